From an optimization exercise on the open Yosys and OpenROAD flow, aimed at small area, a short achievable clock period and few clock cycles; shortcuts taken in it are not production practice. RTL that was checked went through simulation tests only; none was proved equivalent to the original. Order is by start time. A run may have started before the one above it ended, and the first run may already hold edits. Some runs may be left out. An edit can pass the tests and still lose a function that they never use. No functional check of the RTL was part of runs 3 to 5 and 7. Power is estimated from default activity; no workload was simulated.

--- design/flow/design.v ---
package coprocessador_pkg;
  localparam int DATA_W_DEF = 8;
  localparam int N_MAX_DEF = 5;
  localparam logic [2:0] OP_ADD = 3'b000;
  localparam logic [2:0] OP_SUB = 3'b001;
  localparam logic [2:0] OP_OPO = 3'b010;
  localparam logic [2:0] OP_MUL = 3'b011;
  localparam logic [2:0] OP_TRN = 3'b100;
  localparam logic [2:0] OP_UNS = 3'b101;
  localparam logic [2:0] OP_SCL = 3'b110;
  localparam logic [2:0] OP_CLR = 3'b111;
  typedef enum logic [1:0] {ST_IDLE, ST_CALC, ST_DONE} state_t;
  typedef enum logic [1:0] {ALU_ADD, ALU_SUB, ALU_NEG, ALU_SCL} alu_op_t;
endpackage
import coprocessador_pkg::*;
module elemento_alu
#(
  parameter int DATA_W = DATA_W_DEF
) (
  input  logic signed [DATA_W-1:0] i_a,
  input  logic signed [DATA_W-1:0] i_b,
  input  coprocessador_pkg::alu_op_t i_op,
  output logic signed [DATA_W-1:0] o_y,
  output logic                     o_ovf
);
  localparam int FW = 2*DATA_W+1;
  logic signed [FW-1:0] w_a, w_b, w_full;
  always_comb begin
    w_a = {{(FW-DATA_W){i_a[DATA_W-1]}}, i_a};
    w_b = {{(FW-DATA_W){i_b[DATA_W-1]}}, i_b};
    w_full = (i_op == ALU_SUB) ? w_a - w_b :
             (i_op == ALU_NEG) ? -w_a :
             (i_op == ALU_SCL) ? w_a * w_b : w_a + w_b;
    o_y = w_full[DATA_W-1:0];
    o_ovf = w_full != {{(FW-DATA_W){w_full[DATA_W-1]}}, w_full[DATA_W-1:0]};
  end
endmodule
import coprocessador_pkg::*;
module coprocessador_param
#(
  parameter int DATA_W = DATA_W_DEF,
  parameter int N_MAX = N_MAX_DEF,
  localparam int M_W = N_MAX*N_MAX*DATA_W
) (
  input  logic           clk,
  input  logic           rst,
  input  logic           start,
  input  logic [2:0]     tamanho,
  input  logic [2:0]     op,
  input  logic [M_W-1:0] matriz1,
  input  logic [M_W-1:0] matriz2,
  output logic [M_W-1:0] matrizresult,
  output logic           overflow,
  output logic           erro,
  output logic           busy,
  output logic           done
);
  localparam int AW = 2*DATA_W+3;
  localparam logic [2:0] N_TOP = 3'(N_MAX);
  typedef logic signed [DATA_W-1:0] elem_t;
  coprocessador_pkg::state_t r_state;
  logic [2:0] r_op, r_n, r_i, r_j, r_k;
  logic [AW-1:0] r_acc;
  logic r_ovf, r_erro;
  elem_t r_a [N_MAX][N_MAX];
  elem_t r_b [N_MAX][N_MAX];
  elem_t r_res [N_MAX][N_MAX];
  elem_t w_a, w_b, w_y;
  coprocessador_pkg::alu_op_t w_alu_op;
  logic w_alu_ovf, w_mac_ovf, w_last_i, w_last_j, w_last_k, w_step, w_bad, w_imm;
  logic signed [2*DATA_W-1:0] w_pa, w_pb, w_prod;
  logic [AW-1:0] w_acc_nx;
  always_comb begin
    w_a = (r_op == OP_TRN) ? r_a[r_j][r_i] : r_a[r_i][r_j];
    w_b = (r_op == OP_SCL) ? r_b[0][0] : (r_op == OP_TRN) ? '0 : r_b[r_i][r_j];
    w_alu_op = (r_op == OP_SUB) ? ALU_SUB : (r_op == OP_OPO) ? ALU_NEG :
               (r_op == OP_SCL) ? ALU_SCL : ALU_ADD;
    w_pa = {{DATA_W{r_a[r_i][r_k][DATA_W-1]}}, r_a[r_i][r_k]};
    w_pb = {{DATA_W{r_b[r_k][r_j][DATA_W-1]}}, r_b[r_k][r_j]};
    w_prod = w_pa * w_pb;
    w_acc_nx = ((r_k == 3'd0) ? '0 : r_acc) + {{3{w_prod[2*DATA_W-1]}}, w_prod};
    w_mac_ovf = w_acc_nx != {{(AW-DATA_W){w_acc_nx[DATA_W-1]}}, w_acc_nx[DATA_W-1:0]};
    w_last_i = r_i == r_n - 3'd1;
    w_last_j = r_j == r_n - 3'd1;
    w_last_k = r_k == r_n - 3'd1;
    w_step = (r_op != OP_MUL) || w_last_k;
    w_bad = (tamanho < 3'd2) || (tamanho > N_TOP) || (op == OP_UNS);
    w_imm = w_bad || (op == OP_CLR);
  end
  elemento_alu #(.DATA_W(DATA_W)) u_alu (
    .i_a(w_a), .i_b(w_b), .i_op(w_alu_op), .o_y(w_y), .o_ovf(w_alu_ovf)
  );
  always_ff @(posedge clk) begin
    if (rst) begin
      r_state <= ST_IDLE;
      r_op <= '0;
      r_n <= '0;
      r_i <= '0;
      r_j <= '0;
      r_k <= '0;
      r_acc <= '0;
      r_ovf <= 1'b0;
      r_erro <= 1'b0;
      for (int x = 0; x < N_MAX; x++)
        for (int y = 0; y < N_MAX; y++) begin
          r_a[x][y] <= '0;
          r_b[x][y] <= '0;
          r_res[x][y] <= '0;
        end
    end else begin
      unique case (r_state)
        ST_IDLE: if (start) begin
          r_op <= op;
          r_n <= tamanho;
          for (int x = 0; x < N_MAX; x++)
            for (int y = 0; y < N_MAX; y++) begin
              r_a[x][y] <= matriz1[(x*N_MAX+y)*DATA_W +: DATA_W];
              r_b[x][y] <= matriz2[(x*N_MAX+y)*DATA_W +: DATA_W];
              r_res[x][y] <= '0;
            end
          r_ovf <= 1'b0;
          r_erro <= w_bad;
          r_i <= '0;
          r_j <= '0;
          r_k <= '0;
          r_acc <= '0;
          r_state <= w_imm ? ST_DONE : ST_CALC;
        end
        ST_CALC: begin
          if (r_op == OP_MUL) begin
            r_acc <= w_acc_nx;
            r_k <= w_last_k ? 3'd0 : r_k + 3'd1;
            if (w_last_k) begin
              r_res[r_i][r_j] <= w_acc_nx[DATA_W-1:0];
              r_ovf <= r_ovf | w_mac_ovf;
            end
          end else begin
            r_res[r_i][r_j] <= w_y;
            r_ovf <= r_ovf | w_alu_ovf;
          end
          if (w_step) begin
            r_j <= w_last_j ? 3'd0 : r_j + 3'd1;
            if (w_last_j) r_i <= r_i + 3'd1;
            if (w_last_i && w_last_j) r_state <= ST_DONE;
          end
        end
        ST_DONE: r_state <= ST_IDLE;
        default: r_state <= ST_IDLE;
      endcase
    end
  end
  for (genvar g = 0; g < N_MAX; g++) begin : g_row
    for (genvar h = 0; h < N_MAX; h++) begin : g_col
      assign matrizresult[(g*N_MAX+h)*DATA_W +: DATA_W] = r_res[g][h];
    end
  end
  assign overflow = r_ovf;
  assign erro = r_erro;
  assign busy = r_state != ST_IDLE;
  assign done = r_state == ST_DONE;
endmodule
--- design/flow/constraint.sdc ---
create_clock -name core_clock -period 12.0 [get_ports {clk}]
set_input_delay 2.4000 -clock core_clock [delete_from_list [all_inputs] [get_ports {clk}]]
set_output_delay 2.4000 -clock core_clock [all_outputs]
set_load 0.01 [all_outputs]
--- design/flow/config.mk ---
export PLATFORM = sky130hd
export DESIGN_NAME = coprocessador_param
export DESIGN_NICKNAME = coprocessador_param
export VERILOG_FILES = /design/flow/design.v
export SDC_FILE = /design/flow/constraint.sdc
export NUM_CORES = 4
export LEC_CHECK = 0
export CAP_MARGIN = 20
export CORE_MARGIN = 2
export CORE_UTILIZATION = 35
export SLEW_MARGIN = 20
--- design/flow/run.sh ---
#!/bin/bash
# synth_recipe.tcl (not shown) runs the flow's synth.tcl, then flattens the netlist and writes it again
# the make line also repeats each setting of config.mk as NAME=value (left out here)
make -C /OpenROAD-flow-scripts/flow DESIGN_CONFIG=/design/flow/config.mk WORK_HOME=/design/flow/orfs CLKGATE_MAP_FILE= SYNTH_SCRIPT=/design/flow/synth_recipe.tcl finish
==> notes.md, run 1 <==
highest clock rate 0.0904 GHz; initial antenna violation count 10; area delta synth->final 27.6%; Worst EP arrival 11.64 ns; Die W 334 µm; Remaining Overflow, GRT 0; status finished clean; ranking of synthesized cells by area dfxtp_1 23%, edfxtp_1 16%, nand2_1 10%; peak supply drop roughly 100 µV; WL per Instance 31.9 µm; CTS buffer count 70; sum of net half-perimeters after detailed placement ~160000 µm; Avg Inst Size Synth about 8.3 µm²; # setup viols final 0; RSZ-0062 raised after global routing false; worst slew pin tran 1.17 ns; distinct cell type count after synthesis 99; Yosys top cell area share 0.230; share of layout cells above drive strength 1 0.0701; slew margin rel. 0.220; Fin Setup TNS 0 ns; startpoint types register; period utilisation layout 0.922; capturing element type of the critical path register; sequential share of the synthesized area 0.387; post-route ant nets 0; largest net degree at the start of global routing 201; Clock Path Buffers 3; H-tree depth 3; metal2 WL 88800 µm; Setup Fix Bufs, Post-CTS 0; # rows 121; Post-route DRC 0; Die Ht around 330 µm; Via density 6.08; final WL around 210000 µm; TritonCTS clock tree built; number of buffers inserted by hold repair at cts 0; skew final between 0.04 and 0.05 ns; Syn Std Cell Area around 38000 µm²; Final Power 0.00753 W; CP Buf/Inv Count 3; DR top layer met5; Clk Latency, worst-skew pair 0.68 ns; Vias a little over 40000; Final Non-Filler Cells 6633; Synth Flop Type dfxtp_1; PwrDens 155 nW/µm²; met3 routed WL 23100 µm; Hold Crit Class reg -> reg; gpl congestion approximately 1.1; Multi-input gate area 21700 µm²; count leader, synth nand2_1; EDFF count, synth 200; total core area 109000 µm²; max-cap violations 0; fin area 48700 µm²; DR pass1 iterations 10; Initial Util 0.351; Post-Syn Instances 4609; Post-synth ARST share 0; slowest CP cell nor2_1; max-slew violations 0; Fillers 10800; Fin. Hold Viols 0; synth cell count leaders 1027 x nand2_1, 527 x a21oi_1, 438 x dfxtp_1, 428 x nor2_1, 206 x inv_1; Worst-path clk slew 0.06 ns; first-pass GRT wire length 293000 µm; critical path data required time 12.58 ns; leakage power 18.2 nW; clk root buf clkbuf_16; IO buf count 612; cts repair resizes 0; Critical Path Max Stage Delay 0.95 ns; Tot GR Track Use 0.366; die area about 110000 µm²; FF/Latch Area 14800 µm²; leading area contributor after synthesis dfxtp_1; Final #Nets 5804; most used cell along the critical path nor2_1; placed insts 6496; M1 WL between 80000 and 90000 µm; Clock Sinks ~640; Placement Cell Area approximately 46000 µm²; Critical Path Fanout Max 26; #FFs+latches synth approximately 640; I/O pin count 613; Crit Path Class reg -> reg; Initial DRC Count between 4000 and 5000; vias in the first global route 38400; total number of yosys warnings 4; crit path time final 11.06 ns; CP delay by family, top simple AND/OR/NAND/NOR gates; syn nets 5259
==> metal layers <==
metal / track usage / vias up
met3: 0.109 / 618
met4: 0.176 / 6
met2: 0.541 / 2652
li1: - / 17300
met5: 0 / -
met1: 0.487 / 19700
==> power breakdown <==
| group | internal (W) | switching, W |
|---|---|---|
| registers | 0.00239 | 0.000280 |
| logic | 0.000964 | 0.00161 |
| clock network | 0.00133 | 0.000945 |
| total | 0.00469 | 0.00284 |
==> worst reg2reg max path, delay by kind of cell (launching register included) <==
kind | cells | cell delay (ns)
xor+xnor | 1 | 0.47
simple gates | 9 | 3.62
compound gates | 12 | 2.85
buf+inv | 3 | 0.41
flops | 1 | 0.41
fa+ha+maj | 7 | 3.22
==> final cells by class <==
class | count | share of cell area
Antenna cell | 9 | 0.000462
Clock buffer | 96 | 0.0403
Clock inverter | 32 | 0.00938
Inverter | 206 | 0.0159
Multi-Input combinational cell | 3484 | 0.445
Sequential cell | 638 | 0.303
Tap cell | 1414 | 0.0363
Timing Repair Buffer | 754 | 0.149
==> registers in the layout (all words and copies together) (netlist names) <==
register  cells
r_acc        19
r_res       200
r_k           3
r_n           3
r_b         200
r_state       2
r_erro        1
r_ovf         1
r_a         200
r_j           3
r_op          3
r_i           3
==> kinds of logic (layout without fill, tap and decap cells) <==
logic type / Yosys count / after routing / synth area share
buffers and inverters: 487 / 1088 / 0.0508
AND/OR/NAND/NOR: 1913 / 1913 / 0.215
AO/OA/AOI/OAI: 1176 / 1176 / 0.205
other: 0 / 9 / 0
multiplexers: 68 / 68 / 0.0194
adder cells (fa/ha/maj): 241 / 241 / 0.102
XOR/XNOR: 86 / 86 / 0.0203
flip-flops: 638 / 638 / 0.387
==> through the flow <==
stage / setup WS [ns] / hold WS (ns) / util
floorplan: 3.34 / 0.436 / -
global placement: 1.48 / 0.445 / 0.426
detailed placement: 1.24 / 0.455 / 0.426
CTS: 1.21 / 0.463 / 0.448
global route: 0.408 / 0.483 / 0.448
finish: 0.941 / 0.463 / 0.449
==> layout by cell type, fill, tap and decap left out, types with 66 or more instances in the layout <==
cell                n
nand4_1            66
dfxtp_1           438
clkdlybuf4s50_1   611
buf_4             138
o21ai_0            72
inv_1             206
edfxtp_1          200
nor2_1            421
a21oi_1           526
nand3_1           106
nand2_1          1026
and2_1             70
fa_1              117
ha_1              122
clkbuf_16          71
a22oi_1           156
==> final timing paths <==
| kind | slack (ns) | start | endpoint | cells after the start |
|---|---|---|---|---|
| worst min-delay path | 0.46 | r_acc[11] | r_acc[11] | 2 |
| worst max-delay path | 0.94 | r_i[0] | r_ovf | 32 |
| worst min register to register | 0.46 | r_acc[11] | r_acc[11] | 2 |
| worst max register to register | 0.94 | r_i[0] | r_ovf | 32 |
Testbench counts, summed over its fixed seeds: cycles 46,133.
==> run 2, diff against run 1 <==
==> design/flow/design.v (replaced) <==
package coprocessador_pkg;
  localparam int DATA_W_DEF = 8;
  localparam int N_MAX_DEF = 5;
  localparam logic [2:0] OP_ADD = 3'b000;
  localparam logic [2:0] OP_SUB = 3'b001;
  localparam logic [2:0] OP_OPO = 3'b010;
  localparam logic [2:0] OP_MUL = 3'b011;
  localparam logic [2:0] OP_TRN = 3'b100;
  localparam logic [2:0] OP_UNS = 3'b101;
  localparam logic [2:0] OP_SCL = 3'b110;
  localparam logic [2:0] OP_CLR = 3'b111;
endpackage
import coprocessador_pkg::*;
module elemento_alu
#(
  parameter int DATA_W = DATA_W_DEF
) (
  input  logic [DATA_W-1:0] i_a,     
  input  logic [DATA_W-1:0] i_b,     
  input  logic [DATA_W-1:0] i_t,     
  input  logic              i_neg,   
  input  logic              i_sub,   
  input  logic              i_ar,    
  input  logic              i_tr,    
  input  logic              i_pa,    
  output logic [DATA_W-1:0] o_y,
  output logic              o_ovf
);
  logic [DATA_W-1:0] w_x, w_y;
  logic [DATA_W:0] w_s;
  logic w_c7;
  always_comb begin
    w_x = i_a ^ {DATA_W{i_neg}};
    w_y = (i_b ^ {DATA_W{i_sub}}) & {DATA_W{!i_neg}};
    w_s = {1'b0, w_x} + {1'b0, w_y} + (DATA_W+1)'(i_sub | i_neg);
    w_c7 = w_x[DATA_W-1] ^ w_y[DATA_W-1] ^ w_s[DATA_W-1];
    o_y = ({DATA_W{i_ar}} & w_s[DATA_W-1:0]) | ({DATA_W{i_tr}} & i_t) | ({DATA_W{i_pa}} & i_a);
    o_ovf = i_ar && (w_s[DATA_W] != w_c7);
  end
endmodule
module dot5 (input logic [39:0] a, input logic [39:0] b, output logic [7:0] y, output logic ovf);
  wire t1, t2;
  wire t3, t4;
  wire t5, t6;
  wire t7, t8;
  wire t9, t10;
  wire t11, t12;
  wire t13, t14;
  wire t15, t16;
  wire t17, t18;
  wire t19, t20;
  wire t21, t22;
  wire t23, t24;
  wire t25, t26;
  wire t27, t28;
  wire t29, t30;
  wire t31, t32;
  wire t33, t34;
  wire t35, t36;
  wire t37, t38;
  wire t39, t40;
  wire t41, t42;
  wire t43, t44;
  wire t45, t46;
  wire t47, t48;
  wire t49, t50;
  wire t51, t52;
  wire t53, t54;
  wire t55, t56;
  wire t57, t58;
  wire t59, t60;
  wire t61, t62;
  wire t63, t64;
  wire t65, t66;
  wire t67, t68;
  wire t69, t70;
  wire t71, t72;
  wire t73, t74;
  wire t75, t76;
  wire t77, t78;
  wire t79, t80;
  wire t81, t82;
  wire t83, t84;
  wire t85, t86;
  wire t87, t88;
  wire t89, t90;
  wire t91, t92;
  wire t93, t94;
  wire t95, t96;
  wire t97, t98;
  wire t99, t100;
  wire t101, t102;
  wire t103, t104;
  wire t105, t106;
  wire t107, t108;
  wire t109, t110;
  wire t111, t112;
  wire t113, t114;
  wire t115, t116;
  wire t117, t118;
  wire t119, t120;
  wire t121, t122;
  wire t123, t124;
  wire t125, t126;
  wire t127, t128;
  wire t129, t130;
  wire t131, t132;
  wire t133, t134;
  wire t135, t136;
  wire t137, t138;
  wire t139, t140;
  wire t141, t142;
  wire t143, t144;
  wire t145, t146;
  wire t147, t148;
  wire t149, t150;
  wire t151, t152;
  wire t153, t154;
  wire t155, t156;
  wire t157, t158;
  wire t159, t160;
  wire t161, t162;
  wire t163, t164;
  wire t165, t166;
  wire t167, t168;
  wire t169, t170;
  wire t171, t172;
  wire t173, t174;
  wire t175, t176;
  wire t177, t178;
  wire t179, t180;
  wire t181, t182;
  wire t183, t184;
  wire t185, t186;
  wire t187, t188;
  wire t189, t190;
  wire t191, t192;
  wire t193, t194;
  wire t195, t196;
  wire t197, t198;
  wire t199, t200;
  wire t201, t202;
  wire t203, t204;
  wire t205, t206;
  wire t207, t208;
  wire t209, t210;
  wire t211, t212;
  wire t213, t214;
  wire t215, t216;
  wire t217, t218;
  wire t219, t220;
  wire t221, t222;
  wire t223, t224;
  wire t225, t226;
  wire t227, t228;
  wire t229, t230;
  wire t231, t232;
  wire t233, t234;
  wire t235, t236;
  wire t237, t238;
  wire t239, t240;
  wire t241, t242;
  wire t243, t244;
  wire t245, t246;
  wire t247, t248;
  wire t249, t250;
  wire t251, t252;
  wire t253, t254;
  wire t255, t256;
  wire t257, t258;
  wire t259, t260;
  wire t261, t262;
  wire t263, t264;
  wire t265, t266;
  wire t267, t268;
  wire t269, t270;
  wire t271, t272;
  wire t273, t274;
  wire t275, t276;
  wire t277, t278;
  wire t279, t280;
  wire t281, t282;
  wire t283, t284;
  wire t285, t286;
  wire t287, t288;
  wire t289, t290;
  wire t291, t292;
  wire t293, t294;
  wire t295, t296;
  wire t297, t298;
  wire t299, t300;
  wire t301, t302;
  wire t303, t304;
  wire t305, t306;
  wire t307, t308;
  wire t309, t310;
  wire t311, t312;
  wire t313, t314;
  wire t315, t316;
  wire t317, t318;
  wire t319, t320;
  wire t321, t322;
  wire t323, t324;
  wire t325, t326;
  wire t327, t328;
  wire t329, t330;
  wire t331, t332;
  wire t333, t334;
  wire t335, t336;
  wire t337, t338;
  wire t339, t340;
  wire t341, t342;
  wire t343, t344;
  wire t345, t346;
  wire t347, t348;
  wire t349, t350;
  wire t351, t352;
  wire t353, t354;
  wire t355, t356;
  wire t357, t358;
  wire t359, t360;
  wire t361, t362;
  wire t363, t364;
  wire t365, t366;
  wire t367, t368;
  wire t369, t370;
  wire t371, t372;
  wire t373, t374;
  wire t375, t376;
  wire t377, t378;
  wire t379, t380;
  wire t381, t382;
  wire t383, t384;
  wire t385, t386;
  wire t387, t388;
  wire t389, t390;
  wire t391, t392;
  wire t393, t394;
  wire t395, t396;
  wire t397, t398;
  wire t399, t400;
  wire t401, t402;
  wire t403, t404;
  wire t405, t406;
  wire t407, t408;
  wire t409, t410;
  wire t411, t412;
  wire t413, t414;
  wire t415, t416;
  wire t417, t418;
  wire t419, t420;
  wire t421, t422;
  wire t423, t424;
  wire t425, t426;
  wire t427, t428;
  wire t429, t430;
  wire t431, t432;
  wire t433, t434;
  wire t435, t436;
  wire t437, t438;
  wire t439, t440;
  wire t441, t442;
  wire t443, t444;
  wire t445, t446;
  wire t447, t448;
  wire t449, t450;
  wire t451, t452;
  wire t453, t454;
  wire t455, t456;
  wire t457, t458;
  wire t459, t460;
  wire t461, t462;
  wire t463, t464;
  wire t465, t466;
  wire t467, t468;
  wire t469, t470;
  wire t471, t472;
  wire t473, t474;
  wire t475, t476;
  wire t477, t478;
  wire t479, t480;
  wire t481, t482;
  wire t483, t484;
  wire t485, t486;
  wire t487, t488;
  wire t489, t490;
  wire t491, t492;
  wire t493, t494;
  wire t495, t496;
  wire t497, t498;
  wire t499, t500;
  wire t501, t502;
  wire t503, t504;
  wire t505, t506;
  wire t507, t508;
  wire t509, t510;
  wire t511, t512;
  wire t513, t514;
  wire t515, t516;
  wire t517, t518;
  wire t519, t520;
  wire t521, t522;
  wire t523, t524;
  wire t525, t526;
  wire t527, t528;
  wire t529, t530;
  wire t531, t532;
  wire t533, t534;
  wire t535, t536;
  wire t537, t538;
  wire t539, t540;
  wire t541, t542;
  wire t543, t544;
  wire t545, t546;
  wire t547, t548;
  wire t549, t550;
  wire t551, t552;
  wire t553, t554;
  wire t555, t556;
  wire t557, t558;
  wire t559, t560;
  wire t561, t562;
  wire t563, t564;
  wire t565, t566;
  wire t567, t568;
  wire t569, t570;
  wire t571, t572;
  wire t573, t574;
  wire t575, t576;
  wire t577, t578;
  wire t579, t580;
  wire t581, t582;
  wire t583, t584;
  wire t585, t586;
  wire t587, t588;
  wire t589, t590;
  wire t591, t592;
  wire t593, t594;
  wire t595, t596;
  wire t597, t598;
  wire t599, t600;
  wire t601, t602;
  wire t603, t604;
  wire t605, t606;
  wire t607, t608;
  wire t609, t610;
  wire t611, t612;
  wire t613, t614;
  wire t615, t616;
  wire t617, t618;
  assign {t2, t1} = {1'b0, (a[0] & b[5])} + {1'b0, (a[1] & b[4])} + {1'b0, (a[2] & b[3])};
  assign {t4, t3} = {1'b0, (a[0] & b[6])} + {1'b0, (a[1] & b[5])} + {1'b0, (a[2] & b[4])};
  assign {t6, t5} = {1'b0, (a[3] & b[3])} + {1'b0, (a[4] & b[2])} + {1'b0, (a[5] & b[1])};
  assign {t8, t7} = {1'b0, (a[6] & b[0])} + {1'b0, (a[8] & b[14])} + {1'b0, (a[9] & b[13])};
  assign {t10, t9} = {1'b0, (a[10] & b[12])} + {1'b0, (a[11] & b[11])} + {1'b0, (a[12] & b[10])};
  assign {t12, t11} = {1'b0, ~(a[0] & b[7])} + {1'b0, (a[1] & b[6])} + {1'b0, (a[2] & b[5])};
  assign {t14, t13} = {1'b0, (a[3] & b[4])} + {1'b0, (a[4] & b[3])} + {1'b0, (a[5] & b[2])};
  assign {t16, t15} = {1'b0, (a[6] & b[1])} + {1'b0, ~(a[7] & b[0])} + {1'b0, ~(a[8] & b[15])};
  assign {t18, t17} = {1'b0, (a[9] & b[14])} + {1'b0, (a[10] & b[13])} + {1'b0, (a[11] & b[12])};
  assign {t20, t19} = {1'b0, (a[12] & b[11])} + {1'b0, (a[13] & b[10])} + {1'b0, (a[14] & b[9])};
  assign {t22, t21} = {1'b0, ~(a[15] & b[8])} + {1'b0, ~(a[16] & b[23])} + {1'b0, (a[17] & b[22])};
  assign {t24, t23} = {1'b0, (a[18] & b[21])} + {1'b0, (a[19] & b[20])} + {1'b0, (a[20] & b[19])};
  assign {t26, t25} = {1'b0, (a[21] & b[18])} + {1'b0, (a[22] & b[17])} + {1'b0, ~(a[23] & b[16])};
  assign {t28, t27} = {1'b0, ~(a[24] & b[31])} + {1'b0, (a[25] & b[30])};
  assign {t30, t29} = {1'b0, ~(a[1] & b[7])} + {1'b0, (a[2] & b[6])} + {1'b0, (a[3] & b[5])};
  assign {t32, t31} = {1'b0, (a[4] & b[4])} + {1'b0, (a[5] & b[3])} + {1'b0, (a[6] & b[2])};
  assign {t34, t33} = {1'b0, ~(a[7] & b[1])} + {1'b0, ~(a[9] & b[15])} + {1'b0, (a[10] & b[14])};
  assign {t36, t35} = {1'b0, (a[11] & b[13])} + {1'b0, (a[12] & b[12])} + {1'b0, (a[13] & b[11])};
  assign {t38, t37} = {1'b0, (a[14] & b[10])} + {1'b0, ~(a[15] & b[9])} + {1'b0, ~(a[17] & b[23])};
  assign {t40, t39} = {1'b0, (a[18] & b[22])} + {1'b0, (a[19] & b[21])} + {1'b0, (a[20] & b[20])};
  assign {t42, t41} = {1'b0, (a[21] & b[19])} + {1'b0, (a[22] & b[18])} + {1'b0, ~(a[23] & b[17])};
  assign {t44, t43} = {1'b0, ~(a[25] & b[31])} + {1'b0, (a[26] & b[30])} + {1'b0, (a[27] & b[29])};
  assign {t46, t45} = {1'b0, (a[28] & b[28])} + {1'b0, (a[29] & b[27])};
  assign {t48, t47} = {1'b0, ~(a[2] & b[7])} + {1'b0, (a[3] & b[6])} + {1'b0, (a[4] & b[5])};
  assign {t50, t49} = {1'b0, (a[5] & b[4])} + {1'b0, (a[6] & b[3])} + {1'b0, ~(a[7] & b[2])};
  assign {t52, t51} = {1'b0, ~(a[10] & b[15])} + {1'b0, (a[11] & b[14])} + {1'b0, (a[12] & b[13])};
  assign {t54, t53} = {1'b0, (a[13] & b[12])} + {1'b0, (a[14] & b[11])} + {1'b0, ~(a[15] & b[10])};
  assign {t56, t55} = {1'b0, ~(a[18] & b[23])} + {1'b0, (a[19] & b[22])} + {1'b0, (a[20] & b[21])};
  assign {t58, t57} = {1'b0, (a[21] & b[20])} + {1'b0, (a[22] & b[19])};
  assign {t60, t59} = {1'b0, ~(a[3] & b[7])} + {1'b0, (a[4] & b[6])} + {1'b0, (a[5] & b[5])};
  assign {t62, t61} = {1'b0, (a[6] & b[4])} + {1'b0, ~(a[7] & b[3])} + {1'b0, ~(a[11] & b[15])};
  assign {t64, t63} = {1'b0, (a[0] & b[3])} + {1'b0, (a[1] & b[2])};
  assign {t66, t65} = {1'b0, (a[0] & b[4])} + {1'b0, (a[1] & b[3])} + {1'b0, (a[2] & b[2])};
  assign {t68, t67} = {1'b0, (a[3] & b[1])} + {1'b0, (a[4] & b[0])} + {1'b0, (a[8] & b[12])};
  assign {t70, t69} = {1'b0, (a[9] & b[11])} + {1'b0, (a[10] & b[10])} + {1'b0, (a[11] & b[9])};
  assign {t72, t71} = {1'b0, (a[12] & b[8])} + {1'b0, (a[16] & b[20])};
  assign {t74, t73} = {1'b0, (a[3] & b[2])} + {1'b0, (a[4] & b[1])} + {1'b0, (a[5] & b[0])};
  assign {t76, t75} = {1'b0, (a[8] & b[13])} + {1'b0, (a[9] & b[12])} + {1'b0, (a[10] & b[11])};
  assign {t78, t77} = {1'b0, (a[11] & b[10])} + {1'b0, (a[12] & b[9])} + {1'b0, (a[13] & b[8])};
  assign {t80, t79} = {1'b0, (a[16] & b[21])} + {1'b0, (a[17] & b[20])} + {1'b0, (a[18] & b[19])};
  assign {t82, t81} = {1'b0, (a[19] & b[18])} + {1'b0, (a[20] & b[17])} + {1'b0, (a[21] & b[16])};
  assign {t84, t83} = {1'b0, (a[24] & b[29])} + {1'b0, (a[25] & b[28])} + {1'b0, (a[26] & b[27])};
  assign {t86, t85} = {1'b0, (a[27] & b[26])} + {1'b0, (a[28] & b[25])};
  assign {t88, t87} = {1'b0, (a[13] & b[9])} + {1'b0, (a[14] & b[8])} + {1'b0, (a[16] & b[22])};
  assign {t90, t89} = {1'b0, (a[17] & b[21])} + {1'b0, (a[18] & b[20])} + {1'b0, (a[19] & b[19])};
  assign {t92, t91} = {1'b0, (a[20] & b[18])} + {1'b0, (a[21] & b[17])} + {1'b0, (a[22] & b[16])};
  assign {t94, t93} = {1'b0, (a[24] & b[30])} + {1'b0, (a[25] & b[29])} + {1'b0, (a[26] & b[28])};
  assign {t96, t95} = {1'b0, (a[27] & b[27])} + {1'b0, (a[28] & b[26])} + {1'b0, (a[29] & b[25])};
  assign {t98, t97} = {1'b0, (a[30] & b[24])} + {1'b0, (a[32] & b[38])} + {1'b0, (a[33] & b[37])};
  assign {t100, t99} = {1'b0, (a[34] & b[36])} + {1'b0, (a[35] & b[35])} + {1'b0, (a[36] & b[34])};
  assign {t102, t101} = {1'b0, (a[37] & b[33])} + {1'b0, (a[38] & b[32])} + {1'b0, t2};
  assign {t104, t103} = {1'b0, (a[26] & b[29])} + {1'b0, (a[27] & b[28])} + {1'b0, (a[28] & b[27])};
  assign {t106, t105} = {1'b0, (a[29] & b[26])} + {1'b0, (a[30] & b[25])} + {1'b0, ~(a[31] & b[24])};
  assign {t108, t107} = {1'b0, ~(a[32] & b[39])} + {1'b0, (a[33] & b[38])} + {1'b0, (a[34] & b[37])};
  assign {t110, t109} = {1'b0, (a[35] & b[36])} + {1'b0, (a[36] & b[35])} + {1'b0, (a[37] & b[34])};
  assign {t112, t111} = {1'b0, (a[38] & b[33])} + {1'b0, ~(a[39] & b[32])} + {1'b0, 1'b1};
  assign {t114, t113} = {1'b0, t4} + {1'b0, t6} + {1'b0, t8};
  assign {t116, t115} = {1'b0, t10} + {1'b0, t11} + {1'b0, t13};
  assign {t118, t117} = {1'b0, t15} + {1'b0, t17} + {1'b0, t19};
  assign {t120, t119} = {1'b0, t21} + {1'b0, t23};
  assign {t122, t121} = {1'b0, (a[30] & b[26])} + {1'b0, ~(a[31] & b[25])} + {1'b0, ~(a[33] & b[39])};
  assign {t124, t123} = {1'b0, (a[34] & b[38])} + {1'b0, (a[35] & b[37])} + {1'b0, (a[36] & b[36])};
  assign {t126, t125} = {1'b0, (a[37] & b[35])} + {1'b0, (a[38] & b[34])} + {1'b0, ~(a[39] & b[33])};
  assign {t128, t127} = {1'b0, 1'b1} + {1'b0, t12} + {1'b0, t14};
  assign {t130, t129} = {1'b0, t16} + {1'b0, t18} + {1'b0, t20};
  assign {t132, t131} = {1'b0, t22} + {1'b0, t24} + {1'b0, t26};
  assign {t134, t133} = {1'b0, t28} + {1'b0, t29} + {1'b0, t31};
  assign {t136, t135} = {1'b0, t33} + {1'b0, t35} + {1'b0, t37};
  assign {t138, t137} = {1'b0, t39} + {1'b0, t41} + {1'b0, t43};
  assign {t140, t139} = {1'b0, ~(a[23] & b[18])} + {1'b0, ~(a[26] & b[31])} + {1'b0, (a[27] & b[30])};
  assign {t142, t141} = {1'b0, (a[28] & b[29])} + {1'b0, (a[29] & b[28])} + {1'b0, (a[30] & b[27])};
  assign {t144, t143} = {1'b0, ~(a[31] & b[26])} + {1'b0, ~(a[34] & b[39])} + {1'b0, (a[35] & b[38])};
  assign {t146, t145} = {1'b0, (a[36] & b[37])} + {1'b0, (a[37] & b[36])} + {1'b0, (a[38] & b[35])};
  assign {t148, t147} = {1'b0, ~(a[39] & b[34])} + {1'b0, t30} + {1'b0, t32};
  assign {t150, t149} = {1'b0, t34} + {1'b0, t36} + {1'b0, t38};
  assign {t152, t151} = {1'b0, t40} + {1'b0, t42} + {1'b0, t44};
  assign {t154, t153} = {1'b0, t46} + {1'b0, t47} + {1'b0, t49};
  assign {t156, t155} = {1'b0, t51} + {1'b0, t53} + {1'b0, t55};
  assign {t158, t157} = {1'b0, (a[12] & b[14])} + {1'b0, (a[13] & b[13])} + {1'b0, (a[14] & b[12])};
  assign {t160, t159} = {1'b0, ~(a[15] & b[11])} + {1'b0, ~(a[19] & b[23])} + {1'b0, (a[20] & b[22])};
  assign {t162, t161} = {1'b0, (a[21] & b[21])} + {1'b0, (a[22] & b[20])} + {1'b0, ~(a[23] & b[19])};
  assign {t164, t163} = {1'b0, ~(a[27] & b[31])} + {1'b0, (a[28] & b[30])} + {1'b0, (a[29] & b[29])};
  assign {t166, t165} = {1'b0, (a[30] & b[28])} + {1'b0, ~(a[31] & b[27])} + {1'b0, ~(a[35] & b[39])};
  assign {t168, t167} = {1'b0, (a[36] & b[38])} + {1'b0, (a[37] & b[37])} + {1'b0, (a[38] & b[36])};
  assign {t170, t169} = {1'b0, ~(a[39] & b[35])} + {1'b0, 1'b1} + {1'b0, t48};
  assign {t172, t171} = {1'b0, t50} + {1'b0, t52} + {1'b0, t54};
  assign {t174, t173} = {1'b0, t56} + {1'b0, t58} + {1'b0, t59};
  assign {t176, t175} = {1'b0, ~(a[4] & b[7])} + {1'b0, (a[5] & b[6])} + {1'b0, (a[6] & b[5])};
  assign {t178, t177} = {1'b0, ~(a[7] & b[4])} + {1'b0, ~(a[12] & b[15])} + {1'b0, (a[13] & b[14])};
  assign {t180, t179} = {1'b0, (a[14] & b[13])} + {1'b0, ~(a[15] & b[12])} + {1'b0, ~(a[20] & b[23])};
  assign {t182, t181} = {1'b0, (a[21] & b[22])} + {1'b0, (a[22] & b[21])} + {1'b0, ~(a[23] & b[20])};
  assign {t184, t183} = {1'b0, ~(a[28] & b[31])} + {1'b0, (a[29] & b[30])} + {1'b0, (a[30] & b[29])};
  assign {t186, t185} = {1'b0, ~(a[31] & b[28])} + {1'b0, ~(a[36] & b[39])} + {1'b0, (a[37] & b[38])};
  assign {t188, t187} = {1'b0, ~(a[5] & b[7])} + {1'b0, (a[6] & b[6])} + {1'b0, ~(a[7] & b[5])};
  assign {t190, t189} = {1'b0, (a[0] & b[2])} + {1'b0, (a[1] & b[1])} + {1'b0, (a[2] & b[0])};
  assign {t192, t191} = {1'b0, (a[2] & b[1])} + {1'b0, (a[3] & b[0])} + {1'b0, (a[8] & b[11])};
  assign {t194, t193} = {1'b0, (a[9] & b[10])} + {1'b0, (a[10] & b[9])} + {1'b0, (a[11] & b[8])};
  assign {t196, t195} = {1'b0, (a[16] & b[19])} + {1'b0, (a[17] & b[18])} + {1'b0, (a[18] & b[17])};
  assign {t198, t197} = {1'b0, (a[19] & b[16])} + {1'b0, (a[24] & b[27])};
  assign {t200, t199} = {1'b0, (a[17] & b[19])} + {1'b0, (a[18] & b[18])} + {1'b0, (a[19] & b[17])};
  assign {t202, t201} = {1'b0, (a[20] & b[16])} + {1'b0, (a[24] & b[28])} + {1'b0, (a[25] & b[27])};
  assign {t204, t203} = {1'b0, (a[26] & b[26])} + {1'b0, (a[27] & b[25])} + {1'b0, (a[28] & b[24])};
  assign {t206, t205} = {1'b0, (a[32] & b[36])} + {1'b0, (a[33] & b[35])} + {1'b0, (a[34] & b[34])};
  assign {t208, t207} = {1'b0, (a[35] & b[33])} + {1'b0, (a[36] & b[32])} + {1'b0, t64};
  assign {t210, t209} = {1'b0, (a[29] & b[24])} + {1'b0, (a[32] & b[37])} + {1'b0, (a[33] & b[36])};
  assign {t212, t211} = {1'b0, (a[34] & b[35])} + {1'b0, (a[35] & b[34])} + {1'b0, (a[36] & b[33])};
  assign {t214, t213} = {1'b0, (a[37] & b[32])} + {1'b0, t1} + {1'b0, t66};
  assign {t216, t215} = {1'b0, t68} + {1'b0, t70} + {1'b0, t72};
  assign {t218, t217} = {1'b0, t73} + {1'b0, t75} + {1'b0, t77};
  assign {t220, t219} = {1'b0, t79} + {1'b0, t81};
  assign {t222, t221} = {1'b0, t3} + {1'b0, t5} + {1'b0, t7};
  assign {t224, t223} = {1'b0, t9} + {1'b0, t74} + {1'b0, t76};
  assign {t226, t225} = {1'b0, t78} + {1'b0, t80} + {1'b0, t82};
  assign {t228, t227} = {1'b0, t84} + {1'b0, t86} + {1'b0, t87};
  assign {t230, t229} = {1'b0, t89} + {1'b0, t91} + {1'b0, t93};
  assign {t232, t231} = {1'b0, t95} + {1'b0, t97} + {1'b0, t99};
  assign {t234, t233} = {1'b0, t25} + {1'b0, t27} + {1'b0, t88};
  assign {t236, t235} = {1'b0, t90} + {1'b0, t92} + {1'b0, t94};
  assign {t238, t237} = {1'b0, t96} + {1'b0, t98} + {1'b0, t100};
  assign {t240, t239} = {1'b0, t102} + {1'b0, t103} + {1'b0, t105};
  assign {t242, t241} = {1'b0, t107} + {1'b0, t109} + {1'b0, t111};
  assign {t244, t243} = {1'b0, t113} + {1'b0, t115} + {1'b0, t117};
  assign {t246, t245} = {1'b0, t45} + {1'b0, t104} + {1'b0, t106};
  assign {t248, t247} = {1'b0, t108} + {1'b0, t110} + {1'b0, t112};
  assign {t250, t249} = {1'b0, t114} + {1'b0, t116} + {1'b0, t118};
  assign {t252, t251} = {1'b0, t120} + {1'b0, t121} + {1'b0, t123};
  assign {t254, t253} = {1'b0, t125} + {1'b0, t127} + {1'b0, t129};
  assign {t256, t255} = {1'b0, t131} + {1'b0, t133} + {1'b0, t135};
  assign {t258, t257} = {1'b0, t57} + {1'b0, t122} + {1'b0, t124};
  assign {t260, t259} = {1'b0, t126} + {1'b0, t128} + {1'b0, t130};
  assign {t262, t261} = {1'b0, t132} + {1'b0, t134} + {1'b0, t136};
  assign {t264, t263} = {1'b0, t138} + {1'b0, t139} + {1'b0, t141};
  assign {t266, t265} = {1'b0, t143} + {1'b0, t145} + {1'b0, t147};
  assign {t268, t267} = {1'b0, t149} + {1'b0, t151} + {1'b0, t153};
  assign {t270, t269} = {1'b0, t61} + {1'b0, t140} + {1'b0, t142};
  assign {t272, t271} = {1'b0, t144} + {1'b0, t146} + {1'b0, t148};
  assign {t274, t273} = {1'b0, t150} + {1'b0, t152} + {1'b0, t154};
  assign {t276, t275} = {1'b0, t156} + {1'b0, t157} + {1'b0, t159};
  assign {t278, t277} = {1'b0, t161} + {1'b0, t163} + {1'b0, t165};
  assign {t280, t279} = {1'b0, t167} + {1'b0, t169} + {1'b0, t171};
  assign {t282, t281} = {1'b0, (a[38] & b[37])} + {1'b0, ~(a[39] & b[36])} + {1'b0, t60};
  assign {t284, t283} = {1'b0, t62} + {1'b0, t158} + {1'b0, t160};
  assign {t286, t285} = {1'b0, t162} + {1'b0, t164} + {1'b0, t166};
  assign {t288, t287} = {1'b0, t168} + {1'b0, t170} + {1'b0, t172};
  assign {t290, t289} = {1'b0, t174} + {1'b0, t175} + {1'b0, t177};
  assign {t292, t291} = {1'b0, t179} + {1'b0, t181} + {1'b0, t183};
  assign {t294, t293} = {1'b0, ~(a[13] & b[15])} + {1'b0, (a[14] & b[14])} + {1'b0, ~(a[15] & b[13])};
  assign {t296, t295} = {1'b0, ~(a[21] & b[23])} + {1'b0, (a[22] & b[22])} + {1'b0, ~(a[23] & b[21])};
  assign {t298, t297} = {1'b0, ~(a[29] & b[31])} + {1'b0, (a[30] & b[30])} + {1'b0, ~(a[31] & b[29])};
  assign {t300, t299} = {1'b0, ~(a[37] & b[39])} + {1'b0, (a[38] & b[38])} + {1'b0, ~(a[39] & b[37])};
  assign {t302, t301} = {1'b0, t176} + {1'b0, t178} + {1'b0, t180};
  assign {t304, t303} = {1'b0, t182} + {1'b0, t184} + {1'b0, t186};
  assign {t306, t305} = {1'b0, ~(a[6] & b[7])} + {1'b0, ~(a[7] & b[6])} + {1'b0, ~(a[14] & b[15])};
  assign {t308, t307} = {1'b0, ~(a[15] & b[14])} + {1'b0, ~(a[22] & b[23])} + {1'b0, ~(a[23] & b[22])};
  assign {t310, t309} = {1'b0, (a[0] & b[1])} + {1'b0, (a[1] & b[0])};
  assign {t312, t311} = {1'b0, (a[8] & b[10])} + {1'b0, (a[9] & b[9])} + {1'b0, (a[10] & b[8])};
  assign {t314, t313} = {1'b0, (a[16] & b[18])} + {1'b0, (a[17] & b[17])} + {1'b0, (a[18] & b[16])};
  assign {t316, t315} = {1'b0, (a[24] & b[26])} + {1'b0, (a[25] & b[25])};
  assign {t318, t317} = {1'b0, (a[25] & b[26])} + {1'b0, (a[26] & b[25])} + {1'b0, (a[27] & b[24])};
  assign {t320, t319} = {1'b0, (a[32] & b[35])} + {1'b0, (a[33] & b[34])} + {1'b0, (a[34] & b[33])};
  assign {t322, t321} = {1'b0, (a[35] & b[32])} + {1'b0, t63} + {1'b0, t190};
  assign {t324, t323} = {1'b0, t191} + {1'b0, t193};
  assign {t326, t325} = {1'b0, t65} + {1'b0, t67} + {1'b0, t69};
  assign {t328, t327} = {1'b0, t71} + {1'b0, t192} + {1'b0, t194};
  assign {t330, t329} = {1'b0, t196} + {1'b0, t198} + {1'b0, t199};
  assign {t332, t331} = {1'b0, t201} + {1'b0, t203} + {1'b0, t205};
  assign {t334, t333} = {1'b0, t83} + {1'b0, t85} + {1'b0, t200};
  assign {t336, t335} = {1'b0, t202} + {1'b0, t204} + {1'b0, t206};
  assign {t338, t337} = {1'b0, t208} + {1'b0, t209} + {1'b0, t211};
  assign {t340, t339} = {1'b0, t213} + {1'b0, t215} + {1'b0, t217};
  assign {t342, t341} = {1'b0, t101} + {1'b0, t210} + {1'b0, t212};
  assign {t344, t343} = {1'b0, t214} + {1'b0, t216} + {1'b0, t218};
  assign {t346, t345} = {1'b0, t220} + {1'b0, t221} + {1'b0, t223};
  assign {t348, t347} = {1'b0, t225} + {1'b0, t227} + {1'b0, t229};
  assign {t350, t349} = {1'b0, t119} + {1'b0, t222} + {1'b0, t224};
  assign {t352, t351} = {1'b0, t226} + {1'b0, t228} + {1'b0, t230};
  assign {t354, t353} = {1'b0, t232} + {1'b0, t233} + {1'b0, t235};
  assign {t356, t355} = {1'b0, t237} + {1'b0, t239} + {1'b0, t241};
  assign {t358, t357} = {1'b0, t137} + {1'b0, t234} + {1'b0, t236};
  assign {t360, t359} = {1'b0, t238} + {1'b0, t240} + {1'b0, t242};
  assign {t362, t361} = {1'b0, t244} + {1'b0, t245} + {1'b0, t247};
  assign {t364, t363} = {1'b0, t249} + {1'b0, t251} + {1'b0, t253};
  assign {t366, t365} = {1'b0, t155} + {1'b0, t246} + {1'b0, t248};
  assign {t368, t367} = {1'b0, t250} + {1'b0, t252} + {1'b0, t254};
  assign {t370, t369} = {1'b0, t256} + {1'b0, t257} + {1'b0, t259};
  assign {t372, t371} = {1'b0, t261} + {1'b0, t263} + {1'b0, t265};
  assign {t374, t373} = {1'b0, t173} + {1'b0, t258} + {1'b0, t260};
  assign {t376, t375} = {1'b0, t262} + {1'b0, t264} + {1'b0, t266};
  assign {t378, t377} = {1'b0, t268} + {1'b0, t269} + {1'b0, t271};
  assign {t380, t379} = {1'b0, t273} + {1'b0, t275} + {1'b0, t277};
  assign {t382, t381} = {1'b0, t185} + {1'b0, t270} + {1'b0, t272};
  assign {t384, t383} = {1'b0, t274} + {1'b0, t276} + {1'b0, t278};
  assign {t386, t385} = {1'b0, t280} + {1'b0, t281} + {1'b0, t283};
  assign {t388, t387} = {1'b0, t285} + {1'b0, t287} + {1'b0, t289};
  assign {t390, t389} = {1'b0, t187} + {1'b0, t282} + {1'b0, t284};
  assign {t392, t391} = {1'b0, t286} + {1'b0, t288} + {1'b0, t290};
  assign {t394, t393} = {1'b0, t292} + {1'b0, t293} + {1'b0, t295};
  assign {t396, t395} = {1'b0, t297} + {1'b0, t299} + {1'b0, t301};
  assign {t398, t397} = {1'b0, ~(a[30] & b[31])} + {1'b0, ~(a[31] & b[30])} + {1'b0, ~(a[38] & b[39])};
  assign {t400, t399} = {1'b0, ~(a[39] & b[38])} + {1'b0, t188} + {1'b0, t294};
  assign {t402, t401} = {1'b0, t296} + {1'b0, t298} + {1'b0, t300};
  assign {t404, t403} = {1'b0, t302} + {1'b0, t304} + {1'b0, t305};
  assign {t406, t405} = {1'b0, (a[7] & b[7])} + {1'b0, (a[15] & b[15])} + {1'b0, (a[23] & b[23])};
  assign {t408, t407} = {1'b0, (a[8] & b[9])} + {1'b0, (a[9] & b[8])} + {1'b0, (a[16] & b[17])};
  assign {t410, t409} = {1'b0, (a[17] & b[16])} + {1'b0, (a[24] & b[25])};
  assign {t412, t411} = {1'b0, (a[26] & b[24])} + {1'b0, (a[32] & b[34])} + {1'b0, (a[33] & b[33])};
  assign {t414, t413} = {1'b0, (a[34] & b[32])} + {1'b0, t189} + {1'b0, t310};
  assign {t416, t415} = {1'b0, t311} + {1'b0, t313};
  assign {t418, t417} = {1'b0, t195} + {1'b0, t197} + {1'b0, t312};
  assign {t420, t419} = {1'b0, t314} + {1'b0, t316} + {1'b0, t317};
  assign {t422, t421} = {1'b0, t319} + {1'b0, t321} + {1'b0, t323};
  assign {t424, t423} = {1'b0, t207} + {1'b0, t318} + {1'b0, t320};
  assign {t426, t425} = {1'b0, t322} + {1'b0, t324} + {1'b0, t325};
  assign {t428, t427} = {1'b0, t327} + {1'b0, t329} + {1'b0, t331};
  assign {t430, t429} = {1'b0, t219} + {1'b0, t326} + {1'b0, t328};
  assign {t432, t431} = {1'b0, t330} + {1'b0, t332} + {1'b0, t333};
  assign {t434, t433} = {1'b0, t335} + {1'b0, t337} + {1'b0, t339};
  assign {t436, t435} = {1'b0, t231} + {1'b0, t334} + {1'b0, t336};
  assign {t438, t437} = {1'b0, t338} + {1'b0, t340} + {1'b0, t341};
  assign {t440, t439} = {1'b0, t343} + {1'b0, t345} + {1'b0, t347};
  assign {t442, t441} = {1'b0, t243} + {1'b0, t342} + {1'b0, t344};
  assign {t444, t443} = {1'b0, t346} + {1'b0, t348} + {1'b0, t349};
  assign {t446, t445} = {1'b0, t351} + {1'b0, t353} + {1'b0, t355};
  assign {t448, t447} = {1'b0, t255} + {1'b0, t350} + {1'b0, t352};
  assign {t450, t449} = {1'b0, t354} + {1'b0, t356} + {1'b0, t357};
  assign {t452, t451} = {1'b0, t359} + {1'b0, t361} + {1'b0, t363};
  assign {t454, t453} = {1'b0, t267} + {1'b0, t358} + {1'b0, t360};
  assign {t456, t455} = {1'b0, t362} + {1'b0, t364} + {1'b0, t365};
  assign {t458, t457} = {1'b0, t367} + {1'b0, t369} + {1'b0, t371};
  assign {t460, t459} = {1'b0, t279} + {1'b0, t366} + {1'b0, t368};
  assign {t462, t461} = {1'b0, t370} + {1'b0, t372} + {1'b0, t373};
  assign {t464, t463} = {1'b0, t375} + {1'b0, t377} + {1'b0, t379};
  assign {t466, t465} = {1'b0, t291} + {1'b0, t374} + {1'b0, t376};
  assign {t468, t467} = {1'b0, t378} + {1'b0, t380} + {1'b0, t381};
  assign {t470, t469} = {1'b0, t383} + {1'b0, t385} + {1'b0, t387};
  assign {t472, t471} = {1'b0, t303} + {1'b0, t382} + {1'b0, t384};
  assign {t474, t473} = {1'b0, t386} + {1'b0, t388} + {1'b0, t389};
  assign {t476, t475} = {1'b0, t391} + {1'b0, t393} + {1'b0, t395};
  assign {t478, t477} = {1'b0, t307} + {1'b0, t390} + {1'b0, t392};
  assign {t480, t479} = {1'b0, t394} + {1'b0, t396} + {1'b0, t397};
  assign {t482, t481} = {1'b0, t399} + {1'b0, t401} + {1'b0, t403};
  assign {t484, t483} = {1'b0, (a[31] & b[31])} + {1'b0, (a[39] & b[39])} + {1'b0, t306};
  assign {t486, t485} = {1'b0, t308} + {1'b0, t398} + {1'b0, t400};
  assign {t488, t487} = {1'b0, t402} + {1'b0, t404} + {1'b0, t405};
  assign {t490, t489} = {1'b0, (a[0] & b[0])} + {1'b0, (a[8] & b[8])};
  assign {t492, t491} = {1'b0, (a[25] & b[24])} + {1'b0, (a[32] & b[33])} + {1'b0, (a[33] & b[32])};
  assign {t494, t493} = {1'b0, t309} + {1'b0, t407};
  assign {t496, t495} = {1'b0, t315} + {1'b0, t408} + {1'b0, t410};
  assign {t498, t497} = {1'b0, t411} + {1'b0, t413} + {1'b0, t415};
  assign {t500, t499} = {1'b0, t412} + {1'b0, t414} + {1'b0, t416};
  assign {t502, t501} = {1'b0, t417} + {1'b0, t419} + {1'b0, t421};
  assign {t504, t503} = {1'b0, t418} + {1'b0, t420} + {1'b0, t422};
  assign {t506, t505} = {1'b0, t423} + {1'b0, t425} + {1'b0, t427};
  assign {t508, t507} = {1'b0, t424} + {1'b0, t426} + {1'b0, t428};
  assign {t510, t509} = {1'b0, t429} + {1'b0, t431} + {1'b0, t433};
  assign {t512, t511} = {1'b0, t430} + {1'b0, t432} + {1'b0, t434};
  assign {t514, t513} = {1'b0, t435} + {1'b0, t437} + {1'b0, t439};
  assign {t516, t515} = {1'b0, t436} + {1'b0, t438} + {1'b0, t440};
  assign {t518, t517} = {1'b0, t441} + {1'b0, t443} + {1'b0, t445};
  assign {t520, t519} = {1'b0, t442} + {1'b0, t444} + {1'b0, t446};
  assign {t522, t521} = {1'b0, t447} + {1'b0, t449} + {1'b0, t451};
  assign {t524, t523} = {1'b0, t448} + {1'b0, t450} + {1'b0, t452};
  assign {t526, t525} = {1'b0, t453} + {1'b0, t455} + {1'b0, t457};
  assign {t528, t527} = {1'b0, t454} + {1'b0, t456} + {1'b0, t458};
  assign {t530, t529} = {1'b0, t459} + {1'b0, t461} + {1'b0, t463};
  assign {t532, t531} = {1'b0, t460} + {1'b0, t462} + {1'b0, t464};
  assign {t534, t533} = {1'b0, t465} + {1'b0, t467} + {1'b0, t469};
  assign {t536, t535} = {1'b0, t466} + {1'b0, t468} + {1'b0, t470};
  assign {t538, t537} = {1'b0, t471} + {1'b0, t473} + {1'b0, t475};
  assign {t540, t539} = {1'b0, t472} + {1'b0, t474} + {1'b0, t476};
  assign {t542, t541} = {1'b0, t477} + {1'b0, t479} + {1'b0, t481};
  assign {t544, t543} = {1'b0, t478} + {1'b0, t480} + {1'b0, t482};
  assign {t546, t545} = {1'b0, t483} + {1'b0, t485} + {1'b0, t487};
  assign {t548, t547} = {1'b0, 1'b1} + {1'b0, t406} + {1'b0, t484};
  assign {t550, t549} = {1'b0, t486} + {1'b0, t488};
  assign {t552, t551} = {1'b0, (a[16] & b[16])} + {1'b0, (a[24] & b[24])};
  assign {t554, t553} = {1'b0, t409} + {1'b0, t490} + {1'b0, t491};
  assign {t556, t555} = {1'b0, t492} + {1'b0, t494} + {1'b0, t495};
  assign {t558, t557} = {1'b0, t496} + {1'b0, t498} + {1'b0, t499};
  assign {t560, t559} = {1'b0, t500} + {1'b0, t502} + {1'b0, t503};
  assign {t562, t561} = {1'b0, t504} + {1'b0, t506} + {1'b0, t507};
  assign {t564, t563} = {1'b0, t508} + {1'b0, t510} + {1'b0, t511};
  assign {t566, t565} = {1'b0, t512} + {1'b0, t514} + {1'b0, t515};
  assign {t568, t567} = {1'b0, t516} + {1'b0, t518} + {1'b0, t519};
  assign {t570, t569} = {1'b0, t520} + {1'b0, t522} + {1'b0, t523};
  assign {t572, t571} = {1'b0, t524} + {1'b0, t526} + {1'b0, t527};
  assign {t574, t573} = {1'b0, t528} + {1'b0, t530} + {1'b0, t531};
  assign {t576, t575} = {1'b0, t532} + {1'b0, t534} + {1'b0, t535};
  assign {t578, t577} = {1'b0, t536} + {1'b0, t538} + {1'b0, t539};
  assign {t580, t579} = {1'b0, t540} + {1'b0, t542} + {1'b0, t543};
  assign {t582, t581} = {1'b0, t544} + {1'b0, t546} + {1'b0, t547};
  assign {t584, t583} = {1'b0, 1'b1} + {1'b0, t548};
  assign {t586, t585} = {1'b0, (a[32] & b[32])} + {1'b0, t489};
  assign {t588, t587} = {1'b0, t493} + {1'b0, t552} + {1'b0, t553};
  assign {t590, t589} = {1'b0, t497} + {1'b0, t554} + {1'b0, t555};
  assign {t592, t591} = {1'b0, t501} + {1'b0, t556} + {1'b0, t557};
  assign {t594, t593} = {1'b0, t505} + {1'b0, t558} + {1'b0, t559};
  assign {t596, t595} = {1'b0, t509} + {1'b0, t560} + {1'b0, t561};
  assign {t598, t597} = {1'b0, t513} + {1'b0, t562} + {1'b0, t563};
  assign {t600, t599} = {1'b0, t517} + {1'b0, t564} + {1'b0, t565};
  assign {t602, t601} = {1'b0, t521} + {1'b0, t566} + {1'b0, t567};
  assign {t604, t603} = {1'b0, t525} + {1'b0, t568} + {1'b0, t569};
  assign {t606, t605} = {1'b0, t529} + {1'b0, t570} + {1'b0, t571};
  assign {t608, t607} = {1'b0, t533} + {1'b0, t572} + {1'b0, t573};
  assign {t610, t609} = {1'b0, t537} + {1'b0, t574} + {1'b0, t575};
  assign {t612, t611} = {1'b0, t541} + {1'b0, t576} + {1'b0, t577};
  assign {t614, t613} = {1'b0, t545} + {1'b0, t578} + {1'b0, t579};
  assign {t616, t615} = {1'b0, t549} + {1'b0, t580} + {1'b0, t581};
  assign {t618, t617} = {1'b0, t550} + {1'b0, t582} + {1'b0, t583};
  wire [17:0] r0 = {t584, t616, t614, t612, t610, t608, t606, t604, t602, t600, t598, t596, t594, t592, t590, t588, t586, t551};
  wire [17:0] r1 = {t618, t617, t615, t613, t611, t609, t607, t605, t603, t601, t599, t597, t595, t593, t591, t589, t587, t585};
  wire [8:0] lo = {1'b0, r0[7:0]} + {1'b0, r1[7:0]};
  assign y = {~lo[7], lo[6:0]};
  wire [9:0] xh = r0[17:8], yh = r1[17:8];
  wire [9:0] hx = xh ^ yh;
  wire [9:0] ho = xh | yh;
  wire zhi = &(hx[9:1] ~^ ho[8:0]);
  assign ovf = !(zhi && (hx[0] == lo[8]));
endmodule
import coprocessador_pkg::*;
module coprocessador_param
#(
  parameter int DATA_W = DATA_W_DEF,
  parameter int N_MAX = N_MAX_DEF,
  localparam int M_W = N_MAX*N_MAX*DATA_W
) (
  input  logic           clk,
  input  logic           rst,
  input  logic           start,
  input  logic [2:0]     tamanho,
  input  logic [2:0]     op,
  input  logic [M_W-1:0] matriz1,
  input  logic [M_W-1:0] matriz2,
  output logic [M_W-1:0] matrizresult,
  output logic           overflow,
  output logic           erro,
  output logic           busy,
  output logic           done
);
  typedef logic [DATA_W-1:0] elem_t;
  logic r_busy, r_done, r_erro;
  logic [N_MAX-1:0] r_ovf_l, r_ovf_m;    
  logic [N_MAX-1:0] r_row, r_last, r_colv;
  elem_t r_res [N_MAX][N_MAX];
  elem_t r_b [N_MAX][N_MAX];
  logic w_bad, w_seq, w_neg, w_sub, w_ar, w_tr, w_pa;
  logic [N_MAX-1:0] w_v, w_last;
  always_comb begin
    w_bad = (tamanho < 3'd2) || (tamanho > 3'(N_MAX)) || (op == OP_UNS);
    w_seq = !w_bad && (op == OP_MUL || op == OP_SCL);
    w_neg = op == OP_OPO;
    w_sub = op == OP_SUB;
    w_ar = op == OP_ADD || op == OP_SUB || op == OP_OPO;
    w_tr = op == OP_TRN;
    w_pa = op == OP_MUL || op == OP_SCL;
    for (int x = 0; x < N_MAX; x++) begin
      w_v[x] = !w_bad && (3'(x) < tamanho);
      w_last[x] = (3'(x+1) == tamanho);
    end
  end
  elem_t w_lane [N_MAX][N_MAX];
  logic [N_MAX-1:0] w_lovf [N_MAX];
  logic [N_MAX-1:0] w_lrow;
  for (genvar g = 0; g < N_MAX; g++) begin : g_lr
    for (genvar h = 0; h < N_MAX; h++) begin : g_lc
      logic w_en;
      assign w_en = w_v[g] && w_v[h];
      elemento_alu #(.DATA_W(DATA_W)) u_alu (
        .i_a(matriz1[(g*N_MAX+h)*DATA_W +: DATA_W]),
        .i_b(matriz2[(g*N_MAX+h)*DATA_W +: DATA_W]),
        .i_t(matriz1[(h*N_MAX+g)*DATA_W +: DATA_W]),
        .i_neg(w_neg),
        .i_sub(w_sub),
        .i_ar(w_en && w_ar),
        .i_tr(w_en && w_tr),
        .i_pa(w_en && w_pa),
        .o_y(w_lane[g][h]),
        .o_ovf(w_lovf[g][h])
      );
    end
    assign w_lrow[g] = |w_lovf[g];
  end
  logic [N_MAX*DATA_W-1:0] w_arow;
  elem_t w_dot [N_MAX];
  logic [N_MAX-1:0] w_dovf, w_dovf_raw;
  for (genvar k = 0; k < N_MAX; k++) begin : g_ar
    assign w_arow[k*DATA_W +: DATA_W] = r_res[0][k];
  end
  for (genvar h = 0; h < N_MAX; h++) begin : g_dot
    logic [N_MAX*DATA_W-1:0] w_bcol;
    for (genvar k = 0; k < N_MAX; k++) begin : g_k
      assign w_bcol[k*DATA_W +: DATA_W] = r_b[k][h];
    end
    dot5 u_dot (.a(w_arow), .b(w_bcol), .y(w_dot[h]), .ovf(w_dovf_raw[h]));
    assign w_dovf[h] = r_colv[h] && w_dovf_raw[h];
  end
  always_ff @(posedge clk) begin
    if (rst) begin
      r_busy <= 1'b0;
      r_done <= 1'b0;
      r_ovf_l <= '0;
      r_ovf_m <= '0;
      r_erro <= 1'b0;
      r_row <= '0;
      r_last <= '0;
      r_colv <= '0;
      for (int x = 0; x < N_MAX; x++)
        for (int y = 0; y < N_MAX; y++)
          r_res[x][y] <= '0;
    end else if (!r_busy) begin
      if (start) begin
        r_busy <= 1'b1;
        r_done <= !w_seq;
        r_ovf_l <= w_lrow;
        r_ovf_m <= '0;
        r_erro <= w_bad;
        r_row <= N_MAX'(1);
        r_last <= w_last;
        r_colv <= w_v;
        for (int x = 0; x < N_MAX; x++)
          for (int y = 0; y < N_MAX; y++)
            r_res[x][y] <= w_lane[x][y];
      end
    end else if (r_done) begin
      r_busy <= 1'b0;
      r_done <= 1'b0;
    end else begin
      r_row <= {r_row[N_MAX-2:0], 1'b0};
      r_done <= |(r_row & r_last);
      r_ovf_m <= r_ovf_m | w_dovf;
      for (int x = 0; x < N_MAX; x++)
        for (int y = 0; y < N_MAX; y++)
          if (r_last[x]) r_res[x][y] <= r_colv[y] ? w_dot[y] : '0;
          else r_res[x][y] <= (x < N_MAX-1) ? r_res[(x+1)%N_MAX][y] : '0;
    end
  end
  always_ff @(posedge clk) begin
    if (!r_busy)
      for (int x = 0; x < N_MAX; x++)
        for (int y = 0; y < N_MAX; y++)
          if (op == OP_SCL)
            r_b[x][y] <= (x == y) ? matriz2[DATA_W-1:0] : '0;
          else
            r_b[x][y] <= matriz2[(x*N_MAX+y)*DATA_W +: DATA_W];
  end
  for (genvar g = 0; g < N_MAX; g++) begin : g_row
    for (genvar h = 0; h < N_MAX; h++) begin : g_col
      assign matrizresult[(g*N_MAX+h)*DATA_W +: DATA_W] = r_res[g][h];
    end
  end
  assign overflow = |{r_ovf_l, r_ovf_m};
  assign erro = r_erro;
  assign busy = r_busy;
  assign done = r_done;
endmodule
--- a/design/flow/config.mk
+++ b/design/flow/config.mk
@@ -7,5 +7,6 @@
 export LEC_CHECK = 0
 export CAP_MARGIN = 20
 export CORE_MARGIN = 2
-export CORE_UTILIZATION = 35
+export CORE_UTILIZATION = 55
+export SETUP_SLACK_MARGIN = 5
 export SLEW_MARGIN = 20
==> run 2 against run 1 <==
  * Sequential cell count down 210
  * Clock-buffer cell count down 32
  * Clock skew up 0.0065 ns
  * Power rose to 3.3 times the previous value
  * Non-clock buffer count up 33
  * Global-route usage up 18 points
  * Synthesized cell count up 83%
  * Combinational power rose to 8.1 times the previous value
  * Critical path type is now in -> reg
  * Critical endpoint is now r_res[21][3]
  * Largest power group is now combinational logic
==> notes.md, run 2 <==
Tot GR Track Use 0.548 (was 0.366); Syn Std Cell Area 79100 µm² (was 38200 µm²); reg2reg path depth 17 (was 32); number of buffers inserted by hold repair at cts 0 (unchanged); synth cell count leaders 1480 x fa_1, 1167 x and2_1, 983 x inv_1, 870 x nand2_1, 533 x nor2_1 (was 1027 x nand2_1, 527 x a21oi_1, 438 x dfxtp_1, 428 x nor2_1, 206 x inv_1); period utilisation layout 0.586 (was 0.922); capturing element type of the critical path register (unchanged); peak supply drop 1190 µV (was 99.6 µV); total core area 143000 µm² (was 109000 µm²); Remaining Overflow, GRT 0 (unchanged); status finished clean (unchanged); most common cell after layout, fill and taps aside fa_1 (was nand2_1); Hold Startpoint r_res[2][7] (was r_acc[11]); area delta synth->final 13.5% (was 27.6%); RSZ-0062 raised after global routing false (unchanged); critical path data required time 12.64 ns (was 12.58 ns); Hold Crit Class reg -> reg (unchanged); Worst-path clk slew 0.08 ns (was 0.06 ns); count leader, synth fa_1 (was nand2_1); Die W 383 µm (was 334 µm); Placement Cell Area 87000 µm² (was 46300 µm²); #FFs+latches synth 428 (was 638); max-slew violations 0 (unchanged); Avg Inst Size Synth 9.39 µm² (was 8.28 µm²); distinct cell type count after synthesis 90 (was 99); Via density 6.64 (was 6.08); worst slew pin tran 1.36 ns (was 1.17 ns); DR pass1 iterations 10 (unchanged); Worst EP arrival 7.67 ns (was 11.64 ns); WL per Instance 37.4 µm (was 31.9 µm); skew final 0.0486 ns (was 0.0421 ns); share of layout cells above drive strength 1 0.0495 (was 0.0701); Critical R2R Launch r_res[0][3] (was r_i[0]); # setup viols final 0 (unchanged); WHS Endpoint r_res[2][7] (was r_acc[11]); first-pass GRT wire length 556000 µm (was 293000 µm); Critical Path Fanout Max 18 (was 26); largest net degree at the start of global routing 148 (was 201); commonest non-fill, non-tap cells in the layout 1480 x fa_1, 1165 x and2_1, 982 x inv_1, 865 x nand2_1, 611 x clkdlybuf4s50_1 (was 1026 x nand2_1, 611 x clkdlybuf4s50_1, 526 x a21oi_1, 438 x dfxtp_1, 421 x nor2_1); crit path time final 7.03 ns (was 11.06 ns); Worst Hold Depth 1 (was 2); Final #Nets 11100 (was 5804); CTS buffer count 53 (was 70); final WL 405000 µm (was 211000 µm); Initial Util 0.553 (was 0.351); Crit Path Class in -> reg (was reg -> reg); Initial DRC Count 11300 (was 4908); Post-Syn Instances 8421 (was 4609); Final Power 0.0248 W (was 0.00753 W); Post-synth ARST share 0 (unchanged); vias in the first global route 72700 (was 38400); Yosys top cell area share 0.375 (was 0.230); ranking of synthesized cells by area fa_1 37%, and2_1 9.2%, edfxtp_1 7.6% (was dfxtp_1 23%, edfxtp_1 16%, nand2_1 10%); biggest regs r_b: 200 flops, r_res: 200 flops (was r_a: 200 flops, r_b: 200 flops, r_res: 200 flops); slew margin rel. 0.0926 (was 0.220); syn nets 10700 (was 5259); clk root buf clkbuf_16 (unchanged); gpl congestion 1.14 (was 1.09); FF-to-FF End r_res[16][7] (was r_ovf); leakage power 34.9 nW (was 18.2 nW); Vias 71800 (was 40300); fin area 89800 µm² (was 48700 µm²); die area 147000 µm² (was 112000 µm²); highest clock rate 0.142 GHz (was 0.0904 GHz); Synth Flop Type dfxtp_1 (unchanged); leading area contributor after synthesis fa_1 (was dfxtp_1); initial antenna violation count 75 (was 10); Clk Latency, worst-skew pair 0.73 ns (was 0.68 ns); # rows 139 (was 121); IO buf count 612 (unchanged); placed insts 10600 (was 6496); max-cap violations 0 (unchanged); Fin Setup TNS 0 ns (unchanged); sequential share of the synthesized area 0.134 (was 0.387); TritonCTS clock tree built (unchanged); startpoint types input port (was register); PwrDens 277 nW/µm² (was 155 nW/µm²); Die Ht 383 µm (was 334 µm); Clock Sinks 428 (was 638); Reg2Reg Setup Slack 5.09 ns (was 0.94 ns); I/O pin count 613 (unchanged); sum of net half-perimeters after detailed placement 313000 µm (was 164000 µm); H-tree depth 2 (was 3); total number of yosys warnings 9 (was 4); Final Non-Filler Cells 10800 (was 6633); Min Hold Slack 0.459 ns (was 0.463 ns); Clock Path Buffers 3 (unchanged); Post-route DRC 0 (unchanged); EDFF count, synth 200 (unchanged); Fin. Hold Viols 0 (unchanged); post-route ant nets 0 (unchanged)
run 2: cell count changes after synthesis, sizes merged, moves of 112 or more:
cell	previous run	this run
fa	118	1480
and2	72	1168
inv	206	983
a21oi	529	214
xnor2	56	339
xor2	29	294
ha	123	378
dfxtp	438	228
nand2	1028	871
clkbuf	205	350
o21ai	81	199
nor2	429	541
run 2: power breakdown:
part	switching (W)	leakage (nW)	internal (W)
sequential	0.000467	3.97	0.00169
combinational	0.0120	30.1	0.00897
clock	0.000847	0.837	0.000899
total	0.0133	34.9	0.0116
run 2: layer usage:
metal / wire (µm) / vias up / global-route usage
met5: 383 / - / 0.00165
met4: 43200 / 60 / 0.457
met3: 67500 / 1796 / 0.269
met2: 159000 / 6592 / 0.737
met1: 134000 / 35600 / 0.652
li1: - / 27800 / -
run 2: layout make-up:
type                       instances  area (µm²)
antenna                           55         138
clock buffer                      64        1410
clock inverter                    36         350
fill                           12100       53300
inverter                         984        3700
multi-input combinational       6562       63200
sequential                       428       10700
tap                             1903        2380
timing repair buffer             787        7910
run 2: what timing repair did:
action / 4_1_cts / 5_1_grt
setup buffers: 1 / 35
gates cloned: 0 / 3
pin swaps: 0 / 3
setup endpoints to repair: 37 / 43
resized for setup: 45 / 55
run 2: kinds of logic after synthesis:
logic type | synth area share
simple gates | 0.187
flops | 0.134
buf+inv | 0.0696
fa+ha+maj | 0.434
compound gates | 0.0907
xor+xnor | 0.0702
mux | 0.0147
run 2: worst max path at each step:
stage,from,endpoint,slack [ns],cells after the start
2_1_floorplan,r_busy,r_res[6][3],5.21,5
3_3_place_gp,op[1],r_ovf_l[1],4.19,14
3_5_place_dp,op[1],r_ovf_l[1],4.09,16
4_1_cts,r_res[1][5],r_res[4][6],5.00,18
5_1_grt,r_res[2][4],r_ovf_m[4],5.02,18
6_report,tamanho[1],r_res[21][3],4.97,10
run 2: metrics by stage:
| step | utilization | worst slack (ns) |
|---|---|---|
| 6_report | 0.627 | 4.97 |
| 5_1_grt | 0.627 | 5.02 |
| 4_1_cts | 0.621 | 5.00 |
| 3_5_place_dp | 0.608 | 4.09 |
| 3_3_place_gp | 0.608 | 4.19 |
| 2_1_floorplan | - | 5.21 |
run 2: worst max-delay path, cell delays in order:
cell and delay, ns:
clkdlybuf4s50_1 0.78, inv_1 0.19, ha_1 0.26, nand2b_1 0.75
nand4_1 1.01, nor2_1 1.07, a22oi_1 0.57, o221ai_1 0.36
o21ai_0 0.13, nor2_1 0.13
Testbench counts for the RTL of run 2, summed over its fixed seeds: cycles 5,825.
==> run 3, diff against run 2 <==
==> design/flow/design.v (replaced) <==
package coprocessador_pkg;
  localparam int DATA_W_DEF = 8;
  localparam int N_MAX_DEF = 5;
  localparam logic [2:0] OP_ADD = 3'b000;
  localparam logic [2:0] OP_SUB = 3'b001;
  localparam logic [2:0] OP_OPO = 3'b010;
  localparam logic [2:0] OP_MUL = 3'b011;
  localparam logic [2:0] OP_TRN = 3'b100;
  localparam logic [2:0] OP_UNS = 3'b101;
  localparam logic [2:0] OP_SCL = 3'b110;
  localparam logic [2:0] OP_CLR = 3'b111;
endpackage
import coprocessador_pkg::*;
module elemento_alu
#(
  parameter int DATA_W = DATA_W_DEF
) (
  input  logic [DATA_W-1:0] i_a,     
  input  logic [DATA_W-1:0] i_b,     
  input  logic [DATA_W-1:0] i_t,     
  input  logic              i_neg,   
  input  logic              i_sub,   
  input  logic              i_ar,    
  input  logic              i_tr,    
  input  logic              i_pa,    
  output logic [DATA_W-1:0] o_y,
  output logic              o_ovf
);
  logic [DATA_W-1:0] w_x, w_y;
  logic [DATA_W:0] w_s;
  logic w_c7;
  always_comb begin
    w_x = i_a ^ {DATA_W{i_neg}};
    w_y = (i_b ^ {DATA_W{i_sub}}) & {DATA_W{!i_neg}};
    w_s = {1'b0, w_x} + {1'b0, w_y} + (DATA_W+1)'(i_sub | i_neg);
    w_c7 = w_x[DATA_W-1] ^ w_y[DATA_W-1] ^ w_s[DATA_W-1];
    o_y = ({DATA_W{i_ar}} & w_s[DATA_W-1:0]) | ({DATA_W{i_tr}} & i_t) | ({DATA_W{i_pa}} & i_a);
    o_ovf = i_ar && (w_s[DATA_W] != w_c7);
  end
endmodule
module dot5_csa (input logic [39:0] a, input logic [39:0] b, output logic [33:0] r);
  wire k0m0n = b[1] & ~(b[0] & 1'b0);
  wire k0m0o = b[0] ^ 1'b0;
  wire k0m0t = (b[1] & ~b[0] & ~1'b0) | (~b[1] & b[0] & 1'b0);
  wire k0m0p0 = (((k0m0o & a[0]) | (k0m0t & 1'b0)) ^ k0m0n);
  wire k0m0p1 = (((k0m0o & a[1]) | (k0m0t & a[0])) ^ k0m0n);
  wire k0m0p2 = (((k0m0o & a[2]) | (k0m0t & a[1])) ^ k0m0n);
  wire k0m0p3 = (((k0m0o & a[3]) | (k0m0t & a[2])) ^ k0m0n);
  wire k0m0p4 = (((k0m0o & a[4]) | (k0m0t & a[3])) ^ k0m0n);
  wire k0m0p5 = (((k0m0o & a[5]) | (k0m0t & a[4])) ^ k0m0n);
  wire k0m0p6 = (((k0m0o & a[6]) | (k0m0t & a[5])) ^ k0m0n);
  wire k0m0p7 = (((k0m0o & a[7]) | (k0m0t & a[6])) ^ k0m0n);
  wire k0m0p8 = ~(((k0m0o & a[7]) | (k0m0t & a[7])) ^ k0m0n);
  wire k0m1n = b[3] & ~(b[2] & b[1]);
  wire k0m1o = b[2] ^ b[1];
  wire k0m1t = (b[3] & ~b[2] & ~b[1]) | (~b[3] & b[2] & b[1]);
  wire k0m1p0 = (((k0m1o & a[0]) | (k0m1t & 1'b0)) ^ k0m1n);
  wire k0m1p1 = (((k0m1o & a[1]) | (k0m1t & a[0])) ^ k0m1n);
  wire k0m1p2 = (((k0m1o & a[2]) | (k0m1t & a[1])) ^ k0m1n);
  wire k0m1p3 = (((k0m1o & a[3]) | (k0m1t & a[2])) ^ k0m1n);
  wire k0m1p4 = (((k0m1o & a[4]) | (k0m1t & a[3])) ^ k0m1n);
  wire k0m1p5 = (((k0m1o & a[5]) | (k0m1t & a[4])) ^ k0m1n);
  wire k0m1p6 = (((k0m1o & a[6]) | (k0m1t & a[5])) ^ k0m1n);
  wire k0m1p7 = (((k0m1o & a[7]) | (k0m1t & a[6])) ^ k0m1n);
  wire k0m1p8 = ~(((k0m1o & a[7]) | (k0m1t & a[7])) ^ k0m1n);
  wire k0m2n = b[5] & ~(b[4] & b[3]);
  wire k0m2o = b[4] ^ b[3];
  wire k0m2t = (b[5] & ~b[4] & ~b[3]) | (~b[5] & b[4] & b[3]);
  wire k0m2p0 = (((k0m2o & a[0]) | (k0m2t & 1'b0)) ^ k0m2n);
  wire k0m2p1 = (((k0m2o & a[1]) | (k0m2t & a[0])) ^ k0m2n);
  wire k0m2p2 = (((k0m2o & a[2]) | (k0m2t & a[1])) ^ k0m2n);
  wire k0m2p3 = (((k0m2o & a[3]) | (k0m2t & a[2])) ^ k0m2n);
  wire k0m2p4 = (((k0m2o & a[4]) | (k0m2t & a[3])) ^ k0m2n);
  wire k0m2p5 = (((k0m2o & a[5]) | (k0m2t & a[4])) ^ k0m2n);
  wire k0m2p6 = (((k0m2o & a[6]) | (k0m2t & a[5])) ^ k0m2n);
  wire k0m2p7 = (((k0m2o & a[7]) | (k0m2t & a[6])) ^ k0m2n);
  wire k0m2p8 = ~(((k0m2o & a[7]) | (k0m2t & a[7])) ^ k0m2n);
  wire k0m3n = b[7] & ~(b[6] & b[5]);
  wire k0m3o = b[6] ^ b[5];
  wire k0m3t = (b[7] & ~b[6] & ~b[5]) | (~b[7] & b[6] & b[5]);
  wire k0m3p0 = (((k0m3o & a[0]) | (k0m3t & 1'b0)) ^ k0m3n);
  wire k0m3p1 = (((k0m3o & a[1]) | (k0m3t & a[0])) ^ k0m3n);
  wire k0m3p2 = (((k0m3o & a[2]) | (k0m3t & a[1])) ^ k0m3n);
  wire k0m3p3 = (((k0m3o & a[3]) | (k0m3t & a[2])) ^ k0m3n);
  wire k0m3p4 = (((k0m3o & a[4]) | (k0m3t & a[3])) ^ k0m3n);
  wire k0m3p5 = (((k0m3o & a[5]) | (k0m3t & a[4])) ^ k0m3n);
  wire k0m3p6 = (((k0m3o & a[6]) | (k0m3t & a[5])) ^ k0m3n);
  wire k0m3p7 = (((k0m3o & a[7]) | (k0m3t & a[6])) ^ k0m3n);
  wire k0m3p8 = ~(((k0m3o & a[7]) | (k0m3t & a[7])) ^ k0m3n);
  wire k1m0n = b[9] & ~(b[8] & 1'b0);
  wire k1m0o = b[8] ^ 1'b0;
  wire k1m0t = (b[9] & ~b[8] & ~1'b0) | (~b[9] & b[8] & 1'b0);
  wire k1m0p0 = (((k1m0o & a[8]) | (k1m0t & 1'b0)) ^ k1m0n);
  wire k1m0p1 = (((k1m0o & a[9]) | (k1m0t & a[8])) ^ k1m0n);
  wire k1m0p2 = (((k1m0o & a[10]) | (k1m0t & a[9])) ^ k1m0n);
  wire k1m0p3 = (((k1m0o & a[11]) | (k1m0t & a[10])) ^ k1m0n);
  wire k1m0p4 = (((k1m0o & a[12]) | (k1m0t & a[11])) ^ k1m0n);
  wire k1m0p5 = (((k1m0o & a[13]) | (k1m0t & a[12])) ^ k1m0n);
  wire k1m0p6 = (((k1m0o & a[14]) | (k1m0t & a[13])) ^ k1m0n);
  wire k1m0p7 = (((k1m0o & a[15]) | (k1m0t & a[14])) ^ k1m0n);
  wire k1m0p8 = ~(((k1m0o & a[15]) | (k1m0t & a[15])) ^ k1m0n);
  wire k1m1n = b[11] & ~(b[10] & b[9]);
  wire k1m1o = b[10] ^ b[9];
  wire k1m1t = (b[11] & ~b[10] & ~b[9]) | (~b[11] & b[10] & b[9]);
  wire k1m1p0 = (((k1m1o & a[8]) | (k1m1t & 1'b0)) ^ k1m1n);
  wire k1m1p1 = (((k1m1o & a[9]) | (k1m1t & a[8])) ^ k1m1n);
  wire k1m1p2 = (((k1m1o & a[10]) | (k1m1t & a[9])) ^ k1m1n);
  wire k1m1p3 = (((k1m1o & a[11]) | (k1m1t & a[10])) ^ k1m1n);
  wire k1m1p4 = (((k1m1o & a[12]) | (k1m1t & a[11])) ^ k1m1n);
  wire k1m1p5 = (((k1m1o & a[13]) | (k1m1t & a[12])) ^ k1m1n);
  wire k1m1p6 = (((k1m1o & a[14]) | (k1m1t & a[13])) ^ k1m1n);
  wire k1m1p7 = (((k1m1o & a[15]) | (k1m1t & a[14])) ^ k1m1n);
  wire k1m1p8 = ~(((k1m1o & a[15]) | (k1m1t & a[15])) ^ k1m1n);
  wire k1m2n = b[13] & ~(b[12] & b[11]);
  wire k1m2o = b[12] ^ b[11];
  wire k1m2t = (b[13] & ~b[12] & ~b[11]) | (~b[13] & b[12] & b[11]);
  wire k1m2p0 = (((k1m2o & a[8]) | (k1m2t & 1'b0)) ^ k1m2n);
  wire k1m2p1 = (((k1m2o & a[9]) | (k1m2t & a[8])) ^ k1m2n);
  wire k1m2p2 = (((k1m2o & a[10]) | (k1m2t & a[9])) ^ k1m2n);
  wire k1m2p3 = (((k1m2o & a[11]) | (k1m2t & a[10])) ^ k1m2n);
  wire k1m2p4 = (((k1m2o & a[12]) | (k1m2t & a[11])) ^ k1m2n);
  wire k1m2p5 = (((k1m2o & a[13]) | (k1m2t & a[12])) ^ k1m2n);
  wire k1m2p6 = (((k1m2o & a[14]) | (k1m2t & a[13])) ^ k1m2n);
  wire k1m2p7 = (((k1m2o & a[15]) | (k1m2t & a[14])) ^ k1m2n);
  wire k1m2p8 = ~(((k1m2o & a[15]) | (k1m2t & a[15])) ^ k1m2n);
  wire k1m3n = b[15] & ~(b[14] & b[13]);
  wire k1m3o = b[14] ^ b[13];
  wire k1m3t = (b[15] & ~b[14] & ~b[13]) | (~b[15] & b[14] & b[13]);
  wire k1m3p0 = (((k1m3o & a[8]) | (k1m3t & 1'b0)) ^ k1m3n);
  wire k1m3p1 = (((k1m3o & a[9]) | (k1m3t & a[8])) ^ k1m3n);
  wire k1m3p2 = (((k1m3o & a[10]) | (k1m3t & a[9])) ^ k1m3n);
  wire k1m3p3 = (((k1m3o & a[11]) | (k1m3t & a[10])) ^ k1m3n);
  wire k1m3p4 = (((k1m3o & a[12]) | (k1m3t & a[11])) ^ k1m3n);
  wire k1m3p5 = (((k1m3o & a[13]) | (k1m3t & a[12])) ^ k1m3n);
  wire k1m3p6 = (((k1m3o & a[14]) | (k1m3t & a[13])) ^ k1m3n);
  wire k1m3p7 = (((k1m3o & a[15]) | (k1m3t & a[14])) ^ k1m3n);
  wire k1m3p8 = ~(((k1m3o & a[15]) | (k1m3t & a[15])) ^ k1m3n);
  wire k2m0n = b[17] & ~(b[16] & 1'b0);
  wire k2m0o = b[16] ^ 1'b0;
  wire k2m0t = (b[17] & ~b[16] & ~1'b0) | (~b[17] & b[16] & 1'b0);
  wire k2m0p0 = (((k2m0o & a[16]) | (k2m0t & 1'b0)) ^ k2m0n);
  wire k2m0p1 = (((k2m0o & a[17]) | (k2m0t & a[16])) ^ k2m0n);
  wire k2m0p2 = (((k2m0o & a[18]) | (k2m0t & a[17])) ^ k2m0n);
  wire k2m0p3 = (((k2m0o & a[19]) | (k2m0t & a[18])) ^ k2m0n);
  wire k2m0p4 = (((k2m0o & a[20]) | (k2m0t & a[19])) ^ k2m0n);
  wire k2m0p5 = (((k2m0o & a[21]) | (k2m0t & a[20])) ^ k2m0n);
  wire k2m0p6 = (((k2m0o & a[22]) | (k2m0t & a[21])) ^ k2m0n);
  wire k2m0p7 = (((k2m0o & a[23]) | (k2m0t & a[22])) ^ k2m0n);
  wire k2m0p8 = ~(((k2m0o & a[23]) | (k2m0t & a[23])) ^ k2m0n);
  wire k2m1n = b[19] & ~(b[18] & b[17]);
  wire k2m1o = b[18] ^ b[17];
  wire k2m1t = (b[19] & ~b[18] & ~b[17]) | (~b[19] & b[18] & b[17]);
  wire k2m1p0 = (((k2m1o & a[16]) | (k2m1t & 1'b0)) ^ k2m1n);
  wire k2m1p1 = (((k2m1o & a[17]) | (k2m1t & a[16])) ^ k2m1n);
  wire k2m1p2 = (((k2m1o & a[18]) | (k2m1t & a[17])) ^ k2m1n);
  wire k2m1p3 = (((k2m1o & a[19]) | (k2m1t & a[18])) ^ k2m1n);
  wire k2m1p4 = (((k2m1o & a[20]) | (k2m1t & a[19])) ^ k2m1n);
  wire k2m1p5 = (((k2m1o & a[21]) | (k2m1t & a[20])) ^ k2m1n);
  wire k2m1p6 = (((k2m1o & a[22]) | (k2m1t & a[21])) ^ k2m1n);
  wire k2m1p7 = (((k2m1o & a[23]) | (k2m1t & a[22])) ^ k2m1n);
  wire k2m1p8 = ~(((k2m1o & a[23]) | (k2m1t & a[23])) ^ k2m1n);
  wire k2m2n = b[21] & ~(b[20] & b[19]);
  wire k2m2o = b[20] ^ b[19];
  wire k2m2t = (b[21] & ~b[20] & ~b[19]) | (~b[21] & b[20] & b[19]);
  wire k2m2p0 = (((k2m2o & a[16]) | (k2m2t & 1'b0)) ^ k2m2n);
  wire k2m2p1 = (((k2m2o & a[17]) | (k2m2t & a[16])) ^ k2m2n);
  wire k2m2p2 = (((k2m2o & a[18]) | (k2m2t & a[17])) ^ k2m2n);
  wire k2m2p3 = (((k2m2o & a[19]) | (k2m2t & a[18])) ^ k2m2n);
  wire k2m2p4 = (((k2m2o & a[20]) | (k2m2t & a[19])) ^ k2m2n);
  wire k2m2p5 = (((k2m2o & a[21]) | (k2m2t & a[20])) ^ k2m2n);
  wire k2m2p6 = (((k2m2o & a[22]) | (k2m2t & a[21])) ^ k2m2n);
  wire k2m2p7 = (((k2m2o & a[23]) | (k2m2t & a[22])) ^ k2m2n);
  wire k2m2p8 = ~(((k2m2o & a[23]) | (k2m2t & a[23])) ^ k2m2n);
  wire k2m3n = b[23] & ~(b[22] & b[21]);
  wire k2m3o = b[22] ^ b[21];
  wire k2m3t = (b[23] & ~b[22] & ~b[21]) | (~b[23] & b[22] & b[21]);
  wire k2m3p0 = (((k2m3o & a[16]) | (k2m3t & 1'b0)) ^ k2m3n);
  wire k2m3p1 = (((k2m3o & a[17]) | (k2m3t & a[16])) ^ k2m3n);
  wire k2m3p2 = (((k2m3o & a[18]) | (k2m3t & a[17])) ^ k2m3n);
  wire k2m3p3 = (((k2m3o & a[19]) | (k2m3t & a[18])) ^ k2m3n);
  wire k2m3p4 = (((k2m3o & a[20]) | (k2m3t & a[19])) ^ k2m3n);
  wire k2m3p5 = (((k2m3o & a[21]) | (k2m3t & a[20])) ^ k2m3n);
  wire k2m3p6 = (((k2m3o & a[22]) | (k2m3t & a[21])) ^ k2m3n);
  wire k2m3p7 = (((k2m3o & a[23]) | (k2m3t & a[22])) ^ k2m3n);
  wire k2m3p8 = ~(((k2m3o & a[23]) | (k2m3t & a[23])) ^ k2m3n);
  wire k3m0n = b[25] & ~(b[24] & 1'b0);
  wire k3m0o = b[24] ^ 1'b0;
  wire k3m0t = (b[25] & ~b[24] & ~1'b0) | (~b[25] & b[24] & 1'b0);
  wire k3m0p0 = (((k3m0o & a[24]) | (k3m0t & 1'b0)) ^ k3m0n);
  wire k3m0p1 = (((k3m0o & a[25]) | (k3m0t & a[24])) ^ k3m0n);
  wire k3m0p2 = (((k3m0o & a[26]) | (k3m0t & a[25])) ^ k3m0n);
  wire k3m0p3 = (((k3m0o & a[27]) | (k3m0t & a[26])) ^ k3m0n);
  wire k3m0p4 = (((k3m0o & a[28]) | (k3m0t & a[27])) ^ k3m0n);
  wire k3m0p5 = (((k3m0o & a[29]) | (k3m0t & a[28])) ^ k3m0n);
  wire k3m0p6 = (((k3m0o & a[30]) | (k3m0t & a[29])) ^ k3m0n);
  wire k3m0p7 = (((k3m0o & a[31]) | (k3m0t & a[30])) ^ k3m0n);
  wire k3m0p8 = ~(((k3m0o & a[31]) | (k3m0t & a[31])) ^ k3m0n);
  wire k3m1n = b[27] & ~(b[26] & b[25]);
  wire k3m1o = b[26] ^ b[25];
  wire k3m1t = (b[27] & ~b[26] & ~b[25]) | (~b[27] & b[26] & b[25]);
  wire k3m1p0 = (((k3m1o & a[24]) | (k3m1t & 1'b0)) ^ k3m1n);
  wire k3m1p1 = (((k3m1o & a[25]) | (k3m1t & a[24])) ^ k3m1n);
  wire k3m1p2 = (((k3m1o & a[26]) | (k3m1t & a[25])) ^ k3m1n);
  wire k3m1p3 = (((k3m1o & a[27]) | (k3m1t & a[26])) ^ k3m1n);
  wire k3m1p4 = (((k3m1o & a[28]) | (k3m1t & a[27])) ^ k3m1n);
  wire k3m1p5 = (((k3m1o & a[29]) | (k3m1t & a[28])) ^ k3m1n);
  wire k3m1p6 = (((k3m1o & a[30]) | (k3m1t & a[29])) ^ k3m1n);
  wire k3m1p7 = (((k3m1o & a[31]) | (k3m1t & a[30])) ^ k3m1n);
  wire k3m1p8 = ~(((k3m1o & a[31]) | (k3m1t & a[31])) ^ k3m1n);
  wire k3m2n = b[29] & ~(b[28] & b[27]);
  wire k3m2o = b[28] ^ b[27];
  wire k3m2t = (b[29] & ~b[28] & ~b[27]) | (~b[29] & b[28] & b[27]);
  wire k3m2p0 = (((k3m2o & a[24]) | (k3m2t & 1'b0)) ^ k3m2n);
  wire k3m2p1 = (((k3m2o & a[25]) | (k3m2t & a[24])) ^ k3m2n);
  wire k3m2p2 = (((k3m2o & a[26]) | (k3m2t & a[25])) ^ k3m2n);
  wire k3m2p3 = (((k3m2o & a[27]) | (k3m2t & a[26])) ^ k3m2n);
  wire k3m2p4 = (((k3m2o & a[28]) | (k3m2t & a[27])) ^ k3m2n);
  wire k3m2p5 = (((k3m2o & a[29]) | (k3m2t & a[28])) ^ k3m2n);
  wire k3m2p6 = (((k3m2o & a[30]) | (k3m2t & a[29])) ^ k3m2n);
  wire k3m2p7 = (((k3m2o & a[31]) | (k3m2t & a[30])) ^ k3m2n);
  wire k3m2p8 = ~(((k3m2o & a[31]) | (k3m2t & a[31])) ^ k3m2n);
  wire k3m3n = b[31] & ~(b[30] & b[29]);
  wire k3m3o = b[30] ^ b[29];
  wire k3m3t = (b[31] & ~b[30] & ~b[29]) | (~b[31] & b[30] & b[29]);
  wire k3m3p0 = (((k3m3o & a[24]) | (k3m3t & 1'b0)) ^ k3m3n);
  wire k3m3p1 = (((k3m3o & a[25]) | (k3m3t & a[24])) ^ k3m3n);
  wire k3m3p2 = (((k3m3o & a[26]) | (k3m3t & a[25])) ^ k3m3n);
  wire k3m3p3 = (((k3m3o & a[27]) | (k3m3t & a[26])) ^ k3m3n);
  wire k3m3p4 = (((k3m3o & a[28]) | (k3m3t & a[27])) ^ k3m3n);
  wire k3m3p5 = (((k3m3o & a[29]) | (k3m3t & a[28])) ^ k3m3n);
  wire k3m3p6 = (((k3m3o & a[30]) | (k3m3t & a[29])) ^ k3m3n);
  wire k3m3p7 = (((k3m3o & a[31]) | (k3m3t & a[30])) ^ k3m3n);
  wire k3m3p8 = ~(((k3m3o & a[31]) | (k3m3t & a[31])) ^ k3m3n);
  wire k4m0n = b[33] & ~(b[32] & 1'b0);
  wire k4m0o = b[32] ^ 1'b0;
  wire k4m0t = (b[33] & ~b[32] & ~1'b0) | (~b[33] & b[32] & 1'b0);
  wire k4m0p0 = (((k4m0o & a[32]) | (k4m0t & 1'b0)) ^ k4m0n);
  wire k4m0p1 = (((k4m0o & a[33]) | (k4m0t & a[32])) ^ k4m0n);
  wire k4m0p2 = (((k4m0o & a[34]) | (k4m0t & a[33])) ^ k4m0n);
  wire k4m0p3 = (((k4m0o & a[35]) | (k4m0t & a[34])) ^ k4m0n);
  wire k4m0p4 = (((k4m0o & a[36]) | (k4m0t & a[35])) ^ k4m0n);
  wire k4m0p5 = (((k4m0o & a[37]) | (k4m0t & a[36])) ^ k4m0n);
  wire k4m0p6 = (((k4m0o & a[38]) | (k4m0t & a[37])) ^ k4m0n);
  wire k4m0p7 = (((k4m0o & a[39]) | (k4m0t & a[38])) ^ k4m0n);
  wire k4m0p8 = ~(((k4m0o & a[39]) | (k4m0t & a[39])) ^ k4m0n);
  wire k4m1n = b[35] & ~(b[34] & b[33]);
  wire k4m1o = b[34] ^ b[33];
  wire k4m1t = (b[35] & ~b[34] & ~b[33]) | (~b[35] & b[34] & b[33]);
  wire k4m1p0 = (((k4m1o & a[32]) | (k4m1t & 1'b0)) ^ k4m1n);
  wire k4m1p1 = (((k4m1o & a[33]) | (k4m1t & a[32])) ^ k4m1n);
  wire k4m1p2 = (((k4m1o & a[34]) | (k4m1t & a[33])) ^ k4m1n);
  wire k4m1p3 = (((k4m1o & a[35]) | (k4m1t & a[34])) ^ k4m1n);
  wire k4m1p4 = (((k4m1o & a[36]) | (k4m1t & a[35])) ^ k4m1n);
  wire k4m1p5 = (((k4m1o & a[37]) | (k4m1t & a[36])) ^ k4m1n);
  wire k4m1p6 = (((k4m1o & a[38]) | (k4m1t & a[37])) ^ k4m1n);
  wire k4m1p7 = (((k4m1o & a[39]) | (k4m1t & a[38])) ^ k4m1n);
  wire k4m1p8 = ~(((k4m1o & a[39]) | (k4m1t & a[39])) ^ k4m1n);
  wire k4m2n = b[37] & ~(b[36] & b[35]);
  wire k4m2o = b[36] ^ b[35];
  wire k4m2t = (b[37] & ~b[36] & ~b[35]) | (~b[37] & b[36] & b[35]);
  wire k4m2p0 = (((k4m2o & a[32]) | (k4m2t & 1'b0)) ^ k4m2n);
  wire k4m2p1 = (((k4m2o & a[33]) | (k4m2t & a[32])) ^ k4m2n);
  wire k4m2p2 = (((k4m2o & a[34]) | (k4m2t & a[33])) ^ k4m2n);
  wire k4m2p3 = (((k4m2o & a[35]) | (k4m2t & a[34])) ^ k4m2n);
  wire k4m2p4 = (((k4m2o & a[36]) | (k4m2t & a[35])) ^ k4m2n);
  wire k4m2p5 = (((k4m2o & a[37]) | (k4m2t & a[36])) ^ k4m2n);
  wire k4m2p6 = (((k4m2o & a[38]) | (k4m2t & a[37])) ^ k4m2n);
  wire k4m2p7 = (((k4m2o & a[39]) | (k4m2t & a[38])) ^ k4m2n);
  wire k4m2p8 = ~(((k4m2o & a[39]) | (k4m2t & a[39])) ^ k4m2n);
  wire k4m3n = b[39] & ~(b[38] & b[37]);
  wire k4m3o = b[38] ^ b[37];
  wire k4m3t = (b[39] & ~b[38] & ~b[37]) | (~b[39] & b[38] & b[37]);
  wire k4m3p0 = (((k4m3o & a[32]) | (k4m3t & 1'b0)) ^ k4m3n);
  wire k4m3p1 = (((k4m3o & a[33]) | (k4m3t & a[32])) ^ k4m3n);
  wire k4m3p2 = (((k4m3o & a[34]) | (k4m3t & a[33])) ^ k4m3n);
  wire k4m3p3 = (((k4m3o & a[35]) | (k4m3t & a[34])) ^ k4m3n);
  wire k4m3p4 = (((k4m3o & a[36]) | (k4m3t & a[35])) ^ k4m3n);
  wire k4m3p5 = (((k4m3o & a[37]) | (k4m3t & a[36])) ^ k4m3n);
  wire k4m3p6 = (((k4m3o & a[38]) | (k4m3t & a[37])) ^ k4m3n);
  wire k4m3p7 = (((k4m3o & a[39]) | (k4m3t & a[38])) ^ k4m3n);
  wire k4m3p8 = ~(((k4m3o & a[39]) | (k4m3t & a[39])) ^ k4m3n);
  wire t1, t2;
  wire t3, t4;
  wire t5, t6;
  wire t7, t8;
  wire t9, t10;
  wire t11, t12;
  wire t13, t14;
  wire t15, t16;
  wire t17, t18;
  wire t19, t20;
  wire t21, t22;
  wire t23, t24;
  wire t25, t26;
  wire t27, t28;
  wire t29, t30;
  wire t31, t32;
  wire t33, t34;
  wire t35, t36;
  wire t37, t38;
  wire t39, t40;
  wire t41, t42;
  wire t43, t44;
  wire t45, t46;
  wire t47, t48;
  wire t49, t50;
  wire t51, t52;
  wire t53, t54;
  wire t55, t56;
  wire t57, t58;
  wire t59, t60;
  wire t61, t62;
  wire t63, t64;
  wire t65, t66;
  wire t67, t68;
  wire t69, t70;
  wire t71, t72;
  wire t73, t74;
  wire t75, t76;
  wire t77, t78;
  wire t79, t80;
  wire t81, t82;
  wire t83, t84;
  wire t85, t86;
  wire t87, t88;
  wire t89, t90;
  wire t91, t92;
  wire t93, t94;
  wire t95, t96;
  wire t97, t98;
  wire t99, t100;
  wire t101, t102;
  wire t103, t104;
  wire t105, t106;
  wire t107, t108;
  wire t109, t110;
  wire t111, t112;
  wire t113, t114;
  wire t115, t116;
  wire t117, t118;
  wire t119, t120;
  wire t121, t122;
  wire t123, t124;
  wire t125, t126;
  wire t127, t128;
  wire t129, t130;
  wire t131, t132;
  wire t133, t134;
  wire t135, t136;
  wire t137, t138;
  wire t139, t140;
  wire t141, t142;
  wire t143, t144;
  wire t145, t146;
  wire t147, t148;
  wire t149, t150;
  wire t151, t152;
  wire t153, t154;
  wire t155, t156;
  wire t157, t158;
  wire t159, t160;
  wire t161, t162;
  wire t163, t164;
  wire t165, t166;
  wire t167, t168;
  wire t169, t170;
  wire t171, t172;
  wire t173, t174;
  wire t175, t176;
  wire t177, t178;
  wire t179, t180;
  wire t181, t182;
  wire t183, t184;
  wire t185, t186;
  wire t187, t188;
  wire t189, t190;
  wire t191, t192;
  wire t193, t194;
  wire t195, t196;
  wire t197, t198;
  wire t199, t200;
  wire t201, t202;
  wire t203, t204;
  wire t205, t206;
  wire t207, t208;
  wire t209, t210;
  wire t211, t212;
  wire t213, t214;
  wire t215, t216;
  wire t217, t218;
  wire t219, t220;
  wire t221, t222;
  wire t223, t224;
  wire t225, t226;
  wire t227, t228;
  wire t229, t230;
  wire t231, t232;
  wire t233, t234;
  wire t235, t236;
  wire t237, t238;
  wire t239, t240;
  wire t241, t242;
  wire t243, t244;
  wire t245, t246;
  wire t247, t248;
  wire t249, t250;
  wire t251, t252;
  wire t253, t254;
  wire t255, t256;
  wire t257, t258;
  wire t259, t260;
  wire t261, t262;
  wire t263, t264;
  wire t265, t266;
  wire t267, t268;
  wire t269, t270;
  wire t271, t272;
  wire t273, t274;
  wire t275, t276;
  wire t277, t278;
  wire t279, t280;
  wire t281, t282;
  wire t283, t284;
  wire t285, t286;
  wire t287, t288;
  wire t289, t290;
  wire t291, t292;
  wire t293, t294;
  wire t295, t296;
  wire t297, t298;
  wire t299, t300;
  wire t301, t302;
  wire t303, t304;
  wire t305, t306;
  wire t307, t308;
  wire t309, t310;
  wire t311, t312;
  wire t313, t314;
  wire t315, t316;
  wire t317, t318;
  wire t319, t320;
  wire t321, t322;
  wire t323, t324;
  wire t325, t326;
  wire t327, t328;
  wire t329, t330;
  wire t331, t332;
  wire t333, t334;
  wire t335, t336;
  wire t337, t338;
  wire t339, t340;
  wire t341, t342;
  wire t343, t344;
  wire t345, t346;
  wire t347, t348;
  wire t349, t350;
  wire t351, t352;
  wire t353, t354;
  wire t355, t356;
  wire t357, t358;
  wire t359, t360;
  wire t361, t362;
  wire t363, t364;
  wire t365, t366;
  wire t367, t368;
  wire t369, t370;
  wire t371, t372;
  wire t373, t374;
  assign {t2, t1} = {1'b0, k0m0p4} + {1'b0, k0m1p2};
  assign {t4, t3} = {1'b0, k0m0p6} + {1'b0, k0m1p4} + {1'b0, k0m2p2};
  assign {t6, t5} = {1'b0, k0m3p0} + {1'b0, k0m3n} + {1'b0, k1m0p6};
  assign {t8, t7} = {1'b0, k1m1p4} + {1'b0, k1m2p2} + {1'b0, k1m3p0};
  assign {t10, t9} = {1'b0, k0m0p7} + {1'b0, k0m1p5} + {1'b0, k0m2p3};
  assign {t12, t11} = {1'b0, k0m3p1} + {1'b0, k1m0p7} + {1'b0, k1m1p5};
  assign {t14, t13} = {1'b0, k1m2p3} + {1'b0, k1m3p1};
  assign {t16, t15} = {1'b0, k0m0p8} + {1'b0, k0m1p6} + {1'b0, k0m2p4};
  assign {t18, t17} = {1'b0, k0m3p2} + {1'b0, k1m0p8} + {1'b0, k1m1p6};
  assign {t20, t19} = {1'b0, k1m2p4} + {1'b0, k1m3p2};
  assign {t22, t21} = {1'b0, k0m0p2} + {1'b0, k0m1p0} + {1'b0, k0m1n};
  assign {t24, t23} = {1'b0, k0m2p0} + {1'b0, k0m2n} + {1'b0, k1m0p4};
  assign {t26, t25} = {1'b0, k1m1p2} + {1'b0, k1m2p0} + {1'b0, k1m2n};
  assign {t28, t27} = {1'b0, k2m0p4} + {1'b0, k2m1p2} + {1'b0, k2m2p0};
  assign {t30, t29} = {1'b0, k0m0p5} + {1'b0, k0m1p3} + {1'b0, k0m2p1};
  assign {t32, t31} = {1'b0, k1m0p5} + {1'b0, k1m1p3} + {1'b0, k1m2p1};
  assign {t34, t33} = {1'b0, k2m0p5} + {1'b0, k2m1p3} + {1'b0, k2m2p1};
  assign {t36, t35} = {1'b0, k1m3n} + {1'b0, k2m0p6} + {1'b0, k2m1p4};
  assign {t38, t37} = {1'b0, k2m2p2} + {1'b0, k2m3p0} + {1'b0, k2m3n};
  assign {t40, t39} = {1'b0, k3m0p6} + {1'b0, k3m1p4} + {1'b0, k3m2p2};
  assign {t42, t41} = {1'b0, k3m3p0} + {1'b0, k3m3n} + {1'b0, k4m0p6};
  assign {t44, t43} = {1'b0, k4m1p4} + {1'b0, k4m2p2};
  assign {t46, t45} = {1'b0, k2m0p7} + {1'b0, k2m1p5} + {1'b0, k2m2p3};
  assign {t48, t47} = {1'b0, k2m3p1} + {1'b0, k3m0p7} + {1'b0, k3m1p5};
  assign {t50, t49} = {1'b0, k3m2p3} + {1'b0, k3m3p1} + {1'b0, k4m0p7};
  assign {t52, t51} = {1'b0, k4m1p5} + {1'b0, k4m2p3} + {1'b0, k4m3p1};
  assign {t54, t53} = {1'b0, 1'b1} + {1'b0, t4} + {1'b0, t6};
  assign {t56, t55} = {1'b0, t8} + {1'b0, t9};
  assign {t58, t57} = {1'b0, k2m0p8} + {1'b0, k2m1p6} + {1'b0, k2m2p4};
  assign {t60, t59} = {1'b0, k2m3p2} + {1'b0, k3m0p8} + {1'b0, k3m1p6};
  assign {t62, t61} = {1'b0, k3m2p4} + {1'b0, k3m3p2} + {1'b0, k4m0p8};
  assign {t64, t63} = {1'b0, k4m1p6} + {1'b0, k4m2p4} + {1'b0, k4m3p2};
  assign {t66, t65} = {1'b0, 1'b1} + {1'b0, t10} + {1'b0, t12};
  assign {t68, t67} = {1'b0, t14} + {1'b0, t15} + {1'b0, t17};
  assign {t70, t69} = {1'b0, k0m1p7} + {1'b0, k0m2p5} + {1'b0, k0m3p3};
  assign {t72, t71} = {1'b0, k1m1p7} + {1'b0, k1m2p5} + {1'b0, k1m3p3};
  assign {t74, t73} = {1'b0, k2m1p7} + {1'b0, k2m2p5} + {1'b0, k2m3p3};
  assign {t76, t75} = {1'b0, k3m1p7} + {1'b0, k3m2p5} + {1'b0, k3m3p3};
  assign {t78, t77} = {1'b0, k4m1p7} + {1'b0, k4m2p5} + {1'b0, k4m3p3};
  assign {t80, t79} = {1'b0, 1'b1} + {1'b0, t16} + {1'b0, t18};
  assign {t82, t81} = {1'b0, k0m1p8} + {1'b0, k0m2p6} + {1'b0, k0m3p4};
  assign {t84, t83} = {1'b0, k1m1p8} + {1'b0, k1m2p6} + {1'b0, k1m3p4};
  assign {t86, t85} = {1'b0, k2m1p8} + {1'b0, k2m2p6} + {1'b0, k2m3p4};
  assign {t88, t87} = {1'b0, k3m1p8} + {1'b0, k3m2p6} + {1'b0, k3m3p4};
  assign {t90, t89} = {1'b0, k4m1p8} + {1'b0, k4m2p6};
  assign {t92, t91} = {1'b0, k0m2p7} + {1'b0, k0m3p5} + {1'b0, k1m2p7};
  assign {t94, t93} = {1'b0, k0m0p0} + {1'b0, k0m0n};
  assign {t96, t95} = {1'b0, k1m0p2} + {1'b0, k1m1p0} + {1'b0, k1m1n};
  assign {t98, t97} = {1'b0, k2m0p2} + {1'b0, k2m1p0} + {1'b0, k2m1n};
  assign {t100, t99} = {1'b0, k0m0p3} + {1'b0, k0m1p1} + {1'b0, k1m0p3};
  assign {t102, t101} = {1'b0, k1m1p1} + {1'b0, k2m0p3} + {1'b0, k2m1p1};
  assign {t104, t103} = {1'b0, k2m2n} + {1'b0, k3m0p4} + {1'b0, k3m1p2};
  assign {t106, t105} = {1'b0, k3m2p0} + {1'b0, k3m2n} + {1'b0, k4m0p4};
  assign {t108, t107} = {1'b0, k4m1p2} + {1'b0, k4m2p0} + {1'b0, k4m2n};
  assign {t110, t109} = {1'b0, k3m0p5} + {1'b0, k3m1p3} + {1'b0, k3m2p1};
  assign {t112, t111} = {1'b0, k4m0p5} + {1'b0, k4m1p3} + {1'b0, k4m2p1};
  assign {t114, t113} = {1'b0, t2} + {1'b0, t24} + {1'b0, t26};
  assign {t116, t115} = {1'b0, t28} + {1'b0, t29};
  assign {t118, t117} = {1'b0, k4m3p0} + {1'b0, k4m3n} + {1'b0, t3};
  assign {t120, t119} = {1'b0, t5} + {1'b0, t7} + {1'b0, t30};
  assign {t122, t121} = {1'b0, t32} + {1'b0, t34} + {1'b0, t35};
  assign {t124, t123} = {1'b0, t37} + {1'b0, t39} + {1'b0, t41};
  assign {t126, t125} = {1'b0, t11} + {1'b0, t13} + {1'b0, t36};
  assign {t128, t127} = {1'b0, t38} + {1'b0, t40} + {1'b0, t42};
  assign {t130, t129} = {1'b0, t44} + {1'b0, t45} + {1'b0, t47};
  assign {t132, t131} = {1'b0, t49} + {1'b0, t51} + {1'b0, t53};
  assign {t134, t133} = {1'b0, t19} + {1'b0, t46} + {1'b0, t48};
  assign {t136, t135} = {1'b0, t50} + {1'b0, t52} + {1'b0, t54};
  assign {t138, t137} = {1'b0, t56} + {1'b0, t57} + {1'b0, t59};
  assign {t140, t139} = {1'b0, t61} + {1'b0, t63} + {1'b0, t65};
  assign {t142, t141} = {1'b0, t20} + {1'b0, t58} + {1'b0, t60};
  assign {t144, t143} = {1'b0, t62} + {1'b0, t64} + {1'b0, t66};
  assign {t146, t145} = {1'b0, t68} + {1'b0, t69} + {1'b0, t71};
  assign {t148, t147} = {1'b0, t73} + {1'b0, t75} + {1'b0, t77};
  assign {t150, t149} = {1'b0, k4m3p4} + {1'b0, 1'b1} + {1'b0, t70};
  assign {t152, t151} = {1'b0, t72} + {1'b0, t74} + {1'b0, t76};
  assign {t154, t153} = {1'b0, t78} + {1'b0, t80} + {1'b0, t81};
  assign {t156, t155} = {1'b0, t83} + {1'b0, t85} + {1'b0, t87};
  assign {t158, t157} = {1'b0, k1m3p5} + {1'b0, k2m2p7} + {1'b0, k2m3p5};
  assign {t160, t159} = {1'b0, k3m2p7} + {1'b0, k3m3p5} + {1'b0, k4m2p7};
  assign {t162, t161} = {1'b0, k4m3p5} + {1'b0, t82} + {1'b0, t84};
  assign {t164, t163} = {1'b0, t86} + {1'b0, t88} + {1'b0, t90};
  assign {t166, t165} = {1'b0, k0m2p8} + {1'b0, k0m3p6} + {1'b0, k1m2p8};
  assign {t168, t167} = {1'b0, k1m3p6} + {1'b0, k2m2p8} + {1'b0, k2m3p6};
  assign {t170, t169} = {1'b0, k3m2p8} + {1'b0, k3m3p6} + {1'b0, k4m2p8};
  assign {t172, t171} = {1'b0, k4m3p6} + {1'b0, 1'b1};
  assign {t174, t173} = {1'b0, k1m0p0} + {1'b0, k1m0n} + {1'b0, k2m0p0};
  assign {t176, t175} = {1'b0, k2m0n} + {1'b0, k3m0p0};
  assign {t178, t177} = {1'b0, k0m0p1} + {1'b0, k1m0p1} + {1'b0, k2m0p1};
  assign {t180, t179} = {1'b0, k3m0p2} + {1'b0, k3m1p0} + {1'b0, k3m1n};
  assign {t182, t181} = {1'b0, k4m0p2} + {1'b0, k4m1p0} + {1'b0, k4m1n};
  assign {t184, t183} = {1'b0, k3m0p3} + {1'b0, k3m1p1} + {1'b0, k4m0p3};
  assign {t186, t185} = {1'b0, k4m1p1} + {1'b0, t22} + {1'b0, t96};
  assign {t188, t187} = {1'b0, t98} + {1'b0, t99};
  assign {t190, t189} = {1'b0, t1} + {1'b0, t23} + {1'b0, t25};
  assign {t192, t191} = {1'b0, t27} + {1'b0, t100} + {1'b0, t102};
  assign {t194, t193} = {1'b0, t103} + {1'b0, t105} + {1'b0, t107};
  assign {t196, t195} = {1'b0, t31} + {1'b0, t33} + {1'b0, t104};
  assign {t198, t197} = {1'b0, t106} + {1'b0, t108} + {1'b0, t109};
  assign {t200, t199} = {1'b0, t111} + {1'b0, t113} + {1'b0, t115};
  assign {t202, t201} = {1'b0, t43} + {1'b0, t110} + {1'b0, t112};
  assign {t204, t203} = {1'b0, t114} + {1'b0, t116} + {1'b0, t117};
  assign {t206, t205} = {1'b0, t119} + {1'b0, t121} + {1'b0, t123};
  assign {t208, t207} = {1'b0, t55} + {1'b0, t118} + {1'b0, t120};
  assign {t210, t209} = {1'b0, t122} + {1'b0, t124} + {1'b0, t125};
  assign {t212, t211} = {1'b0, t127} + {1'b0, t129} + {1'b0, t131};
  assign {t214, t213} = {1'b0, t67} + {1'b0, t126} + {1'b0, t128};
  assign {t216, t215} = {1'b0, t130} + {1'b0, t132} + {1'b0, t133};
  assign {t218, t217} = {1'b0, t135} + {1'b0, t137} + {1'b0, t139};
  assign {t220, t219} = {1'b0, t79} + {1'b0, t134} + {1'b0, t136};
  assign {t222, t221} = {1'b0, t138} + {1'b0, t140} + {1'b0, t141};
  assign {t224, t223} = {1'b0, t143} + {1'b0, t145} + {1'b0, t147};
  assign {t226, t225} = {1'b0, t89} + {1'b0, t142} + {1'b0, t144};
  assign {t228, t227} = {1'b0, t146} + {1'b0, t148} + {1'b0, t149};
  assign {t230, t229} = {1'b0, t151} + {1'b0, t153} + {1'b0, t155};
  assign {t232, t231} = {1'b0, t91} + {1'b0, t150} + {1'b0, t152};
  assign {t234, t233} = {1'b0, t154} + {1'b0, t156} + {1'b0, t157};
  assign {t236, t235} = {1'b0, t159} + {1'b0, t161} + {1'b0, t163};
  assign {t238, t237} = {1'b0, t92} + {1'b0, t158} + {1'b0, t160};
  assign {t240, t239} = {1'b0, t162} + {1'b0, t164} + {1'b0, t165};
  assign {t242, t241} = {1'b0, t167} + {1'b0, t169} + {1'b0, t171};
  assign {t244, t243} = {1'b0, k0m3p7} + {1'b0, k1m3p7} + {1'b0, k2m3p7};
  assign {t246, t245} = {1'b0, k3m3p7} + {1'b0, k4m3p7} + {1'b0, t166};
  assign {t248, t247} = {1'b0, t168} + {1'b0, t170} + {1'b0, t172};
  assign {t250, t249} = {1'b0, k0m3p8} + {1'b0, k1m3p8} + {1'b0, k2m3p8};
  assign {t252, t251} = {1'b0, k3m3p8} + {1'b0, k4m3p8};
  assign {t254, t253} = {1'b0, k3m0n} + {1'b0, k4m0p0} + {1'b0, k4m0n};
  assign {t256, t255} = {1'b0, k3m0p1} + {1'b0, k4m0p1} + {1'b0, t94};
  assign {t258, t257} = {1'b0, t174} + {1'b0, t176};
  assign {t260, t259} = {1'b0, t21} + {1'b0, t95} + {1'b0, t97};
  assign {t262, t261} = {1'b0, t178} + {1'b0, t179} + {1'b0, t181};
  assign {t264, t263} = {1'b0, t101} + {1'b0, t180} + {1'b0, t182};
  assign {t266, t265} = {1'b0, t183} + {1'b0, t185} + {1'b0, t187};
  assign {t268, t267} = {1'b0, t184} + {1'b0, t186} + {1'b0, t188};
  assign {t270, t269} = {1'b0, t189} + {1'b0, t191} + {1'b0, t193};
  assign {t272, t271} = {1'b0, t190} + {1'b0, t192} + {1'b0, t194};
  assign {t274, t273} = {1'b0, t195} + {1'b0, t197} + {1'b0, t199};
  assign {t276, t275} = {1'b0, t196} + {1'b0, t198} + {1'b0, t200};
  assign {t278, t277} = {1'b0, t201} + {1'b0, t203} + {1'b0, t205};
  assign {t280, t279} = {1'b0, t202} + {1'b0, t204} + {1'b0, t206};
  assign {t282, t281} = {1'b0, t207} + {1'b0, t209} + {1'b0, t211};
  assign {t284, t283} = {1'b0, t208} + {1'b0, t210} + {1'b0, t212};
  assign {t286, t285} = {1'b0, t213} + {1'b0, t215} + {1'b0, t217};
  assign {t288, t287} = {1'b0, t214} + {1'b0, t216} + {1'b0, t218};
  assign {t290, t289} = {1'b0, t219} + {1'b0, t221} + {1'b0, t223};
  assign {t292, t291} = {1'b0, t220} + {1'b0, t222} + {1'b0, t224};
  assign {t294, t293} = {1'b0, t225} + {1'b0, t227} + {1'b0, t229};
  assign {t296, t295} = {1'b0, t226} + {1'b0, t228} + {1'b0, t230};
  assign {t298, t297} = {1'b0, t231} + {1'b0, t233} + {1'b0, t235};
  assign {t300, t299} = {1'b0, t232} + {1'b0, t234} + {1'b0, t236};
  assign {t302, t301} = {1'b0, t237} + {1'b0, t239} + {1'b0, t241};
  assign {t304, t303} = {1'b0, t238} + {1'b0, t240} + {1'b0, t242};
  assign {t306, t305} = {1'b0, t243} + {1'b0, t245} + {1'b0, t247};
  assign {t308, t307} = {1'b0, 1'b1} + {1'b0, t244} + {1'b0, t246};
  assign {t310, t309} = {1'b0, t248} + {1'b0, t249} + {1'b0, t251};
  assign {t312, t311} = {1'b0, t93} + {1'b0, t173};
  assign {t314, t313} = {1'b0, t177} + {1'b0, t254} + {1'b0, t255};
  assign {t316, t315} = {1'b0, t256} + {1'b0, t258} + {1'b0, t259};
  assign {t318, t317} = {1'b0, t260} + {1'b0, t262} + {1'b0, t263};
  assign {t320, t319} = {1'b0, t264} + {1'b0, t266} + {1'b0, t267};
  assign {t322, t321} = {1'b0, t268} + {1'b0, t270} + {1'b0, t271};
  assign {t324, t323} = {1'b0, t272} + {1'b0, t274} + {1'b0, t275};
  assign {t326, t325} = {1'b0, t276} + {1'b0, t278} + {1'b0, t279};
  assign {t328, t327} = {1'b0, t280} + {1'b0, t282} + {1'b0, t283};
  assign {t330, t329} = {1'b0, t284} + {1'b0, t286} + {1'b0, t287};
  assign {t332, t331} = {1'b0, t288} + {1'b0, t290} + {1'b0, t291};
  assign {t334, t333} = {1'b0, t292} + {1'b0, t294} + {1'b0, t295};
  assign {t336, t335} = {1'b0, t296} + {1'b0, t298} + {1'b0, t299};
  assign {t338, t337} = {1'b0, t300} + {1'b0, t302} + {1'b0, t303};
  assign {t340, t339} = {1'b0, t304} + {1'b0, t306} + {1'b0, t307};
  assign {t342, t341} = {1'b0, t250} + {1'b0, t252} + {1'b0, t308};
  assign {t344, t343} = {1'b0, t175} + {1'b0, t253};
  assign {t346, t345} = {1'b0, t257} + {1'b0, t312} + {1'b0, t313};
  assign {t348, t347} = {1'b0, t261} + {1'b0, t314} + {1'b0, t315};
  assign {t350, t349} = {1'b0, t265} + {1'b0, t316} + {1'b0, t317};
  assign {t352, t351} = {1'b0, t269} + {1'b0, t318} + {1'b0, t319};
  assign {t354, t353} = {1'b0, t273} + {1'b0, t320} + {1'b0, t321};
  assign {t356, t355} = {1'b0, t277} + {1'b0, t322} + {1'b0, t323};
  assign {t358, t357} = {1'b0, t281} + {1'b0, t324} + {1'b0, t325};
  assign {t360, t359} = {1'b0, t285} + {1'b0, t326} + {1'b0, t327};
  assign {t362, t361} = {1'b0, t289} + {1'b0, t328} + {1'b0, t329};
  assign {t364, t363} = {1'b0, t293} + {1'b0, t330} + {1'b0, t331};
  assign {t366, t365} = {1'b0, t297} + {1'b0, t332} + {1'b0, t333};
  assign {t368, t367} = {1'b0, t301} + {1'b0, t334} + {1'b0, t335};
  assign {t370, t369} = {1'b0, t305} + {1'b0, t336} + {1'b0, t337};
  assign {t372, t371} = {1'b0, t309} + {1'b0, t338} + {1'b0, t339};
  assign {t374, t373} = {1'b0, t310} + {1'b0, t340} + {1'b0, t341};
  assign r = {t374, t373, t371, t369, t367, t365, t363, t361, t359, t357, t355, t353, t351, t349, t347, t345, t343, t342, t372, t370, t368, t366, t364, t362, t360, t358, t356, t354, t352, t350, t348, t346, t344, t311};
endmodule
module dot5_fin (input logic [33:0] r, output logic [7:0] y, output logic ovf);
  wire [17:0] r0 = {1'b1, r[16], r[15], r[14], r[13], r[12], r[11], r[10], r[9], r[8], r[7], r[6], r[5], r[4], r[3], r[2], r[1], r[0]};
  wire [17:0] r1 = {1'b0, r[33], r[32], r[31], r[30], r[29], r[28], r[27], r[26], r[25], r[24], r[23], r[22], r[21], r[20], r[19], r[18], r[17]};
  wire [8:0] lo = {1'b0, r0[7:0]} + {1'b0, r1[7:0]};
  assign y = {~lo[7], lo[6:0]};
  wire [9:0] xh = r0[17:8], yh = r1[17:8];
  wire [9:0] hx = xh ^ yh;
  wire [9:0] ho = xh | yh;
  wire zhi = &(hx[9:1] ~^ ho[8:0]);
  assign ovf = !(zhi && (hx[0] == lo[8]));
endmodule
import coprocessador_pkg::*;
module coprocessador_param
#(
  parameter int DATA_W = DATA_W_DEF,
  parameter int N_MAX = N_MAX_DEF,
  localparam int M_W = N_MAX*N_MAX*DATA_W
) (
  input  logic           clk,
  input  logic           rst,
  input  logic           start,
  input  logic [2:0]     tamanho,
  input  logic [2:0]     op,
  input  logic [M_W-1:0] matriz1,
  input  logic [M_W-1:0] matriz2,
  output logic [M_W-1:0] matrizresult,
  output logic           overflow,
  output logic           erro,
  output logic           busy,
  output logic           done
);
  typedef logic [DATA_W-1:0] elem_t;
  logic r_busy, r_done, r_erro;
  logic [N_MAX-1:0] r_ovf_l, r_ovf_m;    
  logic [N_MAX-1:0] r_last, r_colv;
  logic [N_MAX:0] r_row, r_end;
  logic r_pv;                            
  elem_t r_res [N_MAX][N_MAX];
  elem_t r_b [N_MAX][N_MAX];
  logic w_bad, w_seq, w_neg, w_sub, w_ar, w_tr, w_pa;
  logic [N_MAX-1:0] w_v, w_last;
  always_comb begin
    w_bad = (tamanho < 3'd2) || (tamanho > 3'(N_MAX)) || (op == OP_UNS);
    w_seq = !w_bad && (op == OP_MUL || op == OP_SCL);
    w_neg = op == OP_OPO;
    w_sub = op == OP_SUB;
    w_ar = op == OP_ADD || op == OP_SUB || op == OP_OPO;
    w_tr = op == OP_TRN;
    w_pa = op == OP_MUL || op == OP_SCL;
    for (int x = 0; x < N_MAX; x++) begin
      w_v[x] = !w_bad && (3'(x) < tamanho);
      w_last[x] = (3'(x+1) == tamanho);
    end
  end
  elem_t w_lane [N_MAX][N_MAX];
  logic [N_MAX-1:0] w_lovf [N_MAX];
  logic [N_MAX-1:0] w_lrow;
  for (genvar g = 0; g < N_MAX; g++) begin : g_lr
    for (genvar h = 0; h < N_MAX; h++) begin : g_lc
      logic w_en;
      assign w_en = w_v[g] && w_v[h];
      elemento_alu #(.DATA_W(DATA_W)) u_alu (
        .i_a(matriz1[(g*N_MAX+h)*DATA_W +: DATA_W]),
        .i_b(matriz2[(g*N_MAX+h)*DATA_W +: DATA_W]),
        .i_t(matriz1[(h*N_MAX+g)*DATA_W +: DATA_W]),
        .i_neg(w_neg),
        .i_sub(w_sub),
        .i_ar(w_en && w_ar),
        .i_tr(w_en && w_tr),
        .i_pa(w_en && w_pa),
        .o_y(w_lane[g][h]),
        .o_ovf(w_lovf[g][h])
      );
    end
    assign w_lrow[g] = |w_lovf[g];
  end
  localparam int CSW = 34;
  logic [N_MAX*DATA_W-1:0] w_arow;
  logic [CSW-1:0] w_csa [N_MAX];
  logic [CSW-1:0] r_csa [N_MAX];
  elem_t w_dot [N_MAX];
  logic [N_MAX-1:0] w_dovf, w_dovf_raw;
  for (genvar k = 0; k < N_MAX; k++) begin : g_ar
    assign w_arow[k*DATA_W +: DATA_W] = r_res[0][k];
  end
  for (genvar h = 0; h < N_MAX; h++) begin : g_dot
    logic [N_MAX*DATA_W-1:0] w_bcol;
    for (genvar k = 0; k < N_MAX; k++) begin : g_k
      assign w_bcol[k*DATA_W +: DATA_W] = r_b[k][h];
    end
    dot5_csa u_csa (.a(w_arow), .b(w_bcol), .r(w_csa[h]));
    dot5_fin u_fin (.r(r_csa[h]), .y(w_dot[h]), .ovf(w_dovf_raw[h]));
    assign w_dovf[h] = r_pv && r_colv[h] && w_dovf_raw[h];
  end
  always_ff @(posedge clk) begin
    if (rst) begin
      r_busy <= 1'b0;
      r_done <= 1'b0;
      r_ovf_l <= '0;
      r_ovf_m <= '0;
      r_erro <= 1'b0;
      r_row <= '0;
      r_end <= '0;
      r_pv <= 1'b0;
      r_last <= '0;
      r_colv <= '0;
      for (int x = 0; x < N_MAX; x++)
        for (int y = 0; y < N_MAX; y++)
          r_res[x][y] <= '0;
    end else if (!r_busy) begin
      if (start) begin
        r_busy <= 1'b1;
        r_done <= !w_seq;
        r_ovf_l <= w_lrow;
        r_ovf_m <= '0;
        r_erro <= w_bad;
        r_row <= (N_MAX+1)'(1);
        r_end <= {w_last, 1'b0};
        r_pv <= 1'b0;
        r_last <= w_last;
        r_colv <= w_v;
        for (int x = 0; x < N_MAX; x++)
          for (int y = 0; y < N_MAX; y++)
            r_res[x][y] <= w_lane[x][y];
      end
    end else if (r_done) begin
      r_busy <= 1'b0;
      r_done <= 1'b0;
    end else begin
      r_row <= {r_row[N_MAX-1:0], 1'b0};
      r_done <= |(r_row & r_end);
      r_pv <= 1'b1;
      r_ovf_m <= r_ovf_m | w_dovf;
      for (int x = 0; x < N_MAX; x++)
        for (int y = 0; y < N_MAX; y++)
          if (r_last[x]) r_res[x][y] <= r_colv[y] ? w_dot[y] : '0;
          else r_res[x][y] <= (x < N_MAX-1) ? r_res[(x+1)%N_MAX][y] : '0;
    end
  end
  always_ff @(posedge clk) begin
    for (int y = 0; y < N_MAX; y++)
      r_csa[y] <= w_csa[y];
  end
  always_ff @(posedge clk) begin
    if (!r_busy)
      for (int x = 0; x < N_MAX; x++)
        for (int y = 0; y < N_MAX; y++)
          if (op == OP_SCL)
            r_b[x][y] <= (x == y) ? matriz2[DATA_W-1:0] : '0;
          else
            r_b[x][y] <= matriz2[(x*N_MAX+y)*DATA_W +: DATA_W];
  end
  for (genvar g = 0; g < N_MAX; g++) begin : g_row
    for (genvar h = 0; h < N_MAX; h++) begin : g_col
      assign matrizresult[(g*N_MAX+h)*DATA_W +: DATA_W] = r_res[g][h];
    end
  end
  assign overflow = |{r_ovf_l, r_ovf_m};
  assign erro = r_erro;
  assign busy = r_busy;
  assign done = r_done;
endmodule
==> design/flow/flow/run.sh (new file) <==
#!/bin/bash
set -euo pipefail
MARGIN=7
sed "s/CLKGATE_MAP_FILE= /CLKGATE_MAP_FILE= SETUP_SLACK_MARGIN=$MARGIN /" standard.sh > standard_margin.sh
grep -q "SETUP_SLACK_MARGIN=$MARGIN" standard_margin.sh
bash standard_margin.sh > make.log 2>&1
==> design/flow/standard.sh (new file) <==
#!/bin/bash
# synth_recipe.tcl (not shown) runs the flow's synth.tcl, then flattens the netlist and writes it again
# the make line also repeats each setting of config.mk as NAME=value (left out here)
make -C /OpenROAD-flow-scripts/flow DESIGN_CONFIG=/design/flow/config.mk WORK_HOME=/design/flow/orfs CLKGATE_MAP_FILE= SYNTH_SCRIPT=/design/flow/synth_recipe.tcl "${@:-finish}"
--- a/design/flow/config.mk
+++ b/design/flow/config.mk
@@ -7,6 +7,5 @@
 export LEC_CHECK = 0
 export CAP_MARGIN = 20
 export CORE_MARGIN = 2
-export CORE_UTILIZATION = 55
-export SETUP_SLACK_MARGIN = 5
+export CORE_UTILIZATION = 50
 export SLEW_MARGIN = 20
removed: design/flow/run.sh
==> run 3 against run 2 <==
  * Still clean
  * Die area up 7.7%
  * Sequential power up 45%
  * Setup slack better by 1.7 ns
  * Sequential share of layout area up 3.3 points
  * Register-to-register slack better by 1.9 ns
  * Final cell count up 2.8%
  * Critical path depth up 5
  * Maximum frequency up 32%
  * Clock power up 48%
  * Clock skew up 0.0024 ns
  * Critical path type unchanged
  * Largest power group unchanged
==> notes.md, run 3 <==
status finished clean (unchanged); PwrDens 217 nW/µm² (was 277 nW/µm²); H-tree depth 3 (was 2); clk root buf clkbuf_16 (unchanged); Die Ht 398 µm (was 383 µm); first-pass GRT wire length 533000 µm (was 556000 µm); peak supply drop 190 µV (was 1190 µV); TritonCTS clock tree built (unchanged); Clk Latency, worst-skew pair 0.73 ns (about the same); biggest regs r_b: 200 flops, r_res: 200 flops, r_csa: 170 flops (was r_b: 200 flops, r_res: 200 flops); distinct cell type count after synthesis 85 (was 90); highest clock rate 0.187 GHz (was 0.142 GHz); EDFF count, synth 200 (unchanged); Initial Util 0.503 (was 0.553); largest net degree at the start of global routing 159 (was 148); total core area 154000 µm² (was 143000 µm²); sum of net half-perimeters after detailed placement 301000 µm (was 313000 µm); # setup viols final 0 (unchanged); # rows 144 (was 139); commonest non-fill, non-tap cells in the layout 809 x xor2_1, 778 x fa_1, 721 x nor2_1, 679 x inv_1, 677 x a22oi_1 (was 1480 x fa_1, 1165 x and2_1, 982 x inv_1, 865 x nand2_1, 611 x clkdlybuf4s50_1); Vias 73200 (was 71800); Worst-path clk slew 0.06 ns (was 0.08 ns); number of buffers inserted by hold repair at cts 0 (unchanged); Tot GR Track Use 0.482 (was 0.548); die area 158000 µm² (was 147000 µm²); leading area contributor after synthesis fa_1 (unchanged); period utilisation layout 0.445 (was 0.586); startpoint types input port (unchanged); Clock Sinks 600 (was 428); Fin. Hold Viols 0 (unchanged); total number of yosys warnings 12 (was 9); skew final 0.0509 ns (was 0.0486 ns); RSZ-0062 raised after global routing true (was false); leakage power 36.4 nW (was 34.9 nW); share of layout cells above drive strength 1 0.117 (was 0.0495); I/O pin count 613 (unchanged); max-cap violations 0 (unchanged); ranking of synthesized cells by area fa_1 21%, dfxtp_1 10%, xor2_1 9.3% (was fa_1 37%, and2_1 9.2%, edfxtp_1 7.6%); Post-route DRC 0 (unchanged); pre-CTS WS 3.97 ns (was 4.09 ns); crit path time final 5.34 ns (was 7.03 ns); IO buf count 612 (unchanged); Crit Path Class in -> reg (unchanged); Fin Setup TNS 0 ns (unchanged); critical path data required time 12.56 ns (was 12.64 ns); Avg Inst Size Synth 9.06 µm² (was 9.39 µm²); vias in the first global route 69100 (was 72700); Fillers 13400 (was 12100); Final #Nets 10600 (was 11100); area delta synth->final 19.7% (was 13.5%); Clock Path Buffers 3 (unchanged); Hold Crit Class reg -> reg (unchanged); worst slew pin tran 1.29 ns (was 1.36 ns); #FFs+latches synth 600 (was 428); synth cell count leaders 823 x xor2_1, 815 x fa_1, 755 x nor2_1, 690 x inv_1, 686 x a22oi_1 (was 1480 x fa_1, 1167 x and2_1, 983 x inv_1, 870 x nand2_1, 533 x nor2_1); Initial DRC Count 11000 (was 11300); Post-synth ARST share 0 (unchanged); post-route ant nets 0 (unchanged); CTS buffer count 78 (was 53); WL per Instance 35.8 µm (was 37.4 µm); Via density 6.58 (was 6.64); initial antenna violation count 66 (was 75); max-slew violations 0 (unchanged); capturing element type of the critical path register (unchanged); syn nets 10200 (was 10700); most common cell after layout, fill and taps aside xor2_1 (was fa_1); fin worst setup slack 6.66 ns (was 4.97 ns); Worst EP arrival 5.90 ns (was 7.67 ns); Die W 398 µm (was 383 µm); sequential share of the synthesized area 0.181 (was 0.134); gpl congestion 1.06 (was 1.14); final WL 398000 µm (was 405000 µm); count leader, synth xor2_1 (was fa_1); Critical Path Fanout Max 6 (was 18); post-layout util 0.602 (was 0.627); Syn Std Cell Area 77500 µm² (was 79100 µm²); Remaining Overflow, GRT 0 (unchanged); DR pass1 iterations 9 (was 10); Yosys top cell area share 0.211 (was 0.375); slew margin rel. 0.134 (was 0.0926); Synth Flop Type dfxtp_1 (unchanged); Post-Syn Instances 8557 (was 8421)
run 3: layout make-up:
cell class / instances / area (µm²) / share of cell area
diodes: 35 / 87.6 / 0.000944
clock buffers: 89 / 2040 / 0.0220
clock inverters: 57 / 669 / 0.00721
inverters: 691 / 2610 / 0.0281
multi-input cells: 6596 / 60300 / 0.649
flip-flops and latches: 600 / 14100 / 0.152
well taps: 2044 / 2560 / 0.0276
repair buffers: 1012 / 10500 / 0.113
run 3: worst max-delay path, stage by stage:
cell	delay (ns)
buf_12	0.11
nor3b_4	0.19
buf_6	0.16
bufbuf_16	0.29
xnor2_1	0.09
nor2_2	0.35
ha_4	0.28
nor2b_2	0.15
o31a_1	0.31
o21a_1	0.19
nor2_1	0.11
xnor2_1	0.10
a222oi_1	0.86
nand2b_1	0.21
a21oi_1	0.07
run 3: per-stage QoR:
| stage | cell area [µm²] | hold WS [ns] | cells | power (W) |
|---|---|---|---|---|
| final | 92800 | 0.460 | 11100 | 0.0201 |
| after global routing | 92700 | 0.494 | 11100 | 0.0219 |
| after CTS | 89700 | 0.461 | 10900 | 0.0198 |
| after detailed placement | 84900 | 0.447 | 10700 | 0.0169 |
| after global placement | 84900 | 0.439 | 10700 | 0.0165 |
| after floorplan | 77800 | 0.425 | 8557 | 0.0124 |
run 3: final timing paths:
kind	from	endpoint	slack, ns	cells after the start
max	op[2]	r_res[8][6]	6.66	15
min	r_pv	r_pv	0.46	1
max reg2reg	r_res[1][7]	r_csa[3][27]	7.02	10
min reg2reg	r_pv	r_pv	0.46	1
run 3: logic make-up after synthesis:
kind of cell | synth area share
xor+xnor | 0.156
simple gates | 0.112
mux | 0.0362
fa+ha+maj | 0.280
compound gates | 0.167
buf+inv | 0.0675
flops | 0.181
run 3: where the power goes:
group          internal, W  switching (W)
Sequential         0.00284       0.000301
Combinational      0.00602        0.00835
Clock              0.00148        0.00111
Total               0.0103        0.00976
run 3: metal layers:
metal / track usage / up-vias / wire (µm)
met5: 0 / - / 252
met3: 0.146 / 1482 / 51800
li1: - / 30000 / -
met2: 0.686 / 5763 / 163000
met4: 0.400 / 42 / 41800
met1: 0.598 / 35900 / 141000
run 3: what timing repair did:
action | in CTS | in global routing
endpoints found under the setup margin | 291 | 140
cloned | 13 | 19
resized for setup | 292 | 278
hold endpoints to repair | 0 | 0
setup buffers | 87 | 155
pin swaps | 48 | 143
==> run 4, diff against run 3 <==
--- a/design/flow/design.v
+++ b/design/flow/design.v
@@ -18,27 +18,30 @@
   input  logic [DATA_W-1:0] i_a,     
   input  logic [DATA_W-1:0] i_b,     
   input  logic [DATA_W-1:0] i_t,     
-  input  logic              i_neg,   
-  input  logic              i_sub,   
-  input  logic              i_ar,    
+  input  logic              i_op0,   
+  input  logic              i_as,    
+  input  logic              i_ng,    
   input  logic              i_tr,    
   input  logic              i_pa,    
   output logic [DATA_W-1:0] o_y,
   output logic              o_ovf
 );
-  logic [DATA_W-1:0] w_x, w_y;
+  logic [DATA_W-1:0] w_y, w_n, w_lo;
   logic [DATA_W:0] w_s;
   logic w_c7;
   always_comb begin
-    w_x = i_a ^ {DATA_W{i_neg}};
-    w_y = (i_b ^ {DATA_W{i_sub}}) & {DATA_W{!i_neg}};
-    w_s = {1'b0, w_x} + {1'b0, w_y} + (DATA_W+1)'(i_sub | i_neg);
-    w_c7 = w_x[DATA_W-1] ^ w_y[DATA_W-1] ^ w_s[DATA_W-1];
-    o_y = ({DATA_W{i_ar}} & w_s[DATA_W-1:0]) | ({DATA_W{i_tr}} & i_t) | ({DATA_W{i_pa}} & i_a);
-    o_ovf = i_ar && (w_s[DATA_W] != w_c7);
+    w_y = i_b ^ {DATA_W{i_op0}};
+    w_s = {1'b0, i_a} + {1'b0, w_y} + (DATA_W+1)'(i_op0);
+    w_c7 = i_a[DATA_W-1] ^ w_y[DATA_W-1] ^ w_s[DATA_W-1];
+    w_lo[0] = 1'b0;
+    for (int k = 1; k < DATA_W; k++) w_lo[k] = w_lo[k-1] | i_a[k-1];
+    w_n = i_a ^ w_lo;
+    o_y = ({DATA_W{i_as}} & w_s[DATA_W-1:0]) | ({DATA_W{i_ng}} & w_n) |
+          ({DATA_W{i_tr}} & i_t) | ({DATA_W{i_pa}} & i_a);
+    o_ovf = (i_as && (w_s[DATA_W] != w_c7)) || (i_ng && i_a[DATA_W-1] && !w_lo[DATA_W-1]);
   end
 endmodule
-module dot5_csa (input logic [39:0] a, input logic [39:0] b, output logic [33:0] r);
+module dot5_csa (input logic [39:0] a, input logic [39:0] b, output logic [48:0] r);
   wire k0m0n = b[1] & ~(b[0] & 1'b0);
   wire k0m0o = b[0] ^ 1'b0;
   wire k0m0t = (b[1] & ~b[0] & ~1'b0) | (~b[1] & b[0] & 1'b0);
@@ -450,214 +453,214 @@
   wire t337, t338;
   wire t339, t340;
   wire t341, t342;
-  wire t343, t344;
-  wire t345, t346;
-  wire t347, t348;
-  wire t349, t350;
-  wire t351, t352;
-  wire t353, t354;
-  wire t355, t356;
-  wire t357, t358;
-  wire t359, t360;
-  wire t361, t362;
-  wire t363, t364;
-  wire t365, t366;
-  wire t367, t368;
-  wire t369, t370;
-  wire t371, t372;
-  wire t373, t374;
-  assign {t2, t1} = {1'b0, k0m0p4} + {1'b0, k0m1p2};
-  assign {t4, t3} = {1'b0, k0m0p6} + {1'b0, k0m1p4} + {1'b0, k0m2p2};
-  assign {t6, t5} = {1'b0, k0m3p0} + {1'b0, k0m3n} + {1'b0, k1m0p6};
-  assign {t8, t7} = {1'b0, k1m1p4} + {1'b0, k1m2p2} + {1'b0, k1m3p0};
-  assign {t10, t9} = {1'b0, k0m0p7} + {1'b0, k0m1p5} + {1'b0, k0m2p3};
-  assign {t12, t11} = {1'b0, k0m3p1} + {1'b0, k1m0p7} + {1'b0, k1m1p5};
-  assign {t14, t13} = {1'b0, k1m2p3} + {1'b0, k1m3p1};
-  assign {t16, t15} = {1'b0, k0m0p8} + {1'b0, k0m1p6} + {1'b0, k0m2p4};
-  assign {t18, t17} = {1'b0, k0m3p2} + {1'b0, k1m0p8} + {1'b0, k1m1p6};
-  assign {t20, t19} = {1'b0, k1m2p4} + {1'b0, k1m3p2};
-  assign {t22, t21} = {1'b0, k0m0p2} + {1'b0, k0m1p0} + {1'b0, k0m1n};
-  assign {t24, t23} = {1'b0, k0m2p0} + {1'b0, k0m2n} + {1'b0, k1m0p4};
-  assign {t26, t25} = {1'b0, k1m1p2} + {1'b0, k1m2p0} + {1'b0, k1m2n};
-  assign {t28, t27} = {1'b0, k2m0p4} + {1'b0, k2m1p2} + {1'b0, k2m2p0};
-  assign {t30, t29} = {1'b0, k0m0p5} + {1'b0, k0m1p3} + {1'b0, k0m2p1};
-  assign {t32, t31} = {1'b0, k1m0p5} + {1'b0, k1m1p3} + {1'b0, k1m2p1};
-  assign {t34, t33} = {1'b0, k2m0p5} + {1'b0, k2m1p3} + {1'b0, k2m2p1};
-  assign {t36, t35} = {1'b0, k1m3n} + {1'b0, k2m0p6} + {1'b0, k2m1p4};
-  assign {t38, t37} = {1'b0, k2m2p2} + {1'b0, k2m3p0} + {1'b0, k2m3n};
-  assign {t40, t39} = {1'b0, k3m0p6} + {1'b0, k3m1p4} + {1'b0, k3m2p2};
-  assign {t42, t41} = {1'b0, k3m3p0} + {1'b0, k3m3n} + {1'b0, k4m0p6};
-  assign {t44, t43} = {1'b0, k4m1p4} + {1'b0, k4m2p2};
-  assign {t46, t45} = {1'b0, k2m0p7} + {1'b0, k2m1p5} + {1'b0, k2m2p3};
-  assign {t48, t47} = {1'b0, k2m3p1} + {1'b0, k3m0p7} + {1'b0, k3m1p5};
-  assign {t50, t49} = {1'b0, k3m2p3} + {1'b0, k3m3p1} + {1'b0, k4m0p7};
-  assign {t52, t51} = {1'b0, k4m1p5} + {1'b0, k4m2p3} + {1'b0, k4m3p1};
-  assign {t54, t53} = {1'b0, 1'b1} + {1'b0, t4} + {1'b0, t6};
-  assign {t56, t55} = {1'b0, t8} + {1'b0, t9};
-  assign {t58, t57} = {1'b0, k2m0p8} + {1'b0, k2m1p6} + {1'b0, k2m2p4};
-  assign {t60, t59} = {1'b0, k2m3p2} + {1'b0, k3m0p8} + {1'b0, k3m1p6};
-  assign {t62, t61} = {1'b0, k3m2p4} + {1'b0, k3m3p2} + {1'b0, k4m0p8};
-  assign {t64, t63} = {1'b0, k4m1p6} + {1'b0, k4m2p4} + {1'b0, k4m3p2};
-  assign {t66, t65} = {1'b0, 1'b1} + {1'b0, t10} + {1'b0, t12};
-  assign {t68, t67} = {1'b0, t14} + {1'b0, t15} + {1'b0, t17};
-  assign {t70, t69} = {1'b0, k0m1p7} + {1'b0, k0m2p5} + {1'b0, k0m3p3};
-  assign {t72, t71} = {1'b0, k1m1p7} + {1'b0, k1m2p5} + {1'b0, k1m3p3};
-  assign {t74, t73} = {1'b0, k2m1p7} + {1'b0, k2m2p5} + {1'b0, k2m3p3};
-  assign {t76, t75} = {1'b0, k3m1p7} + {1'b0, k3m2p5} + {1'b0, k3m3p3};
-  assign {t78, t77} = {1'b0, k4m1p7} + {1'b0, k4m2p5} + {1'b0, k4m3p3};
-  assign {t80, t79} = {1'b0, 1'b1} + {1'b0, t16} + {1'b0, t18};
-  assign {t82, t81} = {1'b0, k0m1p8} + {1'b0, k0m2p6} + {1'b0, k0m3p4};
-  assign {t84, t83} = {1'b0, k1m1p8} + {1'b0, k1m2p6} + {1'b0, k1m3p4};
-  assign {t86, t85} = {1'b0, k2m1p8} + {1'b0, k2m2p6} + {1'b0, k2m3p4};
-  assign {t88, t87} = {1'b0, k3m1p8} + {1'b0, k3m2p6} + {1'b0, k3m3p4};
-  assign {t90, t89} = {1'b0, k4m1p8} + {1'b0, k4m2p6};
+  assign {t2, t1} = {1'b0, k0m2n} + {1'b0, k1m2n};
+  assign {t4, t3} = {1'b0, k0m3n} + {1'b0, k1m3n} + {1'b0, k2m3n};
+  assign {t6, t5} = {1'b0, k3m3n} + {1'b0, k4m3n} + {1'b0, k0m0p6};
+  assign {t8, t7} = {1'b0, k0m1p4} + {1'b0, k0m2p2} + {1'b0, k0m3p0};
+  assign {t10, t9} = {1'b0, 1'b1} + {1'b0, k0m0p7} + {1'b0, k0m1p5};
+  assign {t12, t11} = {1'b0, k0m2p3} + {1'b0, k0m3p1} + {1'b0, k1m0p7};
+  assign {t14, t13} = {1'b0, k1m1p5} + {1'b0, k1m2p3};
+  assign {t16, t15} = {1'b0, 1'b1} + {1'b0, k0m0p8} + {1'b0, k0m1p6};
+  assign {t18, t17} = {1'b0, k0m2p4} + {1'b0, k0m3p2} + {1'b0, k1m0p8};
+  assign {t20, t19} = {1'b0, k1m1p6} + {1'b0, k1m2p4};
+  assign {t22, t21} = {1'b0, k0m1n} + {1'b0, k1m1n} + {1'b0, k2m1n};
+  assign {t24, t23} = {1'b0, k2m2n} + {1'b0, k3m2n} + {1'b0, k4m2n};
+  assign {t26, t25} = {1'b0, t1} + {1'b0, k0m0p4} + {1'b0, k0m1p2};
+  assign {t28, t27} = {1'b0, k0m2p0} + {1'b0, k1m0p4} + {1'b0, k1m1p2};
+  assign {t30, t29} = {1'b0, t2} + {1'b0, k0m0p5} + {1'b0, k0m1p3};
+  assign {t32, t31} = {1'b0, k0m2p1} + {1'b0, k1m0p5} + {1'b0, k1m1p3};
+  assign {t34, t33} = {1'b0, k1m2p1} + {1'b0, k2m0p5} + {1'b0, k2m1p3};
+  assign {t36, t35} = {1'b0, k1m0p6} + {1'b0, k1m1p4} + {1'b0, k1m2p2};
+  assign {t38, t37} = {1'b0, k1m3p0} + {1'b0, k2m0p6} + {1'b0, k2m1p4};
+  assign {t40, t39} = {1'b0, k2m2p2} + {1'b0, k2m3p0} + {1'b0, k3m0p6};
+  assign {t42, t41} = {1'b0, k3m1p4} + {1'b0, k3m2p2} + {1'b0, k3m3p0};
+  assign {t44, t43} = {1'b0, k4m0p6} + {1'b0, k4m1p4};
+  assign {t46, t45} = {1'b0, t4} + {1'b0, k1m3p1} + {1'b0, k2m0p7};
+  assign {t48, t47} = {1'b0, k2m1p5} + {1'b0, k2m2p3} + {1'b0, k2m3p1};
+  assign {t50, t49} = {1'b0, k3m0p7} + {1'b0, k3m1p5} + {1'b0, k3m2p3};
+  assign {t52, t51} = {1'b0, k3m3p1} + {1'b0, k4m0p7} + {1'b0, k4m1p5};
+  assign {t54, t53} = {1'b0, k4m2p3} + {1'b0, k4m3p1} + {1'b0, t13};
+  assign {t56, t55} = {1'b0, t6} + {1'b0, t8};
+  assign {t58, t57} = {1'b0, k1m3p2} + {1'b0, k2m0p8} + {1'b0, k2m1p6};
+  assign {t60, t59} = {1'b0, k2m2p4} + {1'b0, k2m3p2} + {1'b0, k3m0p8};
+  assign {t62, t61} = {1'b0, k3m1p6} + {1'b0, k3m2p4} + {1'b0, k3m3p2};
+  assign {t64, t63} = {1'b0, k4m0p8} + {1'b0, k4m1p6} + {1'b0, k4m2p4};
+  assign {t66, t65} = {1'b0, k4m3p2} + {1'b0, t14} + {1'b0, t19};
+  assign {t68, t67} = {1'b0, t10} + {1'b0, t12} + {1'b0, t15};
+  assign {t70, t69} = {1'b0, 1'b1} + {1'b0, k0m1p7} + {1'b0, k0m2p5};
+  assign {t72, t71} = {1'b0, k0m3p3} + {1'b0, k1m1p7} + {1'b0, k1m2p5};
+  assign {t74, t73} = {1'b0, k1m3p3} + {1'b0, k2m1p7} + {1'b0, k2m2p5};
+  assign {t76, t75} = {1'b0, k2m3p3} + {1'b0, k3m1p7} + {1'b0, k3m2p5};
+  assign {t78, t77} = {1'b0, k3m3p3} + {1'b0, k4m1p7} + {1'b0, k4m2p5};
+  assign {t80, t79} = {1'b0, k4m3p3} + {1'b0, t20} + {1'b0, t16};
+  assign {t82, t81} = {1'b0, 1'b1} + {1'b0, k0m1p8} + {1'b0, k0m2p6};
+  assign {t84, t83} = {1'b0, k0m3p4} + {1'b0, k1m1p8} + {1'b0, k1m2p6};
+  assign {t86, t85} = {1'b0, k1m3p4} + {1'b0, k2m1p8} + {1'b0, k2m2p6};
+  assign {t88, t87} = {1'b0, k2m3p4} + {1'b0, k3m1p8} + {1'b0, k3m2p6};
+  assign {t90, t89} = {1'b0, k3m3p4} + {1'b0, k4m1p8};
   assign {t92, t91} = {1'b0, k0m2p7} + {1'b0, k0m3p5} + {1'b0, k1m2p7};
-  assign {t94, t93} = {1'b0, k0m0p0} + {1'b0, k0m0n};
-  assign {t96, t95} = {1'b0, k1m0p2} + {1'b0, k1m1p0} + {1'b0, k1m1n};
-  assign {t98, t97} = {1'b0, k2m0p2} + {1'b0, k2m1p0} + {1'b0, k2m1n};
-  assign {t100, t99} = {1'b0, k0m0p3} + {1'b0, k0m1p1} + {1'b0, k1m0p3};
-  assign {t102, t101} = {1'b0, k1m1p1} + {1'b0, k2m0p3} + {1'b0, k2m1p1};
-  assign {t104, t103} = {1'b0, k2m2n} + {1'b0, k3m0p4} + {1'b0, k3m1p2};
-  assign {t106, t105} = {1'b0, k3m2p0} + {1'b0, k3m2n} + {1'b0, k4m0p4};
-  assign {t108, t107} = {1'b0, k4m1p2} + {1'b0, k4m2p0} + {1'b0, k4m2n};
-  assign {t110, t109} = {1'b0, k3m0p5} + {1'b0, k3m1p3} + {1'b0, k3m2p1};
-  assign {t112, t111} = {1'b0, k4m0p5} + {1'b0, k4m1p3} + {1'b0, k4m2p1};
-  assign {t114, t113} = {1'b0, t2} + {1'b0, t24} + {1'b0, t26};
+  assign {t94, t93} = {1'b0, k0m0n} + {1'b0, k1m0n};
+  assign {t96, t95} = {1'b0, k3m1n} + {1'b0, k4m1n} + {1'b0, k0m0p2};
+  assign {t98, t97} = {1'b0, k0m1p0} + {1'b0, k1m0p2} + {1'b0, k1m1p0};
+  assign {t100, t99} = {1'b0, t22} + {1'b0, k0m0p3} + {1'b0, k0m1p1};
+  assign {t102, t101} = {1'b0, k1m0p3} + {1'b0, k1m1p1} + {1'b0, k2m0p3};
+  assign {t104, t103} = {1'b0, k1m2p0} + {1'b0, k2m0p4} + {1'b0, k2m1p2};
+  assign {t106, t105} = {1'b0, k2m2p0} + {1'b0, k3m0p4} + {1'b0, k3m1p2};
+  assign {t108, t107} = {1'b0, k3m2p0} + {1'b0, k4m0p4} + {1'b0, k4m1p2};
+  assign {t110, t109} = {1'b0, t24} + {1'b0, k2m2p1} + {1'b0, k3m0p5};
+  assign {t112, t111} = {1'b0, k3m1p3} + {1'b0, k3m2p1} + {1'b0, k4m0p5};
+  assign {t114, t113} = {1'b0, k4m1p3} + {1'b0, k4m2p1} + {1'b0, t26};
   assign {t116, t115} = {1'b0, t28} + {1'b0, t29};
-  assign {t118, t117} = {1'b0, k4m3p0} + {1'b0, k4m3n} + {1'b0, t3};
-  assign {t120, t119} = {1'b0, t5} + {1'b0, t7} + {1'b0, t30};
-  assign {t122, t121} = {1'b0, t32} + {1'b0, t34} + {1'b0, t35};
-  assign {t124, t123} = {1'b0, t37} + {1'b0, t39} + {1'b0, t41};
-  assign {t126, t125} = {1'b0, t11} + {1'b0, t13} + {1'b0, t36};
-  assign {t128, t127} = {1'b0, t38} + {1'b0, t40} + {1'b0, t42};
-  assign {t130, t129} = {1'b0, t44} + {1'b0, t45} + {1'b0, t47};
-  assign {t132, t131} = {1'b0, t49} + {1'b0, t51} + {1'b0, t53};
-  assign {t134, t133} = {1'b0, t19} + {1'b0, t46} + {1'b0, t48};
-  assign {t136, t135} = {1'b0, t50} + {1'b0, t52} + {1'b0, t54};
-  assign {t138, t137} = {1'b0, t56} + {1'b0, t57} + {1'b0, t59};
-  assign {t140, t139} = {1'b0, t61} + {1'b0, t63} + {1'b0, t65};
-  assign {t142, t141} = {1'b0, t20} + {1'b0, t58} + {1'b0, t60};
-  assign {t144, t143} = {1'b0, t62} + {1'b0, t64} + {1'b0, t66};
-  assign {t146, t145} = {1'b0, t68} + {1'b0, t69} + {1'b0, t71};
-  assign {t148, t147} = {1'b0, t73} + {1'b0, t75} + {1'b0, t77};
-  assign {t150, t149} = {1'b0, k4m3p4} + {1'b0, 1'b1} + {1'b0, t70};
-  assign {t152, t151} = {1'b0, t72} + {1'b0, t74} + {1'b0, t76};
-  assign {t154, t153} = {1'b0, t78} + {1'b0, t80} + {1'b0, t81};
+  assign {t118, t117} = {1'b0, k4m2p2} + {1'b0, k4m3p0} + {1'b0, t3};
+  assign {t120, t119} = {1'b0, t43} + {1'b0, t30} + {1'b0, t32};
+  assign {t122, t121} = {1'b0, t34} + {1'b0, t5} + {1'b0, t7};
+  assign {t124, t123} = {1'b0, t35} + {1'b0, t37} + {1'b0, t39};
+  assign {t126, t125} = {1'b0, t44} + {1'b0, t36} + {1'b0, t38};
+  assign {t128, t127} = {1'b0, t40} + {1'b0, t42} + {1'b0, t9};
+  assign {t130, t129} = {1'b0, t11} + {1'b0, t45} + {1'b0, t47};
+  assign {t132, t131} = {1'b0, t49} + {1'b0, t51} + {1'b0, t55};
+  assign {t134, t133} = {1'b0, t46} + {1'b0, t48} + {1'b0, t50};
+  assign {t136, t135} = {1'b0, t52} + {1'b0, t17} + {1'b0, t57};
+  assign {t138, t137} = {1'b0, t59} + {1'b0, t61} + {1'b0, t63};
+  assign {t140, t139} = {1'b0, t56} + {1'b0, t54} + {1'b0, t65};
+  assign {t142, t141} = {1'b0, t18} + {1'b0, t58} + {1'b0, t60};
+  assign {t144, t143} = {1'b0, t62} + {1'b0, t64} + {1'b0, t69};
+  assign {t146, t145} = {1'b0, t71} + {1'b0, t73} + {1'b0, t75};
+  assign {t148, t147} = {1'b0, t77} + {1'b0, t66} + {1'b0, t68};
+  assign {t150, t149} = {1'b0, k4m2p6} + {1'b0, k4m3p4} + {1'b0, t89};
+  assign {t152, t151} = {1'b0, t70} + {1'b0, t72} + {1'b0, t74};
+  assign {t154, t153} = {1'b0, t76} + {1'b0, t78} + {1'b0, t81};
   assign {t156, t155} = {1'b0, t83} + {1'b0, t85} + {1'b0, t87};
   assign {t158, t157} = {1'b0, k1m3p5} + {1'b0, k2m2p7} + {1'b0, k2m3p5};
   assign {t160, t159} = {1'b0, k3m2p7} + {1'b0, k3m3p5} + {1'b0, k4m2p7};
-  assign {t162, t161} = {1'b0, k4m3p5} + {1'b0, t82} + {1'b0, t84};
-  assign {t164, t163} = {1'b0, t86} + {1'b0, t88} + {1'b0, t90};
-  assign {t166, t165} = {1'b0, k0m2p8} + {1'b0, k0m3p6} + {1'b0, k1m2p8};
-  assign {t168, t167} = {1'b0, k1m3p6} + {1'b0, k2m2p8} + {1'b0, k2m3p6};
-  assign {t170, t169} = {1'b0, k3m2p8} + {1'b0, k3m3p6} + {1'b0, k4m2p8};
-  assign {t172, t171} = {1'b0, k4m3p6} + {1'b0, 1'b1};
-  assign {t174, t173} = {1'b0, k1m0p0} + {1'b0, k1m0n} + {1'b0, k2m0p0};
-  assign {t176, t175} = {1'b0, k2m0n} + {1'b0, k3m0p0};
-  assign {t178, t177} = {1'b0, k0m0p1} + {1'b0, k1m0p1} + {1'b0, k2m0p1};
-  assign {t180, t179} = {1'b0, k3m0p2} + {1'b0, k3m1p0} + {1'b0, k3m1n};
-  assign {t182, t181} = {1'b0, k4m0p2} + {1'b0, k4m1p0} + {1'b0, k4m1n};
-  assign {t184, t183} = {1'b0, k3m0p3} + {1'b0, k3m1p1} + {1'b0, k4m0p3};
-  assign {t186, t185} = {1'b0, k4m1p1} + {1'b0, t22} + {1'b0, t96};
+  assign {t162, t161} = {1'b0, k4m3p5} + {1'b0, t90} + {1'b0, t82};
+  assign {t164, t163} = {1'b0, t84} + {1'b0, t86} + {1'b0, t88};
+  assign {t166, t165} = {1'b0, 1'b1} + {1'b0, k0m2p8} + {1'b0, k0m3p6};
+  assign {t168, t167} = {1'b0, k1m2p8} + {1'b0, k1m3p6} + {1'b0, k2m2p8};
+  assign {t170, t169} = {1'b0, k2m3p6} + {1'b0, k3m2p8} + {1'b0, k3m3p6};
+  assign {t172, t171} = {1'b0, k4m2p8} + {1'b0, k4m3p6};
+  assign {t174, t173} = {1'b0, k2m0n} + {1'b0, k3m0n} + {1'b0, k4m0n};
+  assign {t176, t175} = {1'b0, t93} + {1'b0, k0m0p0};
+  assign {t178, t177} = {1'b0, t94} + {1'b0, k0m0p1} + {1'b0, k1m0p1};
+  assign {t180, t179} = {1'b0, k2m0p2} + {1'b0, k2m1p0} + {1'b0, k3m0p2};
+  assign {t182, t181} = {1'b0, k3m1p0} + {1'b0, k4m0p2} + {1'b0, k4m1p0};
+  assign {t184, t183} = {1'b0, k2m1p1} + {1'b0, k3m0p3} + {1'b0, k3m1p1};
+  assign {t186, t185} = {1'b0, k4m0p3} + {1'b0, k4m1p1} + {1'b0, t96};
   assign {t188, t187} = {1'b0, t98} + {1'b0, t99};
-  assign {t190, t189} = {1'b0, t1} + {1'b0, t23} + {1'b0, t25};
-  assign {t192, t191} = {1'b0, t27} + {1'b0, t100} + {1'b0, t102};
+  assign {t190, t189} = {1'b0, k4m2p0} + {1'b0, t23} + {1'b0, t100};
+  assign {t192, t191} = {1'b0, t102} + {1'b0, t25} + {1'b0, t27};
   assign {t194, t193} = {1'b0, t103} + {1'b0, t105} + {1'b0, t107};
-  assign {t196, t195} = {1'b0, t31} + {1'b0, t33} + {1'b0, t104};
-  assign {t198, t197} = {1'b0, t106} + {1'b0, t108} + {1'b0, t109};
-  assign {t200, t199} = {1'b0, t111} + {1'b0, t113} + {1'b0, t115};
-  assign {t202, t201} = {1'b0, t43} + {1'b0, t110} + {1'b0, t112};
-  assign {t204, t203} = {1'b0, t114} + {1'b0, t116} + {1'b0, t117};
+  assign {t196, t195} = {1'b0, t104} + {1'b0, t106} + {1'b0, t108};
+  assign {t198, t197} = {1'b0, t31} + {1'b0, t33} + {1'b0, t109};
+  assign {t200, t199} = {1'b0, t111} + {1'b0, t115} + {1'b0, t113};
+  assign {t202, t201} = {1'b0, t110} + {1'b0, t112} + {1'b0, t41};
+  assign {t204, t203} = {1'b0, t117} + {1'b0, t116} + {1'b0, t114};
   assign {t206, t205} = {1'b0, t119} + {1'b0, t121} + {1'b0, t123};
-  assign {t208, t207} = {1'b0, t55} + {1'b0, t118} + {1'b0, t120};
+  assign {t208, t207} = {1'b0, t118} + {1'b0, t53} + {1'b0, t120};
   assign {t210, t209} = {1'b0, t122} + {1'b0, t124} + {1'b0, t125};
   assign {t212, t211} = {1'b0, t127} + {1'b0, t129} + {1'b0, t131};
-  assign {t214, t213} = {1'b0, t67} + {1'b0, t126} + {1'b0, t128};
-  assign {t216, t215} = {1'b0, t130} + {1'b0, t132} + {1'b0, t133};
-  assign {t218, t217} = {1'b0, t135} + {1'b0, t137} + {1'b0, t139};
-  assign {t220, t219} = {1'b0, t79} + {1'b0, t134} + {1'b0, t136};
-  assign {t222, t221} = {1'b0, t138} + {1'b0, t140} + {1'b0, t141};
-  assign {t224, t223} = {1'b0, t143} + {1'b0, t145} + {1'b0, t147};
-  assign {t226, t225} = {1'b0, t89} + {1'b0, t142} + {1'b0, t144};
-  assign {t228, t227} = {1'b0, t146} + {1'b0, t148} + {1'b0, t149};
-  assign {t230, t229} = {1'b0, t151} + {1'b0, t153} + {1'b0, t155};
-  assign {t232, t231} = {1'b0, t91} + {1'b0, t150} + {1'b0, t152};
-  assign {t234, t233} = {1'b0, t154} + {1'b0, t156} + {1'b0, t157};
-  assign {t236, t235} = {1'b0, t159} + {1'b0, t161} + {1'b0, t163};
-  assign {t238, t237} = {1'b0, t92} + {1'b0, t158} + {1'b0, t160};
-  assign {t240, t239} = {1'b0, t162} + {1'b0, t164} + {1'b0, t165};
-  assign {t242, t241} = {1'b0, t167} + {1'b0, t169} + {1'b0, t171};
+  assign {t214, t213} = {1'b0, t126} + {1'b0, t128} + {1'b0, t130};
+  assign {t216, t215} = {1'b0, t133} + {1'b0, t67} + {1'b0, t135};
+  assign {t218, t217} = {1'b0, t137} + {1'b0, t132} + {1'b0, t139};
+  assign {t220, t219} = {1'b0, t134} + {1'b0, t79} + {1'b0, t136};
+  assign {t222, t221} = {1'b0, t138} + {1'b0, t141} + {1'b0, t143};
+  assign {t224, t223} = {1'b0, t145} + {1'b0, t140} + {1'b0, t147};
+  assign {t226, t225} = {1'b0, t149} + {1'b0, t80} + {1'b0, t142};
+  assign {t228, t227} = {1'b0, t144} + {1'b0, t146} + {1'b0, t151};
+  assign {t230, t229} = {1'b0, t153} + {1'b0, t155} + {1'b0, t148};
+  assign {t232, t231} = {1'b0, t91} + {1'b0, t157} + {1'b0, t159};
+  assign {t234, t233} = {1'b0, t150} + {1'b0, t152} + {1'b0, t154};
+  assign {t236, t235} = {1'b0, t156} + {1'b0, t161} + {1'b0, t163};
+  assign {t238, t237} = {1'b0, t171} + {1'b0, t92} + {1'b0, t158};
+  assign {t240, t239} = {1'b0, t160} + {1'b0, t165} + {1'b0, t167};
+  assign {t242, t241} = {1'b0, t169} + {1'b0, t162} + {1'b0, t164};
   assign {t244, t243} = {1'b0, k0m3p7} + {1'b0, k1m3p7} + {1'b0, k2m3p7};
-  assign {t246, t245} = {1'b0, k3m3p7} + {1'b0, k4m3p7} + {1'b0, t166};
-  assign {t248, t247} = {1'b0, t168} + {1'b0, t170} + {1'b0, t172};
-  assign {t250, t249} = {1'b0, k0m3p8} + {1'b0, k1m3p8} + {1'b0, k2m3p8};
-  assign {t252, t251} = {1'b0, k3m3p8} + {1'b0, k4m3p8};
-  assign {t254, t253} = {1'b0, k3m0n} + {1'b0, k4m0p0} + {1'b0, k4m0n};
-  assign {t256, t255} = {1'b0, k3m0p1} + {1'b0, k4m0p1} + {1'b0, t94};
-  assign {t258, t257} = {1'b0, t174} + {1'b0, t176};
-  assign {t260, t259} = {1'b0, t21} + {1'b0, t95} + {1'b0, t97};
-  assign {t262, t261} = {1'b0, t178} + {1'b0, t179} + {1'b0, t181};
-  assign {t264, t263} = {1'b0, t101} + {1'b0, t180} + {1'b0, t182};
-  assign {t266, t265} = {1'b0, t183} + {1'b0, t185} + {1'b0, t187};
-  assign {t268, t267} = {1'b0, t184} + {1'b0, t186} + {1'b0, t188};
+  assign {t246, t245} = {1'b0, k3m3p7} + {1'b0, k4m3p7} + {1'b0, t172};
+  assign {t248, t247} = {1'b0, t166} + {1'b0, t168} + {1'b0, t170};
+  assign {t250, t249} = {1'b0, 1'b1} + {1'b0, k0m3p8} + {1'b0, k1m3p8};
+  assign {t252, t251} = {1'b0, k2m3p8} + {1'b0, k3m3p8};
+  assign {t254, t253} = {1'b0, k1m0p0} + {1'b0, k2m0p0} + {1'b0, k3m0p0};
+  assign {t256, t255} = {1'b0, t174} + {1'b0, k2m0p1} + {1'b0, k3m0p1};
+  assign {t258, t257} = {1'b0, k4m0p1} + {1'b0, t176};
+  assign {t260, t259} = {1'b0, t21} + {1'b0, t178} + {1'b0, t95};
+  assign {t262, t261} = {1'b0, t97} + {1'b0, t179} + {1'b0, t181};
+  assign {t264, t263} = {1'b0, t180} + {1'b0, t182} + {1'b0, t101};
+  assign {t266, t265} = {1'b0, t183} + {1'b0, t187} + {1'b0, t185};
+  assign {t268, t267} = {1'b0, t184} + {1'b0, t188} + {1'b0, t186};
   assign {t270, t269} = {1'b0, t189} + {1'b0, t191} + {1'b0, t193};
   assign {t272, t271} = {1'b0, t190} + {1'b0, t192} + {1'b0, t194};
   assign {t274, t273} = {1'b0, t195} + {1'b0, t197} + {1'b0, t199};
-  assign {t276, t275} = {1'b0, t196} + {1'b0, t198} + {1'b0, t200};
-  assign {t278, t277} = {1'b0, t201} + {1'b0, t203} + {1'b0, t205};
-  assign {t280, t279} = {1'b0, t202} + {1'b0, t204} + {1'b0, t206};
-  assign {t282, t281} = {1'b0, t207} + {1'b0, t209} + {1'b0, t211};
-  assign {t284, t283} = {1'b0, t208} + {1'b0, t210} + {1'b0, t212};
-  assign {t286, t285} = {1'b0, t213} + {1'b0, t215} + {1'b0, t217};
-  assign {t288, t287} = {1'b0, t214} + {1'b0, t216} + {1'b0, t218};
-  assign {t290, t289} = {1'b0, t219} + {1'b0, t221} + {1'b0, t223};
-  assign {t292, t291} = {1'b0, t220} + {1'b0, t222} + {1'b0, t224};
-  assign {t294, t293} = {1'b0, t225} + {1'b0, t227} + {1'b0, t229};
-  assign {t296, t295} = {1'b0, t226} + {1'b0, t228} + {1'b0, t230};
-  assign {t298, t297} = {1'b0, t231} + {1'b0, t233} + {1'b0, t235};
-  assign {t300, t299} = {1'b0, t232} + {1'b0, t234} + {1'b0, t236};
-  assign {t302, t301} = {1'b0, t237} + {1'b0, t239} + {1'b0, t241};
-  assign {t304, t303} = {1'b0, t238} + {1'b0, t240} + {1'b0, t242};
-  assign {t306, t305} = {1'b0, t243} + {1'b0, t245} + {1'b0, t247};
-  assign {t308, t307} = {1'b0, 1'b1} + {1'b0, t244} + {1'b0, t246};
-  assign {t310, t309} = {1'b0, t248} + {1'b0, t249} + {1'b0, t251};
-  assign {t312, t311} = {1'b0, t93} + {1'b0, t173};
-  assign {t314, t313} = {1'b0, t177} + {1'b0, t254} + {1'b0, t255};
+  assign {t276, t275} = {1'b0, t196} + {1'b0, t198} + {1'b0, t201};
+  assign {t278, t277} = {1'b0, t200} + {1'b0, t203} + {1'b0, t205};
+  assign {t280, t279} = {1'b0, t202} + {1'b0, t204} + {1'b0, t207};
+  assign {t282, t281} = {1'b0, t206} + {1'b0, t209} + {1'b0, t211};
+  assign {t284, t283} = {1'b0, t208} + {1'b0, t210} + {1'b0, t213};
+  assign {t286, t285} = {1'b0, t215} + {1'b0, t212} + {1'b0, t217};
+  assign {t288, t287} = {1'b0, t214} + {1'b0, t216} + {1'b0, t219};
+  assign {t290, t289} = {1'b0, t221} + {1'b0, t218} + {1'b0, t223};
+  assign {t292, t291} = {1'b0, t220} + {1'b0, t225} + {1'b0, t222};
+  assign {t294, t293} = {1'b0, t227} + {1'b0, t224} + {1'b0, t229};
+  assign {t296, t295} = {1'b0, t231} + {1'b0, t226} + {1'b0, t228};
+  assign {t298, t297} = {1'b0, t233} + {1'b0, t235} + {1'b0, t230};
+  assign {t300, t299} = {1'b0, t232} + {1'b0, t237} + {1'b0, t239};
+  assign {t302, t301} = {1'b0, t234} + {1'b0, t236} + {1'b0, t241};
+  assign {t304, t303} = {1'b0, t243} + {1'b0, t245} + {1'b0, t238};
+  assign {t306, t305} = {1'b0, t240} + {1'b0, t247} + {1'b0, t242};
+  assign {t308, t307} = {1'b0, k4m3p8} + {1'b0, t251} + {1'b0, t244};
+  assign {t310, t309} = {1'b0, t249} + {1'b0, t246} + {1'b0, t248};
+  assign {t312, t311} = {1'b0, k4m0p0} + {1'b0, t173};
+  assign {t314, t313} = {1'b0, t254} + {1'b0, t177} + {1'b0, t255};
   assign {t316, t315} = {1'b0, t256} + {1'b0, t258} + {1'b0, t259};
   assign {t318, t317} = {1'b0, t260} + {1'b0, t262} + {1'b0, t263};
   assign {t320, t319} = {1'b0, t264} + {1'b0, t266} + {1'b0, t267};
   assign {t322, t321} = {1'b0, t268} + {1'b0, t270} + {1'b0, t271};
-  assign {t324, t323} = {1'b0, t272} + {1'b0, t274} + {1'b0, t275};
-  assign {t326, t325} = {1'b0, t276} + {1'b0, t278} + {1'b0, t279};
-  assign {t328, t327} = {1'b0, t280} + {1'b0, t282} + {1'b0, t283};
-  assign {t330, t329} = {1'b0, t284} + {1'b0, t286} + {1'b0, t287};
-  assign {t332, t331} = {1'b0, t288} + {1'b0, t290} + {1'b0, t291};
-  assign {t334, t333} = {1'b0, t292} + {1'b0, t294} + {1'b0, t295};
-  assign {t336, t335} = {1'b0, t296} + {1'b0, t298} + {1'b0, t299};
-  assign {t338, t337} = {1'b0, t300} + {1'b0, t302} + {1'b0, t303};
-  assign {t340, t339} = {1'b0, t304} + {1'b0, t306} + {1'b0, t307};
-  assign {t342, t341} = {1'b0, t250} + {1'b0, t252} + {1'b0, t308};
-  assign {t344, t343} = {1'b0, t175} + {1'b0, t253};
-  assign {t346, t345} = {1'b0, t257} + {1'b0, t312} + {1'b0, t313};
-  assign {t348, t347} = {1'b0, t261} + {1'b0, t314} + {1'b0, t315};
-  assign {t350, t349} = {1'b0, t265} + {1'b0, t316} + {1'b0, t317};
-  assign {t352, t351} = {1'b0, t269} + {1'b0, t318} + {1'b0, t319};
-  assign {t354, t353} = {1'b0, t273} + {1'b0, t320} + {1'b0, t321};
-  assign {t356, t355} = {1'b0, t277} + {1'b0, t322} + {1'b0, t323};
-  assign {t358, t357} = {1'b0, t281} + {1'b0, t324} + {1'b0, t325};
-  assign {t360, t359} = {1'b0, t285} + {1'b0, t326} + {1'b0, t327};
-  assign {t362, t361} = {1'b0, t289} + {1'b0, t328} + {1'b0, t329};
-  assign {t364, t363} = {1'b0, t293} + {1'b0, t330} + {1'b0, t331};
-  assign {t366, t365} = {1'b0, t297} + {1'b0, t332} + {1'b0, t333};
-  assign {t368, t367} = {1'b0, t301} + {1'b0, t334} + {1'b0, t335};
-  assign {t370, t369} = {1'b0, t305} + {1'b0, t336} + {1'b0, t337};
-  assign {t372, t371} = {1'b0, t309} + {1'b0, t338} + {1'b0, t339};
-  assign {t374, t373} = {1'b0, t310} + {1'b0, t340} + {1'b0, t341};
-  assign r = {t374, t373, t371, t369, t367, t365, t363, t361, t359, t357, t355, t353, t351, t349, t347, t345, t343, t342, t372, t370, t368, t366, t364, t362, t360, t358, t356, t354, t352, t350, t348, t346, t344, t311};
+  assign {t324, t323} = {1'b0, t272} + {1'b0, t275} + {1'b0, t274};
+  assign {t326, t325} = {1'b0, t276} + {1'b0, t279} + {1'b0, t278};
+  assign {t328, t327} = {1'b0, t280} + {1'b0, t283} + {1'b0, t282};
+  assign {t330, t329} = {1'b0, t284} + {1'b0, t287} + {1'b0, t286};
+  assign {t332, t331} = {1'b0, t288} + {1'b0, t291} + {1'b0, t290};
+  assign {t334, t333} = {1'b0, t292} + {1'b0, t295} + {1'b0, t297};
+  assign {t336, t335} = {1'b0, t299} + {1'b0, t296} + {1'b0, t301};
+  assign {t338, t337} = {1'b0, t303} + {1'b0, t300} + {1'b0, t302};
+  assign {t340, t339} = {1'b0, t307} + {1'b0, t304} + {1'b0, t309};
+  assign {t342, t341} = {1'b0, t252} + {1'b0, t250} + {1'b0, t308};
+  assign r = {t341, t339, t337, t335, t333, t331, t329, t327, t325, t323, t321, t319, t317, t315, t313, t311, t340, t338, t336, t334, t332, t330, t328, t326, t324, t322, t320, t318, t316, t314, t312, t253, t342, t310, t306, t305, t298, t294, t293, t289, t285, t281, t277, t273, t269, t265, t261, t257, t175};
 endmodule
-module dot5_fin (input logic [33:0] r, output logic [7:0] y, output logic ovf);
-  wire [17:0] r0 = {1'b1, r[16], r[15], r[14], r[13], r[12], r[11], r[10], r[9], r[8], r[7], r[6], r[5], r[4], r[3], r[2], r[1], r[0]};
-  wire [17:0] r1 = {1'b0, r[33], r[32], r[31], r[30], r[29], r[28], r[27], r[26], r[25], r[24], r[23], r[22], r[21], r[20], r[19], r[18], r[17]};
+module dot5_fin (input logic [48:0] r, output logic [7:0] y, output logic ovf);
+  wire t343, t344;
+  wire t345, t346;
+  wire t347, t348;
+  wire t349, t350;
+  wire t351, t352;
+  wire t353, t354;
+  wire t355, t356;
+  wire t357, t358;
+  wire t359, t360;
+  wire t361, t362;
+  wire t363, t364;
+  wire t365, t366;
+  wire t367, t368;
+  wire t369, t370;
+  wire t371, t372;
+  wire t373, t374;
+  assign {t344, t343} = {1'b0, r[0]} + {1'b0, r[17]};
+  assign {t346, t345} = {1'b0, r[1]} + {1'b0, r[18]} + {1'b0, r[34]};
+  assign {t348, t347} = {1'b0, r[2]} + {1'b0, r[19]} + {1'b0, r[35]};
+  assign {t350, t349} = {1'b0, r[3]} + {1'b0, r[20]} + {1'b0, r[36]};
+  assign {t352, t351} = {1'b0, r[4]} + {1'b0, r[21]} + {1'b0, r[37]};
+  assign {t354, t353} = {1'b0, r[5]} + {1'b0, r[22]} + {1'b0, r[38]};
+  assign {t356, t355} = {1'b0, r[6]} + {1'b0, r[23]} + {1'b0, r[39]};
+  assign {t358, t357} = {1'b0, r[7]} + {1'b0, r[24]} + {1'b0, r[40]};
+  assign {t360, t359} = {1'b0, r[8]} + {1'b0, r[25]} + {1'b0, r[41]};
+  assign {t362, t361} = {1'b0, r[9]} + {1'b0, r[26]} + {1'b0, r[42]};
+  assign {t364, t363} = {1'b0, r[10]} + {1'b0, r[27]} + {1'b0, r[43]};
+  assign {t366, t365} = {1'b0, r[11]} + {1'b0, r[28]} + {1'b0, r[44]};
+  assign {t368, t367} = {1'b0, r[12]} + {1'b0, r[29]} + {1'b0, r[45]};
+  assign {t370, t369} = {1'b0, r[13]} + {1'b0, r[30]} + {1'b0, r[46]};
+  assign {t372, t371} = {1'b0, r[14]} + {1'b0, r[31]} + {1'b0, r[47]};
+  assign {t374, t373} = {1'b0, r[15]} + {1'b0, r[32]} + {1'b0, r[48]};
+  wire [17:0] r0 = {1'b1, r[16], t372, t370, t368, t366, t364, t362, t360, t358, t356, t354, t352, t350, t348, t346, t344, r[33]};
+  wire [17:0] r1 = {1'b0, t374, t373, t371, t369, t367, t365, t363, t361, t359, t357, t355, t353, t351, t349, t347, t345, t343};
   wire [8:0] lo = {1'b0, r0[7:0]} + {1'b0, r1[7:0]};
   assign y = {~lo[7], lo[6:0]};
   wire [9:0] xh = r0[17:8], yh = r1[17:8];
@@ -694,14 +697,13 @@
   logic r_pv;                            
   elem_t r_res [N_MAX][N_MAX];
   elem_t r_b [N_MAX][N_MAX];
-  logic w_bad, w_seq, w_neg, w_sub, w_ar, w_tr, w_pa;
+  logic w_bad, w_seq, w_as, w_ng, w_tr, w_pa;
   logic [N_MAX-1:0] w_v, w_last;
   always_comb begin
     w_bad = (tamanho < 3'd2) || (tamanho > 3'(N_MAX)) || (op == OP_UNS);
     w_seq = !w_bad && (op == OP_MUL || op == OP_SCL);
-    w_neg = op == OP_OPO;
-    w_sub = op == OP_SUB;
-    w_ar = op == OP_ADD || op == OP_SUB || op == OP_OPO;
+    w_as = op == OP_ADD || op == OP_SUB;
+    w_ng = op == OP_OPO;
     w_tr = op == OP_TRN;
     w_pa = op == OP_MUL || op == OP_SCL;
     for (int x = 0; x < N_MAX; x++) begin
@@ -720,9 +722,9 @@
         .i_a(matriz1[(g*N_MAX+h)*DATA_W +: DATA_W]),
         .i_b(matriz2[(g*N_MAX+h)*DATA_W +: DATA_W]),
         .i_t(matriz1[(h*N_MAX+g)*DATA_W +: DATA_W]),
-        .i_neg(w_neg),
-        .i_sub(w_sub),
-        .i_ar(w_en && w_ar),
+        .i_op0(op[0]),
+        .i_as(w_en && w_as),
+        .i_ng(w_en && w_ng),
         .i_tr(w_en && w_tr),
         .i_pa(w_en && w_pa),
         .o_y(w_lane[g][h]),
@@ -731,7 +733,7 @@
     end
     assign w_lrow[g] = |w_lovf[g];
   end
-  localparam int CSW = 34;
+  localparam int CSW = 49;
   logic [N_MAX*DATA_W-1:0] w_arow;
   logic [CSW-1:0] w_csa [N_MAX];
   logic [CSW-1:0] r_csa [N_MAX];
==> design/flow/flow/run.sh (replaced) <==
#!/bin/bash
set -euo pipefail
MARGIN=7.5
sed "s/CLKGATE_MAP_FILE= /CLKGATE_MAP_FILE= SETUP_SLACK_MARGIN=$MARGIN /" standard.sh > standard_margin.sh
grep -q "SETUP_SLACK_MARGIN=$MARGIN" standard_margin.sh
bash standard_margin.sh > make.log 2>&1
--- a/design/flow/config.mk
+++ b/design/flow/config.mk
@@ -6,6 +6,7 @@
 export NUM_CORES = 4
 export LEC_CHECK = 0
 export CAP_MARGIN = 20
+export CELL_PAD_IN_SITES_DETAIL_PLACEMENT = 1
 export CORE_MARGIN = 2
 export CORE_UTILIZATION = 50
 export SLEW_MARGIN = 20
==> run 4 against run 3 <==
  * Global-route usage rose by 2.1 points
  * Sequential share of layout area rose by 0.53 points
  * Clock power rose by 12%
  * Non-clock buffer count fell by 5
  * Critical path depth fell by 1
  * Final area rose by 7.2%
  * Still clean
  * Sequential power rose by 13%
==> notes.md, run 4 <==
CP delay by family, top compound AO/OA/AOI/OAI gates (unchanged); Die Ht 409 µm (was 398 µm); Final #Nets 11300 (was 10600); post-route ant nets 0 (unchanged); vias in the first global route 82000 (was 69100); Post-Syn Instances 8938 (was 8557); Reg2Reg Setup Slack 7.43 ns (was 7.02 ns); share of layout cells above drive strength 1 0.142 (was 0.117); FF/Latch Area 15600 µm² (was 14100 µm²); ranking of synthesized cells by area fa_1 21%, dfxtp_1 12%, ha_1 9.0% (was fa_1 21%, dfxtp_1 10%, xor2_1 9.3%); CP Buf/Inv Count 2 (was 3); Critical Path Fanout Max 2 (was 6); Via density 6.88 (was 6.58); # setup viols final 0 (unchanged); total number of yosys warnings 12 (unchanged); RSZ-0062 raised after global routing true (unchanged); Fillers 17700 (was 13400); Multi-input gate area 63700 µm² (was 60300 µm²); period utilisation layout 0.396 (was 0.445); PwrDens 206 nW/µm² (was 217 nW/µm²); Die W 409 µm (was 398 µm); most used cell along the critical path ha_4 (was xnor2_1); IO buf count 612 (unchanged); Syn Std Cell Area 82200 µm² (was 77500 µm²); Post-route DRC 0 (unchanged); distinct cell type count after synthesis 103 (was 85); Yosys top cell area share 0.209 (was 0.211); largest net degree at the start of global routing 175 (was 159); Initial Util 0.504 (was 0.503); Clk Latency, worst-skew pair 0.76 ns (was 0.73 ns); DR pass1 iterations 9 (unchanged); status finished clean (unchanged); Hold Crit Class reg -> reg (unchanged); biggest regs r_csa: 245 flops, r_b: 200 flops, r_res: 200 flops (was r_b: 200 flops, r_res: 200 flops, r_csa: 170 flops); TritonCTS clock tree built (unchanged); Clock Sinks 675 (was 600); gpl congestion 1.06 (about the same); synth cell count leaders 972 x inv_1, 860 x fa_1, 698 x xor2_1, 696 x a22oi_1, 593 x ha_1 (was 823 x xor2_1, 815 x fa_1, 755 x nor2_1, 690 x inv_1, 686 x a22oi_1); WL per Instance 37.9 µm (was 35.8 µm); CTS buffer count 88 (was 78); peak supply drop 239 µV (was 190 µV); area delta synth->final 21.0% (was 19.7%); #FFs+latches synth 675 (was 600); H-tree depth 3 (unchanged); worst path cell trace buf_8 > inv_6 > ha_4 > ha_4 > ha_4 > ha_4 > ha_4 > ha_4 > a222oi_1 > a21oi_1 > a311oi_1 > o31ai_1 > nor4_1 > a311oi_1 (was buf_12 > nor3b_4 > buf_6 > bufbuf_16 > xnor2_1 > nor2_2 > ha_4 > nor2b_2 > o31a_1 > o21a_1 > nor2_1 > xnor2_1 > a222oi_1 > nand2b_1 > a21oi_1); Remaining Overflow, GRT 0 (unchanged); initial antenna violation count 91 (was 66); Fin Setup TNS 0 ns (unchanged); count leader, synth inv_1 (was xor2_1); Synth Flop Type dfxtp_1 (unchanged); Worst-path clk slew 0.06 ns (about the same); Critical Path Max Stage Delay 0.78 ns (was 0.86 ns); Switch Pwr 0.0101 W (was 0.00976 W); Levels on crit path 14 (was 15); leading area contributor after synthesis fa_1 (unchanged); Reg with most FFs r_csa; die area 168000 µm² (was 158000 µm²); Worst EP arrival 5.36 ns (was 5.90 ns); clock power share 0.142 (was 0.129); max-cap violations 0 (unchanged); max-slew violations 0 (unchanged); syn nets 10800 (was 10200); switching power share of the total 0.494 (was 0.485); slew margin rel. 0.209 (was 0.134); crit path time final 4.75 ns (was 5.34 ns); Crit Path Class in -> reg (unchanged); worst slew pin tran 1.19 ns (was 1.29 ns); Fin. Hold Viols 0 (unchanged); Post-synth ARST share 0 (unchanged); cell internal pwr 0.0104 W (was 0.0103 W); Avg Inst Size Synth 9.20 µm² (was 9.06 µm²); Clock Path Buffers 3 (unchanged); Vias 80500 (was 73200); Worst Hold Depth 1 (unchanged); Combinational Power Share 0.685 (was 0.715); capturing element type of the critical path register (unchanged); most common cell after layout, fill and taps aside inv_1 (was xor2_1); highest clock rate 0.210 GHz (was 0.187 GHz); Final Power 0.0204 W (was 0.0201 W); I/O pin count 613 (unchanged); Initial DRC Count 11700 (was 11000); slowest CP cell a222oi_1 (unchanged); leakage power 40.8 nW (was 36.4 nW); sequential share of the synthesized area 0.189 (was 0.181); # rows 148 (was 144); Tot GR Track Use 0.503 (was 0.482); sum of net half-perimeters after detailed placement 321000 µm (was 301000 µm); EDFF count, synth 200 (unchanged); sequential power share 0.174 (was 0.156); max reg flops 245; clk root buf clkbuf_16 (unchanged); critical path data required time 12.61 ns (was 12.56 ns); final WL 443000 µm (was 398000 µm); commonest non-fill, non-tap cells in the layout 959 x inv_1, 846 x fa_1, 676 x a22oi_1, 666 x xor2_1, 542 x nor2_1 (was 809 x xor2_1, 778 x fa_1, 721 x nor2_1, 679 x inv_1, 677 x a22oi_1); first-pass GRT wire length 603000 µm (was 533000 µm); startpoint types input port (unchanged); skew final 0.0461 ns (was 0.0509 ns); reg2reg path depth 11 (was 10); total core area 163000 µm² (was 154000 µm²)
-- run 4: cell types whose count changed after synthesis, sizes merged, moves of 32 or more --
cell / previous run / this run
a21oi: 270 / 309
a22o: 67 / 27
dfxtp: 400 / 475
fa: 815 / 860
ha: 433 / 593
inv: 691 / 991
mux2: 75 / 108
nand2: 447 / 479
nor2: 761 / 567
o21ai: 294 / 350
xnor2: 553 / 431
xor2: 823 / 698
-- run 4: power by group through the flow --
stage | sequential, W | combinational (W) | clock [W]
after floorplan | 0.00340 | 0.00819 | 0
after detailed placement | 0.00361 | 0.0129 | 0
after global placement | 0.00357 | 0.0121 | 0
final | 0.00355 | 0.0140 | 0.00290
after CTS | 0.00354 | 0.0134 | 0.00288
after global routing | 0.00360 | 0.0152 | 0.00297
-- run 4: cell type report --
class,count,area share
multi-input combinational,6638,0.641
sequential,675,0.157
timing repair buffer,1007,0.106
inverter,992,0.0377
tap,2175,0.0274
clock buffer,109,0.0242
clock inverter,56,0.00615
antenna,42,0.00106
-- run 4: what timing repair did --
item | 4_1_cts | 5_1_grt
gates cloned | 21 | 9
pin swaps | 50 | 64
hold buffers | 0 | 0
resized for setup | 647 | 360
endpoints found under the setup margin | 439 | 258
setup buffers | 118 | 109
-- run 4: cell families after synthesis --
family,share of synthesized area
compound gates,0.169
xor+xnor,0.121
fa+ha+maj,0.300
buf+inv,0.0765
flops,0.189
mux,0.0411
simple gates,0.104
-- run 4: metal layers --
metal | track usage | vias up | wire length, µm
met5 | 0 | - | 391
met4 | 0.366 | 56 | 42700
met3 | 0.165 | 2001 | 61400
met2 | 0.724 | 6588 | 182000
met1 | 0.628 | 40300 | 157000
li1 | - | 31600 | -
-- run 4: per-stage QoR --
stage                     worst slack, ns  cells  hold slack (ns)  utilization  area [µm²]
after floorplan                      6.98   8938            0.425            -       83600
after global placement               5.14  11200            0.435        0.556       90600
after detailed placement             5.08  11200            0.447        0.556       90600
after CTS                            7.38  11500            0.474        0.596       97100
after global routing                 7.27  11700            0.515        0.610       99400
final                                7.25  11700            0.483        0.610       99500
-- run 4: final timing paths --
path	from	to
hold reg to reg	r_pv	r_pv
hold / removal	r_pv	r_pv
setup / recovery	matriz1[97]	r_ovf_l[2]
setup reg to reg	r_res[0][1]	r_csa[3][43]
==> run 5, diff against run 4 <==
--- a/design/flow/design.v
+++ b/design/flow/design.v
@@ -34,11 +34,11 @@
     w_s = {1'b0, i_a} + {1'b0, w_y} + (DATA_W+1)'(i_op0);
     w_c7 = i_a[DATA_W-1] ^ w_y[DATA_W-1] ^ w_s[DATA_W-1];
     w_lo[0] = 1'b0;
-    for (int k = 1; k < DATA_W; k++) w_lo[k] = w_lo[k-1] | i_a[k-1];
+    for (int k = 1; k < DATA_W; k++) w_lo[k] = |(i_a & ((DATA_W)'(1) << k) - (DATA_W)'(1));
     w_n = i_a ^ w_lo;
     o_y = ({DATA_W{i_as}} & w_s[DATA_W-1:0]) | ({DATA_W{i_ng}} & w_n) |
           ({DATA_W{i_tr}} & i_t) | ({DATA_W{i_pa}} & i_a);
-    o_ovf = (i_as && (w_s[DATA_W] != w_c7)) || (i_ng && i_a[DATA_W-1] && !w_lo[DATA_W-1]);
+    o_ovf = (i_as && (w_s[DATA_W] != w_c7)) || (i_ng && (i_a == {1'b1, {(DATA_W-1){1'b0}}}));
   end
 endmodule
 module dot5_csa (input logic [39:0] a, input logic [39:0] b, output logic [48:0] r);
==> design/flow/flow/run.sh (replaced) <==
#!/bin/bash
set -euo pipefail
MARGIN=7
sed "s/CLKGATE_MAP_FILE= /CLKGATE_MAP_FILE= SETUP_SLACK_MARGIN=$MARGIN /" standard.sh > standard_margin.sh
grep -q "SETUP_SLACK_MARGIN=$MARGIN" standard_margin.sh
bash standard_margin.sh > make.log 2>&1
==> run 5 against run 4 <==
  * Clock-buffer cell count up 11
  * Clock skew down 0.019 ns
  * Setup slack worse by 0.36 ns
  * Sequential power up 1%
  * Via count down 2.6%
  * Sequential share of layout area up 0.89 points
  * Global-route usage down 1.4 points
  * Critical path depth down 3
  * Still clean on timing, DRC and antenna
  * First-iteration DRC count down 9.1%
  * Wire length down 5.6%
  * Core utilization down 3.4 points
  * Critical path type unchanged
==> notes.md, run 5 <==
Final #Nets 11000 (was 11300); CTS buffer count 90 (was 88); Vias 78400 (was 80500); first-pass GRT wire length 588000 µm (was 603000 µm); vias in the first global route 81400 (was 82000); Reg2Reg Setup Slack 7.07 ns (was 7.43 ns); Hold Crit Class reg -> reg (unchanged); Clock Path Buffers 3 (unchanged); met3 routed WL 53900 µm (was 61400 µm); # setup viols final 0 (unchanged); Worst Hold Depth 2 (was 1); Clock Sinks 675 (unchanged); Yosys top cell area share 0.210 (was 0.209); skew final 0.0271 ns (was 0.0461 ns); Critical Path Fanout Max 2 (unchanged); Remaining Overflow, GRT 0 (unchanged); EDFF count, synth 200 (unchanged); largest net degree at the start of global routing 137 (was 175); highest clock rate 0.196 GHz (was 0.210 GHz); # rows 148 (unchanged); Synth Flop Type dfxtp_1 (unchanged); Tot GR Track Use 0.489 (was 0.503); period utilisation layout 0.426 (was 0.396); max-cap violations 0 (unchanged); Worst EP arrival 5.73 ns (was 5.36 ns); Post-route DRC 0 (unchanged); post-route ant nets 0 (unchanged); max reg flops 245 (unchanged); syn nets 10800 (about the same); Via density 6.79 (was 6.88); slew margin rel. 0.149 (was 0.209); final WL 419000 µm (was 443000 µm); FF-to-FF End r_csa[3][42] (was r_csa[3][43]); Hold Startpoint r_res[4][4] (was r_pv); most common cell after layout, fill and taps aside inv_1 (unchanged); distinct cell type count after synthesis 97 (was 103); commonest non-fill, non-tap cells in the layout 894 x inv_1, 857 x fa_1, 708 x xor2_1, 681 x a22oi_1, 587 x clkdlybuf4s50_1 (was 959 x inv_1, 846 x fa_1, 676 x a22oi_1, 666 x xor2_1, 542 x nor2_1); status finished clean (unchanged); critical path data required time 12.62 ns (was 12.61 ns); DR pass1 iterations 11 (was 9); IO buf count 612 (unchanged); sequential share of the synthesized area 0.190 (was 0.189); Die Ht 408 µm (was 409 µm); PwrDens 212 nW/µm² (was 206 nW/µm²); synth cell count leaders 896 x inv_1, 860 x fa_1, 715 x xor2_1, 683 x a22oi_1, 556 x nor2_1 (was 972 x inv_1, 860 x fa_1, 698 x xor2_1, 696 x a22oi_1, 593 x ha_1); Reg with most FFs r_csa (unchanged); Initial DRC Count 10600 (was 11700); worst slew pin tran 1.27 ns (was 1.19 ns); Avg Inst Size Synth 9.10 µm² (was 9.20 µm²); sum of net half-perimeters after detailed placement 323000 µm (was 321000 µm); metal2 WL 175000 µm (was 182000 µm); WHS Endpoint r_res[4][4] (was r_pv); initial antenna violation count 95 (was 91); Initial Util 0.503 (was 0.504); die area 167000 µm² (was 168000 µm²); count leader, synth inv_1 (unchanged); capturing element type of the critical path register (unchanged); M1 WL 153000 µm (was 157000 µm); DR top layer met5 (unchanged); number of buffers inserted by hold repair at cts 0 (unchanged); Placement Cell Area 89500 µm² (was 90600 µm²); share of layout cells above drive strength 1 0.0749 (was 0.142); leading area contributor after synthesis fa_1 (unchanged); Critical R2R Launch r_res[1][4] (was r_res[0][1]); I/O pin count 613 (unchanged); clk root buf clkbuf_16 (unchanged); Post-Syn Instances 8992 (was 8938); Syn Std Cell Area 81800 µm² (was 82200 µm²); Post-synth ARST share 0 (unchanged); fin area 93800 µm² (was 99500 µm²); max-slew violations 0 (unchanged); Die W 408 µm (was 409 µm); Clk Latency, worst-skew pair 0.79 ns (was 0.76 ns); ranking of synthesized cells by area fa_1 21%, dfxtp_1 12%, ha_1 7.9% (was fa_1 21%, dfxtp_1 12%, ha_1 9.0%); reg2reg path depth 11 (unchanged); total core area 163000 µm² (about the same); Fin Setup TNS 0 ns (unchanged); biggest regs r_csa: 245 flops, r_b: 200 flops, r_res: 200 flops (unchanged); total number of yosys warnings 12 (unchanged); startpoint types input port (unchanged); #FFs+latches synth 675 (unchanged); leakage power 37.9 nW (was 40.8 nW); H-tree depth 3 (unchanged); Worst-path clk slew 0.07 ns (was 0.06 ns); WL per Instance 36.3 µm (was 37.9 µm); peak supply drop 244 µV (was 239 µV); TritonCTS clock tree built (unchanged); crit path time final 5.11 ns (was 4.75 ns); RSZ-0062 raised after global routing true (unchanged); area delta synth->final 14.7% (was 21.0%); Fin. Hold Viols 0 (unchanged); Crit Path Class in -> reg (unchanged); gpl congestion 1.06 (about the same)
[run 5: cell types whose count changed after synthesis, moves of 17 or more]
cell,before,now
a21o_1,28,93
a21oi_1,307,350
nand2_1,477,510
nor3_1,47,117
nor3b_1,10,31
a222oi_1,113,76
mux2i_1,204,175
a221oi_1,148,181
nor2b_1,149,107
ha_1,593,518
xor2_1,698,715
inv_1,972,896
a22o_1,27,9
[run 5: through the flow]
step | power, W | util | hold slack (ns) | setup slack, ns | cells
final | 0.0199 | 0.577 | 0.456 | 6.89 | 11500
after global routing | 0.0213 | 0.576 | 0.471 | 6.88 | 11500
after CTS | 0.0196 | 0.572 | 0.456 | 6.98 | 11500
after global placement | 0.0157 | 0.551 | 0.436 | 4.85 | 11300
after floorplan | 0.0116 | - | 0.423 | 6.88 | 8992
after detailed placement | 0.0165 | 0.551 | 0.446 | 4.61 | 11300
[run 5: cells by family after synthesis]
group,synth area share
flip-flops,0.190
AO/OA/AOI/OAI,0.175
multiplexers,0.0385
adder cells (fa/ha/maj),0.290
XOR/XNOR,0.124
AND/OR/NAND/NOR,0.111
buffers and inverters,0.0727
[run 5: how the worst max path moves through the flow]
stage                  from           end  slack (ns)  depth (start not counted)
2_1_floorplan         op[0]    r_ovf_l[3]        6.88                         15
3_3_place_gp     tamanho[2]  r_res[20][1]        4.85                         12
3_5_place_dp     tamanho[2]  r_res[20][1]        4.61                         12
4_1_cts         matriz2[40]    r_ovf_l[1]        6.98                         11
5_1_grt        matriz2[169]    r_ovf_l[4]        6.88                         10
6_report       matriz2[161]    r_ovf_l[4]        6.89                         11
[run 5: what timing repair did]
action | 4_1_cts | 5_1_grt
setup buffers | 16 | 30
endpoints found under the hold margin | 0 | 0
resized for setup | 91 | 72
pin swaps | 6 | 9
endpoints found under the setup margin | 309 | 146
cloned | 1 | 2
[run 5: layout make-up]
type / count / area [µm²]
diodes: 42 / 105
clock buffers: 120 / 2470
clock inverters: 49 / 518
fillers: 18200 / 68800
inverters: 915 / 3440
multi-input cells: 6763 / 61000
flip-flops and latches: 675 / 15600
well taps: 2175 / 2720
repair buffers: 808 / 7920
[run 5: power by group]
group          internal, W  switching (W)
Combinational      0.00537        0.00805
Sequential         0.00310       0.000495
Clock              0.00159        0.00127
[run 5: critical path, cell delays in order]
cell             delay, ns
clkdlybuf4s50_1       0.80
xor2_1                0.22
fa_2                  0.41
a21o_1                0.20
a21oi_2               0.19
o21ai_0               0.18
o41ai_2               0.29
xor2_1                0.25
nor2_2                0.12
o31ai_4               0.51
a211oi_1              0.15
[run 5: layer usage]
layer | GRT usage | up-vias
met1 | 0.604 | 39600
met4 | 0.359 | 70
met3 | 0.162 | 1706
li1 | - | 31400
met2 | 0.710 | 5688
met5 | 0 | -
==> run 6, diff against run 5 <==
--- a/design/flow/design.v
+++ b/design/flow/design.v
@@ -34,14 +34,14 @@
     w_s = {1'b0, i_a} + {1'b0, w_y} + (DATA_W+1)'(i_op0);
     w_c7 = i_a[DATA_W-1] ^ w_y[DATA_W-1] ^ w_s[DATA_W-1];
     w_lo[0] = 1'b0;
-    for (int k = 1; k < DATA_W; k++) w_lo[k] = |(i_a & ((DATA_W)'(1) << k) - (DATA_W)'(1));
+    for (int k = 1; k < DATA_W; k++) w_lo[k] = w_lo[k-1] | i_a[k-1];
     w_n = i_a ^ w_lo;
     o_y = ({DATA_W{i_as}} & w_s[DATA_W-1:0]) | ({DATA_W{i_ng}} & w_n) |
           ({DATA_W{i_tr}} & i_t) | ({DATA_W{i_pa}} & i_a);
-    o_ovf = (i_as && (w_s[DATA_W] != w_c7)) || (i_ng && (i_a == {1'b1, {(DATA_W-1){1'b0}}}));
+    o_ovf = (i_as && (w_s[DATA_W] != w_c7)) || (i_ng && i_a[DATA_W-1] && !w_lo[DATA_W-1]);
   end
 endmodule
-module dot5_csa (input logic [39:0] a, input logic [39:0] b, output logic [48:0] r);
+module dot5_csa (input logic [39:0] a, input logic [39:0] b, output logic [33:0] r);
   wire k0m0n = b[1] & ~(b[0] & 1'b0);
   wire k0m0o = b[0] ^ 1'b0;
   wire k0m0t = (b[1] & ~b[0] & ~1'b0) | (~b[1] & b[0] & 1'b0);
@@ -453,214 +453,214 @@
   wire t337, t338;
   wire t339, t340;
   wire t341, t342;
-  assign {t2, t1} = {1'b0, k0m2n} + {1'b0, k1m2n};
-  assign {t4, t3} = {1'b0, k0m3n} + {1'b0, k1m3n} + {1'b0, k2m3n};
-  assign {t6, t5} = {1'b0, k3m3n} + {1'b0, k4m3n} + {1'b0, k0m0p6};
-  assign {t8, t7} = {1'b0, k0m1p4} + {1'b0, k0m2p2} + {1'b0, k0m3p0};
-  assign {t10, t9} = {1'b0, 1'b1} + {1'b0, k0m0p7} + {1'b0, k0m1p5};
-  assign {t12, t11} = {1'b0, k0m2p3} + {1'b0, k0m3p1} + {1'b0, k1m0p7};
-  assign {t14, t13} = {1'b0, k1m1p5} + {1'b0, k1m2p3};
-  assign {t16, t15} = {1'b0, 1'b1} + {1'b0, k0m0p8} + {1'b0, k0m1p6};
-  assign {t18, t17} = {1'b0, k0m2p4} + {1'b0, k0m3p2} + {1'b0, k1m0p8};
-  assign {t20, t19} = {1'b0, k1m1p6} + {1'b0, k1m2p4};
-  assign {t22, t21} = {1'b0, k0m1n} + {1'b0, k1m1n} + {1'b0, k2m1n};
-  assign {t24, t23} = {1'b0, k2m2n} + {1'b0, k3m2n} + {1'b0, k4m2n};
-  assign {t26, t25} = {1'b0, t1} + {1'b0, k0m0p4} + {1'b0, k0m1p2};
-  assign {t28, t27} = {1'b0, k0m2p0} + {1'b0, k1m0p4} + {1'b0, k1m1p2};
-  assign {t30, t29} = {1'b0, t2} + {1'b0, k0m0p5} + {1'b0, k0m1p3};
-  assign {t32, t31} = {1'b0, k0m2p1} + {1'b0, k1m0p5} + {1'b0, k1m1p3};
-  assign {t34, t33} = {1'b0, k1m2p1} + {1'b0, k2m0p5} + {1'b0, k2m1p3};
-  assign {t36, t35} = {1'b0, k1m0p6} + {1'b0, k1m1p4} + {1'b0, k1m2p2};
-  assign {t38, t37} = {1'b0, k1m3p0} + {1'b0, k2m0p6} + {1'b0, k2m1p4};
-  assign {t40, t39} = {1'b0, k2m2p2} + {1'b0, k2m3p0} + {1'b0, k3m0p6};
-  assign {t42, t41} = {1'b0, k3m1p4} + {1'b0, k3m2p2} + {1'b0, k3m3p0};
-  assign {t44, t43} = {1'b0, k4m0p6} + {1'b0, k4m1p4};
-  assign {t46, t45} = {1'b0, t4} + {1'b0, k1m3p1} + {1'b0, k2m0p7};
-  assign {t48, t47} = {1'b0, k2m1p5} + {1'b0, k2m2p3} + {1'b0, k2m3p1};
-  assign {t50, t49} = {1'b0, k3m0p7} + {1'b0, k3m1p5} + {1'b0, k3m2p3};
-  assign {t52, t51} = {1'b0, k3m3p1} + {1'b0, k4m0p7} + {1'b0, k4m1p5};
-  assign {t54, t53} = {1'b0, k4m2p3} + {1'b0, k4m3p1} + {1'b0, t13};
-  assign {t56, t55} = {1'b0, t6} + {1'b0, t8};
-  assign {t58, t57} = {1'b0, k1m3p2} + {1'b0, k2m0p8} + {1'b0, k2m1p6};
-  assign {t60, t59} = {1'b0, k2m2p4} + {1'b0, k2m3p2} + {1'b0, k3m0p8};
-  assign {t62, t61} = {1'b0, k3m1p6} + {1'b0, k3m2p4} + {1'b0, k3m3p2};
-  assign {t64, t63} = {1'b0, k4m0p8} + {1'b0, k4m1p6} + {1'b0, k4m2p4};
-  assign {t66, t65} = {1'b0, k4m3p2} + {1'b0, t14} + {1'b0, t19};
-  assign {t68, t67} = {1'b0, t10} + {1'b0, t12} + {1'b0, t15};
-  assign {t70, t69} = {1'b0, 1'b1} + {1'b0, k0m1p7} + {1'b0, k0m2p5};
-  assign {t72, t71} = {1'b0, k0m3p3} + {1'b0, k1m1p7} + {1'b0, k1m2p5};
-  assign {t74, t73} = {1'b0, k1m3p3} + {1'b0, k2m1p7} + {1'b0, k2m2p5};
-  assign {t76, t75} = {1'b0, k2m3p3} + {1'b0, k3m1p7} + {1'b0, k3m2p5};
-  assign {t78, t77} = {1'b0, k3m3p3} + {1'b0, k4m1p7} + {1'b0, k4m2p5};
-  assign {t80, t79} = {1'b0, k4m3p3} + {1'b0, t20} + {1'b0, t16};
-  assign {t82, t81} = {1'b0, 1'b1} + {1'b0, k0m1p8} + {1'b0, k0m2p6};
-  assign {t84, t83} = {1'b0, k0m3p4} + {1'b0, k1m1p8} + {1'b0, k1m2p6};
-  assign {t86, t85} = {1'b0, k1m3p4} + {1'b0, k2m1p8} + {1'b0, k2m2p6};
-  assign {t88, t87} = {1'b0, k2m3p4} + {1'b0, k3m1p8} + {1'b0, k3m2p6};
-  assign {t90, t89} = {1'b0, k3m3p4} + {1'b0, k4m1p8};
+  wire t343, t344;
+  wire t345, t346;
+  wire t347, t348;
+  wire t349, t350;
+  wire t351, t352;
+  wire t353, t354;
+  wire t355, t356;
+  wire t357, t358;
+  wire t359, t360;
+  wire t361, t362;
+  wire t363, t364;
+  wire t365, t366;
+  wire t367, t368;
+  wire t369, t370;
+  wire t371, t372;
+  wire t373, t374;
+  assign {t2, t1} = {1'b0, k0m0p4} + {1'b0, k0m1p2};
+  assign {t4, t3} = {1'b0, k0m0p6} + {1'b0, k0m1p4} + {1'b0, k0m2p2};
+  assign {t6, t5} = {1'b0, k0m3p0} + {1'b0, k0m3n} + {1'b0, k1m0p6};
+  assign {t8, t7} = {1'b0, k1m1p4} + {1'b0, k1m2p2} + {1'b0, k1m3p0};
+  assign {t10, t9} = {1'b0, k0m0p7} + {1'b0, k0m1p5} + {1'b0, k0m2p3};
+  assign {t12, t11} = {1'b0, k0m3p1} + {1'b0, k1m0p7} + {1'b0, k1m1p5};
+  assign {t14, t13} = {1'b0, k1m2p3} + {1'b0, k1m3p1};
+  assign {t16, t15} = {1'b0, k0m0p8} + {1'b0, k0m1p6} + {1'b0, k0m2p4};
+  assign {t18, t17} = {1'b0, k0m3p2} + {1'b0, k1m0p8} + {1'b0, k1m1p6};
+  assign {t20, t19} = {1'b0, k1m2p4} + {1'b0, k1m3p2};
+  assign {t22, t21} = {1'b0, k0m0p2} + {1'b0, k0m1p0} + {1'b0, k0m1n};
+  assign {t24, t23} = {1'b0, k0m2p0} + {1'b0, k0m2n} + {1'b0, k1m0p4};
+  assign {t26, t25} = {1'b0, k1m1p2} + {1'b0, k1m2p0} + {1'b0, k1m2n};
+  assign {t28, t27} = {1'b0, k2m0p4} + {1'b0, k2m1p2} + {1'b0, k2m2p0};
+  assign {t30, t29} = {1'b0, k0m0p5} + {1'b0, k0m1p3} + {1'b0, k0m2p1};
+  assign {t32, t31} = {1'b0, k1m0p5} + {1'b0, k1m1p3} + {1'b0, k1m2p1};
+  assign {t34, t33} = {1'b0, k2m0p5} + {1'b0, k2m1p3} + {1'b0, k2m2p1};
+  assign {t36, t35} = {1'b0, k1m3n} + {1'b0, k2m0p6} + {1'b0, k2m1p4};
+  assign {t38, t37} = {1'b0, k2m2p2} + {1'b0, k2m3p0} + {1'b0, k2m3n};
+  assign {t40, t39} = {1'b0, k3m0p6} + {1'b0, k3m1p4} + {1'b0, k3m2p2};
+  assign {t42, t41} = {1'b0, k3m3p0} + {1'b0, k3m3n} + {1'b0, k4m0p6};
+  assign {t44, t43} = {1'b0, k4m1p4} + {1'b0, k4m2p2};
+  assign {t46, t45} = {1'b0, k2m0p7} + {1'b0, k2m1p5} + {1'b0, k2m2p3};
+  assign {t48, t47} = {1'b0, k2m3p1} + {1'b0, k3m0p7} + {1'b0, k3m1p5};
+  assign {t50, t49} = {1'b0, k3m2p3} + {1'b0, k3m3p1} + {1'b0, k4m0p7};
+  assign {t52, t51} = {1'b0, k4m1p5} + {1'b0, k4m2p3} + {1'b0, k4m3p1};
+  assign {t54, t53} = {1'b0, 1'b1} + {1'b0, t4} + {1'b0, t6};
+  assign {t56, t55} = {1'b0, t8} + {1'b0, t9};
+  assign {t58, t57} = {1'b0, k2m0p8} + {1'b0, k2m1p6} + {1'b0, k2m2p4};
+  assign {t60, t59} = {1'b0, k2m3p2} + {1'b0, k3m0p8} + {1'b0, k3m1p6};
+  assign {t62, t61} = {1'b0, k3m2p4} + {1'b0, k3m3p2} + {1'b0, k4m0p8};
+  assign {t64, t63} = {1'b0, k4m1p6} + {1'b0, k4m2p4} + {1'b0, k4m3p2};
+  assign {t66, t65} = {1'b0, 1'b1} + {1'b0, t10} + {1'b0, t12};
+  assign {t68, t67} = {1'b0, t14} + {1'b0, t15} + {1'b0, t17};
+  assign {t70, t69} = {1'b0, k0m1p7} + {1'b0, k0m2p5} + {1'b0, k0m3p3};
+  assign {t72, t71} = {1'b0, k1m1p7} + {1'b0, k1m2p5} + {1'b0, k1m3p3};
+  assign {t74, t73} = {1'b0, k2m1p7} + {1'b0, k2m2p5} + {1'b0, k2m3p3};
+  assign {t76, t75} = {1'b0, k3m1p7} + {1'b0, k3m2p5} + {1'b0, k3m3p3};
+  assign {t78, t77} = {1'b0, k4m1p7} + {1'b0, k4m2p5} + {1'b0, k4m3p3};
+  assign {t80, t79} = {1'b0, 1'b1} + {1'b0, t16} + {1'b0, t18};
+  assign {t82, t81} = {1'b0, k0m1p8} + {1'b0, k0m2p6} + {1'b0, k0m3p4};
+  assign {t84, t83} = {1'b0, k1m1p8} + {1'b0, k1m2p6} + {1'b0, k1m3p4};
+  assign {t86, t85} = {1'b0, k2m1p8} + {1'b0, k2m2p6} + {1'b0, k2m3p4};
+  assign {t88, t87} = {1'b0, k3m1p8} + {1'b0, k3m2p6} + {1'b0, k3m3p4};
+  assign {t90, t89} = {1'b0, k4m1p8} + {1'b0, k4m2p6};
   assign {t92, t91} = {1'b0, k0m2p7} + {1'b0, k0m3p5} + {1'b0, k1m2p7};
-  assign {t94, t93} = {1'b0, k0m0n} + {1'b0, k1m0n};
-  assign {t96, t95} = {1'b0, k3m1n} + {1'b0, k4m1n} + {1'b0, k0m0p2};
-  assign {t98, t97} = {1'b0, k0m1p0} + {1'b0, k1m0p2} + {1'b0, k1m1p0};
-  assign {t100, t99} = {1'b0, t22} + {1'b0, k0m0p3} + {1'b0, k0m1p1};
-  assign {t102, t101} = {1'b0, k1m0p3} + {1'b0, k1m1p1} + {1'b0, k2m0p3};
-  assign {t104, t103} = {1'b0, k1m2p0} + {1'b0, k2m0p4} + {1'b0, k2m1p2};
-  assign {t106, t105} = {1'b0, k2m2p0} + {1'b0, k3m0p4} + {1'b0, k3m1p2};
-  assign {t108, t107} = {1'b0, k3m2p0} + {1'b0, k4m0p4} + {1'b0, k4m1p2};
-  assign {t110, t109} = {1'b0, t24} + {1'b0, k2m2p1} + {1'b0, k3m0p5};
-  assign {t112, t111} = {1'b0, k3m1p3} + {1'b0, k3m2p1} + {1'b0, k4m0p5};
-  assign {t114, t113} = {1'b0, k4m1p3} + {1'b0, k4m2p1} + {1'b0, t26};
+  assign {t94, t93} = {1'b0, k0m0p0} + {1'b0, k0m0n};
+  assign {t96, t95} = {1'b0, k1m0p2} + {1'b0, k1m1p0} + {1'b0, k1m1n};
+  assign {t98, t97} = {1'b0, k2m0p2} + {1'b0, k2m1p0} + {1'b0, k2m1n};
+  assign {t100, t99} = {1'b0, k0m0p3} + {1'b0, k0m1p1} + {1'b0, k1m0p3};
+  assign {t102, t101} = {1'b0, k1m1p1} + {1'b0, k2m0p3} + {1'b0, k2m1p1};
+  assign {t104, t103} = {1'b0, k2m2n} + {1'b0, k3m0p4} + {1'b0, k3m1p2};
+  assign {t106, t105} = {1'b0, k3m2p0} + {1'b0, k3m2n} + {1'b0, k4m0p4};
+  assign {t108, t107} = {1'b0, k4m1p2} + {1'b0, k4m2p0} + {1'b0, k4m2n};
+  assign {t110, t109} = {1'b0, k3m0p5} + {1'b0, k3m1p3} + {1'b0, k3m2p1};
+  assign {t112, t111} = {1'b0, k4m0p5} + {1'b0, k4m1p3} + {1'b0, k4m2p1};
+  assign {t114, t113} = {1'b0, t2} + {1'b0, t24} + {1'b0, t26};
   assign {t116, t115} = {1'b0, t28} + {1'b0, t29};
-  assign {t118, t117} = {1'b0, k4m2p2} + {1'b0, k4m3p0} + {1'b0, t3};
-  assign {t120, t119} = {1'b0, t43} + {1'b0, t30} + {1'b0, t32};
-  assign {t122, t121} = {1'b0, t34} + {1'b0, t5} + {1'b0, t7};
-  assign {t124, t123} = {1'b0, t35} + {1'b0, t37} + {1'b0, t39};
-  assign {t126, t125} = {1'b0, t44} + {1'b0, t36} + {1'b0, t38};
-  assign {t128, t127} = {1'b0, t40} + {1'b0, t42} + {1'b0, t9};
-  assign {t130, t129} = {1'b0, t11} + {1'b0, t45} + {1'b0, t47};
-  assign {t132, t131} = {1'b0, t49} + {1'b0, t51} + {1'b0, t55};
-  assign {t134, t133} = {1'b0, t46} + {1'b0, t48} + {1'b0, t50};
-  assign {t136, t135} = {1'b0, t52} + {1'b0, t17} + {1'b0, t57};
-  assign {t138, t137} = {1'b0, t59} + {1'b0, t61} + {1'b0, t63};
-  assign {t140, t139} = {1'b0, t56} + {1'b0, t54} + {1'b0, t65};
-  assign {t142, t141} = {1'b0, t18} + {1'b0, t58} + {1'b0, t60};
-  assign {t144, t143} = {1'b0, t62} + {1'b0, t64} + {1'b0, t69};
-  assign {t146, t145} = {1'b0, t71} + {1'b0, t73} + {1'b0, t75};
-  assign {t148, t147} = {1'b0, t77} + {1'b0, t66} + {1'b0, t68};
-  assign {t150, t149} = {1'b0, k4m2p6} + {1'b0, k4m3p4} + {1'b0, t89};
-  assign {t152, t151} = {1'b0, t70} + {1'b0, t72} + {1'b0, t74};
-  assign {t154, t153} = {1'b0, t76} + {1'b0, t78} + {1'b0, t81};
+  assign {t118, t117} = {1'b0, k4m3p0} + {1'b0, k4m3n} + {1'b0, t3};
+  assign {t120, t119} = {1'b0, t5} + {1'b0, t7} + {1'b0, t30};
+  assign {t122, t121} = {1'b0, t32} + {1'b0, t34} + {1'b0, t35};
+  assign {t124, t123} = {1'b0, t37} + {1'b0, t39} + {1'b0, t41};
+  assign {t126, t125} = {1'b0, t11} + {1'b0, t13} + {1'b0, t36};
+  assign {t128, t127} = {1'b0, t38} + {1'b0, t40} + {1'b0, t42};
+  assign {t130, t129} = {1'b0, t44} + {1'b0, t45} + {1'b0, t47};
+  assign {t132, t131} = {1'b0, t49} + {1'b0, t51} + {1'b0, t53};
+  assign {t134, t133} = {1'b0, t19} + {1'b0, t46} + {1'b0, t48};
+  assign {t136, t135} = {1'b0, t50} + {1'b0, t52} + {1'b0, t54};
+  assign {t138, t137} = {1'b0, t56} + {1'b0, t57} + {1'b0, t59};
+  assign {t140, t139} = {1'b0, t61} + {1'b0, t63} + {1'b0, t65};
+  assign {t142, t141} = {1'b0, t20} + {1'b0, t58} + {1'b0, t60};
+  assign {t144, t143} = {1'b0, t62} + {1'b0, t64} + {1'b0, t66};
+  assign {t146, t145} = {1'b0, t68} + {1'b0, t69} + {1'b0, t71};
+  assign {t148, t147} = {1'b0, t73} + {1'b0, t75} + {1'b0, t77};
+  assign {t150, t149} = {1'b0, k4m3p4} + {1'b0, 1'b1} + {1'b0, t70};
+  assign {t152, t151} = {1'b0, t72} + {1'b0, t74} + {1'b0, t76};
+  assign {t154, t153} = {1'b0, t78} + {1'b0, t80} + {1'b0, t81};
   assign {t156, t155} = {1'b0, t83} + {1'b0, t85} + {1'b0, t87};
   assign {t158, t157} = {1'b0, k1m3p5} + {1'b0, k2m2p7} + {1'b0, k2m3p5};
   assign {t160, t159} = {1'b0, k3m2p7} + {1'b0, k3m3p5} + {1'b0, k4m2p7};
-  assign {t162, t161} = {1'b0, k4m3p5} + {1'b0, t90} + {1'b0, t82};
-  assign {t164, t163} = {1'b0, t84} + {1'b0, t86} + {1'b0, t88};
-  assign {t166, t165} = {1'b0, 1'b1} + {1'b0, k0m2p8} + {1'b0, k0m3p6};
-  assign {t168, t167} = {1'b0, k1m2p8} + {1'b0, k1m3p6} + {1'b0, k2m2p8};
-  assign {t170, t169} = {1'b0, k2m3p6} + {1'b0, k3m2p8} + {1'b0, k3m3p6};
-  assign {t172, t171} = {1'b0, k4m2p8} + {1'b0, k4m3p6};
-  assign {t174, t173} = {1'b0, k2m0n} + {1'b0, k3m0n} + {1'b0, k4m0n};
-  assign {t176, t175} = {1'b0, t93} + {1'b0, k0m0p0};
-  assign {t178, t177} = {1'b0, t94} + {1'b0, k0m0p1} + {1'b0, k1m0p1};
-  assign {t180, t179} = {1'b0, k2m0p2} + {1'b0, k2m1p0} + {1'b0, k3m0p2};
-  assign {t182, t181} = {1'b0, k3m1p0} + {1'b0, k4m0p2} + {1'b0, k4m1p0};
-  assign {t184, t183} = {1'b0, k2m1p1} + {1'b0, k3m0p3} + {1'b0, k3m1p1};
-  assign {t186, t185} = {1'b0, k4m0p3} + {1'b0, k4m1p1} + {1'b0, t96};
+  assign {t162, t161} = {1'b0, k4m3p5} + {1'b0, t82} + {1'b0, t84};
+  assign {t164, t163} = {1'b0, t86} + {1'b0, t88} + {1'b0, t90};
+  assign {t166, t165} = {1'b0, k0m2p8} + {1'b0, k0m3p6} + {1'b0, k1m2p8};
+  assign {t168, t167} = {1'b0, k1m3p6} + {1'b0, k2m2p8} + {1'b0, k2m3p6};
+  assign {t170, t169} = {1'b0, k3m2p8} + {1'b0, k3m3p6} + {1'b0, k4m2p8};
+  assign {t172, t171} = {1'b0, k4m3p6} + {1'b0, 1'b1};
+  assign {t174, t173} = {1'b0, k1m0p0} + {1'b0, k1m0n} + {1'b0, k2m0p0};
+  assign {t176, t175} = {1'b0, k2m0n} + {1'b0, k3m0p0};
+  assign {t178, t177} = {1'b0, k0m0p1} + {1'b0, k1m0p1} + {1'b0, k2m0p1};
+  assign {t180, t179} = {1'b0, k3m0p2} + {1'b0, k3m1p0} + {1'b0, k3m1n};
+  assign {t182, t181} = {1'b0, k4m0p2} + {1'b0, k4m1p0} + {1'b0, k4m1n};
+  assign {t184, t183} = {1'b0, k3m0p3} + {1'b0, k3m1p1} + {1'b0, k4m0p3};
+  assign {t186, t185} = {1'b0, k4m1p1} + {1'b0, t22} + {1'b0, t96};
   assign {t188, t187} = {1'b0, t98} + {1'b0, t99};
-  assign {t190, t189} = {1'b0, k4m2p0} + {1'b0, t23} + {1'b0, t100};
-  assign {t192, t191} = {1'b0, t102} + {1'b0, t25} + {1'b0, t27};
+  assign {t190, t189} = {1'b0, t1} + {1'b0, t23} + {1'b0, t25};
+  assign {t192, t191} = {1'b0, t27} + {1'b0, t100} + {1'b0, t102};
   assign {t194, t193} = {1'b0, t103} + {1'b0, t105} + {1'b0, t107};
-  assign {t196, t195} = {1'b0, t104} + {1'b0, t106} + {1'b0, t108};
-  assign {t198, t197} = {1'b0, t31} + {1'b0, t33} + {1'b0, t109};
-  assign {t200, t199} = {1'b0, t111} + {1'b0, t115} + {1'b0, t113};
-  assign {t202, t201} = {1'b0, t110} + {1'b0, t112} + {1'b0, t41};
-  assign {t204, t203} = {1'b0, t117} + {1'b0, t116} + {1'b0, t114};
+  assign {t196, t195} = {1'b0, t31} + {1'b0, t33} + {1'b0, t104};
+  assign {t198, t197} = {1'b0, t106} + {1'b0, t108} + {1'b0, t109};
+  assign {t200, t199} = {1'b0, t111} + {1'b0, t113} + {1'b0, t115};
+  assign {t202, t201} = {1'b0, t43} + {1'b0, t110} + {1'b0, t112};
+  assign {t204, t203} = {1'b0, t114} + {1'b0, t116} + {1'b0, t117};
   assign {t206, t205} = {1'b0, t119} + {1'b0, t121} + {1'b0, t123};
-  assign {t208, t207} = {1'b0, t118} + {1'b0, t53} + {1'b0, t120};
+  assign {t208, t207} = {1'b0, t55} + {1'b0, t118} + {1'b0, t120};
   assign {t210, t209} = {1'b0, t122} + {1'b0, t124} + {1'b0, t125};
   assign {t212, t211} = {1'b0, t127} + {1'b0, t129} + {1'b0, t131};
-  assign {t214, t213} = {1'b0, t126} + {1'b0, t128} + {1'b0, t130};
-  assign {t216, t215} = {1'b0, t133} + {1'b0, t67} + {1'b0, t135};
-  assign {t218, t217} = {1'b0, t137} + {1'b0, t132} + {1'b0, t139};
-  assign {t220, t219} = {1'b0, t134} + {1'b0, t79} + {1'b0, t136};
-  assign {t222, t221} = {1'b0, t138} + {1'b0, t141} + {1'b0, t143};
-  assign {t224, t223} = {1'b0, t145} + {1'b0, t140} + {1'b0, t147};
-  assign {t226, t225} = {1'b0, t149} + {1'b0, t80} + {1'b0, t142};
-  assign {t228, t227} = {1'b0, t144} + {1'b0, t146} + {1'b0, t151};
-  assign {t230, t229} = {1'b0, t153} + {1'b0, t155} + {1'b0, t148};
-  assign {t232, t231} = {1'b0, t91} + {1'b0, t157} + {1'b0, t159};
-  assign {t234, t233} = {1'b0, t150} + {1'b0, t152} + {1'b0, t154};
-  assign {t236, t235} = {1'b0, t156} + {1'b0, t161} + {1'b0, t163};
-  assign {t238, t237} = {1'b0, t171} + {1'b0, t92} + {1'b0, t158};
-  assign {t240, t239} = {1'b0, t160} + {1'b0, t165} + {1'b0, t167};
-  assign {t242, t241} = {1'b0, t169} + {1'b0, t162} + {1'b0, t164};
+  assign {t214, t213} = {1'b0, t67} + {1'b0, t126} + {1'b0, t128};
+  assign {t216, t215} = {1'b0, t130} + {1'b0, t132} + {1'b0, t133};
+  assign {t218, t217} = {1'b0, t135} + {1'b0, t137} + {1'b0, t139};
+  assign {t220, t219} = {1'b0, t79} + {1'b0, t134} + {1'b0, t136};
+  assign {t222, t221} = {1'b0, t138} + {1'b0, t140} + {1'b0, t141};
+  assign {t224, t223} = {1'b0, t143} + {1'b0, t145} + {1'b0, t147};
+  assign {t226, t225} = {1'b0, t89} + {1'b0, t142} + {1'b0, t144};
+  assign {t228, t227} = {1'b0, t146} + {1'b0, t148} + {1'b0, t149};
+  assign {t230, t229} = {1'b0, t151} + {1'b0, t153} + {1'b0, t155};
+  assign {t232, t231} = {1'b0, t91} + {1'b0, t150} + {1'b0, t152};
+  assign {t234, t233} = {1'b0, t154} + {1'b0, t156} + {1'b0, t157};
+  assign {t236, t235} = {1'b0, t159} + {1'b0, t161} + {1'b0, t163};
+  assign {t238, t237} = {1'b0, t92} + {1'b0, t158} + {1'b0, t160};
+  assign {t240, t239} = {1'b0, t162} + {1'b0, t164} + {1'b0, t165};
+  assign {t242, t241} = {1'b0, t167} + {1'b0, t169} + {1'b0, t171};
   assign {t244, t243} = {1'b0, k0m3p7} + {1'b0, k1m3p7} + {1'b0, k2m3p7};
-  assign {t246, t245} = {1'b0, k3m3p7} + {1'b0, k4m3p7} + {1'b0, t172};
-  assign {t248, t247} = {1'b0, t166} + {1'b0, t168} + {1'b0, t170};
-  assign {t250, t249} = {1'b0, 1'b1} + {1'b0, k0m3p8} + {1'b0, k1m3p8};
-  assign {t252, t251} = {1'b0, k2m3p8} + {1'b0, k3m3p8};
-  assign {t254, t253} = {1'b0, k1m0p0} + {1'b0, k2m0p0} + {1'b0, k3m0p0};
-  assign {t256, t255} = {1'b0, t174} + {1'b0, k2m0p1} + {1'b0, k3m0p1};
-  assign {t258, t257} = {1'b0, k4m0p1} + {1'b0, t176};
-  assign {t260, t259} = {1'b0, t21} + {1'b0, t178} + {1'b0, t95};
-  assign {t262, t261} = {1'b0, t97} + {1'b0, t179} + {1'b0, t181};
-  assign {t264, t263} = {1'b0, t180} + {1'b0, t182} + {1'b0, t101};
-  assign {t266, t265} = {1'b0, t183} + {1'b0, t187} + {1'b0, t185};
-  assign {t268, t267} = {1'b0, t184} + {1'b0, t188} + {1'b0, t186};
+  assign {t246, t245} = {1'b0, k3m3p7} + {1'b0, k4m3p7} + {1'b0, t166};
+  assign {t248, t247} = {1'b0, t168} + {1'b0, t170} + {1'b0, t172};
+  assign {t250, t249} = {1'b0, k0m3p8} + {1'b0, k1m3p8} + {1'b0, k2m3p8};
+  assign {t252, t251} = {1'b0, k3m3p8} + {1'b0, k4m3p8};
+  assign {t254, t253} = {1'b0, k3m0n} + {1'b0, k4m0p0} + {1'b0, k4m0n};
+  assign {t256, t255} = {1'b0, k3m0p1} + {1'b0, k4m0p1} + {1'b0, t94};
+  assign {t258, t257} = {1'b0, t174} + {1'b0, t176};
+  assign {t260, t259} = {1'b0, t21} + {1'b0, t95} + {1'b0, t97};
+  assign {t262, t261} = {1'b0, t178} + {1'b0, t179} + {1'b0, t181};
+  assign {t264, t263} = {1'b0, t101} + {1'b0, t180} + {1'b0, t182};
+  assign {t266, t265} = {1'b0, t183} + {1'b0, t185} + {1'b0, t187};
+  assign {t268, t267} = {1'b0, t184} + {1'b0, t186} + {1'b0, t188};
   assign {t270, t269} = {1'b0, t189} + {1'b0, t191} + {1'b0, t193};
   assign {t272, t271} = {1'b0, t190} + {1'b0, t192} + {1'b0, t194};
   assign {t274, t273} = {1'b0, t195} + {1'b0, t197} + {1'b0, t199};
-  assign {t276, t275} = {1'b0, t196} + {1'b0, t198} + {1'b0, t201};
-  assign {t278, t277} = {1'b0, t200} + {1'b0, t203} + {1'b0, t205};
-  assign {t280, t279} = {1'b0, t202} + {1'b0, t204} + {1'b0, t207};
-  assign {t282, t281} = {1'b0, t206} + {1'b0, t209} + {1'b0, t211};
-  assign {t284, t283} = {1'b0, t208} + {1'b0, t210} + {1'b0, t213};
-  assign {t286, t285} = {1'b0, t215} + {1'b0, t212} + {1'b0, t217};
-  assign {t288, t287} = {1'b0, t214} + {1'b0, t216} + {1'b0, t219};
-  assign {t290, t289} = {1'b0, t221} + {1'b0, t218} + {1'b0, t223};
-  assign {t292, t291} = {1'b0, t220} + {1'b0, t225} + {1'b0, t222};
-  assign {t294, t293} = {1'b0, t227} + {1'b0, t224} + {1'b0, t229};
-  assign {t296, t295} = {1'b0, t231} + {1'b0, t226} + {1'b0, t228};
-  assign {t298, t297} = {1'b0, t233} + {1'b0, t235} + {1'b0, t230};
-  assign {t300, t299} = {1'b0, t232} + {1'b0, t237} + {1'b0, t239};
-  assign {t302, t301} = {1'b0, t234} + {1'b0, t236} + {1'b0, t241};
-  assign {t304, t303} = {1'b0, t243} + {1'b0, t245} + {1'b0, t238};
-  assign {t306, t305} = {1'b0, t240} + {1'b0, t247} + {1'b0, t242};
-  assign {t308, t307} = {1'b0, k4m3p8} + {1'b0, t251} + {1'b0, t244};
-  assign {t310, t309} = {1'b0, t249} + {1'b0, t246} + {1'b0, t248};
-  assign {t312, t311} = {1'b0, k4m0p0} + {1'b0, t173};
-  assign {t314, t313} = {1'b0, t254} + {1'b0, t177} + {1'b0, t255};
+  assign {t276, t275} = {1'b0, t196} + {1'b0, t198} + {1'b0, t200};
+  assign {t278, t277} = {1'b0, t201} + {1'b0, t203} + {1'b0, t205};
+  assign {t280, t279} = {1'b0, t202} + {1'b0, t204} + {1'b0, t206};
+  assign {t282, t281} = {1'b0, t207} + {1'b0, t209} + {1'b0, t211};
+  assign {t284, t283} = {1'b0, t208} + {1'b0, t210} + {1'b0, t212};
+  assign {t286, t285} = {1'b0, t213} + {1'b0, t215} + {1'b0, t217};
+  assign {t288, t287} = {1'b0, t214} + {1'b0, t216} + {1'b0, t218};
+  assign {t290, t289} = {1'b0, t219} + {1'b0, t221} + {1'b0, t223};
+  assign {t292, t291} = {1'b0, t220} + {1'b0, t222} + {1'b0, t224};
+  assign {t294, t293} = {1'b0, t225} + {1'b0, t227} + {1'b0, t229};
+  assign {t296, t295} = {1'b0, t226} + {1'b0, t228} + {1'b0, t230};
+  assign {t298, t297} = {1'b0, t231} + {1'b0, t233} + {1'b0, t235};
+  assign {t300, t299} = {1'b0, t232} + {1'b0, t234} + {1'b0, t236};
+  assign {t302, t301} = {1'b0, t237} + {1'b0, t239} + {1'b0, t241};
+  assign {t304, t303} = {1'b0, t238} + {1'b0, t240} + {1'b0, t242};
+  assign {t306, t305} = {1'b0, t243} + {1'b0, t245} + {1'b0, t247};
+  assign {t308, t307} = {1'b0, 1'b1} + {1'b0, t244} + {1'b0, t246};
+  assign {t310, t309} = {1'b0, t248} + {1'b0, t249} + {1'b0, t251};
+  assign {t312, t311} = {1'b0, t93} + {1'b0, t173};
+  assign {t314, t313} = {1'b0, t177} + {1'b0, t254} + {1'b0, t255};
   assign {t316, t315} = {1'b0, t256} + {1'b0, t258} + {1'b0, t259};
   assign {t318, t317} = {1'b0, t260} + {1'b0, t262} + {1'b0, t263};
   assign {t320, t319} = {1'b0, t264} + {1'b0, t266} + {1'b0, t267};
   assign {t322, t321} = {1'b0, t268} + {1'b0, t270} + {1'b0, t271};
-  assign {t324, t323} = {1'b0, t272} + {1'b0, t275} + {1'b0, t274};
-  assign {t326, t325} = {1'b0, t276} + {1'b0, t279} + {1'b0, t278};
-  assign {t328, t327} = {1'b0, t280} + {1'b0, t283} + {1'b0, t282};
-  assign {t330, t329} = {1'b0, t284} + {1'b0, t287} + {1'b0, t286};
-  assign {t332, t331} = {1'b0, t288} + {1'b0, t291} + {1'b0, t290};
-  assign {t334, t333} = {1'b0, t292} + {1'b0, t295} + {1'b0, t297};
-  assign {t336, t335} = {1'b0, t299} + {1'b0, t296} + {1'b0, t301};
-  assign {t338, t337} = {1'b0, t303} + {1'b0, t300} + {1'b0, t302};
-  assign {t340, t339} = {1'b0, t307} + {1'b0, t304} + {1'b0, t309};
-  assign {t342, t341} = {1'b0, t252} + {1'b0, t250} + {1'b0, t308};
-  assign r = {t341, t339, t337, t335, t333, t331, t329, t327, t325, t323, t321, t319, t317, t315, t313, t311, t340, t338, t336, t334, t332, t330, t328, t326, t324, t322, t320, t318, t316, t314, t312, t253, t342, t310, t306, t305, t298, t294, t293, t289, t285, t281, t277, t273, t269, t265, t261, t257, t175};
+  assign {t324, t323} = {1'b0, t272} + {1'b0, t274} + {1'b0, t275};
+  assign {t326, t325} = {1'b0, t276} + {1'b0, t278} + {1'b0, t279};
+  assign {t328, t327} = {1'b0, t280} + {1'b0, t282} + {1'b0, t283};
+  assign {t330, t329} = {1'b0, t284} + {1'b0, t286} + {1'b0, t287};
+  assign {t332, t331} = {1'b0, t288} + {1'b0, t290} + {1'b0, t291};
+  assign {t334, t333} = {1'b0, t292} + {1'b0, t294} + {1'b0, t295};
+  assign {t336, t335} = {1'b0, t296} + {1'b0, t298} + {1'b0, t299};
+  assign {t338, t337} = {1'b0, t300} + {1'b0, t302} + {1'b0, t303};
+  assign {t340, t339} = {1'b0, t304} + {1'b0, t306} + {1'b0, t307};
+  assign {t342, t341} = {1'b0, t250} + {1'b0, t252} + {1'b0, t308};
+  assign {t344, t343} = {1'b0, t175} + {1'b0, t253};
+  assign {t346, t345} = {1'b0, t257} + {1'b0, t312} + {1'b0, t313};
+  assign {t348, t347} = {1'b0, t261} + {1'b0, t314} + {1'b0, t315};
+  assign {t350, t349} = {1'b0, t265} + {1'b0, t316} + {1'b0, t317};
+  assign {t352, t351} = {1'b0, t269} + {1'b0, t318} + {1'b0, t319};
+  assign {t354, t353} = {1'b0, t273} + {1'b0, t320} + {1'b0, t321};
+  assign {t356, t355} = {1'b0, t277} + {1'b0, t322} + {1'b0, t323};
+  assign {t358, t357} = {1'b0, t281} + {1'b0, t324} + {1'b0, t325};
+  assign {t360, t359} = {1'b0, t285} + {1'b0, t326} + {1'b0, t327};
+  assign {t362, t361} = {1'b0, t289} + {1'b0, t328} + {1'b0, t329};
+  assign {t364, t363} = {1'b0, t293} + {1'b0, t330} + {1'b0, t331};
+  assign {t366, t365} = {1'b0, t297} + {1'b0, t332} + {1'b0, t333};
+  assign {t368, t367} = {1'b0, t301} + {1'b0, t334} + {1'b0, t335};
+  assign {t370, t369} = {1'b0, t305} + {1'b0, t336} + {1'b0, t337};
+  assign {t372, t371} = {1'b0, t309} + {1'b0, t338} + {1'b0, t339};
+  assign {t374, t373} = {1'b0, t310} + {1'b0, t340} + {1'b0, t341};
+  assign r = {t374, t373, t371, t369, t367, t365, t363, t361, t359, t357, t355, t353, t351, t349, t347, t345, t343, t342, t372, t370, t368, t366, t364, t362, t360, t358, t356, t354, t352, t350, t348, t346, t344, t311};
 endmodule
-module dot5_fin (input logic [48:0] r, output logic [7:0] y, output logic ovf);
-  wire t343, t344;
-  wire t345, t346;
-  wire t347, t348;
-  wire t349, t350;
-  wire t351, t352;
-  wire t353, t354;
-  wire t355, t356;
-  wire t357, t358;
-  wire t359, t360;
-  wire t361, t362;
-  wire t363, t364;
-  wire t365, t366;
-  wire t367, t368;
-  wire t369, t370;
-  wire t371, t372;
-  wire t373, t374;
-  assign {t344, t343} = {1'b0, r[0]} + {1'b0, r[17]};
-  assign {t346, t345} = {1'b0, r[1]} + {1'b0, r[18]} + {1'b0, r[34]};
-  assign {t348, t347} = {1'b0, r[2]} + {1'b0, r[19]} + {1'b0, r[35]};
-  assign {t350, t349} = {1'b0, r[3]} + {1'b0, r[20]} + {1'b0, r[36]};
-  assign {t352, t351} = {1'b0, r[4]} + {1'b0, r[21]} + {1'b0, r[37]};
-  assign {t354, t353} = {1'b0, r[5]} + {1'b0, r[22]} + {1'b0, r[38]};
-  assign {t356, t355} = {1'b0, r[6]} + {1'b0, r[23]} + {1'b0, r[39]};
-  assign {t358, t357} = {1'b0, r[7]} + {1'b0, r[24]} + {1'b0, r[40]};
-  assign {t360, t359} = {1'b0, r[8]} + {1'b0, r[25]} + {1'b0, r[41]};
-  assign {t362, t361} = {1'b0, r[9]} + {1'b0, r[26]} + {1'b0, r[42]};
-  assign {t364, t363} = {1'b0, r[10]} + {1'b0, r[27]} + {1'b0, r[43]};
-  assign {t366, t365} = {1'b0, r[11]} + {1'b0, r[28]} + {1'b0, r[44]};
-  assign {t368, t367} = {1'b0, r[12]} + {1'b0, r[29]} + {1'b0, r[45]};
-  assign {t370, t369} = {1'b0, r[13]} + {1'b0, r[30]} + {1'b0, r[46]};
-  assign {t372, t371} = {1'b0, r[14]} + {1'b0, r[31]} + {1'b0, r[47]};
-  assign {t374, t373} = {1'b0, r[15]} + {1'b0, r[32]} + {1'b0, r[48]};
-  wire [17:0] r0 = {1'b1, r[16], t372, t370, t368, t366, t364, t362, t360, t358, t356, t354, t352, t350, t348, t346, t344, r[33]};
-  wire [17:0] r1 = {1'b0, t374, t373, t371, t369, t367, t365, t363, t361, t359, t357, t355, t353, t351, t349, t347, t345, t343};
+module dot5_fin (input logic [33:0] r, output logic [7:0] y, output logic ovf);
+  wire [17:0] r0 = {1'b1, r[16], r[15], r[14], r[13], r[12], r[11], r[10], r[9], r[8], r[7], r[6], r[5], r[4], r[3], r[2], r[1], r[0]};
+  wire [17:0] r1 = {1'b0, r[33], r[32], r[31], r[30], r[29], r[28], r[27], r[26], r[25], r[24], r[23], r[22], r[21], r[20], r[19], r[18], r[17]};
   wire [8:0] lo = {1'b0, r0[7:0]} + {1'b0, r1[7:0]};
   assign y = {~lo[7], lo[6:0]};
   wire [9:0] xh = r0[17:8], yh = r1[17:8];
@@ -733,7 +733,7 @@
     end
     assign w_lrow[g] = |w_lovf[g];
   end
-  localparam int CSW = 49;
+  localparam int CSW = 34;
   logic [N_MAX*DATA_W-1:0] w_arow;
   logic [CSW-1:0] w_csa [N_MAX];
   logic [CSW-1:0] r_csa [N_MAX];
==> run 6 against run 5 <==
  * Power increased by 0.92%
  * Largest power group unchanged
  * Largest cell class unchanged
  * Critical path depth increased by 2
  * Sequential share of layout area decreased by 1.3 points
  * Synthesized area decreased by 3.3%
  * Clock skew increased by 0.049 ns
  * Hold slack about the same
  * Still clean
  * Register-to-register slack got worse by 0.06 ns
==> notes.md, run 6 <==
Clock Path Buffers 3 (unchanged); startpoint types input port (unchanged); clk root buf clkbuf_16 (unchanged); I/O pin count 613 (unchanged); worst slew pin tran 1.26 ns (was 1.27 ns); first-pass GRT wire length 561000 µm (was 588000 µm); Critical Path Fanout Max 25 (was 2); sequential share of the synthesized area 0.177 (was 0.190); Vias 76500 (was 78400); PwrDens 218 nW/µm² (was 212 nW/µm²); Avg Inst Size Synth 9.09 µm² (was 9.10 µm²); final WL 408000 µm (was 419000 µm); Worst-path clk slew 0.06 ns (was 0.07 ns); skew final 0.0758 ns (was 0.0271 ns); WL per Instance 36.7 µm (was 36.3 µm); Synth Flop Type dfxtp_1 (unchanged); Clock Sinks 600 (was 675); Final #Nets 10800 (was 11000); IO buf count 612 (unchanged); Post-route DRC 0 (unchanged); biggest regs r_b: 200 flops, r_res: 200 flops, r_csa: 170 flops (was r_csa: 245 flops, r_b: 200 flops, r_res: 200 flops); max-slew violations 0 (unchanged); Tot GR Track Use 0.482 (was 0.489); EDFF count, synth 200 (unchanged); DR pass1 iterations 10 (was 11); Die W 402 µm (was 408 µm); synth cell count leaders 843 x inv_1, 790 x fa_1, 769 x xor2_1, 675 x a22oi_1, 583 x ha_1 (was 896 x inv_1, 860 x fa_1, 715 x xor2_1, 683 x a22oi_1, 556 x nor2_1); TritonCTS clock tree built (unchanged); count leader, synth inv_1 (unchanged); highest clock rate 0.200 GHz (was 0.196 GHz); slew margin rel. 0.155 (was 0.149); sum of net half-perimeters after detailed placement 310000 µm (was 323000 µm); area delta synth->final 16.1% (was 14.7%); Syn Std Cell Area 79100 µm² (was 81800 µm²); leakage power 37.1 nW (was 37.9 nW); syn nets 10500 (was 10800); # setup viols final 0 (unchanged); critical path data required time 12.55 ns (was 12.62 ns); share of layout cells above drive strength 1 0.0907 (was 0.0749); post-route ant nets 0 (unchanged); Crit Path Class in -> reg (unchanged); Via density 6.87 (was 6.79); #FFs+latches synth 600 (was 675); most common cell after layout, fill and taps aside inv_1 (unchanged); Worst EP arrival 5.56 ns (was 5.73 ns); ranking of synthesized cells by area fa_1 20%, dfxtp_1 10%, ha_1 9.2% (was fa_1 21%, dfxtp_1 12%, ha_1 7.9%); fin area 91900 µm² (was 93800 µm²); commonest non-fill, non-tap cells in the layout 840 x inv_1, 775 x fa_1, 764 x xor2_1, 665 x a22oi_1, 570 x clkdlybuf4s50_1 (was 894 x inv_1, 857 x fa_1, 708 x xor2_1, 681 x a22oi_1, 587 x clkdlybuf4s50_1); period utilisation layout 0.417 (was 0.426); vias in the first global route 77600 (was 81400); Hold Crit Class reg -> reg (unchanged); Clk Latency, worst-skew pair 0.76 ns (was 0.79 ns); largest net degree at the start of global routing 202 (was 137); Initial Util 0.505 (was 0.503); status finished clean (unchanged); leading area contributor after synthesis fa_1 (unchanged); capturing element type of the critical path register (unchanged); die area 161000 µm² (was 167000 µm²); CTS buffer count 83 (was 90); total core area 157000 µm² (was 163000 µm²); RSZ-0062 raised after global routing true (unchanged); Final Power 0.0201 W (was 0.0199 W); distinct cell type count after synthesis 93 (was 97); Fin. Hold Viols 0 (unchanged); H-tree depth 3 (unchanged); Remaining Overflow, GRT 0 (unchanged); max-cap violations 0 (unchanged); initial antenna violation count 90 (was 95); crit path time final 5.01 ns (was 5.11 ns); number of buffers inserted by hold repair at cts 0 (unchanged); Fin Setup TNS 0 ns (unchanged); Initial DRC Count 11400 (was 10600); gpl congestion 1.07 (was 1.06); Die Ht 402 µm (was 408 µm); Placement Cell Area 86200 µm² (was 89500 µm²); total number of yosys warnings 12 (unchanged); peak supply drop 298 µV (was 244 µV); Post-synth ARST share 0 (unchanged); Yosys top cell area share 0.200 (was 0.210); # rows 145 (was 148); Post-Syn Instances 8703 (was 8992)
==> run 6: cell types whose count changed after synthesis, moves of 65 or more <==
cell	change
xnor2_1	-112
ha_1	+65
nor3_1	-71
mux2i_1	+110
fa_1	-70
dfxtp_1	-75
==> run 6: layout make-up <==
cell class,instances,area (µm²)
Antenna cell,33,82.6
Clock buffer,100,2200
Clock inverter,55,583
Fill cell,17500,64900
Inverter,843,3170
Multi-Input combinational cell,6595,60700
Sequential cell,600,14100
Tap cell,2058,2570
Timing Repair Buffer,855,8480
==> run 6: what timing repair did <==
item / CTS / global route
gates cloned: 2 / 3
endpoints found under the setup margin: 380 / 115
pin swaps: 6 / 36
setup buffers: 65 / 69
resized for setup: 219 / 192
==> run 6: where the power goes <==
| group | total [W] | switching, W | internal [W] |
|---|---|---|---|
| clock | 0.00262 | 0.00114 | 0.00148 |
| sequential | 0.00316 | 0.000324 | 0.00283 |
| combinational | 0.0143 | 0.00842 | 0.00587 |
| total | 0.0201 | 0.00989 | 0.0102 |
==> run 6: per-stage QoR <==
stage	worst slack, ns	hold slack (ns)	util	instances
floorplan	6.84	0.426	-	8703
CTS	7.00	0.452	0.576	11000
global route	6.93	0.471	0.586	11100
finish	6.99	0.457	0.586	11100
detailed placement	5.09	0.446	0.550	10800
global placement	4.95	0.438	0.550	10800
==> run 6: path summary, 6_finish.rpt <==
path                    start      endpoint  cells after the start  slack (ns)
setup reg to reg    r_b[2][1]  r_csa[2][25]                     15        7.01
setup / recovery   tamanho[1]   r_res[9][0]                     13        6.99
hold / removal    r_res[4][3]   r_res[4][3]                      2        0.46
hold reg to reg   r_res[4][3]   r_res[4][3]                      2        0.46
==> run 6: cell families after synthesis <==
kind of cell / share of synthesized area
adders and majority gates: 0.292
AOI/OAI and AO/OA: 0.183
and+or+nand+nor: 0.104
DFF: 0.177
xor gates and xnor gates: 0.121
muxes: 0.0501
buffers and inverters: 0.0730
==> run 6: critical path, cell delays in order <==
cell	delay, ns
clkdlybuf4s50_1	0.50
inv_1	0.18
ha_1	0.21
nor2b_4	0.31
buf_4	0.23
nor3_2	0.05
buf_4	0.26
nor2_2	0.51
nor2_1	0.23
a222oi_1	0.28
nor2_1	0.07
a221oi_1	0.24
nor2_1	0.07
==> run 6: metal layers <==
layer,global-route usage,part of all wire
met5,0,0.0012
met4,0.343,0.089
met3,0.149,0.13
met2,0.704,0.42
met1,0.604,0.36
Testbench counts for the RTL of run 6, summed over its fixed seeds: cycles 6,580.
==> run 7, diff against run 6 <==
--- a/design/flow/design.v
+++ b/design/flow/design.v
@@ -34,14 +34,14 @@
     w_s = {1'b0, i_a} + {1'b0, w_y} + (DATA_W+1)'(i_op0);
     w_c7 = i_a[DATA_W-1] ^ w_y[DATA_W-1] ^ w_s[DATA_W-1];
     w_lo[0] = 1'b0;
-    for (int k = 1; k < DATA_W; k++) w_lo[k] = w_lo[k-1] | i_a[k-1];
+    for (int k = 1; k < DATA_W; k++) w_lo[k] = |(i_a & ((DATA_W)'(1) << k) - (DATA_W)'(1));
     w_n = i_a ^ w_lo;
     o_y = ({DATA_W{i_as}} & w_s[DATA_W-1:0]) | ({DATA_W{i_ng}} & w_n) |
           ({DATA_W{i_tr}} & i_t) | ({DATA_W{i_pa}} & i_a);
-    o_ovf = (i_as && (w_s[DATA_W] != w_c7)) || (i_ng && i_a[DATA_W-1] && !w_lo[DATA_W-1]);
+    o_ovf = (i_as && (w_s[DATA_W] != w_c7)) || (i_ng && (i_a == {1'b1, {(DATA_W-1){1'b0}}}));
   end
 endmodule
-module dot5_csa (input logic [39:0] a, input logic [39:0] b, output logic [33:0] r);
+module dot5_csa (input logic [39:0] a, input logic [39:0] b, output logic [48:0] r);
   wire k0m0n = b[1] & ~(b[0] & 1'b0);
   wire k0m0o = b[0] ^ 1'b0;
   wire k0m0t = (b[1] & ~b[0] & ~1'b0) | (~b[1] & b[0] & 1'b0);
@@ -453,214 +453,214 @@
   wire t337, t338;
   wire t339, t340;
   wire t341, t342;
-  wire t343, t344;
-  wire t345, t346;
-  wire t347, t348;
-  wire t349, t350;
-  wire t351, t352;
-  wire t353, t354;
-  wire t355, t356;
-  wire t357, t358;
-  wire t359, t360;
-  wire t361, t362;
-  wire t363, t364;
-  wire t365, t366;
-  wire t367, t368;
-  wire t369, t370;
-  wire t371, t372;
-  wire t373, t374;
-  assign {t2, t1} = {1'b0, k0m0p4} + {1'b0, k0m1p2};
-  assign {t4, t3} = {1'b0, k0m0p6} + {1'b0, k0m1p4} + {1'b0, k0m2p2};
-  assign {t6, t5} = {1'b0, k0m3p0} + {1'b0, k0m3n} + {1'b0, k1m0p6};
-  assign {t8, t7} = {1'b0, k1m1p4} + {1'b0, k1m2p2} + {1'b0, k1m3p0};
-  assign {t10, t9} = {1'b0, k0m0p7} + {1'b0, k0m1p5} + {1'b0, k0m2p3};
-  assign {t12, t11} = {1'b0, k0m3p1} + {1'b0, k1m0p7} + {1'b0, k1m1p5};
-  assign {t14, t13} = {1'b0, k1m2p3} + {1'b0, k1m3p1};
-  assign {t16, t15} = {1'b0, k0m0p8} + {1'b0, k0m1p6} + {1'b0, k0m2p4};
-  assign {t18, t17} = {1'b0, k0m3p2} + {1'b0, k1m0p8} + {1'b0, k1m1p6};
-  assign {t20, t19} = {1'b0, k1m2p4} + {1'b0, k1m3p2};
-  assign {t22, t21} = {1'b0, k0m0p2} + {1'b0, k0m1p0} + {1'b0, k0m1n};
-  assign {t24, t23} = {1'b0, k0m2p0} + {1'b0, k0m2n} + {1'b0, k1m0p4};
-  assign {t26, t25} = {1'b0, k1m1p2} + {1'b0, k1m2p0} + {1'b0, k1m2n};
-  assign {t28, t27} = {1'b0, k2m0p4} + {1'b0, k2m1p2} + {1'b0, k2m2p0};
-  assign {t30, t29} = {1'b0, k0m0p5} + {1'b0, k0m1p3} + {1'b0, k0m2p1};
-  assign {t32, t31} = {1'b0, k1m0p5} + {1'b0, k1m1p3} + {1'b0, k1m2p1};
-  assign {t34, t33} = {1'b0, k2m0p5} + {1'b0, k2m1p3} + {1'b0, k2m2p1};
-  assign {t36, t35} = {1'b0, k1m3n} + {1'b0, k2m0p6} + {1'b0, k2m1p4};
-  assign {t38, t37} = {1'b0, k2m2p2} + {1'b0, k2m3p0} + {1'b0, k2m3n};
-  assign {t40, t39} = {1'b0, k3m0p6} + {1'b0, k3m1p4} + {1'b0, k3m2p2};
-  assign {t42, t41} = {1'b0, k3m3p0} + {1'b0, k3m3n} + {1'b0, k4m0p6};
-  assign {t44, t43} = {1'b0, k4m1p4} + {1'b0, k4m2p2};
-  assign {t46, t45} = {1'b0, k2m0p7} + {1'b0, k2m1p5} + {1'b0, k2m2p3};
-  assign {t48, t47} = {1'b0, k2m3p1} + {1'b0, k3m0p7} + {1'b0, k3m1p5};
-  assign {t50, t49} = {1'b0, k3m2p3} + {1'b0, k3m3p1} + {1'b0, k4m0p7};
-  assign {t52, t51} = {1'b0, k4m1p5} + {1'b0, k4m2p3} + {1'b0, k4m3p1};
-  assign {t54, t53} = {1'b0, 1'b1} + {1'b0, t4} + {1'b0, t6};
-  assign {t56, t55} = {1'b0, t8} + {1'b0, t9};
-  assign {t58, t57} = {1'b0, k2m0p8} + {1'b0, k2m1p6} + {1'b0, k2m2p4};
-  assign {t60, t59} = {1'b0, k2m3p2} + {1'b0, k3m0p8} + {1'b0, k3m1p6};
-  assign {t62, t61} = {1'b0, k3m2p4} + {1'b0, k3m3p2} + {1'b0, k4m0p8};
-  assign {t64, t63} = {1'b0, k4m1p6} + {1'b0, k4m2p4} + {1'b0, k4m3p2};
-  assign {t66, t65} = {1'b0, 1'b1} + {1'b0, t10} + {1'b0, t12};
-  assign {t68, t67} = {1'b0, t14} + {1'b0, t15} + {1'b0, t17};
-  assign {t70, t69} = {1'b0, k0m1p7} + {1'b0, k0m2p5} + {1'b0, k0m3p3};
-  assign {t72, t71} = {1'b0, k1m1p7} + {1'b0, k1m2p5} + {1'b0, k1m3p3};
-  assign {t74, t73} = {1'b0, k2m1p7} + {1'b0, k2m2p5} + {1'b0, k2m3p3};
-  assign {t76, t75} = {1'b0, k3m1p7} + {1'b0, k3m2p5} + {1'b0, k3m3p3};
-  assign {t78, t77} = {1'b0, k4m1p7} + {1'b0, k4m2p5} + {1'b0, k4m3p3};
-  assign {t80, t79} = {1'b0, 1'b1} + {1'b0, t16} + {1'b0, t18};
-  assign {t82, t81} = {1'b0, k0m1p8} + {1'b0, k0m2p6} + {1'b0, k0m3p4};
-  assign {t84, t83} = {1'b0, k1m1p8} + {1'b0, k1m2p6} + {1'b0, k1m3p4};
-  assign {t86, t85} = {1'b0, k2m1p8} + {1'b0, k2m2p6} + {1'b0, k2m3p4};
-  assign {t88, t87} = {1'b0, k3m1p8} + {1'b0, k3m2p6} + {1'b0, k3m3p4};
-  assign {t90, t89} = {1'b0, k4m1p8} + {1'b0, k4m2p6};
+  assign {t2, t1} = {1'b0, k0m2n} + {1'b0, k1m2n};
+  assign {t4, t3} = {1'b0, k0m3n} + {1'b0, k1m3n} + {1'b0, k2m3n};
+  assign {t6, t5} = {1'b0, k3m3n} + {1'b0, k4m3n} + {1'b0, k0m0p6};
+  assign {t8, t7} = {1'b0, k0m1p4} + {1'b0, k0m2p2} + {1'b0, k0m3p0};
+  assign {t10, t9} = {1'b0, 1'b1} + {1'b0, k0m0p7} + {1'b0, k0m1p5};
+  assign {t12, t11} = {1'b0, k0m2p3} + {1'b0, k0m3p1} + {1'b0, k1m0p7};
+  assign {t14, t13} = {1'b0, k1m1p5} + {1'b0, k1m2p3};
+  assign {t16, t15} = {1'b0, 1'b1} + {1'b0, k0m0p8} + {1'b0, k0m1p6};
+  assign {t18, t17} = {1'b0, k0m2p4} + {1'b0, k0m3p2} + {1'b0, k1m0p8};
+  assign {t20, t19} = {1'b0, k1m1p6} + {1'b0, k1m2p4};
+  assign {t22, t21} = {1'b0, k0m1n} + {1'b0, k1m1n} + {1'b0, k2m1n};
+  assign {t24, t23} = {1'b0, k2m2n} + {1'b0, k3m2n} + {1'b0, k4m2n};
+  assign {t26, t25} = {1'b0, t1} + {1'b0, k0m0p4} + {1'b0, k0m1p2};
+  assign {t28, t27} = {1'b0, k0m2p0} + {1'b0, k1m0p4} + {1'b0, k1m1p2};
+  assign {t30, t29} = {1'b0, t2} + {1'b0, k0m0p5} + {1'b0, k0m1p3};
+  assign {t32, t31} = {1'b0, k0m2p1} + {1'b0, k1m0p5} + {1'b0, k1m1p3};
+  assign {t34, t33} = {1'b0, k1m2p1} + {1'b0, k2m0p5} + {1'b0, k2m1p3};
+  assign {t36, t35} = {1'b0, k1m0p6} + {1'b0, k1m1p4} + {1'b0, k1m2p2};
+  assign {t38, t37} = {1'b0, k1m3p0} + {1'b0, k2m0p6} + {1'b0, k2m1p4};
+  assign {t40, t39} = {1'b0, k2m2p2} + {1'b0, k2m3p0} + {1'b0, k3m0p6};
+  assign {t42, t41} = {1'b0, k3m1p4} + {1'b0, k3m2p2} + {1'b0, k3m3p0};
+  assign {t44, t43} = {1'b0, k4m0p6} + {1'b0, k4m1p4};
+  assign {t46, t45} = {1'b0, t4} + {1'b0, k1m3p1} + {1'b0, k2m0p7};
+  assign {t48, t47} = {1'b0, k2m1p5} + {1'b0, k2m2p3} + {1'b0, k2m3p1};
+  assign {t50, t49} = {1'b0, k3m0p7} + {1'b0, k3m1p5} + {1'b0, k3m2p3};
+  assign {t52, t51} = {1'b0, k3m3p1} + {1'b0, k4m0p7} + {1'b0, k4m1p5};
+  assign {t54, t53} = {1'b0, k4m2p3} + {1'b0, k4m3p1} + {1'b0, t13};
+  assign {t56, t55} = {1'b0, t6} + {1'b0, t8};
+  assign {t58, t57} = {1'b0, k1m3p2} + {1'b0, k2m0p8} + {1'b0, k2m1p6};
+  assign {t60, t59} = {1'b0, k2m2p4} + {1'b0, k2m3p2} + {1'b0, k3m0p8};
+  assign {t62, t61} = {1'b0, k3m1p6} + {1'b0, k3m2p4} + {1'b0, k3m3p2};
+  assign {t64, t63} = {1'b0, k4m0p8} + {1'b0, k4m1p6} + {1'b0, k4m2p4};
+  assign {t66, t65} = {1'b0, k4m3p2} + {1'b0, t14} + {1'b0, t19};
+  assign {t68, t67} = {1'b0, t10} + {1'b0, t12} + {1'b0, t15};
+  assign {t70, t69} = {1'b0, 1'b1} + {1'b0, k0m1p7} + {1'b0, k0m2p5};
+  assign {t72, t71} = {1'b0, k0m3p3} + {1'b0, k1m1p7} + {1'b0, k1m2p5};
+  assign {t74, t73} = {1'b0, k1m3p3} + {1'b0, k2m1p7} + {1'b0, k2m2p5};
+  assign {t76, t75} = {1'b0, k2m3p3} + {1'b0, k3m1p7} + {1'b0, k3m2p5};
+  assign {t78, t77} = {1'b0, k3m3p3} + {1'b0, k4m1p7} + {1'b0, k4m2p5};
+  assign {t80, t79} = {1'b0, k4m3p3} + {1'b0, t20} + {1'b0, t16};
+  assign {t82, t81} = {1'b0, 1'b1} + {1'b0, k0m1p8} + {1'b0, k0m2p6};
+  assign {t84, t83} = {1'b0, k0m3p4} + {1'b0, k1m1p8} + {1'b0, k1m2p6};
+  assign {t86, t85} = {1'b0, k1m3p4} + {1'b0, k2m1p8} + {1'b0, k2m2p6};
+  assign {t88, t87} = {1'b0, k2m3p4} + {1'b0, k3m1p8} + {1'b0, k3m2p6};
+  assign {t90, t89} = {1'b0, k3m3p4} + {1'b0, k4m1p8};
   assign {t92, t91} = {1'b0, k0m2p7} + {1'b0, k0m3p5} + {1'b0, k1m2p7};
-  assign {t94, t93} = {1'b0, k0m0p0} + {1'b0, k0m0n};
-  assign {t96, t95} = {1'b0, k1m0p2} + {1'b0, k1m1p0} + {1'b0, k1m1n};
-  assign {t98, t97} = {1'b0, k2m0p2} + {1'b0, k2m1p0} + {1'b0, k2m1n};
-  assign {t100, t99} = {1'b0, k0m0p3} + {1'b0, k0m1p1} + {1'b0, k1m0p3};
-  assign {t102, t101} = {1'b0, k1m1p1} + {1'b0, k2m0p3} + {1'b0, k2m1p1};
-  assign {t104, t103} = {1'b0, k2m2n} + {1'b0, k3m0p4} + {1'b0, k3m1p2};
-  assign {t106, t105} = {1'b0, k3m2p0} + {1'b0, k3m2n} + {1'b0, k4m0p4};
-  assign {t108, t107} = {1'b0, k4m1p2} + {1'b0, k4m2p0} + {1'b0, k4m2n};
-  assign {t110, t109} = {1'b0, k3m0p5} + {1'b0, k3m1p3} + {1'b0, k3m2p1};
-  assign {t112, t111} = {1'b0, k4m0p5} + {1'b0, k4m1p3} + {1'b0, k4m2p1};
-  assign {t114, t113} = {1'b0, t2} + {1'b0, t24} + {1'b0, t26};
+  assign {t94, t93} = {1'b0, k0m0n} + {1'b0, k1m0n};
+  assign {t96, t95} = {1'b0, k3m1n} + {1'b0, k4m1n} + {1'b0, k0m0p2};
+  assign {t98, t97} = {1'b0, k0m1p0} + {1'b0, k1m0p2} + {1'b0, k1m1p0};
+  assign {t100, t99} = {1'b0, t22} + {1'b0, k0m0p3} + {1'b0, k0m1p1};
+  assign {t102, t101} = {1'b0, k1m0p3} + {1'b0, k1m1p1} + {1'b0, k2m0p3};
+  assign {t104, t103} = {1'b0, k1m2p0} + {1'b0, k2m0p4} + {1'b0, k2m1p2};
+  assign {t106, t105} = {1'b0, k2m2p0} + {1'b0, k3m0p4} + {1'b0, k3m1p2};
+  assign {t108, t107} = {1'b0, k3m2p0} + {1'b0, k4m0p4} + {1'b0, k4m1p2};
+  assign {t110, t109} = {1'b0, t24} + {1'b0, k2m2p1} + {1'b0, k3m0p5};
+  assign {t112, t111} = {1'b0, k3m1p3} + {1'b0, k3m2p1} + {1'b0, k4m0p5};
+  assign {t114, t113} = {1'b0, k4m1p3} + {1'b0, k4m2p1} + {1'b0, t26};
   assign {t116, t115} = {1'b0, t28} + {1'b0, t29};
-  assign {t118, t117} = {1'b0, k4m3p0} + {1'b0, k4m3n} + {1'b0, t3};
-  assign {t120, t119} = {1'b0, t5} + {1'b0, t7} + {1'b0, t30};
-  assign {t122, t121} = {1'b0, t32} + {1'b0, t34} + {1'b0, t35};
-  assign {t124, t123} = {1'b0, t37} + {1'b0, t39} + {1'b0, t41};
-  assign {t126, t125} = {1'b0, t11} + {1'b0, t13} + {1'b0, t36};
-  assign {t128, t127} = {1'b0, t38} + {1'b0, t40} + {1'b0, t42};
-  assign {t130, t129} = {1'b0, t44} + {1'b0, t45} + {1'b0, t47};
-  assign {t132, t131} = {1'b0, t49} + {1'b0, t51} + {1'b0, t53};
-  assign {t134, t133} = {1'b0, t19} + {1'b0, t46} + {1'b0, t48};
-  assign {t136, t135} = {1'b0, t50} + {1'b0, t52} + {1'b0, t54};
-  assign {t138, t137} = {1'b0, t56} + {1'b0, t57} + {1'b0, t59};
-  assign {t140, t139} = {1'b0, t61} + {1'b0, t63} + {1'b0, t65};
-  assign {t142, t141} = {1'b0, t20} + {1'b0, t58} + {1'b0, t60};
-  assign {t144, t143} = {1'b0, t62} + {1'b0, t64} + {1'b0, t66};
-  assign {t146, t145} = {1'b0, t68} + {1'b0, t69} + {1'b0, t71};
-  assign {t148, t147} = {1'b0, t73} + {1'b0, t75} + {1'b0, t77};
-  assign {t150, t149} = {1'b0, k4m3p4} + {1'b0, 1'b1} + {1'b0, t70};
-  assign {t152, t151} = {1'b0, t72} + {1'b0, t74} + {1'b0, t76};
-  assign {t154, t153} = {1'b0, t78} + {1'b0, t80} + {1'b0, t81};
+  assign {t118, t117} = {1'b0, k4m2p2} + {1'b0, k4m3p0} + {1'b0, t3};
+  assign {t120, t119} = {1'b0, t43} + {1'b0, t30} + {1'b0, t32};
+  assign {t122, t121} = {1'b0, t34} + {1'b0, t5} + {1'b0, t7};
+  assign {t124, t123} = {1'b0, t35} + {1'b0, t37} + {1'b0, t39};
+  assign {t126, t125} = {1'b0, t44} + {1'b0, t36} + {1'b0, t38};
+  assign {t128, t127} = {1'b0, t40} + {1'b0, t42} + {1'b0, t9};
+  assign {t130, t129} = {1'b0, t11} + {1'b0, t45} + {1'b0, t47};
+  assign {t132, t131} = {1'b0, t49} + {1'b0, t51} + {1'b0, t55};
+  assign {t134, t133} = {1'b0, t46} + {1'b0, t48} + {1'b0, t50};
+  assign {t136, t135} = {1'b0, t52} + {1'b0, t17} + {1'b0, t57};
+  assign {t138, t137} = {1'b0, t59} + {1'b0, t61} + {1'b0, t63};
+  assign {t140, t139} = {1'b0, t56} + {1'b0, t54} + {1'b0, t65};
+  assign {t142, t141} = {1'b0, t18} + {1'b0, t58} + {1'b0, t60};
+  assign {t144, t143} = {1'b0, t62} + {1'b0, t64} + {1'b0, t69};
+  assign {t146, t145} = {1'b0, t71} + {1'b0, t73} + {1'b0, t75};
+  assign {t148, t147} = {1'b0, t77} + {1'b0, t66} + {1'b0, t68};
+  assign {t150, t149} = {1'b0, k4m2p6} + {1'b0, k4m3p4} + {1'b0, t89};
+  assign {t152, t151} = {1'b0, t70} + {1'b0, t72} + {1'b0, t74};
+  assign {t154, t153} = {1'b0, t76} + {1'b0, t78} + {1'b0, t81};
   assign {t156, t155} = {1'b0, t83} + {1'b0, t85} + {1'b0, t87};
   assign {t158, t157} = {1'b0, k1m3p5} + {1'b0, k2m2p7} + {1'b0, k2m3p5};
   assign {t160, t159} = {1'b0, k3m2p7} + {1'b0, k3m3p5} + {1'b0, k4m2p7};
-  assign {t162, t161} = {1'b0, k4m3p5} + {1'b0, t82} + {1'b0, t84};
-  assign {t164, t163} = {1'b0, t86} + {1'b0, t88} + {1'b0, t90};
-  assign {t166, t165} = {1'b0, k0m2p8} + {1'b0, k0m3p6} + {1'b0, k1m2p8};
-  assign {t168, t167} = {1'b0, k1m3p6} + {1'b0, k2m2p8} + {1'b0, k2m3p6};
-  assign {t170, t169} = {1'b0, k3m2p8} + {1'b0, k3m3p6} + {1'b0, k4m2p8};
-  assign {t172, t171} = {1'b0, k4m3p6} + {1'b0, 1'b1};
-  assign {t174, t173} = {1'b0, k1m0p0} + {1'b0, k1m0n} + {1'b0, k2m0p0};
-  assign {t176, t175} = {1'b0, k2m0n} + {1'b0, k3m0p0};
-  assign {t178, t177} = {1'b0, k0m0p1} + {1'b0, k1m0p1} + {1'b0, k2m0p1};
-  assign {t180, t179} = {1'b0, k3m0p2} + {1'b0, k3m1p0} + {1'b0, k3m1n};
-  assign {t182, t181} = {1'b0, k4m0p2} + {1'b0, k4m1p0} + {1'b0, k4m1n};
-  assign {t184, t183} = {1'b0, k3m0p3} + {1'b0, k3m1p1} + {1'b0, k4m0p3};
-  assign {t186, t185} = {1'b0, k4m1p1} + {1'b0, t22} + {1'b0, t96};
+  assign {t162, t161} = {1'b0, k4m3p5} + {1'b0, t90} + {1'b0, t82};
+  assign {t164, t163} = {1'b0, t84} + {1'b0, t86} + {1'b0, t88};
+  assign {t166, t165} = {1'b0, 1'b1} + {1'b0, k0m2p8} + {1'b0, k0m3p6};
+  assign {t168, t167} = {1'b0, k1m2p8} + {1'b0, k1m3p6} + {1'b0, k2m2p8};
+  assign {t170, t169} = {1'b0, k2m3p6} + {1'b0, k3m2p8} + {1'b0, k3m3p6};
+  assign {t172, t171} = {1'b0, k4m2p8} + {1'b0, k4m3p6};
+  assign {t174, t173} = {1'b0, k2m0n} + {1'b0, k3m0n} + {1'b0, k4m0n};
+  assign {t176, t175} = {1'b0, t93} + {1'b0, k0m0p0};
+  assign {t178, t177} = {1'b0, t94} + {1'b0, k0m0p1} + {1'b0, k1m0p1};
+  assign {t180, t179} = {1'b0, k2m0p2} + {1'b0, k2m1p0} + {1'b0, k3m0p2};
+  assign {t182, t181} = {1'b0, k3m1p0} + {1'b0, k4m0p2} + {1'b0, k4m1p0};
+  assign {t184, t183} = {1'b0, k2m1p1} + {1'b0, k3m0p3} + {1'b0, k3m1p1};
+  assign {t186, t185} = {1'b0, k4m0p3} + {1'b0, k4m1p1} + {1'b0, t96};
   assign {t188, t187} = {1'b0, t98} + {1'b0, t99};
-  assign {t190, t189} = {1'b0, t1} + {1'b0, t23} + {1'b0, t25};
-  assign {t192, t191} = {1'b0, t27} + {1'b0, t100} + {1'b0, t102};
+  assign {t190, t189} = {1'b0, k4m2p0} + {1'b0, t23} + {1'b0, t100};
+  assign {t192, t191} = {1'b0, t102} + {1'b0, t25} + {1'b0, t27};
   assign {t194, t193} = {1'b0, t103} + {1'b0, t105} + {1'b0, t107};
-  assign {t196, t195} = {1'b0, t31} + {1'b0, t33} + {1'b0, t104};
-  assign {t198, t197} = {1'b0, t106} + {1'b0, t108} + {1'b0, t109};
-  assign {t200, t199} = {1'b0, t111} + {1'b0, t113} + {1'b0, t115};
-  assign {t202, t201} = {1'b0, t43} + {1'b0, t110} + {1'b0, t112};
-  assign {t204, t203} = {1'b0, t114} + {1'b0, t116} + {1'b0, t117};
+  assign {t196, t195} = {1'b0, t104} + {1'b0, t106} + {1'b0, t108};
+  assign {t198, t197} = {1'b0, t31} + {1'b0, t33} + {1'b0, t109};
+  assign {t200, t199} = {1'b0, t111} + {1'b0, t115} + {1'b0, t113};
+  assign {t202, t201} = {1'b0, t110} + {1'b0, t112} + {1'b0, t41};
+  assign {t204, t203} = {1'b0, t117} + {1'b0, t116} + {1'b0, t114};
   assign {t206, t205} = {1'b0, t119} + {1'b0, t121} + {1'b0, t123};
-  assign {t208, t207} = {1'b0, t55} + {1'b0, t118} + {1'b0, t120};
+  assign {t208, t207} = {1'b0, t118} + {1'b0, t53} + {1'b0, t120};
   assign {t210, t209} = {1'b0, t122} + {1'b0, t124} + {1'b0, t125};
   assign {t212, t211} = {1'b0, t127} + {1'b0, t129} + {1'b0, t131};
-  assign {t214, t213} = {1'b0, t67} + {1'b0, t126} + {1'b0, t128};
-  assign {t216, t215} = {1'b0, t130} + {1'b0, t132} + {1'b0, t133};
-  assign {t218, t217} = {1'b0, t135} + {1'b0, t137} + {1'b0, t139};
-  assign {t220, t219} = {1'b0, t79} + {1'b0, t134} + {1'b0, t136};
-  assign {t222, t221} = {1'b0, t138} + {1'b0, t140} + {1'b0, t141};
-  assign {t224, t223} = {1'b0, t143} + {1'b0, t145} + {1'b0, t147};
-  assign {t226, t225} = {1'b0, t89} + {1'b0, t142} + {1'b0, t144};
-  assign {t228, t227} = {1'b0, t146} + {1'b0, t148} + {1'b0, t149};
-  assign {t230, t229} = {1'b0, t151} + {1'b0, t153} + {1'b0, t155};
-  assign {t232, t231} = {1'b0, t91} + {1'b0, t150} + {1'b0, t152};
-  assign {t234, t233} = {1'b0, t154} + {1'b0, t156} + {1'b0, t157};
-  assign {t236, t235} = {1'b0, t159} + {1'b0, t161} + {1'b0, t163};
-  assign {t238, t237} = {1'b0, t92} + {1'b0, t158} + {1'b0, t160};
-  assign {t240, t239} = {1'b0, t162} + {1'b0, t164} + {1'b0, t165};
-  assign {t242, t241} = {1'b0, t167} + {1'b0, t169} + {1'b0, t171};
+  assign {t214, t213} = {1'b0, t126} + {1'b0, t128} + {1'b0, t130};
+  assign {t216, t215} = {1'b0, t133} + {1'b0, t67} + {1'b0, t135};
+  assign {t218, t217} = {1'b0, t137} + {1'b0, t132} + {1'b0, t139};
+  assign {t220, t219} = {1'b0, t134} + {1'b0, t79} + {1'b0, t136};
+  assign {t222, t221} = {1'b0, t138} + {1'b0, t141} + {1'b0, t143};
+  assign {t224, t223} = {1'b0, t145} + {1'b0, t140} + {1'b0, t147};
+  assign {t226, t225} = {1'b0, t149} + {1'b0, t80} + {1'b0, t142};
+  assign {t228, t227} = {1'b0, t144} + {1'b0, t146} + {1'b0, t151};
+  assign {t230, t229} = {1'b0, t153} + {1'b0, t155} + {1'b0, t148};
+  assign {t232, t231} = {1'b0, t91} + {1'b0, t157} + {1'b0, t159};
+  assign {t234, t233} = {1'b0, t150} + {1'b0, t152} + {1'b0, t154};
+  assign {t236, t235} = {1'b0, t156} + {1'b0, t161} + {1'b0, t163};
+  assign {t238, t237} = {1'b0, t171} + {1'b0, t92} + {1'b0, t158};
+  assign {t240, t239} = {1'b0, t160} + {1'b0, t165} + {1'b0, t167};
+  assign {t242, t241} = {1'b0, t169} + {1'b0, t162} + {1'b0, t164};
   assign {t244, t243} = {1'b0, k0m3p7} + {1'b0, k1m3p7} + {1'b0, k2m3p7};
-  assign {t246, t245} = {1'b0, k3m3p7} + {1'b0, k4m3p7} + {1'b0, t166};
-  assign {t248, t247} = {1'b0, t168} + {1'b0, t170} + {1'b0, t172};
-  assign {t250, t249} = {1'b0, k0m3p8} + {1'b0, k1m3p8} + {1'b0, k2m3p8};
-  assign {t252, t251} = {1'b0, k3m3p8} + {1'b0, k4m3p8};
-  assign {t254, t253} = {1'b0, k3m0n} + {1'b0, k4m0p0} + {1'b0, k4m0n};
-  assign {t256, t255} = {1'b0, k3m0p1} + {1'b0, k4m0p1} + {1'b0, t94};
-  assign {t258, t257} = {1'b0, t174} + {1'b0, t176};
-  assign {t260, t259} = {1'b0, t21} + {1'b0, t95} + {1'b0, t97};
-  assign {t262, t261} = {1'b0, t178} + {1'b0, t179} + {1'b0, t181};
-  assign {t264, t263} = {1'b0, t101} + {1'b0, t180} + {1'b0, t182};
-  assign {t266, t265} = {1'b0, t183} + {1'b0, t185} + {1'b0, t187};
-  assign {t268, t267} = {1'b0, t184} + {1'b0, t186} + {1'b0, t188};
+  assign {t246, t245} = {1'b0, k3m3p7} + {1'b0, k4m3p7} + {1'b0, t172};
+  assign {t248, t247} = {1'b0, t166} + {1'b0, t168} + {1'b0, t170};
+  assign {t250, t249} = {1'b0, 1'b1} + {1'b0, k0m3p8} + {1'b0, k1m3p8};
+  assign {t252, t251} = {1'b0, k2m3p8} + {1'b0, k3m3p8};
+  assign {t254, t253} = {1'b0, k1m0p0} + {1'b0, k2m0p0} + {1'b0, k3m0p0};
+  assign {t256, t255} = {1'b0, t174} + {1'b0, k2m0p1} + {1'b0, k3m0p1};
+  assign {t258, t257} = {1'b0, k4m0p1} + {1'b0, t176};
+  assign {t260, t259} = {1'b0, t21} + {1'b0, t178} + {1'b0, t95};
+  assign {t262, t261} = {1'b0, t97} + {1'b0, t179} + {1'b0, t181};
+  assign {t264, t263} = {1'b0, t180} + {1'b0, t182} + {1'b0, t101};
+  assign {t266, t265} = {1'b0, t183} + {1'b0, t187} + {1'b0, t185};
+  assign {t268, t267} = {1'b0, t184} + {1'b0, t188} + {1'b0, t186};
   assign {t270, t269} = {1'b0, t189} + {1'b0, t191} + {1'b0, t193};
   assign {t272, t271} = {1'b0, t190} + {1'b0, t192} + {1'b0, t194};
   assign {t274, t273} = {1'b0, t195} + {1'b0, t197} + {1'b0, t199};
-  assign {t276, t275} = {1'b0, t196} + {1'b0, t198} + {1'b0, t200};
-  assign {t278, t277} = {1'b0, t201} + {1'b0, t203} + {1'b0, t205};
-  assign {t280, t279} = {1'b0, t202} + {1'b0, t204} + {1'b0, t206};
-  assign {t282, t281} = {1'b0, t207} + {1'b0, t209} + {1'b0, t211};
-  assign {t284, t283} = {1'b0, t208} + {1'b0, t210} + {1'b0, t212};
-  assign {t286, t285} = {1'b0, t213} + {1'b0, t215} + {1'b0, t217};
-  assign {t288, t287} = {1'b0, t214} + {1'b0, t216} + {1'b0, t218};
-  assign {t290, t289} = {1'b0, t219} + {1'b0, t221} + {1'b0, t223};
-  assign {t292, t291} = {1'b0, t220} + {1'b0, t222} + {1'b0, t224};
-  assign {t294, t293} = {1'b0, t225} + {1'b0, t227} + {1'b0, t229};
-  assign {t296, t295} = {1'b0, t226} + {1'b0, t228} + {1'b0, t230};
-  assign {t298, t297} = {1'b0, t231} + {1'b0, t233} + {1'b0, t235};
-  assign {t300, t299} = {1'b0, t232} + {1'b0, t234} + {1'b0, t236};
-  assign {t302, t301} = {1'b0, t237} + {1'b0, t239} + {1'b0, t241};
-  assign {t304, t303} = {1'b0, t238} + {1'b0, t240} + {1'b0, t242};
-  assign {t306, t305} = {1'b0, t243} + {1'b0, t245} + {1'b0, t247};
-  assign {t308, t307} = {1'b0, 1'b1} + {1'b0, t244} + {1'b0, t246};
-  assign {t310, t309} = {1'b0, t248} + {1'b0, t249} + {1'b0, t251};
-  assign {t312, t311} = {1'b0, t93} + {1'b0, t173};
-  assign {t314, t313} = {1'b0, t177} + {1'b0, t254} + {1'b0, t255};
+  assign {t276, t275} = {1'b0, t196} + {1'b0, t198} + {1'b0, t201};
+  assign {t278, t277} = {1'b0, t200} + {1'b0, t203} + {1'b0, t205};
+  assign {t280, t279} = {1'b0, t202} + {1'b0, t204} + {1'b0, t207};
+  assign {t282, t281} = {1'b0, t206} + {1'b0, t209} + {1'b0, t211};
+  assign {t284, t283} = {1'b0, t208} + {1'b0, t210} + {1'b0, t213};
+  assign {t286, t285} = {1'b0, t215} + {1'b0, t212} + {1'b0, t217};
+  assign {t288, t287} = {1'b0, t214} + {1'b0, t216} + {1'b0, t219};
+  assign {t290, t289} = {1'b0, t221} + {1'b0, t218} + {1'b0, t223};
+  assign {t292, t291} = {1'b0, t220} + {1'b0, t225} + {1'b0, t222};
+  assign {t294, t293} = {1'b0, t227} + {1'b0, t224} + {1'b0, t229};
+  assign {t296, t295} = {1'b0, t231} + {1'b0, t226} + {1'b0, t228};
+  assign {t298, t297} = {1'b0, t233} + {1'b0, t235} + {1'b0, t230};
+  assign {t300, t299} = {1'b0, t232} + {1'b0, t237} + {1'b0, t239};
+  assign {t302, t301} = {1'b0, t234} + {1'b0, t236} + {1'b0, t241};
+  assign {t304, t303} = {1'b0, t243} + {1'b0, t245} + {1'b0, t238};
+  assign {t306, t305} = {1'b0, t240} + {1'b0, t247} + {1'b0, t242};
+  assign {t308, t307} = {1'b0, k4m3p8} + {1'b0, t251} + {1'b0, t244};
+  assign {t310, t309} = {1'b0, t249} + {1'b0, t246} + {1'b0, t248};
+  assign {t312, t311} = {1'b0, k4m0p0} + {1'b0, t173};
+  assign {t314, t313} = {1'b0, t254} + {1'b0, t177} + {1'b0, t255};
   assign {t316, t315} = {1'b0, t256} + {1'b0, t258} + {1'b0, t259};
   assign {t318, t317} = {1'b0, t260} + {1'b0, t262} + {1'b0, t263};
   assign {t320, t319} = {1'b0, t264} + {1'b0, t266} + {1'b0, t267};
   assign {t322, t321} = {1'b0, t268} + {1'b0, t270} + {1'b0, t271};
-  assign {t324, t323} = {1'b0, t272} + {1'b0, t274} + {1'b0, t275};
-  assign {t326, t325} = {1'b0, t276} + {1'b0, t278} + {1'b0, t279};
-  assign {t328, t327} = {1'b0, t280} + {1'b0, t282} + {1'b0, t283};
-  assign {t330, t329} = {1'b0, t284} + {1'b0, t286} + {1'b0, t287};
-  assign {t332, t331} = {1'b0, t288} + {1'b0, t290} + {1'b0, t291};
-  assign {t334, t333} = {1'b0, t292} + {1'b0, t294} + {1'b0, t295};
-  assign {t336, t335} = {1'b0, t296} + {1'b0, t298} + {1'b0, t299};
-  assign {t338, t337} = {1'b0, t300} + {1'b0, t302} + {1'b0, t303};
-  assign {t340, t339} = {1'b0, t304} + {1'b0, t306} + {1'b0, t307};
-  assign {t342, t341} = {1'b0, t250} + {1'b0, t252} + {1'b0, t308};
-  assign {t344, t343} = {1'b0, t175} + {1'b0, t253};
-  assign {t346, t345} = {1'b0, t257} + {1'b0, t312} + {1'b0, t313};
-  assign {t348, t347} = {1'b0, t261} + {1'b0, t314} + {1'b0, t315};
-  assign {t350, t349} = {1'b0, t265} + {1'b0, t316} + {1'b0, t317};
-  assign {t352, t351} = {1'b0, t269} + {1'b0, t318} + {1'b0, t319};
-  assign {t354, t353} = {1'b0, t273} + {1'b0, t320} + {1'b0, t321};
-  assign {t356, t355} = {1'b0, t277} + {1'b0, t322} + {1'b0, t323};
-  assign {t358, t357} = {1'b0, t281} + {1'b0, t324} + {1'b0, t325};
-  assign {t360, t359} = {1'b0, t285} + {1'b0, t326} + {1'b0, t327};
-  assign {t362, t361} = {1'b0, t289} + {1'b0, t328} + {1'b0, t329};
-  assign {t364, t363} = {1'b0, t293} + {1'b0, t330} + {1'b0, t331};
-  assign {t366, t365} = {1'b0, t297} + {1'b0, t332} + {1'b0, t333};
-  assign {t368, t367} = {1'b0, t301} + {1'b0, t334} + {1'b0, t335};
-  assign {t370, t369} = {1'b0, t305} + {1'b0, t336} + {1'b0, t337};
-  assign {t372, t371} = {1'b0, t309} + {1'b0, t338} + {1'b0, t339};
-  assign {t374, t373} = {1'b0, t310} + {1'b0, t340} + {1'b0, t341};
-  assign r = {t374, t373, t371, t369, t367, t365, t363, t361, t359, t357, t355, t353, t351, t349, t347, t345, t343, t342, t372, t370, t368, t366, t364, t362, t360, t358, t356, t354, t352, t350, t348, t346, t344, t311};
+  assign {t324, t323} = {1'b0, t272} + {1'b0, t275} + {1'b0, t274};
+  assign {t326, t325} = {1'b0, t276} + {1'b0, t279} + {1'b0, t278};
+  assign {t328, t327} = {1'b0, t280} + {1'b0, t283} + {1'b0, t282};
+  assign {t330, t329} = {1'b0, t284} + {1'b0, t287} + {1'b0, t286};
+  assign {t332, t331} = {1'b0, t288} + {1'b0, t291} + {1'b0, t290};
+  assign {t334, t333} = {1'b0, t292} + {1'b0, t295} + {1'b0, t297};
+  assign {t336, t335} = {1'b0, t299} + {1'b0, t296} + {1'b0, t301};
+  assign {t338, t337} = {1'b0, t303} + {1'b0, t300} + {1'b0, t302};
+  assign {t340, t339} = {1'b0, t307} + {1'b0, t304} + {1'b0, t309};
+  assign {t342, t341} = {1'b0, t252} + {1'b0, t250} + {1'b0, t308};
+  assign r = {t341, t339, t337, t335, t333, t331, t329, t327, t325, t323, t321, t319, t317, t315, t313, t311, t340, t338, t336, t334, t332, t330, t328, t326, t324, t322, t320, t318, t316, t314, t312, t253, t342, t310, t306, t305, t298, t294, t293, t289, t285, t281, t277, t273, t269, t265, t261, t257, t175};
 endmodule
-module dot5_fin (input logic [33:0] r, output logic [7:0] y, output logic ovf);
-  wire [17:0] r0 = {1'b1, r[16], r[15], r[14], r[13], r[12], r[11], r[10], r[9], r[8], r[7], r[6], r[5], r[4], r[3], r[2], r[1], r[0]};
-  wire [17:0] r1 = {1'b0, r[33], r[32], r[31], r[30], r[29], r[28], r[27], r[26], r[25], r[24], r[23], r[22], r[21], r[20], r[19], r[18], r[17]};
+module dot5_fin (input logic [48:0] r, output logic [7:0] y, output logic ovf);
+  wire t343, t344;
+  wire t345, t346;
+  wire t347, t348;
+  wire t349, t350;
+  wire t351, t352;
+  wire t353, t354;
+  wire t355, t356;
+  wire t357, t358;
+  wire t359, t360;
+  wire t361, t362;
+  wire t363, t364;
+  wire t365, t366;
+  wire t367, t368;
+  wire t369, t370;
+  wire t371, t372;
+  wire t373, t374;
+  assign {t344, t343} = {1'b0, r[0]} + {1'b0, r[17]};
+  assign {t346, t345} = {1'b0, r[1]} + {1'b0, r[18]} + {1'b0, r[34]};
+  assign {t348, t347} = {1'b0, r[2]} + {1'b0, r[19]} + {1'b0, r[35]};
+  assign {t350, t349} = {1'b0, r[3]} + {1'b0, r[20]} + {1'b0, r[36]};
+  assign {t352, t351} = {1'b0, r[4]} + {1'b0, r[21]} + {1'b0, r[37]};
+  assign {t354, t353} = {1'b0, r[5]} + {1'b0, r[22]} + {1'b0, r[38]};
+  assign {t356, t355} = {1'b0, r[6]} + {1'b0, r[23]} + {1'b0, r[39]};
+  assign {t358, t357} = {1'b0, r[7]} + {1'b0, r[24]} + {1'b0, r[40]};
+  assign {t360, t359} = {1'b0, r[8]} + {1'b0, r[25]} + {1'b0, r[41]};
+  assign {t362, t361} = {1'b0, r[9]} + {1'b0, r[26]} + {1'b0, r[42]};
+  assign {t364, t363} = {1'b0, r[10]} + {1'b0, r[27]} + {1'b0, r[43]};
+  assign {t366, t365} = {1'b0, r[11]} + {1'b0, r[28]} + {1'b0, r[44]};
+  assign {t368, t367} = {1'b0, r[12]} + {1'b0, r[29]} + {1'b0, r[45]};
+  assign {t370, t369} = {1'b0, r[13]} + {1'b0, r[30]} + {1'b0, r[46]};
+  assign {t372, t371} = {1'b0, r[14]} + {1'b0, r[31]} + {1'b0, r[47]};
+  assign {t374, t373} = {1'b0, r[15]} + {1'b0, r[32]} + {1'b0, r[48]};
+  wire [17:0] r0 = {1'b1, r[16], t372, t370, t368, t366, t364, t362, t360, t358, t356, t354, t352, t350, t348, t346, t344, r[33]};
+  wire [17:0] r1 = {1'b0, t374, t373, t371, t369, t367, t365, t363, t361, t359, t357, t355, t353, t351, t349, t347, t345, t343};
   wire [8:0] lo = {1'b0, r0[7:0]} + {1'b0, r1[7:0]};
   assign y = {~lo[7], lo[6:0]};
   wire [9:0] xh = r0[17:8], yh = r1[17:8];
@@ -691,29 +691,31 @@
 );
   typedef logic [DATA_W-1:0] elem_t;
   logic r_busy, r_done, r_erro;
-  logic [N_MAX-1:0] r_ovf_l, r_ovf_m;    
+  logic [N_MAX*N_MAX-1:0] r_ovf_l;       
+  logic [N_MAX-1:0] r_ovf_m;             
   logic [N_MAX-1:0] r_last, r_colv;
   logic [N_MAX:0] r_row, r_end;
   logic r_pv;                            
   elem_t r_res [N_MAX][N_MAX];
   elem_t r_b [N_MAX][N_MAX];
   logic w_bad, w_seq, w_as, w_ng, w_tr, w_pa;
+  logic [7:0] w_t1h;
   logic [N_MAX-1:0] w_v, w_last;
   always_comb begin
-    w_bad = (tamanho < 3'd2) || (tamanho > 3'(N_MAX)) || (op == OP_UNS);
+    for (int t = 0; t < 8; t++) w_t1h[t] = tamanho == 3'(t);
+    w_bad = !(|w_t1h[N_MAX:2]) || (op == OP_UNS);
     w_seq = !w_bad && (op == OP_MUL || op == OP_SCL);
     w_as = op == OP_ADD || op == OP_SUB;
     w_ng = op == OP_OPO;
     w_tr = op == OP_TRN;
     w_pa = op == OP_MUL || op == OP_SCL;
     for (int x = 0; x < N_MAX; x++) begin
-      w_v[x] = !w_bad && (3'(x) < tamanho);
-      w_last[x] = (3'(x+1) == tamanho);
+      w_v[x] = !w_bad && |(w_t1h[N_MAX:0] >> (x+1));
+      w_last[x] = w_t1h[x+1];
     end
   end
   elem_t w_lane [N_MAX][N_MAX];
-  logic [N_MAX-1:0] w_lovf [N_MAX];
-  logic [N_MAX-1:0] w_lrow;
+  logic [N_MAX*N_MAX-1:0] w_lovf;
   for (genvar g = 0; g < N_MAX; g++) begin : g_lr
     for (genvar h = 0; h < N_MAX; h++) begin : g_lc
       logic w_en;
@@ -728,19 +730,23 @@
         .i_tr(w_en && w_tr),
         .i_pa(w_en && w_pa),
         .o_y(w_lane[g][h]),
-        .o_ovf(w_lovf[g][h])
+        .o_ovf(w_lovf[g*N_MAX+h])
       );
     end
-    assign w_lrow[g] = |w_lovf[g];
   end
-  localparam int CSW = 34;
+  localparam int CSW = 49;
   logic [N_MAX*DATA_W-1:0] w_arow;
   logic [CSW-1:0] w_csa [N_MAX];
   logic [CSW-1:0] r_csa [N_MAX];
   elem_t w_dot [N_MAX];
   logic [N_MAX-1:0] w_dovf, w_dovf_raw;
+  elem_t r_arow [N_MAX];
+  always_ff @(posedge clk) begin
+    for (int k = 0; k < N_MAX; k++)
+      r_arow[k] <= r_busy ? r_res[1][k] : w_lane[0][k];
+  end
   for (genvar k = 0; k < N_MAX; k++) begin : g_ar
-    assign w_arow[k*DATA_W +: DATA_W] = r_res[0][k];
+    assign w_arow[k*DATA_W +: DATA_W] = r_arow[k];
   end
   for (genvar h = 0; h < N_MAX; h++) begin : g_dot
     logic [N_MAX*DATA_W-1:0] w_bcol;
@@ -770,7 +776,7 @@
       if (start) begin
         r_busy <= 1'b1;
         r_done <= !w_seq;
-        r_ovf_l <= w_lrow;
+        r_ovf_l <= w_lovf;
         r_ovf_m <= '0;
         r_erro <= w_bad;
         r_row <= (N_MAX+1)'(1);
==> design/flow/flow/run.sh (replaced) <==
#!/bin/bash
# The standard layout (standard.sh: standard synthesis, then ORFS to
# finish), with two make settings added on its command line:
#  - BUFFER_PORTS_ARGS naming the buffer that buffer_ports puts on every
#    input and output port (buf_2 instead of its default delay buffer).
# Each ORFS step writes its own log under orfs/logs; make's own output goes
# to make.log.
set -euo pipefail
MARGIN=7.6
PORTBUF=sky130_fd_sc_hd__buf_2
sed "s/CLKGATE_MAP_FILE= /CLKGATE_MAP_FILE= SETUP_SLACK_MARGIN=$MARGIN 'BUFFER_PORTS_ARGS=-buffer_cell $PORTBUF' /" standard.sh > standard_margin.sh
grep -q "SETUP_SLACK_MARGIN=$MARGIN" standard_margin.sh
bash standard_margin.sh > make.log 2>&1
==> run 7 against run 6 <==
  * Via count increased by 7.2%
  * Global-route usage rose by 0.27 points
  * Power rose by 33%
  * First-iteration DRC count grew 4.2%
  * Sequential share of layout area rose by 2.1 points
  * Synthesized cell count rose by 7.3%
  * Core utilization shrank 0.99 points
  * Clock power is 18% higher
  * Critical endpoint is now overflow
  * Largest cell class unchanged
==> notes.md, run 7 <==
Initial Util 0.503 (was 0.505); Clk Latency, worst-skew pair 0.76 ns (about the same); startpoint types register (was input port); capturing element type of the critical path output port (was register); Switch Pwr 0.0136 W (was 0.00989 W); Die Ht 414 µm (was 402 µm); TritonCTS clock tree built (unchanged); Synth Flop Type dfxtp_1 (unchanged); worst path cell trace nor4_4 > and4_4 > nand4_1 > buf_2 (was clkdlybuf4s50_1 > inv_1 > ha_1 > nor2b_4 > buf_4 > nor3_2 > buf_4 > nor2_2 > nor2_1 > a222oi_1 > nor2_1 > a221oi_1 > nor2_1); crit path time final 4.89 ns (was 5.01 ns); largest net degree at the start of global routing 108 (was 202); Combinational Power Share 0.734 (was 0.712); Fin Setup TNS 0 ns (unchanged); leading area contributor after synthesis fa_1 (unchanged); first-pass GRT wire length 601000 µm (was 561000 µm); worst slew pin tran 1.32 ns (was 1.26 ns); # setup viols final 0 (unchanged); # rows 150 (was 145); EDFF count, synth 200 (unchanged); #FFs+latches synth 735 (was 600); max-slew violations 0 (unchanged); share of layout cells above drive strength 1 0.169 (was 0.0907); placed insts 11600 (was 10800); switching power share of the total 0.509 (was 0.493); Placement Cell Area 89300 µm² (was 86200 µm²); Worst-path clk slew 0.06 ns (about the same); post-route ant nets 0 (unchanged); period utilisation layout 0.408 (was 0.417); commonest non-fill, non-tap cells in the layout 912 x inv_1, 820 x fa_1, 722 x xor2_1, 668 x a22oi_1, 607 x buf_2 (was 840 x inv_1, 775 x fa_1, 764 x xor2_1, 665 x a22oi_1, 570 x clkdlybuf4s50_1); leakage power 40.6 nW (was 37.1 nW); CP startpoint r_ovf_l[22] (was tamanho[1]); Vias 82000 (was 76500); max reg flops approximately 250; Clock Sinks 735 (was 600); cell internal pwr 0.0131 W (was 0.0102 W); Hold Crit Class reg -> reg (unchanged); Hold Startpoint r_res[4][0] (was r_res[4][3]); most common cell after layout, fill and taps aside inv_1 (unchanged); peak supply drop 199 µV (was 298 µV); critical path data required time 9.60 ns (was 12.55 ns); WHS Endpoint r_res[4][0] (was r_res[4][3]); Remaining Overflow, GRT 0 (unchanged); highest clock rate 0.204 GHz (was 0.200 GHz); Syn Std Cell Area 84100 µm² (was 79100 µm²); count leader, synth inv_1 (unchanged); Clock Path Buffers 3 (unchanged); syn nets 11100 (was 10500); Crit Path Class reg -> out (was in -> reg); Reg2Reg Setup Slack 7.49 ns (was 7.01 ns); Post-route DRC 0 (unchanged); area delta synth->final 14.5% (was 16.1%); sequential power share 0.151 (was 0.157); total core area 167000 µm² (was 157000 µm²); slew margin rel. 0.117 (was 0.155); H-tree depth 3 (unchanged); slowest CP cell nor4_4 (was nor2_2); skew final 0.0496 ns (was 0.0758 ns); initial antenna violation count 114 (was 90); Tot GR Track Use 0.485 (was 0.482); status finished clean (unchanged); Critical Path Max Stage Delay 0.43 ns (was 0.51 ns); Post-synth ARST share 0 (unchanged); total number of yosys warnings 13 (was 12); Reg with most FFs r_csa; WL per Instance 36.1 µm (was 36.7 µm); Die W 414 µm (was 402 µm); Fin. Hold Viols 0 (unchanged); final WL 437000 µm (was 408000 µm); Initial DRC Count 11900 (was 11400); Critical R2R Launch r_arow[2][7] (was r_b[2][1]); number of buffers inserted by hold repair at cts 0 (unchanged); pre-CTS WS 5.46 ns (was 5.09 ns); ranking of synthesized cells by area fa_1 20%, dfxtp_1 13%, xor2_1 7.8% (was fa_1 20%, dfxtp_1 10%, ha_1 9.2%); die area 171000 µm² (was 161000 µm²); Post-Syn Instances 9337 (was 8703); Worst Hold Depth 2 (unchanged); max-cap violations 0 (unchanged); fin worst setup slack 7.11 ns (was 6.99 ns); Avg Inst Size Synth 9.01 µm² (was 9.09 µm²); distinct cell type count after synthesis 89 (was 93); PwrDens 278 nW/µm² (was 218 nW/µm²); FF-to-FF End r_csa[3][42] (was r_csa[2][25]); DR pass1 iterations 12 (was 10); biggest regs r_csa: 245 flops, r_b: 200 flops, r_res: 200 flops (was r_b: 200 flops, r_res: 200 flops, r_csa: 170 flops); I/O pin count 613 (unchanged); clk root buf clkbuf_16 (unchanged); Final #Nets 11500 (was 10800); vias in the first global route 83100 (was 77600); Worst EP arrival 2.49 ns (was 5.56 ns); clock power share 0.115 (was 0.131); synth cell count leaders 916 x inv_1, 860 x fa_1, 745 x xor2_1, 673 x a22oi_1, 543 x nand2_1 (was 843 x inv_1, 790 x fa_1, 769 x xor2_1, 675 x a22oi_1, 583 x ha_1); Yosys top cell area share 0.205 (was 0.200); IO buf count 612 (unchanged); Critical Path Fanout Max 2 (was 25); reg2reg path depth 10 (was 15); sequential share of the synthesized area 0.199 (was 0.177); Via density 6.78 (was 6.87); fin area 96300 µm² (was 91900 µm²); RSZ-0062 raised after global routing true (unchanged); Final Non-Filler Cells 12100 (was 11100); gpl congestion 1.11 (was 1.07); CTS buffer count 94 (was 83); sum of net half-perimeters after detailed placement 323000 µm (was 310000 µm)
run 7: cell count changes after synthesis, sizes merged, moves of 74 or more:
cell   previous run  this run
inv             843       934
dfxtp           400       535
mux2i           287       174
a21o             29       110
a21oi           314       473
nand2           446       543
nor3             52       126
xnor2           326       409
run 7: power by group through the flow:
| stage | Clock [W] | Combinational, W | Sequential, W |
|---|---|---|---|
| global placement | 0 | 0.0174 | 0.00407 |
| global route | 0.00316 | 0.0217 | 0.00409 |
| detailed placement | 0 | 0.0184 | 0.00410 |
| floorplan | 0 | 0.0118 | 0.00385 |
| CTS | 0.00307 | 0.0190 | 0.00404 |
| finish | 0.00308 | 0.0196 | 0.00405 |
run 7: cell families (layout without fill, tap and decap cells):
family                   after synthesis  in the layout  synth area share
multiplexers                         257            257            0.0319
AND/OR/NAND/NOR                     1887           1889             0.109
XOR/XNOR                            1154           1154             0.120
flip-flops                           735            735             0.199
other                                  0             74                 0
buffers and inverters               1607           2085            0.0727
adder cells (fa/ha/maj)             1375           1375             0.281
AO/OA/AOI/OAI                       2322           2322             0.186
run 7: layout make-up:
class                   count  area [µm²]
diodes                     74         185
clock buffers             116        2570
clock inverters            58         626
fillers                 19100       70800
inverters                 934        3520
multi-input cells        6997       63400
flip-flops and latches    735       16800
well taps                2204        2760
repair buffers            977        6410
run 7: per-layer routing:
metal	routed length [µm]	vias to the layer above	GRT usage	part of all wire
li1	-	33000	-	-
met1	158000	41000	0.606	0.36
met2	182000	6147	0.700	0.42
met3	55700	1793	0.141	0.13
met4	41100	45	0.382	0.094
met5	339	-	0	0.00078
run 7: metrics by stage:
stage	total power [W]	hold WS, ns	utilization
2_1_floorplan	0.0157	0.426	-
3_3_place_gp	0.0215	0.445	0.534
3_5_place_dp	0.0225	0.462	0.535
4_1_cts	0.0261	0.471	0.564
5_1_grt	0.0290	0.493	0.576
6_report	0.0268	0.475	0.576
run 7: worst max-delay path by stage:
stage	to	cells past startpoint
after floorplan	r_res[22][7]	14
after global placement	r_res[4][7]	12
after detailed placement	r_res[4][7]	12
after CTS	overflow	4
after global routing	overflow	4
final	overflow	4
run 7: timing repair:
action / in CTS / in global routing
cloned: 6 / 4
setup buffers: 76 / 116
endpoints found under the setup margin: 449 / 223
gates resized for setup: 204 / 193
pin swaps: 10 / 45
run 7: critical path, delay by kind of cell, from the launching register on:
family,cells,cell delay [ns]
flip-flops,1,0.34
AND/OR/NAND/NOR,3,1.11
buffers and inverters,1,0.29
==> run 8, diff against run 7 <==
--- a/design/flow/design.v
+++ b/design/flow/design.v
@@ -691,8 +691,7 @@
 );
   typedef logic [DATA_W-1:0] elem_t;
   logic r_busy, r_done, r_erro;
-  logic [N_MAX*N_MAX-1:0] r_ovf_l;       
-  logic [N_MAX-1:0] r_ovf_m;             
+  logic [N_MAX-1:0] r_ovf_l, r_ovf_m;    
   logic [N_MAX-1:0] r_last, r_colv;
   logic [N_MAX:0] r_row, r_end;
   logic r_pv;                            
@@ -715,7 +714,8 @@
     end
   end
   elem_t w_lane [N_MAX][N_MAX];
-  logic [N_MAX*N_MAX-1:0] w_lovf;
+  logic [N_MAX-1:0] w_lovf [N_MAX];
+  logic [N_MAX-1:0] w_lrow;
   for (genvar g = 0; g < N_MAX; g++) begin : g_lr
     for (genvar h = 0; h < N_MAX; h++) begin : g_lc
       logic w_en;
@@ -730,9 +730,10 @@
         .i_tr(w_en && w_tr),
         .i_pa(w_en && w_pa),
         .o_y(w_lane[g][h]),
-        .o_ovf(w_lovf[g*N_MAX+h])
+        .o_ovf(w_lovf[g][h])
       );
     end
+    assign w_lrow[g] = |w_lovf[g];
   end
   localparam int CSW = 49;
   logic [N_MAX*DATA_W-1:0] w_arow;
@@ -740,13 +741,8 @@
   logic [CSW-1:0] r_csa [N_MAX];
   elem_t w_dot [N_MAX];
   logic [N_MAX-1:0] w_dovf, w_dovf_raw;
-  elem_t r_arow [N_MAX];
-  always_ff @(posedge clk) begin
-    for (int k = 0; k < N_MAX; k++)
-      r_arow[k] <= r_busy ? r_res[1][k] : w_lane[0][k];
-  end
   for (genvar k = 0; k < N_MAX; k++) begin : g_ar
-    assign w_arow[k*DATA_W +: DATA_W] = r_arow[k];
+    assign w_arow[k*DATA_W +: DATA_W] = r_res[0][k];
   end
   for (genvar h = 0; h < N_MAX; h++) begin : g_dot
     logic [N_MAX*DATA_W-1:0] w_bcol;
@@ -776,7 +772,7 @@
       if (start) begin
         r_busy <= 1'b1;
         r_done <= !w_seq;
-        r_ovf_l <= w_lovf;
+        r_ovf_l <= w_lrow;
         r_ovf_m <= '0;
         r_erro <= w_bad;
         r_row <= (N_MAX+1)'(1);
--- a/design/flow/flow/run.sh
+++ b/design/flow/flow/run.sh
@@ -6,7 +6,7 @@
 # Each ORFS step writes its own log under orfs/logs; make's own output goes
 # to make.log.
 set -euo pipefail
-MARGIN=7.6
+MARGIN=7.3
 PORTBUF=sky130_fd_sc_hd__buf_2
 sed "s/CLKGATE_MAP_FILE= /CLKGATE_MAP_FILE= SETUP_SLACK_MARGIN=$MARGIN 'BUFFER_PORTS_ARGS=-buffer_cell $PORTBUF' /" standard.sh > standard_margin.sh
 grep -q "SETUP_SLACK_MARGIN=$MARGIN" standard_margin.sh
==> run 8 against run 7 <==
  * Still clean on timing, DRC and antenna
  * Wire length is 4.0% higher
  * Maximum frequency is 1.1% higher
  * Clock power is 9.7% lower
  * Synthesized cell count is 4.1% lower
  * Critical endpoint is now r_res[11][6]
  * Highest routed layer unchanged
==> notes.md, run 8 <==
clock power share 0.137 (was 0.115); Crit Path Class in -> reg (was reg -> out); IO buf count 612 (unchanged); Min Hold Slack 0.499 ns (was 0.475 ns); slowest CP cell buf_4 (was nor4_4); Worst Hold Depth 2 (unchanged); sum of net half-perimeters after detailed placement 353000 µm (was 323000 µm); total core area 162000 µm² (was 167000 µm²); leakage power 38.1 nW (was 40.6 nW); startpoint types input port (was register); most used cell along the critical path buf_4; Vias 79900 (was 82000); syn nets 10700 (was 11100); Worst-path clk slew 0.06 ns (about the same); Final #Nets 11000 (was 11500); slew margin rel. 0.182 (was 0.117); RSZ-0062 raised after global routing true (unchanged); capturing element type of the critical path register (was output port); peak supply drop 265 µV (was 199 µV); Initial DRC Count 12000 (was 11900); first-pass GRT wire length 621000 µm (was 601000 µm); area delta synth->final 11.7% (was 14.5%); Post-Syn Instances 8953 (was 9337); Post-synth ARST share 0 (unchanged); Clock Sinks 675 (was 735); Placement Cell Area 86600 µm² (was 89300 µm²); Tot GR Track Use 0.529 (was 0.485); vias in the first global route 80700 (was 83100); biggest regs r_csa: 245 flops, r_b: 200 flops, r_res: 200 flops (unchanged); final WL 454000 µm (was 437000 µm); switching power share of the total 0.498 (was 0.509); total number of yosys warnings 12 (was 13); share of layout cells above drive strength 1 0.148 (was 0.169); DR pass1 iterations 10 (was 12); gpl congestion 1.09 (was 1.11); Die Ht 408 µm (was 414 µm); Clk Latency, worst-skew pair 0.77 ns (was 0.76 ns); # setup viols final 0 (unchanged); most common cell after layout, fill and taps aside inv_1 (unchanged); H-tree depth 3 (unchanged); max reg flops 245 (unchanged); Remaining Overflow, GRT 0 (unchanged); Syn Std Cell Area 81500 µm² (was 84100 µm²); Reg with most FFs r_csa (unchanged); Hold Crit Class reg -> reg (unchanged); Die W 408 µm (was 414 µm); FF/Latch Area 15600 µm² (was 16800 µm²); clk root buf clkbuf_16 (unchanged); status finished clean (unchanged); TritonCTS clock tree built (unchanged); worst path cell trace buf_2 > nor2b_4 > buf_4 > buf_6 > buf_4 > o21ai_0 > a31oi_1 (was nor4_4 > and4_4 > nand4_1 > buf_2); Multi-input gate area 61100 µm² (was 63400 µm²); sequential share of the synthesized area 0.190 (was 0.199); Initial Util 0.502 (was 0.503); I/O pin count 613 (unchanged); initial antenna violation count 142 (was 114); critical path data required time 12.68 ns (was 9.60 ns); Synth Flop Type dfxtp_1 (unchanged); synth cell count leaders 889 x inv_1, 860 x fa_1, 749 x xor2_1, 670 x a22oi_1, 519 x nand2_1 (was 916 x inv_1, 860 x fa_1, 745 x xor2_1, 673 x a22oi_1, 543 x nand2_1); max-cap violations 0 (unchanged); post-route ant nets 0 (unchanged); Yosys top cell area share 0.211 (was 0.205); commonest non-fill, non-tap cells in the layout 888 x inv_1, 847 x fa_1, 736 x xor2_1, 670 x a22oi_1, 611 x buf_2 (was 912 x inv_1, 820 x fa_1, 722 x xor2_1, 668 x a22oi_1, 607 x buf_2); Fin Setup TNS 0 ns (unchanged); count leader, synth inv_1 (unchanged); Fillers 18400 (was 19100); ranking of synthesized cells by area fa_1 21%, dfxtp_1 12%, xor2_1 8.0% (was fa_1 20%, dfxtp_1 13%, xor2_1 7.8%); PwrDens 222 nW/µm² (was 278 nW/µm²); fin area 91000 µm² (was 96300 µm²); worst slew pin tran 1.22 ns (was 1.32 ns); skew final 0.0699 ns (was 0.0496 ns); highest clock rate 0.207 GHz (was 0.204 GHz); WL per Instance 39.3 µm (was 36.1 µm); Critical Path Max Stage Delay 0.61 ns (was 0.43 ns); Post-route DRC 0 (unchanged); die area 166000 µm² (was 171000 µm²); EDFF count, synth 200 (unchanged); Fin. Hold Viols 0 (unchanged); #FFs+latches synth 675 (was 735); Via density 6.91 (was 6.78); Combinational Power Share 0.685 (was 0.734); number of buffers inserted by hold repair at cts 0 (unchanged); cell internal pwr 0.0102 W (was 0.0131 W); CTS buffer count 87 (was 94); Avg Inst Size Synth 9.10 µm² (was 9.01 µm²); crit path time final 4.84 ns (was 4.89 ns); distinct cell type count after synthesis 79 (was 89); sequential power share 0.178 (was 0.151); max-slew violations 0 (unchanged); largest net degree at the start of global routing 193 (was 108); period utilisation layout 0.403 (was 0.408); Worst EP arrival 5.52 ns (was 2.49 ns); Switch Pwr 0.0101 W (was 0.0136 W); Clock Path Buffers 3 (unchanged); Critical Path Fanout Max 52 (was 2); leading area contributor after synthesis fa_1 (unchanged); # rows 148 (was 150); reg2reg path depth 11 (was 10)
==> run 8: cell types whose count changed after synthesis, sizes merged, moves of 34 or more <==
| cell | before | now |
|---|---|---|
| a211oi | 76 | 30 |
| a21oi | 473 | 393 |
| a222oi | 72 | 106 |
| dfxtp | 535 | 475 |
| mux2 | 83 | 121 |
| mux2i | 174 | 132 |
| nor2 | 527 | 489 |
| o21ai | 422 | 342 |
| xnor2 | 409 | 462 |
==> run 8: final timing paths <==
kind                from           end  slack [ns]
min reg2reg  r_res[0][7]   r_res[0][7]        0.50
min          r_res[0][7]   r_res[0][7]        0.50
max                start  r_res[11][6]        7.16
max reg2reg  r_res[1][6]  r_csa[2][27]        7.30
==> run 8: what timing repair did <==
item / CTS / global route
setup buffers: 32 / 29
pin swaps: 0 / 5
gates resized for setup: 53 / 73
endpoints found under the hold margin: 0 / 0
cloned: 4 / 4
setup endpoints to repair: 212 / 61
==> run 8: cells by family after synthesis <==
group                      Yosys count  synth area share
AOI/OAI and AO/OA                 2058             0.175
xor gates and xnor gates          1211             0.130
buffers and inverters             1560            0.0721
and+or+nand+nor                   1821             0.109
DFF                                675             0.190
adders and majority gates         1375             0.290
muxes                              253            0.0330
==> run 8: layer usage <==
metal / GRT usage / routed length (µm)
met5: 0.00920 / 707
met4: 0.458 / 49300
met2: 0.756 / 185000
met1: 0.617 / 154000
met3: 0.205 / 65000
==> run 8: area by class of cell <==
| class | instances | share of cell area |
|---|---|---|
| multi-input combinational | 6718 | 0.671 |
| sequential | 675 | 0.171 |
| timing repair buffer | 831 | 0.0556 |
| inverter | 910 | 0.0376 |
| tap | 2175 | 0.0299 |
| clock buffer | 118 | 0.0268 |
| clock inverter | 42 | 0.00524 |
| antenna | 95 | 0.00261 |
==> run 8: stage by stage <==
stage / setup WS, ns / std cells / total power, W / utilization
CTS: 7.23 / 11400 / 0.0199 / 0.555
global placement: 5.81 / 11200 / 0.0158 / 0.533
finish: 7.16 / 11600 / 0.0202 / 0.561
detailed placement: 5.75 / 11200 / 0.0168 / 0.533
global route: 7.20 / 11500 / 0.0216 / 0.560
floorplan: 6.66 / 8953 / 0.0118 / -
==> run 8: power groups by stage <==
stage	combinational, W	clock, W	sequential (W)
after floorplan	0.00841	0	0.00342
after global placement	0.0122	0	0.00361
after detailed placement	0.0131	0	0.00365
after CTS	0.0136	0.00277	0.00359
after global routing	0.0151	0.00285	0.00363
final	0.0139	0.00278	0.00360
==> run 8: worst max-delay path: cells and delay by family <==
kind / cells / cell delay [ns]
buf+inv: 4 / 2.00
compound gates: 2 / 0.83
simple gates: 1 / 0.18
Testbench counts for the RTL of run 8, summed over its fixed seeds: cycles 6,580.
==> run 9, diff against run 8 <==
--- a/design/flow/design.v
+++ b/design/flow/design.v
@@ -41,7 +41,7 @@
     o_ovf = (i_as && (w_s[DATA_W] != w_c7)) || (i_ng && (i_a == {1'b1, {(DATA_W-1){1'b0}}}));
   end
 endmodule
-module dot5_csa (input logic [39:0] a, input logic [39:0] b, output logic [48:0] r);
+module dot5_csa (input logic [39:0] a, input logic [39:0] b, output logic [33:0] r);
   wire k0m0n = b[1] & ~(b[0] & 1'b0);
   wire k0m0o = b[0] ^ 1'b0;
   wire k0m0t = (b[1] & ~b[0] & ~1'b0) | (~b[1] & b[0] & 1'b0);
@@ -453,6 +453,22 @@
   wire t337, t338;
   wire t339, t340;
   wire t341, t342;
+  wire t343, t344;
+  wire t345, t346;
+  wire t347, t348;
+  wire t349, t350;
+  wire t351, t352;
+  wire t353, t354;
+  wire t355, t356;
+  wire t357, t358;
+  wire t359, t360;
+  wire t361, t362;
+  wire t363, t364;
+  wire t365, t366;
+  wire t367, t368;
+  wire t369, t370;
+  wire t371, t372;
+  wire t373, t374;
   assign {t2, t1} = {1'b0, k0m2n} + {1'b0, k1m2n};
   assign {t4, t3} = {1'b0, k0m3n} + {1'b0, k1m3n} + {1'b0, k2m3n};
   assign {t6, t5} = {1'b0, k3m3n} + {1'b0, k4m3n} + {1'b0, k0m0p6};
@@ -624,43 +640,27 @@
   assign {t338, t337} = {1'b0, t303} + {1'b0, t300} + {1'b0, t302};
   assign {t340, t339} = {1'b0, t307} + {1'b0, t304} + {1'b0, t309};
   assign {t342, t341} = {1'b0, t252} + {1'b0, t250} + {1'b0, t308};
-  assign r = {t341, t339, t337, t335, t333, t331, t329, t327, t325, t323, t321, t319, t317, t315, t313, t311, t340, t338, t336, t334, t332, t330, t328, t326, t324, t322, t320, t318, t316, t314, t312, t253, t342, t310, t306, t305, t298, t294, t293, t289, t285, t281, t277, t273, t269, t265, t261, t257, t175};
+  assign {t344, t343} = {1'b0, t175} + {1'b0, t311};
+  assign {t346, t345} = {1'b0, t312} + {1'b0, t257} + {1'b0, t313};
+  assign {t348, t347} = {1'b0, t314} + {1'b0, t261} + {1'b0, t315};
+  assign {t350, t349} = {1'b0, t265} + {1'b0, t316} + {1'b0, t317};
+  assign {t352, t351} = {1'b0, t318} + {1'b0, t269} + {1'b0, t319};
+  assign {t354, t353} = {1'b0, t320} + {1'b0, t273} + {1'b0, t321};
+  assign {t356, t355} = {1'b0, t322} + {1'b0, t277} + {1'b0, t323};
+  assign {t358, t357} = {1'b0, t281} + {1'b0, t324} + {1'b0, t325};
+  assign {t360, t359} = {1'b0, t285} + {1'b0, t326} + {1'b0, t327};
+  assign {t362, t361} = {1'b0, t289} + {1'b0, t328} + {1'b0, t329};
+  assign {t364, t363} = {1'b0, t293} + {1'b0, t330} + {1'b0, t331};
+  assign {t366, t365} = {1'b0, t294} + {1'b0, t333} + {1'b0, t332};
+  assign {t368, t367} = {1'b0, t298} + {1'b0, t335} + {1'b0, t334};
+  assign {t370, t369} = {1'b0, t305} + {1'b0, t337} + {1'b0, t336};
+  assign {t372, t371} = {1'b0, t306} + {1'b0, t339} + {1'b0, t338};
+  assign {t374, t373} = {1'b0, t310} + {1'b0, t341} + {1'b0, t340};
+  assign r = {t374, t373, t371, t369, t367, t365, t363, t361, t359, t357, t355, t353, t351, t349, t347, t345, t343, t342, t372, t370, t368, t366, t364, t362, t360, t358, t356, t354, t352, t350, t348, t346, t344, t253};
 endmodule
-module dot5_fin (input logic [48:0] r, output logic [7:0] y, output logic ovf);
-  wire t343, t344;
-  wire t345, t346;
-  wire t347, t348;
-  wire t349, t350;
-  wire t351, t352;
-  wire t353, t354;
-  wire t355, t356;
-  wire t357, t358;
-  wire t359, t360;
-  wire t361, t362;
-  wire t363, t364;
-  wire t365, t366;
-  wire t367, t368;
-  wire t369, t370;
-  wire t371, t372;
-  wire t373, t374;
-  assign {t344, t343} = {1'b0, r[0]} + {1'b0, r[17]};
-  assign {t346, t345} = {1'b0, r[1]} + {1'b0, r[18]} + {1'b0, r[34]};
-  assign {t348, t347} = {1'b0, r[2]} + {1'b0, r[19]} + {1'b0, r[35]};
-  assign {t350, t349} = {1'b0, r[3]} + {1'b0, r[20]} + {1'b0, r[36]};
-  assign {t352, t351} = {1'b0, r[4]} + {1'b0, r[21]} + {1'b0, r[37]};
-  assign {t354, t353} = {1'b0, r[5]} + {1'b0, r[22]} + {1'b0, r[38]};
-  assign {t356, t355} = {1'b0, r[6]} + {1'b0, r[23]} + {1'b0, r[39]};
-  assign {t358, t357} = {1'b0, r[7]} + {1'b0, r[24]} + {1'b0, r[40]};
-  assign {t360, t359} = {1'b0, r[8]} + {1'b0, r[25]} + {1'b0, r[41]};
-  assign {t362, t361} = {1'b0, r[9]} + {1'b0, r[26]} + {1'b0, r[42]};
-  assign {t364, t363} = {1'b0, r[10]} + {1'b0, r[27]} + {1'b0, r[43]};
-  assign {t366, t365} = {1'b0, r[11]} + {1'b0, r[28]} + {1'b0, r[44]};
-  assign {t368, t367} = {1'b0, r[12]} + {1'b0, r[29]} + {1'b0, r[45]};
-  assign {t370, t369} = {1'b0, r[13]} + {1'b0, r[30]} + {1'b0, r[46]};
-  assign {t372, t371} = {1'b0, r[14]} + {1'b0, r[31]} + {1'b0, r[47]};
-  assign {t374, t373} = {1'b0, r[15]} + {1'b0, r[32]} + {1'b0, r[48]};
-  wire [17:0] r0 = {1'b1, r[16], t372, t370, t368, t366, t364, t362, t360, t358, t356, t354, t352, t350, t348, t346, t344, r[33]};
-  wire [17:0] r1 = {1'b0, t374, t373, t371, t369, t367, t365, t363, t361, t359, t357, t355, t353, t351, t349, t347, t345, t343};
+module dot5_fin (input logic [33:0] r, output logic [7:0] y, output logic ovf);
+  wire [17:0] r0 = {1'b1, r[16], r[15], r[14], r[13], r[12], r[11], r[10], r[9], r[8], r[7], r[6], r[5], r[4], r[3], r[2], r[1], r[0]};
+  wire [17:0] r1 = {1'b0, r[33], r[32], r[31], r[30], r[29], r[28], r[27], r[26], r[25], r[24], r[23], r[22], r[21], r[20], r[19], r[18], r[17]};
   wire [8:0] lo = {1'b0, r0[7:0]} + {1'b0, r1[7:0]};
   assign y = {~lo[7], lo[6:0]};
   wire [9:0] xh = r0[17:8], yh = r1[17:8];
@@ -735,7 +735,7 @@
     end
     assign w_lrow[g] = |w_lovf[g];
   end
-  localparam int CSW = 49;
+  localparam int CSW = 34;
   logic [N_MAX*DATA_W-1:0] w_arow;
   logic [CSW-1:0] w_csa [N_MAX];
   logic [CSW-1:0] r_csa [N_MAX];
==> run 9 against run 8 <==
  * Critical path type is now reg -> reg
  * Setup slack worse by 0.11 ns
  * Still clean
  * Via count up 2.8%
  * Combinational power up 21%
==> notes.md, run 9 <==
sum of net half-perimeters after detailed placement 310000 µm (was 353000 µm); critical path data required time 12.61 ns (was 12.68 ns); leakage power 38.6 nW (was 38.1 nW); Fin. Hold Viols 0 (unchanged); Synth Flop Type dfxtp_1 (unchanged); Clock Sinks 600 (was 675); EDFF count, synth 200 (unchanged); Vias 82100 (was 79900); XOR/XNOR Fraction of Synth Area 0.124 (was 0.130); Placement Cell Area 83900 µm² (was 86600 µm²); Syn Std Cell Area 79200 µm² (was 81500 µm²); syn nets 10500 (was 10700); ranking of synthesized cells by area fa_1 22%, dfxtp_1 10%, ha_1 8.1% (was fa_1 21%, dfxtp_1 12%, xor2_1 8.0%); Post-route DRC 0 (unchanged); Via density 7.12 (was 6.91); max-slew violations 0 (unchanged); Worst-path clk slew 0.06 ns (about the same); die area 162000 µm² (was 166000 µm²); vias in the first global route 79700 (was 80700); # rows 146 (was 148); Worst EP arrival 5.55 ns (was 5.52 ns); first-pass GRT wire length 585000 µm (was 621000 µm); total core area 158000 µm² (was 162000 µm²); mux contribution to synthesized area 0.0423 (was 0.0330); status finished clean (unchanged); PwrDens 241 nW/µm² (was 222 nW/µm²); final WL 453000 µm (was 454000 µm); cell internal pwr 0.0112 W (was 0.0102 W); Tot GR Track Use 0.506 (was 0.529); gpl congestion 1.02 (was 1.09); I/O pin count 613 (unchanged); skew final 0.0503 ns (was 0.0699 ns); post-route ant nets 0 (unchanged); distinct cell type count after synthesis 77 (was 79); Remaining Overflow, GRT 0 (unchanged); Switch Pwr 0.0114 W (was 0.0101 W); Yosys top cell area share 0.217 (was 0.211); DR pass1 iterations 10 (unchanged); crit path time final 4.94 ns (was 4.84 ns); fin area 93900 µm² (was 91000 µm²); highest clock rate 0.202 GHz (was 0.207 GHz); worst slew pin tran 1.28 ns (was 1.22 ns); biggest regs r_b: 200 flops, r_res: 200 flops, r_csa: 170 flops (was r_csa: 245 flops, r_b: 200 flops, r_res: 200 flops); max-cap violations 0 (unchanged); total number of yosys warnings 12 (unchanged); most common cell after layout, fill and taps aside fa_1 (was inv_1); Simple-Gate Fraction of Synth Area 0.109 (about the same); Die W 402 µm (was 408 µm); largest net degree at the start of global routing 123 (was 193); peak supply drop 352 µV (was 265 µV); initial antenna violation count 118 (was 142); Initial DRC Count 12500 (was 12000); H-tree depth 3 (unchanged); Die Ht 402 µm (was 408 µm); Final Non-Filler Cells 11500 (was 11600); pre-CTS WS 5.39 ns (was 5.75 ns); switching power share of the total 0.503 (was 0.498); CTS buffer count 79 (was 87); period utilisation layout 0.412 (was 0.403); # setup viols final 0 (unchanged); TritonCTS clock tree built (unchanged); Combinational Power Share 0.744 (was 0.685); Reg2Reg Setup Slack 7.06 ns (was 7.30 ns); WL per Instance 39.3 µm (about the same); post-synthesis adder-cell area fraction 0.299 (was 0.290); number of buffers inserted by hold repair at cts 0 (unchanged); Clock Path Buffers 3 (unchanged); Critical Path Fanout Max 6 (was 52); complex-gate fraction of the synthesized area 0.181 (was 0.175); leading area contributor after synthesis fa_1 (unchanged); Hold Crit Class reg -> reg (unchanged); capturing element type of the critical path register (unchanged); clk root buf clkbuf_16 (unchanged); sequential power share 0.143 (was 0.178); startpoint types register (was input port); Clk Latency, worst-skew pair 0.74 ns (was 0.77 ns); synth cell count leaders 860 x fa_1, 733 x inv_1, 702 x xor2_1, 700 x a22oi_1, 556 x nand2_1 (was 889 x inv_1, 860 x fa_1, 749 x xor2_1, 670 x a22oi_1, 519 x nand2_1); Crit Path Class reg -> reg (was in -> reg); IO buf count 612 (unchanged); Avg Inst Size Synth 9.07 µm² (was 9.10 µm²); sequential share of the synthesized area 0.177 (was 0.190); clock power share 0.113 (was 0.137); placed insts 10900 (was 11200); area delta synth->final 18.7% (was 11.7%); share of layout cells above drive strength 1 0.216 (was 0.148); Fin Setup TNS 0 ns (unchanged); slew margin rel. 0.145 (was 0.182); RSZ-0062 raised after global routing true (unchanged); Post-synth ARST share 0 (unchanged); Final #Nets 11100 (was 11000); count leader, synth fa_1 (was inv_1); largest family of logic cells by synthesized area adder cells (unchanged); Post-Syn Instances 8730 (was 8953); #FFs+latches synth 600 (was 675); Initial Util 0.502 (about the same); fin worst setup slack 7.06 ns (was 7.16 ns); commonest non-fill, non-tap cells in the layout 739 x fa_1, 725 x inv_1, 680 x xor2_1, 652 x a22oi_1, 608 x buf_2 (was 888 x inv_1, 847 x fa_1, 736 x xor2_1, 670 x a22oi_1, 611 x buf_2)
[run 9: cell count changes in the layout (fill, tap and decap cells not counted), moves of 72 or more]
cell | before | now
buf_4 | 189 | 435
inv_1 | 888 | 725
fa_1 | 847 | 739
fa_2 | 13 | 121
mux2i_1 | 125 | 206
ha_1 | 512 | 433
a21oi_1 | 372 | 294
dfxtp_1 | 430 | 355
a221oi_1 | 130 | 202
[run 9: cell families (layout without fill, tap and decap cells)]
family,Yosys count,in the layout
XOR/XNOR,1125,1125
multiplexers,320,320
other,0,62
buffers and inverters,1407,2075
flip-flops,600,600
AND/OR/NAND/NOR,1839,1839
adder cells (fa/ha/maj),1375,1375
AO/OA/AOI/OAI,2064,2064
[run 9: power groups by stage]
stage               Combinational, W  Sequential, W  Clock (W)
floorplan                    0.00983        0.00307          0
global route                  0.0184        0.00323    0.00260
global placement              0.0141        0.00329          0
CTS                           0.0154        0.00319    0.00252
finish                        0.0168        0.00322    0.00256
detailed placement            0.0147        0.00330          0
[run 9: final cells by class]
class / instances / area, µm²
clock buffer: 110 / 2330
inverter: 750 / 2830
antenna: 62 / 155
clock inverter: 37 / 320
fill: 17600 / 63900
timing repair buffer: 1178 / 8500
tap: 2072 / 2590
multi-input combinational: 6723 / 63100
sequential: 600 / 14100
[run 9: layer usage]
layer | track usage | wire length (µm)
met4 | 0.425 | 50700
met2 | 0.713 | 181000
met5 | 0 | 606
met1 | 0.629 | 154000
met3 | 0.159 | 66300
[run 9: final timing paths]
kind	cells after the start	end	start
max	16	r_csa[1][23]	r_b[6][2]
min	1	r_pv	r_pv
max reg2reg	16	r_csa[1][23]	r_b[6][2]
min reg2reg	1	r_pv	r_pv
[run 9: repair_timing]
| item | 4_1_cts | 5_1_grt |
|---|---|---|
| gates cloned | 3 | 3 |
| setup buffers | 212 | 221 |
| gates resized for setup | 400 | 355 |
| endpoints found under the setup margin | 390 | 125 |
| pin swaps | 72 | 248 |
[run 9: through the flow]
| step | util | total power, W | hold slack [ns] |
|---|---|---|---|
| floorplan | - | 0.0129 | 0.426 |
| global placement | 0.531 | 0.0173 | 0.439 |
| detailed placement | 0.532 | 0.0180 | 0.457 |
| CTS | 0.572 | 0.0211 | 0.472 |
| global route | 0.595 | 0.0242 | 0.506 |
| finish | 0.595 | 0.0226 | 0.470 |
[run 9: critical path, stage by stage, from the launching register on]
cell and delay, ns:
edfxtp_1 0.68, nor2_2 0.08, nand2_1 0.09, o21ai_1 0.07, buf_4 0.16, buf_6 0.14
a22oi_2 0.35, xor2_1 0.19, fa_1 0.49, inv_1 0.10, ha_1 0.24, inv_1 0.09
fa_1 0.45, fa_1 0.50, fa_1 0.56, fa_1 0.57, inv_1 0.06
Testbench counts for the RTL of run 9, summed over its fixed seeds: cycles 6,580.
==> run 10, diff against run 9 <==
==> design/flow/design.v: back to that of run 8 <==
--- a/design/flow/flow/run.sh
+++ b/design/flow/flow/run.sh
@@ -6,7 +6,7 @@
 # Each ORFS step writes its own log under orfs/logs; make's own output goes
 # to make.log.
 set -euo pipefail
-MARGIN=7.3
+MARGIN=7.7
 PORTBUF=sky130_fd_sc_hd__buf_2
 sed "s/CLKGATE_MAP_FILE= /CLKGATE_MAP_FILE= SETUP_SLACK_MARGIN=$MARGIN 'BUFFER_PORTS_ARGS=-buffer_cell $PORTBUF' /" standard.sh > standard_margin.sh
 grep -q "SETUP_SLACK_MARGIN=$MARGIN" standard_margin.sh
==> run 10 against run 9 <==
  * Global-route usage grew 3.9 points
  * Largest power group unchanged
  * Sequential share of layout area grew 1.0 points
  * Critical path depth shrank 7
  * Sequential cell count grew 75
  * Wire length grew 8.9%
  * Clock skew is essentially flat
  * Combinational power shrank 11%
==> notes.md, run 10 <==
WL per Instance 41.6 µm (was 39.3 µm); WHS Endpoint r_colv[4] (was r_pv); distinct cell type count after synthesis 79 (was 77); TritonCTS clock tree built (unchanged); total core area 162000 µm² (was 158000 µm²); first-pass GRT wire length 640000 µm (was 585000 µm); max reg flops 245; Post-route DRC 0 (unchanged); Via density 7.18 (was 7.12); Post-synth ARST share 0 (unchanged); Initial Util 0.502 (about the same); Fin. Hold Viols 0 (unchanged); H-tree depth 3 (unchanged); number of buffers inserted by hold repair at cts 0 (unchanged); Fin Setup TNS 0 ns (unchanged); pre-CTS WS 5.19 ns (was 5.39 ns); Post-Syn Instances 8953 (was 8730); biggest regs r_csa: 245 flops, r_b: 200 flops, r_res: 200 flops (was r_b: 200 flops, r_res: 200 flops, r_csa: 170 flops); leading area contributor after synthesis fa_1 (unchanged); Hold Startpoint r_colv[4] (was r_pv); crit path time final 4.80 ns (was 4.94 ns); post-route ant nets 0 (unchanged); EDFF count, synth 200 (unchanged); die area 166000 µm² (was 162000 µm²); synth cell count leaders 889 x inv_1, 860 x fa_1, 749 x xor2_1, 670 x a22oi_1, 519 x nand2_1 (was 860 x fa_1, 733 x inv_1, 702 x xor2_1, 700 x a22oi_1, 556 x nand2_1); max-cap violations 0 (unchanged); Vias 84900 (was 82100); PwrDens 222 nW/µm² (was 241 nW/µm²); highest clock rate 0.208 GHz (was 0.202 GHz); slowest CP cell fa_1 (was edfxtp_1); # rows 148 (was 146); RSZ-0062 raised after global routing true (unchanged); Clk Latency, worst-skew pair 0.77 ns (was 0.74 ns); Yosys top cell area share 0.211 (was 0.217); Tot GR Track Use 0.545 (was 0.506); IO buf count 612 (unchanged); sequential power share 0.167 (was 0.143); Critical R2R Launch r_res[0][1] (was r_b[6][2]); Switch Pwr 0.0108 W (was 0.0114 W); period utilisation layout 0.400 (was 0.412); Critical Path Fanout Max 43 (was 6); CTS buffer count 88 (was 79); worst slew pin tran 1.36 ns (was 1.28 ns); gpl congestion 1.09 (was 1.02); Final Power 0.0215 W (was 0.0226 W); #FFs+latches synth 675 (was 600); Min Hold Slack 0.463 ns (was 0.470 ns); Die Ht 408 µm (was 402 µm); sum of net half-perimeters after detailed placement 352000 µm (was 310000 µm); fin worst setup slack 7.20 ns (was 7.06 ns); Hold Crit Class reg -> reg (unchanged); Combinational Power Share 0.695 (was 0.744); slew margin rel. 0.0659 (was 0.145); Worst EP arrival 5.42 ns (was 5.55 ns); sequential share of the synthesized area 0.190 (was 0.177); syn nets 10700 (was 10500); largest net degree at the start of global routing 133 (was 123); clock power share 0.138 (was 0.113); DR pass1 iterations 10 (unchanged); Initial DRC Count 13800 (was 12500); total number of yosys warnings 12 (unchanged); Worst Hold Depth 2 (was 1); Syn Std Cell Area 81500 µm² (was 79200 µm²); Remaining Overflow, GRT 0 (unchanged); critical path data required time 12.62 ns (was 12.61 ns); most common cell after layout, fill and taps aside inv_1 (was fa_1); Worst-path clk slew 0.07 ns (was 0.06 ns); peak supply drop 276 µV (was 352 µV); FF-to-FF End r_csa[2][41] (was r_csa[1][23]); cell internal pwr 0.0107 W (was 0.0112 W); most used cell along the critical path fa_1 (unchanged); ranking of synthesized cells by area fa_1 21%, dfxtp_1 12%, xor2_1 8.0% (was fa_1 22%, dfxtp_1 10%, ha_1 8.1%); Clock Sinks 675 (was 600); status finished clean (unchanged); Reg with most FFs r_csa; Reg2Reg Setup Slack 7.20 ns (was 7.06 ns); commonest non-fill, non-tap cells in the layout 885 x inv_1, 818 x fa_1, 719 x xor2_1, 627 x a22oi_1, 604 x buf_2 (was 739 x fa_1, 725 x inv_1, 680 x xor2_1, 652 x a22oi_1, 608 x buf_2); # setup viols final 0 (unchanged); I/O pin count 613 (unchanged); worst path cell trace buf_6 > a22oi_1 > xnor2_1 > fa_1 > fa_1 > fa_1 > fa_1 > inv_1 > fa_1 (was nor2_2 > nand2_1 > o21ai_1 > buf_4 > buf_6 > a22oi_2 > xor2_1 > fa_1 > inv_1 > ha_1 > inv_1 > fa_1 > fa_1 > fa_1 > fa_1 > inv_1); switching power share of the total 0.502 (was 0.503); Synth Flop Type dfxtp_1 (unchanged); Fillers 17900 (was 17600); skew final 0.0502 ns (was 0.0503 ns); count leader, synth inv_1 (was fa_1); Die W 408 µm (was 402 µm); capturing element type of the critical path register (unchanged); share of layout cells above drive strength 1 0.216 (about the same); reg2reg path depth 9 (was 16); Avg Inst Size Synth 9.10 µm² (was 9.07 µm²); initial antenna violation count 152 (was 118); Crit Path Class reg -> reg (unchanged); Critical Path Max Stage Delay 0.66 ns (was 0.68 ns); max-slew violations 0 (unchanged); leakage power 40.2 nW (was 38.6 nW); post-layout util 0.598 (was 0.595); Final #Nets 11300 (was 11100); vias in the first global route 83400 (was 79700); final WL 493000 µm (was 453000 µm); startpoint types register (unchanged); clk root buf clkbuf_16 (unchanged); Clock Path Buffers 3 (unchanged); area delta synth->final 19.1% (was 18.7%)
[run 10: changes by cell type after synthesis, moves of 37 or more]
cell / before / now
xor2_1: 702 / 749
xnor2_1: 423 / 462
nor2_1: 555 / 489
nor3b_1: 27 / 69
a21oi_1: 315 / 393
o21ai_0: 314 / 266
nand2_1: 556 / 519
a221oi_1: 205 / 134
dfxtp_1: 400 / 475
mux2i_1: 208 / 132
inv_1: 733 / 889
[run 10: critical path, delay by kind of cell (launching register included)]
kind            cells  cell delay, ns
compound gates      1            0.25
flops               1            0.35
fa+ha+maj           5            2.73
buf+inv             2            0.61
xor+xnor            1            0.64
[run 10: how the worst max path moves through the flow]
| stage | startpoint | end | slack (ns) |
|---|---|---|---|
| after CTS | op[0] | r_ovf_l[3] | 7.46 |
| final | r_res[0][1] | r_csa[2][41] | 7.20 |
| after global routing | r_res[0][1] | r_csa[2][41] | 7.38 |
| after global placement | op[0] | r_ovf_l[3] | 5.31 |
| after detailed placement | op[0] | r_ovf_l[3] | 5.19 |
| after floorplan | op[0] | r_ovf_l[3] | 6.66 |
[run 10: timing repair]
action                                  CTS  global route
gates cloned                             10             2
setup buffers                           128           165
pin swaps                                43           142
hold endpoints to repair                  0             0
endpoints found under the setup margin  537           143
resized for setup                       446           293
[run 10: kinds of logic (layout without fill, tap and decap cells)]
family,count (synthesis),count (layout),synth area share
AO/OA/AOI/OAI,2058,2058,0.175
XOR/XNOR,1211,1211,0.130
adder cells (fa/ha/maj),1375,1375,0.290
buffers and inverters,1560,2151,0.0721
flip-flops,675,675,0.190
multiplexers,253,253,0.0330
other,0,115,0
AND/OR/NAND/NOR,1821,1821,0.109
[run 10: metal layers]
layer | vias up | share of wire | GRT usage
li1 | 32000 | - | -
met1 | 41800 | 0.32 | 0.631
met2 | 8153 | 0.40 | 0.778
met3 | 2965 | 0.15 | 0.205
met4 | 78 | 0.13 | 0.501
met5 | - | 0.0014 | 0.000287
[run 10: area by class of cell]
type / count / area (µm²) / area share
well taps: 2175 / 2720 / 0.0280
clock buffers: 118 / 2490 / 0.0257
diodes: 115 / 288 / 0.00296
multi-input cells: 6718 / 64300 / 0.662
clock inverters: 48 / 599 / 0.00617
inverters: 910 / 3430 / 0.0354
repair buffers: 1075 / 7660 / 0.0789
flip-flops and latches: 675 / 15600 / 0.161
[run 10: stage by stage]
step	instances	cell area (µm²)
2_1_floorplan	8953	82900
3_3_place_gp	11200	87200
3_5_place_dp	11200	87300
4_1_cts	11600	93900
5_1_grt	11700	96800
6_report	11800	97100
[run 10: power groups by stage]
stage | clock network (W) | logic (W) | registers (W)
global placement | 0 | 0.0122 | 0.00362
floorplan | 0 | 0.00846 | 0.00342
global route | 0.00302 | 0.0160 | 0.00363
CTS | 0.00291 | 0.0138 | 0.00357
finish | 0.00296 | 0.0150 | 0.00360
detailed placement | 0 | 0.0132 | 0.00365
Testbench counts for the RTL of run 10, summed over its fixed seeds: cycles 6,580.
==> run 11, diff against run 10 <==
--- a/design/flow/flow/run.sh
+++ b/design/flow/flow/run.sh
@@ -6,7 +6,7 @@
 # Each ORFS step writes its own log under orfs/logs; make's own output goes
 # to make.log.
 set -euo pipefail
-MARGIN=7.7
+MARGIN=7.3
 PORTBUF=sky130_fd_sc_hd__buf_2
 sed "s/CLKGATE_MAP_FILE= /CLKGATE_MAP_FILE= SETUP_SLACK_MARGIN=$MARGIN 'BUFFER_PORTS_ARGS=-buffer_cell $PORTBUF' /" standard.sh > standard_margin.sh
 grep -q "SETUP_SLACK_MARGIN=$MARGIN" standard_margin.sh
--- a/design/flow/config.mk
+++ b/design/flow/config.mk
@@ -8,5 +8,5 @@
 export CAP_MARGIN = 20
 export CELL_PAD_IN_SITES_DETAIL_PLACEMENT = 1
 export CORE_MARGIN = 2
-export CORE_UTILIZATION = 50
+export CORE_UTILIZATION = 62
 export SLEW_MARGIN = 20
==> run 11 against run 10 <==
  * The run now fails in clock tree synthesis
  * Synthesized cell count stayed put
  * Synthesized area stayed put
==> notes.md, run 11 <==
sum of net half-perimeters after detailed placement 410000 µm (was 352000 µm); EDFF count, synth 200 (unchanged); Clock Path Buffers 3 (unchanged); sequential share of the synthesized area 0.190 (unchanged); Setup Fix Bufs, Post-CTS 114 (was 128); synth cell count leaders 889 x inv_1, 860 x fa_1, 749 x xor2_1, 670 x a22oi_1, 519 x nand2_1 (unchanged); IO buf count 612 (unchanged); # rows 133 (was 148); #FFs+latches synth 675 (unchanged); status aborted with a tool error (was finished clean); Clock Sinks 675 (unchanged); Die Ht 367 µm (was 408 µm); Post-synth ARST share 0 (unchanged); leading area contributor after synthesis fa_1 (unchanged); Post-Syn Instances 8953 (unchanged); Stop stage clock tree synthesis; H-tree depth 3 (unchanged); Syn Std Cell Area 81500 µm² (unchanged); cts repair resizes 304 (was 446); Avg Inst Size Synth 9.10 µm² (unchanged); CTS buffer count 87 (was 88); gpl congestion 1.12 (was 1.09); number of buffers inserted by hold repair at cts 0 (unchanged); Die W 367 µm (was 408 µm); distinct cell type count after synthesis 79 (unchanged); count leader, synth inv_1 (unchanged); syn nets 10700 (unchanged); ranking of synthesized cells by area fa_1 21%, dfxtp_1 12%, xor2_1 8.0% (unchanged); Yosys top cell area share 0.211 (unchanged); first error [ERROR DPL-0033] detailed placement checks failed during check placement.; clk root buf clkbuf_16 (unchanged); Synth Flop Type dfxtp_1 (unchanged); I/O pin count 613 (unchanged); Initial Util 0.622 (was 0.502); total number of yosys warnings 12 (unchanged); placed insts 10800 (was 11200)
==> run 11: cell families after synthesis <==
kind of cell             count (synthesis)  synth area share
XOR/XNOR                              1211             0.130
multiplexers                           253            0.0330
AND/OR/NAND/NOR                       1821             0.109
AO/OA/AOI/OAI                         2058             0.175
buffers and inverters                 1560            0.0721
flip-flops                             675             0.190
adder cells (fa/ha/maj)               1375             0.290
==> run 11: how the worst max path moves through the flow <==
stage,from,end,slack (ns),cells past startpoint
detailed placement,op[0],r_ovf_l[1],5.51,11
global placement,op[0],r_ovf_l[1],5.68,11
floorplan,op[0],r_ovf_l[3],6.66,15
==> run 11: power groups by stage <==
stage | clock, W | sequential [W] | combinational, W
3_5_place_dp | 0 | 0.00373 | 0.0149
3_3_place_gp | 0 | 0.00358 | 0.0117
2_1_floorplan | 0 | 0.00342 | 0.00841
==> run 11: stage by stage <==
step / worst slack (ns) / total power [W] / instance area [µm²]
floorplan: 6.66 / 0.0118 / 81900
global placement: 5.68 / 0.0153 / 85900
detailed placement: 5.51 / 0.0186 / 85900

-- static timing again, ports no longer ideal --
No port has a modelled driver above. Below, the same layouts with a new extraction and two added sets of constraints.
Step 1 sets driving cells, clkbuf_16 on the clock port and buf_2 on the other inputs (assumed; they add their load-dependent delay and slew).
Step 2 also shifts input and output timing later by t, the mid clock arrival at the registers, as if the neighbouring blocks saw the same clock.
a / b / c = ideal ports / drivers / drivers and shift; a / b = the first two.
run | t, ns | slack for setup (ns) | worst hold slack (ns) | clock arrival spread, ns
run 1 | 0.736 | 0.941 / 0.941 / 0.941 | 0.463 / 0.463 / 0.463 | 0.043 / 0.043
run 2 | 0.794 | 4.968 / 5.028 / 4.234 | 0.459 / 0.459 / 0.459 | 0.049 / 0.049
run 3 | 0.805 | 6.655 / 6.577 / 5.771 | 0.460 / 0.460 / 0.460 | 0.051 / 0.051
run 4 | 0.840 | 7.245 / 7.189 / 6.350 | 0.483 / 0.483 / 0.483 | 0.054 / 0.055
run 5 | 0.873 | 6.888 / 6.882 / 6.091 | 0.456 / 0.456 / 0.456 | 0.029 / 0.029
run 6 | 0.823 | 6.993 / 6.896 / 6.074 | 0.457 / 0.457 / 0.457 | 0.077 / 0.077
run 7 | 0.843 | 7.109 / 7.007 / 6.533 | 0.475 / 0.475 / 0.475 | 0.054 / 0.054
run 8 | 0.836 | 7.162 / 7.118 / 6.283 | 0.499 / 0.499 / 0.499 | 0.076 / 0.075
run 9 | 0.810 | 7.056 / 6.943 / 6.133 | 0.470 / 0.470 / 0.470 | 0.055 / 0.055
run 10 | 0.843 | 7.202 / 7.202 / 6.413 | 0.463 / 0.463 / 0.463 | 0.054 / 0.054
After both steps every run listed still meets setup and hold. For run 9, which loses most, drivers alone change the setup slack by -0.113 ns; drivers and shift together by -0.923 ns.
